This design comes from an exercise in tuning for small area and few clock cycles per item on the open sky130 flow, not from production work.
RTL that was checked went through simulation tests only; none was proved equivalent to the original.
Runs are listed by start time; runs that overlapped did not see each other's results, and the first one shown may already differ from the original design.
Not every run is shown, and edits may drop behaviour that the tests do not exercise.
Only the layout flow was run in runs 1 and 3; the RTL was not checked for function there.

==> flow/design.v <==
package fpmul_pkg;
	localparam int EXP_W    = 8;      
	localparam int FRAC_W   = 23;     
	localparam int EXP_BIAS = 127;
	localparam int FLAG_W         = 4;
	localparam int FLAG_INVALID   = 3;
	localparam int FLAG_OVERFLOW  = 2;
	localparam int FLAG_UNDERFLOW = 1;
	localparam int FLAG_INEXACT   = 0;
	localparam logic [1:0] CLS_ZERO = 2'd0;     
	localparam logic [1:0] CLS_NORM = 2'd1;
	localparam logic [1:0] CLS_INF  = 2'd2;
	localparam logic [1:0] CLS_NAN  = 2'd3;
	localparam logic [31:0] QNAN = 32'h7fc0_0000;     
	typedef union packed {
		logic [31:0] bits;
		struct packed {
			logic              sign;
			logic [EXP_W-1:0]  exp;
			logic [FRAC_W-1:0] frac;
		} fields;
	} fp32_u;
endpackage
import fpmul_pkg::*;
module fpmul_decode (
	input  fpmul_pkg::fp32_u  a,
	input  fpmul_pkg::fp32_u  b,
	output logic              is_nan,      
	output logic              invalid,
	output logic              is_inf,      
	output logic              is_zero      
);
	logic a_emax, b_emax, a_ezero, b_ezero, a_fzero, b_fzero;
	logic a_nan, b_nan, a_inf, b_inf, a_snan, b_snan;
	assign a_emax  = &a.fields.exp;
	assign b_emax  = &b.fields.exp;
	assign a_ezero = ~|a.fields.exp;     
	assign b_ezero = ~|b.fields.exp;
	assign a_fzero = ~|a.fields.frac;
	assign b_fzero = ~|b.fields.frac;
	assign a_nan  = a_emax & ~a_fzero;
	assign b_nan  = b_emax & ~b_fzero;
	assign a_inf  = a_emax & a_fzero;
	assign b_inf  = b_emax & b_fzero;
	assign a_snan = a_nan & ~a.fields.frac[FRAC_W-1];
	assign b_snan = b_nan & ~b.fields.frac[FRAC_W-1];
	assign invalid = a_snan | b_snan | (a_inf & b_ezero) | (a_ezero & b_inf);
	assign is_nan  = a_nan | b_nan | invalid;
	assign is_inf  = a_inf | b_inf;
	assign is_zero = a_ezero | b_ezero;
endmodule
import fpmul_pkg::*;
module fpmul_execute (
	input  logic [FRAC_W-1:0]  frac_a,
	input  logic [FRAC_W-1:0]  frac_b,
	output logic [47:0]        prod        
);
	fpmul_mul24 fpmul_mul24_i (
		.x ({1'b1, frac_a}),
		.y ({1'b1, frac_b}),
		.p (prod)
	);
endmodule
module fpmul_mul24 (
	input  logic [23:0] x,
	input  logic [23:0] y,
	output logic [47:0] p
);
	logic [11:0] b_one, b_two, b_neg;
	assign b_one[0] = y[0] ^ 1'b0;
	assign b_two[0] = (y[1] & ~y[0] & ~1'b0) | (~y[1] & y[0] & 1'b0);
	assign b_neg[0] = y[1];
	wire pp1 = (b_one[0] & x[0]) ^ b_neg[0];
	wire pp2;
	fpmul_bsel u_pp2 (.one(b_one[0]), .two(b_two[0]), .neg(b_neg[0]), .xj(x[1]), .xk(x[0]), .p(pp2));
	wire pp3;
	fpmul_bsel u_pp3 (.one(b_one[0]), .two(b_two[0]), .neg(b_neg[0]), .xj(x[2]), .xk(x[1]), .p(pp3));
	wire pp4;
	fpmul_bsel u_pp4 (.one(b_one[0]), .two(b_two[0]), .neg(b_neg[0]), .xj(x[3]), .xk(x[2]), .p(pp4));
	wire pp5;
	fpmul_bsel u_pp5 (.one(b_one[0]), .two(b_two[0]), .neg(b_neg[0]), .xj(x[4]), .xk(x[3]), .p(pp5));
	wire pp6;
	fpmul_bsel u_pp6 (.one(b_one[0]), .two(b_two[0]), .neg(b_neg[0]), .xj(x[5]), .xk(x[4]), .p(pp6));
	wire pp7;
	fpmul_bsel u_pp7 (.one(b_one[0]), .two(b_two[0]), .neg(b_neg[0]), .xj(x[6]), .xk(x[5]), .p(pp7));
	wire pp8;
	fpmul_bsel u_pp8 (.one(b_one[0]), .two(b_two[0]), .neg(b_neg[0]), .xj(x[7]), .xk(x[6]), .p(pp8));
	wire pp9;
	fpmul_bsel u_pp9 (.one(b_one[0]), .two(b_two[0]), .neg(b_neg[0]), .xj(x[8]), .xk(x[7]), .p(pp9));
	wire pp10;
	fpmul_bsel u_pp10 (.one(b_one[0]), .two(b_two[0]), .neg(b_neg[0]), .xj(x[9]), .xk(x[8]), .p(pp10));
	wire pp11;
	fpmul_bsel u_pp11 (.one(b_one[0]), .two(b_two[0]), .neg(b_neg[0]), .xj(x[10]), .xk(x[9]), .p(pp11));
	wire pp12;
	fpmul_bsel u_pp12 (.one(b_one[0]), .two(b_two[0]), .neg(b_neg[0]), .xj(x[11]), .xk(x[10]), .p(pp12));
	wire pp13;
	fpmul_bsel u_pp13 (.one(b_one[0]), .two(b_two[0]), .neg(b_neg[0]), .xj(x[12]), .xk(x[11]), .p(pp13));
	wire pp14;
	fpmul_bsel u_pp14 (.one(b_one[0]), .two(b_two[0]), .neg(b_neg[0]), .xj(x[13]), .xk(x[12]), .p(pp14));
	wire pp15;
	fpmul_bsel u_pp15 (.one(b_one[0]), .two(b_two[0]), .neg(b_neg[0]), .xj(x[14]), .xk(x[13]), .p(pp15));
	wire pp16;
	fpmul_bsel u_pp16 (.one(b_one[0]), .two(b_two[0]), .neg(b_neg[0]), .xj(x[15]), .xk(x[14]), .p(pp16));
	wire pp17;
	fpmul_bsel u_pp17 (.one(b_one[0]), .two(b_two[0]), .neg(b_neg[0]), .xj(x[16]), .xk(x[15]), .p(pp17));
	wire pp18;
	fpmul_bsel u_pp18 (.one(b_one[0]), .two(b_two[0]), .neg(b_neg[0]), .xj(x[17]), .xk(x[16]), .p(pp18));
	wire pp19;
	fpmul_bsel u_pp19 (.one(b_one[0]), .two(b_two[0]), .neg(b_neg[0]), .xj(x[18]), .xk(x[17]), .p(pp19));
	wire pp20;
	fpmul_bsel u_pp20 (.one(b_one[0]), .two(b_two[0]), .neg(b_neg[0]), .xj(x[19]), .xk(x[18]), .p(pp20));
	wire pp21;
	fpmul_bsel u_pp21 (.one(b_one[0]), .two(b_two[0]), .neg(b_neg[0]), .xj(x[20]), .xk(x[19]), .p(pp21));
	wire pp22;
	fpmul_bsel u_pp22 (.one(b_one[0]), .two(b_two[0]), .neg(b_neg[0]), .xj(x[21]), .xk(x[20]), .p(pp22));
	wire pp23;
	fpmul_bsel u_pp23 (.one(b_one[0]), .two(b_two[0]), .neg(b_neg[0]), .xj(x[22]), .xk(x[21]), .p(pp23));
	wire pp24 = (b_one[0] | (b_two[0] & x[22])) ^ b_neg[0];
	wire pp25 = b_two[0] ^ b_neg[0];
	wire sn26 = ~b_neg[0];
	assign b_one[1] = y[2] ^ y[1];
	assign b_two[1] = (y[3] & ~y[2] & ~y[1]) | (~y[3] & y[2] & y[1]);
	assign b_neg[1] = y[3];
	wire pp27 = (b_one[1] & x[0]) ^ b_neg[1];
	wire pp28;
	fpmul_bsel u_pp28 (.one(b_one[1]), .two(b_two[1]), .neg(b_neg[1]), .xj(x[1]), .xk(x[0]), .p(pp28));
	wire pp29;
	fpmul_bsel u_pp29 (.one(b_one[1]), .two(b_two[1]), .neg(b_neg[1]), .xj(x[2]), .xk(x[1]), .p(pp29));
	wire pp30;
	fpmul_bsel u_pp30 (.one(b_one[1]), .two(b_two[1]), .neg(b_neg[1]), .xj(x[3]), .xk(x[2]), .p(pp30));
	wire pp31;
	fpmul_bsel u_pp31 (.one(b_one[1]), .two(b_two[1]), .neg(b_neg[1]), .xj(x[4]), .xk(x[3]), .p(pp31));
	wire pp32;
	fpmul_bsel u_pp32 (.one(b_one[1]), .two(b_two[1]), .neg(b_neg[1]), .xj(x[5]), .xk(x[4]), .p(pp32));
	wire pp33;
	fpmul_bsel u_pp33 (.one(b_one[1]), .two(b_two[1]), .neg(b_neg[1]), .xj(x[6]), .xk(x[5]), .p(pp33));
	wire pp34;
	fpmul_bsel u_pp34 (.one(b_one[1]), .two(b_two[1]), .neg(b_neg[1]), .xj(x[7]), .xk(x[6]), .p(pp34));
	wire pp35;
	fpmul_bsel u_pp35 (.one(b_one[1]), .two(b_two[1]), .neg(b_neg[1]), .xj(x[8]), .xk(x[7]), .p(pp35));
	wire pp36;
	fpmul_bsel u_pp36 (.one(b_one[1]), .two(b_two[1]), .neg(b_neg[1]), .xj(x[9]), .xk(x[8]), .p(pp36));
	wire pp37;
	fpmul_bsel u_pp37 (.one(b_one[1]), .two(b_two[1]), .neg(b_neg[1]), .xj(x[10]), .xk(x[9]), .p(pp37));
	wire pp38;
	fpmul_bsel u_pp38 (.one(b_one[1]), .two(b_two[1]), .neg(b_neg[1]), .xj(x[11]), .xk(x[10]), .p(pp38));
	wire pp39;
	fpmul_bsel u_pp39 (.one(b_one[1]), .two(b_two[1]), .neg(b_neg[1]), .xj(x[12]), .xk(x[11]), .p(pp39));
	wire pp40;
	fpmul_bsel u_pp40 (.one(b_one[1]), .two(b_two[1]), .neg(b_neg[1]), .xj(x[13]), .xk(x[12]), .p(pp40));
	wire pp41;
	fpmul_bsel u_pp41 (.one(b_one[1]), .two(b_two[1]), .neg(b_neg[1]), .xj(x[14]), .xk(x[13]), .p(pp41));
	wire pp42;
	fpmul_bsel u_pp42 (.one(b_one[1]), .two(b_two[1]), .neg(b_neg[1]), .xj(x[15]), .xk(x[14]), .p(pp42));
	wire pp43;
	fpmul_bsel u_pp43 (.one(b_one[1]), .two(b_two[1]), .neg(b_neg[1]), .xj(x[16]), .xk(x[15]), .p(pp43));
	wire pp44;
	fpmul_bsel u_pp44 (.one(b_one[1]), .two(b_two[1]), .neg(b_neg[1]), .xj(x[17]), .xk(x[16]), .p(pp44));
	wire pp45;
	fpmul_bsel u_pp45 (.one(b_one[1]), .two(b_two[1]), .neg(b_neg[1]), .xj(x[18]), .xk(x[17]), .p(pp45));
	wire pp46;
	fpmul_bsel u_pp46 (.one(b_one[1]), .two(b_two[1]), .neg(b_neg[1]), .xj(x[19]), .xk(x[18]), .p(pp46));
	wire pp47;
	fpmul_bsel u_pp47 (.one(b_one[1]), .two(b_two[1]), .neg(b_neg[1]), .xj(x[20]), .xk(x[19]), .p(pp47));
	wire pp48;
	fpmul_bsel u_pp48 (.one(b_one[1]), .two(b_two[1]), .neg(b_neg[1]), .xj(x[21]), .xk(x[20]), .p(pp48));
	wire pp49;
	fpmul_bsel u_pp49 (.one(b_one[1]), .two(b_two[1]), .neg(b_neg[1]), .xj(x[22]), .xk(x[21]), .p(pp49));
	wire pp50 = (b_one[1] | (b_two[1] & x[22])) ^ b_neg[1];
	wire pp51 = b_two[1] ^ b_neg[1];
	wire sn52 = ~b_neg[1];
	assign b_one[2] = y[4] ^ y[3];
	assign b_two[2] = (y[5] & ~y[4] & ~y[3]) | (~y[5] & y[4] & y[3]);
	assign b_neg[2] = y[5];
	wire pp53 = (b_one[2] & x[0]) ^ b_neg[2];
	wire pp54;
	fpmul_bsel u_pp54 (.one(b_one[2]), .two(b_two[2]), .neg(b_neg[2]), .xj(x[1]), .xk(x[0]), .p(pp54));
	wire pp55;
	fpmul_bsel u_pp55 (.one(b_one[2]), .two(b_two[2]), .neg(b_neg[2]), .xj(x[2]), .xk(x[1]), .p(pp55));
	wire pp56;
	fpmul_bsel u_pp56 (.one(b_one[2]), .two(b_two[2]), .neg(b_neg[2]), .xj(x[3]), .xk(x[2]), .p(pp56));
	wire pp57;
	fpmul_bsel u_pp57 (.one(b_one[2]), .two(b_two[2]), .neg(b_neg[2]), .xj(x[4]), .xk(x[3]), .p(pp57));
	wire pp58;
	fpmul_bsel u_pp58 (.one(b_one[2]), .two(b_two[2]), .neg(b_neg[2]), .xj(x[5]), .xk(x[4]), .p(pp58));
	wire pp59;
	fpmul_bsel u_pp59 (.one(b_one[2]), .two(b_two[2]), .neg(b_neg[2]), .xj(x[6]), .xk(x[5]), .p(pp59));
	wire pp60;
	fpmul_bsel u_pp60 (.one(b_one[2]), .two(b_two[2]), .neg(b_neg[2]), .xj(x[7]), .xk(x[6]), .p(pp60));
	wire pp61;
	fpmul_bsel u_pp61 (.one(b_one[2]), .two(b_two[2]), .neg(b_neg[2]), .xj(x[8]), .xk(x[7]), .p(pp61));
	wire pp62;
	fpmul_bsel u_pp62 (.one(b_one[2]), .two(b_two[2]), .neg(b_neg[2]), .xj(x[9]), .xk(x[8]), .p(pp62));
	wire pp63;
	fpmul_bsel u_pp63 (.one(b_one[2]), .two(b_two[2]), .neg(b_neg[2]), .xj(x[10]), .xk(x[9]), .p(pp63));
	wire pp64;
	fpmul_bsel u_pp64 (.one(b_one[2]), .two(b_two[2]), .neg(b_neg[2]), .xj(x[11]), .xk(x[10]), .p(pp64));
	wire pp65;
	fpmul_bsel u_pp65 (.one(b_one[2]), .two(b_two[2]), .neg(b_neg[2]), .xj(x[12]), .xk(x[11]), .p(pp65));
	wire pp66;
	fpmul_bsel u_pp66 (.one(b_one[2]), .two(b_two[2]), .neg(b_neg[2]), .xj(x[13]), .xk(x[12]), .p(pp66));
	wire pp67;
	fpmul_bsel u_pp67 (.one(b_one[2]), .two(b_two[2]), .neg(b_neg[2]), .xj(x[14]), .xk(x[13]), .p(pp67));
	wire pp68;
	fpmul_bsel u_pp68 (.one(b_one[2]), .two(b_two[2]), .neg(b_neg[2]), .xj(x[15]), .xk(x[14]), .p(pp68));
	wire pp69;
	fpmul_bsel u_pp69 (.one(b_one[2]), .two(b_two[2]), .neg(b_neg[2]), .xj(x[16]), .xk(x[15]), .p(pp69));
	wire pp70;
	fpmul_bsel u_pp70 (.one(b_one[2]), .two(b_two[2]), .neg(b_neg[2]), .xj(x[17]), .xk(x[16]), .p(pp70));
	wire pp71;
	fpmul_bsel u_pp71 (.one(b_one[2]), .two(b_two[2]), .neg(b_neg[2]), .xj(x[18]), .xk(x[17]), .p(pp71));
	wire pp72;
	fpmul_bsel u_pp72 (.one(b_one[2]), .two(b_two[2]), .neg(b_neg[2]), .xj(x[19]), .xk(x[18]), .p(pp72));
	wire pp73;
	fpmul_bsel u_pp73 (.one(b_one[2]), .two(b_two[2]), .neg(b_neg[2]), .xj(x[20]), .xk(x[19]), .p(pp73));
	wire pp74;
	fpmul_bsel u_pp74 (.one(b_one[2]), .two(b_two[2]), .neg(b_neg[2]), .xj(x[21]), .xk(x[20]), .p(pp74));
	wire pp75;
	fpmul_bsel u_pp75 (.one(b_one[2]), .two(b_two[2]), .neg(b_neg[2]), .xj(x[22]), .xk(x[21]), .p(pp75));
	wire pp76 = (b_one[2] | (b_two[2] & x[22])) ^ b_neg[2];
	wire pp77 = b_two[2] ^ b_neg[2];
	wire sn78 = ~b_neg[2];
	assign b_one[3] = y[6] ^ y[5];
	assign b_two[3] = (y[7] & ~y[6] & ~y[5]) | (~y[7] & y[6] & y[5]);
	assign b_neg[3] = y[7];
	wire pp79 = (b_one[3] & x[0]) ^ b_neg[3];
	wire pp80;
	fpmul_bsel u_pp80 (.one(b_one[3]), .two(b_two[3]), .neg(b_neg[3]), .xj(x[1]), .xk(x[0]), .p(pp80));
	wire pp81;
	fpmul_bsel u_pp81 (.one(b_one[3]), .two(b_two[3]), .neg(b_neg[3]), .xj(x[2]), .xk(x[1]), .p(pp81));
	wire pp82;
	fpmul_bsel u_pp82 (.one(b_one[3]), .two(b_two[3]), .neg(b_neg[3]), .xj(x[3]), .xk(x[2]), .p(pp82));
	wire pp83;
	fpmul_bsel u_pp83 (.one(b_one[3]), .two(b_two[3]), .neg(b_neg[3]), .xj(x[4]), .xk(x[3]), .p(pp83));
	wire pp84;
	fpmul_bsel u_pp84 (.one(b_one[3]), .two(b_two[3]), .neg(b_neg[3]), .xj(x[5]), .xk(x[4]), .p(pp84));
	wire pp85;
	fpmul_bsel u_pp85 (.one(b_one[3]), .two(b_two[3]), .neg(b_neg[3]), .xj(x[6]), .xk(x[5]), .p(pp85));
	wire pp86;
	fpmul_bsel u_pp86 (.one(b_one[3]), .two(b_two[3]), .neg(b_neg[3]), .xj(x[7]), .xk(x[6]), .p(pp86));
	wire pp87;
	fpmul_bsel u_pp87 (.one(b_one[3]), .two(b_two[3]), .neg(b_neg[3]), .xj(x[8]), .xk(x[7]), .p(pp87));
	wire pp88;
	fpmul_bsel u_pp88 (.one(b_one[3]), .two(b_two[3]), .neg(b_neg[3]), .xj(x[9]), .xk(x[8]), .p(pp88));
	wire pp89;
	fpmul_bsel u_pp89 (.one(b_one[3]), .two(b_two[3]), .neg(b_neg[3]), .xj(x[10]), .xk(x[9]), .p(pp89));
	wire pp90;
	fpmul_bsel u_pp90 (.one(b_one[3]), .two(b_two[3]), .neg(b_neg[3]), .xj(x[11]), .xk(x[10]), .p(pp90));
	wire pp91;
	fpmul_bsel u_pp91 (.one(b_one[3]), .two(b_two[3]), .neg(b_neg[3]), .xj(x[12]), .xk(x[11]), .p(pp91));
	wire pp92;
	fpmul_bsel u_pp92 (.one(b_one[3]), .two(b_two[3]), .neg(b_neg[3]), .xj(x[13]), .xk(x[12]), .p(pp92));
	wire pp93;
	fpmul_bsel u_pp93 (.one(b_one[3]), .two(b_two[3]), .neg(b_neg[3]), .xj(x[14]), .xk(x[13]), .p(pp93));
	wire pp94;
	fpmul_bsel u_pp94 (.one(b_one[3]), .two(b_two[3]), .neg(b_neg[3]), .xj(x[15]), .xk(x[14]), .p(pp94));
	wire pp95;
	fpmul_bsel u_pp95 (.one(b_one[3]), .two(b_two[3]), .neg(b_neg[3]), .xj(x[16]), .xk(x[15]), .p(pp95));
	wire pp96;
	fpmul_bsel u_pp96 (.one(b_one[3]), .two(b_two[3]), .neg(b_neg[3]), .xj(x[17]), .xk(x[16]), .p(pp96));
	wire pp97;
	fpmul_bsel u_pp97 (.one(b_one[3]), .two(b_two[3]), .neg(b_neg[3]), .xj(x[18]), .xk(x[17]), .p(pp97));
	wire pp98;
	fpmul_bsel u_pp98 (.one(b_one[3]), .two(b_two[3]), .neg(b_neg[3]), .xj(x[19]), .xk(x[18]), .p(pp98));
	wire pp99;
	fpmul_bsel u_pp99 (.one(b_one[3]), .two(b_two[3]), .neg(b_neg[3]), .xj(x[20]), .xk(x[19]), .p(pp99));
	wire pp100;
	fpmul_bsel u_pp100 (.one(b_one[3]), .two(b_two[3]), .neg(b_neg[3]), .xj(x[21]), .xk(x[20]), .p(pp100));
	wire pp101;
	fpmul_bsel u_pp101 (.one(b_one[3]), .two(b_two[3]), .neg(b_neg[3]), .xj(x[22]), .xk(x[21]), .p(pp101));
	wire pp102 = (b_one[3] | (b_two[3] & x[22])) ^ b_neg[3];
	wire pp103 = b_two[3] ^ b_neg[3];
	wire sn104 = ~b_neg[3];
	assign b_one[4] = y[8] ^ y[7];
	assign b_two[4] = (y[9] & ~y[8] & ~y[7]) | (~y[9] & y[8] & y[7]);
	assign b_neg[4] = y[9];
	wire pp105 = (b_one[4] & x[0]) ^ b_neg[4];
	wire pp106;
	fpmul_bsel u_pp106 (.one(b_one[4]), .two(b_two[4]), .neg(b_neg[4]), .xj(x[1]), .xk(x[0]), .p(pp106));
	wire pp107;
	fpmul_bsel u_pp107 (.one(b_one[4]), .two(b_two[4]), .neg(b_neg[4]), .xj(x[2]), .xk(x[1]), .p(pp107));
	wire pp108;
	fpmul_bsel u_pp108 (.one(b_one[4]), .two(b_two[4]), .neg(b_neg[4]), .xj(x[3]), .xk(x[2]), .p(pp108));
	wire pp109;
	fpmul_bsel u_pp109 (.one(b_one[4]), .two(b_two[4]), .neg(b_neg[4]), .xj(x[4]), .xk(x[3]), .p(pp109));
	wire pp110;
	fpmul_bsel u_pp110 (.one(b_one[4]), .two(b_two[4]), .neg(b_neg[4]), .xj(x[5]), .xk(x[4]), .p(pp110));
	wire pp111;
	fpmul_bsel u_pp111 (.one(b_one[4]), .two(b_two[4]), .neg(b_neg[4]), .xj(x[6]), .xk(x[5]), .p(pp111));
	wire pp112;
	fpmul_bsel u_pp112 (.one(b_one[4]), .two(b_two[4]), .neg(b_neg[4]), .xj(x[7]), .xk(x[6]), .p(pp112));
	wire pp113;
	fpmul_bsel u_pp113 (.one(b_one[4]), .two(b_two[4]), .neg(b_neg[4]), .xj(x[8]), .xk(x[7]), .p(pp113));
	wire pp114;
	fpmul_bsel u_pp114 (.one(b_one[4]), .two(b_two[4]), .neg(b_neg[4]), .xj(x[9]), .xk(x[8]), .p(pp114));
	wire pp115;
	fpmul_bsel u_pp115 (.one(b_one[4]), .two(b_two[4]), .neg(b_neg[4]), .xj(x[10]), .xk(x[9]), .p(pp115));
	wire pp116;
	fpmul_bsel u_pp116 (.one(b_one[4]), .two(b_two[4]), .neg(b_neg[4]), .xj(x[11]), .xk(x[10]), .p(pp116));
	wire pp117;
	fpmul_bsel u_pp117 (.one(b_one[4]), .two(b_two[4]), .neg(b_neg[4]), .xj(x[12]), .xk(x[11]), .p(pp117));
	wire pp118;
	fpmul_bsel u_pp118 (.one(b_one[4]), .two(b_two[4]), .neg(b_neg[4]), .xj(x[13]), .xk(x[12]), .p(pp118));
	wire pp119;
	fpmul_bsel u_pp119 (.one(b_one[4]), .two(b_two[4]), .neg(b_neg[4]), .xj(x[14]), .xk(x[13]), .p(pp119));
	wire pp120;
	fpmul_bsel u_pp120 (.one(b_one[4]), .two(b_two[4]), .neg(b_neg[4]), .xj(x[15]), .xk(x[14]), .p(pp120));
	wire pp121;
	fpmul_bsel u_pp121 (.one(b_one[4]), .two(b_two[4]), .neg(b_neg[4]), .xj(x[16]), .xk(x[15]), .p(pp121));
	wire pp122;
	fpmul_bsel u_pp122 (.one(b_one[4]), .two(b_two[4]), .neg(b_neg[4]), .xj(x[17]), .xk(x[16]), .p(pp122));
	wire pp123;
	fpmul_bsel u_pp123 (.one(b_one[4]), .two(b_two[4]), .neg(b_neg[4]), .xj(x[18]), .xk(x[17]), .p(pp123));
	wire pp124;
	fpmul_bsel u_pp124 (.one(b_one[4]), .two(b_two[4]), .neg(b_neg[4]), .xj(x[19]), .xk(x[18]), .p(pp124));
	wire pp125;
	fpmul_bsel u_pp125 (.one(b_one[4]), .two(b_two[4]), .neg(b_neg[4]), .xj(x[20]), .xk(x[19]), .p(pp125));
	wire pp126;
	fpmul_bsel u_pp126 (.one(b_one[4]), .two(b_two[4]), .neg(b_neg[4]), .xj(x[21]), .xk(x[20]), .p(pp126));
	wire pp127;
	fpmul_bsel u_pp127 (.one(b_one[4]), .two(b_two[4]), .neg(b_neg[4]), .xj(x[22]), .xk(x[21]), .p(pp127));
	wire pp128 = (b_one[4] | (b_two[4] & x[22])) ^ b_neg[4];
	wire pp129 = b_two[4] ^ b_neg[4];
	wire sn130 = ~b_neg[4];
	assign b_one[5] = y[10] ^ y[9];
	assign b_two[5] = (y[11] & ~y[10] & ~y[9]) | (~y[11] & y[10] & y[9]);
	assign b_neg[5] = y[11];
	wire pp131 = (b_one[5] & x[0]) ^ b_neg[5];
	wire pp132;
	fpmul_bsel u_pp132 (.one(b_one[5]), .two(b_two[5]), .neg(b_neg[5]), .xj(x[1]), .xk(x[0]), .p(pp132));
	wire pp133;
	fpmul_bsel u_pp133 (.one(b_one[5]), .two(b_two[5]), .neg(b_neg[5]), .xj(x[2]), .xk(x[1]), .p(pp133));
	wire pp134;
	fpmul_bsel u_pp134 (.one(b_one[5]), .two(b_two[5]), .neg(b_neg[5]), .xj(x[3]), .xk(x[2]), .p(pp134));
	wire pp135;
	fpmul_bsel u_pp135 (.one(b_one[5]), .two(b_two[5]), .neg(b_neg[5]), .xj(x[4]), .xk(x[3]), .p(pp135));
	wire pp136;
	fpmul_bsel u_pp136 (.one(b_one[5]), .two(b_two[5]), .neg(b_neg[5]), .xj(x[5]), .xk(x[4]), .p(pp136));
	wire pp137;
	fpmul_bsel u_pp137 (.one(b_one[5]), .two(b_two[5]), .neg(b_neg[5]), .xj(x[6]), .xk(x[5]), .p(pp137));
	wire pp138;
	fpmul_bsel u_pp138 (.one(b_one[5]), .two(b_two[5]), .neg(b_neg[5]), .xj(x[7]), .xk(x[6]), .p(pp138));
	wire pp139;
	fpmul_bsel u_pp139 (.one(b_one[5]), .two(b_two[5]), .neg(b_neg[5]), .xj(x[8]), .xk(x[7]), .p(pp139));
	wire pp140;
	fpmul_bsel u_pp140 (.one(b_one[5]), .two(b_two[5]), .neg(b_neg[5]), .xj(x[9]), .xk(x[8]), .p(pp140));
	wire pp141;
	fpmul_bsel u_pp141 (.one(b_one[5]), .two(b_two[5]), .neg(b_neg[5]), .xj(x[10]), .xk(x[9]), .p(pp141));
	wire pp142;
	fpmul_bsel u_pp142 (.one(b_one[5]), .two(b_two[5]), .neg(b_neg[5]), .xj(x[11]), .xk(x[10]), .p(pp142));
	wire pp143;
	fpmul_bsel u_pp143 (.one(b_one[5]), .two(b_two[5]), .neg(b_neg[5]), .xj(x[12]), .xk(x[11]), .p(pp143));
	wire pp144;
	fpmul_bsel u_pp144 (.one(b_one[5]), .two(b_two[5]), .neg(b_neg[5]), .xj(x[13]), .xk(x[12]), .p(pp144));
	wire pp145;
	fpmul_bsel u_pp145 (.one(b_one[5]), .two(b_two[5]), .neg(b_neg[5]), .xj(x[14]), .xk(x[13]), .p(pp145));
	wire pp146;
	fpmul_bsel u_pp146 (.one(b_one[5]), .two(b_two[5]), .neg(b_neg[5]), .xj(x[15]), .xk(x[14]), .p(pp146));
	wire pp147;
	fpmul_bsel u_pp147 (.one(b_one[5]), .two(b_two[5]), .neg(b_neg[5]), .xj(x[16]), .xk(x[15]), .p(pp147));
	wire pp148;
	fpmul_bsel u_pp148 (.one(b_one[5]), .two(b_two[5]), .neg(b_neg[5]), .xj(x[17]), .xk(x[16]), .p(pp148));
	wire pp149;
	fpmul_bsel u_pp149 (.one(b_one[5]), .two(b_two[5]), .neg(b_neg[5]), .xj(x[18]), .xk(x[17]), .p(pp149));
	wire pp150;
	fpmul_bsel u_pp150 (.one(b_one[5]), .two(b_two[5]), .neg(b_neg[5]), .xj(x[19]), .xk(x[18]), .p(pp150));
	wire pp151;
	fpmul_bsel u_pp151 (.one(b_one[5]), .two(b_two[5]), .neg(b_neg[5]), .xj(x[20]), .xk(x[19]), .p(pp151));
	wire pp152;
	fpmul_bsel u_pp152 (.one(b_one[5]), .two(b_two[5]), .neg(b_neg[5]), .xj(x[21]), .xk(x[20]), .p(pp152));
	wire pp153;
	fpmul_bsel u_pp153 (.one(b_one[5]), .two(b_two[5]), .neg(b_neg[5]), .xj(x[22]), .xk(x[21]), .p(pp153));
	wire pp154 = (b_one[5] | (b_two[5] & x[22])) ^ b_neg[5];
	wire pp155 = b_two[5] ^ b_neg[5];
	wire sn156 = ~b_neg[5];
	assign b_one[6] = y[12] ^ y[11];
	assign b_two[6] = (y[13] & ~y[12] & ~y[11]) | (~y[13] & y[12] & y[11]);
	assign b_neg[6] = y[13];
	wire pp157 = (b_one[6] & x[0]) ^ b_neg[6];
	wire pp158;
	fpmul_bsel u_pp158 (.one(b_one[6]), .two(b_two[6]), .neg(b_neg[6]), .xj(x[1]), .xk(x[0]), .p(pp158));
	wire pp159;
	fpmul_bsel u_pp159 (.one(b_one[6]), .two(b_two[6]), .neg(b_neg[6]), .xj(x[2]), .xk(x[1]), .p(pp159));
	wire pp160;
	fpmul_bsel u_pp160 (.one(b_one[6]), .two(b_two[6]), .neg(b_neg[6]), .xj(x[3]), .xk(x[2]), .p(pp160));
	wire pp161;
	fpmul_bsel u_pp161 (.one(b_one[6]), .two(b_two[6]), .neg(b_neg[6]), .xj(x[4]), .xk(x[3]), .p(pp161));
	wire pp162;
	fpmul_bsel u_pp162 (.one(b_one[6]), .two(b_two[6]), .neg(b_neg[6]), .xj(x[5]), .xk(x[4]), .p(pp162));
	wire pp163;
	fpmul_bsel u_pp163 (.one(b_one[6]), .two(b_two[6]), .neg(b_neg[6]), .xj(x[6]), .xk(x[5]), .p(pp163));
	wire pp164;
	fpmul_bsel u_pp164 (.one(b_one[6]), .two(b_two[6]), .neg(b_neg[6]), .xj(x[7]), .xk(x[6]), .p(pp164));
	wire pp165;
	fpmul_bsel u_pp165 (.one(b_one[6]), .two(b_two[6]), .neg(b_neg[6]), .xj(x[8]), .xk(x[7]), .p(pp165));
	wire pp166;
	fpmul_bsel u_pp166 (.one(b_one[6]), .two(b_two[6]), .neg(b_neg[6]), .xj(x[9]), .xk(x[8]), .p(pp166));
	wire pp167;
	fpmul_bsel u_pp167 (.one(b_one[6]), .two(b_two[6]), .neg(b_neg[6]), .xj(x[10]), .xk(x[9]), .p(pp167));
	wire pp168;
	fpmul_bsel u_pp168 (.one(b_one[6]), .two(b_two[6]), .neg(b_neg[6]), .xj(x[11]), .xk(x[10]), .p(pp168));
	wire pp169;
	fpmul_bsel u_pp169 (.one(b_one[6]), .two(b_two[6]), .neg(b_neg[6]), .xj(x[12]), .xk(x[11]), .p(pp169));
	wire pp170;
	fpmul_bsel u_pp170 (.one(b_one[6]), .two(b_two[6]), .neg(b_neg[6]), .xj(x[13]), .xk(x[12]), .p(pp170));
	wire pp171;
	fpmul_bsel u_pp171 (.one(b_one[6]), .two(b_two[6]), .neg(b_neg[6]), .xj(x[14]), .xk(x[13]), .p(pp171));
	wire pp172;
	fpmul_bsel u_pp172 (.one(b_one[6]), .two(b_two[6]), .neg(b_neg[6]), .xj(x[15]), .xk(x[14]), .p(pp172));
	wire pp173;
	fpmul_bsel u_pp173 (.one(b_one[6]), .two(b_two[6]), .neg(b_neg[6]), .xj(x[16]), .xk(x[15]), .p(pp173));
	wire pp174;
	fpmul_bsel u_pp174 (.one(b_one[6]), .two(b_two[6]), .neg(b_neg[6]), .xj(x[17]), .xk(x[16]), .p(pp174));
	wire pp175;
	fpmul_bsel u_pp175 (.one(b_one[6]), .two(b_two[6]), .neg(b_neg[6]), .xj(x[18]), .xk(x[17]), .p(pp175));
	wire pp176;
	fpmul_bsel u_pp176 (.one(b_one[6]), .two(b_two[6]), .neg(b_neg[6]), .xj(x[19]), .xk(x[18]), .p(pp176));
	wire pp177;
	fpmul_bsel u_pp177 (.one(b_one[6]), .two(b_two[6]), .neg(b_neg[6]), .xj(x[20]), .xk(x[19]), .p(pp177));
	wire pp178;
	fpmul_bsel u_pp178 (.one(b_one[6]), .two(b_two[6]), .neg(b_neg[6]), .xj(x[21]), .xk(x[20]), .p(pp178));
	wire pp179;
	fpmul_bsel u_pp179 (.one(b_one[6]), .two(b_two[6]), .neg(b_neg[6]), .xj(x[22]), .xk(x[21]), .p(pp179));
	wire pp180 = (b_one[6] | (b_two[6] & x[22])) ^ b_neg[6];
	wire pp181 = b_two[6] ^ b_neg[6];
	wire sn182 = ~b_neg[6];
	assign b_one[7] = y[14] ^ y[13];
	assign b_two[7] = (y[15] & ~y[14] & ~y[13]) | (~y[15] & y[14] & y[13]);
	assign b_neg[7] = y[15];
	wire pp183 = (b_one[7] & x[0]) ^ b_neg[7];
	wire pp184;
	fpmul_bsel u_pp184 (.one(b_one[7]), .two(b_two[7]), .neg(b_neg[7]), .xj(x[1]), .xk(x[0]), .p(pp184));
	wire pp185;
	fpmul_bsel u_pp185 (.one(b_one[7]), .two(b_two[7]), .neg(b_neg[7]), .xj(x[2]), .xk(x[1]), .p(pp185));
	wire pp186;
	fpmul_bsel u_pp186 (.one(b_one[7]), .two(b_two[7]), .neg(b_neg[7]), .xj(x[3]), .xk(x[2]), .p(pp186));
	wire pp187;
	fpmul_bsel u_pp187 (.one(b_one[7]), .two(b_two[7]), .neg(b_neg[7]), .xj(x[4]), .xk(x[3]), .p(pp187));
	wire pp188;
	fpmul_bsel u_pp188 (.one(b_one[7]), .two(b_two[7]), .neg(b_neg[7]), .xj(x[5]), .xk(x[4]), .p(pp188));
	wire pp189;
	fpmul_bsel u_pp189 (.one(b_one[7]), .two(b_two[7]), .neg(b_neg[7]), .xj(x[6]), .xk(x[5]), .p(pp189));
	wire pp190;
	fpmul_bsel u_pp190 (.one(b_one[7]), .two(b_two[7]), .neg(b_neg[7]), .xj(x[7]), .xk(x[6]), .p(pp190));
	wire pp191;
	fpmul_bsel u_pp191 (.one(b_one[7]), .two(b_two[7]), .neg(b_neg[7]), .xj(x[8]), .xk(x[7]), .p(pp191));
	wire pp192;
	fpmul_bsel u_pp192 (.one(b_one[7]), .two(b_two[7]), .neg(b_neg[7]), .xj(x[9]), .xk(x[8]), .p(pp192));
	wire pp193;
	fpmul_bsel u_pp193 (.one(b_one[7]), .two(b_two[7]), .neg(b_neg[7]), .xj(x[10]), .xk(x[9]), .p(pp193));
	wire pp194;
	fpmul_bsel u_pp194 (.one(b_one[7]), .two(b_two[7]), .neg(b_neg[7]), .xj(x[11]), .xk(x[10]), .p(pp194));
	wire pp195;
	fpmul_bsel u_pp195 (.one(b_one[7]), .two(b_two[7]), .neg(b_neg[7]), .xj(x[12]), .xk(x[11]), .p(pp195));
	wire pp196;
	fpmul_bsel u_pp196 (.one(b_one[7]), .two(b_two[7]), .neg(b_neg[7]), .xj(x[13]), .xk(x[12]), .p(pp196));
	wire pp197;
	fpmul_bsel u_pp197 (.one(b_one[7]), .two(b_two[7]), .neg(b_neg[7]), .xj(x[14]), .xk(x[13]), .p(pp197));
	wire pp198;
	fpmul_bsel u_pp198 (.one(b_one[7]), .two(b_two[7]), .neg(b_neg[7]), .xj(x[15]), .xk(x[14]), .p(pp198));
	wire pp199;
	fpmul_bsel u_pp199 (.one(b_one[7]), .two(b_two[7]), .neg(b_neg[7]), .xj(x[16]), .xk(x[15]), .p(pp199));
	wire pp200;
	fpmul_bsel u_pp200 (.one(b_one[7]), .two(b_two[7]), .neg(b_neg[7]), .xj(x[17]), .xk(x[16]), .p(pp200));
	wire pp201;
	fpmul_bsel u_pp201 (.one(b_one[7]), .two(b_two[7]), .neg(b_neg[7]), .xj(x[18]), .xk(x[17]), .p(pp201));
	wire pp202;
	fpmul_bsel u_pp202 (.one(b_one[7]), .two(b_two[7]), .neg(b_neg[7]), .xj(x[19]), .xk(x[18]), .p(pp202));
	wire pp203;
	fpmul_bsel u_pp203 (.one(b_one[7]), .two(b_two[7]), .neg(b_neg[7]), .xj(x[20]), .xk(x[19]), .p(pp203));
	wire pp204;
	fpmul_bsel u_pp204 (.one(b_one[7]), .two(b_two[7]), .neg(b_neg[7]), .xj(x[21]), .xk(x[20]), .p(pp204));
	wire pp205;
	fpmul_bsel u_pp205 (.one(b_one[7]), .two(b_two[7]), .neg(b_neg[7]), .xj(x[22]), .xk(x[21]), .p(pp205));
	wire pp206 = (b_one[7] | (b_two[7] & x[22])) ^ b_neg[7];
	wire pp207 = b_two[7] ^ b_neg[7];
	wire sn208 = ~b_neg[7];
	assign b_one[8] = y[16] ^ y[15];
	assign b_two[8] = (y[17] & ~y[16] & ~y[15]) | (~y[17] & y[16] & y[15]);
	assign b_neg[8] = y[17];
	wire pp209 = (b_one[8] & x[0]) ^ b_neg[8];
	wire pp210;
	fpmul_bsel u_pp210 (.one(b_one[8]), .two(b_two[8]), .neg(b_neg[8]), .xj(x[1]), .xk(x[0]), .p(pp210));
	wire pp211;
	fpmul_bsel u_pp211 (.one(b_one[8]), .two(b_two[8]), .neg(b_neg[8]), .xj(x[2]), .xk(x[1]), .p(pp211));
	wire pp212;
	fpmul_bsel u_pp212 (.one(b_one[8]), .two(b_two[8]), .neg(b_neg[8]), .xj(x[3]), .xk(x[2]), .p(pp212));
	wire pp213;
	fpmul_bsel u_pp213 (.one(b_one[8]), .two(b_two[8]), .neg(b_neg[8]), .xj(x[4]), .xk(x[3]), .p(pp213));
	wire pp214;
	fpmul_bsel u_pp214 (.one(b_one[8]), .two(b_two[8]), .neg(b_neg[8]), .xj(x[5]), .xk(x[4]), .p(pp214));
	wire pp215;
	fpmul_bsel u_pp215 (.one(b_one[8]), .two(b_two[8]), .neg(b_neg[8]), .xj(x[6]), .xk(x[5]), .p(pp215));
	wire pp216;
	fpmul_bsel u_pp216 (.one(b_one[8]), .two(b_two[8]), .neg(b_neg[8]), .xj(x[7]), .xk(x[6]), .p(pp216));
	wire pp217;
	fpmul_bsel u_pp217 (.one(b_one[8]), .two(b_two[8]), .neg(b_neg[8]), .xj(x[8]), .xk(x[7]), .p(pp217));
	wire pp218;
	fpmul_bsel u_pp218 (.one(b_one[8]), .two(b_two[8]), .neg(b_neg[8]), .xj(x[9]), .xk(x[8]), .p(pp218));
	wire pp219;
	fpmul_bsel u_pp219 (.one(b_one[8]), .two(b_two[8]), .neg(b_neg[8]), .xj(x[10]), .xk(x[9]), .p(pp219));
	wire pp220;
	fpmul_bsel u_pp220 (.one(b_one[8]), .two(b_two[8]), .neg(b_neg[8]), .xj(x[11]), .xk(x[10]), .p(pp220));
	wire pp221;
	fpmul_bsel u_pp221 (.one(b_one[8]), .two(b_two[8]), .neg(b_neg[8]), .xj(x[12]), .xk(x[11]), .p(pp221));
	wire pp222;
	fpmul_bsel u_pp222 (.one(b_one[8]), .two(b_two[8]), .neg(b_neg[8]), .xj(x[13]), .xk(x[12]), .p(pp222));
	wire pp223;
	fpmul_bsel u_pp223 (.one(b_one[8]), .two(b_two[8]), .neg(b_neg[8]), .xj(x[14]), .xk(x[13]), .p(pp223));
	wire pp224;
	fpmul_bsel u_pp224 (.one(b_one[8]), .two(b_two[8]), .neg(b_neg[8]), .xj(x[15]), .xk(x[14]), .p(pp224));
	wire pp225;
	fpmul_bsel u_pp225 (.one(b_one[8]), .two(b_two[8]), .neg(b_neg[8]), .xj(x[16]), .xk(x[15]), .p(pp225));
	wire pp226;
	fpmul_bsel u_pp226 (.one(b_one[8]), .two(b_two[8]), .neg(b_neg[8]), .xj(x[17]), .xk(x[16]), .p(pp226));
	wire pp227;
	fpmul_bsel u_pp227 (.one(b_one[8]), .two(b_two[8]), .neg(b_neg[8]), .xj(x[18]), .xk(x[17]), .p(pp227));
	wire pp228;
	fpmul_bsel u_pp228 (.one(b_one[8]), .two(b_two[8]), .neg(b_neg[8]), .xj(x[19]), .xk(x[18]), .p(pp228));
	wire pp229;
	fpmul_bsel u_pp229 (.one(b_one[8]), .two(b_two[8]), .neg(b_neg[8]), .xj(x[20]), .xk(x[19]), .p(pp229));
	wire pp230;
	fpmul_bsel u_pp230 (.one(b_one[8]), .two(b_two[8]), .neg(b_neg[8]), .xj(x[21]), .xk(x[20]), .p(pp230));
	wire pp231;
	fpmul_bsel u_pp231 (.one(b_one[8]), .two(b_two[8]), .neg(b_neg[8]), .xj(x[22]), .xk(x[21]), .p(pp231));
	wire pp232 = (b_one[8] | (b_two[8] & x[22])) ^ b_neg[8];
	wire pp233 = b_two[8] ^ b_neg[8];
	wire sn234 = ~b_neg[8];
	assign b_one[9] = y[18] ^ y[17];
	assign b_two[9] = (y[19] & ~y[18] & ~y[17]) | (~y[19] & y[18] & y[17]);
	assign b_neg[9] = y[19];
	wire pp235 = (b_one[9] & x[0]) ^ b_neg[9];
	wire pp236;
	fpmul_bsel u_pp236 (.one(b_one[9]), .two(b_two[9]), .neg(b_neg[9]), .xj(x[1]), .xk(x[0]), .p(pp236));
	wire pp237;
	fpmul_bsel u_pp237 (.one(b_one[9]), .two(b_two[9]), .neg(b_neg[9]), .xj(x[2]), .xk(x[1]), .p(pp237));
	wire pp238;
	fpmul_bsel u_pp238 (.one(b_one[9]), .two(b_two[9]), .neg(b_neg[9]), .xj(x[3]), .xk(x[2]), .p(pp238));
	wire pp239;
	fpmul_bsel u_pp239 (.one(b_one[9]), .two(b_two[9]), .neg(b_neg[9]), .xj(x[4]), .xk(x[3]), .p(pp239));
	wire pp240;
	fpmul_bsel u_pp240 (.one(b_one[9]), .two(b_two[9]), .neg(b_neg[9]), .xj(x[5]), .xk(x[4]), .p(pp240));
	wire pp241;
	fpmul_bsel u_pp241 (.one(b_one[9]), .two(b_two[9]), .neg(b_neg[9]), .xj(x[6]), .xk(x[5]), .p(pp241));
	wire pp242;
	fpmul_bsel u_pp242 (.one(b_one[9]), .two(b_two[9]), .neg(b_neg[9]), .xj(x[7]), .xk(x[6]), .p(pp242));
	wire pp243;
	fpmul_bsel u_pp243 (.one(b_one[9]), .two(b_two[9]), .neg(b_neg[9]), .xj(x[8]), .xk(x[7]), .p(pp243));
	wire pp244;
	fpmul_bsel u_pp244 (.one(b_one[9]), .two(b_two[9]), .neg(b_neg[9]), .xj(x[9]), .xk(x[8]), .p(pp244));
	wire pp245;
	fpmul_bsel u_pp245 (.one(b_one[9]), .two(b_two[9]), .neg(b_neg[9]), .xj(x[10]), .xk(x[9]), .p(pp245));
	wire pp246;
	fpmul_bsel u_pp246 (.one(b_one[9]), .two(b_two[9]), .neg(b_neg[9]), .xj(x[11]), .xk(x[10]), .p(pp246));
	wire pp247;
	fpmul_bsel u_pp247 (.one(b_one[9]), .two(b_two[9]), .neg(b_neg[9]), .xj(x[12]), .xk(x[11]), .p(pp247));
	wire pp248;
	fpmul_bsel u_pp248 (.one(b_one[9]), .two(b_two[9]), .neg(b_neg[9]), .xj(x[13]), .xk(x[12]), .p(pp248));
	wire pp249;
	fpmul_bsel u_pp249 (.one(b_one[9]), .two(b_two[9]), .neg(b_neg[9]), .xj(x[14]), .xk(x[13]), .p(pp249));
	wire pp250;
	fpmul_bsel u_pp250 (.one(b_one[9]), .two(b_two[9]), .neg(b_neg[9]), .xj(x[15]), .xk(x[14]), .p(pp250));
	wire pp251;
	fpmul_bsel u_pp251 (.one(b_one[9]), .two(b_two[9]), .neg(b_neg[9]), .xj(x[16]), .xk(x[15]), .p(pp251));
	wire pp252;
	fpmul_bsel u_pp252 (.one(b_one[9]), .two(b_two[9]), .neg(b_neg[9]), .xj(x[17]), .xk(x[16]), .p(pp252));
	wire pp253;
	fpmul_bsel u_pp253 (.one(b_one[9]), .two(b_two[9]), .neg(b_neg[9]), .xj(x[18]), .xk(x[17]), .p(pp253));
	wire pp254;
	fpmul_bsel u_pp254 (.one(b_one[9]), .two(b_two[9]), .neg(b_neg[9]), .xj(x[19]), .xk(x[18]), .p(pp254));
	wire pp255;
	fpmul_bsel u_pp255 (.one(b_one[9]), .two(b_two[9]), .neg(b_neg[9]), .xj(x[20]), .xk(x[19]), .p(pp255));
	wire pp256;
	fpmul_bsel u_pp256 (.one(b_one[9]), .two(b_two[9]), .neg(b_neg[9]), .xj(x[21]), .xk(x[20]), .p(pp256));
	wire pp257;
	fpmul_bsel u_pp257 (.one(b_one[9]), .two(b_two[9]), .neg(b_neg[9]), .xj(x[22]), .xk(x[21]), .p(pp257));
	wire pp258 = (b_one[9] | (b_two[9] & x[22])) ^ b_neg[9];
	wire pp259 = b_two[9] ^ b_neg[9];
	wire sn260 = ~b_neg[9];
	assign b_one[10] = y[20] ^ y[19];
	assign b_two[10] = (y[21] & ~y[20] & ~y[19]) | (~y[21] & y[20] & y[19]);
	assign b_neg[10] = y[21];
	wire pp261 = (b_one[10] & x[0]) ^ b_neg[10];
	wire pp262;
	fpmul_bsel u_pp262 (.one(b_one[10]), .two(b_two[10]), .neg(b_neg[10]), .xj(x[1]), .xk(x[0]), .p(pp262));
	wire pp263;
	fpmul_bsel u_pp263 (.one(b_one[10]), .two(b_two[10]), .neg(b_neg[10]), .xj(x[2]), .xk(x[1]), .p(pp263));
	wire pp264;
	fpmul_bsel u_pp264 (.one(b_one[10]), .two(b_two[10]), .neg(b_neg[10]), .xj(x[3]), .xk(x[2]), .p(pp264));
	wire pp265;
	fpmul_bsel u_pp265 (.one(b_one[10]), .two(b_two[10]), .neg(b_neg[10]), .xj(x[4]), .xk(x[3]), .p(pp265));
	wire pp266;
	fpmul_bsel u_pp266 (.one(b_one[10]), .two(b_two[10]), .neg(b_neg[10]), .xj(x[5]), .xk(x[4]), .p(pp266));
	wire pp267;
	fpmul_bsel u_pp267 (.one(b_one[10]), .two(b_two[10]), .neg(b_neg[10]), .xj(x[6]), .xk(x[5]), .p(pp267));
	wire pp268;
	fpmul_bsel u_pp268 (.one(b_one[10]), .two(b_two[10]), .neg(b_neg[10]), .xj(x[7]), .xk(x[6]), .p(pp268));
	wire pp269;
	fpmul_bsel u_pp269 (.one(b_one[10]), .two(b_two[10]), .neg(b_neg[10]), .xj(x[8]), .xk(x[7]), .p(pp269));
	wire pp270;
	fpmul_bsel u_pp270 (.one(b_one[10]), .two(b_two[10]), .neg(b_neg[10]), .xj(x[9]), .xk(x[8]), .p(pp270));
	wire pp271;
	fpmul_bsel u_pp271 (.one(b_one[10]), .two(b_two[10]), .neg(b_neg[10]), .xj(x[10]), .xk(x[9]), .p(pp271));
	wire pp272;
	fpmul_bsel u_pp272 (.one(b_one[10]), .two(b_two[10]), .neg(b_neg[10]), .xj(x[11]), .xk(x[10]), .p(pp272));
	wire pp273;
	fpmul_bsel u_pp273 (.one(b_one[10]), .two(b_two[10]), .neg(b_neg[10]), .xj(x[12]), .xk(x[11]), .p(pp273));
	wire pp274;
	fpmul_bsel u_pp274 (.one(b_one[10]), .two(b_two[10]), .neg(b_neg[10]), .xj(x[13]), .xk(x[12]), .p(pp274));
	wire pp275;
	fpmul_bsel u_pp275 (.one(b_one[10]), .two(b_two[10]), .neg(b_neg[10]), .xj(x[14]), .xk(x[13]), .p(pp275));
	wire pp276;
	fpmul_bsel u_pp276 (.one(b_one[10]), .two(b_two[10]), .neg(b_neg[10]), .xj(x[15]), .xk(x[14]), .p(pp276));
	wire pp277;
	fpmul_bsel u_pp277 (.one(b_one[10]), .two(b_two[10]), .neg(b_neg[10]), .xj(x[16]), .xk(x[15]), .p(pp277));
	wire pp278;
	fpmul_bsel u_pp278 (.one(b_one[10]), .two(b_two[10]), .neg(b_neg[10]), .xj(x[17]), .xk(x[16]), .p(pp278));
	wire pp279;
	fpmul_bsel u_pp279 (.one(b_one[10]), .two(b_two[10]), .neg(b_neg[10]), .xj(x[18]), .xk(x[17]), .p(pp279));
	wire pp280;
	fpmul_bsel u_pp280 (.one(b_one[10]), .two(b_two[10]), .neg(b_neg[10]), .xj(x[19]), .xk(x[18]), .p(pp280));
	wire pp281;
	fpmul_bsel u_pp281 (.one(b_one[10]), .two(b_two[10]), .neg(b_neg[10]), .xj(x[20]), .xk(x[19]), .p(pp281));
	wire pp282;
	fpmul_bsel u_pp282 (.one(b_one[10]), .two(b_two[10]), .neg(b_neg[10]), .xj(x[21]), .xk(x[20]), .p(pp282));
	wire pp283;
	fpmul_bsel u_pp283 (.one(b_one[10]), .two(b_two[10]), .neg(b_neg[10]), .xj(x[22]), .xk(x[21]), .p(pp283));
	wire pp284 = (b_one[10] | (b_two[10] & x[22])) ^ b_neg[10];
	wire pp285 = b_two[10] ^ b_neg[10];
	wire sn286 = ~b_neg[10];
	assign b_one[11] = y[22] ^ y[21];
	assign b_two[11] = (1'b1 & ~y[22] & ~y[21]) | (~1'b1 & y[22] & y[21]);
	assign b_neg[11] = 1'b1;
	wire pp287 = (b_one[11] & x[0]) ^ b_neg[11];
	wire pp288;
	fpmul_bsel u_pp288 (.one(b_one[11]), .two(b_two[11]), .neg(b_neg[11]), .xj(x[1]), .xk(x[0]), .p(pp288));
	wire pp289;
	fpmul_bsel u_pp289 (.one(b_one[11]), .two(b_two[11]), .neg(b_neg[11]), .xj(x[2]), .xk(x[1]), .p(pp289));
	wire pp290;
	fpmul_bsel u_pp290 (.one(b_one[11]), .two(b_two[11]), .neg(b_neg[11]), .xj(x[3]), .xk(x[2]), .p(pp290));
	wire pp291;
	fpmul_bsel u_pp291 (.one(b_one[11]), .two(b_two[11]), .neg(b_neg[11]), .xj(x[4]), .xk(x[3]), .p(pp291));
	wire pp292;
	fpmul_bsel u_pp292 (.one(b_one[11]), .two(b_two[11]), .neg(b_neg[11]), .xj(x[5]), .xk(x[4]), .p(pp292));
	wire pp293;
	fpmul_bsel u_pp293 (.one(b_one[11]), .two(b_two[11]), .neg(b_neg[11]), .xj(x[6]), .xk(x[5]), .p(pp293));
	wire pp294;
	fpmul_bsel u_pp294 (.one(b_one[11]), .two(b_two[11]), .neg(b_neg[11]), .xj(x[7]), .xk(x[6]), .p(pp294));
	wire pp295;
	fpmul_bsel u_pp295 (.one(b_one[11]), .two(b_two[11]), .neg(b_neg[11]), .xj(x[8]), .xk(x[7]), .p(pp295));
	wire pp296;
	fpmul_bsel u_pp296 (.one(b_one[11]), .two(b_two[11]), .neg(b_neg[11]), .xj(x[9]), .xk(x[8]), .p(pp296));
	wire pp297;
	fpmul_bsel u_pp297 (.one(b_one[11]), .two(b_two[11]), .neg(b_neg[11]), .xj(x[10]), .xk(x[9]), .p(pp297));
	wire pp298;
	fpmul_bsel u_pp298 (.one(b_one[11]), .two(b_two[11]), .neg(b_neg[11]), .xj(x[11]), .xk(x[10]), .p(pp298));
	wire pp299;
	fpmul_bsel u_pp299 (.one(b_one[11]), .two(b_two[11]), .neg(b_neg[11]), .xj(x[12]), .xk(x[11]), .p(pp299));
	wire pp300;
	fpmul_bsel u_pp300 (.one(b_one[11]), .two(b_two[11]), .neg(b_neg[11]), .xj(x[13]), .xk(x[12]), .p(pp300));
	wire pp301;
	fpmul_bsel u_pp301 (.one(b_one[11]), .two(b_two[11]), .neg(b_neg[11]), .xj(x[14]), .xk(x[13]), .p(pp301));
	wire pp302;
	fpmul_bsel u_pp302 (.one(b_one[11]), .two(b_two[11]), .neg(b_neg[11]), .xj(x[15]), .xk(x[14]), .p(pp302));
	wire pp303;
	fpmul_bsel u_pp303 (.one(b_one[11]), .two(b_two[11]), .neg(b_neg[11]), .xj(x[16]), .xk(x[15]), .p(pp303));
	wire pp304;
	fpmul_bsel u_pp304 (.one(b_one[11]), .two(b_two[11]), .neg(b_neg[11]), .xj(x[17]), .xk(x[16]), .p(pp304));
	wire pp305;
	fpmul_bsel u_pp305 (.one(b_one[11]), .two(b_two[11]), .neg(b_neg[11]), .xj(x[18]), .xk(x[17]), .p(pp305));
	wire pp306;
	fpmul_bsel u_pp306 (.one(b_one[11]), .two(b_two[11]), .neg(b_neg[11]), .xj(x[19]), .xk(x[18]), .p(pp306));
	wire pp307;
	fpmul_bsel u_pp307 (.one(b_one[11]), .two(b_two[11]), .neg(b_neg[11]), .xj(x[20]), .xk(x[19]), .p(pp307));
	wire pp308;
	fpmul_bsel u_pp308 (.one(b_one[11]), .two(b_two[11]), .neg(b_neg[11]), .xj(x[21]), .xk(x[20]), .p(pp308));
	wire pp309;
	fpmul_bsel u_pp309 (.one(b_one[11]), .two(b_two[11]), .neg(b_neg[11]), .xj(x[22]), .xk(x[21]), .p(pp309));
	wire pp310 = (b_one[11] | (b_two[11] & x[22])) ^ b_neg[11];
	wire pp311 = b_two[11] ^ b_neg[11];
	wire sn312 = ~b_neg[11];
	wire s313 = ~x[1];
	wire c314 = x[1];
	wire s315 = ~x[2];
	wire c316 = x[2];
	wire s317, c318;
	fpmul_ha u_s317 (.a(b_neg[8]), .b(pp17), .s(s317), .co(c318));
	wire s319, c320;
	fpmul_ha u_s319 (.a(pp18), .b(pp42), .s(s319), .co(c320));
	wire s321, c322;
	fpmul_fa u_s321 (.a(b_neg[9]), .b(pp19), .c(pp43), .s(s321), .co(c322));
	wire s323, c324;
	fpmul_ha u_s323 (.a(pp67), .b(pp91), .s(s323), .co(c324));
	wire s325, c326;
	fpmul_fa u_s325 (.a(pp20), .b(pp44), .c(pp68), .s(s325), .co(c326));
	wire s327, c328;
	fpmul_ha u_s327 (.a(pp92), .b(pp116), .s(s327), .co(c328));
	wire s329, c330;
	fpmul_fa u_s329 (.a(b_neg[10]), .b(pp21), .c(pp45), .s(s329), .co(c330));
	wire s331, c332;
	fpmul_fa u_s331 (.a(pp69), .b(pp93), .c(pp117), .s(s331), .co(c332));
	wire s333, c334;
	fpmul_ha u_s333 (.a(pp141), .b(pp165), .s(s333), .co(c334));
	wire s335, c336;
	fpmul_fa u_s335 (.a(pp22), .b(pp46), .c(pp70), .s(s335), .co(c336));
	wire s337, c338;
	fpmul_fa u_s337 (.a(pp94), .b(pp118), .c(pp142), .s(s337), .co(c338));
	wire s339, c340;
	fpmul_ha u_s339 (.a(pp166), .b(pp190), .s(s339), .co(c340));
	wire s341, c342;
	fpmul_fa u_s341 (.a(b_neg[11]), .b(pp23), .c(pp47), .s(s341), .co(c342));
	wire s343, c344;
	fpmul_fa u_s343 (.a(pp71), .b(pp95), .c(pp119), .s(s343), .co(c344));
	wire s345, c346;
	fpmul_fa u_s345 (.a(pp143), .b(pp167), .c(pp191), .s(s345), .co(c346));
	wire s347, c348;
	fpmul_ha u_s347 (.a(pp215), .b(pp239), .s(s347), .co(c348));
	wire s349, c350;
	fpmul_fa u_s349 (.a(pp24), .b(pp48), .c(pp72), .s(s349), .co(c350));
	wire s351, c352;
	fpmul_fa u_s351 (.a(pp96), .b(pp120), .c(pp144), .s(s351), .co(c352));
	wire s353, c354;
	fpmul_fa u_s353 (.a(pp168), .b(pp192), .c(pp216), .s(s353), .co(c354));
	wire s355, c356;
	fpmul_ha u_s355 (.a(pp240), .b(pp264), .s(s355), .co(c356));
	wire s357, c358;
	fpmul_fa u_s357 (.a(x[0]), .b(pp25), .c(pp49), .s(s357), .co(c358));
	wire s359, c360;
	fpmul_fa u_s359 (.a(pp73), .b(pp97), .c(pp121), .s(s359), .co(c360));
	wire s361, c362;
	fpmul_fa u_s361 (.a(pp145), .b(pp169), .c(pp193), .s(s361), .co(c362));
	wire s363, c364;
	fpmul_fa u_s363 (.a(pp217), .b(pp241), .c(pp265), .s(s363), .co(c364));
	wire s365, c366;
	fpmul_fa u_s365 (.a(sn26), .b(s313), .c(pp50), .s(s365), .co(c366));
	wire s367, c368;
	fpmul_fa u_s367 (.a(pp74), .b(pp98), .c(pp122), .s(s367), .co(c368));
	wire s369, c370;
	fpmul_fa u_s369 (.a(pp146), .b(pp170), .c(pp194), .s(s369), .co(c370));
	wire s371, c372;
	fpmul_fa u_s371 (.a(pp218), .b(pp242), .c(pp266), .s(s371), .co(c372));
	wire s373, c374;
	fpmul_fa u_s373 (.a(c314), .b(s315), .c(pp51), .s(s373), .co(c374));
	wire s375, c376;
	fpmul_fa u_s375 (.a(pp75), .b(pp99), .c(pp123), .s(s375), .co(c376));
	wire s377, c378;
	fpmul_fa u_s377 (.a(pp147), .b(pp171), .c(pp195), .s(s377), .co(c378));
	wire s379, c380;
	fpmul_fa u_s379 (.a(pp219), .b(pp243), .c(pp267), .s(s379), .co(c380));
	wire s381, c382;
	fpmul_fa u_s381 (.a(x[3]), .b(sn52), .c(c316), .s(s381), .co(c382));
	wire s383, c384;
	fpmul_fa u_s383 (.a(pp76), .b(pp100), .c(pp124), .s(s383), .co(c384));
	wire s385, c386;
	fpmul_fa u_s385 (.a(pp148), .b(pp172), .c(pp196), .s(s385), .co(c386));
	wire s387, c388;
	fpmul_fa u_s387 (.a(pp220), .b(pp244), .c(pp268), .s(s387), .co(c388));
	wire s389 = ~(x[4] ^ pp77);
	wire c390 = x[4] | pp77;
	wire s391, c392;
	fpmul_fa u_s391 (.a(pp101), .b(pp125), .c(pp149), .s(s391), .co(c392));
	wire s393, c394;
	fpmul_fa u_s393 (.a(pp173), .b(pp197), .c(pp221), .s(s393), .co(c394));
	wire s395, c396;
	fpmul_ha u_s395 (.a(pp245), .b(pp269), .s(s395), .co(c396));
	wire s397, c398;
	fpmul_fa u_s397 (.a(x[5]), .b(sn78), .c(pp102), .s(s397), .co(c398));
	wire s399, c400;
	fpmul_fa u_s399 (.a(pp126), .b(pp150), .c(pp174), .s(s399), .co(c400));
	wire s401, c402;
	fpmul_fa u_s401 (.a(pp198), .b(pp222), .c(pp246), .s(s401), .co(c402));
	wire s403 = ~(x[6] ^ pp103);
	wire c404 = x[6] | pp103;
	wire s405, c406;
	fpmul_fa u_s405 (.a(pp127), .b(pp151), .c(pp175), .s(s405), .co(c406));
	wire s407, c408;
	fpmul_ha u_s407 (.a(pp199), .b(pp223), .s(s407), .co(c408));
	wire s409, c410;
	fpmul_fa u_s409 (.a(x[7]), .b(sn104), .c(pp128), .s(s409), .co(c410));
	wire s411, c412;
	fpmul_fa u_s411 (.a(pp152), .b(pp176), .c(pp200), .s(s411), .co(c412));
	wire s413 = ~(x[8] ^ pp129);
	wire c414 = x[8] | pp129;
	wire s415, c416;
	fpmul_ha u_s415 (.a(pp153), .b(pp177), .s(s415), .co(c416));
	wire s417, c418;
	fpmul_fa u_s417 (.a(x[9]), .b(sn130), .c(pp154), .s(s417), .co(c418));
	wire s419 = ~x[10];
	wire c420 = x[10];
	wire s421, c422;
	fpmul_ha u_s421 (.a(b_neg[5]), .b(pp11), .s(s421), .co(c422));
	wire s423, c424;
	fpmul_ha u_s423 (.a(pp12), .b(pp36), .s(s423), .co(c424));
	wire s425, c426;
	fpmul_fa u_s425 (.a(b_neg[6]), .b(pp13), .c(pp37), .s(s425), .co(c426));
	wire s427, c428;
	fpmul_ha u_s427 (.a(pp61), .b(pp85), .s(s427), .co(c428));
	wire s429, c430;
	fpmul_fa u_s429 (.a(pp14), .b(pp38), .c(pp62), .s(s429), .co(c430));
	wire s431, c432;
	fpmul_ha u_s431 (.a(pp86), .b(pp110), .s(s431), .co(c432));
	wire s433, c434;
	fpmul_fa u_s433 (.a(b_neg[7]), .b(pp15), .c(pp39), .s(s433), .co(c434));
	wire s435, c436;
	fpmul_fa u_s435 (.a(pp63), .b(pp87), .c(pp111), .s(s435), .co(c436));
	wire s437, c438;
	fpmul_ha u_s437 (.a(pp135), .b(pp159), .s(s437), .co(c438));
	wire s439, c440;
	fpmul_fa u_s439 (.a(pp16), .b(pp40), .c(pp64), .s(s439), .co(c440));
	wire s441, c442;
	fpmul_fa u_s441 (.a(pp88), .b(pp112), .c(pp136), .s(s441), .co(c442));
	wire s443, c444;
	fpmul_ha u_s443 (.a(pp160), .b(pp184), .s(s443), .co(c444));
	wire s445, c446;
	fpmul_fa u_s445 (.a(pp41), .b(pp65), .c(pp89), .s(s445), .co(c446));
	wire s447, c448;
	fpmul_fa u_s447 (.a(pp113), .b(pp137), .c(pp161), .s(s447), .co(c448));
	wire s449, c450;
	fpmul_fa u_s449 (.a(pp185), .b(pp209), .c(s317), .s(s449), .co(c450));
	wire s451, c452;
	fpmul_fa u_s451 (.a(pp66), .b(pp90), .c(pp114), .s(s451), .co(c452));
	wire s453, c454;
	fpmul_fa u_s453 (.a(pp138), .b(pp162), .c(pp186), .s(s453), .co(c454));
	wire s455, c456;
	fpmul_fa u_s455 (.a(pp210), .b(c318), .c(s319), .s(s455), .co(c456));
	wire s457, c458;
	fpmul_fa u_s457 (.a(pp115), .b(pp139), .c(pp163), .s(s457), .co(c458));
	wire s459, c460;
	fpmul_fa u_s459 (.a(pp187), .b(pp211), .c(pp235), .s(s459), .co(c460));
	wire s461, c462;
	fpmul_fa u_s461 (.a(c320), .b(s323), .c(s321), .s(s461), .co(c462));
	wire s463, c464;
	fpmul_fa u_s463 (.a(pp140), .b(pp164), .c(pp188), .s(s463), .co(c464));
	wire s465, c466;
	fpmul_fa u_s465 (.a(pp212), .b(pp236), .c(c324), .s(s465), .co(c466));
	wire s467, c468;
	fpmul_fa u_s467 (.a(s327), .b(c322), .c(s325), .s(s467), .co(c468));
	wire s469, c470;
	fpmul_fa u_s469 (.a(pp189), .b(pp213), .c(pp237), .s(s469), .co(c470));
	wire s471, c472;
	fpmul_fa u_s471 (.a(pp261), .b(c328), .c(s333), .s(s471), .co(c472));
	wire s473, c474;
	fpmul_fa u_s473 (.a(c326), .b(s329), .c(s331), .s(s473), .co(c474));
	wire s475, c476;
	fpmul_fa u_s475 (.a(pp214), .b(pp238), .c(pp262), .s(s475), .co(c476));
	wire s477, c478;
	fpmul_fa u_s477 (.a(c334), .b(s339), .c(c330), .s(s477), .co(c478));
	wire s479, c480;
	fpmul_fa u_s479 (.a(c332), .b(s335), .c(s337), .s(s479), .co(c480));
	wire s481, c482;
	fpmul_fa u_s481 (.a(pp263), .b(pp287), .c(c340), .s(s481), .co(c482));
	wire s483, c484;
	fpmul_fa u_s483 (.a(s347), .b(c336), .c(c338), .s(s483), .co(c484));
	wire s485, c486;
	fpmul_fa u_s485 (.a(s341), .b(s343), .c(s345), .s(s485), .co(c486));
	wire s487, c488;
	fpmul_fa u_s487 (.a(pp288), .b(c348), .c(s355), .s(s487), .co(c488));
	wire s489, c490;
	fpmul_fa u_s489 (.a(c342), .b(c344), .c(c346), .s(s489), .co(c490));
	wire s491, c492;
	fpmul_fa u_s491 (.a(s349), .b(s351), .c(s353), .s(s491), .co(c492));
	wire s493, c494;
	fpmul_fa u_s493 (.a(pp289), .b(c356), .c(c350), .s(s493), .co(c494));
	wire s495, c496;
	fpmul_fa u_s495 (.a(c352), .b(c354), .c(s357), .s(s495), .co(c496));
	wire s497, c498;
	fpmul_fa u_s497 (.a(s359), .b(s361), .c(s363), .s(s497), .co(c498));
	wire s499, c500;
	fpmul_fa u_s499 (.a(pp290), .b(c358), .c(c360), .s(s499), .co(c500));
	wire s501, c502;
	fpmul_fa u_s501 (.a(c362), .b(c364), .c(s365), .s(s501), .co(c502));
	wire s503, c504;
	fpmul_fa u_s503 (.a(s367), .b(s369), .c(s371), .s(s503), .co(c504));
	wire s505, c506;
	fpmul_fa u_s505 (.a(pp291), .b(c366), .c(c368), .s(s505), .co(c506));
	wire s507, c508;
	fpmul_fa u_s507 (.a(c370), .b(c372), .c(s373), .s(s507), .co(c508));
	wire s509, c510;
	fpmul_fa u_s509 (.a(s375), .b(s377), .c(s379), .s(s509), .co(c510));
	wire s511, c512;
	fpmul_fa u_s511 (.a(pp292), .b(s381), .c(c374), .s(s511), .co(c512));
	wire s513, c514;
	fpmul_fa u_s513 (.a(c376), .b(c378), .c(c380), .s(s513), .co(c514));
	wire s515, c516;
	fpmul_fa u_s515 (.a(s383), .b(s385), .c(s387), .s(s515), .co(c516));
	wire s517, c518;
	fpmul_fa u_s517 (.a(pp293), .b(c382), .c(s395), .s(s517), .co(c518));
	wire s519, c520;
	fpmul_fa u_s519 (.a(c384), .b(c386), .c(c388), .s(s519), .co(c520));
	wire s521, c522;
	fpmul_fa u_s521 (.a(s389), .b(s391), .c(s393), .s(s521), .co(c522));
	wire s523, c524;
	fpmul_fa u_s523 (.a(pp270), .b(pp294), .c(c396), .s(s523), .co(c524));
	wire s525, c526;
	fpmul_fa u_s525 (.a(c390), .b(c392), .c(c394), .s(s525), .co(c526));
	wire s527, c528;
	fpmul_fa u_s527 (.a(s397), .b(s399), .c(s401), .s(s527), .co(c528));
	wire s529, c530;
	fpmul_fa u_s529 (.a(pp247), .b(pp271), .c(pp295), .s(s529), .co(c530));
	wire s531, c532;
	fpmul_fa u_s531 (.a(s407), .b(c398), .c(c400), .s(s531), .co(c532));
	wire s533, c534;
	fpmul_fa u_s533 (.a(c402), .b(s403), .c(s405), .s(s533), .co(c534));
	wire s535, c536;
	fpmul_fa u_s535 (.a(pp224), .b(pp248), .c(pp272), .s(s535), .co(c536));
	wire s537, c538;
	fpmul_fa u_s537 (.a(pp296), .b(c408), .c(c404), .s(s537), .co(c538));
	wire s539, c540;
	fpmul_fa u_s539 (.a(c406), .b(s409), .c(s411), .s(s539), .co(c540));
	wire s541, c542;
	fpmul_fa u_s541 (.a(pp201), .b(pp225), .c(pp249), .s(s541), .co(c542));
	wire s543, c544;
	fpmul_fa u_s543 (.a(pp273), .b(pp297), .c(s415), .s(s543), .co(c544));
	wire s545, c546;
	fpmul_fa u_s545 (.a(c410), .b(c412), .c(s413), .s(s545), .co(c546));
	wire s547, c548;
	fpmul_fa u_s547 (.a(pp178), .b(pp202), .c(pp226), .s(s547), .co(c548));
	wire s549, c550;
	fpmul_fa u_s549 (.a(pp250), .b(pp274), .c(pp298), .s(s549), .co(c550));
	wire s551, c552;
	fpmul_fa u_s551 (.a(c416), .b(c414), .c(s417), .s(s551), .co(c552));
	wire s553, c554;
	fpmul_fa u_s553 (.a(s419), .b(pp155), .c(pp179), .s(s553), .co(c554));
	wire s555, c556;
	fpmul_fa u_s555 (.a(pp203), .b(pp227), .c(pp251), .s(s555), .co(c556));
	wire s557, c558;
	fpmul_fa u_s557 (.a(pp275), .b(pp299), .c(c418), .s(s557), .co(c558));
	wire s559, c560;
	fpmul_fa u_s559 (.a(x[11]), .b(sn156), .c(c420), .s(s559), .co(c560));
	wire s561, c562;
	fpmul_fa u_s561 (.a(pp180), .b(pp204), .c(pp228), .s(s561), .co(c562));
	wire s563, c564;
	fpmul_fa u_s563 (.a(pp252), .b(pp276), .c(pp300), .s(s563), .co(c564));
	wire s565 = ~(x[12] ^ pp181);
	wire c566 = x[12] | pp181;
	wire s567, c568;
	fpmul_fa u_s567 (.a(pp205), .b(pp229), .c(pp253), .s(s567), .co(c568));
	wire s569, c570;
	fpmul_ha u_s569 (.a(pp277), .b(pp301), .s(s569), .co(c570));
	wire s571, c572;
	fpmul_fa u_s571 (.a(x[13]), .b(sn182), .c(pp206), .s(s571), .co(c572));
	wire s573, c574;
	fpmul_fa u_s573 (.a(pp230), .b(pp254), .c(pp278), .s(s573), .co(c574));
	wire s575 = ~(x[14] ^ pp207);
	wire c576 = x[14] | pp207;
	wire s577, c578;
	fpmul_ha u_s577 (.a(pp231), .b(pp255), .s(s577), .co(c578));
	wire s579, c580;
	fpmul_fa u_s579 (.a(x[15]), .b(sn208), .c(pp232), .s(s579), .co(c580));
	wire s581 = ~x[16];
	wire c582 = x[16];
	wire s583, c584;
	fpmul_ha u_s583 (.a(b_neg[3]), .b(pp7), .s(s583), .co(c584));
	wire s585, c586;
	fpmul_ha u_s585 (.a(pp8), .b(pp32), .s(s585), .co(c586));
	wire s587, c588;
	fpmul_fa u_s587 (.a(b_neg[4]), .b(pp9), .c(pp33), .s(s587), .co(c588));
	wire s589, c590;
	fpmul_ha u_s589 (.a(pp57), .b(pp81), .s(s589), .co(c590));
	wire s591, c592;
	fpmul_fa u_s591 (.a(pp10), .b(pp34), .c(pp58), .s(s591), .co(c592));
	wire s593, c594;
	fpmul_ha u_s593 (.a(pp82), .b(pp106), .s(s593), .co(c594));
	wire s595, c596;
	fpmul_fa u_s595 (.a(pp35), .b(pp59), .c(pp83), .s(s595), .co(c596));
	wire s597, c598;
	fpmul_fa u_s597 (.a(pp107), .b(pp131), .c(s421), .s(s597), .co(c598));
	wire s599, c600;
	fpmul_fa u_s599 (.a(pp60), .b(pp84), .c(pp108), .s(s599), .co(c600));
	wire s601, c602;
	fpmul_fa u_s601 (.a(pp132), .b(c422), .c(s423), .s(s601), .co(c602));
	wire s603, c604;
	fpmul_fa u_s603 (.a(pp109), .b(pp133), .c(pp157), .s(s603), .co(c604));
	wire s605, c606;
	fpmul_fa u_s605 (.a(c424), .b(s427), .c(s425), .s(s605), .co(c606));
	wire s607, c608;
	fpmul_fa u_s607 (.a(pp134), .b(pp158), .c(c428), .s(s607), .co(c608));
	wire s609, c610;
	fpmul_fa u_s609 (.a(s431), .b(c426), .c(s429), .s(s609), .co(c610));
	wire s611, c612;
	fpmul_fa u_s611 (.a(pp183), .b(c432), .c(s437), .s(s611), .co(c612));
	wire s613, c614;
	fpmul_fa u_s613 (.a(c430), .b(s433), .c(s435), .s(s613), .co(c614));
	wire s615, c616;
	fpmul_fa u_s615 (.a(c438), .b(s443), .c(c434), .s(s615), .co(c616));
	wire s617, c618;
	fpmul_fa u_s617 (.a(c436), .b(s439), .c(s441), .s(s617), .co(c618));
	wire s619, c620;
	fpmul_fa u_s619 (.a(c444), .b(c440), .c(c442), .s(s619), .co(c620));
	wire s621, c622;
	fpmul_fa u_s621 (.a(s445), .b(s447), .c(s449), .s(s621), .co(c622));
	wire s623, c624;
	fpmul_fa u_s623 (.a(c446), .b(c448), .c(s451), .s(s623), .co(c624));
	wire s625, c626;
	fpmul_fa u_s625 (.a(s453), .b(c450), .c(s455), .s(s625), .co(c626));
	wire s627, c628;
	fpmul_fa u_s627 (.a(c452), .b(c454), .c(s457), .s(s627), .co(c628));
	wire s629, c630;
	fpmul_fa u_s629 (.a(s459), .b(c456), .c(s461), .s(s629), .co(c630));
	wire s631, c632;
	fpmul_fa u_s631 (.a(c458), .b(c460), .c(s463), .s(s631), .co(c632));
	wire s633, c634;
	fpmul_fa u_s633 (.a(s465), .b(c462), .c(s467), .s(s633), .co(c634));
	wire s635, c636;
	fpmul_fa u_s635 (.a(c464), .b(s469), .c(c466), .s(s635), .co(c636));
	wire s637, c638;
	fpmul_fa u_s637 (.a(s471), .b(c468), .c(s473), .s(s637), .co(c638));
	wire s639, c640;
	fpmul_fa u_s639 (.a(c470), .b(s475), .c(c472), .s(s639), .co(c640));
	wire s641, c642;
	fpmul_fa u_s641 (.a(c474), .b(s477), .c(s479), .s(s641), .co(c642));
	wire s643, c644;
	fpmul_fa u_s643 (.a(c476), .b(s481), .c(c478), .s(s643), .co(c644));
	wire s645, c646;
	fpmul_fa u_s645 (.a(c480), .b(s483), .c(s485), .s(s645), .co(c646));
	wire s647, c648;
	fpmul_fa u_s647 (.a(c482), .b(s487), .c(c484), .s(s647), .co(c648));
	wire s649, c650;
	fpmul_fa u_s649 (.a(c486), .b(s489), .c(s491), .s(s649), .co(c650));
	wire s651, c652;
	fpmul_fa u_s651 (.a(c488), .b(c490), .c(c492), .s(s651), .co(c652));
	wire s653, c654;
	fpmul_fa u_s653 (.a(s493), .b(s495), .c(s497), .s(s653), .co(c654));
	wire s655, c656;
	fpmul_fa u_s655 (.a(c494), .b(c496), .c(c498), .s(s655), .co(c656));
	wire s657, c658;
	fpmul_fa u_s657 (.a(s499), .b(s501), .c(s503), .s(s657), .co(c658));
	wire s659, c660;
	fpmul_fa u_s659 (.a(c500), .b(c502), .c(c504), .s(s659), .co(c660));
	wire s661, c662;
	fpmul_fa u_s661 (.a(s505), .b(s507), .c(s509), .s(s661), .co(c662));
	wire s663, c664;
	fpmul_fa u_s663 (.a(c506), .b(c508), .c(c510), .s(s663), .co(c664));
	wire s665, c666;
	fpmul_fa u_s665 (.a(s511), .b(s513), .c(s515), .s(s665), .co(c666));
	wire s667, c668;
	fpmul_fa u_s667 (.a(s517), .b(c512), .c(c514), .s(s667), .co(c668));
	wire s669, c670;
	fpmul_fa u_s669 (.a(c516), .b(s519), .c(s521), .s(s669), .co(c670));
	wire s671, c672;
	fpmul_fa u_s671 (.a(c518), .b(s523), .c(c520), .s(s671), .co(c672));
	wire s673, c674;
	fpmul_fa u_s673 (.a(c522), .b(s525), .c(s527), .s(s673), .co(c674));
	wire s675, c676;
	fpmul_fa u_s675 (.a(s529), .b(c524), .c(c526), .s(s675), .co(c676));
	wire s677, c678;
	fpmul_fa u_s677 (.a(c528), .b(s531), .c(s533), .s(s677), .co(c678));
	wire s679, c680;
	fpmul_fa u_s679 (.a(c530), .b(s535), .c(c532), .s(s679), .co(c680));
	wire s681, c682;
	fpmul_fa u_s681 (.a(c534), .b(s537), .c(s539), .s(s681), .co(c682));
	wire s683, c684;
	fpmul_fa u_s683 (.a(c536), .b(s541), .c(s543), .s(s683), .co(c684));
	wire s685, c686;
	fpmul_fa u_s685 (.a(c538), .b(c540), .c(s545), .s(s685), .co(c686));
	wire s687, c688;
	fpmul_fa u_s687 (.a(c542), .b(s547), .c(s549), .s(s687), .co(c688));
	wire s689, c690;
	fpmul_fa u_s689 (.a(c544), .b(c546), .c(s551), .s(s689), .co(c690));
	wire s691, c692;
	fpmul_fa u_s691 (.a(c548), .b(c550), .c(s553), .s(s691), .co(c692));
	wire s693, c694;
	fpmul_fa u_s693 (.a(s555), .b(c552), .c(s557), .s(s693), .co(c694));
	wire s695, c696;
	fpmul_fa u_s695 (.a(s559), .b(c554), .c(c556), .s(s695), .co(c696));
	wire s697, c698;
	fpmul_fa u_s697 (.a(s561), .b(s563), .c(c558), .s(s697), .co(c698));
	wire s699, c700;
	fpmul_fa u_s699 (.a(c560), .b(s569), .c(c562), .s(s699), .co(c700));
	wire s701, c702;
	fpmul_fa u_s701 (.a(c564), .b(s565), .c(s567), .s(s701), .co(c702));
	wire s703, c704;
	fpmul_fa u_s703 (.a(pp302), .b(c570), .c(c566), .s(s703), .co(c704));
	wire s705, c706;
	fpmul_fa u_s705 (.a(c568), .b(s571), .c(s573), .s(s705), .co(c706));
	wire s707, c708;
	fpmul_fa u_s707 (.a(pp279), .b(pp303), .c(s577), .s(s707), .co(c708));
	wire s709, c710;
	fpmul_fa u_s709 (.a(c572), .b(c574), .c(s575), .s(s709), .co(c710));
	wire s711, c712;
	fpmul_fa u_s711 (.a(pp256), .b(pp280), .c(pp304), .s(s711), .co(c712));
	wire s713, c714;
	fpmul_fa u_s713 (.a(c578), .b(c576), .c(s579), .s(s713), .co(c714));
	wire s715, c716;
	fpmul_fa u_s715 (.a(s581), .b(pp233), .c(pp257), .s(s715), .co(c716));
	wire s717, c718;
	fpmul_fa u_s717 (.a(pp281), .b(pp305), .c(c580), .s(s717), .co(c718));
	wire s719, c720;
	fpmul_fa u_s719 (.a(x[17]), .b(sn234), .c(c582), .s(s719), .co(c720));
	wire s721, c722;
	fpmul_fa u_s721 (.a(pp258), .b(pp282), .c(pp306), .s(s721), .co(c722));
	wire s723 = ~(x[18] ^ pp259);
	wire c724 = x[18] | pp259;
	wire s725, c726;
	fpmul_ha u_s725 (.a(pp283), .b(pp307), .s(s725), .co(c726));
	wire s727, c728;
	fpmul_fa u_s727 (.a(x[19]), .b(sn260), .c(pp284), .s(s727), .co(c728));
	wire s729 = ~x[20];
	wire c730 = x[20];
	wire s731, c732;
	fpmul_ha u_s731 (.a(b_neg[2]), .b(pp5), .s(s731), .co(c732));
	wire s733, c734;
	fpmul_ha u_s733 (.a(pp6), .b(pp30), .s(s733), .co(c734));
	wire s735, c736;
	fpmul_fa u_s735 (.a(pp31), .b(pp55), .c(pp79), .s(s735), .co(c736));
	wire s737, c738;
	fpmul_fa u_s737 (.a(pp56), .b(pp80), .c(c584), .s(s737), .co(c738));
	wire s739, c740;
	fpmul_fa u_s739 (.a(pp105), .b(c586), .c(s589), .s(s739), .co(c740));
	wire s741, c742;
	fpmul_fa u_s741 (.a(c590), .b(s593), .c(c588), .s(s741), .co(c742));
	wire s743, c744;
	fpmul_fa u_s743 (.a(c594), .b(c592), .c(s595), .s(s743), .co(c744));
	wire s745, c746;
	fpmul_fa u_s745 (.a(c596), .b(s599), .c(c598), .s(s745), .co(c746));
	wire s747, c748;
	fpmul_fa u_s747 (.a(c600), .b(s603), .c(c602), .s(s747), .co(c748));
	wire s749, c750;
	fpmul_fa u_s749 (.a(c604), .b(s607), .c(c606), .s(s749), .co(c750));
	wire s751, c752;
	fpmul_fa u_s751 (.a(c608), .b(s611), .c(c610), .s(s751), .co(c752));
	wire s753, c754;
	fpmul_fa u_s753 (.a(c612), .b(c614), .c(s615), .s(s753), .co(c754));
	wire s755, c756;
	fpmul_fa u_s755 (.a(c616), .b(c618), .c(s619), .s(s755), .co(c756));
	wire s757, c758;
	fpmul_fa u_s757 (.a(c620), .b(s623), .c(c622), .s(s757), .co(c758));
	wire s759, c760;
	fpmul_fa u_s759 (.a(c624), .b(s627), .c(c626), .s(s759), .co(c760));
	wire s761, c762;
	fpmul_fa u_s761 (.a(c628), .b(s631), .c(c630), .s(s761), .co(c762));
	wire s763, c764;
	fpmul_fa u_s763 (.a(c632), .b(s635), .c(c634), .s(s763), .co(c764));
	wire s765, c766;
	fpmul_fa u_s765 (.a(c636), .b(s639), .c(c638), .s(s765), .co(c766));
	wire s767, c768;
	fpmul_fa u_s767 (.a(c640), .b(c642), .c(s643), .s(s767), .co(c768));
	wire s769, c770;
	fpmul_fa u_s769 (.a(c644), .b(c646), .c(s647), .s(s769), .co(c770));
	wire s771, c772;
	fpmul_fa u_s771 (.a(c648), .b(c650), .c(s651), .s(s771), .co(c772));
	wire s773, c774;
	fpmul_fa u_s773 (.a(c652), .b(c654), .c(s655), .s(s773), .co(c774));
	wire s775, c776;
	fpmul_fa u_s775 (.a(c656), .b(c658), .c(s659), .s(s775), .co(c776));
	wire s777, c778;
	fpmul_fa u_s777 (.a(c660), .b(c662), .c(s663), .s(s777), .co(c778));
	wire s779, c780;
	fpmul_fa u_s779 (.a(c664), .b(c666), .c(s667), .s(s779), .co(c780));
	wire s781, c782;
	fpmul_fa u_s781 (.a(c668), .b(c670), .c(s671), .s(s781), .co(c782));
	wire s783, c784;
	fpmul_fa u_s783 (.a(c672), .b(c674), .c(s675), .s(s783), .co(c784));
	wire s785, c786;
	fpmul_fa u_s785 (.a(c676), .b(c678), .c(s679), .s(s785), .co(c786));
	wire s787, c788;
	fpmul_fa u_s787 (.a(s683), .b(c680), .c(c682), .s(s787), .co(c788));
	wire s789, c790;
	fpmul_fa u_s789 (.a(s687), .b(c684), .c(c686), .s(s789), .co(c790));
	wire s791, c792;
	fpmul_fa u_s791 (.a(c688), .b(s691), .c(c690), .s(s791), .co(c792));
	wire s793, c794;
	fpmul_fa u_s793 (.a(c692), .b(s695), .c(c694), .s(s793), .co(c794));
	wire s795, c796;
	fpmul_fa u_s795 (.a(c696), .b(s699), .c(s701), .s(s795), .co(c796));
	wire s797, c798;
	fpmul_fa u_s797 (.a(c700), .b(c702), .c(s703), .s(s797), .co(c798));
	wire s799, c800;
	fpmul_fa u_s799 (.a(s707), .b(c704), .c(c706), .s(s799), .co(c800));
	wire s801, c802;
	fpmul_fa u_s801 (.a(s711), .b(c708), .c(c710), .s(s801), .co(c802));
	wire s803, c804;
	fpmul_fa u_s803 (.a(c712), .b(s715), .c(c714), .s(s803), .co(c804));
	wire s805, c806;
	fpmul_fa u_s805 (.a(s719), .b(c716), .c(s721), .s(s805), .co(c806));
	wire s807, c808;
	fpmul_fa u_s807 (.a(c720), .b(s725), .c(c722), .s(s807), .co(c808));
	wire s809, c810;
	fpmul_fa u_s809 (.a(pp308), .b(c726), .c(c724), .s(s809), .co(c810));
	wire s811, c812;
	fpmul_fa u_s811 (.a(s729), .b(pp285), .c(pp309), .s(s811), .co(c812));
	wire s813, c814;
	fpmul_fa u_s813 (.a(x[21]), .b(sn286), .c(c730), .s(s813), .co(c814));
	wire s815 = ~x[22];
	wire c816 = x[22];
	wire s817, c818;
	fpmul_ha u_s817 (.a(b_neg[1]), .b(pp3), .s(s817), .co(c818));
	wire s819, c820;
	fpmul_ha u_s819 (.a(pp4), .b(pp28), .s(s819), .co(c820));
	wire s821, c822;
	fpmul_fa u_s821 (.a(pp29), .b(pp53), .c(s731), .s(s821), .co(c822));
	wire s823, c824;
	fpmul_fa u_s823 (.a(pp54), .b(c732), .c(s733), .s(s823), .co(c824));
	wire s825, c826;
	fpmul_fa u_s825 (.a(c734), .b(s583), .c(s735), .s(s825), .co(c826));
	wire s827, c828;
	fpmul_fa u_s827 (.a(s585), .b(c736), .c(s737), .s(s827), .co(c828));
	wire s829, c830;
	fpmul_fa u_s829 (.a(s587), .b(c738), .c(s739), .s(s829), .co(c830));
	wire s831, c832;
	fpmul_fa u_s831 (.a(s591), .b(c740), .c(s741), .s(s831), .co(c832));
	wire s833, c834;
	fpmul_fa u_s833 (.a(s597), .b(c742), .c(s743), .s(s833), .co(c834));
	wire s835, c836;
	fpmul_fa u_s835 (.a(s601), .b(c744), .c(s745), .s(s835), .co(c836));
	wire s837, c838;
	fpmul_fa u_s837 (.a(s605), .b(c746), .c(s747), .s(s837), .co(c838));
	wire s839, c840;
	fpmul_fa u_s839 (.a(s609), .b(c748), .c(s749), .s(s839), .co(c840));
	wire s841, c842;
	fpmul_fa u_s841 (.a(s613), .b(c750), .c(s751), .s(s841), .co(c842));
	wire s843, c844;
	fpmul_fa u_s843 (.a(s617), .b(c752), .c(s753), .s(s843), .co(c844));
	wire s845, c846;
	fpmul_fa u_s845 (.a(s621), .b(c754), .c(s755), .s(s845), .co(c846));
	wire s847, c848;
	fpmul_fa u_s847 (.a(s625), .b(c756), .c(s757), .s(s847), .co(c848));
	wire s849, c850;
	fpmul_fa u_s849 (.a(s629), .b(c758), .c(s759), .s(s849), .co(c850));
	wire s851, c852;
	fpmul_fa u_s851 (.a(s633), .b(c760), .c(s761), .s(s851), .co(c852));
	wire s853, c854;
	fpmul_fa u_s853 (.a(s637), .b(c762), .c(s763), .s(s853), .co(c854));
	wire s855, c856;
	fpmul_fa u_s855 (.a(s641), .b(c764), .c(s765), .s(s855), .co(c856));
	wire s857, c858;
	fpmul_fa u_s857 (.a(s645), .b(c766), .c(s767), .s(s857), .co(c858));
	wire s859, c860;
	fpmul_fa u_s859 (.a(s649), .b(c768), .c(s769), .s(s859), .co(c860));
	wire s861, c862;
	fpmul_fa u_s861 (.a(s653), .b(c770), .c(s771), .s(s861), .co(c862));
	wire s863, c864;
	fpmul_fa u_s863 (.a(s657), .b(c772), .c(s773), .s(s863), .co(c864));
	wire s865, c866;
	fpmul_fa u_s865 (.a(s661), .b(c774), .c(s775), .s(s865), .co(c866));
	wire s867, c868;
	fpmul_fa u_s867 (.a(s665), .b(c776), .c(s777), .s(s867), .co(c868));
	wire s869, c870;
	fpmul_fa u_s869 (.a(s669), .b(c778), .c(s779), .s(s869), .co(c870));
	wire s871, c872;
	fpmul_fa u_s871 (.a(s673), .b(c780), .c(s781), .s(s871), .co(c872));
	wire s873, c874;
	fpmul_fa u_s873 (.a(s677), .b(c782), .c(s783), .s(s873), .co(c874));
	wire s875, c876;
	fpmul_fa u_s875 (.a(s681), .b(c784), .c(s785), .s(s875), .co(c876));
	wire s877, c878;
	fpmul_fa u_s877 (.a(s685), .b(c786), .c(s787), .s(s877), .co(c878));
	wire s879, c880;
	fpmul_fa u_s879 (.a(s689), .b(c788), .c(s789), .s(s879), .co(c880));
	wire s881, c882;
	fpmul_fa u_s881 (.a(s693), .b(c790), .c(s791), .s(s881), .co(c882));
	wire s883, c884;
	fpmul_fa u_s883 (.a(s697), .b(c792), .c(s793), .s(s883), .co(c884));
	wire s885, c886;
	fpmul_fa u_s885 (.a(s795), .b(c698), .c(c794), .s(s885), .co(c886));
	wire s887, c888;
	fpmul_fa u_s887 (.a(s705), .b(c796), .c(s797), .s(s887), .co(c888));
	wire s889, c890;
	fpmul_fa u_s889 (.a(s709), .b(c798), .c(s799), .s(s889), .co(c890));
	wire s891, c892;
	fpmul_fa u_s891 (.a(s713), .b(c800), .c(s801), .s(s891), .co(c892));
	wire s893, c894;
	fpmul_fa u_s893 (.a(s717), .b(c802), .c(s803), .s(s893), .co(c894));
	wire s895, c896;
	fpmul_fa u_s895 (.a(s805), .b(c718), .c(c804), .s(s895), .co(c896));
	wire s897, c898;
	fpmul_fa u_s897 (.a(s723), .b(c806), .c(s807), .s(s897), .co(c898));
	wire s899, c900;
	fpmul_fa u_s899 (.a(s727), .b(c808), .c(s809), .s(s899), .co(c900));
	wire s901, c902;
	fpmul_fa u_s901 (.a(s811), .b(c728), .c(c810), .s(s901), .co(c902));
	wire s903, c904;
	fpmul_fa u_s903 (.a(pp310), .b(s813), .c(c812), .s(s903), .co(c904));
	wire s905, c906;
	fpmul_fa u_s905 (.a(s815), .b(pp311), .c(c814), .s(s905), .co(c906));
	wire s907 = ~(sn312 ^ c816);
	wire c908 = sn312 | c816;
	wire [47:0] r0 = {c906, c904, c902, c900, c898, c896, c894, c892, c890, c888, c886, c884, c882, c880, c878, c876, c874, c872, c870, c868, c866, c864, c862, c860, c858, c856, c854, c852, c850, c848, c846, c844, c842, c840, c838, c836, c834, c832, c830, c828, c826, c824, c822, c820, c818, s817, pp2, b_neg[0]};
	wire [47:0] r1 = {s907, s905, s903, s901, s899, s897, s895, s893, s891, s889, s887, s885, s883, s881, s879, s877, s875, s873, s871, s869, s867, s865, s863, s861, s859, s857, s855, s853, s851, s849, s847, s845, s843, s841, s839, s837, s835, s833, s831, s829, s827, s825, s823, s821, s819, pp27, 1'b0, pp1};
	assign p = r0 + r1;
endmodule
module fpmul_bsel (
	input  logic one,
	input  logic two,
	input  logic neg,
	input  logic xj,
	input  logic xk,
	output logic p
);
	logic m;
	fpmul_bmag u_mag (.one(one), .two(two), .xj(xj), .xk(xk), .m(m));
	fpmul_bneg u_neg (.m(m), .neg(neg), .p(p));
endmodule
module fpmul_bmag (input logic one, input logic two, input logic xj, input logic xk, output logic m);
	assign m = (one & xj) | (two & xk);
endmodule
module fpmul_bneg (input logic m, input logic neg, output logic p);
	assign p = m ^ neg;
endmodule
module fpmul_fa (input logic a, input logic b, input logic c, output logic s, output logic co);
	assign s  = a ^ b ^ c;
	assign co = (a & b) | (a & c) | (b & c);
endmodule
module fpmul_ha (input logic a, input logic b, output logic s, output logic co);
	assign s  = a ^ b;
	assign co = a & b;
endmodule
import fpmul_pkg::*;
module fpmul_result (
	input  logic               sign_p,
	input  logic [47:0]        prod,
	input  logic signed [9:0]  exp_sum,
	input  logic               is_nan,
	input  logic               invalid,
	input  logic               is_inf,
	input  logic               is_zero,
	output logic [31:0]        w,
	output logic               rnd,
	output logic               x
);
	logic              p47;
	logic              s_lo;
	logic              rnd_h, rnd_l, rnd_n;
	logic              inx_h, inx_l, inexact;
	logic [FRAC_W-1:0] mant;
	logic signed [9:0] exp_p1;
	logic [EXP_W-1:0]  exp_n;
	logic              ovf;
	logic              unf;
	assign p47  = prod[47];
	assign s_lo = |prod[20:0];
	assign inx_h = prod[23] | prod[22] | prod[21] | s_lo;
	assign rnd_h = prod[23] & (prod[22] | prod[21] | s_lo | prod[24]);
	assign inx_l = prod[22] | prod[21] | s_lo;
	assign rnd_l = prod[22] & (prod[21] | s_lo | prod[23]);
	assign rnd_n   = p47 ? rnd_h : rnd_l;
	assign inexact = p47 ? inx_h : inx_l;
	assign mant    = p47 ? prod[46:24] : prod[45:23];
	assign exp_p1 = exp_sum + 10'sd1;
	assign exp_n  = p47 ? exp_p1[EXP_W-1:0] : exp_sum[EXP_W-1:0];
	assign ovf    = p47 ? (exp_p1 > 10'sd254) : (exp_sum > 10'sd254);
	assign unf    = p47 ? (exp_p1 < 10'sd0) : (exp_sum < 10'sd0);
	always_comb begin
		w   = {sign_p, 31'd0};
		rnd = 1'b0;
		x   = 1'b0;
		if (is_nan) begin
			w = QNAN;
			x = invalid;
		end else if (is_inf) begin
			w[30:23] = '1;
		end else if (is_zero) begin
			w[30:23] = '0;
		end else if (ovf) begin
			w[30:23] = '1;                     
			x        = 1'b1;
		end else if (unf) begin
			x        = 1'b1;                   
		end else begin
			w[30:23] = exp_n;
			w[22:0]  = mant;
			rnd      = rnd_n;
			x        = inexact | (exp_n == '0);     
		end
	end
endmodule
import fpmul_pkg::*;
module fpmul_credit_queue (
	input  logic [7:0][33:0]  mem,       
	input  logic [3:0]        wr_ptr,
	input  logic [3:0]        rd_ptr,
	input  logic [7:0]        rd_oh,      
	input  logic [2:0]        credits,
	output logic              pop,
	output logic [31:0]       z,
	output logic [FLAG_W-1:0] flags
);
	logic [33:0] head;
	logic        x;
	logic        rnd;
	logic [31:0] w;
	logic [23:0] frac_r;
	logic        e_max;
	logic        e_zero;
	assign pop = (wr_ptr != rd_ptr) && (credits != '0);
	always_comb begin
		head = '0;
		for (int i = 0; i < 8; i++)
			head |= mem[i] & {34{rd_oh[i]}};
	end
	assign w      = head[31:0];
	assign rnd    = head[32];
	assign x      = head[33];
	assign frac_r = {1'b0, w[22:0]} + 24'(rnd);
	assign z[31]    = w[31];
	assign z[30:23] = w[30:23] + 8'(frac_r[23]);
	assign z[22:0]  = (w[30:23] == '0 && !frac_r[23]) ? '0 : frac_r[22:0];
	assign e_max  = &z[30:23];
	assign e_zero = ~|z[30:23];
	always_comb begin
		flags = '0;
		if (e_max && z[22])
			flags[FLAG_INVALID] = x;
		else if (e_max) begin
			flags[FLAG_OVERFLOW] = x;
			flags[FLAG_INEXACT]  = x;
		end else if (e_zero) begin
			flags[FLAG_UNDERFLOW] = x;
			flags[FLAG_INEXACT]   = x;
		end else
			flags[FLAG_INEXACT] = x;
	end
endmodule
import fpmul_pkg::*;
module fpmul_top (
	input  logic              clk,
	input  logic              rst,
	input  logic              in_valid,
	input  logic [31:0]       a,
	input  logic [31:0]       b,
	input  logic              out_credit,
	output logic              in_credit,
	output logic              out_valid,
	output logic [31:0]       z,
	output logic [FLAG_W-1:0] flags
);
	logic              is_nan_c;
	logic              invalid_c;
	logic              is_inf_c;
	logic              is_zero_c;
	logic              d_valid;
	logic              sign_p;
	logic              is_nan;
	logic              invalid;
	logic              is_inf;
	logic              is_zero;
	logic signed [9:0] exp_sum;
	logic [FRAC_W-1:0] frac_a;
	logic [FRAC_W-1:0] frac_b;
	logic [47:0]       prod;
	logic [31:0]       w_res;
	logic              rnd_res;
	logic              x_res;
	logic [7:0][33:0]  mem;
	logic [3:0]        wr_ptr;      
	logic [3:0]        rd_ptr;
	logic [7:0]        rd_oh;       
	logic [2:0]        credits;     
	logic              pop;
	fpmul_decode fpmul_decode_i (
		.a       (a),
		.b       (b),
		.is_nan  (is_nan_c),
		.invalid (invalid_c),
		.is_inf  (is_inf_c),
		.is_zero (is_zero_c)
	);
	always_ff @(posedge clk) begin
		if (rst)
			d_valid <= 1'b0;
		else
			d_valid <= in_valid;
	end
	always_ff @(posedge clk) begin
		sign_p  <= a[31] ^ b[31];
		is_nan  <= is_nan_c;
		invalid <= invalid_c;
		is_inf  <= is_inf_c;
		is_zero <= is_zero_c;
		exp_sum <= $signed({2'b00, a[30:23]}) + $signed({2'b00, b[30:23]}) - 10'sd127;
		frac_a  <= a[22:0];
		frac_b  <= b[22:0];
	end
	fpmul_execute fpmul_execute_i (
		.frac_a  (frac_a),
		.frac_b  (frac_b),
		.prod    (prod)
	);
	fpmul_result fpmul_result_i (
		.sign_p  (sign_p),
		.prod    (prod),
		.exp_sum (exp_sum),
		.is_nan  (is_nan),
		.invalid (invalid),
		.is_inf  (is_inf),
		.is_zero (is_zero),
		.w       (w_res),
		.rnd     (rnd_res),
		.x       (x_res)
	);
	fpmul_credit_queue fpmul_credit_queue_i (
		.mem     (mem),
		.wr_ptr  (wr_ptr),
		.rd_ptr  (rd_ptr),
		.rd_oh   (rd_oh),
		.credits (credits),
		.pop     (pop),
		.z       (z),
		.flags   (flags)
	);
	assign out_valid = pop;
	assign in_credit = pop;
	always_ff @(posedge clk) begin
		for (int i = 0; i < 8; i++)
			if (d_valid && wr_ptr[2:0] == 3'(i))
				mem[i] <= {x_res, rnd_res, w_res};
	end
	always_ff @(posedge clk) begin
		if (rst) begin
			wr_ptr  <= '0;
			rd_ptr  <= '0;
			rd_oh   <= 8'd1;
			credits <= 3'd4;
		end else begin
			wr_ptr  <= wr_ptr + 4'(d_valid);
			rd_ptr  <= rd_ptr + 4'(pop);
			if (pop)
				rd_oh <= {rd_oh[6:0], rd_oh[7]};
			credits <= credits - 3'(pop) + 3'(out_credit);
		end
	end
endmodule
==> flow/run.sh <==
#!/bin/bash
# synth_recipe.tcl (not shown) runs the flow's synth.tcl, then flattens the netlist and writes it again
# the make line also repeats each setting of config.mk as NAME=value (left out here)
make -C /OpenROAD-flow-scripts/flow DESIGN_CONFIG=/design/flow/config.mk WORK_HOME=/design/flow/orfs CLKGATE_MAP_FILE= SYNTH_SCRIPT=/design/flow/synth_recipe.tcl finish
==> flow/config.mk <==
export PLATFORM = sky130hd
export DESIGN_NAME = fpmul_top
export DESIGN_NICKNAME = fpmul_top
export VERILOG_FILES = /design/flow/design.v
export SDC_FILE = /design/flow/constraint.sdc
export NUM_CORES = 4
export LEC_CHECK = 0
export CAP_MARGIN = 20
export CORE_MARGIN = 2
export CORE_UTILIZATION = 60
export PLACE_DENSITY = 0.7
export SLEW_MARGIN = 20
export SYNTH_HIERARCHICAL = 1
export SYNTH_MINIMUM_KEEP_SIZE = 0
==> flow/constraint.sdc <==
create_clock -name core_clock -period 9.0 [get_ports {clk}]
set_input_delay 1.8000 -clock core_clock [delete_from_list [all_inputs] [get_ports {clk}]]
set_output_delay 1.8000 -clock core_clock [all_outputs]
set_load 0.01 [all_outputs]
==> qor.yml, run 1 <==
mostFrequentLayoutCells: "xor2_1, edfxtp_1, a22o_1, fa_1, a22oi_1"
yosys_warnings: 9
nNetsFinal: 3011
critical_path.most_common_cell: "fa_1"
final_area_sq_mm: 0.0320
clock_path_buffers: 3
status: "no timing/DRC/antenna violations"
antenna_cells: 0
cts_tree: "done"
grt_pass1_wl_um: 130000
worst_skew_pair.late_latency_ns: 0.58
cts-root-buf: "clkbuf_16"
htreeDepth: 2
min_period_ns: 8.35
setup_viol: 0
hold_viol_final: 0
cts_resized: 0
fillers: 3530
min_path_type: "flip-flop to flip-flop"
drive_gt1_share_pct: 9.41
end_kind: "flip-flop"
routed_wirelength_um: 83800
grt_max_degree: 37
place_inst: 3140
cp_slowest_cell: "fa_1"
critPathTopFamily: "adder cells"
cts.sinks: 353
drt_first_pass_iters: 6
tightest_slew_ns: 1.13
track_usage_pct: 34.4
crit_path_start_kind: "flip-flop"
holdWs_ns: 0.533
skew_ns: 0.0457
viasPerCell: 6.64
grt_pass1_vias: 22108
syn_area_sq_mm: 0.0285
num_rows: 79
finalNonFillerCells: 3211
crit_buf_inv: 2
dp_hpwl_um: 59500
cts_setup_buffers: 0
dpl_cell_area_sq_mm: 0.0307
num_vias: 21332
postSynthAreaPerCell_sq_um: 11.9
cp_data_arrival_time_ns: 8.53
first_iter_violations: 1972
multi_input_area_sq_mm: 0.0181
relSlewSlack_pct: 24.1
initial_utilization_pct: 61.1
dieWidth_um: 222
rsz0062_at_grt: "no"
numCtsBuffers: 39
io_buffers: 105
seqCellArea_sq_mm: 0.00980
antenna_left: 0
critPathMaxStageDelay_ns: 0.56
wire_per_inst_um: 26.1
clk_pin_slew_worst_paths_ns: 0.06
gp_congestion: 0.973
core_area_sq_mm: 0.0468
ios: 106
grt.overflow.total: 0
required_ns: 9.18
antenna_found_initial: 0
dieArea_sq_mm: 0.0493
synthCells: 2399
drv_cap: 0
fin_tns_setup_ns: 0
worstSetupPathType: "flip-flop to flip-flop"
worstPathMaxFanout: 25
drc: 0
fp.dieH_um: 222
postCtsHoldBufs: 0
period_share_pct: 92.8
drv_slew: 0
fmax_mhz: 120
final_common_cell: "xor2_1"
area_growth_pct: 12.1
[layout make-up]
cell class	count	share of cell area, %
clock buffers	45	3.19
clock inverters	26	0.872
inverters	69	0.810
multi-input cells	1916	56.7
flip-flops and latches	353	30.6
well taps	607	2.37
repair buffers	195	5.48
[metal layers]
layer / GRT usage [%] / vias up / share of wire (%)
met5: 0 / - / 0
met4: 12.3 / 0 / 3.6
met3: 6.27 / 208 / 8.8
met2: 58.0 / 1028 / 48
met1: 44.5 / 10723 / 39
li1: - / 9373 / -
[registers in the layout, indices dropped and copies added, names as in the netlist, 3 cells and up]
name,cells
rd_oh,8
frac_b,23
mem,272
rd_ptr,4
wr_ptr,4
exp_sum,10
credits,3
frac_a,23
[final timing paths]
kind,start,to,slack [ns],cells past startpoint
worst max-delay path,frac_b[9],mem[33],0.65,25
worst min-delay path,rd_ptr[3],rd_ptr[3],0.53,2
worst max register to register,frac_b[9],mem[33],0.65,25
worst min register to register,rd_ptr[3],rd_ptr[3],0.53,2
[metrics by stage]
stage	setup WS (ns)	util, %
after global placement	0.767	65.6
after detailed placement	0.586	65.6
final	0.648	68.4
after global routing	0.0903	68.4
after floorplan	0.362	-
after CTS	0.501	68.4
[worst reg2reg max path, cell delays in order (launching register included)]
cell and delay (ns):
dfxtp_2 0.43, buf_4 0.43, nand2b_1 0.13, o21ai_1 0.33, buf_4 0.33, a22o_1 0.18, xor2_1 0.18, fa_1 0.48
fa_1 0.52, fa_1 0.40, fa_1 0.56, fa_1 0.44, ha_1 0.46, nand2_1 0.14, o21ai_0 0.28, a21o_1 0.17
a221o_1 0.14, a31oi_2 0.11, a211oi_1 0.28, mux2i_1 0.13, nand2_2 0.25, and4_2 0.35, nand3_1 0.16, and3b_1 0.22
o311ai_0 0.46, a41oi_1 0.40
Power of run 1 is not shown: default switching activity piles up to over one toggle a cycle in this logic, so the estimate is an artifact.
==> run 2: too many edits to list; what changed since run 1 <==
flow/design.v: 1522 -> 2366 lines; modules unchanged: 5
  fpmul_mul24: edited, 1218 -> 2081 lines, shown in part
  fpmul_pp: new, 3 lines
  fpmul_result: edited, 58 -> 56 lines
  fpmul_credit_queue: edited, 46 -> 44 lines
  removed: fpmul_bsel, fpmul_bmag, fpmul_bneg
==> module fpmul_mul24, changes in run 2, first 38 of 3027 lines <==
@@ -3,1216 +3,2079 @@
 	input  logic [23:0] y,
 	output logic [47:0] p
 );
-	logic [11:0] b_one, b_two, b_neg;
-	assign b_one[0] = y[0] ^ 1'b0;
-	assign b_two[0] = (y[1] & ~y[0] & ~1'b0) | (~y[1] & y[0] & 1'b0);
-	assign b_neg[0] = y[1];
-	wire pp1 = (b_one[0] & x[0]) ^ b_neg[0];
+	wire [23:0] xn = ~x;
+	wire [23:0] yn = ~y;
+	wire pp1;
+	fpmul_pp u_pp1 (.xn(xn[0]), .yn(yn[0]), .p(pp1));
 	wire pp2;
-	fpmul_bsel u_pp2 (.one(b_one[0]), .two(b_two[0]), .neg(b_neg[0]), .xj(x[1]), .xk(x[0]), .p(pp2));
+	fpmul_pp u_pp2 (.xn(xn[0]), .yn(yn[1]), .p(pp2));
 	wire pp3;
-	fpmul_bsel u_pp3 (.one(b_one[0]), .two(b_two[0]), .neg(b_neg[0]), .xj(x[2]), .xk(x[1]), .p(pp3));
+	fpmul_pp u_pp3 (.xn(xn[0]), .yn(yn[2]), .p(pp3));
 	wire pp4;
-	fpmul_bsel u_pp4 (.one(b_one[0]), .two(b_two[0]), .neg(b_neg[0]), .xj(x[3]), .xk(x[2]), .p(pp4));
+	fpmul_pp u_pp4 (.xn(xn[0]), .yn(yn[3]), .p(pp4));
 	wire pp5;
-	fpmul_bsel u_pp5 (.one(b_one[0]), .two(b_two[0]), .neg(b_neg[0]), .xj(x[4]), .xk(x[3]), .p(pp5));
+	fpmul_pp u_pp5 (.xn(xn[0]), .yn(yn[4]), .p(pp5));
 	wire pp6;
-	fpmul_bsel u_pp6 (.one(b_one[0]), .two(b_two[0]), .neg(b_neg[0]), .xj(x[5]), .xk(x[4]), .p(pp6));
+	fpmul_pp u_pp6 (.xn(xn[0]), .yn(yn[5]), .p(pp6));
 	wire pp7;
-	fpmul_bsel u_pp7 (.one(b_one[0]), .two(b_two[0]), .neg(b_neg[0]), .xj(x[6]), .xk(x[5]), .p(pp7));
+	fpmul_pp u_pp7 (.xn(xn[0]), .yn(yn[6]), .p(pp7));
 	wire pp8;
-	fpmul_bsel u_pp8 (.one(b_one[0]), .two(b_two[0]), .neg(b_neg[0]), .xj(x[7]), .xk(x[6]), .p(pp8));
+	fpmul_pp u_pp8 (.xn(xn[0]), .yn(yn[7]), .p(pp8));
 	wire pp9;
-	fpmul_bsel u_pp9 (.one(b_one[0]), .two(b_two[0]), .neg(b_neg[0]), .xj(x[8]), .xk(x[7]), .p(pp9));
+	fpmul_pp u_pp9 (.xn(xn[0]), .yn(yn[8]), .p(pp9));
 	wire pp10;
==> module fpmul_pp as of run 2 <==
module fpmul_pp (input logic xn, input logic yn, output logic p);
	assign p = ~(xn | yn);
endmodule
==> module fpmul_result as of run 2 <==
module fpmul_result (
	input  logic               sign_p,
	input  logic [47:0]        prod,
	input  logic signed [9:0]  exp_sum,
	input  logic               is_nan,
	input  logic               invalid,
	input  logic               is_inf,
	input  logic               is_zero,
	output logic [31:0]        w,
	output logic               rnd,
	output logic               x
);
	logic              p47;
	logic              s_lo;
	logic              rnd_h, rnd_l, rnd_n;
	logic              inx_h, inx_l, inexact;
	logic [FRAC_W-1:0] mant;
	logic              ones;
	logic signed [9:0] exp_n;
	logic signed [9:0] exp_p1;
	assign p47  = prod[47];
	assign s_lo = |prod[20:0];
	assign inx_h = prod[23] | prod[22] | prod[21] | s_lo;
	assign rnd_h = prod[23] & (prod[22] | prod[21] | s_lo | prod[24]);
	assign inx_l = prod[22] | prod[21] | s_lo;
	assign rnd_l = prod[22] & (prod[21] | s_lo | prod[23]);
	assign rnd_n   = p47 ? rnd_h : rnd_l;
	assign inexact = p47 ? inx_h : inx_l;
	assign mant    = p47 ? prod[46:24] : prod[45:23];
	assign ones    = (&prod[45:24]) & (p47 ? prod[46] : prod[23]);
	assign exp_p1 = exp_sum + 10'sd1;
	assign exp_n  = p47 ? exp_p1 : exp_sum;
	always_comb begin
		w   = {sign_p, 31'd0};
		rnd = 1'b0;
		x   = 1'b0;
		if (is_nan) begin
			w = QNAN;
			x = invalid;
		end else if (is_inf) begin
			w[30:23] = '1;
		end else if (is_zero) begin
			w[30:23] = '0;
		end else if (exp_n > 10'sd254) begin
			w[30:23] = '1;                     
			x        = 1'b1;
		end else if (exp_n < 10'sd0 || (exp_n == 10'sd0 && !(rnd_n && ones))) begin
			x        = 1'b1;                   
		end else begin
			w[30:23] = exp_n[EXP_W-1:0];       
			w[22:0]  = mant;
			rnd      = rnd_n;
			x        = inexact;
		end
	end
endmodule
==> module fpmul_credit_queue, changes in run 2 <==
@@ -25,9 +25,7 @@
 	assign rnd    = head[32];
 	assign x      = head[33];
 	assign frac_r = {1'b0, w[22:0]} + 24'(rnd);
-	assign z[31]    = w[31];
-	assign z[30:23] = w[30:23] + 8'(frac_r[23]);
-	assign z[22:0]  = (w[30:23] == '0 && !frac_r[23]) ? '0 : frac_r[22:0];
+	assign z      = {w[31], w[30:23] + 8'(frac_r[23]), frac_r[22:0]};
 	assign e_max  = &z[30:23];
 	assign e_zero = ~|z[30:23];
 	always_comb begin
==> run 2 against run 1 <==
Compared with the run above:
- still clean
- wire length fell by 1.3%
- global-route usage shrank 0.52 points
- clock-buffer cell count is 5 higher
- via count decreased by 2.0%
- sequential cell count stayed put
- clock skew is 0.024 ns lower
- final cell count rose by 1.6%
- first-iteration DRC count shrank 8.1%
- largest cell class unchanged
==> qor.yml, run 2 <==
status: "no timing/DRC/antenna violations"
htreeDepth: 2
dp_hpwl_um: 62100
final_common_cell: "nor2_1"
num_vias: 20916
drc: 0
clk_pin_slew_worst_paths_ns: 0.06
crit_end: "mem[208]"
r2r_start: "frac_a[7]"
reg.largest.list: "mem: 272 flops, frac_a: 23 flops, frac_b: 23 flops"
antenna_cells: 0
required_ns: 9.29
dieWidth_um: 225
ios: 106
pre_cts_slack_ns: 0.0687
wire_per_inst_um: 25.4
fp.dieH_um: 225
grt_pass1_wl_um: 128000
drv_slew: 0
num_rows: 80
grt_max_degree: 37
period_share_pct: 97.2
first_iter_violations: 1812
antenna_left: 0
min_path_type: "flip-flop to flip-flop"
startpoint: "frac_a[7]"
clock_path_buffers: 3
fmax_mhz: 114
r2r.worst_path.cells: 25
relSlewSlack_pct: 25.7
largest_register_ffs: 272
dieArea_sq_mm: 0.0506
worst-r2r-setup-slack_ns: 0.25
area_growth_pct: 12.2
initial_utilization_pct: 61.1
synthCells: 2413
r2r_end: "mem[208]"
tightest_slew_ns: 1.11
finalWorstSetupSlack_ns: 0.251
gp_congestion: 0.968
hold_viol_final: 0
postCtsHoldBufs: 0
grt_pass1_vias: 22431
drt_first_pass_iters: 5
antenna_found_initial: 0
rsz0062_at_grt: "yes"
place_inst: 3186
nNetsFinal: 3267
drive_gt1_share_pct: 9.74
cp_data_arrival_time_ns: 9.04
routed_wirelength_um: 82700
skew_ns: 0.0216
dpl_cell_area_sq_mm: 0.0315
core_area_sq_mm: 0.0479
worstPathMaxFanout: 19
syn_area_sq_mm: 0.0293
final_area_sq_mm: 0.0329
finalNonFillerCells: 3263
cts.sinks: 353
yosys_warnings: 9
min_period_ns: 8.75
cts-root-buf: "clkbuf_16"
viasPerCell: 6.41
worstSetupPathType: "flip-flop to flip-flop"
grt.overflow.total: 0
postSynthAreaPerCell_sq_um: 12.1
io_buffers: 105
drv_cap: 0
cts_tree: "done"
fillers: 3494
end_kind: "flip-flop"
top_register: "mem"
setup_viol: 0
crit_path_start_kind: "flip-flop"
track_usage_pct: 33.8
worst_skew_pair.late_latency_ns: 0.59
postLayoutCoreUtil_pct: 68.6
numCtsBuffers: 37
mostFrequentLayoutCells: "nor2_1, fa_1, edfxtp_1, a22oi_1, buf_4"
==> run 2: changes by cell type in the layout (fill, tap and decap cells not counted), sizes merged, moves of 12 or more <==
cell,previous run,this run
nor2,122,598
xor2,314,26
a22o,264,1
fa,259,486
buf,90,121
o21ai,58,32
conb,23,0
nand2,69,46
a21oi,69,50
nand3,44,25
nor4,22,40
ha,110,94
nand2b,19,7
==> run 2: through the flow <==
stage	TNS (ns)	hold slack, ns
after floorplan	0	0.477
after global placement	0	0.516
after detailed placement	0	0.534
after CTS	0	0.555
after global routing	-11.56	0.578
final	0	0.554
==> run 2: repair_timing <==
action,CTS,global route
resized for setup,0,5
setup endpoints to repair,0,140
setup buffers,0,9
==> run 2: cell type report <==
class	instances	area, sq um	area share, %
Inverter	78	297	0.902
Multi-Input combinational cell	1923	18800	57.3
Timing Repair Buffer	226	1960	5.96
Tap cell	615	769	2.34
Clock inverter	18	225	0.685
Sequential cell	353	9790	29.8
Clock buffer	50	997	3.03
==> run 2: worst max-delay path, cell delays in order (launching register included) <==
cell,delay (ns)
dfxtp_1,0.42
clkinvlp_4,0.27
buf_4,0.28
nor2_1,0.14
fa_1,0.47
fa_1,0.57
fa_1,0.45
fa_1,0.41
fa_1,0.60
fa_1,0.51
ha_1,0.41
a21o_1,0.23
a21o_1,0.17
a21o_1,0.19
nor2_1,0.20
a2111oi_0,0.15
buf_4,0.19
nor3_1,0.39
o31ai_1,0.15
xnor2_1,0.26
nand4_1,0.17
nor4_1,0.46
nand2_1,0.17
a41o_4,0.36
buf_4,0.24
nor4_2,0.60
==> run 2: routing by layer <==
metal | GRT usage (%) | vias to the layer above | wire [um]
li1 | - | 8878 | -
met1 | 44.1 | 10613 | 31500
met2 | 54.9 | 1192 | 39000
met3 | 8.90 | 233 | 8900
met4 | 12.8 | 0 | 3350
met5 | 0 | - | 0
==> run 2: worst min-delay path by stage <==
stage | end | cells past startpoint | start
3_5_place_dp | rd_ptr[3] | 2 | rd_ptr[3]
6_report | rd_ptr[3] | 2 | rd_ptr[3]
3_3_place_gp | rd_ptr[3] | 2 | rd_ptr[3]
2_1_floorplan | rd_oh[5] | 2 | rd_oh[5]
4_1_cts | rd_ptr[3] | 2 | rd_ptr[3]
5_1_grt | wr_ptr[3] | 2 | wr_ptr[3]
Testbench counts for the RTL of run 2, summed over its fixed seeds: cycles 4,808, items 4,800.
Power of run 2 is left out for the same reason.
--- run 3: outline of the changes from run 2 ---
flow/design.v: 2366 -> 1883 lines; modules unchanged: 5
  fpmul_mul24: edited, 2081 -> 1573 lines, shown in part
  fpmul_bsel: new, 12 lines
  fpmul_bmag: new, 3 lines
  fpmul_bneg: new, 3 lines
  fpmul_gnode: new, 3 lines
  fpmul_x2: new, 3 lines
  fpmul_result: edited, 56 -> 58 lines
  fpmul_credit_queue: edited, 44 -> 46 lines
  removed: fpmul_pp
==> module fpmul_mul24, changes in run 3, first 39 of 3383 lines <==
@@ -3,2079 +3,1571 @@
 	input  logic [23:0] y,
 	output logic [47:0] p
 );
-	wire [23:0] xn = ~x;
-	wire [23:0] yn = ~y;
-	wire pp1;
-	fpmul_pp u_pp1 (.xn(xn[0]), .yn(yn[0]), .p(pp1));
+	logic [11:0] b_one, b_two, b_neg;
+	assign b_one[0] = y[0] ^ 1'b0;
+	assign b_two[0] = (y[1] & ~y[0] & ~1'b0) | (~y[1] & y[0] & 1'b0);
+	assign b_neg[0] = y[1];
+	wire pp1 = (b_one[0] & x[0]) ^ b_neg[0];
 	wire pp2;
-	fpmul_pp u_pp2 (.xn(xn[0]), .yn(yn[1]), .p(pp2));
+	fpmul_bsel u_pp2 (.one(b_one[0]), .two(b_two[0]), .neg(b_neg[0]), .xj(x[1]), .xk(x[0]), .p(pp2));
 	wire pp3;
-	fpmul_pp u_pp3 (.xn(xn[0]), .yn(yn[2]), .p(pp3));
+	fpmul_bsel u_pp3 (.one(b_one[0]), .two(b_two[0]), .neg(b_neg[0]), .xj(x[2]), .xk(x[1]), .p(pp3));
 	wire pp4;
-	fpmul_pp u_pp4 (.xn(xn[0]), .yn(yn[3]), .p(pp4));
+	fpmul_bsel u_pp4 (.one(b_one[0]), .two(b_two[0]), .neg(b_neg[0]), .xj(x[3]), .xk(x[2]), .p(pp4));
 	wire pp5;
-	fpmul_pp u_pp5 (.xn(xn[0]), .yn(yn[4]), .p(pp5));
+	fpmul_bsel u_pp5 (.one(b_one[0]), .two(b_two[0]), .neg(b_neg[0]), .xj(x[4]), .xk(x[3]), .p(pp5));
 	wire pp6;
-	fpmul_pp u_pp6 (.xn(xn[0]), .yn(yn[5]), .p(pp6));
+	fpmul_bsel u_pp6 (.one(b_one[0]), .two(b_two[0]), .neg(b_neg[0]), .xj(x[5]), .xk(x[4]), .p(pp6));
 	wire pp7;
-	fpmul_pp u_pp7 (.xn(xn[0]), .yn(yn[6]), .p(pp7));
+	fpmul_bsel u_pp7 (.one(b_one[0]), .two(b_two[0]), .neg(b_neg[0]), .xj(x[6]), .xk(x[5]), .p(pp7));
 	wire pp8;
-	fpmul_pp u_pp8 (.xn(xn[0]), .yn(yn[7]), .p(pp8));
+	fpmul_bsel u_pp8 (.one(b_one[0]), .two(b_two[0]), .neg(b_neg[0]), .xj(x[7]), .xk(x[6]), .p(pp8));
 	wire pp9;
-	fpmul_pp u_pp9 (.xn(xn[0]), .yn(yn[8]), .p(pp9));
+	fpmul_bsel u_pp9 (.one(b_one[0]), .two(b_two[0]), .neg(b_neg[0]), .xj(x[8]), .xk(x[7]), .p(pp9));
 	wire pp10;
-	fpmul_pp u_pp10 (.xn(xn[0]), .yn(yn[9]), .p(pp10));
==> module fpmul_bsel as of run 3 <==
module fpmul_bsel (
	input  logic one,
	input  logic two,
	input  logic neg,
	input  logic xj,
	input  logic xk,
	output logic p
);
	logic m;
	fpmul_bmag u_mag (.one(one), .two(two), .xj(xj), .xk(xk), .m(m));
	fpmul_bneg u_neg (.m(m), .neg(neg), .p(p));
endmodule
==> module fpmul_bmag as of run 3 <==
module fpmul_bmag (input logic one, input logic two, input logic xj, input logic xk, output logic m);
	assign m = (one & xj) | (two & xk);
endmodule
==> module fpmul_bneg as of run 3 <==
module fpmul_bneg (input logic m, input logic neg, output logic p);
	assign p = m ^ neg;
endmodule
==> module fpmul_gnode as of run 3 <==
module fpmul_gnode (input logic gh, input logic ph, input logic gl, output logic g);
	assign g = gh | (ph & gl);
endmodule
==> module fpmul_x2 as of run 3 <==
module fpmul_x2 (input logic a, input logic b, output logic y);
	assign y = a ^ b;
endmodule
==> module fpmul_result as of run 3 <==
module fpmul_result (
	input  logic               sign_p,
	input  logic [47:0]        prod,
	input  logic signed [9:0]  exp_sum,
	input  logic               is_nan,
	input  logic               invalid,
	input  logic               is_inf,
	input  logic               is_zero,
	output logic [31:0]        w,
	output logic               rnd,
	output logic               x
);
	logic              p47;
	logic              s_lo;
	logic              rnd_h, rnd_l, rnd_n;
	logic              inx_h, inx_l, inexact;
	logic [FRAC_W-1:0] mant;
	logic signed [9:0] exp_p1;
	logic [EXP_W-1:0]  exp_n;
	logic              ovf;
	logic              unf;
	assign p47  = prod[47];
	assign s_lo = |prod[20:0];
	assign inx_h = prod[23] | prod[22] | prod[21] | s_lo;
	assign rnd_h = prod[23] & (prod[22] | prod[21] | s_lo | prod[24]);
	assign inx_l = prod[22] | prod[21] | s_lo;
	assign rnd_l = prod[22] & (prod[21] | s_lo | prod[23]);
	assign rnd_n   = p47 ? rnd_h : rnd_l;
	assign inexact = p47 ? inx_h : inx_l;
	assign mant    = p47 ? prod[46:24] : prod[45:23];
	assign exp_p1 = exp_sum + 10'sd1;
	assign exp_n  = p47 ? exp_p1[EXP_W-1:0] : exp_sum[EXP_W-1:0];
	assign ovf    = p47 ? (exp_p1 > 10'sd254) : (exp_sum > 10'sd254);
	assign unf    = p47 ? (exp_p1 < 10'sd0) : (exp_sum < 10'sd0);
	always_comb begin
		w   = {sign_p, 31'd0};
		rnd = 1'b0;
		x   = 1'b0;
		if (is_nan) begin
			w = QNAN;
			x = invalid;
		end else if (is_inf) begin
			w[30:23] = '1;
		end else if (is_zero) begin
			w[30:23] = '0;
		end else if (ovf) begin
			w[30:23] = '1;                     
			x        = 1'b1;
		end else if (unf) begin
			x        = 1'b1;                   
		end else begin
			w[30:23] = exp_n;
			w[22:0]  = mant;
			rnd      = rnd_n;
			x        = inexact | (exp_n == '0);     
		end
	end
endmodule
==> module fpmul_credit_queue, changes in run 3 <==
@@ -25,7 +25,9 @@
 	assign rnd    = head[32];
 	assign x      = head[33];
 	assign frac_r = {1'b0, w[22:0]} + 24'(rnd);
-	assign z      = {w[31], w[30:23] + 8'(frac_r[23]), frac_r[22:0]};
+	assign z[31]    = w[31];
+	assign z[30:23] = w[30:23] + 8'(frac_r[23]);
+	assign z[22:0]  = (w[30:23] == '0 && !frac_r[23]) ? '0 : frac_r[22:0];
 	assign e_max  = &z[30:23];
 	assign e_zero = ~|z[30:23];
 	always_comb begin
==> run 3 against run 2 <==
Compared with the run above:
- non-clock buffer count shrank 24
- setup slack gained 0.057 ns
- synthesized cell count shrank 7.4%
- die area shrank 5.3%
- first-iteration DRC count grew 5.5%
- final cell count shrank 6.4%
- critical path depth grew 1
- maximum frequency grew 0.66%
- critical path type unchanged
- critical endpoint is now mem[135]
- highest routed layer unchanged
==> qor.yml, run 3 <==
status: "no timing/DRC/antenna violations"
dp_hpwl_um: 53500
dieWidth_um: 219
area_growth_pct: 12.5
num_vias: 19755
seqCellArea_sq_mm: 0.00980
drv_cap: 0
track_usage_pct: 33.2
nNetsFinal: 2863
dieArea_sq_mm: 0.0479
drv_slew: 0
antenna_cells: 0
cts_setup_buffers: 0
relSlewSlack_pct: 29.0
syn_area_sq_mm: 0.0277
cts-root-buf: "clkbuf_16"
r2r.worst_path.cells: 26
core_area_sq_mm: 0.0455
num_rows: 78
antenna_left: 0
multi_input_area_sq_mm: 0.0173
postLayoutCoreUtil_pct: 68.5
first_iter_violations: 1911
grt.overflow.total: 0
postCtsHoldBufs: 0
fillers: 3385
cts_tree: "done"
fp.dieH_um: 219
period_share_pct: 96.6
crit_path_start_kind: "flip-flop"
grt_pass1_wl_um: 121000
fin_tns_setup_ns: 0
fmax_mhz: 115
place_inst: 2985
drc: 0
worstSetupPathType: "flip-flop to flip-flop"
grt_max_degree: 37
top_register: "mem"
routed_wirelength_um: 77200
worst_skew_pair.late_latency_ns: 0.57
io_buffers: 105
clock_path_buffers: 3
finalNonFillerCells: 3054
min_period_ns: 8.69
required_ns: 9.20
reg.largest.list: "mem: 272 flops, frac_a: 23 flops, frac_b: 23 flops"
largest_register_ffs: 272
tightest_slew_ns: 1.06
numCtsBuffers: 39
hold_viol_final: 0
min_path_cells: 2
grt_pass1_vias: 20254
worstPathMaxFanout: 15
rsz0062_at_grt: "no"
postSynthAreaPerCell_sq_um: 12.4
cp_data_arrival_time_ns: 8.90
drive_gt1_share_pct: 9.45
ios: 106
skew_ns: 0.0429
initial_utilization_pct: 60.9
yosys_warnings: 9
cts_resized: 0
setup_viol: 0
clk_pin_slew_worst_paths_ns: 0.06
end_kind: "flip-flop"
wire_per_inst_um: 25.3
htreeDepth: 2
min_path_type: "flip-flop to flip-flop"
holdWs_ns: 0.512
antenna_found_initial: 0
cts.sinks: 353
synthCells: 2234
viasPerCell: 6.47
drt_first_pass_iters: 7
gp_congestion: 0.935
mostFrequentLayoutCells: "xor2_1, edfxtp_1, a22o_1, fa_1, a22oi_1"
final_common_cell: "xor2_1"
## run 3: through the flow
stage | setup slack (ns) | instance area (sq um)
CTS | 0.158 | 31100
floorplan | 0.0233 | 27800
global route | 0.00861 | 31200
global placement | 0.217 | 29900
detailed placement | 0.230 | 29900
finish | 0.308 | 31200
## run 3: area by class of cell
type / instances / area share, %
Clock inverter: 22 / 0.711
Timing Repair Buffer: 202 / 5.77
Tap cell: 600 / 2.41
Multi-Input combinational cell: 1770 / 55.6
Sequential cell: 353 / 31.5
Clock buffer: 47 / 3.29
Inverter: 60 / 0.723
## run 3: worst max-delay path: stages (launching register included)
cell      delay [ns]
dfxtp_2         0.44
nand2b_1        0.12
o21ai_2         0.68
buf_4           0.30
a22o_1          0.15
xor2_1          0.27
ha_1            0.32
fa_1            0.49
fa_1            0.45
fa_1            0.51
fa_1            0.41
ha_1            0.34
a21o_1          0.21
a21o_1          0.15
a21o_1          0.18
a21o_1          0.16
a21o_1          0.22
a21o_1          0.24
a21o_1          0.21
a21o_1          0.20
a21o_1          0.22
xor2_4          0.40
and4_2          0.36
nand3_1         0.16
and3b_1         0.22
o311ai_0        0.55
a41oi_2         0.35
## run 3: worst paths after layout
| path | startpoint | end | slack (ns) |
|---|---|---|---|
| worst min-delay path | rd_oh[5] | rd_oh[6] | 0.51 |
| worst max-delay path | frac_b[11] | mem[135] | 0.31 |
| worst min register to register | rd_oh[5] | rd_oh[6] | 0.51 |
| worst max register to register | frac_b[11] | mem[135] | 0.31 |
## run 3: per-layer routing
metal,GRT usage [%],share of wire [%],vias up
met5,0,0,-
met4,11.4,3.2,0
met3,5.59,8.3,148
met2,54.6,48,917
met1,44.9,41,9941
li1,-,-,8749
Power of run 3 is left out for the same reason.
==> inputs of run 4 (changes only) <==
--- a/flow/design.v
+++ b/flow/design.v
@@ -1727,10 +1727,9 @@
 endmodule
 import fpmul_pkg::*;
 module fpmul_credit_queue (
-	input  logic [7:0][33:0]  mem,       
-	input  logic [3:0]        wr_ptr,
-	input  logic [3:0]        rd_ptr,
-	input  logic [7:0]        rd_oh,      
+	input  logic [6:0][33:0]  mem,       
+	input  logic [2:0]        count,
+	input  logic [6:0]        rd_oh,      
 	input  logic [2:0]        credits,
 	output logic              pop,
 	output logic [31:0]       z,
@@ -1743,10 +1742,10 @@
 	logic [23:0] frac_r;
 	logic        e_max;
 	logic        e_zero;
-	assign pop = (wr_ptr != rd_ptr) && (credits != '0);
+	assign pop = (count != '0) && (credits != '0);
 	always_comb begin
 		head = '0;
-		for (int i = 0; i < 8; i++)
+		for (int i = 0; i < 7; i++)
 			head |= mem[i] & {34{rd_oh[i]}};
 	end
 	assign w      = head[31:0];
@@ -1802,12 +1801,14 @@
 	logic [31:0]       w_res;
 	logic              rnd_res;
 	logic              x_res;
-	logic [7:0][33:0]  mem;
-	logic [3:0]        wr_ptr;      
-	logic [3:0]        rd_ptr;
-	logic [7:0]        rd_oh;       
+	logic [6:0][33:0]  mem;
+	logic [6:0]        wr_oh;       
+	logic [6:0]        rd_oh;       
+	logic [2:0]        count;       
 	logic [2:0]        credits;     
 	logic              pop;
+	logic              push;
+	logic              hold;
 	fpmul_decode fpmul_decode_i (
 		.a       (a),
 		.b       (b),
@@ -1816,21 +1817,25 @@
 		.is_inf  (is_inf_c),
 		.is_zero (is_zero_c)
 	);
+	assign push = d_valid && (count != 3'd7 || pop);
+	assign hold = d_valid && !push;
 	always_ff @(posedge clk) begin
 		if (rst)
 			d_valid <= 1'b0;
-		else
+		else if (!hold)
 			d_valid <= in_valid;
 	end
 	always_ff @(posedge clk) begin
-		sign_p  <= a[31] ^ b[31];
-		is_nan  <= is_nan_c;
-		invalid <= invalid_c;
-		is_inf  <= is_inf_c;
-		is_zero <= is_zero_c;
-		exp_sum <= $signed({2'b00, a[30:23]}) + $signed({2'b00, b[30:23]}) - 10'sd127;
-		frac_a  <= a[22:0];
-		frac_b  <= b[22:0];
+		if (!hold) begin
+			sign_p  <= a[31] ^ b[31];
+			is_nan  <= is_nan_c;
+			invalid <= invalid_c;
+			is_inf  <= is_inf_c;
+			is_zero <= is_zero_c;
+			exp_sum <= $signed({2'b00, a[30:23]}) + $signed({2'b00, b[30:23]}) - 10'sd127;
+			frac_a  <= a[22:0];
+			frac_b  <= b[22:0];
+		end
 	end
 	fpmul_execute fpmul_execute_i (
 		.frac_a  (frac_a),
@@ -1851,8 +1856,7 @@
 	);
 	fpmul_credit_queue fpmul_credit_queue_i (
 		.mem     (mem),
-		.wr_ptr  (wr_ptr),
-		.rd_ptr  (rd_ptr),
+		.count   (count),
 		.rd_oh   (rd_oh),
 		.credits (credits),
 		.pop     (pop),
@@ -1862,21 +1866,22 @@
 	assign out_valid = pop;
 	assign in_credit = pop;
 	always_ff @(posedge clk) begin
-		for (int i = 0; i < 8; i++)
-			if (d_valid && wr_ptr[2:0] == 3'(i))
+		for (int i = 0; i < 7; i++)
+			if (push && wr_oh[i])
 				mem[i] <= {x_res, rnd_res, w_res};
 	end
 	always_ff @(posedge clk) begin
 		if (rst) begin
-			wr_ptr  <= '0;
-			rd_ptr  <= '0;
-			rd_oh   <= 8'd1;
+			wr_oh   <= 7'd1;
+			rd_oh   <= 7'd1;
+			count   <= '0;
 			credits <= 3'd4;
 		end else begin
-			wr_ptr  <= wr_ptr + 4'(d_valid);
-			rd_ptr  <= rd_ptr + 4'(pop);
+			if (push)
+				wr_oh <= {wr_oh[5:0], wr_oh[6]};
 			if (pop)
-				rd_oh <= {rd_oh[6:0], rd_oh[7]};
+				rd_oh <= {rd_oh[5:0], rd_oh[6]};
+			count   <= count + 3'(push) - 3'(pop);
 			credits <= credits - 3'(pop) + 3'(out_credit);
 		end
 	end
--- a/flow/config.mk
+++ b/flow/config.mk
@@ -8,6 +8,7 @@
 export CAP_MARGIN = 20
 export CORE_MARGIN = 2
 export CORE_UTILIZATION = 60
+export CTS_BUF_LIST = sky130_fd_sc_hd__clkbuf_4 sky130_fd_sc_hd__clkbuf_8
 export PLACE_DENSITY = 0.7
 export SLEW_MARGIN = 20
 export SYNTH_HIERARCHICAL = 1
==> run 4 against run 3 <==
Compared with the run above:
- critical endpoint is now mem[184]
- synthesized cell count decreased by 3.4%
- clock-buffer cell count grew 14
- clock skew down 0.0071 ns
- first-iteration DRC count is 2.1% higher
- global-route usage grew 0.053 points
==> qor.yml, run 4 <==
postCtsHoldBufs: 0
cp_data_arrival_time_ns: 8.76
syn_area_sq_mm: 0.0268
grt_pass1_vias: 20235
synthCells: 2159
drt_first_pass_iters: 8
dieArea_sq_mm: 0.0463
fillers: 3395
drv_cap: 0
htreeDepth: 2
reg.largest.list: "mem: 238 flops, frac_a: 23 flops, frac_b: 23 flops"
yosys_warnings: 9
crit_path_start_kind: "flip-flop"
antenna_left: 0
antenna_cells: 0
grt_pass1_wl_um: 118000
worstSetupPathType: "flip-flop to flip-flop"
hold_viol_final: 0
mostFrequentLayoutCells: "xor2_1, edfxtp_1, a22o_1, fa_1, ha_1"
first_iter_violations: 1952
setup_viol: 0
viasPerCell: 6.45
min_path_type: "flip-flop to flip-flop"
fmax_mhz: 120
finalNonFillerCells: 2997
fp.dieH_um: 215
num_vias: 19337
final_common_cell: "xor2_1"
cts.sinks: 320
numCtsBuffers: 50
drv_slew: 0
rsz0062_at_grt: "no"
wire_per_inst_um: 25.1
end_kind: "flip-flop"
dp_hpwl_um: 52500
routed_wirelength_um: 75300
drc: 0
min_period_ns: 8.36
clk_pin_slew_worst_paths_ns: 0.07
io_buffers: 105
antenna_found_initial: 1
relSlewSlack_pct: 29.1
largest_register_ffs: 238
track_usage_pct: 33.2
postSynthAreaPerCell_sq_um: 12.4
cts-root-buf: "clkbuf_8"
gp_congestion: 0.924
period_share_pct: 92.9
cts_tree: "done"
clock_path_buffers: 3
nNetsFinal: 2805
dieWidth_um: 215
core_area_sq_mm: 0.0441
fin_tns_setup_ns: 0
grt_max_degree: 63
postLayoutCoreUtil_pct: 68.0
place_inst: 2904
status: "no timing/DRC/antenna violations"
area_growth_pct: 12.0
grt.overflow.total: 0
num_rows: 77
initial_utilization_pct: 60.7
ios: 106
required_ns: 9.39
worst_skew_pair.late_latency_ns: 0.65
skew_ns: 0.0358
tightest_slew_ns: 1.06
top_register: "mem"
drive_gt1_share_pct: 9.02
worstPathMaxFanout: 23
==> run 4: changes by cell type in the layout (fill, tap and decap cells not counted), moves of 10 or more <==
cell       delta
a21oi_1      +10
clkbuf_4     +11
a22oi_1      -62
nor2_1       +10
nand3_1      +25
a222oi_1     +34
nand4_1      -22
clkbuf_8     +48
dfxtp_1      -51
edfxtp_1     +27
clkbuf_16    -39
==> run 4: worst paths after layout <==
path | start | end | slack, ns | depth (start not counted)
max | frac_b[17] | mem[184] | 0.64 | 27
min | wr_oh[6] | wr_oh[6] | 0.46 | 2
max reg2reg | frac_b[17] | mem[184] | 0.64 | 27
min reg2reg | wr_oh[6] | wr_oh[6] | 0.46 | 2
==> run 4: repair_timing <==
action                     4_1_cts  5_1_grt
resized for setup                0        5
setup endpoints to repair        0       28
setup buffers                    0        5
==> run 4: through the flow <==
step	setup WS [ns]	area [sq um]	hold WS, ns
5_1_grt	0.139	30000	0.488
3_3_place_gp	0.0752	29000	0.441
3_5_place_dp	0.369	29000	0.450
2_1_floorplan	0.0580	26900	0.432
6_report	0.635	30000	0.461
4_1_cts	0.320	29900	0.458
==> run 4: area by class of cell <==
type,instances,area [sq um],share of cell area [%]
inverter,70,268,0.893
clock buffer,61,771,2.57
clock inverter,27,191,0.638
timing repair buffer,206,1810,6.03
multi-input combinational,1721,16800,56.1
sequential,320,9400,31.3
tap,592,741,2.47
==> run 4: worst max-delay path: stages (launching register included) <==
cell      delay, ns
edfxtp_1       0.53
buf_4          0.32
nand2b_1       0.11
o21ai_1        0.14
buf_4          0.33
a22o_1         0.20
xor2_1         0.21
fa_1           0.47
fa_1           0.41
fa_1           0.45
fa_1           0.54
fa_1           0.43
ha_1           0.36
a21o_1         0.21
a21o_1         0.17
a21o_1         0.16
a21o_1         0.15
a21o_1         0.27
a21o_1         0.25
a21o_1         0.21
a21o_1         0.18
a21o_1         0.20
xor2_4         0.28
buf_4          0.18
o31ai_1        0.07
a221oi_2       0.35
o211ai_4       0.38
nor2_1         0.50
==> run 4: layer usage <==
metal,vias up,track usage [%],share of wire (%)
met1,9670,42.4,39
met5,-,0,0
met3,206,4.98,8.1
li1,8537,-,-
met4,0,15.0,4.4
met2,924,56.4,49
Testbench counts for the RTL of run 4, summed over its fixed seeds: cycles 4,808, items 4,800.
Power of run 4 is left out for the same reason.
==> inputs of run 5 (changes only) <==
--- a/flow/config.mk
+++ b/flow/config.mk
@@ -8,7 +8,6 @@
 export CAP_MARGIN = 20
 export CORE_MARGIN = 2
 export CORE_UTILIZATION = 60
-export CTS_BUF_LIST = sky130_fd_sc_hd__clkbuf_4 sky130_fd_sc_hd__clkbuf_8
 export PLACE_DENSITY = 0.7
 export SLEW_MARGIN = 20
 export SYNTH_HIERARCHICAL = 1
==> run 5 against run 4 <==
Compared with the run above:
- still clean
- final area is 0.19% higher
- die area did not move
- core utilization up 0.13 points
- setup slack worse by 0.16 ns
- sequential cell count is the same
- final cell count fell by 0.93%
- synthesized area did not move
- critical endpoint is now mem[134]
- highest routed layer unchanged
==> qor.yml, run 5 <==
core_area_sq_mm: 0.0441
fmax_mhz: 117
clock_path_buffers: 3
cp_data_arrival_time_ns: 8.78
gp_congestion: 0.924
required_ns: 9.26
tightest_slew_ns: 1.06
period_share_pct: 94.7
syn_area_sq_mm: 0.0268
cts-root-buf: "clkbuf_16"
min_period_ns: 8.52
rsz0062_at_grt: "no"
ios: 106
reg.largest.list: "mem: 238 flops, frac_a: 23 flops, frac_b: 23 flops"
antenna_left: 0
status: "no timing/DRC/antenna violations"
dieArea_sq_mm: 0.0463
cts_tree: "done"
worstSetupPathType: "flip-flop to flip-flop"
critPathTopFamily: "compound AO/OA/AOI/OAI gates"
grt_max_degree: 63
setup_viol: 0
cts.sinks: 320
first_iter_violations: 2074
initial_utilization_pct: 60.7
largest_register_ffs: 238
area_growth_pct: 12.2
num_rows: 77
drive_gt1_share_pct: 7.91
critical_path.most_common_cell: "a21o_1"
grt_pass1_vias: 20166
min_path_cells: 2
clk_pin_slew_worst_paths_ns: 0.06
drc: 0
fin_tns_setup_ns: 0
cp_slowest_cell: "nor3_1"
io_buffers: 105
yosys_warnings: 9
htreeDepth: 2
drt_first_pass_iters: 6
crit_buf_inv: 2
top_register: "mem"
num_vias: 19372
synthCells: 2159
r2r_end: "mem[134]"
routed_wirelength_um: 75300
hold_end: "wr_oh[5]"
end_kind: "flip-flop"
r2r.worst_path.cells: 26
relSlewSlack_pct: 29.0
fp.dieH_um: 215
antenna_found_initial: 1
final_common_cell: "xor2_1"
fillers: 3390
track_usage_pct: 33.2
critPathMaxStageDelay_ns: 0.61
drv_slew: 0
skew_ns: 0.0360
viasPerCell: 6.52
wire_per_inst_um: 25.4
hold_viol_final: 0
min-delay-start: "wr_oh[5]"
postSynthAreaPerCell_sq_um: 12.4
drv_cap: 0
postCtsHoldBufs: 0
worstPathMaxFanout: 23
min_path_type: "flip-flop to flip-flop"
grt_pass1_wl_um: 118000
nNetsFinal: 2787
dieWidth_um: 215
worst_skew_pair.late_latency_ns: 0.56
numCtsBuffers: 34
worst-r2r-setup-slack_ns: 0.48
antenna_cells: 0
grt.overflow.total: 0
mostFrequentLayoutCells: "xor2_1, edfxtp_1, a22o_1, fa_1, ha_1"
crit_path_start_kind: "flip-flop"
r2r_start: "frac_b[13]"
dp_hpwl_um: 52500
[run 5: changes by cell type in the layout (fill, tap and decap cells not counted), moves of 2 or more]
| cell | previous run | this run |
|---|---|---|
| buf_4 | 101 | 99 |
| clkinv_4 | 0 | 2 |
| clkbuf_8 | 50 | 0 |
| clkbuf_16 | 0 | 34 |
| clkinv_1 | 14 | 9 |
| clkinvlp_4 | 4 | 2 |
| clkbuf_1 | 0 | 5 |
| clkbuf_4 | 11 | 0 |
[run 5: timing repair]
item	CTS	global route
setup buffers	0	3
hold endpoints to repair	0	0
gates resized for setup	0	4
setup endpoints to repair	0	28
[run 5: metal layers]
layer | global-route usage (%) | routed length [um] | part of all wire, % | vias to the layer above
li1 | - | - | - | 8503
met1 | 42.6 | 29400 | 39 | 9737
met3 | 5.22 | 5940 | 7.9 | 202
met5 | 0 | 0 | 0 | -
met4 | 14.5 | 3300 | 4.4 | 0
met2 | 56.0 | 36600 | 49 | 930
[run 5: worst reg2reg max path: stages, from the launching register on]
cell      delay (ns)
edfxtp_1        0.50
inv_1           0.24
nand3_1         0.10
o21ai_1         0.20
buf_4           0.34
a22o_1          0.21
xor2_1          0.20
fa_1            0.51
fa_1            0.50
fa_1            0.41
fa_1            0.54
fa_1            0.44
ha_1            0.34
and2_1          0.16
a21o_1          0.19
a21o_1          0.16
a21o_1          0.15
a21o_1          0.27
a21o_1          0.26
a21o_1          0.21
a21o_1          0.18
a21o_1          0.20
xor2_4          0.40
o31ai_1         0.17
a221oi_2        0.36
o211ai_4        0.38
nor3_1          0.61
[run 5: final cells by class]
type | instances | area, sq um | area share (%)
inverter | 70 | 268 | 0.891
clock buffer | 39 | 870 | 2.89
timing repair buffer | 204 | 1790 | 5.97
clock inverter | 23 | 170 | 0.566
multi-input combinational | 1721 | 16800 | 55.9
tap | 592 | 741 | 2.46
sequential | 320 | 9400 | 31.3
[run 5: stage by stage]
step	setup WS (ns)	utilization [%]	instance area (sq um)	hold slack, ns	instances
5_1_grt	0.00868	68.1	30100	0.488	2969
3_3_place_gp	0.0752	65.6	29000	0.441	2904
6_report	0.477	68.1	30100	0.460	2969
4_1_cts	0.331	68.0	30000	0.458	2966
3_5_place_dp	0.369	65.7	29000	0.450	2904
2_1_floorplan	0.0580	-	26900	0.432	2181
[run 5: worst max path at each step]
stage / from / end / slack (ns) / depth (start not counted)
6_report: frac_b[13] / mem[134] / 0.48 / 26
5_1_grt: frac_b[13] / mem[135] / 0.009 / 27
4_1_cts: frac_b[6] / mem[236] / 0.33 / 24
3_5_place_dp: frac_b[6] / mem[32] / 0.37 / 24
3_3_place_gp: frac_b[8] / mem[32] / 0.08 / 24
2_1_floorplan: frac_b[3] / mem[101] / 0.06 / 27
Power of run 5 is left out for the same reason.
==> inputs of run 6 (changes only) <==
==> flow/flow/run.sh (new file) <==
#!/bin/bash
# The standard layout, except that the port buffers are the smallest buffer
# cell instead of the flow's default choice. Every port still gets one.
set -e
export BUFFER_PORTS_ARGS="-buffer_cell sky130_fd_sc_hd__buf_1"
bash standard.sh > standard.log 2>&1
==> flow/standard.sh (new file) <==
#!/bin/bash
# synth_recipe.tcl (not shown) runs the flow's synth.tcl, then flattens the netlist and writes it again
# the make line also repeats each setting of config.mk as NAME=value (left out here)
make -C /OpenROAD-flow-scripts/flow DESIGN_CONFIG=/design/flow/config.mk WORK_HOME=/design/flow/orfs CLKGATE_MAP_FILE= SYNTH_SCRIPT=/design/flow/synth_recipe.tcl "${@:-finish}"
--- a/flow/config.mk
+++ b/flow/config.mk
@@ -8,6 +8,7 @@
 export CAP_MARGIN = 20
 export CORE_MARGIN = 2
 export CORE_UTILIZATION = 60
+export CTS_BUF_LIST = sky130_fd_sc_hd__clkbuf_4
 export PLACE_DENSITY = 0.7
 export SLEW_MARGIN = 20
 export SYNTH_HIERARCHICAL = 1
removed: flow/run.sh
==> run 6 against run 5 <==
Compared with the run above:
- largest cell class unchanged
- final area fell by 2.3%
- synthesized area did not move
- clock-buffer cell count rose by 73
- sequential share of layout area rose by 0.75 points
- still clean
- global-route usage barely moved
- critical path depth did not move
- final cell count rose by 2.6%
==> qor.yml, run 6 <==
fp.dieH_um: 215
initial_utilization_pct: 60.7
clk_pin_slew_worst_paths_ns: 0.07
r2r_end: "mem[237]"
synthCells: 2159
grt.overflow.total: 0
worstPathMaxFanout: 16
area_growth_pct: 9.62
num_rows: 77
status: "no timing/DRC/antenna violations"
core_area_sq_mm: 0.0441
hold_end: "wr_oh[6]"
largest_register_ffs: 238
ios: 106
nNetsFinal: 2830
worst_skew_pair.late_latency_ns: 0.82
clock_path_buffers: 3
fmax_mhz: 115
routed_wirelength_um: 75600
holdWs_ns: 0.450
postLayoutCoreUtil_pct: 66.5
min-delay-start: "wr_oh[6]"
top_register: "mem"
numCtsBuffers: 80
io_buffers: 105
hold_viol_final: 0
antenna_found_initial: 2
gp_congestion: 0.956
r2r.worst_path.cells: 26
antenna_left: 0
syn_area_sq_mm: 0.0268
end_kind: "flip-flop"
crit_path_start_kind: "flip-flop"
final_common_cell: "xor2_1"
cts-root-buf: "clkbuf_4"
multi_input_area_sq_mm: 0.0168
critical_path.most_common_cell: "a21o_1"
min_period_ns: 8.69
min_path_cells: 2
worst-r2r-setup-slack_ns: 0.31
num_vias: 19694
relSlewSlack_pct: 28.3
drv_slew: 0
min_path_type: "flip-flop to flip-flop"
dieArea_sq_mm: 0.0463
dp_hpwl_um: 52100
required_ns: 9.44
critPathMaxStageDelay_ns: 0.54
drv_cap: 0
period_share_pct: 96.5
pre_cts_slack_ns: 0.188
cts.sinks: 320
htreeDepth: 3
setup_viol: 0
cp_slowest_cell: "o311ai_0"
postSynthAreaPerCell_sq_um: 12.4
grt_pass1_wl_um: 118000
place_inst: 2900
worstSetupPathType: "flip-flop to flip-flop"
postCtsHoldBufs: 0
grt_pass1_vias: 20474
reg.largest.list: "mem: 238 flops, frac_a: 23 flops, frac_b: 23 flops"
viasPerCell: 6.47
dieWidth_um: 215
cp_data_arrival_time_ns: 9.13
seqCellArea_sq_mm: 0.00940
r2r_start: "frac_b[2]"
wire_per_inst_um: 24.8
cts_tree: "done"
finalWorstSetupSlack_ns: 0.311
mostFrequentLayoutCells: "xor2_1, edfxtp_1, a22o_1, fa_1, clkbuf_4"
drt_first_pass_iters: 6
finalNonFillerCells: 3046
first_iter_violations: 2002
grt_max_degree: 63
yosys_warnings: 9
track_usage_pct: 33.2
fillers: 3455
tightest_slew_ns: 1.08
skew_ns: 0.0682
drc: 0
drive_gt1_share_pct: 10.7
run 6: cell types whose count changed in the layout (fill, tap and decap cells not counted), moves of 2 or more:
cell / delta
clkinvlp_4: -2
clkinv_1: +5
clkbuf_4: +112
clkinv_2: +3
clkbuf_16: -34
clkdlybuf4s50_1: -105
clkbuf_1: -5
buf_4: -3
diode_2: +2
buf_1: +105
run 6: area by class of cell:
class | instances | area share (%)
diodes | 2 | 0.0170
flip-flops and latches | 320 | 32.0
inverters | 70 | 0.912
clock inverters | 28 | 0.563
repair buffers | 201 | 3.80
clock buffers | 112 | 2.86
multi-input cells | 1721 | 57.3
well taps | 592 | 2.52
run 6: per-layer routing:
layer  routed length (um)  global-route usage, %
met3                 6130                   6.30
met4                 2650                   13.2
met2                37500                   56.5
met1                29300                   42.0
met5                    0                      0
run 6: worst max-delay path, delay by kind of cell (launching register included):
kind	cells	cell delay, ns
compound gates	13	3.30
flops	1	0.49
xor+xnor	2	0.55
fa+ha+maj	6	2.71
simple gates	4	0.94
buf+inv	1	0.34
run 6: stage by stage:
stage | cell area, sq um | setup TNS [ns]
2_1_floorplan | 26900 | 0
3_3_place_gp | 28300 | 0
3_5_place_dp | 28300 | 0
4_1_cts | 29300 | 0
5_1_grt | 29400 | -0.238
6_report | 29400 | 0
run 6: timing repair:
| action | CTS | global route |
|---|---|---|
| endpoints found under the setup margin | 0 | 56 |
| gates resized for setup | 0 | 4 |
| setup buffers | 0 | 4 |
run 6: how the worst max path moves through the flow:
stage                     from  cells after the start  endpoint  slack [ns]
floorplan            frac_b[3]                     27  mem[101]        0.06
global placement     frac_b[8]                     24   mem[32]        0.13
detailed placement  frac_b[18]                     25   mem[33]        0.19
CTS                 frac_b[15]                     27  mem[237]        0.15
global route         frac_b[8]                     25  mem[237]       -0.05
finish               frac_b[2]                     26  mem[237]        0.31
Power of run 6 is left out for the same reason.
==> inputs of run 7 (changes only) <==
==> flow/run.sh (new file) <==
#!/bin/bash
# synth_recipe.tcl (not shown) runs the flow's synth.tcl, then flattens the netlist and writes it again
# the make line also repeats each setting of config.mk as NAME=value (left out here)
make -C /OpenROAD-flow-scripts/flow DESIGN_CONFIG=/design/flow/config.mk WORK_HOME=/design/flow/orfs CLKGATE_MAP_FILE= SYNTH_SCRIPT=/design/flow/synth_recipe.tcl finish
--- a/flow/config.mk
+++ b/flow/config.mk
@@ -7,9 +7,9 @@
 export LEC_CHECK = 0
 export CAP_MARGIN = 20
 export CORE_MARGIN = 2
-export CORE_UTILIZATION = 60
+export CORE_UTILIZATION = 70
 export CTS_BUF_LIST = sky130_fd_sc_hd__clkbuf_4
-export PLACE_DENSITY = 0.7
+export PLACE_DENSITY = 0.75
 export SLEW_MARGIN = 20
 export SYNTH_HIERARCHICAL = 1
 export SYNTH_MINIMUM_KEEP_SIZE = 0
removed: flow/flow/run.sh
removed: flow/standard.sh
==> run 7 against run 6 <==
Compared with the run above:
- still clean
- core utilization up 13 points
- non-clock buffer count up 2
- global-route usage up 4.4 points
- critical path depth unchanged
- maximum frequency up 0.14%
- critical path type unchanged
- critical endpoint is now mem[67]
- highest routed layer unchanged
==> qor.yml, run 7 <==
num_rows: 71
setup_viol: 0
yosys_warnings: 9
period_share_pct: 96.4
grt.overflow.total: 0
hold_viol_final: 0
cp_data_arrival_time_ns: 9.04
postSynthAreaPerCell_sq_um: 12.4
drv_slew: 0
dieWidth_um: 200
antenna_found_initial: 2
fp.dieH_um: 200
tightest_slew_ns: 1.16
drive_gt1_share_pct: 10.7
clock_path_buffers: 3
rsz0062_at_grt: "no"
postCtsHoldBufs: 0
cts-root-buf: "clkbuf_4"
crit_path_start_kind: "flip-flop"
grt_pass1_wl_um: 113000
largest_register_ffs: 238
io_buffers: 105
cp_slowest_cell: "edfxtp_1"
wire_per_inst_um: 24.6
r2r_start: "frac_b[13]"
syn_area_sq_mm: 0.0268
min-delay-start: "wr_oh[6]"
fin_tns_setup_ns: 0
area_growth_pct: 11.8
synthCells: 2159
finalNonFillerCells: 2971
antenna_left: 0
cts.sinks: 320
grt_pass1_vias: 20188
finalWorstSetupSlack_ns: 0.323
dieArea_sq_mm: 0.0398
startpoint: "frac_b[13]"
cts_tree: "done"
fmax_mhz: 115
grt_max_degree: 63
ios: 106
worstSetupPathType: "flip-flop to flip-flop"
critical_path.most_common_cell: "a21o_1"
nNetsFinal: 2832
reg.largest.list: "mem: 238 flops, frac_a: 23 flops, frac_b: 23 flops"
pre_cts_slack_ns: 0.303
skew_ns: 0.0598
htreeDepth: 3
min_period_ns: 8.68
first_iter_violations: 2178
viasPerCell: 6.66
top_register: "mem"
min_path_type: "flip-flop to flip-flop"
initial_utilization_pct: 71.1
crit_buf_inv: 2
drt_first_pass_iters: 8
place_inst: 2825
core_area_sq_mm: 0.0377
relSlewSlack_pct: 21.6
drv_cap: 0
numCtsBuffers: 80
final_common_cell: "xor2_1"
dp_hpwl_um: 51600
routed_wirelength_um: 72900
status: "no timing/DRC/antenna violations"
gp_congestion: 0.926
track_usage_pct: 37.7
critPathTopFamily: "compound AO/OA/AOI/OAI gates"
num_vias: 19797
worst_skew_pair.late_latency_ns: 0.76
drc: 0
worstPathMaxFanout: 23
mostFrequentLayoutCells: "xor2_1, edfxtp_1, a22o_1, fa_1, clkbuf_4"
end_kind: "flip-flop"
critPathMaxStageDelay_ns: 0.56
clk_pin_slew_worst_paths_ns: 0.07
required_ns: 9.36
[run 7: layout make-up]
type	instances	area (sq um)
fillers	2417	7720
well taps	511	639
repair buffers	203	1790
diodes	2	5.00
inverters	70	268
multi-input cells	1721	16800
clock inverters	26	170
flip-flops and latches	320	9400
clock buffers	118	886
[run 7: path summary, 6_finish.rpt]
kind	end	slack, ns	cells after the start
max	mem[67]	0.32	26
min	wr_oh[6]	0.46	2
max reg2reg	mem[67]	0.32	26
min reg2reg	wr_oh[6]	0.46	2
[run 7: tightest hold or removal path, delay by kind of cell (launching register included)]
family	cells	cell delay [ns]
and+or+nand+nor	1	0.05
DFF	1	0.30
AOI/OAI and AO/OA	1	0.05
[run 7: routing by layer]
layer | vias up | GRT usage, % | wire (um)
met1 | 9803 | 49.1 | 27600
met2 | 1157 | 61.6 | 35200
met4 | 0 | 17.2 | 3050
li1 | 8636 | - | -
met5 | - | 0 | 0
met3 | 201 | 7.19 | 7140
[run 7: metrics by stage]
step	instance area, sq um	hold slack, ns	utilization, %
after floorplan	26900	0.432	-
after global placement	28900	0.439	76.7
after detailed placement	28900	0.450	76.7
after CTS	29900	0.458	79.5
after global routing	29900	0.484	79.5
final	29900	0.455	79.5
[run 7: what timing repair did]
item	4_1_cts	5_1_grt
gates resized for setup	0	2
setup buffers	0	0
setup endpoints to repair	0	29
Power of run 7 is left out for the same reason.
==> inputs of run 8 (changes only) <==
==> flow/flow/run.sh (new file) <==
#!/bin/bash
# The standard layout, except that the port buffers are the smallest buffer
# cell instead of the flow's default choice. Every port still gets one.
set -e
export BUFFER_PORTS_ARGS="-buffer_cell sky130_fd_sc_hd__buf_1"
bash standard.sh > standard.log 2>&1
==> flow/standard.sh (new file) <==
#!/bin/bash
# synth_recipe.tcl (not shown) runs the flow's synth.tcl, then flattens the netlist and writes it again
# the make line also repeats each setting of config.mk as NAME=value (left out here)
make -C /OpenROAD-flow-scripts/flow DESIGN_CONFIG=/design/flow/config.mk WORK_HOME=/design/flow/orfs CLKGATE_MAP_FILE= SYNTH_SCRIPT=/design/flow/synth_recipe.tcl "${@:-finish}"
--- a/flow/config.mk
+++ b/flow/config.mk
@@ -7,9 +7,11 @@
 export LEC_CHECK = 0
 export CAP_MARGIN = 20
 export CORE_MARGIN = 2
-export CORE_UTILIZATION = 70
-export CTS_BUF_LIST = sky130_fd_sc_hd__clkbuf_4
-export PLACE_DENSITY = 0.75
+export CORE_UTILIZATION = 60
+export CTS_BUF_LIST = sky130_fd_sc_hd__clkbuf_8
+export CTS_CLUSTER_DIAMETER = 50
+export CTS_CLUSTER_SIZE = 14
+export PLACE_DENSITY = 0.7
 export SLEW_MARGIN = 20
 export SYNTH_HIERARCHICAL = 1
 export SYNTH_MINIMUM_KEEP_SIZE = 0
removed: flow/run.sh
==> run 8 against run 7 <==
Compared with the run above:
- clock-buffer cell count fell by 83
- still clean on timing, DRC and antenna
- first-iteration DRC count rose by 2.2%
- hold slack got worse by 0.0017 ns
- critical endpoint is now mem[203]
- die area rose by 16%
- critical path type unchanged
- final area fell by 3.1%
- global-route usage fell by 4.8 points
==> qor.yml, run 8 <==
status: "no timing/DRC/antenna violations"
grt_pass1_wl_um: 117000
synthCells: 2159
numCtsBuffers: 35
track_usage_pct: 32.9
worst-r2r-setup-slack_ns: 0.27
area_growth_pct: 8.33
fp.dieH_um: 215
drive_gt1_share_pct: 7.83
r2r_start: "frac_b[7]"
dieArea_sq_mm: 0.0463
critical_path.most_common_cell: "a21o_1"
io_buffers: 105
worstPathMaxFanout: 13
worst_skew_pair.late_latency_ns: 0.62
dpl_cell_area_sq_mm: 0.0283
cts_tree: "done"
ios: 106
viasPerCell: 6.57
first_iter_violations: 2227
setup_viol: 0
gp_congestion: 0.956
wire_per_inst_um: 25.4
dp_hpwl_um: 52100
antenna_found_initial: 2
relSlewSlack_pct: 29.8
initial_utilization_pct: 60.7
critPathMaxStageDelay_ns: 0.56
fmax_mhz: 115
clk_pin_slew_worst_paths_ns: 0.08
min_path_type: "flip-flop to flip-flop"
required_ns: 9.26
final_common_cell: "xor2_1"
nNetsFinal: 2785
period_share_pct: 97.0
worstSetupPathType: "flip-flop to flip-flop"
drc: 0
cts.sinks: 320
num_rows: 77
r2r_end: "mem[203]"
yosys_warnings: 9
grt_max_degree: 63
drt_first_pass_iters: 8
dieWidth_um: 215
min-delay-start: "wr_oh[6]"
cp_slowest_cell: "edfxtp_1"
mostFrequentLayoutCells: "xor2_1, edfxtp_1, a22o_1, fa_1, ha_1"
reg.largest.list: "mem: 238 flops, frac_a: 23 flops, frac_b: 23 flops"
top_register: "mem"
min_period_ns: 8.73
clock_path_buffers: 3
final_area_sq_mm: 0.0290
postLayoutCoreUtil_pct: 65.7
cp_data_arrival_time_ns: 8.99
min_path_cells: 2
skew_ns: 0.0638
tightest_slew_ns: 1.05
grt_pass1_vias: 20059
num_vias: 19426
r2r.worst_path.cells: 28
drv_slew: 0
crit_path_start_kind: "flip-flop"
grt.overflow.total: 0
postSynthAreaPerCell_sq_um: 12.4
cts-root-buf: "clkbuf_8"
antenna_left: 0
largest_register_ffs: 238
syn_area_sq_mm: 0.0268
fillers: 3452
hold_viol_final: 0
postCtsHoldBufs: 0
routed_wirelength_um: 75100
end_kind: "flip-flop"
drv_cap: 0
core_area_sq_mm: 0.0441
hold_end: "wr_oh[6]"
htreeDepth: 2
run 8: per-layer routing:
layer	track usage (%)	vias up	part of all wire, %
met5	0	-	0
met4	12.6	0	3.9
met3	5.28	190	8.0
met2	55.9	1017	49
met1	42.4	9758	39
li1	-	8461	-
run 8: what timing repair did:
action | in CTS | in global routing
gates resized for setup | 0 | 4
setup buffers | 0 | 4
endpoints found under the setup margin | 0 | 49
run 8: critical path, delay by kind of cell, from the launching register on:
family / cells / cell delay (ns)
xor+xnor: 2 / 0.52
buf+inv: 3 / 0.73
fa+ha+maj: 6 / 2.50
compound gates: 12 / 3.06
flops: 1 / 0.56
simple gates: 5 / 1.01
run 8: worst max-delay path by stage:
stage / cells past startpoint / slack [ns] / to / from
final: 28 / 0.27 / mem[203] / frac_b[7]
after global routing: 28 / -0.004 / mem[237] / frac_b[7]
after CTS: 25 / 0.16 / mem[237] / frac_b[18]
after detailed placement: 25 / 0.19 / mem[33] / frac_b[18]
after global placement: 24 / 0.13 / mem[32] / frac_b[8]
after floorplan: 27 / 0.06 / mem[101] / frac_b[3]
run 8: final cells by class:
class / instances / area, sq um / share of cell area, %
Clock buffer: 35 / 482 / 1.66
Antenna cell: 2 / 5.00 / 0.0173
Inverter: 70 / 268 / 0.923
Tap cell: 592 / 741 / 2.55
Multi-Input combinational cell: 1721 / 16800 / 58.0
Timing Repair Buffer: 201 / 1110 / 3.84
Sequential cell: 320 / 9400 / 32.4
Clock inverter: 17 / 178 / 0.612
run 8: metrics by stage:
stage | setup TNS (ns) | hold slack (ns) | worst slack [ns] | instances
finish | 0 | 0.453 | 0.268 | 2958
global placement | 0 | 0.442 | 0.128 | 2900
floorplan | 0 | 0.432 | 0.0580 | 2181
CTS | 0 | 0.455 | 0.158 | 2952
global route | -0.00415 | 0.492 | -0.00415 | 2958
detailed placement | 0 | 0.443 | 0.188 | 2900
Power of run 8 is left out for the same reason.
==> inputs of run 9 (changes only) <==
--- a/flow/config.mk
+++ b/flow/config.mk
@@ -9,8 +9,8 @@
 export CORE_MARGIN = 2
 export CORE_UTILIZATION = 60
 export CTS_BUF_LIST = sky130_fd_sc_hd__clkbuf_8
-export CTS_CLUSTER_DIAMETER = 50
-export CTS_CLUSTER_SIZE = 14
+export CTS_CLUSTER_DIAMETER = 60
+export CTS_CLUSTER_SIZE = 18
 export PLACE_DENSITY = 0.7
 export SLEW_MARGIN = 20
 export SYNTH_HIERARCHICAL = 1
==> run 9 against run 8 <==
Compared with the run above:
- die area unchanged
- via count fell by 0.31%
- non-clock buffer count unchanged
- wire length is 0.37% lower
- global-route usage down 0.29 points
- synthesized area stayed put
- first-iteration DRC count fell by 8.8%
- final cell count fell by 0.27%
- largest cell class unchanged
==> qor.yml, run 9 <==
period_share_pct: 97.0
nNetsFinal: 2777
postSynthAreaPerCell_sq_um: 12.4
mostFrequentLayoutCells: "xor2_1, edfxtp_1, a22o_1, fa_1, ha_1"
grt.overflow.total: 0
final_area_sq_mm: 0.0289
critPathMaxStageDelay_ns: 0.57
largest_register_ffs: 238
antenna_found_initial: 2
tightest_slew_ns: 1.06
grt_pass1_vias: 19912
wire_per_inst_um: 25.4
numCtsBuffers: 27
min_period_ns: 8.73
clock_path_buffers: 3
final_common_cell: "xor2_1"
skew_ns: 0.0419
dpl_cell_area_sq_mm: 0.0283
relSlewSlack_pct: 29.2
fp.dieH_um: 215
num_vias: 19366
gp_congestion: 0.956
hold_viol_final: 0
dieArea_sq_mm: 0.0463
fmax_mhz: 115
area_growth_pct: 7.94
holdWs_ns: 0.458
cts_tree: "done"
core_area_sq_mm: 0.0441
grt_max_degree: 63
cp_slowest_cell: "edfxtp_1"
worstPathMaxFanout: 13
ios: 106
drt_first_pass_iters: 6
place_inst: 2900
grt_pass1_wl_um: 116000
top_register: "mem"
worst_skew_pair.late_latency_ns: 0.63
first_iter_violations: 2030
cp_data_arrival_time_ns: 9.02
num_rows: 77
worst-r2r-setup-slack_ns: 0.27
antenna_left: 0
track_usage_pct: 32.6
worstSetupPathType: "flip-flop to flip-flop"
routed_wirelength_um: 74800
synthCells: 2159
required_ns: 9.29
min_path_type: "flip-flop to flip-flop"
initial_utilization_pct: 60.7
dieWidth_um: 215
drv_cap: 0
postCtsHoldBufs: 0
critical_path.most_common_cell: "a21o_1"
end_kind: "flip-flop"
finalNonFillerCells: 2950
htreeDepth: 1
crit_path_start_kind: "flip-flop"
yosys_warnings: 9
dp_hpwl_um: 52100
clk_pin_slew_worst_paths_ns: 0.11
viasPerCell: 6.56
setup_viol: 0
cts.sinks: 320
status: "no timing/DRC/antenna violations"
reg.largest.list: "mem: 238 flops, frac_a: 23 flops, frac_b: 23 flops"
io_buffers: 105
cts-root-buf: "clkbuf_8"
postLayoutCoreUtil_pct: 65.5
drv_slew: 0
drive_gt1_share_pct: 7.43
drc: 0
syn_area_sq_mm: 0.0268
run 9: cell count changes in the layout (fill, tap and decap cells not counted):
| cell | previous run | this run |
|---|---|---|
| clkbuf_8 | 35 | 28 |
| inv_8 | 4 | 2 |
| inv_1 | 69 | 71 |
| inv_12 | 0 | 4 |
| clkinv_2 | 1 | 0 |
| clkinv_4 | 1 | 0 |
| inv_6 | 3 | 2 |
| clkinvlp_4 | 1 | 0 |
| inv_4 | 0 | 1 |
| clkinv_8 | 3 | 1 |
run 9: cell type report:
cell class              instances  area (sq um)
repair buffers                201          1110
fillers                      3480         15200
flip-flops and latches        320          9400
clock buffers                  28           385
inverters                      70           268
well taps                     592           741
diodes                          2          5.00
multi-input cells            1721         16800
clock inverters                16           171
run 9: worst max-delay path, delay by kind of cell, from the launching register on:
kind / cells / cell delay (ns)
AO/OA/AOI/OAI: 12 / 3.04
adder cells (fa/ha/maj): 6 / 2.51
AND/OR/NAND/NOR: 5 / 1.01
buffers and inverters: 3 / 0.73
flip-flops: 1 / 0.57
XOR/XNOR: 2 / 0.54
run 9: metrics by stage:
step	worst slack (ns)	TNS, ns
after floorplan	0.0580	0
after global placement	0.128	0
after global routing	-0.00234	-0.00234
after CTS	0.167	0
final	0.273	0
after detailed placement	0.188	0
run 9: what timing repair did:
item,in CTS,in global routing
gates resized for setup,0,4
endpoints found under the setup margin,0,49
setup buffers,0,4
run 9: path summary, 6_finish.rpt:
check,start,endpoint,cells past startpoint
worst max-delay path,frac_b[7],mem[237],28
worst min-delay path,wr_oh[6],wr_oh[6],2
worst min register to register,wr_oh[6],wr_oh[6],2
worst max register to register,frac_b[7],mem[237],28
run 9: metal layers:
metal  vias to the layer above  part of all wire, %  global-route usage [%]
li1                       8451                    -                       -
met4                         0                  3.6                    11.9
met1                      9817                   40                    42.4
met5                         -                    0                       0
met2                       919                   49                    55.9
met3                       179                  7.4                    4.47
Power of run 9 is left out for the same reason.
==> inputs of run 10 (changes only) <==
--- a/flow/config.mk
+++ b/flow/config.mk
@@ -11,6 +11,7 @@
 export CTS_BUF_LIST = sky130_fd_sc_hd__clkbuf_8
 export CTS_CLUSTER_DIAMETER = 60
 export CTS_CLUSTER_SIZE = 18
+export GPL_TIMING_DRIVEN = 0
 export PLACE_DENSITY = 0.7
 export SLEW_MARGIN = 20
 export SYNTH_HIERARCHICAL = 1
==> run 10 against run 9 <==
Compared with the run above:
- still clean on timing, DRC and antenna
- hold slack better by 0.0028 ns
- sequential cell count unchanged
- non-clock buffer count up 60
- core utilization up 3.3 points
- global-route usage up 1.6 points
==> qor.yml, run 10 <==
status: "no timing/DRC/antenna violations"
period_share_pct: 96.8
num_vias: 20024
largest_register_ffs: 238
finalNonFillerCells: 3003
wire_per_inst_um: 26.3
initial_utilization_pct: 60.7
grt_max_degree: 56
nNetsFinal: 2836
dp_hpwl_um: 57100
cp_slowest_cell: "nor3_2"
fillers: 3251
multi_input_area_sq_mm: 0.0173
crit_path_start_kind: "flip-flop"
syn_area_sq_mm: 0.0268
drt-met1-wl_um: 29100
min_period_ns: 8.71
fp.dieH_um: 215
required_ns: 9.30
skew_ns: 0.0315
mostFrequentLayoutCells: "xor2_1, edfxtp_1, a22o_1, fa_1, ha_1"
cts.sinks: 320
top_register: "mem"
worst_skew_pair.late_latency_ns: 0.58
routed_wirelength_um: 79000
drive_gt1_share_pct: 11.5
area_growth_pct: 13.4
min_path_type: "flip-flop to flip-flop"
relSlewSlack_pct: 28.8
seqCellArea_sq_mm: 0.00940
critical_path.most_common_cell: "a21o_1"
clk_pin_slew_worst_paths_ns: 0.11
htreeDepth: 1
first_iter_violations: 2098
top_signal_layer_used: "met4"
critPathMaxStageDelay_ns: 0.56
tightest_slew_ns: 1.07
end_kind: "flip-flop"
reg.largest.list: "mem: 238 flops, frac_a: 23 flops, frac_b: 23 flops"
worstPathMaxFanout: 11
grt_pass1_vias: 20799
setup_viol: 0
cts-root-buf: "clkbuf_8"
grt.overflow.total: 0
drv_slew: 0
num_rows: 77
numCtsBuffers: 23
cts_tree: "done"
io_buffers: 105
wl_met2_um: 39000
grt_pass1_wl_um: 122000
pre_cts_slack_ns: -0.912
track_usage_pct: 34.2
gp_congestion: 0.914
ios: 106
worstSetupPathType: "flip-flop to flip-flop"
dieWidth_um: 215
core_area_sq_mm: 0.0441
hold_viol_final: 0
postSynthAreaPerCell_sq_um: 12.4
clock_path_buffers: 3
cp_data_arrival_time_ns: 9.01
dieArea_sq_mm: 0.0463
yosys_warnings: 9
wl_met3_um: 6810
finalWorstSetupSlack_ns: 0.290
synthCells: 2159
drv_cap: 0
drt_first_pass_iters: 6
final_common_cell: "xor2_1"
place_inst: 2947
antenna_left: 0
holdWs_ns: 0.461
viasPerCell: 6.67
drc: 0
fmax_mhz: 115
antenna_found_initial: 0
==> run 10: layout make-up <==
class	instances	area share, %
Timing Repair Buffer	192	6.05
Antenna cell	1	0.00824
Sequential cell	320	30.9
Inverter	70	0.881
Buffer	69	1.43
Clock inverter	11	0.247
Clock buffer	24	1.09
Multi-Input combinational cell	1724	56.9
Tap cell	592	2.44
==> run 10: repair_timing <==
action / 4_1_cts / 5_1_grt
pin swaps: 5 / 0
setup buffers: 11 / 5
gates resized for setup: 8 / 40
hold buffers: 0 / 0
cloned: 3 / 0
setup endpoints to repair: 231 / 217
==> run 10: path summary, 6_finish.rpt <==
| kind | start | to | slack (ns) | cells after the start |
|---|---|---|---|---|
| max | frac_b[19] | mem[134] | 0.29 | 28 |
| min | wr_oh[3] | wr_oh[3] | 0.46 | 2 |
| max reg2reg | frac_b[19] | mem[134] | 0.29 | 28 |
| min reg2reg | wr_oh[3] | wr_oh[3] | 0.46 | 2 |
==> run 10: layer usage <==
layer	global-route usage (%)	vias up
met5	0	-
met4	16.3	0
met3	5.17	259
met2	58.5	1135
met1	42.8	10061
li1	-	8569
==> run 10: worst max-delay path, delay by kind of cell, from the launching register on <==
kind | cells | cell delay, ns
adders and majority gates | 6 | 2.65
AOI/OAI and AO/OA | 14 | 3.20
DFF | 1 | 0.42
buffers and inverters | 4 | 0.88
xor gates and xnor gates | 2 | 0.47
and+or+nand+nor | 2 | 0.76
==> run 10: per-stage QoR <==
step	utilization, %	cell area (sq um)	TNS [ns]
3_3_place_gp	63.4	28000	-658.00
2_1_floorplan	-	26900	0
3_5_place_dp	67.0	29600	-103.14
5_1_grt	68.8	30400	-0.00249
4_1_cts	68.3	30100	0
6_report	68.8	30400	0
Power of run 10 is left out for the same reason.
==> inputs of run 11 (changes only) <==
==> flow/config.mk (replaced) <==
export PLATFORM = sky130hd
export DESIGN_NAME = fpmul_top
export DESIGN_NICKNAME = fpmul_top
export VERILOG_FILES = /design/flow/design.v
export SDC_FILE = /design/flow/constraint.sdc
export NUM_CORES = 4
export LEC_CHECK = 0
export CAP_MARGIN = 0
export CORE_MARGIN = 2
export CORE_UTILIZATION = 60
export CTS_BUF_LIST = sky130_fd_sc_hd__clkbuf_8
export CTS_CLUSTER_DIAMETER = 60
export CTS_CLUSTER_SIZE = 18
export PLACE_DENSITY = 0.7
export SLEW_MARGIN = 0
export SYNTH_HIERARCHICAL = 1
export SYNTH_MINIMUM_KEEP_SIZE = 0
==> run 11 against run 10 <==
Compared with the run above:
- via count decreased by 2.9%
- core utilization decreased by 3.3 points
- sequential share of layout area increased by 1.6 points
- global-route usage decreased by 1.6 points
- critical path depth decreased by 1
- final area decreased by 4.8%
- clock skew increased by 0.019 ns
- die area unchanged
- synthesized area unchanged
- final cell count decreased by 1.8%
- register-to-register slack improved by 0.03 ns
- hold slack got worse by 0.0052 ns
- critical path type unchanged
- largest cell class unchanged
==> qor.yml, run 11 <==
drv_cap: 0
fillers: 3504
pre_cts_slack_ns: -0.141
drt-met1-wl_um: 29300
track_usage_pct: 32.6
ios: 106
drive_gt1_share_pct: 7.43
grt_pass1_vias: 19914
skew_ns: 0.0501
gp_congestion: 0.956
syn_area_sq_mm: 0.0268
drt_first_pass_iters: 6
required_ns: 9.29
numCtsBuffers: 27
routed_wirelength_um: 75200
grt_pass1_wl_um: 116000
relSlewSlack_pct: 26.0
core_area_sq_mm: 0.0441
worstPathMaxFanout: 14
finalWorstSetupSlack_ns: 0.321
cts_tree: "done"
reg.largest.list: "mem: 238 flops, frac_a: 23 flops, frac_b: 23 flops"
tightest_slew_ns: 1.11
first_iter_violations: 2010
antenna_found_initial: 1
dp_hpwl_um: 52200
grt.overflow.total: 0
clk_pin_slew_worst_paths_ns: 0.11
cts-root-buf: "clkbuf_8"
largest_register_ffs: 238
final_common_cell: "xor2_1"
cts.sinks: 320
min_period_ns: 8.68
fp.dieH_um: 215
min_path_type: "flip-flop to flip-flop"
end_kind: "flip-flop"
worstSetupPathType: "flip-flop to flip-flop"
r2r_start: "frac_b[5]"
top_signal_layer_used: "met4"
initial_utilization_pct: 60.7
area_growth_pct: 7.95
r2r_end: "mem[135]"
wl_met2_um: 36800
num_rows: 77
r2r.worst_path.cells: 27
nNetsFinal: 2776
yosys_warnings: 9
cp_data_arrival_time_ns: 8.97
hold_viol_final: 0
crit_path_start_kind: "flip-flop"
clock_path_buffers: 3
wire_per_inst_um: 25.5
antenna_left: 0
startpoint: "frac_b[5]"
viasPerCell: 6.59
setup_viol: 0
synthCells: 2159
fmax_mhz: 115
worst-r2r-setup-slack_ns: 0.32
mostFrequentLayoutCells: "xor2_1, edfxtp_1, a22o_1, fa_1, ha_1"
period_share_pct: 96.4
top_register: "mem"
drc: 0
htreeDepth: 1
postSynthAreaPerCell_sq_um: 12.4
status: "no timing/DRC/antenna violations"
grt_max_degree: 63
dieArea_sq_mm: 0.0463
io_buffers: 105
drv_slew: 0
crit_end: "mem[135]"
worst_skew_pair.late_latency_ns: 0.64
wl_met3_um: 5970
dieWidth_um: 215
num_vias: 19447
[run 11: metrics by stage]
step / TNS [ns] / cell area (sq um) / util, % / hold WS, ns / instances
global route: -0.198 / 28900 / 65.5 / 0.488 / 2948
finish: 0 / 28900 / 65.5 / 0.456 / 2949
global placement: 0 / 28300 / 64.1 / 0.442 / 2900
floorplan: 0 / 26900 / - / 0.432 / 2181
CTS: 0 / 28800 / 65.4 / 0.457 / 2944
detailed placement: -1.20 / 28300 / 64.1 / 0.443 / 2900
[run 11: worst min-delay path by stage]
stage,from,to,slack [ns],cells after the start
6_report,wr_oh[6],wr_oh[6],0.46,2
5_1_grt,wr_oh[1],wr_oh[1],0.49,2
4_1_cts,wr_oh[6],wr_oh[6],0.46,2
3_5_place_dp,wr_oh[6],wr_oh[6],0.44,2
3_3_place_gp,wr_oh[6],wr_oh[6],0.44,2
2_1_floorplan,wr_oh[6],wr_oh[6],0.43,2
[run 11: metal layers]
| metal | vias up | track usage, % |
|---|---|---|
| met5 | - | 0 |
| met4 | 0 | 12.9 |
| met3 | 193 | 4.02 |
| li1 | 8462 | - |
| met2 | 1010 | 55.8 |
| met1 | 9782 | 42.6 |
[run 11: area by class of cell]
type | instances | area, sq um | share of cell area (%)
multi-input combinational | 1721 | 16800 | 58.2
sequential | 320 | 9400 | 32.5
timing repair buffer | 200 | 1110 | 3.84
tap | 592 | 741 | 2.56
clock buffer | 29 | 399 | 1.38
inverter | 70 | 268 | 0.926
clock inverter | 15 | 165 | 0.571
antenna | 2 | 5.00 | 0.0173
[run 11: critical path, stage by stage, from the launching register on]
cell and delay (ns):
edfxtp_1 0.62, inv_1 0.34, nand3_1 0.15, o21ai_2 0.22, buf_4 0.24, a22o_1 0.14, xor2_1 0.19, fa_1 0.46
fa_1 0.49, fa_1 0.41, fa_1 0.47, fa_1 0.52, ha_1 0.35, a21o_1 0.21, a21o_1 0.15, a21o_1 0.18
a21o_1 0.16, a21o_1 0.25, a21o_1 0.24, a21o_1 0.20, a21o_1 0.18, a21o_1 0.21, xor2_4 0.43, and4_2 0.37
nand3_1 0.17, and3b_1 0.22, o311ai_0 0.42, a41oi_1 0.34
[run 11: what timing repair did]
item | CTS | global route
cloned | 0 | 0
setup endpoints to repair | 32 | 189
gates resized for setup | 1 | 8
setup buffers | 0 | 3
hold buffers | 0 | 0
Power of run 11 is left out for the same reason.
==> inputs of run 12 (changes only) <==
--- a/flow/design.v
+++ b/flow/design.v
@@ -632,743 +632,764 @@
 	assign b_two[11] = (1'b1 & ~y[22] & ~y[21]) | (~1'b1 & y[22] & y[21]);
 	assign b_neg[11] = 1'b1;
 	wire pp287 = (b_one[11] & x[0]) ^ b_neg[11];
-	wire pp288;
-	fpmul_bsel u_pp288 (.one(b_one[11]), .two(b_two[11]), .neg(b_neg[11]), .xj(x[1]), .xk(x[0]), .p(pp288));
-	wire pp289;
-	fpmul_bsel u_pp289 (.one(b_one[11]), .two(b_two[11]), .neg(b_neg[11]), .xj(x[2]), .xk(x[1]), .p(pp289));
-	wire pp290;
-	fpmul_bsel u_pp290 (.one(b_one[11]), .two(b_two[11]), .neg(b_neg[11]), .xj(x[3]), .xk(x[2]), .p(pp290));
-	wire pp291;
-	fpmul_bsel u_pp291 (.one(b_one[11]), .two(b_two[11]), .neg(b_neg[11]), .xj(x[4]), .xk(x[3]), .p(pp291));
-	wire pp292;
-	fpmul_bsel u_pp292 (.one(b_one[11]), .two(b_two[11]), .neg(b_neg[11]), .xj(x[5]), .xk(x[4]), .p(pp292));
-	wire pp293;
-	fpmul_bsel u_pp293 (.one(b_one[11]), .two(b_two[11]), .neg(b_neg[11]), .xj(x[6]), .xk(x[5]), .p(pp293));
-	wire pp294;
-	fpmul_bsel u_pp294 (.one(b_one[11]), .two(b_two[11]), .neg(b_neg[11]), .xj(x[7]), .xk(x[6]), .p(pp294));
-	wire pp295;
-	fpmul_bsel u_pp295 (.one(b_one[11]), .two(b_two[11]), .neg(b_neg[11]), .xj(x[8]), .xk(x[7]), .p(pp295));
-	wire pp296;
-	fpmul_bsel u_pp296 (.one(b_one[11]), .two(b_two[11]), .neg(b_neg[11]), .xj(x[9]), .xk(x[8]), .p(pp296));
-	wire pp297;
-	fpmul_bsel u_pp297 (.one(b_one[11]), .two(b_two[11]), .neg(b_neg[11]), .xj(x[10]), .xk(x[9]), .p(pp297));
-	wire pp298;
-	fpmul_bsel u_pp298 (.one(b_one[11]), .two(b_two[11]), .neg(b_neg[11]), .xj(x[11]), .xk(x[10]), .p(pp298));
-	wire pp299;
-	fpmul_bsel u_pp299 (.one(b_one[11]), .two(b_two[11]), .neg(b_neg[11]), .xj(x[12]), .xk(x[11]), .p(pp299));
-	wire pp300;
-	fpmul_bsel u_pp300 (.one(b_one[11]), .two(b_two[11]), .neg(b_neg[11]), .xj(x[13]), .xk(x[12]), .p(pp300));
-	wire pp301;
-	fpmul_bsel u_pp301 (.one(b_one[11]), .two(b_two[11]), .neg(b_neg[11]), .xj(x[14]), .xk(x[13]), .p(pp301));
-	wire pp302;
-	fpmul_bsel u_pp302 (.one(b_one[11]), .two(b_two[11]), .neg(b_neg[11]), .xj(x[15]), .xk(x[14]), .p(pp302));
-	wire pp303;
-	fpmul_bsel u_pp303 (.one(b_one[11]), .two(b_two[11]), .neg(b_neg[11]), .xj(x[16]), .xk(x[15]), .p(pp303));
-	wire pp304;
-	fpmul_bsel u_pp304 (.one(b_one[11]), .two(b_two[11]), .neg(b_neg[11]), .xj(x[17]), .xk(x[16]), .p(pp304));
-	wire pp305;
-	fpmul_bsel u_pp305 (.one(b_one[11]), .two(b_two[11]), .neg(b_neg[11]), .xj(x[18]), .xk(x[17]), .p(pp305));
-	wire pp306;
-	fpmul_bsel u_pp306 (.one(b_one[11]), .two(b_two[11]), .neg(b_neg[11]), .xj(x[19]), .xk(x[18]), .p(pp306));
-	wire pp307;
-	fpmul_bsel u_pp307 (.one(b_one[11]), .two(b_two[11]), .neg(b_neg[11]), .xj(x[20]), .xk(x[19]), .p(pp307));
-	wire pp308;
-	fpmul_bsel u_pp308 (.one(b_one[11]), .two(b_two[11]), .neg(b_neg[11]), .xj(x[21]), .xk(x[20]), .p(pp308));
-	wire pp309;
-	fpmul_bsel u_pp309 (.one(b_one[11]), .two(b_two[11]), .neg(b_neg[11]), .xj(x[22]), .xk(x[21]), .p(pp309));
+	wire pp288_m;
+	fpmul_bmag u_pp288 (.one(b_one[11]), .two(b_two[11]), .xj(x[1]), .xk(x[0]), .m(pp288_m));
+	wire pp288 = ~pp288_m;
+	wire pp289_m;
+	fpmul_bmag u_pp289 (.one(b_one[11]), .two(b_two[11]), .xj(x[2]), .xk(x[1]), .m(pp289_m));
+	wire pp289 = ~pp289_m;
+	wire pp290_m;
+	fpmul_bmag u_pp290 (.one(b_one[11]), .two(b_two[11]), .xj(x[3]), .xk(x[2]), .m(pp290_m));
+	wire pp290 = ~pp290_m;
+	wire pp291_m;
+	fpmul_bmag u_pp291 (.one(b_one[11]), .two(b_two[11]), .xj(x[4]), .xk(x[3]), .m(pp291_m));
+	wire pp291 = ~pp291_m;
+	wire pp292_m;
+	fpmul_bmag u_pp292 (.one(b_one[11]), .two(b_two[11]), .xj(x[5]), .xk(x[4]), .m(pp292_m));
+	wire pp292 = ~pp292_m;
+	wire pp293_m;
+	fpmul_bmag u_pp293 (.one(b_one[11]), .two(b_two[11]), .xj(x[6]), .xk(x[5]), .m(pp293_m));
+	wire pp293 = ~pp293_m;
+	wire pp294_m;
+	fpmul_bmag u_pp294 (.one(b_one[11]), .two(b_two[11]), .xj(x[7]), .xk(x[6]), .m(pp294_m));
+	wire pp294 = ~pp294_m;
+	wire pp295_m;
+	fpmul_bmag u_pp295 (.one(b_one[11]), .two(b_two[11]), .xj(x[8]), .xk(x[7]), .m(pp295_m));
+	wire pp295 = ~pp295_m;
+	wire pp296_m;
+	fpmul_bmag u_pp296 (.one(b_one[11]), .two(b_two[11]), .xj(x[9]), .xk(x[8]), .m(pp296_m));
+	wire pp296 = ~pp296_m;
+	wire pp297_m;
+	fpmul_bmag u_pp297 (.one(b_one[11]), .two(b_two[11]), .xj(x[10]), .xk(x[9]), .m(pp297_m));
+	wire pp297 = ~pp297_m;
+	wire pp298_m;
+	fpmul_bmag u_pp298 (.one(b_one[11]), .two(b_two[11]), .xj(x[11]), .xk(x[10]), .m(pp298_m));
+	wire pp298 = ~pp298_m;
+	wire pp299_m;
+	fpmul_bmag u_pp299 (.one(b_one[11]), .two(b_two[11]), .xj(x[12]), .xk(x[11]), .m(pp299_m));
+	wire pp299 = ~pp299_m;
+	wire pp300_m;
+	fpmul_bmag u_pp300 (.one(b_one[11]), .two(b_two[11]), .xj(x[13]), .xk(x[12]), .m(pp300_m));
+	wire pp300 = ~pp300_m;
+	wire pp301_m;
+	fpmul_bmag u_pp301 (.one(b_one[11]), .two(b_two[11]), .xj(x[14]), .xk(x[13]), .m(pp301_m));
+	wire pp301 = ~pp301_m;
+	wire pp302_m;
+	fpmul_bmag u_pp302 (.one(b_one[11]), .two(b_two[11]), .xj(x[15]), .xk(x[14]), .m(pp302_m));
+	wire pp302 = ~pp302_m;
+	wire pp303_m;
+	fpmul_bmag u_pp303 (.one(b_one[11]), .two(b_two[11]), .xj(x[16]), .xk(x[15]), .m(pp303_m));
+	wire pp303 = ~pp303_m;
+	wire pp304_m;
+	fpmul_bmag u_pp304 (.one(b_one[11]), .two(b_two[11]), .xj(x[17]), .xk(x[16]), .m(pp304_m));
+	wire pp304 = ~pp304_m;
+	wire pp305_m;
+	fpmul_bmag u_pp305 (.one(b_one[11]), .two(b_two[11]), .xj(x[18]), .xk(x[17]), .m(pp305_m));
+	wire pp305 = ~pp305_m;
+	wire pp306_m;
+	fpmul_bmag u_pp306 (.one(b_one[11]), .two(b_two[11]), .xj(x[19]), .xk(x[18]), .m(pp306_m));
+	wire pp306 = ~pp306_m;
+	wire pp307_m;
+	fpmul_bmag u_pp307 (.one(b_one[11]), .two(b_two[11]), .xj(x[20]), .xk(x[19]), .m(pp307_m));
+	wire pp307 = ~pp307_m;
+	wire pp308_m;
+	fpmul_bmag u_pp308 (.one(b_one[11]), .two(b_two[11]), .xj(x[21]), .xk(x[20]), .m(pp308_m));
+	wire pp308 = ~pp308_m;
+	wire pp309_m;
+	fpmul_bmag u_pp309 (.one(b_one[11]), .two(b_two[11]), .xj(x[22]), .xk(x[21]), .m(pp309_m));
+	wire pp309 = ~pp309_m;
 	wire pp310 = (b_one[11] | (b_two[11] & x[22])) ^ b_neg[11];
 	wire pp311 = b_two[11] ^ b_neg[11];
-	wire sn312 = ~b_neg[11];
-	wire s313 = ~x[1];
-	wire c314 = x[1];
-	wire s315 = ~x[2];
-	wire c316 = x[2];
-	wire s317, c318;
-	fpmul_ha u_s317 (.a(b_neg[8]), .b(pp17), .s(s317), .co(c318));
-	wire s319, c320;
-	fpmul_ha u_s319 (.a(pp18), .b(pp42), .s(s319), .co(c320));
-	wire s321, c322;
-	fpmul_fa u_s321 (.a(b_neg[9]), .b(pp19), .c(pp43), .s(s321), .co(c322));
-	wire s323, c324;
-	fpmul_ha u_s323 (.a(pp67), .b(pp91), .s(s323), .co(c324));
-	wire s325, c326;
-	fpmul_fa u_s325 (.a(pp20), .b(pp44), .c(pp68), .s(s325), .co(c326));
-	wire s327, c328;
-	fpmul_ha u_s327 (.a(pp92), .b(pp116), .s(s327), .co(c328));
-	wire s329, c330;
-	fpmul_fa u_s329 (.a(b_neg[10]), .b(pp21), .c(pp45), .s(s329), .co(c330));
-	wire s331, c332;
-	fpmul_fa u_s331 (.a(pp69), .b(pp93), .c(pp117), .s(s331), .co(c332));
-	wire s333, c334;
-	fpmul_ha u_s333 (.a(pp141), .b(pp165), .s(s333), .co(c334));
-	wire s335, c336;
-	fpmul_fa u_s335 (.a(pp22), .b(pp46), .c(pp70), .s(s335), .co(c336));
-	wire s337, c338;
-	fpmul_fa u_s337 (.a(pp94), .b(pp118), .c(pp142), .s(s337), .co(c338));
-	wire s339, c340;
-	fpmul_ha u_s339 (.a(pp166), .b(pp190), .s(s339), .co(c340));
-	wire s341, c342;
-	fpmul_fa u_s341 (.a(b_neg[11]), .b(pp23), .c(pp47), .s(s341), .co(c342));
-	wire s343, c344;
-	fpmul_fa u_s343 (.a(pp71), .b(pp95), .c(pp119), .s(s343), .co(c344));
-	wire s345, c346;
-	fpmul_fa u_s345 (.a(pp143), .b(pp167), .c(pp191), .s(s345), .co(c346));
-	wire s347, c348;
-	fpmul_ha u_s347 (.a(pp215), .b(pp239), .s(s347), .co(c348));
-	wire s349, c350;
-	fpmul_fa u_s349 (.a(pp24), .b(pp48), .c(pp72), .s(s349), .co(c350));
-	wire s351, c352;
-	fpmul_fa u_s351 (.a(pp96), .b(pp120), .c(pp144), .s(s351), .co(c352));
-	wire s353, c354;
-	fpmul_fa u_s353 (.a(pp168), .b(pp192), .c(pp216), .s(s353), .co(c354));
-	wire s355, c356;
-	fpmul_ha u_s355 (.a(pp240), .b(pp264), .s(s355), .co(c356));
-	wire s357, c358;
-	fpmul_fa u_s357 (.a(x[0]), .b(pp25), .c(pp49), .s(s357), .co(c358));
-	wire s359, c360;
-	fpmul_fa u_s359 (.a(pp73), .b(pp97), .c(pp121), .s(s359), .co(c360));
-	wire s361, c362;
-	fpmul_fa u_s361 (.a(pp145), .b(pp169), .c(pp193), .s(s361), .co(c362));
-	wire s363, c364;
-	fpmul_fa u_s363 (.a(pp217), .b(pp241), .c(pp265), .s(s363), .co(c364));
-	wire s365, c366;
-	fpmul_fa u_s365 (.a(sn26), .b(s313), .c(pp50), .s(s365), .co(c366));
-	wire s367, c368;
-	fpmul_fa u_s367 (.a(pp74), .b(pp98), .c(pp122), .s(s367), .co(c368));
-	wire s369, c370;
-	fpmul_fa u_s369 (.a(pp146), .b(pp170), .c(pp194), .s(s369), .co(c370));
-	wire s371, c372;
-	fpmul_fa u_s371 (.a(pp218), .b(pp242), .c(pp266), .s(s371), .co(c372));
-	wire s373, c374;
-	fpmul_fa u_s373 (.a(c314), .b(s315), .c(pp51), .s(s373), .co(c374));
-	wire s375, c376;
-	fpmul_fa u_s375 (.a(pp75), .b(pp99), .c(pp123), .s(s375), .co(c376));
-	wire s377, c378;
-	fpmul_fa u_s377 (.a(pp147), .b(pp171), .c(pp195), .s(s377), .co(c378));
-	wire s379, c380;
-	fpmul_fa u_s379 (.a(pp219), .b(pp243), .c(pp267), .s(s379), .co(c380));
-	wire s381, c382;
-	fpmul_fa u_s381 (.a(x[3]), .b(sn52), .c(c316), .s(s381), .co(c382));
-	wire s383, c384;
-	fpmul_fa u_s383 (.a(pp76), .b(pp100), .c(pp124), .s(s383), .co(c384));
-	wire s385, c386;
-	fpmul_fa u_s385 (.a(pp148), .b(pp172), .c(pp196), .s(s385), .co(c386));
-	wire s387, c388;
-	fpmul_fa u_s387 (.a(pp220), .b(pp244), .c(pp268), .s(s387), .co(c388));
-	wire s389 = ~(x[4] ^ pp77);
-	wire c390 = x[4] | pp77;
-	wire s391, c392;
-	fpmul_fa u_s391 (.a(pp101), .b(pp125), .c(pp149), .s(s391), .co(c392));
-	wire s393, c394;
-	fpmul_fa u_s393 (.a(pp173), .b(pp197), .c(pp221), .s(s393), .co(c394));
-	wire s395, c396;
-	fpmul_ha u_s395 (.a(pp245), .b(pp269), .s(s395), .co(c396));
-	wire s397, c398;
-	fpmul_fa u_s397 (.a(x[5]), .b(sn78), .c(pp102), .s(s397), .co(c398));
-	wire s399, c400;
-	fpmul_fa u_s399 (.a(pp126), .b(pp150), .c(pp174), .s(s399), .co(c400));
-	wire s401, c402;
-	fpmul_fa u_s401 (.a(pp198), .b(pp222), .c(pp246), .s(s401), .co(c402));
-	wire s403 = ~(x[6] ^ pp103);
-	wire c404 = x[6] | pp103;
-	wire s405, c406;
-	fpmul_fa u_s405 (.a(pp127), .b(pp151), .c(pp175), .s(s405), .co(c406));
-	wire s407, c408;
-	fpmul_ha u_s407 (.a(pp199), .b(pp223), .s(s407), .co(c408));
-	wire s409, c410;
-	fpmul_fa u_s409 (.a(x[7]), .b(sn104), .c(pp128), .s(s409), .co(c410));
-	wire s411, c412;
-	fpmul_fa u_s411 (.a(pp152), .b(pp176), .c(pp200), .s(s411), .co(c412));
-	wire s413 = ~(x[8] ^ pp129);
-	wire c414 = x[8] | pp129;
-	wire s415, c416;
-	fpmul_ha u_s415 (.a(pp153), .b(pp177), .s(s415), .co(c416));
-	wire s417, c418;
-	fpmul_fa u_s417 (.a(x[9]), .b(sn130), .c(pp154), .s(s417), .co(c418));
-	wire s419 = ~x[10];
-	wire c420 = x[10];
-	wire s421, c422;
-	fpmul_ha u_s421 (.a(b_neg[5]), .b(pp11), .s(s421), .co(c422));
-	wire s423, c424;
-	fpmul_ha u_s423 (.a(pp12), .b(pp36), .s(s423), .co(c424));
-	wire s425, c426;
-	fpmul_fa u_s425 (.a(b_neg[6]), .b(pp13), .c(pp37), .s(s425), .co(c426));
-	wire s427, c428;
-	fpmul_ha u_s427 (.a(pp61), .b(pp85), .s(s427), .co(c428));
-	wire s429, c430;
-	fpmul_fa u_s429 (.a(pp14), .b(pp38), .c(pp62), .s(s429), .co(c430));
-	wire s431, c432;
-	fpmul_ha u_s431 (.a(pp86), .b(pp110), .s(s431), .co(c432));
-	wire s433, c434;
-	fpmul_fa u_s433 (.a(b_neg[7]), .b(pp15), .c(pp39), .s(s433), .co(c434));
-	wire s435, c436;
-	fpmul_fa u_s435 (.a(pp63), .b(pp87), .c(pp111), .s(s435), .co(c436));
-	wire s437, c438;
-	fpmul_ha u_s437 (.a(pp135), .b(pp159), .s(s437), .co(c438));
-	wire s439, c440;
-	fpmul_fa u_s439 (.a(pp16), .b(pp40), .c(pp64), .s(s439), .co(c440));
-	wire s441, c442;
-	fpmul_fa u_s441 (.a(pp88), .b(pp112), .c(pp136), .s(s441), .co(c442));
-	wire s443, c444;
-	fpmul_ha u_s443 (.a(pp160), .b(pp184), .s(s443), .co(c444));
-	wire s445, c446;
-	fpmul_fa u_s445 (.a(pp41), .b(pp65), .c(pp89), .s(s445), .co(c446));
-	wire s447, c448;
-	fpmul_fa u_s447 (.a(pp113), .b(pp137), .c(pp161), .s(s447), .co(c448));
-	wire s449, c450;
-	fpmul_fa u_s449 (.a(pp185), .b(pp209), .c(s317), .s(s449), .co(c450));
-	wire s451, c452;
-	fpmul_fa u_s451 (.a(pp66), .b(pp90), .c(pp114), .s(s451), .co(c452));
-	wire s453, c454;
-	fpmul_fa u_s453 (.a(pp138), .b(pp162), .c(pp186), .s(s453), .co(c454));
-	wire s455, c456;
-	fpmul_fa u_s455 (.a(pp210), .b(c318), .c(s319), .s(s455), .co(c456));
-	wire s457, c458;
-	fpmul_fa u_s457 (.a(pp115), .b(pp139), .c(pp163), .s(s457), .co(c458));
-	wire s459, c460;
-	fpmul_fa u_s459 (.a(pp187), .b(pp211), .c(pp235), .s(s459), .co(c460));
-	wire s461, c462;
-	fpmul_fa u_s461 (.a(c320), .b(s323), .c(s321), .s(s461), .co(c462));
-	wire s463, c464;
-	fpmul_fa u_s463 (.a(pp140), .b(pp164), .c(pp188), .s(s463), .co(c464));
-	wire s465, c466;
-	fpmul_fa u_s465 (.a(pp212), .b(pp236), .c(c324), .s(s465), .co(c466));
-	wire s467, c468;
-	fpmul_fa u_s467 (.a(s327), .b(c322), .c(s325), .s(s467), .co(c468));
-	wire s469, c470;
-	fpmul_fa u_s469 (.a(pp189), .b(pp213), .c(pp237), .s(s469), .co(c470));
-	wire s471, c472;
-	fpmul_fa u_s471 (.a(pp261), .b(c328), .c(s333), .s(s471), .co(c472));
-	wire s473, c474;
-	fpmul_fa u_s473 (.a(c326), .b(s329), .c(s331), .s(s473), .co(c474));
-	wire s475, c476;
-	fpmul_fa u_s475 (.a(pp214), .b(pp238), .c(pp262), .s(s475), .co(c476));
-	wire s477, c478;
-	fpmul_fa u_s477 (.a(c334), .b(s339), .c(c330), .s(s477), .co(c478));
-	wire s479, c480;
-	fpmul_fa u_s479 (.a(c332), .b(s335), .c(s337), .s(s479), .co(c480));
-	wire s481, c482;
-	fpmul_fa u_s481 (.a(pp263), .b(pp287), .c(c340), .s(s481), .co(c482));
-	wire s483, c484;
-	fpmul_fa u_s483 (.a(s347), .b(c336), .c(c338), .s(s483), .co(c484));
-	wire s485, c486;
-	fpmul_fa u_s485 (.a(s341), .b(s343), .c(s345), .s(s485), .co(c486));
-	wire s487, c488;
-	fpmul_fa u_s487 (.a(pp288), .b(c348), .c(s355), .s(s487), .co(c488));
-	wire s489, c490;
-	fpmul_fa u_s489 (.a(c342), .b(c344), .c(c346), .s(s489), .co(c490));
-	wire s491, c492;
-	fpmul_fa u_s491 (.a(s349), .b(s351), .c(s353), .s(s491), .co(c492));
-	wire s493, c494;
-	fpmul_fa u_s493 (.a(pp289), .b(c356), .c(c350), .s(s493), .co(c494));
-	wire s495, c496;
-	fpmul_fa u_s495 (.a(c352), .b(c354), .c(s357), .s(s495), .co(c496));
-	wire s497, c498;
-	fpmul_fa u_s497 (.a(s359), .b(s361), .c(s363), .s(s497), .co(c498));
-	wire s499, c500;
-	fpmul_fa u_s499 (.a(pp290), .b(c358), .c(c360), .s(s499), .co(c500));
-	wire s501, c502;
-	fpmul_fa u_s501 (.a(c362), .b(c364), .c(s365), .s(s501), .co(c502));
-	wire s503, c504;
-	fpmul_fa u_s503 (.a(s367), .b(s369), .c(s371), .s(s503), .co(c504));
-	wire s505, c506;
-	fpmul_fa u_s505 (.a(pp291), .b(c366), .c(c368), .s(s505), .co(c506));
-	wire s507, c508;
-	fpmul_fa u_s507 (.a(c370), .b(c372), .c(s373), .s(s507), .co(c508));
-	wire s509, c510;
-	fpmul_fa u_s509 (.a(s375), .b(s377), .c(s379), .s(s509), .co(c510));
-	wire s511, c512;
-	fpmul_fa u_s511 (.a(pp292), .b(s381), .c(c374), .s(s511), .co(c512));
-	wire s513, c514;
-	fpmul_fa u_s513 (.a(c376), .b(c378), .c(c380), .s(s513), .co(c514));
-	wire s515, c516;
-	fpmul_fa u_s515 (.a(s383), .b(s385), .c(s387), .s(s515), .co(c516));
-	wire s517, c518;
-	fpmul_fa u_s517 (.a(pp293), .b(c382), .c(s395), .s(s517), .co(c518));
-	wire s519, c520;
-	fpmul_fa u_s519 (.a(c384), .b(c386), .c(c388), .s(s519), .co(c520));
-	wire s521, c522;
-	fpmul_fa u_s521 (.a(s389), .b(s391), .c(s393), .s(s521), .co(c522));
-	wire s523, c524;
-	fpmul_fa u_s523 (.a(pp270), .b(pp294), .c(c396), .s(s523), .co(c524));
-	wire s525, c526;
-	fpmul_fa u_s525 (.a(c390), .b(c392), .c(c394), .s(s525), .co(c526));
-	wire s527, c528;
-	fpmul_fa u_s527 (.a(s397), .b(s399), .c(s401), .s(s527), .co(c528));
-	wire s529, c530;
-	fpmul_fa u_s529 (.a(pp247), .b(pp271), .c(pp295), .s(s529), .co(c530));
-	wire s531, c532;
-	fpmul_fa u_s531 (.a(s407), .b(c398), .c(c400), .s(s531), .co(c532));
-	wire s533, c534;
-	fpmul_fa u_s533 (.a(c402), .b(s403), .c(s405), .s(s533), .co(c534));
-	wire s535, c536;
-	fpmul_fa u_s535 (.a(pp224), .b(pp248), .c(pp272), .s(s535), .co(c536));
-	wire s537, c538;
-	fpmul_fa u_s537 (.a(pp296), .b(c408), .c(c404), .s(s537), .co(c538));
-	wire s539, c540;
-	fpmul_fa u_s539 (.a(c406), .b(s409), .c(s411), .s(s539), .co(c540));
-	wire s541, c542;
-	fpmul_fa u_s541 (.a(pp201), .b(pp225), .c(pp249), .s(s541), .co(c542));
-	wire s543, c544;
-	fpmul_fa u_s543 (.a(pp273), .b(pp297), .c(s415), .s(s543), .co(c544));
-	wire s545, c546;
-	fpmul_fa u_s545 (.a(c410), .b(c412), .c(s413), .s(s545), .co(c546));
-	wire s547, c548;
-	fpmul_fa u_s547 (.a(pp178), .b(pp202), .c(pp226), .s(s547), .co(c548));
-	wire s549, c550;
-	fpmul_fa u_s549 (.a(pp250), .b(pp274), .c(pp298), .s(s549), .co(c550));
-	wire s551, c552;
-	fpmul_fa u_s551 (.a(c416), .b(c414), .c(s417), .s(s551), .co(c552));
-	wire s553, c554;
-	fpmul_fa u_s553 (.a(s419), .b(pp155), .c(pp179), .s(s553), .co(c554));
-	wire s555, c556;
-	fpmul_fa u_s555 (.a(pp203), .b(pp227), .c(pp251), .s(s555), .co(c556));
-	wire s557, c558;
-	fpmul_fa u_s557 (.a(pp275), .b(pp299), .c(c418), .s(s557), .co(c558));
-	wire s559, c560;
-	fpmul_fa u_s559 (.a(x[11]), .b(sn156), .c(c420), .s(s559), .co(c560));
-	wire s561, c562;
-	fpmul_fa u_s561 (.a(pp180), .b(pp204), .c(pp228), .s(s561), .co(c562));
-	wire s563, c564;
-	fpmul_fa u_s563 (.a(pp252), .b(pp276), .c(pp300), .s(s563), .co(c564));
-	wire s565 = ~(x[12] ^ pp181);
-	wire c566 = x[12] | pp181;
-	wire s567, c568;
-	fpmul_fa u_s567 (.a(pp205), .b(pp229), .c(pp253), .s(s567), .co(c568));
-	wire s569, c570;
-	fpmul_ha u_s569 (.a(pp277), .b(pp301), .s(s569), .co(c570));
-	wire s571, c572;
-	fpmul_fa u_s571 (.a(x[13]), .b(sn182), .c(pp206), .s(s571), .co(c572));
-	wire s573, c574;
-	fpmul_fa u_s573 (.a(pp230), .b(pp254), .c(pp278), .s(s573), .co(c574));
-	wire s575 = ~(x[14] ^ pp207);
-	wire c576 = x[14] | pp207;
-	wire s577, c578;
-	fpmul_ha u_s577 (.a(pp231), .b(pp255), .s(s577), .co(c578));
-	wire s579, c580;
-	fpmul_fa u_s579 (.a(x[15]), .b(sn208), .c(pp232), .s(s579), .co(c580));
-	wire s581 = ~x[16];
-	wire c582 = x[16];
-	wire s583, c584;
-	fpmul_ha u_s583 (.a(b_neg[3]), .b(pp7), .s(s583), .co(c584));
-	wire s585, c586;
-	fpmul_ha u_s585 (.a(pp8), .b(pp32), .s(s585), .co(c586));
-	wire s587, c588;
-	fpmul_fa u_s587 (.a(b_neg[4]), .b(pp9), .c(pp33), .s(s587), .co(c588));
-	wire s589, c590;
-	fpmul_ha u_s589 (.a(pp57), .b(pp81), .s(s589), .co(c590));
-	wire s591, c592;
-	fpmul_fa u_s591 (.a(pp10), .b(pp34), .c(pp58), .s(s591), .co(c592));
-	wire s593, c594;
-	fpmul_ha u_s593 (.a(pp82), .b(pp106), .s(s593), .co(c594));
-	wire s595, c596;
-	fpmul_fa u_s595 (.a(pp35), .b(pp59), .c(pp83), .s(s595), .co(c596));
-	wire s597, c598;
-	fpmul_fa u_s597 (.a(pp107), .b(pp131), .c(s421), .s(s597), .co(c598));
-	wire s599, c600;
-	fpmul_fa u_s599 (.a(pp60), .b(pp84), .c(pp108), .s(s599), .co(c600));
-	wire s601, c602;
-	fpmul_fa u_s601 (.a(pp132), .b(c422), .c(s423), .s(s601), .co(c602));
-	wire s603, c604;
-	fpmul_fa u_s603 (.a(pp109), .b(pp133), .c(pp157), .s(s603), .co(c604));
-	wire s605, c606;
-	fpmul_fa u_s605 (.a(c424), .b(s427), .c(s425), .s(s605), .co(c606));
-	wire s607, c608;
-	fpmul_fa u_s607 (.a(pp134), .b(pp158), .c(c428), .s(s607), .co(c608));
-	wire s609, c610;
-	fpmul_fa u_s609 (.a(s431), .b(c426), .c(s429), .s(s609), .co(c610));
-	wire s611, c612;
-	fpmul_fa u_s611 (.a(pp183), .b(c432), .c(s437), .s(s611), .co(c612));
-	wire s613, c614;
-	fpmul_fa u_s613 (.a(c430), .b(s433), .c(s435), .s(s613), .co(c614));
-	wire s615, c616;
-	fpmul_fa u_s615 (.a(c438), .b(s443), .c(c434), .s(s615), .co(c616));
-	wire s617, c618;
-	fpmul_fa u_s617 (.a(c436), .b(s439), .c(s441), .s(s617), .co(c618));
-	wire s619, c620;
-	fpmul_fa u_s619 (.a(c444), .b(c440), .c(c442), .s(s619), .co(c620));
-	wire s621, c622;
-	fpmul_fa u_s621 (.a(s445), .b(s447), .c(s449), .s(s621), .co(c622));
-	wire s623, c624;
-	fpmul_fa u_s623 (.a(c446), .b(c448), .c(s451), .s(s623), .co(c624));
-	wire s625, c626;
-	fpmul_fa u_s625 (.a(s453), .b(c450), .c(s455), .s(s625), .co(c626));
-	wire s627, c628;
-	fpmul_fa u_s627 (.a(c452), .b(c454), .c(s457), .s(s627), .co(c628));
-	wire s629, c630;
-	fpmul_fa u_s629 (.a(s459), .b(c456), .c(s461), .s(s629), .co(c630));
-	wire s631, c632;
-	fpmul_fa u_s631 (.a(c458), .b(c460), .c(s463), .s(s631), .co(c632));
-	wire s633, c634;
-	fpmul_fa u_s633 (.a(s465), .b(c462), .c(s467), .s(s633), .co(c634));
-	wire s635, c636;
-	fpmul_fa u_s635 (.a(c464), .b(s469), .c(c466), .s(s635), .co(c636));
-	wire s637, c638;
-	fpmul_fa u_s637 (.a(s471), .b(c468), .c(s473), .s(s637), .co(c638));
-	wire s639, c640;
-	fpmul_fa u_s639 (.a(c470), .b(s475), .c(c472), .s(s639), .co(c640));
-	wire s641, c642;
-	fpmul_fa u_s641 (.a(c474), .b(s477), .c(s479), .s(s641), .co(c642));
-	wire s643, c644;
-	fpmul_fa u_s643 (.a(c476), .b(s481), .c(c478), .s(s643), .co(c644));
-	wire s645, c646;
-	fpmul_fa u_s645 (.a(c480), .b(s483), .c(s485), .s(s645), .co(c646));
-	wire s647, c648;
-	fpmul_fa u_s647 (.a(c482), .b(s487), .c(c484), .s(s647), .co(c648));
-	wire s649, c650;
-	fpmul_fa u_s649 (.a(c486), .b(s489), .c(s491), .s(s649), .co(c650));
-	wire s651, c652;
-	fpmul_fa u_s651 (.a(c488), .b(c490), .c(c492), .s(s651), .co(c652));
-	wire s653, c654;
-	fpmul_fa u_s653 (.a(s493), .b(s495), .c(s497), .s(s653), .co(c654));
-	wire s655, c656;
-	fpmul_fa u_s655 (.a(c494), .b(c496), .c(c498), .s(s655), .co(c656));
-	wire s657, c658;
-	fpmul_fa u_s657 (.a(s499), .b(s501), .c(s503), .s(s657), .co(c658));
-	wire s659, c660;
-	fpmul_fa u_s659 (.a(c500), .b(c502), .c(c504), .s(s659), .co(c660));
-	wire s661, c662;
-	fpmul_fa u_s661 (.a(s505), .b(s507), .c(s509), .s(s661), .co(c662));
-	wire s663, c664;
-	fpmul_fa u_s663 (.a(c506), .b(c508), .c(c510), .s(s663), .co(c664));
-	wire s665, c666;
-	fpmul_fa u_s665 (.a(s511), .b(s513), .c(s515), .s(s665), .co(c666));
-	wire s667, c668;
-	fpmul_fa u_s667 (.a(s517), .b(c512), .c(c514), .s(s667), .co(c668));
-	wire s669, c670;
-	fpmul_fa u_s669 (.a(c516), .b(s519), .c(s521), .s(s669), .co(c670));
-	wire s671, c672;
-	fpmul_fa u_s671 (.a(c518), .b(s523), .c(c520), .s(s671), .co(c672));
-	wire s673, c674;
-	fpmul_fa u_s673 (.a(c522), .b(s525), .c(s527), .s(s673), .co(c674));
-	wire s675, c676;
-	fpmul_fa u_s675 (.a(s529), .b(c524), .c(c526), .s(s675), .co(c676));
-	wire s677, c678;
-	fpmul_fa u_s677 (.a(c528), .b(s531), .c(s533), .s(s677), .co(c678));
-	wire s679, c680;
-	fpmul_fa u_s679 (.a(c530), .b(s535), .c(c532), .s(s679), .co(c680));
-	wire s681, c682;
-	fpmul_fa u_s681 (.a(c534), .b(s537), .c(s539), .s(s681), .co(c682));
-	wire s683, c684;
-	fpmul_fa u_s683 (.a(c536), .b(s541), .c(s543), .s(s683), .co(c684));
-	wire s685, c686;
-	fpmul_fa u_s685 (.a(c538), .b(c540), .c(s545), .s(s685), .co(c686));
-	wire s687, c688;
-	fpmul_fa u_s687 (.a(c542), .b(s547), .c(s549), .s(s687), .co(c688));
-	wire s689, c690;
-	fpmul_fa u_s689 (.a(c544), .b(c546), .c(s551), .s(s689), .co(c690));
-	wire s691, c692;
-	fpmul_fa u_s691 (.a(c548), .b(c550), .c(s553), .s(s691), .co(c692));
-	wire s693, c694;
-	fpmul_fa u_s693 (.a(s555), .b(c552), .c(s557), .s(s693), .co(c694));
-	wire s695, c696;
-	fpmul_fa u_s695 (.a(s559), .b(c554), .c(c556), .s(s695), .co(c696));
-	wire s697, c698;
-	fpmul_fa u_s697 (.a(s561), .b(s563), .c(c558), .s(s697), .co(c698));
-	wire s699, c700;
-	fpmul_fa u_s699 (.a(c560), .b(s569), .c(c562), .s(s699), .co(c700));
-	wire s701, c702;
-	fpmul_fa u_s701 (.a(c564), .b(s565), .c(s567), .s(s701), .co(c702));
-	wire s703, c704;
-	fpmul_fa u_s703 (.a(pp302), .b(c570), .c(c566), .s(s703), .co(c704));
-	wire s705, c706;
-	fpmul_fa u_s705 (.a(c568), .b(s571), .c(s573), .s(s705), .co(c706));
-	wire s707, c708;
-	fpmul_fa u_s707 (.a(pp279), .b(pp303), .c(s577), .s(s707), .co(c708));
-	wire s709, c710;
-	fpmul_fa u_s709 (.a(c572), .b(c574), .c(s575), .s(s709), .co(c710));
-	wire s711, c712;
-	fpmul_fa u_s711 (.a(pp256), .b(pp280), .c(pp304), .s(s711), .co(c712));
-	wire s713, c714;
-	fpmul_fa u_s713 (.a(c578), .b(c576), .c(s579), .s(s713), .co(c714));
-	wire s715, c716;
-	fpmul_fa u_s715 (.a(s581), .b(pp233), .c(pp257), .s(s715), .co(c716));
-	wire s717, c718;
-	fpmul_fa u_s717 (.a(pp281), .b(pp305), .c(c580), .s(s717), .co(c718));
-	wire s719, c720;
-	fpmul_fa u_s719 (.a(x[17]), .b(sn234), .c(c582), .s(s719), .co(c720));
-	wire s721, c722;
-	fpmul_fa u_s721 (.a(pp258), .b(pp282), .c(pp306), .s(s721), .co(c722));
-	wire s723 = ~(x[18] ^ pp259);
-	wire c724 = x[18] | pp259;
-	wire s725, c726;
-	fpmul_ha u_s725 (.a(pp283), .b(pp307), .s(s725), .co(c726));
-	wire s727, c728;
-	fpmul_fa u_s727 (.a(x[19]), .b(sn260), .c(pp284), .s(s727), .co(c728));
-	wire s729 = ~x[20];
-	wire c730 = x[20];
-	wire s731, c732;
-	fpmul_ha u_s731 (.a(b_neg[2]), .b(pp5), .s(s731), .co(c732));
-	wire s733, c734;
-	fpmul_ha u_s733 (.a(pp6), .b(pp30), .s(s733), .co(c734));
-	wire s735, c736;
-	fpmul_fa u_s735 (.a(pp31), .b(pp55), .c(pp79), .s(s735), .co(c736));
-	wire s737, c738;
-	fpmul_fa u_s737 (.a(pp56), .b(pp80), .c(c584), .s(s737), .co(c738));
-	wire s739, c740;
-	fpmul_fa u_s739 (.a(pp105), .b(c586), .c(s589), .s(s739), .co(c740));
-	wire s741, c742;
-	fpmul_fa u_s741 (.a(c590), .b(s593), .c(c588), .s(s741), .co(c742));
-	wire s743, c744;
-	fpmul_fa u_s743 (.a(c594), .b(c592), .c(s595), .s(s743), .co(c744));
-	wire s745, c746;
-	fpmul_fa u_s745 (.a(c596), .b(s599), .c(c598), .s(s745), .co(c746));
-	wire s747, c748;
-	fpmul_fa u_s747 (.a(c600), .b(s603), .c(c602), .s(s747), .co(c748));
-	wire s749, c750;
-	fpmul_fa u_s749 (.a(c604), .b(s607), .c(c606), .s(s749), .co(c750));
-	wire s751, c752;
-	fpmul_fa u_s751 (.a(c608), .b(s611), .c(c610), .s(s751), .co(c752));
-	wire s753, c754;
-	fpmul_fa u_s753 (.a(c612), .b(c614), .c(s615), .s(s753), .co(c754));
-	wire s755, c756;
-	fpmul_fa u_s755 (.a(c616), .b(c618), .c(s619), .s(s755), .co(c756));
-	wire s757, c758;
-	fpmul_fa u_s757 (.a(c620), .b(s623), .c(c622), .s(s757), .co(c758));
-	wire s759, c760;
-	fpmul_fa u_s759 (.a(c624), .b(s627), .c(c626), .s(s759), .co(c760));
-	wire s761, c762;
-	fpmul_fa u_s761 (.a(c628), .b(s631), .c(c630), .s(s761), .co(c762));
-	wire s763, c764;
-	fpmul_fa u_s763 (.a(c632), .b(s635), .c(c634), .s(s763), .co(c764));
-	wire s765, c766;
-	fpmul_fa u_s765 (.a(c636), .b(s639), .c(c638), .s(s765), .co(c766));
-	wire s767, c768;
-	fpmul_fa u_s767 (.a(c640), .b(c642), .c(s643), .s(s767), .co(c768));
-	wire s769, c770;
-	fpmul_fa u_s769 (.a(c644), .b(c646), .c(s647), .s(s769), .co(c770));
-	wire s771, c772;
-	fpmul_fa u_s771 (.a(c648), .b(c650), .c(s651), .s(s771), .co(c772));
-	wire s773, c774;
-	fpmul_fa u_s773 (.a(c652), .b(c654), .c(s655), .s(s773), .co(c774));
-	wire s775, c776;
-	fpmul_fa u_s775 (.a(c656), .b(c658), .c(s659), .s(s775), .co(c776));
-	wire s777, c778;
-	fpmul_fa u_s777 (.a(c660), .b(c662), .c(s663), .s(s777), .co(c778));
-	wire s779, c780;
-	fpmul_fa u_s779 (.a(c664), .b(c666), .c(s667), .s(s779), .co(c780));
-	wire s781, c782;
-	fpmul_fa u_s781 (.a(c668), .b(c670), .c(s671), .s(s781), .co(c782));
-	wire s783, c784;
-	fpmul_fa u_s783 (.a(c672), .b(c674), .c(s675), .s(s783), .co(c784));
-	wire s785, c786;
-	fpmul_fa u_s785 (.a(c676), .b(c678), .c(s679), .s(s785), .co(c786));
-	wire s787, c788;
-	fpmul_fa u_s787 (.a(s683), .b(c680), .c(c682), .s(s787), .co(c788));
-	wire s789, c790;
-	fpmul_fa u_s789 (.a(s687), .b(c684), .c(c686), .s(s789), .co(c790));
-	wire s791, c792;
-	fpmul_fa u_s791 (.a(c688), .b(s691), .c(c690), .s(s791), .co(c792));
-	wire s793, c794;
-	fpmul_fa u_s793 (.a(c692), .b(s695), .c(c694), .s(s793), .co(c794));
-	wire s795, c796;
-	fpmul_fa u_s795 (.a(c696), .b(s699), .c(s701), .s(s795), .co(c796));
-	wire s797, c798;
-	fpmul_fa u_s797 (.a(c700), .b(c702), .c(s703), .s(s797), .co(c798));
-	wire s799, c800;
-	fpmul_fa u_s799 (.a(s707), .b(c704), .c(c706), .s(s799), .co(c800));
-	wire s801, c802;
-	fpmul_fa u_s801 (.a(s711), .b(c708), .c(c710), .s(s801), .co(c802));
-	wire s803, c804;
-	fpmul_fa u_s803 (.a(c712), .b(s715), .c(c714), .s(s803), .co(c804));
-	wire s805, c806;
-	fpmul_fa u_s805 (.a(s719), .b(c716), .c(s721), .s(s805), .co(c806));
-	wire s807, c808;
-	fpmul_fa u_s807 (.a(c720), .b(s725), .c(c722), .s(s807), .co(c808));
-	wire s809, c810;
-	fpmul_fa u_s809 (.a(pp308), .b(c726), .c(c724), .s(s809), .co(c810));
-	wire s811, c812;
-	fpmul_fa u_s811 (.a(s729), .b(pp285), .c(pp309), .s(s811), .co(c812));
-	wire s813, c814;
-	fpmul_fa u_s813 (.a(x[21]), .b(sn286), .c(c730), .s(s813), .co(c814));
-	wire s815 = ~x[22];
-	wire c816 = x[22];
-	wire s817, c818;
-	fpmul_ha u_s817 (.a(b_neg[1]), .b(pp3), .s(s817), .co(c818));
-	wire s819, c820;
-	fpmul_ha u_s819 (.a(pp4), .b(pp28), .s(s819), .co(c820));
-	wire s821, c822;
-	fpmul_fa u_s821 (.a(pp29), .b(pp53), .c(s731), .s(s821), .co(c822));
-	wire s823, c824;
-	fpmul_fa u_s823 (.a(pp54), .b(c732), .c(s733), .s(s823), .co(c824));
-	wire s825, c826;
-	fpmul_fa u_s825 (.a(c734), .b(s583), .c(s735), .s(s825), .co(c826));
-	wire s827, c828;
-	fpmul_fa u_s827 (.a(s585), .b(c736), .c(s737), .s(s827), .co(c828));
-	wire s829, c830;
-	fpmul_fa u_s829 (.a(s587), .b(c738), .c(s739), .s(s829), .co(c830));
-	wire s831, c832;
-	fpmul_fa u_s831 (.a(s591), .b(c740), .c(s741), .s(s831), .co(c832));
-	wire s833, c834;
-	fpmul_fa u_s833 (.a(s597), .b(c742), .c(s743), .s(s833), .co(c834));
-	wire s835, c836;
-	fpmul_fa u_s835 (.a(s601), .b(c744), .c(s745), .s(s835), .co(c836));
-	wire s837, c838;
-	fpmul_fa u_s837 (.a(s605), .b(c746), .c(s747), .s(s837), .co(c838));
-	wire s839, c840;
-	fpmul_fa u_s839 (.a(s609), .b(c748), .c(s749), .s(s839), .co(c840));
-	wire s841, c842;
-	fpmul_fa u_s841 (.a(s613), .b(c750), .c(s751), .s(s841), .co(c842));
-	wire s843, c844;
-	fpmul_fa u_s843 (.a(s617), .b(c752), .c(s753), .s(s843), .co(c844));
-	wire s845, c846;
-	fpmul_fa u_s845 (.a(s621), .b(c754), .c(s755), .s(s845), .co(c846));
-	wire s847, c848;
-	fpmul_fa u_s847 (.a(s625), .b(c756), .c(s757), .s(s847), .co(c848));
-	wire s849, c850;
-	fpmul_fa u_s849 (.a(s629), .b(c758), .c(s759), .s(s849), .co(c850));
-	wire s851, c852;
-	fpmul_fa u_s851 (.a(s633), .b(c760), .c(s761), .s(s851), .co(c852));
-	wire s853, c854;
-	fpmul_fa u_s853 (.a(s637), .b(c762), .c(s763), .s(s853), .co(c854));
-	wire s855, c856;
-	fpmul_fa u_s855 (.a(s641), .b(c764), .c(s765), .s(s855), .co(c856));
-	wire s857, c858;
-	fpmul_fa u_s857 (.a(s645), .b(c766), .c(s767), .s(s857), .co(c858));
-	wire s859, c860;
-	fpmul_fa u_s859 (.a(s649), .b(c768), .c(s769), .s(s859), .co(c860));
-	wire s861, c862;
-	fpmul_fa u_s861 (.a(s653), .b(c770), .c(s771), .s(s861), .co(c862));
-	wire s863, c864;
-	fpmul_fa u_s863 (.a(s657), .b(c772), .c(s773), .s(s863), .co(c864));
-	wire s865, c866;
-	fpmul_fa u_s865 (.a(s661), .b(c774), .c(s775), .s(s865), .co(c866));
-	wire s867, c868;
-	fpmul_fa u_s867 (.a(s665), .b(c776), .c(s777), .s(s867), .co(c868));
-	wire s869, c870;
-	fpmul_fa u_s869 (.a(s669), .b(c778), .c(s779), .s(s869), .co(c870));
-	wire s871, c872;
-	fpmul_fa u_s871 (.a(s673), .b(c780), .c(s781), .s(s871), .co(c872));
-	wire s873, c874;
-	fpmul_fa u_s873 (.a(s677), .b(c782), .c(s783), .s(s873), .co(c874));
-	wire s875, c876;
-	fpmul_fa u_s875 (.a(s681), .b(c784), .c(s785), .s(s875), .co(c876));
-	wire s877, c878;
-	fpmul_fa u_s877 (.a(s685), .b(c786), .c(s787), .s(s877), .co(c878));
-	wire s879, c880;
-	fpmul_fa u_s879 (.a(s689), .b(c788), .c(s789), .s(s879), .co(c880));
-	wire s881, c882;
-	fpmul_fa u_s881 (.a(s693), .b(c790), .c(s791), .s(s881), .co(c882));
-	wire s883, c884;
-	fpmul_fa u_s883 (.a(s697), .b(c792), .c(s793), .s(s883), .co(c884));
-	wire s885, c886;
-	fpmul_fa u_s885 (.a(s795), .b(c698), .c(c794), .s(s885), .co(c886));
-	wire s887, c888;
-	fpmul_fa u_s887 (.a(s705), .b(c796), .c(s797), .s(s887), .co(c888));
-	wire s889, c890;
-	fpmul_fa u_s889 (.a(s709), .b(c798), .c(s799), .s(s889), .co(c890));
-	wire s891, c892;
-	fpmul_fa u_s891 (.a(s713), .b(c800), .c(s801), .s(s891), .co(c892));
-	wire s893, c894;
-	fpmul_fa u_s893 (.a(s717), .b(c802), .c(s803), .s(s893), .co(c894));
-	wire s895, c896;
-	fpmul_fa u_s895 (.a(s805), .b(c718), .c(c804), .s(s895), .co(c896));
-	wire s897, c898;
-	fpmul_fa u_s897 (.a(s723), .b(c806), .c(s807), .s(s897), .co(c898));
-	wire s899, c900;
-	fpmul_fa u_s899 (.a(s727), .b(c808), .c(s809), .s(s899), .co(c900));
-	wire s901, c902;
-	fpmul_fa u_s901 (.a(s811), .b(c728), .c(c810), .s(s901), .co(c902));
-	wire s903, c904;
-	fpmul_fa u_s903 (.a(pp310), .b(s813), .c(c812), .s(s903), .co(c904));
-	wire s905, c906;
-	fpmul_fa u_s905 (.a(s815), .b(pp311), .c(c814), .s(s905), .co(c906));
-	wire s907 = ~(sn312 ^ c816);
-	wire c908 = sn312 | c816;
+	wire s312 = ~x[1];
+	wire c313 = x[1];
+	wire s314 = ~x[2];
+	wire c315 = x[2];
+	wire s316, c317;
+	fpmul_ha u_s316 (.a(b_neg[8]), .b(pp17), .s(s316), .co(c317));
+	wire s318, c319;
+	fpmul_ha u_s318 (.a(pp18), .b(pp42), .s(s318), .co(c319));
+	wire s320, c321;
+	fpmul_fa u_s320 (.a(b_neg[9]), .b(pp19), .c(pp43), .s(s320), .co(c321));
+	wire s322, c323;
+	fpmul_ha u_s322 (.a(pp67), .b(pp91), .s(s322), .co(c323));
+	wire s324, c325;
+	fpmul_fa u_s324 (.a(pp20), .b(pp44), .c(pp68), .s(s324), .co(c325));
+	wire s326, c327;
+	fpmul_ha u_s326 (.a(pp92), .b(pp116), .s(s326), .co(c327));
+	wire s328, c329;
+	fpmul_fa u_s328 (.a(b_neg[10]), .b(pp21), .c(pp45), .s(s328), .co(c329));
+	wire s330, c331;
+	fpmul_fa u_s330 (.a(pp69), .b(pp93), .c(pp117), .s(s330), .co(c331));
+	wire s332, c333;
+	fpmul_ha u_s332 (.a(pp141), .b(pp165), .s(s332), .co(c333));
+	wire s334, c335;
+	fpmul_fa u_s334 (.a(pp22), .b(pp46), .c(pp70), .s(s334), .co(c335));
+	wire s336, c337;
+	fpmul_fa u_s336 (.a(pp94), .b(pp118), .c(pp142), .s(s336), .co(c337));
+	wire s338, c339;
+	fpmul_ha u_s338 (.a(pp166), .b(pp190), .s(s338), .co(c339));
+	wire s340 = ~(pp23 ^ pp47);
+	wire c341 = pp23 | pp47;
+	wire s342, c343;
+	fpmul_fa u_s342 (.a(pp71), .b(pp95), .c(pp119), .s(s342), .co(c343));
+	wire s344, c345;
+	fpmul_fa u_s344 (.a(pp143), .b(pp167), .c(pp191), .s(s344), .co(c345));
+	wire s346, c347;
+	fpmul_ha u_s346 (.a(pp215), .b(pp239), .s(s346), .co(c347));
+	wire s348, c349;
+	fpmul_fa u_s348 (.a(pp24), .b(pp48), .c(pp72), .s(s348), .co(c349));
+	wire s350, c351;
+	fpmul_fa u_s350 (.a(pp96), .b(pp120), .c(pp144), .s(s350), .co(c351));
+	wire s352, c353;
+	fpmul_fa u_s352 (.a(pp168), .b(pp192), .c(pp216), .s(s352), .co(c353));
+	wire s354, c355;
+	fpmul_ha u_s354 (.a(pp240), .b(pp264), .s(s354), .co(c355));
+	wire s356, c357;
+	fpmul_fa u_s356 (.a(x[0]), .b(pp25), .c(pp49), .s(s356), .co(c357));
+	wire s358, c359;
+	fpmul_fa u_s358 (.a(pp73), .b(pp97), .c(pp121), .s(s358), .co(c359));
+	wire s360, c361;
+	fpmul_fa u_s360 (.a(pp145), .b(pp169), .c(pp193), .s(s360), .co(c361));
+	wire s362, c363;
+	fpmul_fa u_s362 (.a(pp217), .b(pp241), .c(pp265), .s(s362), .co(c363));
+	wire s364, c365;
+	fpmul_fa u_s364 (.a(sn26), .b(s312), .c(pp50), .s(s364), .co(c365));
+	wire s366, c367;
+	fpmul_fa u_s366 (.a(pp74), .b(pp98), .c(pp122), .s(s366), .co(c367));
+	wire s368, c369;
+	fpmul_fa u_s368 (.a(pp146), .b(pp170), .c(pp194), .s(s368), .co(c369));
+	wire s370, c371;
+	fpmul_fa u_s370 (.a(pp218), .b(pp242), .c(pp266), .s(s370), .co(c371));
+	wire s372, c373;
+	fpmul_fa u_s372 (.a(c313), .b(s314), .c(pp51), .s(s372), .co(c373));
+	wire s374, c375;
+	fpmul_fa u_s374 (.a(pp75), .b(pp99), .c(pp123), .s(s374), .co(c375));
+	wire s376, c377;
+	fpmul_fa u_s376 (.a(pp147), .b(pp171), .c(pp195), .s(s376), .co(c377));
+	wire s378, c379;
+	fpmul_fa u_s378 (.a(pp219), .b(pp243), .c(pp267), .s(s378), .co(c379));
+	wire s380, c381;
+	fpmul_fa u_s380 (.a(x[3]), .b(sn52), .c(c315), .s(s380), .co(c381));
+	wire s382, c383;
+	fpmul_fa u_s382 (.a(pp76), .b(pp100), .c(pp124), .s(s382), .co(c383));
+	wire s384, c385;
+	fpmul_fa u_s384 (.a(pp148), .b(pp172), .c(pp196), .s(s384), .co(c385));
+	wire s386, c387;
+	fpmul_fa u_s386 (.a(pp220), .b(pp244), .c(pp268), .s(s386), .co(c387));
+	wire s388 = ~(x[4] ^ pp77);
+	wire c389 = x[4] | pp77;
+	wire s390, c391;
+	fpmul_fa u_s390 (.a(pp101), .b(pp125), .c(pp149), .s(s390), .co(c391));
+	wire s392, c393;
+	fpmul_fa u_s392 (.a(pp173), .b(pp197), .c(pp221), .s(s392), .co(c393));
+	wire s394, c395;
+	fpmul_ha u_s394 (.a(pp245), .b(pp269), .s(s394), .co(c395));
+	wire s396, c397;
+	fpmul_fa u_s396 (.a(x[5]), .b(sn78), .c(pp102), .s(s396), .co(c397));
+	wire s398, c399;
+	fpmul_fa u_s398 (.a(pp126), .b(pp150), .c(pp174), .s(s398), .co(c399));
+	wire s400, c401;
+	fpmul_fa u_s400 (.a(pp198), .b(pp222), .c(pp246), .s(s400), .co(c401));
+	wire s402 = ~(x[6] ^ pp103);
+	wire c403 = x[6] | pp103;
+	wire s404, c405;
+	fpmul_fa u_s404 (.a(pp127), .b(pp151), .c(pp175), .s(s404), .co(c405));
+	wire s406, c407;
+	fpmul_ha u_s406 (.a(pp199), .b(pp223), .s(s406), .co(c407));
+	wire s408, c409;
+	fpmul_fa u_s408 (.a(x[7]), .b(sn104), .c(pp128), .s(s408), .co(c409));
+	wire s410, c411;
+	fpmul_fa u_s410 (.a(pp152), .b(pp176), .c(pp200), .s(s410), .co(c411));
+	wire s412 = ~(x[8] ^ pp129);
+	wire c413 = x[8] | pp129;
+	wire s414, c415;
+	fpmul_ha u_s414 (.a(pp153), .b(pp177), .s(s414), .co(c415));
+	wire s416, c417;
+	fpmul_fa u_s416 (.a(x[9]), .b(sn130), .c(pp154), .s(s416), .co(c417));
+	wire s418 = ~x[10];
+	wire c419 = x[10];
+	wire s420, c421;
+	fpmul_ha u_s420 (.a(b_neg[5]), .b(pp11), .s(s420), .co(c421));
+	wire s422, c423;
+	fpmul_ha u_s422 (.a(pp12), .b(pp36), .s(s422), .co(c423));
+	wire s424, c425;
+	fpmul_fa u_s424 (.a(b_neg[6]), .b(pp13), .c(pp37), .s(s424), .co(c425));
+	wire s426, c427;
+	fpmul_ha u_s426 (.a(pp61), .b(pp85), .s(s426), .co(c427));
+	wire s428, c429;
+	fpmul_fa u_s428 (.a(pp14), .b(pp38), .c(pp62), .s(s428), .co(c429));
+	wire s430, c431;
+	fpmul_ha u_s430 (.a(pp86), .b(pp110), .s(s430), .co(c431));
+	wire s432, c433;
+	fpmul_fa u_s432 (.a(b_neg[7]), .b(pp15), .c(pp39), .s(s432), .co(c433));
+	wire s434, c435;
+	fpmul_fa u_s434 (.a(pp63), .b(pp87), .c(pp111), .s(s434), .co(c435));
+	wire s436, c437;
+	fpmul_ha u_s436 (.a(pp135), .b(pp159), .s(s436), .co(c437));
+	wire s438, c439;
+	fpmul_fa u_s438 (.a(pp16), .b(pp40), .c(pp64), .s(s438), .co(c439));
+	wire s440, c441;
+	fpmul_fa u_s440 (.a(pp88), .b(pp112), .c(pp136), .s(s440), .co(c441));
+	wire s442, c443;
+	fpmul_ha u_s442 (.a(pp160), .b(pp184), .s(s442), .co(c443));
+	wire s444, c445;
+	fpmul_fa u_s444 (.a(pp41), .b(pp65), .c(pp89), .s(s444), .co(c445));
+	wire s446, c447;
+	fpmul_fa u_s446 (.a(pp113), .b(pp137), .c(pp161), .s(s446), .co(c447));
+	wire s448, c449;
+	fpmul_fa u_s448 (.a(pp185), .b(pp209), .c(s316), .s(s448), .co(c449));
+	wire s450, c451;
+	fpmul_fa u_s450 (.a(pp66), .b(pp90), .c(pp114), .s(s450), .co(c451));
+	wire s452, c453;
+	fpmul_fa u_s452 (.a(pp138), .b(pp162), .c(pp186), .s(s452), .co(c453));
+	wire s454, c455;
+	fpmul_fa u_s454 (.a(pp210), .b(c317), .c(s318), .s(s454), .co(c455));
+	wire s456, c457;
+	fpmul_fa u_s456 (.a(pp115), .b(pp139), .c(pp163), .s(s456), .co(c457));
+	wire s458, c459;
+	fpmul_fa u_s458 (.a(pp187), .b(pp211), .c(pp235), .s(s458), .co(c459));
+	wire s460, c461;
+	fpmul_fa u_s460 (.a(c319), .b(s322), .c(s320), .s(s460), .co(c461));
+	wire s462, c463;
+	fpmul_fa u_s462 (.a(pp140), .b(pp164), .c(pp188), .s(s462), .co(c463));
+	wire s464, c465;
+	fpmul_fa u_s464 (.a(pp212), .b(pp236), .c(c323), .s(s464), .co(c465));
+	wire s466, c467;
+	fpmul_fa u_s466 (.a(s326), .b(c321), .c(s324), .s(s466), .co(c467));
+	wire s468, c469;
+	fpmul_fa u_s468 (.a(pp189), .b(pp213), .c(pp237), .s(s468), .co(c469));
+	wire s470, c471;
+	fpmul_fa u_s470 (.a(pp261), .b(c327), .c(s332), .s(s470), .co(c471));
+	wire s472, c473;
+	fpmul_fa u_s472 (.a(c325), .b(s328), .c(s330), .s(s472), .co(c473));
+	wire s474, c475;
+	fpmul_fa u_s474 (.a(pp214), .b(pp238), .c(pp262), .s(s474), .co(c475));
+	wire s476, c477;
+	fpmul_fa u_s476 (.a(c333), .b(s338), .c(c329), .s(s476), .co(c477));
+	wire s478, c479;
+	fpmul_fa u_s478 (.a(c331), .b(s334), .c(s336), .s(s478), .co(c479));
+	wire s480, c481;
+	fpmul_fa u_s480 (.a(pp263), .b(pp287), .c(c339), .s(s480), .co(c481));
+	wire s482, c483;
+	fpmul_fa u_s482 (.a(s346), .b(c335), .c(c337), .s(s482), .co(c483));
+	wire s484, c485;
+	fpmul_fa u_s484 (.a(s340), .b(s342), .c(s344), .s(s484), .co(c485));
+	wire s486, c487;
+	fpmul_fa u_s486 (.a(pp288), .b(c347), .c(s354), .s(s486), .co(c487));
+	wire s488, c489;
+	fpmul_fa u_s488 (.a(c341), .b(c343), .c(c345), .s(s488), .co(c489));
+	wire s490, c491;
+	fpmul_fa u_s490 (.a(s348), .b(s350), .c(s352), .s(s490), .co(c491));
+	wire s492, c493;
+	fpmul_fa u_s492 (.a(pp289), .b(c355), .c(c349), .s(s492), .co(c493));
+	wire s494, c495;
+	fpmul_fa u_s494 (.a(c351), .b(c353), .c(s356), .s(s494), .co(c495));
+	wire s496, c497;
+	fpmul_fa u_s496 (.a(s358), .b(s360), .c(s362), .s(s496), .co(c497));
+	wire s498, c499;
+	fpmul_fa u_s498 (.a(pp290), .b(c357), .c(c359), .s(s498), .co(c499));
+	wire s500, c501;
+	fpmul_fa u_s500 (.a(c361), .b(c363), .c(s364), .s(s500), .co(c501));
+	wire s502, c503;
+	fpmul_fa u_s502 (.a(s366), .b(s368), .c(s370), .s(s502), .co(c503));
+	wire s504, c505;
+	fpmul_fa u_s504 (.a(pp291), .b(c365), .c(c367), .s(s504), .co(c505));
+	wire s506, c507;
+	fpmul_fa u_s506 (.a(c369), .b(c371), .c(s372), .s(s506), .co(c507));
+	wire s508, c509;
+	fpmul_fa u_s508 (.a(s374), .b(s376), .c(s378), .s(s508), .co(c509));
+	wire s510, c511;
+	fpmul_fa u_s510 (.a(pp292), .b(s380), .c(c373), .s(s510), .co(c511));
+	wire s512, c513;
+	fpmul_fa u_s512 (.a(c375), .b(c377), .c(c379), .s(s512), .co(c513));
+	wire s514, c515;
+	fpmul_fa u_s514 (.a(s382), .b(s384), .c(s386), .s(s514), .co(c515));
+	wire s516, c517;
+	fpmul_fa u_s516 (.a(pp293), .b(c381), .c(s394), .s(s516), .co(c517));
+	wire s518, c519;
+	fpmul_fa u_s518 (.a(c383), .b(c385), .c(c387), .s(s518), .co(c519));
+	wire s520, c521;
+	fpmul_fa u_s520 (.a(s388), .b(s390), .c(s392), .s(s520), .co(c521));
+	wire s522, c523;
+	fpmul_fa u_s522 (.a(pp270), .b(pp294), .c(c395), .s(s522), .co(c523));
+	wire s524, c525;
+	fpmul_fa u_s524 (.a(c389), .b(c391), .c(c393), .s(s524), .co(c525));
+	wire s526, c527;
+	fpmul_fa u_s526 (.a(s396), .b(s398), .c(s400), .s(s526), .co(c527));
+	wire s528, c529;
+	fpmul_fa u_s528 (.a(pp247), .b(pp271), .c(pp295), .s(s528), .co(c529));
+	wire s530, c531;
+	fpmul_fa u_s530 (.a(s406), .b(c397), .c(c399), .s(s530), .co(c531));
+	wire s532, c533;
+	fpmul_fa u_s532 (.a(c401), .b(s402), .c(s404), .s(s532), .co(c533));
+	wire s534, c535;
+	fpmul_fa u_s534 (.a(pp224), .b(pp248), .c(pp272), .s(s534), .co(c535));
+	wire s536, c537;
+	fpmul_fa u_s536 (.a(pp296), .b(c407), .c(c403), .s(s536), .co(c537));
+	wire s538, c539;
+	fpmul_fa u_s538 (.a(c405), .b(s408), .c(s410), .s(s538), .co(c539));
+	wire s540, c541;
+	fpmul_fa u_s540 (.a(pp201), .b(pp225), .c(pp249), .s(s540), .co(c541));
+	wire s542, c543;
+	fpmul_fa u_s542 (.a(pp273), .b(pp297), .c(s414), .s(s542), .co(c543));
+	wire s544, c545;
+	fpmul_fa u_s544 (.a(c409), .b(c411), .c(s412), .s(s544), .co(c545));
+	wire s546, c547;
+	fpmul_fa u_s546 (.a(pp178), .b(pp202), .c(pp226), .s(s546), .co(c547));
+	wire s548, c549;
+	fpmul_fa u_s548 (.a(pp250), .b(pp274), .c(pp298), .s(s548), .co(c549));
+	wire s550, c551;
+	fpmul_fa u_s550 (.a(c415), .b(c413), .c(s416), .s(s550), .co(c551));
+	wire s552, c553;
+	fpmul_fa u_s552 (.a(s418), .b(pp155), .c(pp179), .s(s552), .co(c553));
+	wire s554, c555;
+	fpmul_fa u_s554 (.a(pp203), .b(pp227), .c(pp251), .s(s554), .co(c555));
+	wire s556, c557;
+	fpmul_fa u_s556 (.a(pp275), .b(pp299), .c(c417), .s(s556), .co(c557));
+	wire s558, c559;
+	fpmul_fa u_s558 (.a(x[11]), .b(sn156), .c(c419), .s(s558), .co(c559));
+	wire s560, c561;
+	fpmul_fa u_s560 (.a(pp180), .b(pp204), .c(pp228), .s(s560), .co(c561));
+	wire s562, c563;
+	fpmul_fa u_s562 (.a(pp252), .b(pp276), .c(pp300), .s(s562), .co(c563));
+	wire s564 = ~(x[12] ^ pp181);
+	wire c565 = x[12] | pp181;
+	wire s566, c567;
+	fpmul_fa u_s566 (.a(pp205), .b(pp229), .c(pp253), .s(s566), .co(c567));
+	wire s568, c569;
+	fpmul_ha u_s568 (.a(pp277), .b(pp301), .s(s568), .co(c569));
+	wire s570, c571;
+	fpmul_fa u_s570 (.a(x[13]), .b(sn182), .c(pp206), .s(s570), .co(c571));
+	wire s572, c573;
+	fpmul_fa u_s572 (.a(pp230), .b(pp254), .c(pp278), .s(s572), .co(c573));
+	wire s574 = ~(x[14] ^ pp207);
+	wire c575 = x[14] | pp207;
+	wire s576, c577;
+	fpmul_ha u_s576 (.a(pp231), .b(pp255), .s(s576), .co(c577));
+	wire s578, c579;
+	fpmul_fa u_s578 (.a(x[15]), .b(sn208), .c(pp232), .s(s578), .co(c579));
+	wire s580 = ~x[16];
+	wire c581 = x[16];
+	wire s582, c583;
+	fpmul_ha u_s582 (.a(b_neg[3]), .b(pp7), .s(s582), .co(c583));
+	wire s584, c585;
+	fpmul_ha u_s584 (.a(pp8), .b(pp32), .s(s584), .co(c585));
+	wire s586, c587;
+	fpmul_fa u_s586 (.a(b_neg[4]), .b(pp9), .c(pp33), .s(s586), .co(c587));
+	wire s588, c589;
+	fpmul_ha u_s588 (.a(pp57), .b(pp81), .s(s588), .co(c589));
+	wire s590, c591;
+	fpmul_fa u_s590 (.a(pp10), .b(pp34), .c(pp58), .s(s590), .co(c591));
+	wire s592, c593;
+	fpmul_ha u_s592 (.a(pp82), .b(pp106), .s(s592), .co(c593));
+	wire s594, c595;
+	fpmul_fa u_s594 (.a(pp35), .b(pp59), .c(pp83), .s(s594), .co(c595));
+	wire s596, c597;
+	fpmul_fa u_s596 (.a(pp107), .b(pp131), .c(s420), .s(s596), .co(c597));
+	wire s598, c599;
+	fpmul_fa u_s598 (.a(pp60), .b(pp84), .c(pp108), .s(s598), .co(c599));
+	wire s600, c601;
+	fpmul_fa u_s600 (.a(pp132), .b(c421), .c(s422), .s(s600), .co(c601));
+	wire s602, c603;
+	fpmul_fa u_s602 (.a(pp109), .b(pp133), .c(pp157), .s(s602), .co(c603));
+	wire s604, c605;
+	fpmul_fa u_s604 (.a(c423), .b(s426), .c(s424), .s(s604), .co(c605));
+	wire s606, c607;
+	fpmul_fa u_s606 (.a(pp134), .b(pp158), .c(c427), .s(s606), .co(c607));
+	wire s608, c609;
+	fpmul_fa u_s608 (.a(s430), .b(c425), .c(s428), .s(s608), .co(c609));
+	wire s610, c611;
+	fpmul_fa u_s610 (.a(pp183), .b(c431), .c(s436), .s(s610), .co(c611));
+	wire s612, c613;
+	fpmul_fa u_s612 (.a(c429), .b(s432), .c(s434), .s(s612), .co(c613));
+	wire s614, c615;
+	fpmul_fa u_s614 (.a(c437), .b(s442), .c(c433), .s(s614), .co(c615));
+	wire s616, c617;
+	fpmul_fa u_s616 (.a(c435), .b(s438), .c(s440), .s(s616), .co(c617));
+	wire s618, c619;
+	fpmul_fa u_s618 (.a(c443), .b(c439), .c(c441), .s(s618), .co(c619));
+	wire s620, c621;
+	fpmul_fa u_s620 (.a(s444), .b(s446), .c(s448), .s(s620), .co(c621));
+	wire s622, c623;
+	fpmul_fa u_s622 (.a(c445), .b(c447), .c(s450), .s(s622), .co(c623));
+	wire s624, c625;
+	fpmul_fa u_s624 (.a(s452), .b(c449), .c(s454), .s(s624), .co(c625));
+	wire s626, c627;
+	fpmul_fa u_s626 (.a(c451), .b(c453), .c(s456), .s(s626), .co(c627));
+	wire s628, c629;
+	fpmul_fa u_s628 (.a(s458), .b(c455), .c(s460), .s(s628), .co(c629));
+	wire s630, c631;
+	fpmul_fa u_s630 (.a(c457), .b(c459), .c(s462), .s(s630), .co(c631));
+	wire s632, c633;
+	fpmul_fa u_s632 (.a(s464), .b(c461), .c(s466), .s(s632), .co(c633));
+	wire s634, c635;
+	fpmul_fa u_s634 (.a(c463), .b(s468), .c(c465), .s(s634), .co(c635));
+	wire s636, c637;
+	fpmul_fa u_s636 (.a(s470), .b(c467), .c(s472), .s(s636), .co(c637));
+	wire s638, c639;
+	fpmul_fa u_s638 (.a(c469), .b(s474), .c(c471), .s(s638), .co(c639));
+	wire s640, c641;
+	fpmul_fa u_s640 (.a(c473), .b(s476), .c(s478), .s(s640), .co(c641));
+	wire s642, c643;
+	fpmul_fa u_s642 (.a(c475), .b(s480), .c(c477), .s(s642), .co(c643));
+	wire s644, c645;
+	fpmul_fa u_s644 (.a(c479), .b(s482), .c(s484), .s(s644), .co(c645));
+	wire s646, c647;
+	fpmul_fa u_s646 (.a(c481), .b(s486), .c(c483), .s(s646), .co(c647));
+	wire s648, c649;
+	fpmul_fa u_s648 (.a(c485), .b(s488), .c(s490), .s(s648), .co(c649));
+	wire s650, c651;
+	fpmul_fa u_s650 (.a(c487), .b(c489), .c(c491), .s(s650), .co(c651));
+	wire s652, c653;
+	fpmul_fa u_s652 (.a(s492), .b(s494), .c(s496), .s(s652), .co(c653));
+	wire s654, c655;
+	fpmul_fa u_s654 (.a(c493), .b(c495), .c(c497), .s(s654), .co(c655));
+	wire s656, c657;
+	fpmul_fa u_s656 (.a(s498), .b(s500), .c(s502), .s(s656), .co(c657));
+	wire s658, c659;
+	fpmul_fa u_s658 (.a(c499), .b(c501), .c(c503), .s(s658), .co(c659));
+	wire s660, c661;
+	fpmul_fa u_s660 (.a(s504), .b(s506), .c(s508), .s(s660), .co(c661));
+	wire s662, c663;
+	fpmul_fa u_s662 (.a(c505), .b(c507), .c(c509), .s(s662), .co(c663));
+	wire s664, c665;
+	fpmul_fa u_s664 (.a(s510), .b(s512), .c(s514), .s(s664), .co(c665));
+	wire s666, c667;
+	fpmul_fa u_s666 (.a(s516), .b(c511), .c(c513), .s(s666), .co(c667));
+	wire s668, c669;
+	fpmul_fa u_s668 (.a(c515), .b(s518), .c(s520), .s(s668), .co(c669));
+	wire s670, c671;
+	fpmul_fa u_s670 (.a(c517), .b(s522), .c(c519), .s(s670), .co(c671));
+	wire s672, c673;
+	fpmul_fa u_s672 (.a(c521), .b(s524), .c(s526), .s(s672), .co(c673));
+	wire s674, c675;
+	fpmul_fa u_s674 (.a(s528), .b(c523), .c(c525), .s(s674), .co(c675));
+	wire s676, c677;
+	fpmul_fa u_s676 (.a(c527), .b(s530), .c(s532), .s(s676), .co(c677));
+	wire s678, c679;
+	fpmul_fa u_s678 (.a(c529), .b(s534), .c(c531), .s(s678), .co(c679));
+	wire s680, c681;
+	fpmul_fa u_s680 (.a(c533), .b(s536), .c(s538), .s(s680), .co(c681));
+	wire s682, c683;
+	fpmul_fa u_s682 (.a(c535), .b(s540), .c(s542), .s(s682), .co(c683));
+	wire s684, c685;
+	fpmul_fa u_s684 (.a(c537), .b(c539), .c(s544), .s(s684), .co(c685));
+	wire s686, c687;
+	fpmul_fa u_s686 (.a(c541), .b(s546), .c(s548), .s(s686), .co(c687));
+	wire s688, c689;
+	fpmul_fa u_s688 (.a(c543), .b(c545), .c(s550), .s(s688), .co(c689));
+	wire s690, c691;
+	fpmul_fa u_s690 (.a(c547), .b(c549), .c(s552), .s(s690), .co(c691));
+	wire s692, c693;
+	fpmul_fa u_s692 (.a(s554), .b(c551), .c(s556), .s(s692), .co(c693));
+	wire s694, c695;
+	fpmul_fa u_s694 (.a(s558), .b(c553), .c(c555), .s(s694), .co(c695));
+	wire s696, c697;
+	fpmul_fa u_s696 (.a(s560), .b(s562), .c(c557), .s(s696), .co(c697));
+	wire s698, c699;
+	fpmul_fa u_s698 (.a(c559), .b(s568), .c(c561), .s(s698), .co(c699));
+	wire s700, c701;
+	fpmul_fa u_s700 (.a(c563), .b(s564), .c(s566), .s(s700), .co(c701));
+	wire s702, c703;
+	fpmul_fa u_s702 (.a(pp302), .b(c569), .c(c565), .s(s702), .co(c703));
+	wire s704, c705;
+	fpmul_fa u_s704 (.a(c567), .b(s570), .c(s572), .s(s704), .co(c705));
+	wire s706, c707;
+	fpmul_fa u_s706 (.a(pp279), .b(pp303), .c(s576), .s(s706), .co(c707));
+	wire s708, c709;
+	fpmul_fa u_s708 (.a(c571), .b(c573), .c(s574), .s(s708), .co(c709));
+	wire s710, c711;
+	fpmul_fa u_s710 (.a(pp256), .b(pp280), .c(pp304), .s(s710), .co(c711));
+	wire s712, c713;
+	fpmul_fa u_s712 (.a(c577), .b(c575), .c(s578), .s(s712), .co(c713));
+	wire s714, c715;
+	fpmul_fa u_s714 (.a(s580), .b(pp233), .c(pp257), .s(s714), .co(c715));
+	wire s716, c717;
+	fpmul_fa u_s716 (.a(pp281), .b(pp305), .c(c579), .s(s716), .co(c717));
+	wire s718, c719;
+	fpmul_fa u_s718 (.a(x[17]), .b(sn234), .c(c581), .s(s718), .co(c719));
+	wire s720, c721;
+	fpmul_fa u_s720 (.a(pp258), .b(pp282), .c(pp306), .s(s720), .co(c721));
+	wire s722 = ~(x[18] ^ pp259);
+	wire c723 = x[18] | pp259;
+	wire s724, c725;
+	fpmul_ha u_s724 (.a(pp283), .b(pp307), .s(s724), .co(c725));
+	wire s726, c727;
+	fpmul_fa u_s726 (.a(x[19]), .b(sn260), .c(pp284), .s(s726), .co(c727));
+	wire s728 = ~x[20];
+	wire c729 = x[20];
+	wire s730, c731;
+	fpmul_ha u_s730 (.a(b_neg[2]), .b(pp5), .s(s730), .co(c731));
+	wire s732, c733;
+	fpmul_ha u_s732 (.a(pp6), .b(pp30), .s(s732), .co(c733));
+	wire s734, c735;
+	fpmul_fa u_s734 (.a(pp31), .b(pp55), .c(pp79), .s(s734), .co(c735));
+	wire s736, c737;
+	fpmul_fa u_s736 (.a(pp56), .b(pp80), .c(c583), .s(s736), .co(c737));
+	wire s738, c739;
+	fpmul_fa u_s738 (.a(pp105), .b(c585), .c(s588), .s(s738), .co(c739));
+	wire s740, c741;
+	fpmul_fa u_s740 (.a(c589), .b(s592), .c(c587), .s(s740), .co(c741));
+	wire s742, c743;
+	fpmul_fa u_s742 (.a(c593), .b(c591), .c(s594), .s(s742), .co(c743));
+	wire s744, c745;
+	fpmul_fa u_s744 (.a(c595), .b(s598), .c(c597), .s(s744), .co(c745));
+	wire s746, c747;
+	fpmul_fa u_s746 (.a(c599), .b(s602), .c(c601), .s(s746), .co(c747));
+	wire s748, c749;
+	fpmul_fa u_s748 (.a(c603), .b(s606), .c(c605), .s(s748), .co(c749));
+	wire s750, c751;
+	fpmul_fa u_s750 (.a(c607), .b(s610), .c(c609), .s(s750), .co(c751));
+	wire s752, c753;
+	fpmul_fa u_s752 (.a(c611), .b(c613), .c(s614), .s(s752), .co(c753));
+	wire s754, c755;
+	fpmul_fa u_s754 (.a(c615), .b(c617), .c(s618), .s(s754), .co(c755));
+	wire s756, c757;
+	fpmul_fa u_s756 (.a(c619), .b(s622), .c(c621), .s(s756), .co(c757));
+	wire s758, c759;
+	fpmul_fa u_s758 (.a(c623), .b(s626), .c(c625), .s(s758), .co(c759));
+	wire s760, c761;
+	fpmul_fa u_s760 (.a(c627), .b(s630), .c(c629), .s(s760), .co(c761));
+	wire s762, c763;
+	fpmul_fa u_s762 (.a(c631), .b(s634), .c(c633), .s(s762), .co(c763));
+	wire s764, c765;
+	fpmul_fa u_s764 (.a(c635), .b(s638), .c(c637), .s(s764), .co(c765));
+	wire s766, c767;
+	fpmul_fa u_s766 (.a(c639), .b(c641), .c(s642), .s(s766), .co(c767));
+	wire s768, c769;
+	fpmul_fa u_s768 (.a(c643), .b(c645), .c(s646), .s(s768), .co(c769));
+	wire s770, c771;
+	fpmul_fa u_s770 (.a(c647), .b(c649), .c(s650), .s(s770), .co(c771));
+	wire s772, c773;
+	fpmul_fa u_s772 (.a(c651), .b(c653), .c(s654), .s(s772), .co(c773));
+	wire s774, c775;
+	fpmul_fa u_s774 (.a(c655), .b(c657), .c(s658), .s(s774), .co(c775));
+	wire s776, c777;
+	fpmul_fa u_s776 (.a(c659), .b(c661), .c(s662), .s(s776), .co(c777));
+	wire s778, c779;
+	fpmul_fa u_s778 (.a(c663), .b(c665), .c(s666), .s(s778), .co(c779));
+	wire s780, c781;
+	fpmul_fa u_s780 (.a(c667), .b(c669), .c(s670), .s(s780), .co(c781));
+	wire s782, c783;
+	fpmul_fa u_s782 (.a(c671), .b(c673), .c(s674), .s(s782), .co(c783));
+	wire s784, c785;
+	fpmul_fa u_s784 (.a(c675), .b(c677), .c(s678), .s(s784), .co(c785));
+	wire s786, c787;
+	fpmul_fa u_s786 (.a(s682), .b(c679), .c(c681), .s(s786), .co(c787));
+	wire s788, c789;
+	fpmul_fa u_s788 (.a(s686), .b(c683), .c(c685), .s(s788), .co(c789));
+	wire s790, c791;
+	fpmul_fa u_s790 (.a(c687), .b(s690), .c(c689), .s(s790), .co(c791));
+	wire s792, c793;
+	fpmul_fa u_s792 (.a(c691), .b(s694), .c(c693), .s(s792), .co(c793));
+	wire s794, c795;
+	fpmul_fa u_s794 (.a(c695), .b(s698), .c(s700), .s(s794), .co(c795));
+	wire s796, c797;
+	fpmul_fa u_s796 (.a(c699), .b(c701), .c(s702), .s(s796), .co(c797));
+	wire s798, c799;
+	fpmul_fa u_s798 (.a(s706), .b(c703), .c(c705), .s(s798), .co(c799));
+	wire s800, c801;
+	fpmul_fa u_s800 (.a(s710), .b(c707), .c(c709), .s(s800), .co(c801));
+	wire s802, c803;
+	fpmul_fa u_s802 (.a(c711), .b(s714), .c(c713), .s(s802), .co(c803));
+	wire s804, c805;
+	fpmul_fa u_s804 (.a(s718), .b(c715), .c(s720), .s(s804), .co(c805));
+	wire s806, c807;
+	fpmul_fa u_s806 (.a(c719), .b(s724), .c(c721), .s(s806), .co(c807));
+	wire s808, c809;
+	fpmul_fa u_s808 (.a(pp308), .b(c725), .c(c723), .s(s808), .co(c809));
+	wire s810, c811;
+	fpmul_fa u_s810 (.a(s728), .b(pp285), .c(pp309), .s(s810), .co(c811));
+	wire s812, c813;
+	fpmul_fa u_s812 (.a(x[21]), .b(sn286), .c(c729), .s(s812), .co(c813));
+	wire s814 = ~x[22];
+	wire c815 = x[22];
+	wire s816, c817;
+	fpmul_ha u_s816 (.a(b_neg[1]), .b(pp3), .s(s816), .co(c817));
+	wire s818, c819;
+	fpmul_ha u_s818 (.a(pp4), .b(pp28), .s(s818), .co(c819));
+	wire s820, c821;
+	fpmul_fa u_s820 (.a(pp29), .b(pp53), .c(s730), .s(s820), .co(c821));
+	wire s822, c823;
+	fpmul_fa u_s822 (.a(pp54), .b(c731), .c(s732), .s(s822), .co(c823));
+	wire s824, c825;
+	fpmul_fa u_s824 (.a(c733), .b(s582), .c(s734), .s(s824), .co(c825));
+	wire s826, c827;
+	fpmul_fa u_s826 (.a(s584), .b(c735), .c(s736), .s(s826), .co(c827));
+	wire s828, c829;
+	fpmul_fa u_s828 (.a(s586), .b(c737), .c(s738), .s(s828), .co(c829));
+	wire s830, c831;
+	fpmul_fa u_s830 (.a(s590), .b(c739), .c(s740), .s(s830), .co(c831));
+	wire s832, c833;
+	fpmul_fa u_s832 (.a(s596), .b(c741), .c(s742), .s(s832), .co(c833));
+	wire s834, c835;
+	fpmul_fa u_s834 (.a(s600), .b(c743), .c(s744), .s(s834), .co(c835));
+	wire s836, c837;
+	fpmul_fa u_s836 (.a(s604), .b(c745), .c(s746), .s(s836), .co(c837));
+	wire s838, c839;
+	fpmul_fa u_s838 (.a(s608), .b(c747), .c(s748), .s(s838), .co(c839));
+	wire s840, c841;
+	fpmul_fa u_s840 (.a(s612), .b(c749), .c(s750), .s(s840), .co(c841));
+	wire s842, c843;
+	fpmul_fa u_s842 (.a(s616), .b(c751), .c(s752), .s(s842), .co(c843));
+	wire s844, c845;
+	fpmul_fa u_s844 (.a(s620), .b(c753), .c(s754), .s(s844), .co(c845));
+	wire s846, c847;
+	fpmul_fa u_s846 (.a(s624), .b(c755), .c(s756), .s(s846), .co(c847));
+	wire s848, c849;
+	fpmul_fa u_s848 (.a(s628), .b(c757), .c(s758), .s(s848), .co(c849));
+	wire s850, c851;
+	fpmul_fa u_s850 (.a(s632), .b(c759), .c(s760), .s(s850), .co(c851));
+	wire s852, c853;
+	fpmul_fa u_s852 (.a(s636), .b(c761), .c(s762), .s(s852), .co(c853));
+	wire s854, c855;
+	fpmul_fa u_s854 (.a(s640), .b(c763), .c(s764), .s(s854), .co(c855));
+	wire s856, c857;
+	fpmul_fa u_s856 (.a(s644), .b(c765), .c(s766), .s(s856), .co(c857));
+	wire s858, c859;
+	fpmul_fa u_s858 (.a(s648), .b(c767), .c(s768), .s(s858), .co(c859));
+	wire s860, c861;
+	fpmul_fa u_s860 (.a(s652), .b(c769), .c(s770), .s(s860), .co(c861));
+	wire s862, c863;
+	fpmul_fa u_s862 (.a(s656), .b(c771), .c(s772), .s(s862), .co(c863));
+	wire s864, c865;
+	fpmul_fa u_s864 (.a(s660), .b(c773), .c(s774), .s(s864), .co(c865));
+	wire s866, c867;
+	fpmul_fa u_s866 (.a(s664), .b(c775), .c(s776), .s(s866), .co(c867));
+	wire s868, c869;
+	fpmul_fa u_s868 (.a(s668), .b(c777), .c(s778), .s(s868), .co(c869));
+	wire s870, c871;
+	fpmul_fa u_s870 (.a(s672), .b(c779), .c(s780), .s(s870), .co(c871));
+	wire s872, c873;
+	fpmul_fa u_s872 (.a(s676), .b(c781), .c(s782), .s(s872), .co(c873));
+	wire s874, c875;
+	fpmul_fa u_s874 (.a(s680), .b(c783), .c(s784), .s(s874), .co(c875));
+	wire s876, c877;
+	fpmul_fa u_s876 (.a(s684), .b(c785), .c(s786), .s(s876), .co(c877));
+	wire s878, c879;
+	fpmul_fa u_s878 (.a(s688), .b(c787), .c(s788), .s(s878), .co(c879));
+	wire s880, c881;
+	fpmul_fa u_s880 (.a(s692), .b(c789), .c(s790), .s(s880), .co(c881));
+	wire s882, c883;
+	fpmul_fa u_s882 (.a(s696), .b(c791), .c(s792), .s(s882), .co(c883));
+	wire s884, c885;
+	fpmul_fa u_s884 (.a(s794), .b(c697), .c(c793), .s(s884), .co(c885));
+	wire s886, c887;
+	fpmul_fa u_s886 (.a(s704), .b(c795), .c(s796), .s(s886), .co(c887));
+	wire s888, c889;
+	fpmul_fa u_s888 (.a(s708), .b(c797), .c(s798), .s(s888), .co(c889));
+	wire s890, c891;
+	fpmul_fa u_s890 (.a(s712), .b(c799), .c(s800), .s(s890), .co(c891));
+	wire s892, c893;
+	fpmul_fa u_s892 (.a(s716), .b(c801), .c(s802), .s(s892), .co(c893));
+	wire s894, c895;
+	fpmul_fa u_s894 (.a(s804), .b(c717), .c(c803), .s(s894), .co(c895));
+	wire s896, c897;
+	fpmul_fa u_s896 (.a(s722), .b(c805), .c(s806), .s(s896), .co(c897));
+	wire s898, c899;
+	fpmul_fa u_s898 (.a(s726), .b(c807), .c(s808), .s(s898), .co(c899));
+	wire s900, c901;
+	fpmul_fa u_s900 (.a(s810), .b(c727), .c(c809), .s(s900), .co(c901));
+	wire s902, c903;
+	fpmul_fa u_s902 (.a(pp310), .b(s812), .c(c811), .s(s902), .co(c903));
+	wire s904, c905;
+	fpmul_fa u_s904 (.a(s814), .b(pp311), .c(c813), .s(s904), .co(c905));
+	wire s906 = ~c815;
+	wire c907 = c815;
 	wire cg0, cp0;
 	fpmul_ha u_cpg0 (.a(b_neg[0]), .b(pp1), .s(cp0), .co(cg0));
 	wire cg2, cp2;
-	fpmul_ha u_cpg2 (.a(s817), .b(pp27), .s(cp2), .co(cg2));
+	fpmul_ha u_cpg2 (.a(s816), .b(pp27), .s(cp2), .co(cg2));
 	wire cg3, cp3;
-	fpmul_ha u_cpg3 (.a(c818), .b(s819), .s(cp3), .co(cg3));
+	fpmul_ha u_cpg3 (.a(c817), .b(s818), .s(cp3), .co(cg3));
 	wire cg4, cp4;
-	fpmul_ha u_cpg4 (.a(c820), .b(s821), .s(cp4), .co(cg4));
+	fpmul_ha u_cpg4 (.a(c819), .b(s820), .s(cp4), .co(cg4));
 	wire cg5, cp5;
-	fpmul_ha u_cpg5 (.a(c822), .b(s823), .s(cp5), .co(cg5));
+	fpmul_ha u_cpg5 (.a(c821), .b(s822), .s(cp5), .co(cg5));
 	wire cg6, cp6;
-	fpmul_ha u_cpg6 (.a(c824), .b(s825), .s(cp6), .co(cg6));
+	fpmul_ha u_cpg6 (.a(c823), .b(s824), .s(cp6), .co(cg6));
 	wire cg7, cp7;
-	fpmul_ha u_cpg7 (.a(c826), .b(s827), .s(cp7), .co(cg7));
+	fpmul_ha u_cpg7 (.a(c825), .b(s826), .s(cp7), .co(cg7));
 	wire cg8, cp8;
-	fpmul_ha u_cpg8 (.a(c828), .b(s829), .s(cp8), .co(cg8));
+	fpmul_ha u_cpg8 (.a(c827), .b(s828), .s(cp8), .co(cg8));
 	wire cg9, cp9;
-	fpmul_ha u_cpg9 (.a(c830), .b(s831), .s(cp9), .co(cg9));
+	fpmul_ha u_cpg9 (.a(c829), .b(s830), .s(cp9), .co(cg9));
 	wire cg10, cp10;
-	fpmul_ha u_cpg10 (.a(c832), .b(s833), .s(cp10), .co(cg10));
+	fpmul_ha u_cpg10 (.a(c831), .b(s832), .s(cp10), .co(cg10));
 	wire cg11, cp11;
-	fpmul_ha u_cpg11 (.a(c834), .b(s835), .s(cp11), .co(cg11));
+	fpmul_ha u_cpg11 (.a(c833), .b(s834), .s(cp11), .co(cg11));
 	wire cg12, cp12;
-	fpmul_ha u_cpg12 (.a(c836), .b(s837), .s(cp12), .co(cg12));
+	fpmul_ha u_cpg12 (.a(c835), .b(s836), .s(cp12), .co(cg12));
 	wire cg13, cp13;
-	fpmul_ha u_cpg13 (.a(c838), .b(s839), .s(cp13), .co(cg13));
+	fpmul_ha u_cpg13 (.a(c837), .b(s838), .s(cp13), .co(cg13));
 	wire cg14, cp14;
-	fpmul_ha u_cpg14 (.a(c840), .b(s841), .s(cp14), .co(cg14));
+	fpmul_ha u_cpg14 (.a(c839), .b(s840), .s(cp14), .co(cg14));
 	wire cg15, cp15;
-	fpmul_ha u_cpg15 (.a(c842), .b(s843), .s(cp15), .co(cg15));
+	fpmul_ha u_cpg15 (.a(c841), .b(s842), .s(cp15), .co(cg15));
 	wire cg16, cp16;
-	fpmul_ha u_cpg16 (.a(c844), .b(s845), .s(cp16), .co(cg16));
+	fpmul_ha u_cpg16 (.a(c843), .b(s844), .s(cp16), .co(cg16));
 	wire cg17, cp17;
-	fpmul_ha u_cpg17 (.a(c846), .b(s847), .s(cp17), .co(cg17));
+	fpmul_ha u_cpg17 (.a(c845), .b(s846), .s(cp17), .co(cg17));
 	wire cg18, cp18;
-	fpmul_ha u_cpg18 (.a(c848), .b(s849), .s(cp18), .co(cg18));
+	fpmul_ha u_cpg18 (.a(c847), .b(s848), .s(cp18), .co(cg18));
 	wire cg19, cp19;
-	fpmul_ha u_cpg19 (.a(c850), .b(s851), .s(cp19), .co(cg19));
+	fpmul_ha u_cpg19 (.a(c849), .b(s850), .s(cp19), .co(cg19));
 	wire cg20, cp20;
-	fpmul_ha u_cpg20 (.a(c852), .b(s853), .s(cp20), .co(cg20));
+	fpmul_ha u_cpg20 (.a(c851), .b(s852), .s(cp20), .co(cg20));
 	wire cg21, cp21;
-	fpmul_ha u_cpg21 (.a(c854), .b(s855), .s(cp21), .co(cg21));
+	fpmul_ha u_cpg21 (.a(c853), .b(s854), .s(cp21), .co(cg21));
 	wire cg22, cp22;
-	fpmul_ha u_cpg22 (.a(c856), .b(s857), .s(cp22), .co(cg22));
+	fpmul_ha u_cpg22 (.a(c855), .b(s856), .s(cp22), .co(cg22));
 	wire cg23, cp23;
-	fpmul_ha u_cpg23 (.a(c858), .b(s859), .s(cp23), .co(cg23));
+	fpmul_ha u_cpg23 (.a(c857), .b(s858), .s(cp23), .co(cg23));
 	wire cg24, cp24;
-	fpmul_ha u_cpg24 (.a(c860), .b(s861), .s(cp24), .co(cg24));
+	fpmul_ha u_cpg24 (.a(c859), .b(s860), .s(cp24), .co(cg24));
 	wire cg25, cp25;
-	fpmul_ha u_cpg25 (.a(c862), .b(s863), .s(cp25), .co(cg25));
+	fpmul_ha u_cpg25 (.a(c861), .b(s862), .s(cp25), .co(cg25));
 	wire cg26, cp26;
-	fpmul_ha u_cpg26 (.a(c864), .b(s865), .s(cp26), .co(cg26));
+	fpmul_ha u_cpg26 (.a(c863), .b(s864), .s(cp26), .co(cg26));
 	wire cg27, cp27;
-	fpmul_ha u_cpg27 (.a(c866), .b(s867), .s(cp27), .co(cg27));
+	fpmul_ha u_cpg27 (.a(c865), .b(s866), .s(cp27), .co(cg27));
 	wire cg28, cp28;
-	fpmul_ha u_cpg28 (.a(c868), .b(s869), .s(cp28), .co(cg28));
+	fpmul_ha u_cpg28 (.a(c867), .b(s868), .s(cp28), .co(cg28));
 	wire cg29, cp29;
-	fpmul_ha u_cpg29 (.a(c870), .b(s871), .s(cp29), .co(cg29));
+	fpmul_ha u_cpg29 (.a(c869), .b(s870), .s(cp29), .co(cg29));
 	wire cg30, cp30;
-	fpmul_ha u_cpg30 (.a(c872), .b(s873), .s(cp30), .co(cg30));
+	fpmul_ha u_cpg30 (.a(c871), .b(s872), .s(cp30), .co(cg30));
 	wire cg31, cp31;
-	fpmul_ha u_cpg31 (.a(c874), .b(s875), .s(cp31), .co(cg31));
+	fpmul_ha u_cpg31 (.a(c873), .b(s874), .s(cp31), .co(cg31));
 	wire cg32, cp32;
-	fpmul_ha u_cpg32 (.a(c876), .b(s877), .s(cp32), .co(cg32));
+	fpmul_ha u_cpg32 (.a(c875), .b(s876), .s(cp32), .co(cg32));
 	wire cg33, cp33;
-	fpmul_ha u_cpg33 (.a(c878), .b(s879), .s(cp33), .co(cg33));
+	fpmul_ha u_cpg33 (.a(c877), .b(s878), .s(cp33), .co(cg33));
 	wire cg34, cp34;
-	fpmul_ha u_cpg34 (.a(c880), .b(s881), .s(cp34), .co(cg34));
+	fpmul_ha u_cpg34 (.a(c879), .b(s880), .s(cp34), .co(cg34));
 	wire cg35, cp35;
-	fpmul_ha u_cpg35 (.a(c882), .b(s883), .s(cp35), .co(cg35));
+	fpmul_ha u_cpg35 (.a(c881), .b(s882), .s(cp35), .co(cg35));
 	wire cg36, cp36;
-	fpmul_ha u_cpg36 (.a(c884), .b(s885), .s(cp36), .co(cg36));
+	fpmul_ha u_cpg36 (.a(c883), .b(s884), .s(cp36), .co(cg36));
 	wire cg37, cp37;
-	fpmul_ha u_cpg37 (.a(c886), .b(s887), .s(cp37), .co(cg37));
+	fpmul_ha u_cpg37 (.a(c885), .b(s886), .s(cp37), .co(cg37));
 	wire cg38, cp38;
-	fpmul_ha u_cpg38 (.a(c888), .b(s889), .s(cp38), .co(cg38));
+	fpmul_ha u_cpg38 (.a(c887), .b(s888), .s(cp38), .co(cg38));
 	wire cg39, cp39;
-	fpmul_ha u_cpg39 (.a(c890), .b(s891), .s(cp39), .co(cg39));
+	fpmul_ha u_cpg39 (.a(c889), .b(s890), .s(cp39), .co(cg39));
 	wire cg40, cp40;
-	fpmul_ha u_cpg40 (.a(c892), .b(s893), .s(cp40), .co(cg40));
+	fpmul_ha u_cpg40 (.a(c891), .b(s892), .s(cp40), .co(cg40));
 	wire cg41, cp41;
-	fpmul_ha u_cpg41 (.a(c894), .b(s895), .s(cp41), .co(cg41));
+	fpmul_ha u_cpg41 (.a(c893), .b(s894), .s(cp41), .co(cg41));
 	wire cg42, cp42;
-	fpmul_ha u_cpg42 (.a(c896), .b(s897), .s(cp42), .co(cg42));
+	fpmul_ha u_cpg42 (.a(c895), .b(s896), .s(cp42), .co(cg42));
 	wire cg43, cp43;
-	fpmul_ha u_cpg43 (.a(c898), .b(s899), .s(cp43), .co(cg43));
+	fpmul_ha u_cpg43 (.a(c897), .b(s898), .s(cp43), .co(cg43));
 	wire cg44, cp44;
-	fpmul_ha u_cpg44 (.a(c900), .b(s901), .s(cp44), .co(cg44));
+	fpmul_ha u_cpg44 (.a(c899), .b(s900), .s(cp44), .co(cg44));
 	wire cg45, cp45;
-	fpmul_ha u_cpg45 (.a(c902), .b(s903), .s(cp45), .co(cg45));
+	fpmul_ha u_cpg45 (.a(c901), .b(s902), .s(cp45), .co(cg45));
 	wire cg46, cp46;
-	fpmul_ha u_cpg46 (.a(c904), .b(s905), .s(cp46), .co(cg46));
+	fpmul_ha u_cpg46 (.a(c903), .b(s904), .s(cp46), .co(cg46));
 	wire cg47, cp47;
-	fpmul_ha u_cpg47 (.a(c906), .b(s907), .s(cp47), .co(cg47));
+	fpmul_ha u_cpg47 (.a(c905), .b(s906), .s(cp47), .co(cg47));
 	wire bg1 = pp2 & cg0;
 	wire bg2;
 	fpmul_gnode u_bg2 (.gh(cg3), .ph(cp3), .gl(cg2), .g(bg2));
--- a/flow/config.mk
+++ b/flow/config.mk
@@ -5,13 +5,13 @@
 export SDC_FILE = /design/flow/constraint.sdc
 export NUM_CORES = 4
 export LEC_CHECK = 0
-export CAP_MARGIN = 0
+export CAP_MARGIN = 20
 export CORE_MARGIN = 2
 export CORE_UTILIZATION = 60
 export CTS_BUF_LIST = sky130_fd_sc_hd__clkbuf_8
 export CTS_CLUSTER_DIAMETER = 60
 export CTS_CLUSTER_SIZE = 18
 export PLACE_DENSITY = 0.7
-export SLEW_MARGIN = 0
+export SLEW_MARGIN = 20
 export SYNTH_HIERARCHICAL = 1
 export SYNTH_MINIMUM_KEEP_SIZE = 0
==> run 12 against run 11 <==
Compared with the run above:
- non-clock buffer count rose by 3
- final area shrank 0.78%
- largest cell class unchanged
- maximum frequency up 2.2%
- final cell count down 0.68%
- wire length decreased by 2.2%
- sequential share of layout area grew 0.26 points
- critical endpoint is now mem[33]
- hold slack better by 0.0057 ns
- global-route usage is 0.56 points lower
- first-iteration DRC count up 4.8%
==> qor.yml, run 12 <==
worstSetupPathType: "flip-flop to flip-flop"
fp.dieH_um: 215
rsz0062_at_grt: "no"
drv_slew: 0
synthCells: 2162
dp_hpwl_um: 51300
cp_slowest_cell: "edfxtp_1"
worst_skew_pair.late_latency_ns: 0.64
cp_data_arrival_time_ns: 8.76
grt_max_degree: 63
dieArea_sq_mm: 0.0462
postCtsHoldBufs: 0
required_ns: 9.27
worstPathMaxFanout: 18
min_period_ns: 8.50
wire_per_inst_um: 25.1
num_rows: 77
drv_cap: 0
dieWidth_um: 215
drive_gt1_share_pct: 7.32
top_register: "mem"
end_kind: "flip-flop"
status: "no timing/DRC/antenna violations"
fin_tns_setup_ns: 0
dpl_cell_area_sq_mm: 0.0281
min_path_type: "flip-flop to flip-flop"
fmax_mhz: 118
antenna_cells: 0
hold_viol_final: 0
largest_register_ffs: 238
setup_viol: 0
antenna_left: 0
drt_first_pass_iters: 6
skew_ns: 0.0557
gp_congestion: 0.937
grt.overflow.total: 0
crit_path_start_kind: "flip-flop"
first_iter_violations: 2106
critPathTopFamily: "adder cells"
period_share_pct: 94.4
grt_pass1_vias: 19476
io_buffers: 105
cts-root-buf: "clkbuf_8"
critPathMaxStageDelay_ns: 0.64
crit_buf_inv: 2
viasPerCell: 6.45
critical_path.most_common_cell: "a21o_1"
ios: 106
track_usage_pct: 32.1
htreeDepth: 1
area_growth_pct: 7.53
final_common_cell: "xor2_1"
postSynthAreaPerCell_sq_um: 12.3
cts.sinks: 320
reg.largest.list: "mem: 238 flops, frac_a: 23 flops, frac_b: 23 flops"
mostFrequentLayoutCells: "xor2_1, edfxtp_1, a22o_1, fa_1, ha_1"
nNetsFinal: 2759
num_vias: 18891
relSlewSlack_pct: 20.9
clock_path_buffers: 3
drc: 0
clk_pin_slew_worst_paths_ns: 0.12
tightest_slew_ns: 1.18
initial_utilization_pct: 60.6
grt_pass1_wl_um: 114000
yosys_warnings: 9
cts_tree: "done"
final_area_sq_mm: 0.0287
routed_wirelength_um: 73500
numCtsBuffers: 26
syn_area_sq_mm: 0.0267
antenna_found_initial: 0
core_area_sq_mm: 0.0440
[run 12: layer usage]
metal	track usage (%)	wire length, um
met1	42.7	29300
met3	5.55	6340
met2	53.5	35300
met4	11.2	2540
met5	0	0
[run 12: layout make-up]
cell class,count,area [sq um]
Tap cell,592,741
Clock buffer,28,385
Multi-Input combinational cell,1676,16500
Sequential cell,320,9400
Timing Repair Buffer,203,1130
Inverter,96,365
Clock inverter,14,149
Fill cell,3403,15300
[run 12: worst reg2reg max path: cells and delay by family (launching register included)]
family	cells	cell delay, ns
adder cells (fa/ha/maj)	6	2.74
AO/OA/AOI/OAI	11	2.62
AND/OR/NAND/NOR	5	1.33
flip-flops	1	0.64
buffers and inverters	2	0.50
XOR/XNOR	2	0.34
[run 12: repair_timing]
item                       in CTS  in global routing
setup buffers                   0                  6
resized for setup               0                  2
setup endpoints to repair       0                 14
[run 12: worst paths after layout]
| path | startpoint | end | slack [ns] | cells past startpoint |
|---|---|---|---|---|
| max | frac_b[1] | mem[33] | 0.50 | 26 |
| min | wr_oh[3] | wr_oh[3] | 0.46 | 2 |
| max reg2reg | frac_b[1] | mem[33] | 0.50 | 26 |
| min reg2reg | wr_oh[3] | wr_oh[3] | 0.46 | 2 |
[run 12: stage by stage]
| step | hold slack [ns] | utilization [%] | setup slack, ns | instances |
|---|---|---|---|---|
| after global placement | 0.443 | 63.8 | 0.247 | 2881 |
| after global routing | 0.487 | 65.1 | 0.0313 | 2929 |
| after detailed placement | 0.449 | 63.8 | 0.293 | 2881 |
| final | 0.462 | 65.1 | 0.505 | 2929 |
| after CTS | 0.464 | 65.0 | 0.288 | 2923 |
| after floorplan | 0.432 | - | 0.0580 | 2162 |
Testbench counts for the RTL of run 12, summed over its fixed seeds: cycles 4,808, items 4,800.
Power of run 12 is left out for the same reason.
==> inputs of run 13 (changes only) <==
--- a/flow/config.mk
+++ b/flow/config.mk
@@ -9,8 +9,8 @@
 export CORE_MARGIN = 2
 export CORE_UTILIZATION = 60
 export CTS_BUF_LIST = sky130_fd_sc_hd__clkbuf_8
-export CTS_CLUSTER_DIAMETER = 60
-export CTS_CLUSTER_SIZE = 18
+export CTS_CLUSTER_DIAMETER = 50
+export CTS_CLUSTER_SIZE = 15
 export PLACE_DENSITY = 0.7
 export SLEW_MARGIN = 20
 export SYNTH_HIERARCHICAL = 1
==> run 13 against run 12 <==
Compared with the run above:
- final cell count is 0.51% higher
- clock skew increased by 0.0034 ns
- critical path depth grew 1
- clock-buffer cell count up 7
- synthesized cell count is the same
- highest routed layer unchanged
==> qor.yml, run 13 <==
hold_viol_final: 0
synthCells: 2162
dieWidth_um: 215
ios: 106
routed_wirelength_um: 73900
tightest_slew_ns: 1.11
clk_pin_slew_worst_paths_ns: 0.08
period_share_pct: 94.4
initial_utilization_pct: 60.6
rsz0062_at_grt: "no"
largest_register_ffs: 238
nNetsFinal: 2770
first_iter_violations: 1961
cts.sinks: 320
htreeDepth: 2
fin_tns_setup_ns: 0
worst_skew_pair.late_latency_ns: 0.61
finalWorstSetupSlack_ns: 0.503
postCtsHoldBufs: 0
cts-root-buf: "clkbuf_8"
reg.largest.list: "mem: 238 flops, frac_a: 23 flops, frac_b: 23 flops"
drv_slew: 0
yosys_warnings: 9
worstPathMaxFanout: 19
postSynthAreaPerCell_sq_um: 12.3
status: "no timing/DRC/antenna violations"
antenna_left: 0
cp_data_arrival_time_ns: 8.73
grt.overflow.total: 0
drc: 0
numCtsBuffers: 35
viasPerCell: 6.50
clock_path_buffers: 3
cts_tree: "done"
mostFrequentLayoutCells: "xor2_1, edfxtp_1, a22o_1, fa_1, ha_1"
worstSetupPathType: "flip-flop to flip-flop"
core_area_sq_mm: 0.0440
end_kind: "flip-flop"
relSlewSlack_pct: 25.2
grt_max_degree: 63
startpoint: "frac_b[5]"
antenna_found_initial: 0
num_rows: 77
min_path_type: "flip-flop to flip-flop"
fillers: 3377
top_register: "mem"
syn_area_sq_mm: 0.0267
pre_cts_slack_ns: 0.293
r2r_start: "frac_b[5]"
num_vias: 19131
wire_per_inst_um: 25.1
drt_first_pass_iters: 6
gp_congestion: 0.937
track_usage_pct: 32.4
min_period_ns: 8.50
dp_hpwl_um: 51300
dieArea_sq_mm: 0.0462
required_ns: 9.24
drv_cap: 0
setup_viol: 0
final_common_cell: "xor2_1"
min-delay-start: "wr_oh[3]"
antenna_cells: 0
io_buffers: 105
skew_ns: 0.0591
grt_pass1_wl_um: 115000
grt_pass1_vias: 19600
crit_path_start_kind: "flip-flop"
fmax_mhz: 118
area_growth_pct: 8.20
drive_gt1_share_pct: 8.08
fp.dieH_um: 215
run 13: layout make-up:
cell class / count / area (sq um) / area share [%]
inverters: 96 / 365 / 1.27
well taps: 592 / 741 / 2.57
flip-flops and latches: 320 / 9400 / 32.6
clock buffers: 35 / 482 / 1.67
repair buffers: 205 / 1140 / 3.97
clock inverters: 20 / 215 / 0.746
multi-input cells: 1676 / 16500 / 57.2
run 13: critical path, stage by stage (launching register included):
cell	delay (ns)
edfxtp_1	0.54
inv_1	0.22
nand3_1	0.12
o21ai_1	0.20
buf_4	0.34
a22o_1	0.19
xor2_1	0.21
fa_1	0.53
fa_1	0.48
fa_1	0.43
fa_1	0.57
fa_1	0.42
ha_1	0.34
a21o_1	0.20
a21o_1	0.17
a21o_1	0.15
a21o_1	0.15
a21o_1	0.21
a21o_1	0.23
a21o_1	0.20
a21o_1	0.19
a21o_1	0.22
xor2_4	0.26
and4_2	0.36
nand3_1	0.18
and3b_1	0.23
o311ai_0	0.48
a41oi_1	0.37
run 13: path summary, 6_finish.rpt:
path	depth (start not counted)	to	slack, ns
setup / recovery	27	mem[33]	0.50
hold / removal	2	wr_oh[3]	0.46
hold reg to reg	2	wr_oh[3]	0.46
setup reg to reg	27	mem[33]	0.50
run 13: repair_timing:
item / in CTS / in global routing
setup buffers: 0 / 8
resized for setup: 0 / 2
setup endpoints to repair: 0 / 14
run 13: metrics by stage:
step	instances	hold WS, ns	utilization [%]	area (sq um)
2_1_floorplan	2162	0.432	-	26700
3_3_place_gp	2881	0.443	63.8	28100
3_5_place_dp	2881	0.449	63.8	28100
4_1_cts	2936	0.459	65.4	28800
5_1_grt	2944	0.481	65.5	28900
6_report	2944	0.457	65.5	28900
run 13: routing by layer:
metal	track usage [%]	routed length (um)
met1	43.0	29600
met2	52.9	35000
met3	5.77	6150
met4	13.8	3070
met5	0	0
Power of run 13 is left out for the same reason.
==> inputs of run 14 (changes only) <==
--- a/flow/config.mk
+++ b/flow/config.mk
@@ -7,11 +7,11 @@
 export LEC_CHECK = 0
 export CAP_MARGIN = 20
 export CORE_MARGIN = 2
-export CORE_UTILIZATION = 60
+export CORE_UTILIZATION = 70
 export CTS_BUF_LIST = sky130_fd_sc_hd__clkbuf_8
 export CTS_CLUSTER_DIAMETER = 50
-export CTS_CLUSTER_SIZE = 15
-export PLACE_DENSITY = 0.7
+export CTS_CLUSTER_SIZE = 16
+export PLACE_DENSITY = 0.85
 export SLEW_MARGIN = 20
 export SYNTH_HIERARCHICAL = 1
 export SYNTH_MINIMUM_KEEP_SIZE = 0
==> run 14 against run 13 <==
Compared with the run above:
- first-iteration DRC count increased by 22%
- sequential cell count unchanged
- final area decreased by 0.55%
- sequential share of layout area increased by 0.18 points
- critical endpoint is now mem[169]
- highest routed layer unchanged
==> qor.yml, run 14 <==
fmax_mhz: 115
syn_area_sq_mm: 0.0267
antenna_cells: 0
worstPathMaxFanout: 22
min_path_type: "flip-flop to flip-flop"
dieWidth_um: 199
antenna_found_initial: 0
worst_skew_pair.late_latency_ns: 0.61
routed_wirelength_um: 73600
clk_pin_slew_worst_paths_ns: 0.09
largest_register_ffs: 238
num_vias: 19868
holdWs_ns: 0.460
num_rows: 71
relSlewSlack_pct: 28.4
viasPerCell: 6.97
mostFrequentLayoutCells: "xor2_1, edfxtp_1, a22o_1, fa_1, ha_1"
grt_pass1_vias: 20735
required_ns: 9.26
grt.overflow.total: 0
drc: 0
hold_viol_final: 0
nNetsFinal: 2754
worstSetupPathType: "flip-flop to flip-flop"
yosys_warnings: 9
track_usage_pct: 38.4
cts_tree: "done"
htreeDepth: 2
clock_path_buffers: 3
synthCells: 2162
first_iter_violations: 2398
fin_tns_setup_ns: 0
min_period_ns: 8.68
crit_path_start_kind: "flip-flop"
postSynthAreaPerCell_sq_um: 12.3
initial_utilization_pct: 71.0
tightest_slew_ns: 1.07
fp.dieH_um: 199
reg.largest.list: "mem: 238 flops, frac_a: 23 flops, frac_b: 23 flops"
antenna_left: 0
area_growth_pct: 7.60
drv_cap: 0
drt_first_pass_iters: 7
setup_viol: 0
final_common_cell: "xor2_1"
numCtsBuffers: 34
rsz0062_at_grt: "no"
ios: 106
postLayoutCoreUtil_pct: 76.4
cts.sinks: 320
cp_data_arrival_time_ns: 8.95
io_buffers: 105
drv_slew: 0
period_share_pct: 96.5
gp_congestion: 1.03
end_kind: "flip-flop"
core_area_sq_mm: 0.0376
status: "no timing/DRC/antenna violations"
wire_per_inst_um: 25.8
dp_hpwl_um: 50800
grt_pass1_wl_um: 115000
top_register: "mem"
dieArea_sq_mm: 0.0397
cts-root-buf: "clkbuf_8"
grt_max_degree: 63
skew_ns: 0.0271
drive_gt1_share_pct: 7.43
==> run 14: final cells by class <==
class,instances,area [sq um]
Clock buffer,34,468
Clock inverter,25,282
Fill cell,2388,8880
Inverter,96,365
Multi-Input combinational cell,1676,16500
Sequential cell,320,9400
Tap cell,511,639
Timing Repair Buffer,190,1030
==> run 14: worst paths after layout <==
kind	from	endpoint	slack [ns]	depth (start not counted)
worst min-delay path	wr_oh[6]	wr_oh[6]	0.46	2
worst max register to register	frac_b[13]	mem[169]	0.32	27
worst min register to register	wr_oh[6]	wr_oh[6]	0.46	2
worst max-delay path	frac_b[13]	mem[169]	0.32	27
==> run 14: repair_timing <==
item,CTS,global route
setup endpoints to repair,0,21
hold buffers,0,0
setup buffers,0,0
resized for setup,0,3
==> run 14: critical path: stages (launching register included) <==
cell and delay, ns:
edfxtp_1 0.58, inv_1 0.24, nand3_1 0.11, o21ai_1 0.09
buf_4 0.30, a22o_1 0.19, xor2_1 0.23, fa_1 0.51
fa_1 0.50, fa_1 0.42, fa_1 0.55, fa_1 0.42
ha_1 0.34, a21o_1 0.21, a21o_1 0.17, a21o_1 0.17
a21o_1 0.15, a21o_1 0.27, a21o_1 0.26, a21o_1 0.21
a21o_1 0.19, a21o_1 0.22, xor2_4 0.41, and4_2 0.36
nand3_1 0.16, and3b_1 0.23, o311ai_0 0.45, a41oi_1 0.38
==> run 14: layer usage <==
layer / track usage (%) / part of all wire [%]
met1: 48.1 / 35
met2: 62.9 / 48
met3: 7.48 / 11
met4: 22.2 / 5.8
met5: 0 / 0
==> run 14: through the flow <==
step / std cells / worst slack, ns / area (sq um)
after floorplan: 2162 / 0.0580 / 26700
after global placement: 2793 / 0.572 / 27900
after detailed placement: 2793 / 0.445 / 27900
after CTS: 2852 / 0.372 / 28700
after global routing: 2852 / 0.0318 / 28700
final: 2852 / 0.315 / 28700
Power of run 14 is left out for the same reason.
--- run 15: outline of the changes from run 14 ---
flow/design.v: 1909 -> 1934 lines; modules unchanged: 8
  fpmul_execute: edited, 11 -> 11 lines
  fpmul_mul24: edited, 1594 -> 1619 lines, shown in part
  fpmul_bsel: edited, 12 -> 12 lines
  fpmul_bmag: edited, 3 -> 3 lines
  fpmul_top: edited, 114 -> 114 lines
==> module fpmul_execute as of run 15 <==
module fpmul_execute (
	input  logic [FRAC_W-1:0]  frac_a_n,    
	input  logic [FRAC_W-1:0]  frac_b,
	output logic [47:0]        prod        
);
	fpmul_mul24 fpmul_mul24_i (
		.xn (frac_a_n),
		.y  ({1'b1, frac_b}),
		.p  (prod)
	);
endmodule
==> module fpmul_mul24, changes in run 15, first 33 of 931 lines <==
@@ -1,639 +1,664 @@
 module fpmul_mul24 (
-	input  logic [23:0] x,
+	input  logic [22:0] xn,      
 	input  logic [23:0] y,
 	output logic [47:0] p
 );
-	logic [11:0] b_one, b_two, b_neg;
+	logic [11:0] b_one, b_two, b_neg, b_onen, b_twon;
+	wire [22:0] x = ~xn;
 	assign b_one[0] = y[0] ^ 1'b0;
 	assign b_two[0] = (y[1] & ~y[0] & ~1'b0) | (~y[1] & y[0] & 1'b0);
 	assign b_neg[0] = y[1];
+	assign b_onen[0] = ~b_one[0];
+	assign b_twon[0] = ~b_two[0];
 	wire pp1 = (b_one[0] & x[0]) ^ b_neg[0];
 	wire pp2;
-	fpmul_bsel u_pp2 (.one(b_one[0]), .two(b_two[0]), .neg(b_neg[0]), .xj(x[1]), .xk(x[0]), .p(pp2));
+	fpmul_bsel u_pp2 (.onen(b_onen[0]), .twon(b_twon[0]), .neg(b_neg[0]), .xjn(xn[1]), .xkn(xn[0]), .p(pp2));
 	wire pp3;
-	fpmul_bsel u_pp3 (.one(b_one[0]), .two(b_two[0]), .neg(b_neg[0]), .xj(x[2]), .xk(x[1]), .p(pp3));
+	fpmul_bsel u_pp3 (.onen(b_onen[0]), .twon(b_twon[0]), .neg(b_neg[0]), .xjn(xn[2]), .xkn(xn[1]), .p(pp3));
 	wire pp4;
-	fpmul_bsel u_pp4 (.one(b_one[0]), .two(b_two[0]), .neg(b_neg[0]), .xj(x[3]), .xk(x[2]), .p(pp4));
+	fpmul_bsel u_pp4 (.onen(b_onen[0]), .twon(b_twon[0]), .neg(b_neg[0]), .xjn(xn[3]), .xkn(xn[2]), .p(pp4));
 	wire pp5;
-	fpmul_bsel u_pp5 (.one(b_one[0]), .two(b_two[0]), .neg(b_neg[0]), .xj(x[4]), .xk(x[3]), .p(pp5));
+	fpmul_bsel u_pp5 (.onen(b_onen[0]), .twon(b_twon[0]), .neg(b_neg[0]), .xjn(xn[4]), .xkn(xn[3]), .p(pp5));
 	wire pp6;
-	fpmul_bsel u_pp6 (.one(b_one[0]), .two(b_two[0]), .neg(b_neg[0]), .xj(x[5]), .xk(x[4]), .p(pp6));
+	fpmul_bsel u_pp6 (.onen(b_onen[0]), .twon(b_twon[0]), .neg(b_neg[0]), .xjn(xn[5]), .xkn(xn[4]), .p(pp6));
 	wire pp7;
-	fpmul_bsel u_pp7 (.one(b_one[0]), .two(b_two[0]), .neg(b_neg[0]), .xj(x[6]), .xk(x[5]), .p(pp7));
==> module fpmul_bsel as of run 15 <==
module fpmul_bsel (
	input  logic onen,
	input  logic twon,
	input  logic neg,
	input  logic xjn,
	input  logic xkn,
	output logic p
);
	logic m;
	fpmul_bmag u_mag (.onen(onen), .twon(twon), .xjn(xjn), .xkn(xkn), .m(m));
	fpmul_bneg u_neg (.m(m), .neg(neg), .p(p));
endmodule
==> module fpmul_bmag as of run 15 <==
module fpmul_bmag (input logic onen, input logic twon, input logic xjn, input logic xkn, output logic m);
	assign m = ~((onen | xjn) & (twon | xkn));
endmodule
==> module fpmul_top, changes in run 15 <==
@@ -21,7 +21,7 @@
 	logic              is_inf;
 	logic              is_zero;
 	logic signed [9:0] exp_sum;
-	logic [FRAC_W-1:0] frac_a;
+	logic [FRAC_W-1:0] frac_a_n;    
 	logic [FRAC_W-1:0] frac_b;
 	logic [47:0]       prod;
 	logic [31:0]       w_res;
@@ -59,12 +59,12 @@
 			is_inf  <= is_inf_c;
 			is_zero <= is_zero_c;
 			exp_sum <= $signed({2'b00, a[30:23]}) + $signed({2'b00, b[30:23]}) - 10'sd127;
-			frac_a  <= a[22:0];
+			frac_a_n <= ~a[22:0];
 			frac_b  <= b[22:0];
 		end
 	end
 	fpmul_execute fpmul_execute_i (
-		.frac_a  (frac_a),
+		.frac_a_n (frac_a_n),
 		.frac_b  (frac_b),
 		.prod    (prod)
 	);
--- a/flow/config.mk
+++ b/flow/config.mk
@@ -7,11 +7,11 @@
 export LEC_CHECK = 0
 export CAP_MARGIN = 20
 export CORE_MARGIN = 2
-export CORE_UTILIZATION = 70
+export CORE_UTILIZATION = 60
 export CTS_BUF_LIST = sky130_fd_sc_hd__clkbuf_8
-export CTS_CLUSTER_DIAMETER = 50
-export CTS_CLUSTER_SIZE = 16
-export PLACE_DENSITY = 0.85
+export CTS_CLUSTER_DIAMETER = 60
+export CTS_CLUSTER_SIZE = 18
+export PLACE_DENSITY = 0.7
 export SLEW_MARGIN = 20
 export SYNTH_HIERARCHICAL = 1
 export SYNTH_MINIMUM_KEEP_SIZE = 0
==> run 15 against run 14 <==
Compared with the run above:
- synthesized area down 1.6%
- die area up 15%
- hold slack better by 0.0035 ns
- critical path type unchanged
- maximum frequency up 1.8%
- final area down 1.7%
- clock skew up 0.0089 ns
- first-iteration DRC count down 14%
- setup slack better by 0.16 ns
==> qor.yml, run 15 <==
antenna_left: 0
routed_wirelength_um: 73200
clk_pin_slew_worst_paths_ns: 0.10
area_growth_pct: 7.52
mostFrequentLayoutCells: "xor2_1, edfxtp_1, o22ai_1, fa_1, inv_1"
fillers: 3384
reg.largest.list: "mem: 238 flops, frac_a_n: 23 flops, frac_b: 23 flops"
drv_cap: 0
nNetsFinal: 2786
cts-root-buf: "clkbuf_8"
drive_gt1_share_pct: 8.02
num_vias: 19244
drt_first_pass_iters: 6
cp_data_arrival_time_ns: 8.82
grt.overflow.total: 0
postCtsHoldBufs: 0
dieWidth_um: 213
fmax_mhz: 117
relSlewSlack_pct: 23.4
htreeDepth: 1
postSynthAreaPerCell_sq_um: 12.0
period_share_pct: 94.8
grt_pass1_wl_um: 113000
yosys_warnings: 9
num_rows: 76
gp_congestion: 0.990
end_kind: "flip-flop"
grt_pass1_vias: 19667
io_buffers: 105
top_register: "mem"
numCtsBuffers: 28
required_ns: 9.30
tightest_slew_ns: 1.15
clock_path_buffers: 3
place_inst: 2905
finalNonFillerCells: 2954
antenna_cells: 0
status: "no timing/DRC/antenna violations"
hold_viol_final: 0
ios: 106
cts_tree: "done"
syn_area_sq_mm: 0.0263
initial_utilization_pct: 60.8
setup_viol: 0
first_iter_violations: 2073
grt_max_degree: 63
fin_tns_setup_ns: 0
cts_setup_buffers: 0
worstSetupPathType: "flip-flop to flip-flop"
viasPerCell: 6.51
cts.sinks: 320
rsz0062_at_grt: "yes"
dieArea_sq_mm: 0.0454
largest_register_ffs: 238
min_path_type: "flip-flop to flip-flop"
fp.dieH_um: 213
min_period_ns: 8.53
track_usage_pct: 33.0
skew_ns: 0.0360
wire_per_inst_um: 24.8
dp_hpwl_um: 51400
worstPathMaxFanout: 15
drv_slew: 0
synthCells: 2192
core_area_sq_mm: 0.0432
cts_resized: 0
worst_skew_pair.late_latency_ns: 0.64
final_common_cell: "xor2_1"
drc: 0
antenna_found_initial: 0
crit_path_start_kind: "flip-flop"
run 15: cell type report:
class / instances / area [sq um] / share of cell area (%)
multi-input cells: 1682 / 16000 / 56.6
flip-flops and latches: 320 / 9400 / 33.3
clock inverters: 20 / 205 / 0.727
well taps: 585 / 732 / 2.59
repair buffers: 192 / 1040 / 3.70
inverters: 126 / 478 / 1.69
clock buffers: 29 / 399 / 1.41
run 15: per-layer routing:
metal	global-route usage (%)	up-vias	share of wire (%)
met5	0	-	0
met4	14.1	0	4.7
met3	6.05	202	8.9
met2	55.5	1010	48
met1	42.2	9546	38
li1	-	8486	-
run 15: path summary, 6_finish.rpt:
check	depth (start not counted)	startpoint	to	slack, ns
max	25	frac_b[10]	mem[203]	0.47
min	2	wr_oh[2]	wr_oh[2]	0.46
max reg2reg	25	frac_b[10]	mem[203]	0.47
min reg2reg	2	wr_oh[2]	wr_oh[2]	0.46
run 15: per-stage QoR:
stage	hold WS [ns]	area (sq um)	setup WS, ns	utilization (%)
2_1_floorplan	0.432	26300	0.460	-
3_3_place_gp	0.441	27600	0.608	63.9
3_5_place_dp	0.451	27600	0.404	63.9
4_1_cts	0.467	28200	0.310	65.3
5_1_grt	0.497	28200	-0.0120	65.4
6_report	0.463	28200	0.471	65.4
run 15: critical path, cell delays in order (launching register included):
cell,delay (ns)
edfxtp_1,0.53
xnor2_2,0.71
buf_4,0.33
o22ai_1,0.11
xor2_1,0.29
ha_1,0.30
fa_1,0.49
fa_1,0.47
fa_1,0.51
fa_1,0.41
ha_1,0.34
a21o_1,0.21
a21o_1,0.16
a21o_1,0.18
a21o_1,0.16
a21o_1,0.22
a21o_1,0.23
a21o_1,0.21
a21o_1,0.18
a21o_1,0.21
xor2_4,0.42
and4_2,0.39
nand3_1,0.17
and3b_1,0.23
o311ai_1,0.43
a41oi_2,0.29
Testbench counts for the RTL of run 15, summed over its fixed seeds: cycles 4,808, items 4,800.
Power of run 15 is left out for the same reason.
==> inputs of run 16 (changes only) <==
--- a/flow/config.mk
+++ b/flow/config.mk
@@ -9,8 +9,8 @@
 export CORE_MARGIN = 2
 export CORE_UTILIZATION = 60
 export CTS_BUF_LIST = sky130_fd_sc_hd__clkbuf_8
-export CTS_CLUSTER_DIAMETER = 60
-export CTS_CLUSTER_SIZE = 18
+export CTS_CLUSTER_DIAMETER = 50
+export CTS_CLUSTER_SIZE = 15
 export PLACE_DENSITY = 0.7
 export SLEW_MARGIN = 20
 export SYNTH_HIERARCHICAL = 1
==> run 16 against run 15 <==
Compared with the run above:
- first-iteration DRC count stayed put
- sequential cell count stayed put
- final cell count is 0.47% higher
- non-clock buffer count stayed put
- final area is 0.37% higher
- clock-buffer cell count is 8 higher
- sequential share of layout area is 0.12 points lower
- die area stayed put
- clock skew is 0.0067 ns lower
- critical endpoint is now mem[209]
==> qor.yml, run 16 <==
gp_congestion: 0.990
antenna_cells: 0
nNetsFinal: 2793
hold_viol_final: 0
core_area_sq_mm: 0.0432
wire_per_inst_um: 24.7
initial_utilization_pct: 60.8
num_vias: 19380
syn_area_sq_mm: 0.0263
relSlewSlack_pct: 23.3
dpl_cell_area_sq_mm: 0.0276
fp.dieH_um: 213
worst_skew_pair.late_latency_ns: 0.60
final_area_sq_mm: 0.0283
min_period_ns: 8.49
dieWidth_um: 213
cts-root-buf: "clkbuf_8"
synthCells: 2192
dp_hpwl_um: 51400
drive_gt1_share_pct: 8.43
required_ns: 9.31
numCtsBuffers: 35
postLayoutCoreUtil_pct: 65.6
dieArea_sq_mm: 0.0454
area_growth_pct: 7.92
track_usage_pct: 33.4
antenna_left: 0
fin_tns_setup_ns: 0
clock_path_buffers: 3
grt_pass1_wl_um: 114000
crit_path_start_kind: "flip-flop"
grt_pass1_vias: 19777
postCtsHoldBufs: 0
largest_register_ffs: 238
cp_data_arrival_time_ns: 8.80
rsz0062_at_grt: "yes"
drt_first_pass_iters: 7
fillers: 3391
postSynthAreaPerCell_sq_um: 12.0
skew_ns: 0.0293
grt_max_degree: 63
clk_pin_slew_worst_paths_ns: 0.09
tightest_slew_ns: 1.15
num_rows: 76
grt.overflow.total: 0
drv_slew: 0
min_path_type: "flip-flop to flip-flop"
ios: 106
reg.largest.list: "mem: 238 flops, frac_a_n: 23 flops, frac_b: 23 flops"
final_common_cell: "xor2_1"
viasPerCell: 6.53
fmax_mhz: 118
period_share_pct: 94.3
htreeDepth: 2
worstSetupPathType: "flip-flop to flip-flop"
worstPathMaxFanout: 23
cts_tree: "done"
routed_wirelength_um: 73400
setup_viol: 0
end_kind: "flip-flop"
yosys_warnings: 9
drc: 0
status: "no timing/DRC/antenna violations"
top_register: "mem"
io_buffers: 105
mostFrequentLayoutCells: "xor2_1, edfxtp_1, o22ai_1, fa_1, inv_1"
drv_cap: 0
cts.sinks: 320
antenna_found_initial: 0
first_iter_violations: 2073
==> run 16: cell count changes in the layout (fill, tap and decap cells not counted), sizes merged <==
cell      before  now
bufinv         1    0
clkinvlp       2    4
clkinv         6   11
clkbuf        29   37
==> run 16: stage by stage <==
stage / setup slack, ns / hold WS, ns / cells
6_report: 0.514 / 0.463 / 2968
5_1_grt: -0.0359 / 0.494 / 2968
4_1_cts: 0.341 / 0.465 / 2968
3_5_place_dp: 0.404 / 0.451 / 2905
3_3_place_gp: 0.608 / 0.441 / 2904
2_1_floorplan: 0.460 / 0.432 / 2192
==> run 16: repair_timing <==
| action | 4_1_cts | 5_1_grt |
|---|---|---|
| gates resized for setup | 0 | 3 |
| setup endpoints to repair | 0 | 49 |
| setup buffers | 0 | 0 |
==> run 16: cell type report <==
class | count | area, sq um | area share, %
clock buffers | 37 | 509 | 1.80
clock inverters | 26 | 201 | 0.711
inverters | 126 | 478 | 1.69
multi-input cells | 1682 | 16000 | 56.4
flip-flops and latches | 320 | 9400 | 33.2
well taps | 585 | 732 | 2.58
repair buffers | 192 | 1040 | 3.69
==> run 16: worst max-delay path: stages, from the launching register on <==
cell	delay, ns
edfxtp_1	0.52
xnor2_2	0.73
buf_4	0.33
o22ai_1	0.11
xor2_1	0.28
ha_1	0.29
fa_1	0.48
fa_1	0.47
fa_1	0.51
fa_1	0.41
ha_1	0.34
a21o_1	0.22
a21o_1	0.16
a21o_1	0.18
a21o_1	0.16
a21o_1	0.22
a21o_1	0.23
a21o_1	0.21
a21o_1	0.18
a21o_1	0.21
xor2_4	0.41
o31ai_1	0.16
a221oi_2	0.30
o211ai_2	0.46
nor2_1	0.62
==> run 16: path summary, 6_finish.rpt <==
| path | start | endpoint | slack, ns | cells past startpoint |
|---|---|---|---|---|
| worst min-delay path | wr_oh[2] | wr_oh[2] | 0.46 | 2 |
| worst max-delay path | frac_b[10] | mem[209] | 0.51 | 24 |
| worst min register to register | wr_oh[2] | wr_oh[2] | 0.46 | 2 |
| worst max register to register | frac_b[10] | mem[209] | 0.51 | 24 |
==> run 16: per-layer routing <==
metal	GRT usage [%]	share of wire [%]	up-vias
li1	-	-	8504
met1	43.3	39	9680
met2	56.0	48	990
met3	5.13	8.0	206
met4	14.4	4.5	0
met5	0	0	-
Power of run 16 is left out for the same reason.
==> inputs of run 17 (changes only) <==
--- a/flow/design.v
+++ b/flow/design.v
@@ -51,23 +51,23 @@
 endmodule
 import fpmul_pkg::*;
 module fpmul_execute (
-	input  logic [FRAC_W-1:0]  frac_a_n,    
+	input  logic [FRAC_W-1:0]  frac_a,
 	input  logic [FRAC_W-1:0]  frac_b,
 	output logic [47:0]        prod        
 );
 	fpmul_mul24 fpmul_mul24_i (
-		.xn (frac_a_n),
+		.x  (frac_a),
 		.y  ({1'b1, frac_b}),
 		.p  (prod)
 	);
 endmodule
 module fpmul_mul24 (
-	input  logic [22:0] xn,      
+	input  logic [22:0] x,       
 	input  logic [23:0] y,
 	output logic [47:0] p
 );
 	logic [11:0] b_one, b_two, b_neg, b_onen, b_twon;
-	wire [22:0] x = ~xn;
+	wire [22:0] xn = ~x;        
 	assign b_one[0] = y[0] ^ 1'b0;
 	assign b_two[0] = (y[1] & ~y[0] & ~1'b0) | (~y[1] & y[0] & 1'b0);
 	assign b_neg[0] = y[1];
@@ -1841,7 +1841,7 @@
 	logic              is_inf;
 	logic              is_zero;
 	logic signed [9:0] exp_sum;
-	logic [FRAC_W-1:0] frac_a_n;    
+	logic [FRAC_W-1:0] frac_a;
 	logic [FRAC_W-1:0] frac_b;
 	logic [47:0]       prod;
 	logic [31:0]       w_res;
@@ -1879,12 +1879,12 @@
 			is_inf  <= is_inf_c;
 			is_zero <= is_zero_c;
 			exp_sum <= $signed({2'b00, a[30:23]}) + $signed({2'b00, b[30:23]}) - 10'sd127;
-			frac_a_n <= ~a[22:0];
+			frac_a  <= a[22:0];
 			frac_b  <= b[22:0];
 		end
 	end
 	fpmul_execute fpmul_execute_i (
-		.frac_a_n (frac_a_n),
+		.frac_a  (frac_a),
 		.frac_b  (frac_b),
 		.prod    (prod)
 	);
--- a/flow/config.mk
+++ b/flow/config.mk
@@ -9,8 +9,8 @@
 export CORE_MARGIN = 2
 export CORE_UTILIZATION = 60
 export CTS_BUF_LIST = sky130_fd_sc_hd__clkbuf_8
-export CTS_CLUSTER_DIAMETER = 50
-export CTS_CLUSTER_SIZE = 15
+export CTS_CLUSTER_DIAMETER = 60
+export CTS_CLUSTER_SIZE = 18
 export PLACE_DENSITY = 0.7
 export SLEW_MARGIN = 20
 export SYNTH_HIERARCHICAL = 1
==> run 17 against run 16 <==
Compared with the run above:
- register-to-register slack got worse by 0.03 ns
- setup slack got worse by 0.026 ns
- via count fell by 1.4%
- largest cell class unchanged
- critical endpoint is now mem[67]
- synthesized area fell by 0.34%
- maximum frequency fell by 0.30%
==> qor.yml, run 17 <==
status: "no timing/DRC/antenna violations"
viasPerCell: 6.51
worstSetupPathType: "flip-flop to flip-flop"
min_period_ns: 8.51
multi_input_area_sq_mm: 0.0160
htreeDepth: 1
num_vias: 19118
num_rows: 76
clk_pin_slew_worst_paths_ns: 0.11
antenna_found_initial: 0
first_iter_violations: 2466
drv_cap: 0
drv_slew: 0
hold_viol_final: 0
drt_first_pass_iters: 9
grt_max_degree: 58
fmax_mhz: 117
nNetsFinal: 2774
tightest_slew_ns: 1.12
antenna_left: 0
track_usage_pct: 32.6
min_path_type: "flip-flop to flip-flop"
dp_hpwl_um: 51700
numCtsBuffers: 25
r2r.worst_path.cells: 25
r2r_start: "frac_b[1]"
synthCells: 2177
cp_data_arrival_time_ns: 8.77
ios: 106
r2r_end: "mem[67]"
postCtsHoldBufs: 0
gp_congestion: 0.941
fp.dieH_um: 213
yosys_warnings: 9
setup_viol: 0
top_register: "mem"
syn_area_sq_mm: 0.0262
end_kind: "flip-flop"
core_area_sq_mm: 0.0431
largest_register_ffs: 238
seqCellArea_sq_mm: 0.00940
dieWidth_um: 213
wire_per_inst_um: 24.6
period_share_pct: 94.6
clock_path_buffers: 3
skew_ns: 0.0640
dpl_cell_area_sq_mm: 0.0276
drive_gt1_share_pct: 7.57
relSlewSlack_pct: 25.3
required_ns: 9.26
final_common_cell: "xor2_1"
cts-root-buf: "clkbuf_8"
antenna_cells: 0
cts.sinks: 320
routed_wirelength_um: 72300
cp_num_cells: 25
crit_path_start_kind: "flip-flop"
fillers: 3411
reg.largest.list: "mem: 238 flops, frac_a: 23 flops, frac_b: 23 flops"
postSynthAreaPerCell_sq_um: 12.0
grt_pass1_vias: 19306
critPathTopFamily: "compound AO/OA/AOI/OAI gates"
dieArea_sq_mm: 0.0453
final_area_sq_mm: 0.0281
crit_end: "mem[67]"
rsz0062_at_grt: "no"
critical_path.most_common_cell: "a21o_1"
startpoint: "frac_b[1]"
drc: 0
critPathMaxStageDelay_ns: 0.68
mostFrequentLayoutCells: "xor2_1, edfxtp_1, o22ai_1, fa_1, inv_1"
fin_tns_setup_ns: 0
io_buffers: 105
cts_tree: "done"
crit_buf_inv: 0
worstPathMaxFanout: 14
cp_slowest_cell: "edfxtp_1"
worst-r2r-setup-slack_ns: 0.49
grt.overflow.total: 0
worst_skew_pair.late_latency_ns: 0.63
grt_pass1_wl_um: 112000
area_growth_pct: 7.51
initial_utilization_pct: 60.7
run 17: how the worst min path moves through the flow:
stage | start | cells after the start | slack, ns | to
detailed placement | wr_oh[1] | 2 | 0.45 | wr_oh[1]
global route | wr_oh[6] | 2 | 0.49 | wr_oh[6]
floorplan | wr_oh[6] | 2 | 0.43 | wr_oh[6]
finish | wr_oh[6] | 2 | 0.46 | wr_oh[6]
global placement | wr_oh[6] | 2 | 0.44 | wr_oh[6]
CTS | wr_oh[1] | 2 | 0.47 | wr_oh[1]
run 17: metrics by stage:
stage	util (%)	worst slack, ns	cells	hold slack [ns]
final	65.3	0.488	2937	0.462
after global routing	65.3	0.00511	2937	0.487
after floorplan	-	0.367	2177	0.432
after detailed placement	64.0	0.487	2895	0.452
after global placement	64.0	0.678	2895	0.439
after CTS	65.2	0.411	2936	0.467
run 17: layout make-up:
type | count | share of cell area, %
Tap cell | 585 | 2.60
Clock inverter | 15 | 0.574
Sequential cell | 320 | 33.4
Multi-Input combinational cell | 1685 | 56.7
Inverter | 109 | 1.47
Clock buffer | 26 | 1.27
Timing Repair Buffer | 197 | 3.91
run 17: repair_timing:
item | 4_1_cts | 5_1_grt
endpoints found under the setup margin | 0 | 14
setup buffers | 0 | 1
gates resized for setup | 0 | 1
run 17: per-layer routing:
layer	up-vias	GRT usage, %	wire, um
met5	-	0	0
met4	0	12.5	3090
met3	168	5.72	6210
met2	983	52.8	33700
met1	9505	44.1	29400
li1	8462	-	-
run 17: worst min-delay path, stage by stage (launching register included):
cell	delay [ns]
dfxtp_1	0.32
nand2_1	0.05
a21oi_1	0.06
Testbench counts for the RTL of run 17, summed over its fixed seeds: cycles 4,808, items 4,800.
Power of run 17 is left out for the same reason.

-- what the ideal ports hide --
The results above use ideal ports. As a check the final layouts listed here were re-extracted and re-timed, cells and wires unchanged.
Step 1 (the two cells are an assumption about what drives the block):
set clk [get_ports {clk}]
set_driving_cell -lib_cell sky130_fd_sc_hd__clkbuf_16 $clk
set_driving_cell -lib_cell sky130_fd_sc_hd__buf_2 [delete_from_list [all_inputs] $clk]
Step 2 adds t to the input delays and takes it off the output delays; t is the mean of the earliest and latest rising clock arrival at the registers after step 1. Input paths then give back, and output paths get back, about the clock's delay inside the block.
Slacks: ideal ports / drivers / drivers and shift; pairs: ideal ports / drivers.
run	t (ns)	setup slack, ns	hold WS [ns]	worst setup path at the end	worst slew at a driven data input, ns
run 1	0.617	0.648 / 0.648 / 0.648	0.533 / 0.533 / 0.533	register to register	0.06
run 2	0.636	0.251 / 0.251 / 0.251	0.554 / 0.554 / 0.554	register to register	0.07
run 3	0.608	0.308 / 0.308 / 0.308	0.512 / 0.512 / 0.512	register to register	0.04
run 4	0.687	0.635 / 0.635 / 0.635	0.461 / 0.461 / 0.461	register to register	0.04
run 5	0.600	0.477 / 0.477 / 0.477	0.460 / 0.460 / 0.460	register to register	0.04
run 6	0.847	0.311 / 0.311 / 0.311	0.450 / 0.450 / 0.450	register to register	0.04
run 7	0.778	0.323 / 0.323 / 0.323	0.455 / 0.455 / 0.455	register to register	0.04
run 8	0.644	0.268 / 0.268 / 0.268	0.453 / 0.453 / 0.453	register to register	0.04
run 9	0.672	0.273 / 0.273 / 0.273	0.458 / 0.458 / 0.458	register to register	0.04
run 10	0.626	0.290 / 0.290 / 0.290	0.461 / 0.461 / 0.461	register to register	0.04
run 11	0.676	0.321 / 0.321 / 0.321	0.456 / 0.456 / 0.456	register to register	0.04
run 12	0.657	0.505 / 0.505 / 0.505	0.462 / 0.462 / 0.462	register to register	0.04
run 13	0.625	0.503 / 0.503 / 0.503	0.457 / 0.457 / 0.457	register to register	0.04
run 14	0.657	0.315 / 0.315 / 0.315	0.460 / 0.460 / 0.460	register to register	0.04
run 15	0.675	0.471 / 0.471 / 0.471	0.463 / 0.463 / 0.463	register to register	0.04
run 16	0.643	0.514 / 0.514 / 0.514	0.463 / 0.463 / 0.463	register to register	0.04
run 17	0.651	0.488 / 0.488 / 0.488	0.462 / 0.462 / 0.462	register to register	0.06
After both steps every run listed still meets setup and hold.
